This design comes from an exercise in tuning for small area, a short achievable clock period and few clock cycles on the open sky130 flow, not from production work. RTL that was checked went through simulation tests only; none was proved equivalent to the original. Order is by start time. A run may have started before the one above it ended, and the first run may already hold edits. Not every run is shown, and edits may drop behaviour that the tests do not exercise. The RTL of runs 6, 8, 9, 15, 25 and 26 was laid out without a check of its function.

## design/flow/constraint.sdc

```tcl
create_clock -name core_clock -period 13.0 [get_ports {clk}]
set_input_delay 2.6000 -clock core_clock [delete_from_list [all_inputs] [get_ports {clk}]]
set_output_delay 2.6000 -clock core_clock [all_outputs]
set_load 0.01 [all_outputs]
```

## design/flow/design.v

```verilog
module muldiv_unit_p #(
    parameter int WIDTH   = 32,
    parameter int MUL_LAT = 5
) (
    input  logic             clk,
    input  logic             reset,
    input  logic             start,
    input  logic [2:0]       op,
    input  logic [WIDTH-1:0] src_a,
    input  logic [WIDTH-1:0] src_b,
    input  logic             cancel,
    input  logic             wr_en,
    input  logic             wr_hi,
    input  logic [WIDTH-1:0] wr_data,
    output logic             busy,
    output logic             done,
    output logic [WIDTH-1:0] hi,
    output logic [WIDTH-1:0] lo
);
    localparam int MAX_LAT = (WIDTH > MUL_LAT) ? WIDTH : MUL_LAT;
    localparam int CW      = $clog2(MAX_LAT + 1);
    localparam logic [CW-1:0] MUL_LAST = CW'(MUL_LAT - 1);
    localparam logic [CW-1:0] DIV_LAST = CW'(WIDTH - 1);
    typedef enum logic [1:0] {IDLE, MUL, DIV} state_t;
    state_t           state, state_next;
    logic [CW-1:0]    count;
    logic [2:0]       op_q;
    logic [WIDTH-1:0] a_q, b_q;
    logic [WIDTH-1:0] rem, quo, dmag;
    logic             accept, last, commit;
    logic             start_sdiv, a_neg_in, b_neg_in;
    logic [WIDTH-1:0] amag_in, bmag_in;
    logic [WIDTH:0]   shifted, diff;
    logic [WIDTH-1:0] rem_n, quo_n;
    logic [2*WIDTH-1:0] ext_a, ext_b, product, acc, mul_res;
    logic [WIDTH-1:0] res_hi, res_lo;
    logic             sdiv, smul;
    assign busy   = (state != IDLE);
    assign accept = (state == IDLE) && start && !cancel;
    assign last   = ((state == MUL) && (count == MUL_LAST)) ||
                    ((state == DIV) && (count == DIV_LAST));
    assign commit = last && !cancel;
    always_ff @(posedge clk or posedge reset) begin
        if (reset) state <= IDLE;
        else       state <= state_next;
    end
    always_comb begin
        state_next = state;
        case (state)
            IDLE: if (accept) state_next = (op[2:1] == 2'b01) ? DIV : MUL;
            MUL, DIV: if (cancel || last) state_next = IDLE;
            default: state_next = IDLE;
        endcase
    end
    always_comb begin
        start_sdiv = (op[2:1] == 2'b01) && !op[0];
        a_neg_in   = start_sdiv && src_a[WIDTH-1];
        b_neg_in   = start_sdiv && src_b[WIDTH-1];
        amag_in    = a_neg_in ? (~src_a + WIDTH'(1)) : src_a;
        bmag_in    = b_neg_in ? (~src_b + WIDTH'(1)) : src_b;
    end
    always_comb begin
        shifted = {rem, quo[WIDTH-1]};
        diff    = shifted - {1'b0, dmag};
        if (!diff[WIDTH]) begin
            rem_n = diff[WIDTH-1:0];
            quo_n = {quo[WIDTH-2:0], 1'b1};
        end else begin
            rem_n = shifted[WIDTH-1:0];
            quo_n = {quo[WIDTH-2:0], 1'b0};
        end
    end
    always_comb begin
        smul    = !op_q[0];
        sdiv    = !op_q[0];
        ext_a   = {{WIDTH{smul & a_q[WIDTH-1]}}, a_q};
        ext_b   = {{WIDTH{smul & b_q[WIDTH-1]}}, b_q};
        product = ext_a * ext_b;
        acc     = {hi, lo};
        case (op_q[2:1])
            2'b10:   mul_res = acc + product;
            2'b11:   mul_res = acc - product;
            default: mul_res = product;
        endcase
        if (state == DIV) begin
            if (b_q == '0) begin
                res_hi = a_q;
                res_lo = '1;
            end else begin
                res_lo = (sdiv && (a_q[WIDTH-1] ^ b_q[WIDTH-1])) ? (~quo_n + WIDTH'(1)) : quo_n;
                res_hi = (sdiv && a_q[WIDTH-1]) ? (~rem_n + WIDTH'(1)) : rem_n;
            end
        end else begin
            res_hi = mul_res[2*WIDTH-1:WIDTH];
            res_lo = mul_res[WIDTH-1:0];
        end
    end
    always_ff @(posedge clk or posedge reset) begin
        if (reset) begin
            count <= '0;
            op_q  <= '0;
            a_q   <= '0;
            b_q   <= '0;
            rem   <= '0;
            quo   <= '0;
            dmag  <= '0;
            hi    <= '0;
            lo    <= '0;
            done  <= 1'b0;
        end else begin
            done <= commit;
            if (accept) begin
                op_q  <= op;
                a_q   <= src_a;
                b_q   <= src_b;
                count <= '0;
                rem   <= '0;
                quo   <= amag_in;
                dmag  <= bmag_in;
            end else if (state != IDLE) begin
                count <= count + CW'(1);
                if (state == DIV) begin
                    rem <= rem_n;
                    quo <= quo_n;
                end
            end
            if (commit) begin
                hi <= res_hi;
                lo <= res_lo;
            end else if ((state == IDLE) && wr_en && !accept) begin
                if (wr_hi) hi <= wr_data;
                else       lo <= wr_data;
            end
        end
    end
endmodule
```

## design/flow/config.mk

```make
export PLATFORM = sky130hd
export DESIGN_NAME = muldiv_unit_p
export DESIGN_NICKNAME = muldiv_unit_p
export VERILOG_FILES = /design/flow/design.v
export SDC_FILE = /design/flow/constraint.sdc
export NUM_CORES = 4
export LEC_CHECK = 0
export CAP_MARGIN = 20
export CORE_MARGIN = 2
export CORE_UTILIZATION = 40
export SLEW_MARGIN = 20
```

## design/flow/run.sh

```bash
#!/bin/bash
# synth_recipe.tcl (not shown) runs the flow's synth.tcl, then flattens the netlist and writes it again
# the make line also repeats each setting of config.mk as NAME=value (left out here)
make -C /OpenROAD-flow-scripts/flow DESIGN_CONFIG=/design/flow/config.mk WORK_HOME=/design/flow/orfs CLKGATE_MAP_FILE= SYNTH_SCRIPT=/design/flow/synth_recipe.tcl finish
```

==> metrics.yaml, run 1 <==
run_status:
  outcome: "no timing/DRC/antenna violations"
drt:
  wl_per_cell_microns: 22.9
  first_pass_iters: 6
  drc: 0
  antenna_left: 0
  viasPerCell: 5.51
  vias: 48759
  routed_wl_mm: 203
  drt_iter0_drc: 3938
yosys:
  synth_most_common_cell: "inv_1"
  yosys-top-cells-count: "1198 x inv_1, 1168 x nand2_1, 1127 x fa_1, 396 x and2_1, 393 x clkbuf_1"
  synth_top_area_cell: "fa_1"
  syn_area_sq_um: 59200
  async_reset_ff_frac: 1.00
  yosysSeqAreaShare: 0.0994
  yosys-top-cells-area: "fa_1 38%, dfrtp_1 9.9%, inv_1 7.6%"
  synthFlopType: "dfrtp_1"
  synth_edf_count: 0
  netlist.area_leader.share: 0.381
  synth-seq-cells: 235
  ys_types: 94
  syn_avg_cell_area_sq_um: 8.50
  syn_inst: 6958
  ys_warn_count: 1
critical_path:
  crit_fanout: 31
  cp-end-kind: "register"
  crit_path_frequent_cell: "fa_1"
  required_ns: 13.45
  slowest_delay_ns: 0.80
  worstPathArrival_ns: 12.93
  reg2reg_slack_ns: 0.52
  critPathLaunchType: "register"
  crit_path_top_delay_cell: "a2111oi_0"
  path_class: "register to register"
floorplan:
  fp.dieH_microns: 389
  fp.dieW_microns: 389
  ios: 171
  dieArea_sq_um: 151000
  std_cell_rows: 141
  core_area_sq_um: 147000
  start_util: 0.402
global_routing:
  antenna_found_initial: 7
  met1_usage: 0.361
  gr-usage-all-layers: 0.269
  use_met3: 0.0373
  grt_max_degree: 114
  grt_pass1_vias: 50001
  busiest_layer: "met2"
  grt_pass1_wl_mm: 311
  met2_usage: 0.446
  overflow: 0
clock_tree:
  clockRootBuffer: "clkbuf_16"
  cts.htree.levels: 1
  worst_skew_pair.late_latency_ns: 0.62
  cts.sinks: 235
  cts_buffers: 31
  cts_tree: "done"
  cts_buffer_depth: 3
  clk_pin_slew_ns: 0.06
timing:
  setup_viol: 0
  drv_slew: 0
  relSlewSlack: 0.243
  whs_ns: 0.480
  finalCriticalPeriod_ns: 12.48
  finalHoldViolCount: 0
  tightest_slew_ns: 1.12
  max_freq_mhz: 80.2
  final.setup.tns_ns: 0
  period_share: 0.960
  rsz0062_at_grt: "false"
  skew_ns: 0.0282
placement:
  dpl.hpwl_mm: 168
  place_area_sq_um: 62900
  finalWeightedCongestion: 0.985
  port-buffer-count: 170
cells_and_area:
  final_cell_area_sq_um: 64300
  area_growth_syn_to_layout_pct: 8.61
  drive_above_1_share: 0.0455
  fillCellCount: 14646
  nNetsFinal: 8448
run:
  drv_cap: 0
min_path:
  hp-class: "register to register"
==> worst paths after layout <==
kind,cells past startpoint,start,endpoint
setup / recovery,43,dmag[0],hi[19]
min in group asynchronous,2,reset,dmag[22]
setup reg to reg,43,dmag[0],hi[19]
hold / removal,2,dmag[15],dmag[15]
hold reg to reg,2,dmag[15],dmag[15]
max in group asynchronous,4,reset,a_q[8]
==> flip-flops by register name, indices dropped and copies added, names as in the netlist <==
| register | cells |
|---|---|
| done | 1 |
| lo | 32 |
| rem | 32 |
| quo | 32 |
| a_q | 32 |
| state | 2 |
| dmag | 32 |
| count | 6 |
| op_q | 3 |
| b_q | 31 |
| hi | 32 |
==> cells by family after synthesis <==
kind of cell | after synthesis | synth area share
AOI/OAI and AO/OA | 995 | 0.106
and+or+nand+nor | 2218 | 0.174
muxes | 123 | 0.0210
adders and majority gates | 1445 | 0.449
xor gates and xnor gates | 327 | 0.0484
buffers and inverters | 1615 | 0.103
DFF | 235 | 0.0994
==> worst max-delay path, delay by kind of cell, from the launching register on <==
family	cells	cell delay, ns
muxes	2	0.42
adders and majority gates	10	4.84
buffers and inverters	7	0.58
and+or+nand+nor	10	2.08
AOI/OAI and AO/OA	12	3.49
xor gates and xnor gates	2	0.44
DFF	1	0.42
==> through the flow <==
| step | setup slack (ns) | util | instances |
|---|---|---|---|
| global placement | 0.00371 | 0.427 | 8792 |
| finish | 0.524 | 0.436 | 8855 |
| floorplan | 1.90 | - | 6958 |
| CTS | 0.135 | 0.435 | 8850 |
| global route | 0.0738 | 0.436 | 8854 |
| detailed placement | 0.143 | 0.427 | 8792 |
==> cell usage in the layout (no fill, tap or decap), types with 9 or more instances in the layout <==
master           netlist  final
o21bai_1              24     24
buf_4                  0    146
o311ai_0               9      9
a221oi_1              10     10
o21a_1                26     26
nand4_1               41     41
dfrtp_1              235    203
nand3_1               85     82
o31ai_1               41     41
o21ai_1               13     11
nand2_1             1168   1167
mux2_2                 9      9
clkbuf_16              0     31
or2_2                 23     23
or3_1                 29     29
nor3_1                67     65
a21o_1                62     62
mux2i_1              113    113
o21ai_0              291    291
a31oi_1               55     55
nor4_1                27     27
and3_1                32     31
o41ai_1                9      9
and2_1               396    395
o22ai_1                9      9
o221ai_1              31     31
nor2b_1               29     27
xor2_1               133    133
nor2_1               233    231
o211ai_1              39     39
ha_1                 318    317
inv_1               1198   1197
fa_1                1127   1127
a21oi_1              255    250
a211oi_1              31     31
xnor2_1              194    193
dfrtp_2                0     32
clkdlybuf4s50_1        0    170
nand2b_1              39     38
==> timing repair <==
action                     CTS  global route
hold buffers                 0             0
setup buffers                0             2
setup endpoints to repair    0            19
resized for setup            0            38
==> cell type report <==
type,instances,area [sq um],area share
well taps,1930,2410,0.0376
repair buffers,321,2900,0.0451
multi-input cells,5108,47300,0.736
flip-flops and latches,235,5920,0.0921
inverters,1201,4520,0.0703
clock buffers,41,873,0.0136
diodes,2,5.00,0.0000779
clock inverters,17,308,0.00479
==> per-layer routing <==
metal  vias to the layer above  routed length (microns)
li1                      21603                        -
met1                     25022                    84300
met2                      1786                    96500
met3                       340                    13600
met4                         8                     8400
met5                         -                       57
Testbench counts, summed over its fixed seeds: cycles 75,132.
Power of run 1 is left out: the tool's default activity adds up to more than one toggle a clock period on the data nets, which glitch-free logic cannot reach.
==> inputs of run 2 (changes only) <==
==> design/flow/design.v (replaced) <==
module muldiv_unit_p #(
    parameter int WIDTH = 32,
    parameter int K     = 2
) (
    input  logic             clk,
    input  logic             reset,
    input  logic             start,
    input  logic [2:0]       op,
    input  logic [WIDTH-1:0] src_a,
    input  logic [WIDTH-1:0] src_b,
    input  logic             cancel,
    input  logic             wr_en,
    input  logic             wr_hi,
    input  logic [WIDTH-1:0] wr_data,
    output logic             busy,
    output logic             done,
    output logic [WIDTH-1:0] hi,
    output logic [WIDTH-1:0] lo
);
    localparam int DW = 32 + K - 1;    
    typedef enum logic [2:0] {M0, M1, DSET, DSTEP, DFIX} mode_t;
    mode_t        mode;
    logic         short_q;             
    logic [2:0]   op_q;
    logic [32:0]  xe_q, ye_q;          
    logic         ym1_q;               
    logic [31:0]  r_q, q_q;            
    logic [DW-1:0] d_q;                
    logic [5:0]   cnt_q;               
    logic         qneg_q, rneg_q;
    logic in_sgn, in_div, fit_a, fit_b, swap;
    always_comb begin
        in_sgn = !op[0];
        in_div = (op[2:1] == 2'b01);
        fit_a  = (src_a[31:17] == 15'h0) || (in_sgn && (src_a[31:17] == 15'h7fff));
        fit_b  = (src_b[31:17] == 15'h0) || (in_sgn && (src_b[31:17] == 15'h7fff));
        swap   = !in_div && !fit_b && fit_a;
    end
    logic accept;
    assign accept = !busy && start && !cancel;
    logic        sub;
    logic [34:0] yb;                   
    logic [63:0] pprow [0:8];
    logic [63:0] crow, addend, tsum;
    logic        fixq, fixr;
    localparam logic [63:0] CONST = -(64'h0
        + (64'h1 << 33) + (64'h1 << 35) + (64'h1 << 37) + (64'h1 << 39) + (64'h1 << 41)
        + (64'h1 << 43) + (64'h1 << 45) + (64'h1 << 47) + (64'h1 << 49));
    always_comb begin
        sub = op_q[2] & op_q[1];
        yb  = {ye_q[32], ye_q, ym1_q};
        crow = CONST;
        for (int j = 0; j < 9; j++) begin
            logic h, m, l, one, two, neg;
            logic [33:0] mm, p;
            h   = yb[2*j+2];
            m   = yb[2*j+1];
            l   = yb[2*j];
            one = m ^ l;
            two = (h & !m & !l) | (!h & m & l);
            neg = h ^ sub;
            mm  = one ? {xe_q[32], xe_q} : (two ? {xe_q, 1'b0} : 34'h0);
            p   = mm ^ {34{neg}};
            pprow[j] = 64'({~p[33], p[32:0]}) << (2*j);
            crow[2*j] = neg;
        end
        fixq = (mode == DFIX) && qneg_q && (q_q != 32'h0);
        fixr = (mode == DFIX) && rneg_q;
        crow[0]  = crow[0] | fixq;
        crow[32] = fixr;
        case (mode)
            M0:      addend = op_q[2] ? {hi, lo} : 64'h0;
            M1:      addend = {18'h0, r_q, q_q[31:18]};
            default: addend = {(fixr ? ~r_q : r_q), (fixq ? ~q_q : q_q)};
        endcase
        tsum = addend + crow + pprow[0] + pprow[1] + pprow[2] + pprow[3] + pprow[4]
             + pprow[5] + pprow[6] + pprow[7] + pprow[8];
    end
    function automatic logic [5:0] lzc32(input logic [31:0] v);
        lzc32 = 6'd32;
        for (int i = 0; i < 32; i++) if (v[i]) lzc32 = 6'(31 - i);
    endfunction
    logic        sa, sb;
    logic [31:0] amag, bmag;
    logic [5:0]  za, zb;
    logic [4:0]  sh, shp;
    logic [5:0]  ncyc;
    logic        bzero, qzero;
    always_comb begin
        sa    = xe_q[32];
        sb    = ye_q[32];
        amag  = sa ? (~xe_q[31:0] + 32'h1) : xe_q[31:0];
        bmag  = sb ? (~ye_q[31:0] + 32'h1) : ye_q[31:0];
        za    = lzc32(amag);
        zb    = lzc32(bmag);
        bzero = (ye_q[31:0] == 32'h0);
        qzero = (za > zb);
        sh    = 5'(zb - za);
        ncyc  = 6'(sh / K) + 6'd1;
        shp   = 5'(ncyc * K - 1);      
    end
    logic [31:0]   r_n, q_n;
    always_comb begin
        r_n = r_q;
        q_n = q_q;
        for (int j = 0; j < K; j++) begin
            logic [DW-1:0] dj;
            logic [DW:0]   df;
            dj = d_q >> j;
            df = {1'b0, (DW)'(r_n)} - {1'b0, dj};
            if (!df[DW]) r_n = df[31:0];
            q_n = {q_n[30:0], !df[DW]};
        end
    end
    logic mul_last, div_last;
    assign mul_last = (mode == M1) || ((mode == M0) && short_q);
    always_ff @(posedge clk or posedge reset) begin
        if (reset) begin
            busy <= 1'b0;
            done <= 1'b0;
            hi   <= '0;
            lo   <= '0;
            mode <= M0;
        end else begin
            done <= 1'b0;
            if (!busy) begin
                if (accept) begin
                    busy <= 1'b1;
                    mode <= in_div ? DSET : M0;
                end else if (wr_en) begin
                    if (wr_hi) hi <= wr_data;
                    else       lo <= wr_data;
                end
            end else if (cancel) begin
                busy <= 1'b0;
            end else begin
                case (mode)
                    M0: begin
                        if (short_q) begin
                            hi   <= tsum[63:32];
                            lo   <= tsum[31:0];
                            busy <= 1'b0;
                            done <= 1'b1;
                        end else begin
                            mode <= M1;
                        end
                    end
                    M1, DFIX: begin
                        if (mode == M1) {hi, lo} <= {tsum[45:0], q_q[17:0]};
                        else            {hi, lo} <= tsum;
                        busy <= 1'b0;
                        done <= 1'b1;
                    end
                    DSET: begin
                        if (bzero || qzero) begin
                            hi   <= xe_q[31:0];
                            lo   <= bzero ? 32'hFFFF_FFFF : 32'h0;
                            busy <= 1'b0;
                            done <= 1'b1;
                        end else begin
                            mode <= DSTEP;
                        end
                    end
                    DSTEP: begin
                        if (cnt_q == 6'd1) begin
                            if (qneg_q || rneg_q) begin
                                mode <= DFIX;
                            end else begin
                                hi   <= r_n;
                                lo   <= q_n;
                                busy <= 1'b0;
                                done <= 1'b1;
                            end
                        end
                    end
                    default: begin
                        busy <= 1'b0;
                    end
                endcase
            end
        end
    end
    always_ff @(posedge clk) begin
        if (!busy) begin
            op_q    <= op;
            xe_q    <= swap ? {in_sgn & src_b[31], src_b} : {in_sgn & src_a[31], src_a};
            ye_q    <= swap ? {in_sgn & src_a[31], src_a} : {in_sgn & src_b[31], src_b};
            ym1_q   <= 1'b0;
            short_q <= fit_a || fit_b;
        end else begin
            case (mode)
                M0: begin
                    {r_q, q_q} <= tsum;
                    ye_q  <= {{18{ye_q[32]}}, ye_q[32:18]};
                    ym1_q <= ye_q[17];
                end
                DSET: begin
                    r_q    <= amag;
                    q_q    <= 32'h0;
                    d_q    <= DW'(bmag) << shp;
                    cnt_q  <= ncyc;
                    qneg_q <= sa ^ sb;
                    rneg_q <= sa;
                    ye_q   <= '0;
                    ym1_q  <= 1'b0;
                end
                DSTEP: begin
                    r_q   <= r_n;
                    q_q   <= q_n;
                    d_q   <= d_q >> K;
                    cnt_q <= cnt_q - 6'd1;
                end
                default: ;
            endcase
        end
    end
endmodule
==> metrics.yaml, run 2 <==
floorplan:
  fp.dieW_microns: 321
  ios: 171
  fp.dieH_microns: 321
  start_util: 0.403
  std_cell_rows: 116
  core_area_sq_um: 100000
  dieArea_sq_um: 103000
min_path:
  min_from: "mode[1]"
  hp-class: "register to register"
  holdPathEnd: "mode[1]"
  hold_depth: 1
yosys:
  syn_avg_cell_area_sq_um: 8.41
  synth_most_common_cell: "nor2_1"
  syn_area_sq_um: 40300
  synth_fa_ha_area_frac: 0.226
  netlist.area_leader.share: 0.134
  synth_xor_area_frac: 0.123
  syn_inst: 4786
  synth_top_area_cell: "fa_1"
  yosys-top-cells-area: "fa_1 13%, edfxtp_1 13%, xnor2_1 9.9%"
  async_reset_ff_frac: 0.283
  ys_warn_count: 2
  synthFlopType: "edfxtp_1"
  yosys-top-cells-count: "473 x nor2_1, 457 x xnor2_1, 448 x nand2_1, 343 x inv_1, 304 x clkbuf_1"
  ys_types: 82
  synth_edf_count: 174
  synth_compound_area_frac: 0.183
  synth-seq-cells: 244
  synth-simple-area-share: 0.138
  synthMuxAreaShare: 0.0917
  yosysSeqAreaShare: 0.173
  synth_comb_area_leader: "adder cells"
drt:
  antenna_left: 0
  first_pass_iters: 10
  wl_per_cell_microns: 28.5
  vias: 38320
  routed_wl_mm: 173
  drc: 0
  drt_iter0_drc: 5568
  viasPerCell: 6.31
clock_tree:
  cts_buffers: 30
  cts_buffer_depth: 3
  post_cts_resized: 0
  cts_tree: "done"
  cts.sinks: 244
  cts.htree.levels: 1
  clk_pin_slew_ns: 0.07
  worst_skew_pair.late_latency_ns: 0.61
  clockRootBuffer: "clkbuf_16"
  cts_setup_buffers: 0
  ctsHoldBuffers: 0
critical_path:
  rr_startpoint: "mode[0]"
  required_ns: 13.46
  r2r_cells: 20
  path_class: "register to register"
  cp-end-kind: "register"
  crit_fanout: 38
  reg2reg_slack_ns: 3.51
  r2r-end: "hi[30]"
  critPathLaunchType: "register"
  worstPathArrival_ns: 9.95
cells_and_area:
  final_cell_mix: "467 x nor2_1, 451 x xnor2_1, 445 x nand2_1"
  reg_top3: "d_q (33), xe_q (33), ye_q (33)"
  nNetsFinal: 5415
  final_common_cell: "nor2_1"
  fillCellCount: 9871
  area_growth_syn_to_layout_pct: 10.3
  final_cell_area_sq_um: 44400
  drive_above_1_share: 0.0589
global_routing:
  grt_pass1_vias: 36523
  busiest_layer: "met2"
  antenna_found_initial: 5
  met1_usage: 0.456
  use_met3: 0.0880
  overflow: 0
  met2_usage: 0.485
  grt_pass1_wl_mm: 254
  gr-usage-all-layers: 0.329
  grt_max_degree: 70
placement:
  place_area_sq_um: 43300
  dpl.hpwl_mm: 132
  port-buffer-count: 170
  finalWeightedCongestion: 1.06
timing:
  max_freq_mhz: 105
  final.setup.tns_ns: 0
  skew_ns: 0.0346
  drv_slew: 0
  finalCriticalPeriod_ns: 9.49
  rsz0062_at_grt: "false"
  setup_viol: 0
  period_share: 0.730
  relSlewSlack: 0.162
  finalHoldViolCount: 0
  tightest_slew_ns: 1.26
run:
  drv_cap: 0
run_status:
  outcome: "no timing/DRC/antenna violations"
-- run 2: cell count changes after synthesis, sizes merged, moves of 240 or more --
cell,delta
and2,-383
nor2,+240
nand2,-720
inv,-854
xnor2,+263
fa,-857
-- run 2: critical path, cell delays in order (launching register included) --
cell and delay, ns:
dfrtp_1 0.61, nor2_1 0.70, and3_2 0.79, buf_4 0.55
a222oi_1 0.39, fa_1 0.61, inv_1 0.07, fa_1 0.52
fa_1 0.52, fa_1 0.54, fa_1 0.52, ha_1 0.45
nand2_1 0.08, nor2_1 0.20, nand2_1 0.10, o41ai_1 0.65
a31oi_1 0.53, xor2_1 0.73, o21ai_0 0.20, a2111oi_0 0.37
o22ai_1 0.15
-- run 2: area by class of cell --
type	count	area, sq um	share of cell area
multi-input combinational	3846	31000	0.697
sequential	244	6970	0.157
timing repair buffer	271	2490	0.0562
tap	1298	1620	0.0366
inverter	353	1330	0.0299
clock buffer	38	873	0.0197
clock inverter	18	153	0.00344
antenna	1	2.50	0.0000564
-- run 2: cells by family (layout without fill, tap and decap cells) --
logic type / after synthesis / after routing
compound gates: 1104 / 1104
xor+xnor: 567 / 567
fa+ha+maj: 564 / 564
buf+inv: 696 / 680
flops: 244 / 244
mux: 343 / 343
other cells: 0 / 1
simple gates: 1268 / 1268
-- run 2: how the worst max path moves through the flow --
stage	endpoint	start	slack, ns	cells past startpoint
finish	hi[30]	mode[0]	3.51	20
global route	hi[30]	mode[1]	3.29	21
CTS	hi[30]	mode[1]	3.82	21
detailed placement	hi[30]	mode[1]	3.86	21
global placement	hi[30]	mode[1]	3.95	24
floorplan	r_q[28]	op_q[2]	5.77	21
-- run 2: through the flow --
stage / hold slack [ns] / cells / util / setup WS [ns]
3_3_place_gp: 0.524 / 6008 / 0.433 / 3.95
4_1_cts: 0.545 / 6064 / 0.443 / 3.82
5_1_grt: 0.584 / 6068 / 0.444 / 3.29
3_5_place_dp: 0.532 / 6008 / 0.433 / 3.86
2_1_floorplan: 0.424 / 4786 / - / 5.77
6_report: 0.544 / 6069 / 0.444 / 3.51
-- run 2: metal layers --
metal  vias to the layer above  routed length (microns)
li1                      16756                        -
met1                     18773                    71500
met2                      2379                    72000
met3                       404                    21100
met4                         8                     8220
met5                         -                       52
Testbench counts for the RTL of run 2, summed over its fixed seeds: cycles 16,562.
Power of run 2 is left out for the same reason.
==> inputs of run 3 (changes only) <==
==> design/flow/design.v (replaced) <==
module muldiv_unit_p #(
    parameter int WIDTH = 32,
    parameter int K     = 2
) (
    input  logic             clk,
    input  logic             reset,
    input  logic             start,
    input  logic [2:0]       op,
    input  logic [WIDTH-1:0] src_a,
    input  logic [WIDTH-1:0] src_b,
    input  logic             cancel,
    input  logic             wr_en,
    input  logic             wr_hi,
    input  logic [WIDTH-1:0] wr_data,
    output logic             busy,
    output logic             done,
    output logic [WIDTH-1:0] hi,
    output logic [WIDTH-1:0] lo
);
    localparam int DW = 33 + K;                
    localparam int YW = (DW > 33) ? DW : 33;
    typedef enum logic [1:0] {M0, M1, DSTEP, DFIX} mode_t;
    mode_t         mode;
    logic          short_q;              
    logic [2:0]    op_q;
    logic [32:0]   xe_q;                 
    logic [YW-1:0] ye_q;                 
    logic          ym1_q;                
    logic [31:0]   r_q, q_q;             
    logic [5:0]    cnt_q;                
    logic          first_q;              
    logic          triv_q, bzero_q;      
    logic          qneg_q, rneg_q, fixq_q, fixr_q;
    logic          selacc_q, selt_q, selfix_q;    
    function automatic logic [5:0] lzc32(input logic [31:0] v);
        lzc32 = 6'd32;
        for (int i = 0; i < 32; i++) if (v[i]) lzc32 = 6'(31 - i);
    endfunction
    logic        in_sgn, in_div, fit_a, fit_b, swap, in_sa, in_sb, am_co, bm_co;
    logic [31:0] in_am, in_bm;
    logic [5:0]  in_za, in_zb;
    logic [5:0]  in_shp, in_ncyc;
    logic [DW-1:0] in_dal;
    always_comb begin
        in_sgn = !op[0];
        in_div = (op[2:1] == 2'b01);
        fit_a  = (src_a[31:17] == 15'h0) || (in_sgn && (src_a[31:17] == 15'h7fff));
        fit_b  = (src_b[31:17] == 15'h0) || (in_sgn && (src_b[31:17] == 15'h7fff));
        swap   = !in_div && !fit_b && fit_a;
        in_sa  = in_sgn && src_a[31];
        in_sb  = in_sgn && src_b[31];
    end
    muldiv_bk_add #(.W(32)) u_am (.a(src_a ^ {32{in_sa}}), .b(32'h0), .cin(in_sa), .s(in_am), .cout(am_co));
    muldiv_bk_add #(.W(32)) u_bm (.a(src_b ^ {32{in_sb}}), .b(32'h0), .cin(in_sb), .s(in_bm), .cout(bm_co));
    logic [5:0]  in_she;
    logic [31:0] in_cmp_s;
    logic        in_a_ge_b;
    muldiv_bk_add #(.W(32)) u_icmp (.a(in_am), .b(~in_bm), .cin(1'b1), .s(in_cmp_s), .cout(in_a_ge_b));
    always_comb begin
        in_za  = lzc32(src_a ^ {32{in_sa}});
        in_zb  = lzc32(src_b ^ {32{in_sb}});
        in_she = 6'(in_zb - in_za) + 6'(in_sa);    
        in_ncyc = 6'd1;
        in_shp  = 6'(K - 1);
        for (int i = 0; i < 34; i++) begin
            if (in_she == 6'(i)) begin
                in_ncyc = 6'(i / K + 1);
                in_shp  = 6'((i / K + 1) * K - 1);
            end
        end
        in_dal = DW'(in_bm) << in_shp;
    end
    logic accept;
    assign accept = !busy && start && !cancel;
    logic        sub;
    logic [33:0] xs;
    logic [18:0] yb;
    logic [63:0] addend, tree_a, tree_b, tsum;
    logic        fixq, fixr, tsum_co;
    assign sub  = op_q[2] & op_q[1];
    assign xs   = {xe_q[32], xe_q};
    assign yb   = {ye_q[17:0], ym1_q};
    assign fixq = selfix_q && fixq_q;
    assign fixr = selfix_q && fixr_q;
    always_comb begin
        addend = 64'h0;
        if (selacc_q) addend = {hi, lo};
        if (selt_q)   addend = {18'h0, r_q, q_q[31:18]};
        if (selfix_q) addend = {(fixr ? ~r_q : r_q), (fixq ? ~q_q : q_q)};
    end
    wire bh0 = yb[2], bm0 = yb[1], bl0 = yb[0];
    wire one0 = bm0 ^ bl0;
    wire two0 = (bh0 & ~bm0 & ~bl0) | (~bh0 & bm0 & bl0);
    wire neg0 = bh0 ^ sub;
    wire pp0_0 = (one0 & xs[0]) ^ neg0;
    wire pp0_1 = ((one0 & xs[1]) | (two0 & xs[0])) ^ neg0;
    wire pp0_2 = ((one0 & xs[2]) | (two0 & xs[1])) ^ neg0;
    wire pp0_3 = ((one0 & xs[3]) | (two0 & xs[2])) ^ neg0;
    wire pp0_4 = ((one0 & xs[4]) | (two0 & xs[3])) ^ neg0;
    wire pp0_5 = ((one0 & xs[5]) | (two0 & xs[4])) ^ neg0;
    wire pp0_6 = ((one0 & xs[6]) | (two0 & xs[5])) ^ neg0;
    wire pp0_7 = ((one0 & xs[7]) | (two0 & xs[6])) ^ neg0;
    wire pp0_8 = ((one0 & xs[8]) | (two0 & xs[7])) ^ neg0;
    wire pp0_9 = ((one0 & xs[9]) | (two0 & xs[8])) ^ neg0;
    wire pp0_10 = ((one0 & xs[10]) | (two0 & xs[9])) ^ neg0;
    wire pp0_11 = ((one0 & xs[11]) | (two0 & xs[10])) ^ neg0;
    wire pp0_12 = ((one0 & xs[12]) | (two0 & xs[11])) ^ neg0;
    wire pp0_13 = ((one0 & xs[13]) | (two0 & xs[12])) ^ neg0;
    wire pp0_14 = ((one0 & xs[14]) | (two0 & xs[13])) ^ neg0;
    wire pp0_15 = ((one0 & xs[15]) | (two0 & xs[14])) ^ neg0;
    wire pp0_16 = ((one0 & xs[16]) | (two0 & xs[15])) ^ neg0;
    wire pp0_17 = ((one0 & xs[17]) | (two0 & xs[16])) ^ neg0;
    wire pp0_18 = ((one0 & xs[18]) | (two0 & xs[17])) ^ neg0;
    wire pp0_19 = ((one0 & xs[19]) | (two0 & xs[18])) ^ neg0;
    wire pp0_20 = ((one0 & xs[20]) | (two0 & xs[19])) ^ neg0;
    wire pp0_21 = ((one0 & xs[21]) | (two0 & xs[20])) ^ neg0;
    wire pp0_22 = ((one0 & xs[22]) | (two0 & xs[21])) ^ neg0;
    wire pp0_23 = ((one0 & xs[23]) | (two0 & xs[22])) ^ neg0;
    wire pp0_24 = ((one0 & xs[24]) | (two0 & xs[23])) ^ neg0;
    wire pp0_25 = ((one0 & xs[25]) | (two0 & xs[24])) ^ neg0;
    wire pp0_26 = ((one0 & xs[26]) | (two0 & xs[25])) ^ neg0;
    wire pp0_27 = ((one0 & xs[27]) | (two0 & xs[26])) ^ neg0;
    wire pp0_28 = ((one0 & xs[28]) | (two0 & xs[27])) ^ neg0;
    wire pp0_29 = ((one0 & xs[29]) | (two0 & xs[28])) ^ neg0;
    wire pp0_30 = ((one0 & xs[30]) | (two0 & xs[29])) ^ neg0;
    wire pp0_31 = ((one0 & xs[31]) | (two0 & xs[30])) ^ neg0;
    wire pp0_32 = ((one0 & xs[32]) | (two0 & xs[31])) ^ neg0;
    wire pp0_33 = ~(((one0 & xs[33]) | (two0 & xs[32])) ^ neg0);
    wire bh1 = yb[4], bm1 = yb[3], bl1 = yb[2];
    wire one1 = bm1 ^ bl1;
    wire two1 = (bh1 & ~bm1 & ~bl1) | (~bh1 & bm1 & bl1);
    wire neg1 = bh1 ^ sub;
    wire pp1_0 = (one1 & xs[0]) ^ neg1;
    wire pp1_1 = ((one1 & xs[1]) | (two1 & xs[0])) ^ neg1;
    wire pp1_2 = ((one1 & xs[2]) | (two1 & xs[1])) ^ neg1;
    wire pp1_3 = ((one1 & xs[3]) | (two1 & xs[2])) ^ neg1;
    wire pp1_4 = ((one1 & xs[4]) | (two1 & xs[3])) ^ neg1;
    wire pp1_5 = ((one1 & xs[5]) | (two1 & xs[4])) ^ neg1;
    wire pp1_6 = ((one1 & xs[6]) | (two1 & xs[5])) ^ neg1;
    wire pp1_7 = ((one1 & xs[7]) | (two1 & xs[6])) ^ neg1;
    wire pp1_8 = ((one1 & xs[8]) | (two1 & xs[7])) ^ neg1;
    wire pp1_9 = ((one1 & xs[9]) | (two1 & xs[8])) ^ neg1;
    wire pp1_10 = ((one1 & xs[10]) | (two1 & xs[9])) ^ neg1;
    wire pp1_11 = ((one1 & xs[11]) | (two1 & xs[10])) ^ neg1;
    wire pp1_12 = ((one1 & xs[12]) | (two1 & xs[11])) ^ neg1;
    wire pp1_13 = ((one1 & xs[13]) | (two1 & xs[12])) ^ neg1;
    wire pp1_14 = ((one1 & xs[14]) | (two1 & xs[13])) ^ neg1;
    wire pp1_15 = ((one1 & xs[15]) | (two1 & xs[14])) ^ neg1;
    wire pp1_16 = ((one1 & xs[16]) | (two1 & xs[15])) ^ neg1;
    wire pp1_17 = ((one1 & xs[17]) | (two1 & xs[16])) ^ neg1;
    wire pp1_18 = ((one1 & xs[18]) | (two1 & xs[17])) ^ neg1;
    wire pp1_19 = ((one1 & xs[19]) | (two1 & xs[18])) ^ neg1;
    wire pp1_20 = ((one1 & xs[20]) | (two1 & xs[19])) ^ neg1;
    wire pp1_21 = ((one1 & xs[21]) | (two1 & xs[20])) ^ neg1;
    wire pp1_22 = ((one1 & xs[22]) | (two1 & xs[21])) ^ neg1;
    wire pp1_23 = ((one1 & xs[23]) | (two1 & xs[22])) ^ neg1;
    wire pp1_24 = ((one1 & xs[24]) | (two1 & xs[23])) ^ neg1;
    wire pp1_25 = ((one1 & xs[25]) | (two1 & xs[24])) ^ neg1;
    wire pp1_26 = ((one1 & xs[26]) | (two1 & xs[25])) ^ neg1;
    wire pp1_27 = ((one1 & xs[27]) | (two1 & xs[26])) ^ neg1;
    wire pp1_28 = ((one1 & xs[28]) | (two1 & xs[27])) ^ neg1;
    wire pp1_29 = ((one1 & xs[29]) | (two1 & xs[28])) ^ neg1;
    wire pp1_30 = ((one1 & xs[30]) | (two1 & xs[29])) ^ neg1;
    wire pp1_31 = ((one1 & xs[31]) | (two1 & xs[30])) ^ neg1;
    wire pp1_32 = ((one1 & xs[32]) | (two1 & xs[31])) ^ neg1;
    wire pp1_33 = ~(((one1 & xs[33]) | (two1 & xs[32])) ^ neg1);
    wire bh2 = yb[6], bm2 = yb[5], bl2 = yb[4];
    wire one2 = bm2 ^ bl2;
    wire two2 = (bh2 & ~bm2 & ~bl2) | (~bh2 & bm2 & bl2);
    wire neg2 = bh2 ^ sub;
    wire pp2_0 = (one2 & xs[0]) ^ neg2;
    wire pp2_1 = ((one2 & xs[1]) | (two2 & xs[0])) ^ neg2;
    wire pp2_2 = ((one2 & xs[2]) | (two2 & xs[1])) ^ neg2;
    wire pp2_3 = ((one2 & xs[3]) | (two2 & xs[2])) ^ neg2;
    wire pp2_4 = ((one2 & xs[4]) | (two2 & xs[3])) ^ neg2;
    wire pp2_5 = ((one2 & xs[5]) | (two2 & xs[4])) ^ neg2;
    wire pp2_6 = ((one2 & xs[6]) | (two2 & xs[5])) ^ neg2;
    wire pp2_7 = ((one2 & xs[7]) | (two2 & xs[6])) ^ neg2;
    wire pp2_8 = ((one2 & xs[8]) | (two2 & xs[7])) ^ neg2;
    wire pp2_9 = ((one2 & xs[9]) | (two2 & xs[8])) ^ neg2;
    wire pp2_10 = ((one2 & xs[10]) | (two2 & xs[9])) ^ neg2;
    wire pp2_11 = ((one2 & xs[11]) | (two2 & xs[10])) ^ neg2;
    wire pp2_12 = ((one2 & xs[12]) | (two2 & xs[11])) ^ neg2;
    wire pp2_13 = ((one2 & xs[13]) | (two2 & xs[12])) ^ neg2;
    wire pp2_14 = ((one2 & xs[14]) | (two2 & xs[13])) ^ neg2;
    wire pp2_15 = ((one2 & xs[15]) | (two2 & xs[14])) ^ neg2;
    wire pp2_16 = ((one2 & xs[16]) | (two2 & xs[15])) ^ neg2;
    wire pp2_17 = ((one2 & xs[17]) | (two2 & xs[16])) ^ neg2;
    wire pp2_18 = ((one2 & xs[18]) | (two2 & xs[17])) ^ neg2;
    wire pp2_19 = ((one2 & xs[19]) | (two2 & xs[18])) ^ neg2;
    wire pp2_20 = ((one2 & xs[20]) | (two2 & xs[19])) ^ neg2;
    wire pp2_21 = ((one2 & xs[21]) | (two2 & xs[20])) ^ neg2;
    wire pp2_22 = ((one2 & xs[22]) | (two2 & xs[21])) ^ neg2;
    wire pp2_23 = ((one2 & xs[23]) | (two2 & xs[22])) ^ neg2;
    wire pp2_24 = ((one2 & xs[24]) | (two2 & xs[23])) ^ neg2;
    wire pp2_25 = ((one2 & xs[25]) | (two2 & xs[24])) ^ neg2;
    wire pp2_26 = ((one2 & xs[26]) | (two2 & xs[25])) ^ neg2;
    wire pp2_27 = ((one2 & xs[27]) | (two2 & xs[26])) ^ neg2;
    wire pp2_28 = ((one2 & xs[28]) | (two2 & xs[27])) ^ neg2;
    wire pp2_29 = ((one2 & xs[29]) | (two2 & xs[28])) ^ neg2;
    wire pp2_30 = ((one2 & xs[30]) | (two2 & xs[29])) ^ neg2;
    wire pp2_31 = ((one2 & xs[31]) | (two2 & xs[30])) ^ neg2;
    wire pp2_32 = ((one2 & xs[32]) | (two2 & xs[31])) ^ neg2;
    wire pp2_33 = ~(((one2 & xs[33]) | (two2 & xs[32])) ^ neg2);
    wire bh3 = yb[8], bm3 = yb[7], bl3 = yb[6];
    wire one3 = bm3 ^ bl3;
    wire two3 = (bh3 & ~bm3 & ~bl3) | (~bh3 & bm3 & bl3);
    wire neg3 = bh3 ^ sub;
    wire pp3_0 = (one3 & xs[0]) ^ neg3;
    wire pp3_1 = ((one3 & xs[1]) | (two3 & xs[0])) ^ neg3;
    wire pp3_2 = ((one3 & xs[2]) | (two3 & xs[1])) ^ neg3;
    wire pp3_3 = ((one3 & xs[3]) | (two3 & xs[2])) ^ neg3;
    wire pp3_4 = ((one3 & xs[4]) | (two3 & xs[3])) ^ neg3;
    wire pp3_5 = ((one3 & xs[5]) | (two3 & xs[4])) ^ neg3;
    wire pp3_6 = ((one3 & xs[6]) | (two3 & xs[5])) ^ neg3;
    wire pp3_7 = ((one3 & xs[7]) | (two3 & xs[6])) ^ neg3;
    wire pp3_8 = ((one3 & xs[8]) | (two3 & xs[7])) ^ neg3;
    wire pp3_9 = ((one3 & xs[9]) | (two3 & xs[8])) ^ neg3;
    wire pp3_10 = ((one3 & xs[10]) | (two3 & xs[9])) ^ neg3;
    wire pp3_11 = ((one3 & xs[11]) | (two3 & xs[10])) ^ neg3;
    wire pp3_12 = ((one3 & xs[12]) | (two3 & xs[11])) ^ neg3;
    wire pp3_13 = ((one3 & xs[13]) | (two3 & xs[12])) ^ neg3;
    wire pp3_14 = ((one3 & xs[14]) | (two3 & xs[13])) ^ neg3;
    wire pp3_15 = ((one3 & xs[15]) | (two3 & xs[14])) ^ neg3;
    wire pp3_16 = ((one3 & xs[16]) | (two3 & xs[15])) ^ neg3;
    wire pp3_17 = ((one3 & xs[17]) | (two3 & xs[16])) ^ neg3;
    wire pp3_18 = ((one3 & xs[18]) | (two3 & xs[17])) ^ neg3;
    wire pp3_19 = ((one3 & xs[19]) | (two3 & xs[18])) ^ neg3;
    wire pp3_20 = ((one3 & xs[20]) | (two3 & xs[19])) ^ neg3;
    wire pp3_21 = ((one3 & xs[21]) | (two3 & xs[20])) ^ neg3;
    wire pp3_22 = ((one3 & xs[22]) | (two3 & xs[21])) ^ neg3;
    wire pp3_23 = ((one3 & xs[23]) | (two3 & xs[22])) ^ neg3;
    wire pp3_24 = ((one3 & xs[24]) | (two3 & xs[23])) ^ neg3;
    wire pp3_25 = ((one3 & xs[25]) | (two3 & xs[24])) ^ neg3;
    wire pp3_26 = ((one3 & xs[26]) | (two3 & xs[25])) ^ neg3;
    wire pp3_27 = ((one3 & xs[27]) | (two3 & xs[26])) ^ neg3;
    wire pp3_28 = ((one3 & xs[28]) | (two3 & xs[27])) ^ neg3;
    wire pp3_29 = ((one3 & xs[29]) | (two3 & xs[28])) ^ neg3;
    wire pp3_30 = ((one3 & xs[30]) | (two3 & xs[29])) ^ neg3;
    wire pp3_31 = ((one3 & xs[31]) | (two3 & xs[30])) ^ neg3;
    wire pp3_32 = ((one3 & xs[32]) | (two3 & xs[31])) ^ neg3;
    wire pp3_33 = ~(((one3 & xs[33]) | (two3 & xs[32])) ^ neg3);
    wire bh4 = yb[10], bm4 = yb[9], bl4 = yb[8];
    wire one4 = bm4 ^ bl4;
    wire two4 = (bh4 & ~bm4 & ~bl4) | (~bh4 & bm4 & bl4);
    wire neg4 = bh4 ^ sub;
    wire pp4_0 = (one4 & xs[0]) ^ neg4;
    wire pp4_1 = ((one4 & xs[1]) | (two4 & xs[0])) ^ neg4;
    wire pp4_2 = ((one4 & xs[2]) | (two4 & xs[1])) ^ neg4;
    wire pp4_3 = ((one4 & xs[3]) | (two4 & xs[2])) ^ neg4;
    wire pp4_4 = ((one4 & xs[4]) | (two4 & xs[3])) ^ neg4;
    wire pp4_5 = ((one4 & xs[5]) | (two4 & xs[4])) ^ neg4;
    wire pp4_6 = ((one4 & xs[6]) | (two4 & xs[5])) ^ neg4;
    wire pp4_7 = ((one4 & xs[7]) | (two4 & xs[6])) ^ neg4;
    wire pp4_8 = ((one4 & xs[8]) | (two4 & xs[7])) ^ neg4;
    wire pp4_9 = ((one4 & xs[9]) | (two4 & xs[8])) ^ neg4;
    wire pp4_10 = ((one4 & xs[10]) | (two4 & xs[9])) ^ neg4;
    wire pp4_11 = ((one4 & xs[11]) | (two4 & xs[10])) ^ neg4;
    wire pp4_12 = ((one4 & xs[12]) | (two4 & xs[11])) ^ neg4;
    wire pp4_13 = ((one4 & xs[13]) | (two4 & xs[12])) ^ neg4;
    wire pp4_14 = ((one4 & xs[14]) | (two4 & xs[13])) ^ neg4;
    wire pp4_15 = ((one4 & xs[15]) | (two4 & xs[14])) ^ neg4;
    wire pp4_16 = ((one4 & xs[16]) | (two4 & xs[15])) ^ neg4;
    wire pp4_17 = ((one4 & xs[17]) | (two4 & xs[16])) ^ neg4;
    wire pp4_18 = ((one4 & xs[18]) | (two4 & xs[17])) ^ neg4;
    wire pp4_19 = ((one4 & xs[19]) | (two4 & xs[18])) ^ neg4;
    wire pp4_20 = ((one4 & xs[20]) | (two4 & xs[19])) ^ neg4;
    wire pp4_21 = ((one4 & xs[21]) | (two4 & xs[20])) ^ neg4;
    wire pp4_22 = ((one4 & xs[22]) | (two4 & xs[21])) ^ neg4;
    wire pp4_23 = ((one4 & xs[23]) | (two4 & xs[22])) ^ neg4;
    wire pp4_24 = ((one4 & xs[24]) | (two4 & xs[23])) ^ neg4;
    wire pp4_25 = ((one4 & xs[25]) | (two4 & xs[24])) ^ neg4;
    wire pp4_26 = ((one4 & xs[26]) | (two4 & xs[25])) ^ neg4;
    wire pp4_27 = ((one4 & xs[27]) | (two4 & xs[26])) ^ neg4;
    wire pp4_28 = ((one4 & xs[28]) | (two4 & xs[27])) ^ neg4;
    wire pp4_29 = ((one4 & xs[29]) | (two4 & xs[28])) ^ neg4;
    wire pp4_30 = ((one4 & xs[30]) | (two4 & xs[29])) ^ neg4;
    wire pp4_31 = ((one4 & xs[31]) | (two4 & xs[30])) ^ neg4;
    wire pp4_32 = ((one4 & xs[32]) | (two4 & xs[31])) ^ neg4;
    wire pp4_33 = ~(((one4 & xs[33]) | (two4 & xs[32])) ^ neg4);
    wire bh5 = yb[12], bm5 = yb[11], bl5 = yb[10];
    wire one5 = bm5 ^ bl5;
    wire two5 = (bh5 & ~bm5 & ~bl5) | (~bh5 & bm5 & bl5);
    wire neg5 = bh5 ^ sub;
    wire pp5_0 = (one5 & xs[0]) ^ neg5;
    wire pp5_1 = ((one5 & xs[1]) | (two5 & xs[0])) ^ neg5;
    wire pp5_2 = ((one5 & xs[2]) | (two5 & xs[1])) ^ neg5;
    wire pp5_3 = ((one5 & xs[3]) | (two5 & xs[2])) ^ neg5;
    wire pp5_4 = ((one5 & xs[4]) | (two5 & xs[3])) ^ neg5;
    wire pp5_5 = ((one5 & xs[5]) | (two5 & xs[4])) ^ neg5;
    wire pp5_6 = ((one5 & xs[6]) | (two5 & xs[5])) ^ neg5;
    wire pp5_7 = ((one5 & xs[7]) | (two5 & xs[6])) ^ neg5;
    wire pp5_8 = ((one5 & xs[8]) | (two5 & xs[7])) ^ neg5;
    wire pp5_9 = ((one5 & xs[9]) | (two5 & xs[8])) ^ neg5;
    wire pp5_10 = ((one5 & xs[10]) | (two5 & xs[9])) ^ neg5;
    wire pp5_11 = ((one5 & xs[11]) | (two5 & xs[10])) ^ neg5;
    wire pp5_12 = ((one5 & xs[12]) | (two5 & xs[11])) ^ neg5;
    wire pp5_13 = ((one5 & xs[13]) | (two5 & xs[12])) ^ neg5;
    wire pp5_14 = ((one5 & xs[14]) | (two5 & xs[13])) ^ neg5;
    wire pp5_15 = ((one5 & xs[15]) | (two5 & xs[14])) ^ neg5;
    wire pp5_16 = ((one5 & xs[16]) | (two5 & xs[15])) ^ neg5;
    wire pp5_17 = ((one5 & xs[17]) | (two5 & xs[16])) ^ neg5;
    wire pp5_18 = ((one5 & xs[18]) | (two5 & xs[17])) ^ neg5;
    wire pp5_19 = ((one5 & xs[19]) | (two5 & xs[18])) ^ neg5;
    wire pp5_20 = ((one5 & xs[20]) | (two5 & xs[19])) ^ neg5;
    wire pp5_21 = ((one5 & xs[21]) | (two5 & xs[20])) ^ neg5;
    wire pp5_22 = ((one5 & xs[22]) | (two5 & xs[21])) ^ neg5;
    wire pp5_23 = ((one5 & xs[23]) | (two5 & xs[22])) ^ neg5;
    wire pp5_24 = ((one5 & xs[24]) | (two5 & xs[23])) ^ neg5;
    wire pp5_25 = ((one5 & xs[25]) | (two5 & xs[24])) ^ neg5;
    wire pp5_26 = ((one5 & xs[26]) | (two5 & xs[25])) ^ neg5;
    wire pp5_27 = ((one5 & xs[27]) | (two5 & xs[26])) ^ neg5;
    wire pp5_28 = ((one5 & xs[28]) | (two5 & xs[27])) ^ neg5;
    wire pp5_29 = ((one5 & xs[29]) | (two5 & xs[28])) ^ neg5;
    wire pp5_30 = ((one5 & xs[30]) | (two5 & xs[29])) ^ neg5;
    wire pp5_31 = ((one5 & xs[31]) | (two5 & xs[30])) ^ neg5;
    wire pp5_32 = ((one5 & xs[32]) | (two5 & xs[31])) ^ neg5;
    wire pp5_33 = ~(((one5 & xs[33]) | (two5 & xs[32])) ^ neg5);
    wire bh6 = yb[14], bm6 = yb[13], bl6 = yb[12];
    wire one6 = bm6 ^ bl6;
    wire two6 = (bh6 & ~bm6 & ~bl6) | (~bh6 & bm6 & bl6);
    wire neg6 = bh6 ^ sub;
    wire pp6_0 = (one6 & xs[0]) ^ neg6;
    wire pp6_1 = ((one6 & xs[1]) | (two6 & xs[0])) ^ neg6;
    wire pp6_2 = ((one6 & xs[2]) | (two6 & xs[1])) ^ neg6;
    wire pp6_3 = ((one6 & xs[3]) | (two6 & xs[2])) ^ neg6;
    wire pp6_4 = ((one6 & xs[4]) | (two6 & xs[3])) ^ neg6;
    wire pp6_5 = ((one6 & xs[5]) | (two6 & xs[4])) ^ neg6;
    wire pp6_6 = ((one6 & xs[6]) | (two6 & xs[5])) ^ neg6;
    wire pp6_7 = ((one6 & xs[7]) | (two6 & xs[6])) ^ neg6;
    wire pp6_8 = ((one6 & xs[8]) | (two6 & xs[7])) ^ neg6;
    wire pp6_9 = ((one6 & xs[9]) | (two6 & xs[8])) ^ neg6;
    wire pp6_10 = ((one6 & xs[10]) | (two6 & xs[9])) ^ neg6;
    wire pp6_11 = ((one6 & xs[11]) | (two6 & xs[10])) ^ neg6;
    wire pp6_12 = ((one6 & xs[12]) | (two6 & xs[11])) ^ neg6;
    wire pp6_13 = ((one6 & xs[13]) | (two6 & xs[12])) ^ neg6;
    wire pp6_14 = ((one6 & xs[14]) | (two6 & xs[13])) ^ neg6;
    wire pp6_15 = ((one6 & xs[15]) | (two6 & xs[14])) ^ neg6;
    wire pp6_16 = ((one6 & xs[16]) | (two6 & xs[15])) ^ neg6;
    wire pp6_17 = ((one6 & xs[17]) | (two6 & xs[16])) ^ neg6;
    wire pp6_18 = ((one6 & xs[18]) | (two6 & xs[17])) ^ neg6;
    wire pp6_19 = ((one6 & xs[19]) | (two6 & xs[18])) ^ neg6;
    wire pp6_20 = ((one6 & xs[20]) | (two6 & xs[19])) ^ neg6;
    wire pp6_21 = ((one6 & xs[21]) | (two6 & xs[20])) ^ neg6;
    wire pp6_22 = ((one6 & xs[22]) | (two6 & xs[21])) ^ neg6;
    wire pp6_23 = ((one6 & xs[23]) | (two6 & xs[22])) ^ neg6;
    wire pp6_24 = ((one6 & xs[24]) | (two6 & xs[23])) ^ neg6;
    wire pp6_25 = ((one6 & xs[25]) | (two6 & xs[24])) ^ neg6;
    wire pp6_26 = ((one6 & xs[26]) | (two6 & xs[25])) ^ neg6;
    wire pp6_27 = ((one6 & xs[27]) | (two6 & xs[26])) ^ neg6;
    wire pp6_28 = ((one6 & xs[28]) | (two6 & xs[27])) ^ neg6;
    wire pp6_29 = ((one6 & xs[29]) | (two6 & xs[28])) ^ neg6;
    wire pp6_30 = ((one6 & xs[30]) | (two6 & xs[29])) ^ neg6;
    wire pp6_31 = ((one6 & xs[31]) | (two6 & xs[30])) ^ neg6;
    wire pp6_32 = ((one6 & xs[32]) | (two6 & xs[31])) ^ neg6;
    wire pp6_33 = ~(((one6 & xs[33]) | (two6 & xs[32])) ^ neg6);
    wire bh7 = yb[16], bm7 = yb[15], bl7 = yb[14];
    wire one7 = bm7 ^ bl7;
    wire two7 = (bh7 & ~bm7 & ~bl7) | (~bh7 & bm7 & bl7);
    wire neg7 = bh7 ^ sub;
    wire pp7_0 = (one7 & xs[0]) ^ neg7;
    wire pp7_1 = ((one7 & xs[1]) | (two7 & xs[0])) ^ neg7;
    wire pp7_2 = ((one7 & xs[2]) | (two7 & xs[1])) ^ neg7;
    wire pp7_3 = ((one7 & xs[3]) | (two7 & xs[2])) ^ neg7;
    wire pp7_4 = ((one7 & xs[4]) | (two7 & xs[3])) ^ neg7;
    wire pp7_5 = ((one7 & xs[5]) | (two7 & xs[4])) ^ neg7;
    wire pp7_6 = ((one7 & xs[6]) | (two7 & xs[5])) ^ neg7;
    wire pp7_7 = ((one7 & xs[7]) | (two7 & xs[6])) ^ neg7;
    wire pp7_8 = ((one7 & xs[8]) | (two7 & xs[7])) ^ neg7;
    wire pp7_9 = ((one7 & xs[9]) | (two7 & xs[8])) ^ neg7;
    wire pp7_10 = ((one7 & xs[10]) | (two7 & xs[9])) ^ neg7;
    wire pp7_11 = ((one7 & xs[11]) | (two7 & xs[10])) ^ neg7;
    wire pp7_12 = ((one7 & xs[12]) | (two7 & xs[11])) ^ neg7;
    wire pp7_13 = ((one7 & xs[13]) | (two7 & xs[12])) ^ neg7;
    wire pp7_14 = ((one7 & xs[14]) | (two7 & xs[13])) ^ neg7;
    wire pp7_15 = ((one7 & xs[15]) | (two7 & xs[14])) ^ neg7;
    wire pp7_16 = ((one7 & xs[16]) | (two7 & xs[15])) ^ neg7;
    wire pp7_17 = ((one7 & xs[17]) | (two7 & xs[16])) ^ neg7;
    wire pp7_18 = ((one7 & xs[18]) | (two7 & xs[17])) ^ neg7;
    wire pp7_19 = ((one7 & xs[19]) | (two7 & xs[18])) ^ neg7;
    wire pp7_20 = ((one7 & xs[20]) | (two7 & xs[19])) ^ neg7;
    wire pp7_21 = ((one7 & xs[21]) | (two7 & xs[20])) ^ neg7;
    wire pp7_22 = ((one7 & xs[22]) | (two7 & xs[21])) ^ neg7;
    wire pp7_23 = ((one7 & xs[23]) | (two7 & xs[22])) ^ neg7;
    wire pp7_24 = ((one7 & xs[24]) | (two7 & xs[23])) ^ neg7;
    wire pp7_25 = ((one7 & xs[25]) | (two7 & xs[24])) ^ neg7;
    wire pp7_26 = ((one7 & xs[26]) | (two7 & xs[25])) ^ neg7;
    wire pp7_27 = ((one7 & xs[27]) | (two7 & xs[26])) ^ neg7;
    wire pp7_28 = ((one7 & xs[28]) | (two7 & xs[27])) ^ neg7;
    wire pp7_29 = ((one7 & xs[29]) | (two7 & xs[28])) ^ neg7;
    wire pp7_30 = ((one7 & xs[30]) | (two7 & xs[29])) ^ neg7;
    wire pp7_31 = ((one7 & xs[31]) | (two7 & xs[30])) ^ neg7;
    wire pp7_32 = ((one7 & xs[32]) | (two7 & xs[31])) ^ neg7;
    wire pp7_33 = ~(((one7 & xs[33]) | (two7 & xs[32])) ^ neg7);
    wire bh8 = yb[18], bm8 = yb[17], bl8 = yb[16];
    wire one8 = bm8 ^ bl8;
    wire two8 = (bh8 & ~bm8 & ~bl8) | (~bh8 & bm8 & bl8);
    wire neg8 = bh8 ^ sub;
    wire pp8_0 = (one8 & xs[0]) ^ neg8;
    wire pp8_1 = ((one8 & xs[1]) | (two8 & xs[0])) ^ neg8;
    wire pp8_2 = ((one8 & xs[2]) | (two8 & xs[1])) ^ neg8;
    wire pp8_3 = ((one8 & xs[3]) | (two8 & xs[2])) ^ neg8;
    wire pp8_4 = ((one8 & xs[4]) | (two8 & xs[3])) ^ neg8;
    wire pp8_5 = ((one8 & xs[5]) | (two8 & xs[4])) ^ neg8;
    wire pp8_6 = ((one8 & xs[6]) | (two8 & xs[5])) ^ neg8;
    wire pp8_7 = ((one8 & xs[7]) | (two8 & xs[6])) ^ neg8;
    wire pp8_8 = ((one8 & xs[8]) | (two8 & xs[7])) ^ neg8;
    wire pp8_9 = ((one8 & xs[9]) | (two8 & xs[8])) ^ neg8;
    wire pp8_10 = ((one8 & xs[10]) | (two8 & xs[9])) ^ neg8;
    wire pp8_11 = ((one8 & xs[11]) | (two8 & xs[10])) ^ neg8;
    wire pp8_12 = ((one8 & xs[12]) | (two8 & xs[11])) ^ neg8;
    wire pp8_13 = ((one8 & xs[13]) | (two8 & xs[12])) ^ neg8;
    wire pp8_14 = ((one8 & xs[14]) | (two8 & xs[13])) ^ neg8;
    wire pp8_15 = ((one8 & xs[15]) | (two8 & xs[14])) ^ neg8;
    wire pp8_16 = ((one8 & xs[16]) | (two8 & xs[15])) ^ neg8;
    wire pp8_17 = ((one8 & xs[17]) | (two8 & xs[16])) ^ neg8;
    wire pp8_18 = ((one8 & xs[18]) | (two8 & xs[17])) ^ neg8;
    wire pp8_19 = ((one8 & xs[19]) | (two8 & xs[18])) ^ neg8;
    wire pp8_20 = ((one8 & xs[20]) | (two8 & xs[19])) ^ neg8;
    wire pp8_21 = ((one8 & xs[21]) | (two8 & xs[20])) ^ neg8;
    wire pp8_22 = ((one8 & xs[22]) | (two8 & xs[21])) ^ neg8;
    wire pp8_23 = ((one8 & xs[23]) | (two8 & xs[22])) ^ neg8;
    wire pp8_24 = ((one8 & xs[24]) | (two8 & xs[23])) ^ neg8;
    wire pp8_25 = ((one8 & xs[25]) | (two8 & xs[24])) ^ neg8;
    wire pp8_26 = ((one8 & xs[26]) | (two8 & xs[25])) ^ neg8;
    wire pp8_27 = ((one8 & xs[27]) | (two8 & xs[26])) ^ neg8;
    wire pp8_28 = ((one8 & xs[28]) | (two8 & xs[27])) ^ neg8;
    wire pp8_29 = ((one8 & xs[29]) | (two8 & xs[28])) ^ neg8;
    wire pp8_30 = ((one8 & xs[30]) | (two8 & xs[29])) ^ neg8;
    wire pp8_31 = ((one8 & xs[31]) | (two8 & xs[30])) ^ neg8;
    wire pp8_32 = ((one8 & xs[32]) | (two8 & xs[31])) ^ neg8;
    wire pp8_33 = ~(((one8 & xs[33]) | (two8 & xs[32])) ^ neg8);
    wire hs1 = neg7 ^ addend[14];
    wire hc1 = neg7 & addend[14];
    wire hs2 = addend[15] ^ pp0_15;
    wire hc2 = addend[15] & pp0_15;
    wire fs3 = neg8 ^ addend[16] ^ pp0_16;
    wire fc3 = (neg8 & addend[16]) | (pp0_16 & (neg8 ^ addend[16]));
    wire hs4 = pp1_14 ^ pp2_12;
    wire hc4 = pp1_14 & pp2_12;
    wire fs5 = addend[17] ^ pp0_17 ^ pp1_15;
    wire fc5 = (addend[17] & pp0_17) | (pp1_15 & (addend[17] ^ pp0_17));
    wire hs6 = pp2_13 ^ pp3_11;
    wire hc6 = pp2_13 & pp3_11;
    wire fs7 = addend[18] ^ pp0_18 ^ pp1_16;
    wire fc7 = (addend[18] & pp0_18) | (pp1_16 & (addend[18] ^ pp0_18));
    wire hs8 = pp2_14 ^ pp3_12;
    wire hc8 = pp2_14 & pp3_12;
    wire fs9 = addend[19] ^ pp0_19 ^ pp1_17;
    wire fc9 = (addend[19] & pp0_19) | (pp1_17 & (addend[19] ^ pp0_19));
    wire hs10 = pp2_15 ^ pp3_13;
    wire hc10 = pp2_15 & pp3_13;
    wire fs11 = addend[20] ^ pp0_20 ^ pp1_18;
    wire fc11 = (addend[20] & pp0_20) | (pp1_18 & (addend[20] ^ pp0_20));
    wire hs12 = pp2_16 ^ pp3_14;
    wire hc12 = pp2_16 & pp3_14;
    wire fs13 = addend[21] ^ pp0_21 ^ pp1_19;
    wire fc13 = (addend[21] & pp0_21) | (pp1_19 & (addend[21] ^ pp0_21));
    wire hs14 = pp2_17 ^ pp3_15;
    wire hc14 = pp2_17 & pp3_15;
    wire fs15 = addend[22] ^ pp0_22 ^ pp1_20;
    wire fc15 = (addend[22] & pp0_22) | (pp1_20 & (addend[22] ^ pp0_22));
    wire hs16 = pp2_18 ^ pp3_16;
    wire hc16 = pp2_18 & pp3_16;
    wire fs17 = addend[23] ^ pp0_23 ^ pp1_21;
    wire fc17 = (addend[23] & pp0_23) | (pp1_21 & (addend[23] ^ pp0_23));
    wire hs18 = pp2_19 ^ pp3_17;
    wire hc18 = pp2_19 & pp3_17;
    wire fs19 = addend[24] ^ pp0_24 ^ pp1_22;
    wire fc19 = (addend[24] & pp0_24) | (pp1_22 & (addend[24] ^ pp0_24));
    wire hs20 = pp2_20 ^ pp3_18;
    wire hc20 = pp2_20 & pp3_18;
    wire fs21 = addend[25] ^ pp0_25 ^ pp1_23;
    wire fc21 = (addend[25] & pp0_25) | (pp1_23 & (addend[25] ^ pp0_25));
    wire hs22 = pp2_21 ^ pp3_19;
    wire hc22 = pp2_21 & pp3_19;
    wire fs23 = addend[26] ^ pp0_26 ^ pp1_24;
    wire fc23 = (addend[26] & pp0_26) | (pp1_24 & (addend[26] ^ pp0_26));
    wire hs24 = pp2_22 ^ pp3_20;
    wire hc24 = pp2_22 & pp3_20;
    wire fs25 = addend[27] ^ pp0_27 ^ pp1_25;
    wire fc25 = (addend[27] & pp0_27) | (pp1_25 & (addend[27] ^ pp0_27));
    wire hs26 = pp2_23 ^ pp3_21;
    wire hc26 = pp2_23 & pp3_21;
    wire fs27 = addend[28] ^ pp0_28 ^ pp1_26;
    wire fc27 = (addend[28] & pp0_28) | (pp1_26 & (addend[28] ^ pp0_28));
    wire hs28 = pp2_24 ^ pp3_22;
    wire hc28 = pp2_24 & pp3_22;
    wire fs29 = addend[29] ^ pp0_29 ^ pp1_27;
    wire fc29 = (addend[29] & pp0_29) | (pp1_27 & (addend[29] ^ pp0_29));
    wire hs30 = pp2_25 ^ pp3_23;
    wire hc30 = pp2_25 & pp3_23;
    wire fs31 = addend[30] ^ pp0_30 ^ pp1_28;
    wire fc31 = (addend[30] & pp0_30) | (pp1_28 & (addend[30] ^ pp0_30));
    wire hs32 = pp2_26 ^ pp3_24;
    wire hc32 = pp2_26 & pp3_24;
    wire fs33 = addend[31] ^ pp0_31 ^ pp1_29;
    wire fc33 = (addend[31] & pp0_31) | (pp1_29 & (addend[31] ^ pp0_31));
    wire hs34 = pp2_27 ^ pp3_25;
    wire hc34 = pp2_27 & pp3_25;
    wire fs35 = addend[32] ^ fixr ^ pp0_32;
    wire fc35 = (addend[32] & fixr) | (pp0_32 & (addend[32] ^ fixr));
    wire fs36 = pp1_30 ^ pp2_28 ^ pp3_26;
    wire fc36 = (pp1_30 & pp2_28) | (pp3_26 & (pp1_30 ^ pp2_28));
    wire fs37 = 1'b1 ^ addend[33] ^ pp0_33;
    wire fc37 = (1'b1 & addend[33]) | (pp0_33 & (1'b1 ^ addend[33]));
    wire fs38 = pp1_31 ^ pp2_29 ^ pp3_27;
    wire fc38 = (pp1_31 & pp2_29) | (pp3_27 & (pp1_31 ^ pp2_29));
    wire fs39 = 1'b1 ^ addend[34] ^ pp1_32;
    wire fc39 = (1'b1 & addend[34]) | (pp1_32 & (1'b1 ^ addend[34]));
    wire hs40 = pp2_30 ^ pp3_28;
    wire hc40 = pp2_30 & pp3_28;
    wire fs41 = addend[35] ^ pp1_33 ^ pp2_31;
    wire fc41 = (addend[35] & pp1_33) | (pp2_31 & (addend[35] ^ pp1_33));
    wire hs42 = 1'b1 ^ addend[36];
    wire hc42 = 1'b1 & addend[36];
    wire hs43 = neg4 ^ addend[8];
    wire hc43 = neg4 & addend[8];
    wire hs44 = addend[9] ^ pp0_9;
    wire hc44 = addend[9] & pp0_9;
    wire fs45 = neg5 ^ addend[10] ^ pp0_10;
    wire fc45 = (neg5 & addend[10]) | (pp0_10 & (neg5 ^ addend[10]));
    wire hs46 = pp1_8 ^ pp2_6;
    wire hc46 = pp1_8 & pp2_6;
    wire fs47 = addend[11] ^ pp0_11 ^ pp1_9;
    wire fc47 = (addend[11] & pp0_11) | (pp1_9 & (addend[11] ^ pp0_11));
    wire hs48 = pp2_7 ^ pp3_5;
    wire hc48 = pp2_7 & pp3_5;
    wire fs49 = neg6 ^ addend[12] ^ pp0_12;
    wire fc49 = (neg6 & addend[12]) | (pp0_12 & (neg6 ^ addend[12]));
    wire fs50 = pp1_10 ^ pp2_8 ^ pp3_6;
    wire fc50 = (pp1_10 & pp2_8) | (pp3_6 & (pp1_10 ^ pp2_8));
    wire hs51 = pp4_4 ^ pp5_2;
    wire hc51 = pp4_4 & pp5_2;
    wire fs52 = addend[13] ^ pp0_13 ^ pp1_11;
    wire fc52 = (addend[13] & pp0_13) | (pp1_11 & (addend[13] ^ pp0_13));
    wire fs53 = pp2_9 ^ pp3_7 ^ pp4_5;
    wire fc53 = (pp2_9 & pp3_7) | (pp4_5 & (pp2_9 ^ pp3_7));
    wire hs54 = pp5_3 ^ pp6_1;
    wire hc54 = pp5_3 & pp6_1;
    wire fs55 = hs1 ^ pp0_14 ^ pp1_12;
    wire fc55 = (hs1 & pp0_14) | (pp1_12 & (hs1 ^ pp0_14));
    wire fs56 = pp2_10 ^ pp3_8 ^ pp4_6;
    wire fc56 = (pp2_10 & pp3_8) | (pp4_6 & (pp2_10 ^ pp3_8));
    wire fs57 = pp5_4 ^ pp6_2 ^ pp7_0;
    wire fc57 = (pp5_4 & pp6_2) | (pp7_0 & (pp5_4 ^ pp6_2));
    wire fs58 = hc1 ^ pp1_13 ^ pp2_11;
    wire fc58 = (hc1 & pp1_13) | (pp2_11 & (hc1 ^ pp1_13));
    wire fs59 = pp3_9 ^ pp4_7 ^ pp5_5;
    wire fc59 = (pp3_9 & pp4_7) | (pp5_5 & (pp3_9 ^ pp4_7));
    wire fs60 = pp6_3 ^ pp7_1 ^ hs2;
    wire fc60 = (pp6_3 & pp7_1) | (hs2 & (pp6_3 ^ pp7_1));
    wire fs61 = pp3_10 ^ pp4_8 ^ pp5_6;
    wire fc61 = (pp3_10 & pp4_8) | (pp5_6 & (pp3_10 ^ pp4_8));
    wire fs62 = pp6_4 ^ pp7_2 ^ pp8_0;
    wire fc62 = (pp6_4 & pp7_2) | (pp8_0 & (pp6_4 ^ pp7_2));
    wire fs63 = hc2 ^ hs4 ^ fs3;
    wire fc63 = (hc2 & hs4) | (fs3 & (hc2 ^ hs4));
    wire fs64 = pp4_9 ^ pp5_7 ^ pp6_5;
    wire fc64 = (pp4_9 & pp5_7) | (pp6_5 & (pp4_9 ^ pp5_7));
    wire fs65 = pp7_3 ^ pp8_1 ^ hc4;
    wire fc65 = (pp7_3 & pp8_1) | (hc4 & (pp7_3 ^ pp8_1));
    wire fs66 = hs6 ^ fc3 ^ fs5;
    wire fc66 = (hs6 & fc3) | (fs5 & (hs6 ^ fc3));
    wire fs67 = pp4_10 ^ pp5_8 ^ pp6_6;
    wire fc67 = (pp4_10 & pp5_8) | (pp6_6 & (pp4_10 ^ pp5_8));
    wire fs68 = pp7_4 ^ pp8_2 ^ hc6;
    wire fc68 = (pp7_4 & pp8_2) | (hc6 & (pp7_4 ^ pp8_2));
    wire fs69 = hs8 ^ fc5 ^ fs7;
    wire fc69 = (hs8 & fc5) | (fs7 & (hs8 ^ fc5));
    wire fs70 = pp4_11 ^ pp5_9 ^ pp6_7;
    wire fc70 = (pp4_11 & pp5_9) | (pp6_7 & (pp4_11 ^ pp5_9));
    wire fs71 = pp7_5 ^ pp8_3 ^ hc8;
    wire fc71 = (pp7_5 & pp8_3) | (hc8 & (pp7_5 ^ pp8_3));
    wire fs72 = hs10 ^ fc7 ^ fs9;
    wire fc72 = (hs10 & fc7) | (fs9 & (hs10 ^ fc7));
    wire fs73 = pp4_12 ^ pp5_10 ^ pp6_8;
    wire fc73 = (pp4_12 & pp5_10) | (pp6_8 & (pp4_12 ^ pp5_10));
    wire fs74 = pp7_6 ^ pp8_4 ^ hc10;
    wire fc74 = (pp7_6 & pp8_4) | (hc10 & (pp7_6 ^ pp8_4));
    wire fs75 = hs12 ^ fc9 ^ fs11;
    wire fc75 = (hs12 & fc9) | (fs11 & (hs12 ^ fc9));
    wire fs76 = pp4_13 ^ pp5_11 ^ pp6_9;
    wire fc76 = (pp4_13 & pp5_11) | (pp6_9 & (pp4_13 ^ pp5_11));
    wire fs77 = pp7_7 ^ pp8_5 ^ hc12;
    wire fc77 = (pp7_7 & pp8_5) | (hc12 & (pp7_7 ^ pp8_5));
    wire fs78 = hs14 ^ fc11 ^ fs13;
    wire fc78 = (hs14 & fc11) | (fs13 & (hs14 ^ fc11));
    wire fs79 = pp4_14 ^ pp5_12 ^ pp6_10;
    wire fc79 = (pp4_14 & pp5_12) | (pp6_10 & (pp4_14 ^ pp5_12));
    wire fs80 = pp7_8 ^ pp8_6 ^ hc14;
    wire fc80 = (pp7_8 & pp8_6) | (hc14 & (pp7_8 ^ pp8_6));
    wire fs81 = hs16 ^ fc13 ^ fs15;
    wire fc81 = (hs16 & fc13) | (fs15 & (hs16 ^ fc13));
    wire fs82 = pp4_15 ^ pp5_13 ^ pp6_11;
    wire fc82 = (pp4_15 & pp5_13) | (pp6_11 & (pp4_15 ^ pp5_13));
    wire fs83 = pp7_9 ^ pp8_7 ^ hc16;
    wire fc83 = (pp7_9 & pp8_7) | (hc16 & (pp7_9 ^ pp8_7));
    wire fs84 = hs18 ^ fc15 ^ fs17;
    wire fc84 = (hs18 & fc15) | (fs17 & (hs18 ^ fc15));
    wire fs85 = pp4_16 ^ pp5_14 ^ pp6_12;
    wire fc85 = (pp4_16 & pp5_14) | (pp6_12 & (pp4_16 ^ pp5_14));
    wire fs86 = pp7_10 ^ pp8_8 ^ hc18;
    wire fc86 = (pp7_10 & pp8_8) | (hc18 & (pp7_10 ^ pp8_8));
    wire fs87 = hs20 ^ fc17 ^ fs19;
    wire fc87 = (hs20 & fc17) | (fs19 & (hs20 ^ fc17));
    wire fs88 = pp4_17 ^ pp5_15 ^ pp6_13;
    wire fc88 = (pp4_17 & pp5_15) | (pp6_13 & (pp4_17 ^ pp5_15));
    wire fs89 = pp7_11 ^ pp8_9 ^ hc20;
    wire fc89 = (pp7_11 & pp8_9) | (hc20 & (pp7_11 ^ pp8_9));
    wire fs90 = hs22 ^ fc19 ^ fs21;
    wire fc90 = (hs22 & fc19) | (fs21 & (hs22 ^ fc19));
    wire fs91 = pp4_18 ^ pp5_16 ^ pp6_14;
    wire fc91 = (pp4_18 & pp5_16) | (pp6_14 & (pp4_18 ^ pp5_16));
    wire fs92 = pp7_12 ^ pp8_10 ^ hc22;
    wire fc92 = (pp7_12 & pp8_10) | (hc22 & (pp7_12 ^ pp8_10));
    wire fs93 = hs24 ^ fc21 ^ fs23;
    wire fc93 = (hs24 & fc21) | (fs23 & (hs24 ^ fc21));
    wire fs94 = pp4_19 ^ pp5_17 ^ pp6_15;
    wire fc94 = (pp4_19 & pp5_17) | (pp6_15 & (pp4_19 ^ pp5_17));
    wire fs95 = pp7_13 ^ pp8_11 ^ hc24;
    wire fc95 = (pp7_13 & pp8_11) | (hc24 & (pp7_13 ^ pp8_11));
    wire fs96 = hs26 ^ fc23 ^ fs25;
    wire fc96 = (hs26 & fc23) | (fs25 & (hs26 ^ fc23));
    wire fs97 = pp4_20 ^ pp5_18 ^ pp6_16;
    wire fc97 = (pp4_20 & pp5_18) | (pp6_16 & (pp4_20 ^ pp5_18));
    wire fs98 = pp7_14 ^ pp8_12 ^ hc26;
    wire fc98 = (pp7_14 & pp8_12) | (hc26 & (pp7_14 ^ pp8_12));
    wire fs99 = hs28 ^ fc25 ^ fs27;
    wire fc99 = (hs28 & fc25) | (fs27 & (hs28 ^ fc25));
    wire fs100 = pp4_21 ^ pp5_19 ^ pp6_17;
    wire fc100 = (pp4_21 & pp5_19) | (pp6_17 & (pp4_21 ^ pp5_19));
    wire fs101 = pp7_15 ^ pp8_13 ^ hc28;
    wire fc101 = (pp7_15 & pp8_13) | (hc28 & (pp7_15 ^ pp8_13));
    wire fs102 = hs30 ^ fc27 ^ fs29;
    wire fc102 = (hs30 & fc27) | (fs29 & (hs30 ^ fc27));
    wire fs103 = pp4_22 ^ pp5_20 ^ pp6_18;
    wire fc103 = (pp4_22 & pp5_20) | (pp6_18 & (pp4_22 ^ pp5_20));
    wire fs104 = pp7_16 ^ pp8_14 ^ hc30;
    wire fc104 = (pp7_16 & pp8_14) | (hc30 & (pp7_16 ^ pp8_14));
    wire fs105 = hs32 ^ fc29 ^ fs31;
    wire fc105 = (hs32 & fc29) | (fs31 & (hs32 ^ fc29));
    wire fs106 = pp4_23 ^ pp5_21 ^ pp6_19;
    wire fc106 = (pp4_23 & pp5_21) | (pp6_19 & (pp4_23 ^ pp5_21));
    wire fs107 = pp7_17 ^ pp8_15 ^ hc32;
    wire fc107 = (pp7_17 & pp8_15) | (hc32 & (pp7_17 ^ pp8_15));
    wire fs108 = hs34 ^ fc31 ^ fs33;
    wire fc108 = (hs34 & fc31) | (fs33 & (hs34 ^ fc31));
    wire fs109 = pp4_24 ^ pp5_22 ^ pp6_20;
    wire fc109 = (pp4_24 & pp5_22) | (pp6_20 & (pp4_24 ^ pp5_22));
    wire fs110 = pp7_18 ^ pp8_16 ^ hc34;
    wire fc110 = (pp7_18 & pp8_16) | (hc34 & (pp7_18 ^ pp8_16));
    wire fs111 = fc33 ^ fs35 ^ fs36;
    wire fc111 = (fc33 & fs35) | (fs36 & (fc33 ^ fs35));
    wire fs112 = pp4_25 ^ pp5_23 ^ pp6_21;
    wire fc112 = (pp4_25 & pp5_23) | (pp6_21 & (pp4_25 ^ pp5_23));
    wire fs113 = pp7_19 ^ pp8_17 ^ fc35;
    wire fc113 = (pp7_19 & pp8_17) | (fc35 & (pp7_19 ^ pp8_17));
    wire fs114 = fc36 ^ fs37 ^ fs38;
    wire fc114 = (fc36 & fs37) | (fs38 & (fc36 ^ fs37));
    wire fs115 = pp4_26 ^ pp5_24 ^ pp6_22;
    wire fc115 = (pp4_26 & pp5_24) | (pp6_22 & (pp4_26 ^ pp5_24));
    wire fs116 = pp7_20 ^ pp8_18 ^ hs40;
    wire fc116 = (pp7_20 & pp8_18) | (hs40 & (pp7_20 ^ pp8_18));
    wire fs117 = fc37 ^ fc38 ^ fs39;
    wire fc117 = (fc37 & fc38) | (fs39 & (fc37 ^ fc38));
    wire fs118 = pp3_29 ^ pp4_27 ^ pp5_25;
    wire fc118 = (pp3_29 & pp4_27) | (pp5_25 & (pp3_29 ^ pp4_27));
    wire fs119 = pp6_23 ^ pp7_21 ^ pp8_19;
    wire fc119 = (pp6_23 & pp7_21) | (pp8_19 & (pp6_23 ^ pp7_21));
    wire fs120 = hc40 ^ fc39 ^ fs41;
    wire fc120 = (hc40 & fc39) | (fs41 & (hc40 ^ fc39));
    wire fs121 = hs42 ^ pp2_32 ^ pp3_30;
    wire fc121 = (hs42 & pp2_32) | (pp3_30 & (hs42 ^ pp2_32));
    wire fs122 = pp4_28 ^ pp5_26 ^ pp6_24;
    wire fc122 = (pp4_28 & pp5_26) | (pp6_24 & (pp4_28 ^ pp5_26));
    wire fs123 = pp7_22 ^ pp8_20 ^ fc41;
    wire fc123 = (pp7_22 & pp8_20) | (fc41 & (pp7_22 ^ pp8_20));
    wire fs124 = addend[37] ^ hc42 ^ pp2_33;
    wire fc124 = (addend[37] & hc42) | (pp2_33 & (addend[37] ^ hc42));
    wire fs125 = pp3_31 ^ pp4_29 ^ pp5_27;
    wire fc125 = (pp3_31 & pp4_29) | (pp5_27 & (pp3_31 ^ pp4_29));
    wire fs126 = pp6_25 ^ pp7_23 ^ pp8_21;
    wire fc126 = (pp6_25 & pp7_23) | (pp8_21 & (pp6_25 ^ pp7_23));
    wire fs127 = 1'b1 ^ addend[38] ^ pp3_32;
    wire fc127 = (1'b1 & addend[38]) | (pp3_32 & (1'b1 ^ addend[38]));
    wire fs128 = pp4_30 ^ pp5_28 ^ pp6_26;
    wire fc128 = (pp4_30 & pp5_28) | (pp6_26 & (pp4_30 ^ pp5_28));
    wire hs129 = pp7_24 ^ pp8_22;
    wire hc129 = pp7_24 & pp8_22;
    wire fs130 = addend[39] ^ pp3_33 ^ pp4_31;
    wire fc130 = (addend[39] & pp3_33) | (pp4_31 & (addend[39] ^ pp3_33));
    wire fs131 = pp5_29 ^ pp6_27 ^ pp7_25;
    wire fc131 = (pp5_29 & pp6_27) | (pp7_25 & (pp5_29 ^ pp6_27));
    wire fs132 = 1'b1 ^ addend[40] ^ pp4_32;
    wire fc132 = (1'b1 & addend[40]) | (pp4_32 & (1'b1 ^ addend[40]));
    wire hs133 = pp5_30 ^ pp6_28;
    wire hc133 = pp5_30 & pp6_28;
    wire fs134 = addend[41] ^ pp4_33 ^ pp5_31;
    wire fc134 = (addend[41] & pp4_33) | (pp5_31 & (addend[41] ^ pp4_33));
    wire hs135 = 1'b1 ^ addend[42];
    wire hc135 = 1'b1 & addend[42];
    wire hs136 = neg2 ^ addend[4];
    wire hc136 = neg2 & addend[4];
    wire hs137 = addend[5] ^ pp0_5;
    wire hc137 = addend[5] & pp0_5;
    wire fs138 = neg3 ^ addend[6] ^ pp0_6;
    wire fc138 = (neg3 & addend[6]) | (pp0_6 & (neg3 ^ addend[6]));
    wire hs139 = pp1_4 ^ pp2_2;
    wire hc139 = pp1_4 & pp2_2;
    wire fs140 = addend[7] ^ pp0_7 ^ pp1_5;
    wire fc140 = (addend[7] & pp0_7) | (pp1_5 & (addend[7] ^ pp0_7));
    wire hs141 = pp2_3 ^ pp3_1;
    wire hc141 = pp2_3 & pp3_1;
    wire fs142 = hs43 ^ pp0_8 ^ pp1_6;
    wire fc142 = (hs43 & pp0_8) | (pp1_6 & (hs43 ^ pp0_8));
    wire fs143 = pp2_4 ^ pp3_2 ^ pp4_0;
    wire fc143 = (pp2_4 & pp3_2) | (pp4_0 & (pp2_4 ^ pp3_2));
    wire fs144 = hc43 ^ pp1_7 ^ pp2_5;
    wire fc144 = (hc43 & pp1_7) | (pp2_5 & (hc43 ^ pp1_7));
    wire fs145 = pp3_3 ^ pp4_1 ^ hs44;
    wire fc145 = (pp3_3 & pp4_1) | (hs44 & (pp3_3 ^ pp4_1));
    wire fs146 = pp3_4 ^ pp4_2 ^ pp5_0;
    wire fc146 = (pp3_4 & pp4_2) | (pp5_0 & (pp3_4 ^ pp4_2));
    wire fs147 = hc44 ^ hs46 ^ fs45;
    wire fc147 = (hc44 & hs46) | (fs45 & (hc44 ^ hs46));
    wire fs148 = pp4_3 ^ pp5_1 ^ hc46;
    wire fc148 = (pp4_3 & pp5_1) | (hc46 & (pp4_3 ^ pp5_1));
    wire fs149 = hs48 ^ fc45 ^ fs47;
    wire fc149 = (hs48 & fc45) | (fs47 & (hs48 ^ fc45));
    wire fs150 = pp6_0 ^ hc48 ^ hs51;
    wire fc150 = (pp6_0 & hc48) | (hs51 & (pp6_0 ^ hc48));
    wire fs151 = fc47 ^ fs49 ^ fs50;
    wire fc151 = (fc47 & fs49) | (fs50 & (fc47 ^ fs49));
    wire fs152 = hc51 ^ hs54 ^ fc49;
    wire fc152 = (hc51 & hs54) | (fc49 & (hc51 ^ hs54));
    wire fs153 = fc50 ^ fs52 ^ fs53;
    wire fc153 = (fc50 & fs52) | (fs53 & (fc50 ^ fs52));
    wire fs154 = hc54 ^ fc52 ^ fc53;
    wire fc154 = (hc54 & fc52) | (fc53 & (hc54 ^ fc52));
    wire fs155 = fs55 ^ fs56 ^ fs57;
    wire fc155 = (fs55 & fs56) | (fs57 & (fs55 ^ fs56));
    wire fs156 = fc55 ^ fc56 ^ fc57;
    wire fc156 = (fc55 & fc56) | (fc57 & (fc55 ^ fc56));
    wire fs157 = fs58 ^ fs59 ^ fs60;
    wire fc157 = (fs58 & fs59) | (fs60 & (fs58 ^ fs59));
    wire fs158 = fc58 ^ fc59 ^ fs61;
    wire fc158 = (fc58 & fc59) | (fs61 & (fc58 ^ fc59));
    wire fs159 = fs62 ^ fc60 ^ fs63;
    wire fc159 = (fs62 & fc60) | (fs63 & (fs62 ^ fc60));
    wire fs160 = fc61 ^ fc62 ^ fs64;
    wire fc160 = (fc61 & fc62) | (fs64 & (fc61 ^ fc62));
    wire fs161 = fs65 ^ fc63 ^ fs66;
    wire fc161 = (fs65 & fc63) | (fs66 & (fs65 ^ fc63));
    wire fs162 = fc64 ^ fs67 ^ fc65;
    wire fc162 = (fc64 & fs67) | (fc65 & (fc64 ^ fs67));
    wire fs163 = fs68 ^ fc66 ^ fs69;
    wire fc163 = (fs68 & fc66) | (fs69 & (fs68 ^ fc66));
    wire fs164 = fc67 ^ fs70 ^ fc68;
    wire fc164 = (fc67 & fs70) | (fc68 & (fc67 ^ fs70));
    wire fs165 = fs71 ^ fc69 ^ fs72;
    wire fc165 = (fs71 & fc69) | (fs72 & (fs71 ^ fc69));
    wire fs166 = fc70 ^ fs73 ^ fc71;
    wire fc166 = (fc70 & fs73) | (fc71 & (fc70 ^ fs73));
    wire fs167 = fs74 ^ fc72 ^ fs75;
    wire fc167 = (fs74 & fc72) | (fs75 & (fs74 ^ fc72));
    wire fs168 = fc73 ^ fs76 ^ fc74;
    wire fc168 = (fc73 & fs76) | (fc74 & (fc73 ^ fs76));
    wire fs169 = fs77 ^ fc75 ^ fs78;
    wire fc169 = (fs77 & fc75) | (fs78 & (fs77 ^ fc75));
    wire fs170 = fc76 ^ fs79 ^ fc77;
    wire fc170 = (fc76 & fs79) | (fc77 & (fc76 ^ fs79));
    wire fs171 = fs80 ^ fc78 ^ fs81;
    wire fc171 = (fs80 & fc78) | (fs81 & (fs80 ^ fc78));
    wire fs172 = fc79 ^ fs82 ^ fc80;
    wire fc172 = (fc79 & fs82) | (fc80 & (fc79 ^ fs82));
    wire fs173 = fs83 ^ fc81 ^ fs84;
    wire fc173 = (fs83 & fc81) | (fs84 & (fs83 ^ fc81));
    wire fs174 = fc82 ^ fs85 ^ fc83;
    wire fc174 = (fc82 & fs85) | (fc83 & (fc82 ^ fs85));
    wire fs175 = fs86 ^ fc84 ^ fs87;
    wire fc175 = (fs86 & fc84) | (fs87 & (fs86 ^ fc84));
    wire fs176 = fc85 ^ fs88 ^ fc86;
    wire fc176 = (fc85 & fs88) | (fc86 & (fc85 ^ fs88));
    wire fs177 = fs89 ^ fc87 ^ fs90;
    wire fc177 = (fs89 & fc87) | (fs90 & (fs89 ^ fc87));
    wire fs178 = fc88 ^ fs91 ^ fc89;
    wire fc178 = (fc88 & fs91) | (fc89 & (fc88 ^ fs91));
    wire fs179 = fs92 ^ fc90 ^ fs93;
    wire fc179 = (fs92 & fc90) | (fs93 & (fs92 ^ fc90));
    wire fs180 = fc91 ^ fs94 ^ fc92;
    wire fc180 = (fc91 & fs94) | (fc92 & (fc91 ^ fs94));
    wire fs181 = fs95 ^ fc93 ^ fs96;
    wire fc181 = (fs95 & fc93) | (fs96 & (fs95 ^ fc93));
    wire fs182 = fc94 ^ fs97 ^ fc95;
    wire fc182 = (fc94 & fs97) | (fc95 & (fc94 ^ fs97));
    wire fs183 = fs98 ^ fc96 ^ fs99;
    wire fc183 = (fs98 & fc96) | (fs99 & (fs98 ^ fc96));
    wire fs184 = fc97 ^ fs100 ^ fc98;
    wire fc184 = (fc97 & fs100) | (fc98 & (fc97 ^ fs100));
    wire fs185 = fs101 ^ fc99 ^ fs102;
    wire fc185 = (fs101 & fc99) | (fs102 & (fs101 ^ fc99));
    wire fs186 = fc100 ^ fs103 ^ fc101;
    wire fc186 = (fc100 & fs103) | (fc101 & (fc100 ^ fs103));
    wire fs187 = fs104 ^ fc102 ^ fs105;
    wire fc187 = (fs104 & fc102) | (fs105 & (fs104 ^ fc102));
    wire fs188 = fc103 ^ fs106 ^ fc104;
    wire fc188 = (fc103 & fs106) | (fc104 & (fc103 ^ fs106));
    wire fs189 = fs107 ^ fc105 ^ fs108;
    wire fc189 = (fs107 & fc105) | (fs108 & (fs107 ^ fc105));
    wire fs190 = fc106 ^ fs109 ^ fc107;
    wire fc190 = (fc106 & fs109) | (fc107 & (fc106 ^ fs109));
    wire fs191 = fs110 ^ fc108 ^ fs111;
    wire fc191 = (fs110 & fc108) | (fs111 & (fs110 ^ fc108));
    wire fs192 = fc109 ^ fs112 ^ fc110;
    wire fc192 = (fc109 & fs112) | (fc110 & (fc109 ^ fs112));
    wire fs193 = fc111 ^ fs113 ^ fs114;
    wire fc193 = (fc111 & fs113) | (fs114 & (fc111 ^ fs113));
    wire fs194 = fc112 ^ fs115 ^ fc113;
    wire fc194 = (fc112 & fs115) | (fc113 & (fc112 ^ fs115));
    wire fs195 = fs116 ^ fc114 ^ fs117;
    wire fc195 = (fs116 & fc114) | (fs117 & (fs116 ^ fc114));
    wire fs196 = fc115 ^ fs118 ^ fs119;
    wire fc196 = (fc115 & fs118) | (fs119 & (fc115 ^ fs118));
    wire fs197 = fc116 ^ fc117 ^ fs120;
    wire fc197 = (fc116 & fc117) | (fs120 & (fc116 ^ fc117));
    wire fs198 = fc118 ^ fc119 ^ fs121;
    wire fc198 = (fc118 & fc119) | (fs121 & (fc118 ^ fc119));
    wire fs199 = fs122 ^ fc120 ^ fs123;
    wire fc199 = (fs122 & fc120) | (fs123 & (fs122 ^ fc120));
    wire fs200 = fc121 ^ fc122 ^ fs124;
    wire fc200 = (fc121 & fc122) | (fs124 & (fc121 ^ fc122));
    wire fs201 = fs125 ^ fs126 ^ fc123;
    wire fc201 = (fs125 & fs126) | (fc123 & (fs125 ^ fs126));
    wire fs202 = hs129 ^ fc124 ^ fc125;
    wire fc202 = (hs129 & fc124) | (fc125 & (hs129 ^ fc124));
    wire fs203 = fc126 ^ fs127 ^ fs128;
    wire fc203 = (fc126 & fs127) | (fs128 & (fc126 ^ fs127));
    wire fs204 = pp8_23 ^ hc129 ^ fc127;
    wire fc204 = (pp8_23 & hc129) | (fc127 & (pp8_23 ^ hc129));
    wire fs205 = fc128 ^ fs130 ^ fs131;
    wire fc205 = (fc128 & fs130) | (fs131 & (fc128 ^ fs130));
    wire fs206 = pp7_26 ^ pp8_24 ^ hs133;
    wire fc206 = (pp7_26 & pp8_24) | (hs133 & (pp7_26 ^ pp8_24));
    wire fs207 = fc130 ^ fc131 ^ fs132;
    wire fc207 = (fc130 & fc131) | (fs132 & (fc130 ^ fc131));
    wire fs208 = pp6_29 ^ pp7_27 ^ pp8_25;
    wire fc208 = (pp6_29 & pp7_27) | (pp8_25 & (pp6_29 ^ pp7_27));
    wire fs209 = hc133 ^ fc132 ^ fs134;
    wire fc209 = (hc133 & fc132) | (fs134 & (hc133 ^ fc132));
    wire fs210 = hs135 ^ pp5_32 ^ pp6_30;
    wire fc210 = (hs135 & pp5_32) | (pp6_30 & (hs135 ^ pp5_32));
    wire fs211 = pp7_28 ^ pp8_26 ^ fc134;
    wire fc211 = (pp7_28 & pp8_26) | (fc134 & (pp7_28 ^ pp8_26));
    wire fs212 = addend[43] ^ hc135 ^ pp5_33;
    wire fc212 = (addend[43] & hc135) | (pp5_33 & (addend[43] ^ hc135));
    wire fs213 = pp6_31 ^ pp7_29 ^ pp8_27;
    wire fc213 = (pp6_31 & pp7_29) | (pp8_27 & (pp6_31 ^ pp7_29));
    wire fs214 = 1'b1 ^ addend[44] ^ pp6_32;
    wire fc214 = (1'b1 & addend[44]) | (pp6_32 & (1'b1 ^ addend[44]));
    wire hs215 = pp7_30 ^ pp8_28;
    wire hc215 = pp7_30 & pp8_28;
    wire fs216 = addend[45] ^ pp6_33 ^ pp7_31;
    wire fc216 = (addend[45] & pp6_33) | (pp7_31 & (addend[45] ^ pp6_33));
    wire hs217 = 1'b1 ^ addend[46];
    wire hc217 = 1'b1 & addend[46];
    wire hs218 = neg0 ^ addend[0];
    wire hc218 = neg0 & addend[0];
    wire hs219 = neg1 ^ addend[2];
    wire hc219 = neg1 & addend[2];
    wire hs220 = addend[3] ^ pp0_3;
    wire hc220 = addend[3] & pp0_3;
    wire fs221 = hs136 ^ pp0_4 ^ pp1_2;
    wire fc221 = (hs136 & pp0_4) | (pp1_2 & (hs136 ^ pp0_4));
    wire fs222 = hc136 ^ pp1_3 ^ pp2_1;
    wire fc222 = (hc136 & pp1_3) | (pp2_1 & (hc136 ^ pp1_3));
    wire fs223 = pp3_0 ^ hc137 ^ hs139;
    wire fc223 = (pp3_0 & hc137) | (hs139 & (pp3_0 ^ hc137));
    wire fs224 = hc139 ^ hs141 ^ fc138;
    wire fc224 = (hc139 & hs141) | (fc138 & (hc139 ^ hs141));
    wire fs225 = hc141 ^ fc140 ^ fs142;
    wire fc225 = (hc141 & fc140) | (fs142 & (hc141 ^ fc140));
    wire fs226 = fc142 ^ fc143 ^ fs144;
    wire fc226 = (fc142 & fc143) | (fs144 & (fc142 ^ fc143));
    wire fs227 = fc144 ^ fs146 ^ fc145;
    wire fc227 = (fc144 & fs146) | (fc145 & (fc144 ^ fs146));
    wire fs228 = fc146 ^ fs148 ^ fc147;
    wire fc228 = (fc146 & fs148) | (fc147 & (fc146 ^ fs148));
    wire fs229 = fc148 ^ fs150 ^ fc149;
    wire fc229 = (fc148 & fs150) | (fc149 & (fc148 ^ fs150));
    wire fs230 = fc150 ^ fc151 ^ fs152;
    wire fc230 = (fc150 & fc151) | (fs152 & (fc150 ^ fc151));
    wire fs231 = fc152 ^ fc153 ^ fs154;
    wire fc231 = (fc152 & fc153) | (fs154 & (fc152 ^ fc153));
    wire fs232 = fc154 ^ fc155 ^ fs156;
    wire fc232 = (fc154 & fc155) | (fs156 & (fc154 ^ fc155));
    wire fs233 = fc156 ^ fs158 ^ fc157;
    wire fc233 = (fc156 & fs158) | (fc157 & (fc156 ^ fs158));
    wire fs234 = fc158 ^ fs160 ^ fc159;
    wire fc234 = (fc158 & fs160) | (fc159 & (fc158 ^ fs160));
    wire fs235 = fc160 ^ fs162 ^ fc161;
    wire fc235 = (fc160 & fs162) | (fc161 & (fc160 ^ fs162));
    wire fs236 = fc162 ^ fs164 ^ fc163;
    wire fc236 = (fc162 & fs164) | (fc163 & (fc162 ^ fs164));
    wire fs237 = fc164 ^ fs166 ^ fc165;
    wire fc237 = (fc164 & fs166) | (fc165 & (fc164 ^ fs166));
    wire fs238 = fc166 ^ fs168 ^ fc167;
    wire fc238 = (fc166 & fs168) | (fc167 & (fc166 ^ fs168));
    wire fs239 = fc168 ^ fs170 ^ fc169;
    wire fc239 = (fc168 & fs170) | (fc169 & (fc168 ^ fs170));
    wire fs240 = fc170 ^ fs172 ^ fc171;
    wire fc240 = (fc170 & fs172) | (fc171 & (fc170 ^ fs172));
    wire fs241 = fc172 ^ fs174 ^ fc173;
    wire fc241 = (fc172 & fs174) | (fc173 & (fc172 ^ fs174));
    wire fs242 = fc174 ^ fs176 ^ fc175;
    wire fc242 = (fc174 & fs176) | (fc175 & (fc174 ^ fs176));
    wire fs243 = fc176 ^ fs178 ^ fc177;
    wire fc243 = (fc176 & fs178) | (fc177 & (fc176 ^ fs178));
    wire fs244 = fc178 ^ fs180 ^ fc179;
    wire fc244 = (fc178 & fs180) | (fc179 & (fc178 ^ fs180));
    wire fs245 = fc180 ^ fs182 ^ fc181;
    wire fc245 = (fc180 & fs182) | (fc181 & (fc180 ^ fs182));
    wire fs246 = fc182 ^ fs184 ^ fc183;
    wire fc246 = (fc182 & fs184) | (fc183 & (fc182 ^ fs184));
    wire fs247 = fc184 ^ fs186 ^ fc185;
    wire fc247 = (fc184 & fs186) | (fc185 & (fc184 ^ fs186));
    wire fs248 = fc186 ^ fs188 ^ fc187;
    wire fc248 = (fc186 & fs188) | (fc187 & (fc186 ^ fs188));
    wire fs249 = fc188 ^ fs190 ^ fc189;
    wire fc249 = (fc188 & fs190) | (fc189 & (fc188 ^ fs190));
    wire fs250 = fc190 ^ fs192 ^ fc191;
    wire fc250 = (fc190 & fs192) | (fc191 & (fc190 ^ fs192));
    wire fs251 = fc192 ^ fs194 ^ fc193;
    wire fc251 = (fc192 & fs194) | (fc193 & (fc192 ^ fs194));
    wire fs252 = fs196 ^ fc194 ^ fc195;
    wire fc252 = (fs196 & fc194) | (fc195 & (fs196 ^ fc194));
    wire fs253 = fc196 ^ fs198 ^ fc197;
    wire fc253 = (fc196 & fs198) | (fc197 & (fc196 ^ fs198));
    wire fs254 = fc198 ^ fs200 ^ fc199;
    wire fc254 = (fc198 & fs200) | (fc199 & (fc198 ^ fs200));
    wire fs255 = fc200 ^ fs202 ^ fs203;
    wire fc255 = (fc200 & fs202) | (fs203 & (fc200 ^ fs202));
    wire fs256 = fc202 ^ fc203 ^ fs204;
    wire fc256 = (fc202 & fc203) | (fs204 & (fc202 ^ fc203));
    wire fs257 = fc204 ^ fs206 ^ fc205;
    wire fc257 = (fc204 & fs206) | (fc205 & (fc204 ^ fs206));
    wire fs258 = fs208 ^ fc206 ^ fc207;
    wire fc258 = (fs208 & fc206) | (fc207 & (fs208 ^ fc206));
    wire fs259 = fc208 ^ fs210 ^ fc209;
    wire fc259 = (fc208 & fs210) | (fc209 & (fc208 ^ fs210));
    wire fs260 = fc210 ^ fs212 ^ fs213;
    wire fc260 = (fc210 & fs212) | (fs213 & (fc210 ^ fs212));
    wire fs261 = hs215 ^ fc212 ^ fc213;
    wire fc261 = (hs215 & fc212) | (fc213 & (hs215 ^ fc212));
    wire fs262 = pp8_29 ^ hc215 ^ fc214;
    wire fc262 = (pp8_29 & hc215) | (fc214 & (pp8_29 ^ hc215));
    wire fs263 = hs217 ^ pp7_32 ^ pp8_30;
    wire fc263 = (hs217 & pp7_32) | (pp8_30 & (hs217 ^ pp7_32));
    wire fs264 = addend[47] ^ hc217 ^ pp7_33;
    wire fc264 = (addend[47] & hc217) | (pp7_33 & (addend[47] ^ hc217));
    wire hs265 = 1'b1 ^ addend[48];
    wire hc265 = 1'b1 & addend[48];
    wire hs266 = fixq ^ hs218;
    wire hc266 = fixq & hs218;
    wire fs267 = addend[1] ^ hc218 ^ pp0_1;
    wire fc267 = (addend[1] & hc218) | (pp0_1 & (addend[1] ^ hc218));
    wire fs268 = hs219 ^ pp0_2 ^ pp1_0;
    wire fc268 = (hs219 & pp0_2) | (pp1_0 & (hs219 ^ pp0_2));
    wire fs269 = hc219 ^ pp1_1 ^ hs220;
    wire fc269 = (hc219 & pp1_1) | (hs220 & (hc219 ^ pp1_1));
    wire fs270 = pp2_0 ^ hc220 ^ fs221;
    wire fc270 = (pp2_0 & hc220) | (fs221 & (pp2_0 ^ hc220));
    wire fs271 = hs137 ^ fc221 ^ fs222;
    wire fc271 = (hs137 & fc221) | (fs222 & (hs137 ^ fc221));
    wire fs272 = fc222 ^ fs138 ^ fs223;
    wire fc272 = (fc222 & fs138) | (fs223 & (fc222 ^ fs138));
    wire fs273 = fs140 ^ fc223 ^ fs224;
    wire fc273 = (fs140 & fc223) | (fs224 & (fs140 ^ fc223));
    wire fs274 = fs143 ^ fc224 ^ fs225;
    wire fc274 = (fs143 & fc224) | (fs225 & (fs143 ^ fc224));
    wire fs275 = fs145 ^ fc225 ^ fs226;
    wire fc275 = (fs145 & fc225) | (fs226 & (fs145 ^ fc225));
    wire fs276 = fc226 ^ fs147 ^ fs227;
    wire fc276 = (fc226 & fs147) | (fs227 & (fc226 ^ fs147));
    wire fs277 = fc227 ^ fs149 ^ fs228;
    wire fc277 = (fc227 & fs149) | (fs228 & (fc227 ^ fs149));
    wire fs278 = fs151 ^ fc228 ^ fs229;
    wire fc278 = (fs151 & fc228) | (fs229 & (fs151 ^ fc228));
    wire fs279 = fs153 ^ fc229 ^ fs230;
    wire fc279 = (fs153 & fc229) | (fs230 & (fs153 ^ fc229));
    wire fs280 = fs155 ^ fc230 ^ fs231;
    wire fc280 = (fs155 & fc230) | (fs231 & (fs155 ^ fc230));
    wire fs281 = fc231 ^ fs157 ^ fs232;
    wire fc281 = (fc231 & fs157) | (fs232 & (fc231 ^ fs157));
    wire fs282 = fc232 ^ fs159 ^ fs233;
    wire fc282 = (fc232 & fs159) | (fs233 & (fc232 ^ fs159));
    wire fs283 = fc233 ^ fs161 ^ fs234;
    wire fc283 = (fc233 & fs161) | (fs234 & (fc233 ^ fs161));
    wire fs284 = fs163 ^ fc234 ^ fs235;
    wire fc284 = (fs163 & fc234) | (fs235 & (fs163 ^ fc234));
    wire fs285 = fs165 ^ fc235 ^ fs236;
    wire fc285 = (fs165 & fc235) | (fs236 & (fs165 ^ fc235));
    wire fs286 = fs167 ^ fc236 ^ fs237;
    wire fc286 = (fs167 & fc236) | (fs237 & (fs167 ^ fc236));
    wire fs287 = fs169 ^ fc237 ^ fs238;
    wire fc287 = (fs169 & fc237) | (fs238 & (fs169 ^ fc237));
    wire fs288 = fs171 ^ fc238 ^ fs239;
    wire fc288 = (fs171 & fc238) | (fs239 & (fs171 ^ fc238));
    wire fs289 = fs173 ^ fc239 ^ fs240;
    wire fc289 = (fs173 & fc239) | (fs240 & (fs173 ^ fc239));
    wire fs290 = fs175 ^ fc240 ^ fs241;
    wire fc290 = (fs175 & fc240) | (fs241 & (fs175 ^ fc240));
    wire fs291 = fs177 ^ fc241 ^ fs242;
    wire fc291 = (fs177 & fc241) | (fs242 & (fs177 ^ fc241));
    wire fs292 = fs179 ^ fc242 ^ fs243;
    wire fc292 = (fs179 & fc242) | (fs243 & (fs179 ^ fc242));
    wire fs293 = fs181 ^ fc243 ^ fs244;
    wire fc293 = (fs181 & fc243) | (fs244 & (fs181 ^ fc243));
    wire fs294 = fs183 ^ fc244 ^ fs245;
    wire fc294 = (fs183 & fc244) | (fs245 & (fs183 ^ fc244));
    wire fs295 = fs185 ^ fc245 ^ fs246;
    wire fc295 = (fs185 & fc245) | (fs246 & (fs185 ^ fc245));
    wire fs296 = fs187 ^ fc246 ^ fs247;
    wire fc296 = (fs187 & fc246) | (fs247 & (fs187 ^ fc246));
    wire fs297 = fs189 ^ fc247 ^ fs248;
    wire fc297 = (fs189 & fc247) | (fs248 & (fs189 ^ fc247));
    wire fs298 = fs191 ^ fc248 ^ fs249;
    wire fc298 = (fs191 & fc248) | (fs249 & (fs191 ^ fc248));
    wire fs299 = fs193 ^ fc249 ^ fs250;
    wire fc299 = (fs193 & fc249) | (fs250 & (fs193 ^ fc249));
    wire fs300 = fs195 ^ fc250 ^ fs251;
    wire fc300 = (fs195 & fc250) | (fs251 & (fs195 ^ fc250));
    wire fs301 = fs197 ^ fc251 ^ fs252;
    wire fc301 = (fs197 & fc251) | (fs252 & (fs197 ^ fc251));
    wire fs302 = fs199 ^ fc252 ^ fs253;
    wire fc302 = (fs199 & fc252) | (fs253 & (fs199 ^ fc252));
    wire fs303 = fs201 ^ fc253 ^ fs254;
    wire fc303 = (fs201 & fc253) | (fs254 & (fs201 ^ fc253));
    wire fs304 = fc201 ^ fs255 ^ fc254;
    wire fc304 = (fc201 & fs255) | (fc254 & (fc201 ^ fs255));
    wire fs305 = fs205 ^ fc255 ^ fs256;
    wire fc305 = (fs205 & fc255) | (fs256 & (fs205 ^ fc255));
    wire fs306 = fs207 ^ fc256 ^ fs257;
    wire fc306 = (fs207 & fc256) | (fs257 & (fs207 ^ fc256));
    wire fs307 = fs209 ^ fc257 ^ fs258;
    wire fc307 = (fs209 & fc257) | (fs258 & (fs209 ^ fc257));
    wire fs308 = fs211 ^ fc258 ^ fs259;
    wire fc308 = (fs211 & fc258) | (fs259 & (fs211 ^ fc258));
    wire fs309 = fc211 ^ fs260 ^ fc259;
    wire fc309 = (fc211 & fs260) | (fc259 & (fc211 ^ fs260));
    wire fs310 = fs214 ^ fc260 ^ fs261;
    wire fc310 = (fs214 & fc260) | (fs261 & (fs214 ^ fc260));
    wire fs311 = fs216 ^ fc261 ^ fs262;
    wire fc311 = (fs216 & fc261) | (fs262 & (fs216 ^ fc261));
    wire fs312 = fc216 ^ fs263 ^ fc262;
    wire fc312 = (fc216 & fs263) | (fc262 & (fc216 ^ fs263));
    wire fs313 = pp8_31 ^ fc263 ^ fs264;
    wire fc313 = (pp8_31 & fc263) | (fs264 & (pp8_31 ^ fc263));
    wire fs314 = hs265 ^ pp8_32 ^ fc264;
    wire fc314 = (hs265 & pp8_32) | (fc264 & (hs265 ^ pp8_32));
    wire fs315 = addend[49] ^ hc265 ^ pp8_33;
    wire fc315 = (addend[49] & hc265) | (pp8_33 & (addend[49] ^ hc265));
    wire hs316 = 1'b1 ^ addend[50];
    wire hc316 = 1'b1 & addend[50];
    wire hs317 = 1'b1 ^ addend[51];
    wire hc317 = 1'b1 & addend[51];
    wire hs318 = 1'b1 ^ addend[52];
    wire hc318 = 1'b1 & addend[52];
    wire hs319 = 1'b1 ^ addend[53];
    wire hc319 = 1'b1 & addend[53];
    wire hs320 = 1'b1 ^ addend[54];
    wire hc320 = 1'b1 & addend[54];
    wire hs321 = 1'b1 ^ addend[55];
    wire hc321 = 1'b1 & addend[55];
    wire hs322 = 1'b1 ^ addend[56];
    wire hc322 = 1'b1 & addend[56];
    wire hs323 = 1'b1 ^ addend[57];
    wire hc323 = 1'b1 & addend[57];
    wire hs324 = 1'b1 ^ addend[58];
    wire hc324 = 1'b1 & addend[58];
    wire hs325 = 1'b1 ^ addend[59];
    wire hc325 = 1'b1 & addend[59];
    wire hs326 = 1'b1 ^ addend[60];
    wire hc326 = 1'b1 & addend[60];
    wire hs327 = 1'b1 ^ addend[61];
    wire hc327 = 1'b1 & addend[61];
    wire hs328 = 1'b1 ^ addend[62];
    wire hc328 = 1'b1 & addend[62];
    wire hs329 = 1'b1 ^ addend[63];
    wire hc329 = 1'b1 & addend[63];
    assign tree_a[0] = pp0_0;
    assign tree_b[0] = hs266;
    assign tree_a[1] = hc266;
    assign tree_b[1] = fs267;
    assign tree_a[2] = fc267;
    assign tree_b[2] = fs268;
    assign tree_a[3] = fc268;
    assign tree_b[3] = fs269;
    assign tree_a[4] = fc269;
    assign tree_b[4] = fs270;
    assign tree_a[5] = fc270;
    assign tree_b[5] = fs271;
    assign tree_a[6] = fc271;
    assign tree_b[6] = fs272;
    assign tree_a[7] = fc272;
    assign tree_b[7] = fs273;
    assign tree_a[8] = fc273;
    assign tree_b[8] = fs274;
    assign tree_a[9] = fc274;
    assign tree_b[9] = fs275;
    assign tree_a[10] = fc275;
    assign tree_b[10] = fs276;
    assign tree_a[11] = fc276;
    assign tree_b[11] = fs277;
    assign tree_a[12] = fc277;
    assign tree_b[12] = fs278;
    assign tree_a[13] = fc278;
    assign tree_b[13] = fs279;
    assign tree_a[14] = fc279;
    assign tree_b[14] = fs280;
    assign tree_a[15] = fc280;
    assign tree_b[15] = fs281;
    assign tree_a[16] = fc281;
    assign tree_b[16] = fs282;
    assign tree_a[17] = fc282;
    assign tree_b[17] = fs283;
    assign tree_a[18] = fc283;
    assign tree_b[18] = fs284;
    assign tree_a[19] = fc284;
    assign tree_b[19] = fs285;
    assign tree_a[20] = fc285;
    assign tree_b[20] = fs286;
    assign tree_a[21] = fc286;
    assign tree_b[21] = fs287;
    assign tree_a[22] = fc287;
    assign tree_b[22] = fs288;
    assign tree_a[23] = fc288;
    assign tree_b[23] = fs289;
    assign tree_a[24] = fc289;
    assign tree_b[24] = fs290;
    assign tree_a[25] = fc290;
    assign tree_b[25] = fs291;
    assign tree_a[26] = fc291;
    assign tree_b[26] = fs292;
    assign tree_a[27] = fc292;
    assign tree_b[27] = fs293;
    assign tree_a[28] = fc293;
    assign tree_b[28] = fs294;
    assign tree_a[29] = fc294;
    assign tree_b[29] = fs295;
    assign tree_a[30] = fc295;
    assign tree_b[30] = fs296;
    assign tree_a[31] = fc296;
    assign tree_b[31] = fs297;
    assign tree_a[32] = fc297;
    assign tree_b[32] = fs298;
    assign tree_a[33] = fc298;
    assign tree_b[33] = fs299;
    assign tree_a[34] = fc299;
    assign tree_b[34] = fs300;
    assign tree_a[35] = fc300;
    assign tree_b[35] = fs301;
    assign tree_a[36] = fc301;
    assign tree_b[36] = fs302;
    assign tree_a[37] = fc302;
    assign tree_b[37] = fs303;
    assign tree_a[38] = fc303;
    assign tree_b[38] = fs304;
    assign tree_a[39] = fs305;
    assign tree_b[39] = fc304;
    assign tree_a[40] = fc305;
    assign tree_b[40] = fs306;
    assign tree_a[41] = fc306;
    assign tree_b[41] = fs307;
    assign tree_a[42] = fc307;
    assign tree_b[42] = fs308;
    assign tree_a[43] = fc308;
    assign tree_b[43] = fs309;
    assign tree_a[44] = fs310;
    assign tree_b[44] = fc309;
    assign tree_a[45] = fc310;
    assign tree_b[45] = fs311;
    assign tree_a[46] = fc311;
    assign tree_b[46] = fs312;
    assign tree_a[47] = fs313;
    assign tree_b[47] = fc312;
    assign tree_a[48] = fc313;
    assign tree_b[48] = fs314;
    assign tree_a[49] = fs315;
    assign tree_b[49] = fc314;
    assign tree_a[50] = hs316;
    assign tree_b[50] = fc315;
    assign tree_a[51] = hc316;
    assign tree_b[51] = hs317;
    assign tree_a[52] = hc317;
    assign tree_b[52] = hs318;
    assign tree_a[53] = hc318;
    assign tree_b[53] = hs319;
    assign tree_a[54] = hc319;
    assign tree_b[54] = hs320;
    assign tree_a[55] = hc320;
    assign tree_b[55] = hs321;
    assign tree_a[56] = hc321;
    assign tree_b[56] = hs322;
    assign tree_a[57] = hc322;
    assign tree_b[57] = hs323;
    assign tree_a[58] = hc323;
    assign tree_b[58] = hs324;
    assign tree_a[59] = hc324;
    assign tree_b[59] = hs325;
    assign tree_a[60] = hc325;
    assign tree_b[60] = hs326;
    assign tree_a[61] = hc326;
    assign tree_b[61] = hs327;
    assign tree_a[62] = hc327;
    assign tree_b[62] = hs328;
    assign tree_a[63] = hc328;
    assign tree_b[63] = hs329;
    muldiv_bk_add #(.W(64)) u_cpa (.a(tree_a), .b(tree_b), .cin(1'b0), .s(tsum), .cout(tsum_co));
    logic [DW-1:0] rs [0:K];
    logic [DW-1:0] dsub [0:K-1];
    logic          dge [0:K-1];
    assign rs[0] = DW'(r_q);
    for (genvar j = 0; j < K; j++) begin : g_step
        logic [DW-1:0] dj;
        assign dj = DW'(ye_q) >> j;
        muldiv_bk_add #(.W(DW)) u_sub (.a(rs[j]), .b(~dj), .cin(1'b1), .s(dsub[j]), .cout(dge[j]));
        assign rs[j+1] = dge[j] ? dsub[j] : rs[j];
    end
    logic [31:0] r_n, q_n;
    always_comb begin
        r_n = rs[K][31:0];
        q_n = q_q;
        for (int j = 0; j < K; j++) q_n = {q_n[30:0], dge[j]};
    end
    logic negres;
    assign negres = qneg_q || rneg_q;
    always_ff @(posedge clk or posedge reset) begin
        if (reset) begin
            busy <= 1'b0;
            done <= 1'b0;
            hi   <= '0;
            lo   <= '0;
            mode <= M0;
        end else begin
            done <= 1'b0;
            if (!busy) begin
                if (accept) begin
                    busy <= 1'b1;
                    mode <= in_div ? DSTEP : M0;
                end else if (wr_en) begin
                    if (wr_hi) hi <= wr_data;
                    else       lo <= wr_data;
                end
            end else if (cancel) begin
                busy <= 1'b0;
            end else begin
                case (mode)
                    M0: begin
                        if (short_q) begin
                            {hi, lo} <= tsum;
                            busy <= 1'b0;
                            done <= 1'b1;
                        end else begin
                            mode <= M1;
                        end
                    end
                    M1: begin
                        {hi, lo} <= {tsum[45:0], q_q[17:0]};
                        busy <= 1'b0;
                        done <= 1'b1;
                    end
                    DFIX: begin
                        {hi, lo} <= tsum;
                        busy <= 1'b0;
                        done <= 1'b1;
                    end
                    DSTEP: begin
                        if (first_q && triv_q) begin
                            hi   <= xe_q[31:0];
                            lo   <= bzero_q ? 32'hFFFF_FFFF : 32'h0;
                            busy <= 1'b0;
                            done <= 1'b1;
                        end else if (cnt_q == 6'd1) begin
                            if (negres) begin
                                mode <= DFIX;
                            end else begin
                                hi   <= r_n;
                                lo   <= q_n;
                                busy <= 1'b0;
                                done <= 1'b1;
                            end
                        end
                    end
                    default: begin
                        busy <= 1'b0;
                    end
                endcase
            end
        end
    end
    always_ff @(posedge clk) begin
        selacc_q <= !busy && op[2];
        selt_q   <= busy && (mode == M0);
        selfix_q <= busy && (mode == DSTEP) && (cnt_q == 6'd1);
    end
    always_ff @(posedge clk) begin
        if (!busy) begin
            op_q    <= op;
            ym1_q   <= 1'b0;
            short_q <= fit_a || fit_b;
            first_q <= 1'b1;
            bzero_q <= (src_b == 32'h0);
            triv_q  <= (src_b == 32'h0) || !in_a_ge_b;
            qneg_q  <= in_sa ^ in_sb;
            rneg_q  <= in_sa;
            r_q     <= in_am;
            q_q     <= 32'h0;
            cnt_q   <= in_ncyc;
            xe_q    <= swap ? {in_sgn & src_b[31], src_b} : {in_sgn & src_a[31], src_a};
            if (in_div) ye_q <= YW'(in_dal);
            else        ye_q <= YW'(swap ? {in_sgn & src_a[31], src_a} : {in_sgn & src_b[31], src_b});
        end else begin
            first_q <= 1'b0;
            case (mode)
                M0: begin
                    {r_q, q_q} <= tsum;
                    ye_q  <= YW'({{18{ye_q[32]}}, ye_q[32:18]});
                    ym1_q <= ye_q[17];
                end
                DSTEP: begin
                    r_q    <= r_n;
                    q_q    <= q_n;
                    cnt_q  <= cnt_q - 6'd1;
                    ye_q   <= (cnt_q == 6'd1) ? '0 : YW'(ye_q >> K);
                    fixq_q <= qneg_q;    
                    fixr_q <= rneg_q;
                end
                default: ;
            endcase
        end
    end
endmodule
module muldiv_bk_add #(
    parameter int W = 32
) (
    input  logic [W-1:0] a,
    input  logic [W-1:0] b,
    input  logic         cin,
    output logic [W-1:0] s,
    output logic         cout
);
    localparam int TOP = 1 << ($clog2(W) - 1);    
    logic [W-1:0] g, p, gg, pp;
    always_comb begin
        g  = a & b;
        p  = a ^ b;
        gg = g;
        pp = p;
        gg[0] = g[0] | (p[0] & cin);
        for (int l = 1; l < W; l = l * 2)
            for (int i = 2 * l - 1; i < W; i += 2 * l) begin
                gg[i] = gg[i] | (pp[i] & gg[i-l]);
                pp[i] = pp[i] & pp[i-l];
            end
        for (int l = TOP / 2; l >= 1; l = l / 2)
            for (int i = 3 * l - 1; i < W; i += 2 * l) begin
                gg[i] = gg[i] | (pp[i] & gg[i-l]);
                pp[i] = pp[i] & pp[i-l];
            end
        s    = p ^ {gg[W-2:0], cin};
        cout = gg[W-1];
    end
endmodule
==> metrics.yaml, run 3 <==
run_status:
  outcome: "no timing/DRC/antenna violations"
critical_path:
  crit_path_top_delay_cell: "clkdlybuf4s50_1"
  required_ns: 13.45
  slowest_delay_ns: 0.82
  critPathLaunchType: "input pin"
  reg2reg_slack_ns: 3.67
  startpoint: "op[0]"
  cp_num_buf_inv: 5
  cp-end-kind: "register"
  crit_family: "compound AO/OA/AOI/OAI gates"
  worstPathArrival_ns: 10.37
  path_class: "input pin to register"
  rr_startpoint: "ye_q[1]"
  crit_fanout: 50
cells_and_area:
  top_register: "ye_q"
  fillCellCount: 9706
  reg_top3: "ye_q (35), xe_q (33)"
  nNetsFinal: 5325
  largest_reg_flops: 35
  final_cell_mix: "450 x inv_1, 445 x xnor2_1, 360 x a21oi_1"
  drive_above_1_share: 0.0620
  area_growth_syn_to_layout_pct: 9.59
  final_common_cell: "inv_1"
drt:
  first_pass_iters: 8
  routed_wl_mm: 173
  wl_per_cell_microns: 29.1
  drc: 0
  drt_iter0_drc: 5230
  vias: 37271
  antenna_left: 0
  viasPerCell: 6.28
clock_tree:
  cts_tree: "done"
  cts.htree.levels: 1
  cts.sinks: 220
  cts_buffer_depth: 3
  cts_buffers: 29
  ctsHoldBuffers: 0
  clk_pin_slew_ns: 0.08
  post_cts_resized: 0
  worst_skew_pair.late_latency_ns: 0.61
  clockRootBuffer: "clkbuf_16"
  cts_setup_buffers: 0
yosys:
  syn_inst: 4727
  async_reset_ff_frac: 0.309
  synth_most_common_cell: "xnor2_1"
  yosys-top-cells-area: "fa_1 17%, xnor2_1 10%, edfxtp_1 8.9%"
  netlist.area_leader.share: 0.173
  yosys-top-cells-count: "454 x xnor2_1, 453 x inv_1, 360 x a21oi_1, 353 x nor2_1, 335 x fa_1"
  yosysSeqAreaShare: 0.152
  synth_edf_count: 115
  synth_top_area_cell: "fa_1"
  ys_types: 99
  syn_avg_cell_area_sq_um: 8.20
  synthFlopType: "edfxtp_1"
  ys_warn_count: 8
  synth-seq-cells: 220
  syn_area_sq_um: 38800
floorplan:
  std_cell_rows: 114
  fp.dieH_microns: 315
  core_area_sq_um: 96400
  ios: 171
  dieArea_sq_um: 99400
  start_util: 0.402
  fp.dieW_microns: 315
timing:
  whs_ns: 0.570
  finalCriticalPeriod_ns: 9.92
  setup_viol: 0
  skew_ns: 0.0241
  relSlewSlack: 0.165
  max_freq_mhz: 101
  tightest_slew_ns: 1.24
  finalHoldViolCount: 0
  drv_slew: 0
  final.setup.tns_ns: 0
  period_share: 0.763
  rsz0062_at_grt: "false"
min_path:
  hp-class: "register to register"
  min_from: "qneg_q"
global_routing:
  antenna_found_initial: 3
  grt_pass1_wl_mm: 250
  gr-usage-all-layers: 0.341
  grt_max_degree: 74
  grt_pass1_vias: 35577
  overflow: 0
placement:
  finalWeightedCongestion: 0.995
  dpl.hpwl_mm: 130
  port-buffer-count: 170
run:
  drv_cap: 0
-- run 3: worst paths after layout --
path                       endpoint  depth (start not counted)
setup reg to reg             hi[31]                         33
hold reg to reg              fixq_q                          0
min in group asynchronous     lo[5]                          2
hold / removal               fixq_q                          0
setup / recovery           ye_q[31]                         29
max in group asynchronous      busy                          3
-- run 3: logic make-up after synthesis --
logic type / Yosys count / share of synthesized area
buffers and inverters: 863 / 0.0854
AO/OA/AOI/OAI: 1392 / 0.235
AND/OR/NAND/NOR: 992 / 0.116
XOR/XNOR: 556 / 0.126
adder cells (fa/ha/maj): 585 / 0.254
multiplexers: 119 / 0.0328
flip-flops: 220 / 0.152
-- run 3: final cells by class --
type	instances	area, sq um	area share
Multi-Input combinational cell	3644	29800	0.701
Sequential cell	220	5900	0.139
Timing Repair Buffer	277	2500	0.0589
Inverter	463	1740	0.0410
Tap cell	1276	1600	0.0376
Clock buffer	38	801	0.0188
Clock inverter	16	131	0.00309
Antenna cell	2	5.00	0.000118
-- run 3: routing by layer --
metal | share of wire | global-route usage | up-vias
met3 | 0.10 | 0.0524 | 477
met2 | 0.44 | 0.524 | 2337
li1 | - | - | 16204
met1 | 0.38 | 0.449 | 18251
met4 | 0.077 | 0.216 | 2
met5 | 0.000069 | 0 | -
-- run 3: per-stage QoR --
step / std cells / setup WS, ns / util / cell area, sq um
finish: 5936 / 3.08 / 0.441 / 42500
detailed placement: 5880 / 2.68 / 0.431 / 41600
global placement: 5880 / 2.82 / 0.431 / 41600
CTS: 5934 / 3.26 / 0.441 / 42500
floorplan: 4727 / 3.94 / - / 38800
global route: 5934 / 2.58 / 0.441 / 42500
Testbench counts for the RTL of run 3, summed over its fixed seeds: cycles 15,716.
Power of run 3 is left out for the same reason.
==> inputs of run 4 (changes only) <==
==> design/flow/flow/run.sh (new file) <==
#!/bin/bash
# The standard layout, with timing repair aiming for more setup slack
# than the design's clock period needs.
set -euo pipefail
MARGIN=${MARGIN:-7}
bash standard.sh SETUP_SLACK_MARGIN=$MARGIN finish > orfs_make.log 2>&1
==> design/flow/standard.sh (new file) <==
#!/bin/bash
# synth_recipe.tcl (not shown) runs the flow's synth.tcl, then flattens the netlist and writes it again
# the make line also repeats each setting of config.mk as NAME=value (left out here)
make -C /OpenROAD-flow-scripts/flow DESIGN_CONFIG=/design/flow/config.mk WORK_HOME=/design/flow/orfs CLKGATE_MAP_FILE= SYNTH_SCRIPT=/design/flow/synth_recipe.tcl "${@:-finish}"
--- a/design/flow/config.mk
+++ b/design/flow/config.mk
@@ -6,6 +6,6 @@
 export NUM_CORES = 4
 export LEC_CHECK = 0
-export CAP_MARGIN = 20
+export CAP_MARGIN = 30
 export CORE_MARGIN = 2
 export CORE_UTILIZATION = 40
-export SLEW_MARGIN = 20
+export SLEW_MARGIN = 30
removed: design/flow/run.sh
==> metrics.yaml, run 4 <==
floorplan:
  core_area_sq_um: 96400
  ios: 171
  fp.dieH_microns: 315
  fp.dieW_microns: 315
  dieArea_sq_um: 99400
  start_util: 0.402
  std_cell_rows: 114
cells_and_area:
  seq_area_sq_um: 5910
  final_cell_mix: "427 x inv_1, 416 x xnor2_1, 322 x nor2_1"
  top_register: "ye_q"
  reg_top3: "ye_q (35), xe_q (33)"
  drive_above_1_share: 0.209
  area_growth_syn_to_layout_pct: 26.2
  multiInputGateArea_sq_um: 32900
  final_common_cell: "inv_1"
  largest_reg_flops: 35
  fillCellCount: 9108
  nNetsFinal: 5606
global_routing:
  overflow: 0
  grt_pass1_vias: 37403
  grt_pass1_wl_mm: 258
  gr-usage-all-layers: 0.351
  grt_max_degree: 96
  antenna_found_initial: 4
clock_tree:
  ctsHoldBuffers: 0
  clk_pin_slew_ns: 0.06
  clockRootBuffer: "clkbuf_16"
  worst_skew_pair.late_latency_ns: 0.63
  cts_buffer_depth: 3
  cts_buffers: 29
  cts_tree: "done"
  cts.sinks: 220
  cts.htree.levels: 1
yosys:
  synth_most_common_cell: "xnor2_1"
  syn_inst: 4727
  netlist.area_leader.share: 0.173
  synth_top_area_cell: "fa_1"
  syn_area_sq_um: 38800
  synth-seq-cells: 220
  synth_edf_count: 115
  yosys-top-cells-count: "454 x xnor2_1, 453 x inv_1, 360 x a21oi_1, 353 x nor2_1, 335 x fa_1"
  async_reset_ff_frac: 0.309
  synthFlopType: "edfxtp_1"
  yosysSeqAreaShare: 0.152
  syn_avg_cell_area_sq_um: 8.20
  ys_types: 99
  ys_warn_count: 8
  yosys-top-cells-area: "fa_1 17%, xnor2_1 10%, edfxtp_1 8.9%"
placement:
  port-buffer-count: 170
  dpl.hpwl_mm: 128
  finalWeightedCongestion: 1.01
min_path:
  hp-class: "register to register"
critical_path:
  slowest_delay_ns: 0.70
  critPathLaunchType: "register"
  required_ns: 13.51
  crit_family: "adder cells"
  cp-end-kind: "register"
  cp_num_buf_inv: 3
  worstPathArrival_ns: 8.11
  crit_fanout: 4
  path_class: "register to register"
  crit_path_top_delay_cell: "o21ai_1"
timing:
  finalCriticalPeriod_ns: 7.60
  final.setup.tns_ns: 0
  relSlewSlack: 0.234
  drv_slew: 0
  tightest_slew_ns: 1.15
  finalHoldViolCount: 0
  setup_viol: 0
  rsz0062_at_grt: "true"
  skew_ns: 0.0326
  max_freq_mhz: 132
  period_share: 0.584
run:
  drv_cap: 0
drt:
  first_pass_iters: 7
  viasPerCell: 6.36
  routed_wl_mm: 181
  vias: 39498
  wl_per_cell_microns: 29.1
  drc: 0
  drt_iter0_drc: 5401
  antenna_left: 0
run_status:
  outcome: "no timing/DRC/antenna violations"
## run 4: cell counts after synthesis
No cell type changed its count.
## run 4: logic make-up after synthesis
family,Yosys count,share of synthesized area
compound gates,1392,0.235
xor+xnor,556,0.126
mux,119,0.0328
flops,220,0.152
simple gates,992,0.116
fa+ha+maj,585,0.254
buf+inv,863,0.0854
## run 4: worst paths after layout
path / cells after the start / slack [ns] / end / start
setup / recovery: 27 / 5.40 / hi[31] / r_q[9]
hold / removal: 0 / 0.47 / fixq_q / qneg_q
setup reg to reg: 27 / 5.40 / hi[31] / r_q[9]
hold reg to reg: 0 / 0.47 / fixq_q / qneg_q
max in group asynchronous: 3 / 9.53 / busy / reset
min in group asynchronous: 2 / 2.31 / lo[5] / reset
## run 4: timing repair
item	CTS	global route
endpoints found under the hold margin	0	0
setup endpoints to repair	190	149
setup buffers	179	87
cloned	16	7
pin swaps	169	156
resized for setup	478	249
## run 4: final cells by class
| cell class | count | area share |
|---|---|---|
| inverters | 463 | 0.0369 |
| flip-flops and latches | 220 | 0.121 |
| clock inverters | 13 | 0.00256 |
| well taps | 1276 | 0.0326 |
| diodes | 1 | 0.0000512 |
| multi-input cells | 3647 | 0.673 |
| repair buffers | 553 | 0.116 |
| clock buffers | 40 | 0.0169 |
| repair inverters | 2 | 0.000358 |
## run 4: metrics by stage
stage | std cells | worst slack (ns) | hold WS, ns | instance area (sq um) | util
2_1_floorplan | 4727 | 5.17 | 0.427 | 40000 | -
3_3_place_gp | 5868 | 2.17 | 0.440 | 42300 | 0.439
6_report | 6215 | 5.40 | 0.470 | 48900 | 0.507
3_5_place_dp | 5871 | 2.23 | 0.449 | 42400 | 0.439
4_1_cts | 6119 | 5.51 | 0.464 | 46900 | 0.487
5_1_grt | 6214 | 5.20 | 0.480 | 48900 | 0.507
## run 4: per-layer routing
metal,up-vias,GRT usage,routed length [microns]
met4,6,0.238,15600
met2,2747,0.537,78700
met3,635,0.0585,18900
li1,16799,-,-
met1,19311,0.456,67800
met5,-,0,36
Power of run 4 is left out for the same reason.
==> inputs of run 5 (changes only) <==
==> design/flow/flow/run.sh (replaced) <==
#!/bin/bash
# The standard layout, with timing repair aiming for more setup slack
# than the design's clock period needs.
set -euo pipefail
MARGIN=${MARGIN:-9}
bash standard.sh SETUP_SLACK_MARGIN=$MARGIN finish > orfs_make.log 2>&1
==> metrics.yaml, run 5 <==
clock_tree:
  clk_pin_slew_ns: 0.07
  cts.sinks: 220
  worst_skew_pair.late_latency_ns: 0.61
  cts_tree: "done"
  ctsHoldBuffers: 0
  cts.htree.levels: 1
  clockRootBuffer: "clkbuf_16"
  cts_buffers: 29
  cts_buffer_depth: 3
critical_path:
  required_ns: 13.52
  slowest_delay_ns: 0.58
  path_class: "register to register"
  worstPathArrival_ns: 8.03
  crit_path_top_delay_cell: "fa_1"
  cp-end-kind: "register"
  crit_path_frequent_cell: "fa_1"
  critPathLaunchType: "register"
  crit_fanout: 7
global_routing:
  gr-usage-all-layers: 0.364
  busiest_layer: "met2"
  overflow: 0
  grt_pass1_wl_mm: 265
  met2_usage: 0.555
  grt_max_degree: 89
  met1_usage: 0.470
  use_met3: 0.0655
  antenna_found_initial: 4
  grt_pass1_vias: 37599
yosys:
  ys_types: 99
  synth-seq-cells: 220
  syn_inst: 4727
  yosys-top-cells-area: "fa_1 17%, xnor2_1 10%, edfxtp_1 8.9%"
  syn_area_sq_um: 38800
  yosysSeqAreaShare: 0.152
  netlist.area_leader.share: 0.173
  syn_avg_cell_area_sq_um: 8.20
  async_reset_ff_frac: 0.309
  synthFlopType: "edfxtp_1"
  synth_edf_count: 115
  synth_top_area_cell: "fa_1"
  ys_warn_count: 8
  yosys-top-cells-count: "454 x xnor2_1, 453 x inv_1, 360 x a21oi_1, 353 x nor2_1, 335 x fa_1"
  synth_most_common_cell: "xnor2_1"
timing:
  finalHoldViolCount: 0
  rsz0062_at_grt: "true"
  final.setup.tns_ns: 0
  finalCriticalPeriod_ns: 7.51
  skew_ns: 0.0401
  drv_slew: 0
  max_freq_mhz: 133
  relSlewSlack: 0.213
  tightest_slew_ns: 1.18
  setup_viol: 0
  period_share: 0.578
cells_and_area:
  reg_top3: "ye_q (35), xe_q (33)"
  top_register: "ye_q"
  final_common_cell: "inv_1"
  area_growth_syn_to_layout_pct: 27.8
  multiInputGateArea_sq_um: 33300
  seq_area_sq_um: 5920
  largest_reg_flops: 35
  fillCellCount: 9126
  nNetsFinal: 5636
  final_cell_mix: "424 x inv_1, 408 x xnor2_1, 324 x nor2_1"
  drive_above_1_share: 0.231
placement:
  port-buffer-count: 170
  finalWeightedCongestion: 1.00
  dpl.hpwl_mm: 130
run:
  drv_cap: 0
drt:
  viasPerCell: 6.35
  vias: 39658
  antenna_left: 0
  routed_wl_mm: 186
  drc: 0
  wl_per_cell_microns: 29.8
  first_pass_iters: 8
  drt_iter0_drc: 5307
floorplan:
  fp.dieH_microns: 315
  std_cell_rows: 114
  core_area_sq_um: 96400
  ios: 171
  start_util: 0.402
  fp.dieW_microns: 315
  dieArea_sq_um: 99400
run_status:
  outcome: "no timing/DRC/antenna violations"
min_path:
  hp-class: "register to register"
-- run 5: cell counts after synthesis --
Identical to the previous run, type by type.
-- run 5: stage by stage --
stage	cells	hold WS [ns]	util	setup WS [ns]	area, sq um
final	6247	0.465	0.514	5.49	49500
after global placement	5868	0.439	0.442	2.65	42600
after global routing	6245	0.467	0.514	5.26	49500
after detailed placement	5868	0.456	0.442	3.00	42600
after CTS	6158	0.459	0.497	5.60	47900
after floorplan	4727	0.427	-	5.17	40400
-- run 5: routing by layer --
layer / share of wire / vias to the layer above
li1: - / 16888
met1: 0.37 / 19496
met2: 0.43 / 2679
met3: 0.11 / 593
met4: 0.086 / 2
met5: 0.000070 / -
-- run 5: final timing paths --
| check | startpoint | end | slack [ns] | cells after the start |
|---|---|---|---|---|
| max in group asynchronous | reset | busy | 9.38 | 3 |
| hold reg to reg | qneg_q | fixq_q | 0.47 | 0 |
| hold / removal | qneg_q | fixq_q | 0.47 | 0 |
| setup / recovery | ye_q[1] | hi[15] | 5.49 | 30 |
| setup reg to reg | ye_q[1] | hi[15] | 5.49 | 30 |
| min in group asynchronous | reset | lo[9] | 2.43 | 2 |
-- run 5: area by class of cell --
class | instances | area share
Antenna cell | 2 | 0.000101
Timing Repair inverter | 2 | 0.000354
Clock buffer | 35 | 0.0159
Inverter | 463 | 0.0366
Tap cell | 1276 | 0.0322
Multi-Input combinational cell | 3650 | 0.672
Clock inverter | 19 | 0.00351
Timing Repair Buffer | 580 | 0.120
Sequential cell | 220 | 0.120
-- run 5: logic make-up after synthesis --
family / after synthesis / share of synthesized area
adders and majority gates: 585 / 0.254
and+or+nand+nor: 992 / 0.116
DFF: 220 / 0.152
buffers and inverters: 863 / 0.0854
muxes: 119 / 0.0328
xor gates and xnor gates: 556 / 0.126
AOI/OAI and AO/OA: 1392 / 0.235
-- run 5: repair_timing --
item,CTS,global route
pin swaps,175,162
setup buffers,213,80
gates resized for setup,681,244
cloned,23,6
endpoints found under the setup margin,272,209
-- run 5: critical path: cells and delay by family (launching register included) --
family                   cells  cell delay [ns]
XOR/XNOR                     2             0.45
adder cells (fa/ha/maj)      7             3.36
buffers and inverters        6             0.65
flip-flops                   1             0.53
AND/OR/NAND/NOR              6             1.00
AO/OA/AOI/OAI                9             1.42
Power of run 5 is left out for the same reason.
==> inputs of run 6 (changes only) <==
--- a/design/flow/design.v
+++ b/design/flow/design.v
@@ -1,5 +1,6 @@
 module muldiv_unit_p #(
     parameter int WIDTH = 32,
-    parameter int K     = 2
+    parameter int K     = 2,
+    parameter int R4    = 0
 ) (
     input  logic             clk,
@@ -26,5 +27,5 @@
     logic [32:0]   xe_q;                 
     logic [YW-1:0] ye_q;                 
-    logic          ym1_q;                
+    logic [8:0]    bone_q, btwo_q, bneg_q;    
     logic [31:0]   r_q, q_q;             
     logic [5:0]    cnt_q;                
@@ -37,4 +38,16 @@
         for (int i = 0; i < 32; i++) if (v[i]) lzc32 = 6'(31 - i);
     endfunction
+    function automatic logic [26:0] booth9(input logic [18:0] w, input logic s);
+        logic h, m, l;
+        booth9 = '0;
+        for (int j = 0; j < 9; j++) begin
+            h = w[2*j+2];
+            m = w[2*j+1];
+            l = w[2*j];
+            booth9[j]      = m ^ l;
+            booth9[9 + j]  = (h & !m & !l) | (!h & m & l);
+            booth9[18 + j] = h ^ s;
+        end
+    endfunction
     logic        in_sgn, in_div, fit_a, fit_b, swap, in_sa, in_sb, am_co, bm_co;
     logic [31:0] in_am, in_bm;
@@ -73,12 +86,8 @@
     logic accept;
     assign accept = !busy && start && !cancel;
-    logic        sub;
     logic [33:0] xs;
-    logic [18:0] yb;
     logic [63:0] addend, tree_a, tree_b, tsum;
     logic        fixq, fixr, tsum_co;
-    assign sub  = op_q[2] & op_q[1];
     assign xs   = {xe_q[32], xe_q};
-    assign yb   = {ye_q[17:0], ym1_q};
     assign fixq = selfix_q && fixq_q;
     assign fixr = selfix_q && fixr_q;
@@ -89,8 +98,5 @@
         if (selfix_q) addend = {(fixr ? ~r_q : r_q), (fixq ? ~q_q : q_q)};
     end
-    wire bh0 = yb[2], bm0 = yb[1], bl0 = yb[0];
-    wire one0 = bm0 ^ bl0;
-    wire two0 = (bh0 & ~bm0 & ~bl0) | (~bh0 & bm0 & bl0);
-    wire neg0 = bh0 ^ sub;
+    wire one0 = bone_q[0], two0 = btwo_q[0], neg0 = bneg_q[0];
     wire pp0_0 = (one0 & xs[0]) ^ neg0;
     wire pp0_1 = ((one0 & xs[1]) | (two0 & xs[0])) ^ neg0;
@@ -127,8 +133,5 @@
     wire pp0_32 = ((one0 & xs[32]) | (two0 & xs[31])) ^ neg0;
     wire pp0_33 = ~(((one0 & xs[33]) | (two0 & xs[32])) ^ neg0);
-    wire bh1 = yb[4], bm1 = yb[3], bl1 = yb[2];
-    wire one1 = bm1 ^ bl1;
-    wire two1 = (bh1 & ~bm1 & ~bl1) | (~bh1 & bm1 & bl1);
-    wire neg1 = bh1 ^ sub;
+    wire one1 = bone_q[1], two1 = btwo_q[1], neg1 = bneg_q[1];
     wire pp1_0 = (one1 & xs[0]) ^ neg1;
     wire pp1_1 = ((one1 & xs[1]) | (two1 & xs[0])) ^ neg1;
@@ -165,8 +168,5 @@
     wire pp1_32 = ((one1 & xs[32]) | (two1 & xs[31])) ^ neg1;
     wire pp1_33 = ~(((one1 & xs[33]) | (two1 & xs[32])) ^ neg1);
-    wire bh2 = yb[6], bm2 = yb[5], bl2 = yb[4];
-    wire one2 = bm2 ^ bl2;
-    wire two2 = (bh2 & ~bm2 & ~bl2) | (~bh2 & bm2 & bl2);
-    wire neg2 = bh2 ^ sub;
+    wire one2 = bone_q[2], two2 = btwo_q[2], neg2 = bneg_q[2];
     wire pp2_0 = (one2 & xs[0]) ^ neg2;
     wire pp2_1 = ((one2 & xs[1]) | (two2 & xs[0])) ^ neg2;
@@ -203,8 +203,5 @@
     wire pp2_32 = ((one2 & xs[32]) | (two2 & xs[31])) ^ neg2;
     wire pp2_33 = ~(((one2 & xs[33]) | (two2 & xs[32])) ^ neg2);
-    wire bh3 = yb[8], bm3 = yb[7], bl3 = yb[6];
-    wire one3 = bm3 ^ bl3;
-    wire two3 = (bh3 & ~bm3 & ~bl3) | (~bh3 & bm3 & bl3);
-    wire neg3 = bh3 ^ sub;
+    wire one3 = bone_q[3], two3 = btwo_q[3], neg3 = bneg_q[3];
     wire pp3_0 = (one3 & xs[0]) ^ neg3;
     wire pp3_1 = ((one3 & xs[1]) | (two3 & xs[0])) ^ neg3;
@@ -241,8 +238,5 @@
     wire pp3_32 = ((one3 & xs[32]) | (two3 & xs[31])) ^ neg3;
     wire pp3_33 = ~(((one3 & xs[33]) | (two3 & xs[32])) ^ neg3);
-    wire bh4 = yb[10], bm4 = yb[9], bl4 = yb[8];
-    wire one4 = bm4 ^ bl4;
-    wire two4 = (bh4 & ~bm4 & ~bl4) | (~bh4 & bm4 & bl4);
-    wire neg4 = bh4 ^ sub;
+    wire one4 = bone_q[4], two4 = btwo_q[4], neg4 = bneg_q[4];
     wire pp4_0 = (one4 & xs[0]) ^ neg4;
     wire pp4_1 = ((one4 & xs[1]) | (two4 & xs[0])) ^ neg4;
@@ -279,8 +273,5 @@
     wire pp4_32 = ((one4 & xs[32]) | (two4 & xs[31])) ^ neg4;
     wire pp4_33 = ~(((one4 & xs[33]) | (two4 & xs[32])) ^ neg4);
-    wire bh5 = yb[12], bm5 = yb[11], bl5 = yb[10];
-    wire one5 = bm5 ^ bl5;
-    wire two5 = (bh5 & ~bm5 & ~bl5) | (~bh5 & bm5 & bl5);
-    wire neg5 = bh5 ^ sub;
+    wire one5 = bone_q[5], two5 = btwo_q[5], neg5 = bneg_q[5];
     wire pp5_0 = (one5 & xs[0]) ^ neg5;
     wire pp5_1 = ((one5 & xs[1]) | (two5 & xs[0])) ^ neg5;
@@ -317,8 +308,5 @@
     wire pp5_32 = ((one5 & xs[32]) | (two5 & xs[31])) ^ neg5;
     wire pp5_33 = ~(((one5 & xs[33]) | (two5 & xs[32])) ^ neg5);
-    wire bh6 = yb[14], bm6 = yb[13], bl6 = yb[12];
-    wire one6 = bm6 ^ bl6;
-    wire two6 = (bh6 & ~bm6 & ~bl6) | (~bh6 & bm6 & bl6);
-    wire neg6 = bh6 ^ sub;
+    wire one6 = bone_q[6], two6 = btwo_q[6], neg6 = bneg_q[6];
     wire pp6_0 = (one6 & xs[0]) ^ neg6;
     wire pp6_1 = ((one6 & xs[1]) | (two6 & xs[0])) ^ neg6;
@@ -355,8 +343,5 @@
     wire pp6_32 = ((one6 & xs[32]) | (two6 & xs[31])) ^ neg6;
     wire pp6_33 = ~(((one6 & xs[33]) | (two6 & xs[32])) ^ neg6);
-    wire bh7 = yb[16], bm7 = yb[15], bl7 = yb[14];
-    wire one7 = bm7 ^ bl7;
-    wire two7 = (bh7 & ~bm7 & ~bl7) | (~bh7 & bm7 & bl7);
-    wire neg7 = bh7 ^ sub;
+    wire one7 = bone_q[7], two7 = btwo_q[7], neg7 = bneg_q[7];
     wire pp7_0 = (one7 & xs[0]) ^ neg7;
     wire pp7_1 = ((one7 & xs[1]) | (two7 & xs[0])) ^ neg7;
@@ -393,8 +378,5 @@
     wire pp7_32 = ((one7 & xs[32]) | (two7 & xs[31])) ^ neg7;
     wire pp7_33 = ~(((one7 & xs[33]) | (two7 & xs[32])) ^ neg7);
-    wire bh8 = yb[18], bm8 = yb[17], bl8 = yb[16];
-    wire one8 = bm8 ^ bl8;
-    wire two8 = (bh8 & ~bm8 & ~bl8) | (~bh8 & bm8 & bl8);
-    wire neg8 = bh8 ^ sub;
+    wire one8 = bone_q[8], two8 = btwo_q[8], neg8 = bneg_q[8];
     wire pp8_0 = (one8 & xs[0]) ^ neg8;
     wire pp8_1 = ((one8 & xs[1]) | (two8 & xs[0])) ^ neg8;
@@ -1217,21 +1199,53 @@
     assign tree_a[63] = hc328;
     assign tree_b[63] = hs329;
-    muldiv_bk_add #(.W(64)) u_cpa (.a(tree_a), .b(tree_b), .cin(1'b0), .s(tsum), .cout(tsum_co));
-    logic [DW-1:0] rs [0:K];
-    logic [DW-1:0] dsub [0:K-1];
-    logic          dge [0:K-1];
-    assign rs[0] = DW'(r_q);
-    for (genvar j = 0; j < K; j++) begin : g_step
-        logic [DW-1:0] dj;
-        assign dj = DW'(ye_q) >> j;
-        muldiv_bk_add #(.W(DW)) u_sub (.a(rs[j]), .b(~dj), .cin(1'b1), .s(dsub[j]), .cout(dge[j]));
-        assign rs[j+1] = dge[j] ? dsub[j] : rs[j];
+    assign tsum = tree_a + tree_b;    
+    localparam int NU = R4 + (K - 2 * R4);
+    logic [31:0]   rs [0:NU];
+    logic [K-1:0]  qbits;
+    assign rs[0] = r_q;
+    for (genvar u = 0; u < NU; u++) begin : g_unit
+        if (u < R4) begin : g_r4
+            localparam int J = 2 * u;
+            logic [DW-1:0] d1, d2;
+            logic          z1, z2, c1, c2, ge1, ge2, ge3, co3;
+            logic [31:0]   t1, t2;
+            logic [33:0]   cs_s, cs_c, t3;
+            assign d2 = DW'(ye_q) >> J;           
+            assign d1 = DW'(ye_q) >> (J + 1);
+            assign z1 = (d1[DW-1:32] == '0);
+            assign z2 = (d2[DW-1:32] == '0);
+            muldiv_bk_add #(.W(32)) u_t1 (.a(rs[u]), .b(~d1[31:0]), .cin(1'b1), .s(t1), .cout(c1));
+            muldiv_bk_add #(.W(32)) u_t2 (.a(rs[u]), .b(~d2[31:0]), .cin(1'b1), .s(t2), .cout(c2));
+            always_comb begin
+                logic [33:0] x, y, z;
+                x    = {2'b00, rs[u]};
+                y    = ~{2'b00, d1[31:0]};
+                z    = ~{2'b00, d2[31:0]};
+                cs_s = x ^ y ^ z;
+                cs_c = {((x[32:0] & y[32:0]) | (x[32:0] & z[32:0]) | (y[32:0] & z[32:0])), 1'b1};
+            end
+            muldiv_bk_add #(.W(34)) u_t3 (.a(cs_s), .b(cs_c), .cin(1'b1), .s(t3), .cout(co3));
+            assign ge1 = z1 && c1;
+            assign ge2 = z2 && c2;
+            assign ge3 = z2 && !t3[33];
+            assign qbits[K-1-J]   = ge2;
+            assign qbits[K-2-J]   = ge2 ? ge3 : ge1;
+            assign rs[u+1] = ge2 ? (ge3 ? t3[31:0] : t2) : (ge1 ? t1 : rs[u]);
+        end else begin : g_r2
+            localparam int J = 2 * R4 + (u - R4);
+            logic [DW-1:0] d1;
+            logic          z1, c1, ge1;
+            logic [31:0]   t1;
+            assign d1 = DW'(ye_q) >> J;
+            assign z1 = (d1[DW-1:32] == '0);
+            muldiv_bk_add #(.W(32)) u_t1 (.a(rs[u]), .b(~d1[31:0]), .cin(1'b1), .s(t1), .cout(c1));
+            assign ge1 = z1 && c1;
+            assign qbits[K-1-J] = ge1;
+            assign rs[u+1] = ge1 ? t1 : rs[u];
+        end
     end
     logic [31:0] r_n, q_n;
-    always_comb begin
-        r_n = rs[K][31:0];
-        q_n = q_q;
-        for (int j = 0; j < K; j++) q_n = {q_n[30:0], dge[j]};
-    end
+    assign r_n = rs[NU];
+    assign q_n = {q_q[31-K:0], qbits};
     logic negres;
     assign negres = qneg_q || rneg_q;
@@ -1308,5 +1322,5 @@
         if (!busy) begin
             op_q    <= op;
-            ym1_q   <= 1'b0;
+            {bneg_q, btwo_q, bone_q} <= booth9({swap ? src_a[17:0] : src_b[17:0], 1'b0}, op[2] & op[1]);
             short_q <= fit_a || fit_b;
             first_q <= 1'b1;
@@ -1326,6 +1340,5 @@
                 M0: begin
                     {r_q, q_q} <= tsum;
-                    ye_q  <= YW'({{18{ye_q[32]}}, ye_q[32:18]});
-                    ym1_q <= ye_q[17];
+                    {bneg_q, btwo_q, bone_q} <= booth9({{3{ye_q[32]}}, ye_q[32:18], ye_q[17]}, op_q[2] & op_q[1]);
                 end
                 DSTEP: begin
@@ -1333,5 +1346,6 @@
                     q_q    <= q_n;
                     cnt_q  <= cnt_q - 6'd1;
-                    ye_q   <= (cnt_q == 6'd1) ? '0 : YW'(ye_q >> K);
+                    ye_q   <= YW'(ye_q >> K);
+                    {bneg_q, btwo_q, bone_q} <= '0;
                     fixq_q <= qneg_q;    
                     fixr_q <= rneg_q;
==> design/flow/run.sh (new file) <==
#!/bin/bash
# synth_recipe.tcl (not shown) runs the flow's synth.tcl, then flattens the netlist and writes it again
# the make line also repeats each setting of config.mk as NAME=value (left out here)
make -C /OpenROAD-flow-scripts/flow DESIGN_CONFIG=/design/flow/config.mk WORK_HOME=/design/flow/orfs CLKGATE_MAP_FILE= SYNTH_SCRIPT=/design/flow/synth_recipe.tcl finish
--- a/design/flow/config.mk
+++ b/design/flow/config.mk
@@ -9,3 +9,4 @@
 export CORE_MARGIN = 2
 export CORE_UTILIZATION = 40
+export SETUP_SLACK_MARGIN = 5
 export SLEW_MARGIN = 30
removed: design/flow/flow/run.sh
removed: design/flow/standard.sh
==> metrics.yaml, run 6 <==
yosys:
  yosysSeqAreaShare: 0.163
  synth_edf_count: 142
  synth_top_area_cell: "fa_1"
  async_reset_ff_frac: 0.276
  ys_warn_count: 4
  yosys-top-cells-area: "fa_1 15%, edfxtp_1 10%, xnor2_1 9.5%"
  ys_types: 90
  synth_most_common_cell: "xnor2_1"
  syn_area_sq_um: 40900
  synth-seq-cells: 246
  syn_avg_cell_area_sq_um: 8.25
  yosys-top-cells-count: "443 x xnor2_1, 436 x inv_1, 390 x nand2_1, 352 x clkbuf_1, 320 x a21oi_1"
  synthFlopType: "edfxtp_1"
  netlist.area_leader.share: 0.149
  syn_inst: 4963
timing:
  relSlewSlack: 0.212
  max_freq_mhz: 126
  tightest_slew_ns: 1.15
  whs_ns: 0.492
  setup_viol: 0
  finalHoldViolCount: 0
  finalCriticalPeriod_ns: 7.91
  period_share: 0.608
  rsz0062_at_grt: "false"
  final.setup.tns_ns: 0
  skew_ns: 0.0314
  drv_slew: 0
floorplan:
  ios: 171
  dieArea_sq_um: 105000
  fp.dieW_microns: 324
  std_cell_rows: 117
  core_area_sq_um: 102000
  fp.dieH_microns: 324
  start_util: 0.403
drt:
  vias: 39874
  antenna_left: 0
  drt_iter0_drc: 5298
  first_pass_iters: 8
  routed_wl_mm: 181
  viasPerCell: 6.36
  wl_per_cell_microns: 28.8
  drc: 0
clock_tree:
  clockRootBuffer: "clkbuf_16"
  worst_skew_pair.late_latency_ns: 0.58
  ctsHoldBuffers: 0
  cts.sinks: 246
  clk_pin_slew_ns: 0.08
  cts_buffers: 34
  cts_tree: "done"
  cts.htree.levels: 2
  cts_buffer_depth: 3
placement:
  dpl.hpwl_mm: 137
  port-buffer-count: 170
  dp_cells: 6167
  finalWeightedCongestion: 1.04
cells_and_area:
  drive_above_1_share: 0.0759
  largest_reg_flops: 35
  final_cell_mix: "438 x xnor2_1, 430 x inv_1, 387 x nand2_1"
  nNetsFinal: 5533
  area_growth_syn_to_layout_pct: 11.6
  reg_top3: "ye_q (35), xe_q (33)"
  top_register: "ye_q"
  instances_no_fill: 6272
  final_common_cell: "xnor2_1"
global_routing:
  grt_max_degree: 80
  antenna_found_initial: 7
  grt_pass1_wl_mm: 261
  grt_pass1_vias: 37828
  overflow: 0
  gr-usage-all-layers: 0.338
min_path:
  hp-class: "register to register"
critical_path:
  critPathLaunchType: "register"
  crit_fanout: 43
  cp-end-kind: "register"
  path_class: "register to register"
  worstPathArrival_ns: 8.36
  required_ns: 13.45
run:
  drv_cap: 0
run_status:
  outcome: "no timing/DRC/antenna violations"
-- run 6: changes by cell type after synthesis, moves of 17 or more --
cell	before	now
mux2i_1	68	116
o21ai_0	243	302
a21o_1	79	110
nand2_1	318	390
edfxtp_1	115	142
clkbuf_1	311	352
nor2b_1	51	32
xor2_1	102	149
fa_1	335	304
and3_1	14	45
inv_1	453	436
a21oi_1	360	320
nor2_1	353	248
-- run 6: worst max-delay path: stages (launching register included) --
cell       delay, ns
dfxtp_1         0.30
buf_4           0.21
nor2b_4         0.20
clkbuf_8        0.29
a221oi_1        0.37
a21oi_1         0.14
fa_1            0.53
inv_1           0.05
fa_1            0.54
inv_1           0.06
fa_1            0.44
fa_1            0.55
inv_1           0.05
fa_1            0.54
inv_1           0.05
ha_1            0.37
a21oi_1         0.20
o21bai_1        0.12
a2111oi_1       0.51
o31a_1          0.18
o21ai_0         0.29
a41oi_2         0.32
buf_4           0.21
o221ai_1        0.22
a21oi_1         0.22
xor2_1          0.43
a211oi_1        0.15
a21o_1          0.17
-- run 6: metrics by stage --
stage / util / cell area, sq um / setup WS [ns]
after floorplan: - / 41100 / 5.02
after global placement: 0.429 / 43500 / 2.66
after detailed placement: 0.429 / 43600 / 2.57
after CTS: 0.445 / 45300 / 5.00
after global routing: 0.450 / 45700 / 4.94
final: 0.450 / 45700 / 5.09
-- run 6: worst paths after layout --
kind / start / to / slack [ns] / cells after the start
min in group asynchronous: reset / lo[12] / 2.43 / 2
worst max-delay path: selacc_q / hi[24] / 5.09 / 27
max in group asynchronous: reset / busy / 9.52 / 3
worst min-delay path: qneg_q / fixq_q / 0.49 / 0
worst min register to register: qneg_q / fixq_q / 0.49 / 0
worst max register to register: selacc_q / hi[24] / 5.09 / 27
-- run 6: cells by family after synthesis --
group | share of synthesized area
AOI/OAI and AO/OA | 0.243
DFF | 0.163
xor gates and xnor gates | 0.127
and+or+nand+nor | 0.117
adders and majority gates | 0.224
buffers and inverters | 0.0815
muxes | 0.0440
-- run 6: per-layer routing --
layer | wire length [microns] | share of wire | global-route usage | vias to the layer above
met4 | 12000 | 0.066 | 0.193 | 8
met3 | 18000 | 0.099 | 0.0607 | 477
met5 | 62 | 0.00034 | 0 | -
met2 | 81100 | 0.45 | 0.527 | 2412
li1 | - | - | - | 17299
met1 | 69800 | 0.39 | 0.440 | 19678
-- run 6: final cells by class --
class	instances	area, sq um
fill	10219	55900
multi-input combinational	3848	31400
sequential	246	6700
timing repair buffer	309	3000
tap	1368	1710
inverter	437	1660
clock buffer	39	921
clock inverter	22	292
antenna	3	7.51
-- run 6: what timing repair did --
item	CTS	global route
resized for setup	63	74
cloned	4	4
setup buffers	21	12
setup endpoints to repair	50	98
pin swaps	9	21
Power of run 6 is left out for the same reason.
==> inputs of run 7 (changes only) <==
==> design/flow/design.v: back to that of run 3 <==
--- a/design/flow/config.mk
+++ b/design/flow/config.mk
@@ -8,5 +8,5 @@
 export CAP_MARGIN = 30
 export CORE_MARGIN = 2
-export CORE_UTILIZATION = 40
+export CORE_UTILIZATION = 65
 export SETUP_SLACK_MARGIN = 5
 export SLEW_MARGIN = 30
==> metrics.yaml, run 7 <==
clock_tree:
  clockRootBuffer: "clkbuf_16"
  cts_buffers: 29
  worst_skew_pair.late_latency_ns: 0.61
  cts.sinks: 220
  clk_pin_slew_ns: 0.06
  cts_buffer_depth: 3
  ctsHoldBuffers: 0
  cts_tree: "done"
  cts.htree.levels: 1
yosys:
  ys_warn_count: 8
  synth-seq-cells: 220
  netlist.area_leader.share: 0.173
  yosysSeqAreaShare: 0.152
  synth_edf_count: 115
  ys_types: 99
  syn_avg_cell_area_sq_um: 8.20
  synthFlopType: "edfxtp_1"
  synth_top_area_cell: "fa_1"
  async_reset_ff_frac: 0.309
  yosys-top-cells-count: "454 x xnor2_1, 453 x inv_1, 360 x a21oi_1, 353 x nor2_1, 335 x fa_1"
  yosys-top-cells-area: "fa_1 17%, xnor2_1 10%, edfxtp_1 8.9%"
  syn_area_sq_um: 38800
  syn_inst: 4727
  synth_most_common_cell: "xnor2_1"
run:
  drv_cap: 0
floorplan:
  core_area_sq_um: 59000
  ios: 171
  start_util: 0.657
  fp.dieW_microns: 248
  std_cell_rows: 89
  fp.dieH_microns: 248
  dieArea_sq_um: 61600
timing:
  drv_slew: 0
  setup_viol: 0
  rsz0062_at_grt: "true"
  whs_ns: 0.499
  finalCriticalPeriod_ns: 7.93
  max_freq_mhz: 126
  final.setup.tns_ns: 0
  finalHoldViolCount: 0
  relSlewSlack: 0.223
  period_share: 0.610
  tightest_slew_ns: 1.16
  skew_ns: 0.0329
global_routing:
  grt_max_degree: 82
  antenna_found_initial: 7
  grt_pass1_wl_mm: 238
  overflow: 0
  grt_pass1_vias: 36456
  gr-usage-all-layers: 0.526
cells_and_area:
  reg_top3: "ye_q (35), xe_q (33)"
  nNetsFinal: 5413
  area_growth_syn_to_layout_pct: 13.1
  final_cell_mix: "447 x inv_1, 438 x xnor2_1, 352 x a21oi_1"
  largest_reg_flops: 35
  fin_util: 0.743
  fillCellCount: 4497
  final_common_cell: "inv_1"
  multiInputGateArea_sq_um: 30700
  drive_above_1_share: 0.103
  final_cell_area_sq_um: 43800
  top_register: "ye_q"
  seq_area_sq_um: 5910
drt:
  drc: 0
  routed_wl_mm: 166
  first_pass_iters: 10
  antenna_left: 0
  drt_iter0_drc: 6280
  viasPerCell: 7.14
  wl_per_cell_microns: 30.1
  vias: 39414
critical_path:
  crit_fanout: 57
  worstPathArrival_ns: 8.40
  cp-end-kind: "register"
  required_ns: 13.47
  path_class: "register to register"
  critPathLaunchType: "register"
run_status:
  outcome: "no timing/DRC/antenna violations"
placement:
  dpl.hpwl_mm: 118
  place_area_sq_um: 40900
  port-buffer-count: 170
  finalWeightedCongestion: 1.07
min_path:
  hp-class: "register to register"
run 7: cell count changes after synthesis, sizes merged, moves of 20 or more:
cell / previous run / this run
nor2: 251 / 354
nand2: 392 / 318
o21ai: 307 / 256
mux2i: 117 / 69
xor2: 149 / 102
a21oi: 321 / 361
clkbuf: 352 / 312
a21o: 110 / 79
and3: 45 / 14
fa: 304 / 335
edfxtp: 142 / 115
inv: 437 / 461
nor2b: 32 / 52
run 7: final cells by class:
class | instances | share of cell area
clock buffers | 40 | 0.0189
inverters | 463 | 0.0415
diodes | 5 | 0.000285
flip-flops and latches | 220 | 0.135
well taps | 773 | 0.0221
repair buffers | 358 | 0.0786
repair inverters | 3 | 0.000770
clock inverters | 14 | 0.00411
multi-input cells | 3648 | 0.699
run 7: routing by layer:
layer | share of wire | track usage | vias to the layer above | wire length [microns]
met2 | 0.41 | 0.748 | 3508 | 67800
met5 | 0.00070 | 0.0151 | - | 117
met3 | 0.15 | 0.179 | 1017 | 24900
met1 | 0.33 | 0.639 | 18458 | 54900
met4 | 0.11 | 0.444 | 4 | 18700
li1 | - | - | 16427 | -
run 7: critical path, cell delays in order, from the launching register on:
cell       delay, ns
dfxtp_2         0.32
buf_6           0.38
o21ai_0         0.17
o21ai_1         0.81
fa_1            0.61
fa_1            0.49
fa_2            0.40
fa_1            0.47
fa_1            0.55
inv_1           0.07
ha_1            0.36
a21oi_1         0.21
nand2_1         0.09
a211oi_2        0.29
a21oi_1         0.10
a2111o_1        0.43
a21o_1          0.21
a21oi_1         0.26
o21bai_1        0.10
a21oi_1         0.31
fa_2            0.38
nor2_1          0.09
a2111oi_2       0.53
a21oi_1         0.12
run 7: cells by family (layout without fill, tap and decap cells):
| group | after synthesis | in the layout | share of synthesized area |
|---|---|---|---|
| AO/OA/AOI/OAI | 1392 | 1393 | 0.235 |
| AND/OR/NAND/NOR | 992 | 995 | 0.116 |
| buffers and inverters | 863 | 878 | 0.0854 |
| adder cells (fa/ha/maj) | 585 | 585 | 0.254 |
| XOR/XNOR | 556 | 556 | 0.126 |
| flip-flops | 220 | 220 | 0.152 |
| multiplexers | 119 | 119 | 0.0328 |
| other | 0 | 5 | 0 |
run 7: path summary, 6_finish.rpt:
kind	slack [ns]	from	depth (start not counted)	to
max	5.07	selt_q	23	hi[24]
min in group asynchronous	2.51	reset	3	lo[5]
min	0.50	qneg_q	0	fixq_q
max reg2reg	5.07	selt_q	23	hi[24]
min reg2reg	0.50	qneg_q	0	fixq_q
max in group asynchronous	9.87	reset	3	busy
run 7: per-stage QoR:
step / setup WS (ns) / instances
2_1_floorplan: 5.02 / 4727
3_3_place_gp: 2.05 / 5366
3_5_place_dp: 1.99 / 5367
4_1_cts: 5.00 / 5462
5_1_grt: 4.81 / 5520
6_report: 5.07 / 5524
run 7: repair_timing:
item | in CTS | in global routing
cloned | 4 | 6
hold endpoints to repair | 0 | 0
resized for setup | 95 | 144
pin swaps | 20 | 78
setup buffers | 37 | 48
endpoints found under the setup margin | 120 | 111
Testbench counts for the RTL of run 7, summed over its fixed seeds: cycles 15,716.
Power of run 7 is left out for the same reason.
==> inputs of run 8 (changes only) <==
==> design/flow/design.v: back to that of run 6 <==
==> design/flow/flow/run.sh (new file) <==
#!/bin/bash
# The standard layout, with timing repair aiming for more setup slack
# than the design's clock period needs.
set -euo pipefail
MARGIN=${MARGIN:-6.5}
bash standard.sh SETUP_SLACK_MARGIN=$MARGIN finish > orfs_make.log 2>&1
==> design/flow/standard.sh (new file) <==
#!/bin/bash
# synth_recipe.tcl (not shown) runs the flow's synth.tcl, then flattens the netlist and writes it again
# the make line also repeats each setting of config.mk as NAME=value (left out here)
make -C /OpenROAD-flow-scripts/flow DESIGN_CONFIG=/design/flow/config.mk WORK_HOME=/design/flow/orfs CLKGATE_MAP_FILE= SYNTH_SCRIPT=/design/flow/synth_recipe.tcl "${@:-finish}"
--- a/design/flow/config.mk
+++ b/design/flow/config.mk
@@ -8,5 +8,4 @@
 export CAP_MARGIN = 30
 export CORE_MARGIN = 2
-export CORE_UTILIZATION = 65
-export SETUP_SLACK_MARGIN = 5
+export CORE_UTILIZATION = 40
 export SLEW_MARGIN = 30
removed: design/flow/run.sh
==> metrics.yaml, run 8 <==
yosys:
  synth-seq-cells: 246
  ys_warn_count: 4
  yosys-top-cells-area: "fa_1 15%, edfxtp_1 10%, xnor2_1 9.5%"
  synth_edf_count: 142
  syn_inst: 4963
  synthMuxAreaShare: 0.0440
  yosys-top-cells-count: "443 x xnor2_1, 436 x inv_1, 390 x nand2_1, 352 x clkbuf_1, 320 x a21oi_1"
  yosysSeqAreaShare: 0.163
  synthFlopType: "edfxtp_1"
  synth_compound_area_frac: 0.243
  async_reset_ff_frac: 0.276
  synth-simple-area-share: 0.117
  synth_most_common_cell: "xnor2_1"
  ys_types: 90
  synth_xor_area_frac: 0.127
  syn_area_sq_um: 40900
  synth_comb_area_leader: "compound AO/OA/AOI/OAI gates"
  synth_fa_ha_area_frac: 0.224
  syn_avg_cell_area_sq_um: 8.25
  synth_top_area_cell: "fa_1"
  netlist.area_leader.share: 0.149
drt:
  antenna_left: 0
  viasPerCell: 6.37
  drt_iter0_drc: 5562
  first_pass_iters: 8
  drc: 0
  routed_wl_mm: 196
  wl_per_cell_microns: 30.1
  vias: 41517
global_routing:
  overflow: 0
  grt_pass1_vias: 39444
  gr-usage-all-layers: 0.362
  grt_pass1_wl_mm: 279
  grt_max_degree: 72
  antenna_found_initial: 3
clock_tree:
  cts_buffer_depth: 3
  cts_buffers: 35
  clk_pin_slew_ns: 0.06
  worst_skew_pair.late_latency_ns: 0.59
  cts.sinks: 246
  ctsHoldBuffers: 0
  cts_tree: "done"
  cts.htree.levels: 2
  clockRootBuffer: "clkbuf_16"
floorplan:
  dieArea_sq_um: 105000
  ios: 171
  fp.dieH_microns: 324
  start_util: 0.403
  core_area_sq_um: 102000
  fp.dieW_microns: 324
  std_cell_rows: 117
cells_and_area:
  fillCellCount: 9643
  final_common_cell: "inv_1"
  largest_reg_flops: 35
  top_register: "ye_q"
  nNetsFinal: 5775
  final_cell_mix: "418 x inv_1, 411 x xnor2_1, 374 x nand2_1"
  area_growth_syn_to_layout_pct: 25.1
  multiInputGateArea_sq_um: 34500
  drive_above_1_share: 0.198
  seq_area_sq_um: 6700
  reg_top3: "ye_q (35), xe_q (33)"
critical_path:
  cp-end-kind: "register"
  worstPathArrival_ns: 7.73
  crit_fanout: 6
  required_ns: 13.27
  path_class: "input pin to register"
  crit_path_frequent_cell: "buf_12"
  crit_family: "compound AO/OA/AOI/OAI gates"
  slowest_delay_ns: 0.40
  crit_path_top_delay_cell: "a2111oi_4"
  critPathLaunchType: "input pin"
  cp_num_buf_inv: 7
timing:
  relSlewSlack: 0.232
  drv_slew: 0
  final.setup.tns_ns: 0
  finalHoldViolCount: 0
  period_share: 0.574
  setup_viol: 0
  finalCriticalPeriod_ns: 7.46
  rsz0062_at_grt: "true"
  skew_ns: 0.0371
  tightest_slew_ns: 1.14
  finalWorstSetupSlack_ns: 5.54
  max_freq_mhz: 134
min_path:
  hp-class: "register to register"
placement:
  finalWeightedCongestion: 1.02
  dpl.hpwl_mm: 140
  place_ws_ns: 2.30
  port-buffer-count: 170
run_status:
  outcome: "no timing/DRC/antenna violations"
run:
  drv_cap: 0
-- run 8: changes by cell type after synthesis, sizes merged, moves of 20 or more --
cell	delta
nor2	-103
nand2	+74
o21ai	+51
mux2i	+48
xor2	+47
a21oi	-40
clkbuf	+40
a21o	+31
and3	+31
fa	-31
edfxtp	+27
inv	-24
nor2b	-20
-- run 8: layer usage --
metal,global-route usage,share of wire,wire length [microns]
met1,0.472,0.38,75100
met3,0.0679,0.10,20300
met5,0,0.00020,40
met2,0.555,0.44,86000
met4,0.222,0.075,14700
-- run 8: layout make-up --
type	instances	area share
clock buffers	48	0.0193
multi-input cells	3854	0.674
flip-flops and latches	246	0.131
clock inverters	16	0.00374
diodes	5	0.000244
inverters	437	0.0330
well taps	1368	0.0334
repair inverters	3	0.000513
repair buffers	541	0.105
-- run 8: path summary, 6_finish.rpt --
| path | to | slack (ns) | cells after the start | startpoint |
|---|---|---|---|---|
| max reg2reg | r_q[29] | 6.20 | 24 | selacc_q |
| min in group asynchronous | lo[17] | 2.29 | 2 | reset |
| max in group asynchronous | busy | 9.43 | 3 | reset |
| max | ye_q[26] | 5.54 | 31 | op[0] |
| min reg2reg | hi[24] | 0.51 | 1 | hi[24] |
| min | hi[24] | 0.51 | 1 | hi[24] |
-- run 8: cells by family after synthesis --
kind of cell	count (synthesis)
adders and majority gates	552
xor gates and xnor gates	592
and+or+nand+nor	1026
AOI/OAI and AO/OA	1503
buffers and inverters	873
DFF	246
muxes	171
-- run 8: worst reg2reg max path: cells and delay by family (launching register included) --
family	cells	cell delay, ns
fa+ha+maj	5	2.24
compound gates	8	2.13
simple gates	6	1.22
buf+inv	5	0.61
flops	1	0.34
-- run 8: what timing repair did --
item                                    CTS  global route
resized for setup                       528           330
setup buffers                           172            81
pin swaps                               185           201
cloned                                   22             4
endpoints found under the setup margin  154           134
-- run 8: through the flow --
| step | util | std cells | area, sq um | hold slack (ns) |
|---|---|---|---|---|
| after floorplan | - | 4963 | 41500 | 0.477 |
| after global placement | 0.431 | 6170 | 43800 | 0.501 |
| after detailed placement | 0.431 | 6170 | 43800 | 0.496 |
| after CTS | 0.482 | 6428 | 48900 | 0.509 |
| after global routing | 0.504 | 6513 | 51200 | 0.537 |
| final | 0.504 | 6518 | 51200 | 0.510 |
Power of run 8 is left out for the same reason.
==> inputs of run 9 (changes only) <==
==> design/flow/flow/run.sh (replaced) <==
#!/bin/bash
# The standard layout (standard.sh), with ORFS make settings from
# flow/make_args.txt: a larger timing-repair target than the clock period
# needs, and area recovery on paths with slack to spare.
set -euo pipefail
ARGS=$(cat flow/make_args.txt)
bash standard.sh $ARGS finish > orfs_make.log 2>&1
==> design/flow/flow/make_args.txt (new file) <==
SETUP_SLACK_MARGIN=5 RECOVER_POWER=100
==> metrics.yaml, run 9 <==
run_status:
  outcome: "failed layout checks"
  violations: "max-capacitance violations, max-slew violations"
timing:
  max_freq_mhz: 95.6
  skew_ns: 0.0335
  period_share: 0.805
  finalHoldViolCount: 0
  rsz0062_at_grt: "false"
  relSlewSlack: -1.54
  finalCriticalPeriod_ns: 10.46
  drv_slew: 655
  setup_viol: 0
  final.setup.tns_ns: 0
  tightest_slew_ns: 3.80
cells_and_area:
  final_cell_mix: "443 x xnor2_1, 431 x inv_1, 388 x nand2_1"
  area_growth_syn_to_layout_pct: 10.9
  final_common_cell: "xnor2_1"
  seq_area_sq_um: 6690
  final_cell_area_sq_um: 45400
  fillCellCount: 10269
  nNetsFinal: 5533
  top_register: "ye_q"
  drive_above_1_share: 0.0612
  multiInputGateArea_sq_um: 31300
  reg_top3: "ye_q (35), xe_q (33)"
  largest_reg_flops: 35
placement:
  finalWeightedCongestion: 1.04
  place_area_sq_um: 43600
  dpl.hpwl_mm: 137
  port-buffer-count: 170
floorplan:
  fp.dieH_microns: 324
  dieArea_sq_um: 105000
  core_area_sq_um: 102000
  fp.dieW_microns: 324
  std_cell_rows: 117
  start_util: 0.403
  ios: 171
global_routing:
  gr-usage-all-layers: 0.338
  overflow: 0
  busiest_layer: "met2"
  grt_max_degree: 80
  use_met3: 0.0607
  grt_pass1_vias: 37828
  met2_usage: 0.527
  met1_usage: 0.440
  grt_pass1_wl_mm: 261
  antenna_found_initial: 8
drt:
  viasPerCell: 6.36
  drc: 0
  antenna_left: 0
  routed_wl_mm: 181
  first_pass_iters: 6
  drt_iter0_drc: 5035
  vias: 39888
  wl_per_cell_microns: 28.8
yosys:
  yosysSeqAreaShare: 0.163
  synth_most_common_cell: "xnor2_1"
  ys_types: 90
  synth_fa_ha_area_frac: 0.224
  synthFlopType: "edfxtp_1"
  synth_top_area_cell: "fa_1"
  synth-simple-area-share: 0.117
  yosys-top-cells-count: "443 x xnor2_1, 436 x inv_1, 390 x nand2_1, 352 x clkbuf_1, 320 x a21oi_1"
  synthMuxAreaShare: 0.0440
  netlist.area_leader.share: 0.149
  async_reset_ff_frac: 0.276
  synth-seq-cells: 246
  syn_avg_cell_area_sq_um: 8.25
  syn_area_sq_um: 40900
  synth_compound_area_frac: 0.243
  ys_warn_count: 4
  yosys-top-cells-area: "fa_1 15%, edfxtp_1 10%, xnor2_1 9.5%"
  synth_xor_area_frac: 0.127
  syn_inst: 4963
  synth_edf_count: 142
  synth_comb_area_leader: "compound AO/OA/AOI/OAI gates"
min_path:
  hold_depth: 0
  hp-class: "register to register"
  min_from: "qneg_q"
  holdPathEnd: "fixq_q"
clock_tree:
  cts_buffer_depth: 3
  cts.sinks: 246
  ctsHoldBuffers: 0
  cts.htree.levels: 2
  cts_buffers: 34
  clockRootBuffer: "clkbuf_16"
  cts_tree: "done"
  worst_skew_pair.late_latency_ns: 0.57
  clk_pin_slew_ns: 0.08
critical_path:
  rr_startpoint: "selacc_q"
  critPathLaunchType: "register"
  crit_path_top_delay_cell: "clkbuf_1"
  path_class: "register to register"
  r2r_cells: 23
  required_ns: 13.51
  worstPathCellList: "clkbuf_1 -> nor2b_4 -> clkbuf_1 -> a221oi_1 -> a21oi_1 -> ha_1 -> inv_1 -> fa_1 -> fa_1 -> inv_1 -> fa_1 -> ha_1 -> a211oi_1 -> nor2_1 -> a221o_1 -> a221oi_1 -> o21ai_0 -> a21oi_1 -> o21ai_0 -> xor2_1 -> a221o_1 -> o221ai_1 -> nand2_1"
  crit_path_frequent_cell: "fa_1"
  slowest_delay_ns: 1.76
  crit_fanout: 43
  worstPathArrival_ns: 10.97
  crit_family: "compound AO/OA/AOI/OAI gates"
  cp-end-kind: "register"
  cp_num_buf_inv: 4
  reg2reg_slack_ns: 2.54
  r2r-end: "hi[22]"
run:
  drv_cap: 13
## run 9: cell count changes in the layout (fill, tap and decap cells not counted), moves of 34 or more
cell,change
dlygate4sd3_1,+71
buf_4,-149
a21oi_2,-44
ha_4,-34
o21ai_0,+70
clkdlybuf4s50_1,-56
ha_1,+38
a21oi_1,+59
o21ai_1,-37
buf_6,-60
## run 9: what timing repair did
action                                  in CTS  in global routing
setup buffers                               21                 12
gates resized for setup                     63                 74
pin swaps                                    9                 21
endpoints found under the setup margin      50                 98
cloned                                       4                  4
## run 9: metrics by stage
step	util	std cells	hold slack (ns)	setup slack [ns]
after detailed placement	0.429	6167	0.498	2.57
after floorplan	-	4963	0.477	5.02
after global routing	0.447	6270	0.537	2.51
after global placement	0.429	6164	0.492	2.66
final	0.447	6271	0.496	2.54
after CTS	0.445	6253	0.491	5.00
## run 9: how the worst max path moves through the flow
stage / slack [ns] / startpoint / depth (start not counted) / end
finish: 2.54 / selacc_q / 23 / hi[22]
global route: 2.51 / selacc_q / 22 / hi[27]
CTS: 5.00 / src_a[0] / 28 / ye_q[27]
detailed placement: 2.57 / op[0] / 28 / ye_q[11]
global placement: 2.66 / op[0] / 28 / ye_q[11]
floorplan: 5.02 / op[0] / 30 / ye_q[31]
## run 9: final cells by class
type,count,share of cell area
repair buffers,309,0.0633
flip-flops and latches,246,0.147
inverters,437,0.0364
well taps,1368,0.0377
clock buffers,39,0.0203
diodes,2,0.000110
clock inverters,22,0.00642
multi-input cells,3848,0.688
## run 9: logic make-up after synthesis
group	Yosys count
compound gates	1503
xor+xnor	592
fa+ha+maj	552
buf+inv	873
flops	246
mux	171
simple gates	1026
## run 9: worst reg2reg max path, delay by kind of cell (launching register included)
family	cells	cell delay [ns]
AOI/OAI and AO/OA	10	3.74
buffers and inverters	4	2.87
adders and majority gates	5	2.05
xor gates and xnor gates	1	0.72
and+or+nand+nor	3	0.71
DFF	1	0.31
## run 9: layer usage
layer,wire length [microns],share of wire
met1,69400,0.38
met2,80600,0.45
met5,42,0.00023
met3,18400,0.10
met4,12500,0.069
Power of run 9 is left out for the same reason.
==> inputs of run 10 (changes only) <==
==> design/flow/design.v: back to that of run 3 <==
==> design/flow/run.sh (new file) <==
#!/bin/bash
# synth_recipe.tcl (not shown) runs the flow's synth.tcl, then flattens the netlist and writes it again
# the make line also repeats each setting of config.mk as NAME=value (left out here)
make -C /OpenROAD-flow-scripts/flow DESIGN_CONFIG=/design/flow/config.mk WORK_HOME=/design/flow/orfs CLKGATE_MAP_FILE= SYNTH_SCRIPT=/design/flow/synth_recipe.tcl finish
--- a/design/flow/config.mk
+++ b/design/flow/config.mk
@@ -9,3 +9,4 @@
 export CORE_MARGIN = 2
 export CORE_UTILIZATION = 40
+export SETUP_SLACK_MARGIN = 5
 export SLEW_MARGIN = 30
removed: design/flow/flow/run.sh
removed: design/flow/flow/make_args.txt
removed: design/flow/standard.sh
==> metrics.yaml, run 10 <==
yosys:
  yosysSeqAreaShare: 0.152
  yosys-top-cells-area: "fa_1 17%, xnor2_1 10%, edfxtp_1 8.9%"
  yosys-top-cells-count: "454 x xnor2_1, 453 x inv_1, 360 x a21oi_1, 353 x nor2_1, 335 x fa_1"
  synth-simple-area-share: 0.116
  synth_compound_area_frac: 0.235
  synth_comb_area_leader: "adder cells"
  ys_types: 99
  synth_most_common_cell: "xnor2_1"
  synthMuxAreaShare: 0.0328
  netlist.area_leader.share: 0.173
  synth_xor_area_frac: 0.126
  synth_top_area_cell: "fa_1"
  syn_area_sq_um: 38800
  syn_avg_cell_area_sq_um: 8.20
  synthFlopType: "edfxtp_1"
  synth_fa_ha_area_frac: 0.254
  async_reset_ff_frac: 0.309
  syn_inst: 4727
  synth-seq-cells: 220
  ys_warn_count: 8
  synth_edf_count: 115
global_routing:
  overflow: 0
  grt_pass1_wl_mm: 248
  antenna_found_initial: 4
  grt_pass1_vias: 36171
  grt_max_degree: 76
  gr-usage-all-layers: 0.336
placement:
  dpl.hpwl_mm: 127
  place_area_sq_um: 41600
  finalWeightedCongestion: 0.998
  port-buffer-count: 170
  dp_cells: 5880
drt:
  vias: 37999
  drt_iter0_drc: 4737
  routed_wl_mm: 173
  antenna_left: 0
  drc: 0
  viasPerCell: 6.30
  wl_per_cell_microns: 28.7
  first_pass_iters: 9
critical_path:
  startpoint: "selt_q"
  r2r_cells: 22
  critPathLaunchType: "register"
  worstPathArrival_ns: 8.48
  cp-end-kind: "register"
  path_class: "register to register"
  required_ns: 13.47
  rr_startpoint: "selt_q"
  crit_fanout: 58
cells_and_area:
  nNetsFinal: 5421
  instances_no_fill: 6030
  reg_top3: "ye_q (35), xe_q (33)"
  drive_above_1_share: 0.107
  top_register: "ye_q"
  final_cell_area_sq_um: 44500
  area_growth_syn_to_layout_pct: 14.8
  fin_util: 0.462
  final_cell_mix: "444 x inv_1, 442 x xnor2_1, 351 x a21oi_1"
  final_common_cell: "inv_1"
  largest_reg_flops: 35
run_status:
  outcome: "no timing/DRC/antenna violations"
min_path:
  min_from: "qneg_q"
  hp-class: "register to register"
  hold_depth: 0
clock_tree:
  ctsHoldBuffers: 0
  cts_buffer_depth: 3
  cts_tree: "done"
  clockRootBuffer: "clkbuf_16"
  cts_buffers: 28
  clk_pin_slew_ns: 0.07
  worst_skew_pair.late_latency_ns: 0.59
  cts.htree.levels: 1
  cts.sinks: 220
floorplan:
  ios: 171
  dieArea_sq_um: 99400
  fp.dieH_microns: 315
  start_util: 0.402
  fp.dieW_microns: 315
  std_cell_rows: 114
  core_area_sq_um: 96400
timing:
  drv_slew: 0
  period_share: 0.616
  final.setup.tns_ns: 0
  tightest_slew_ns: 1.13
  skew_ns: 0.0179
  setup_viol: 0
  max_freq_mhz: 125
  finalCriticalPeriod_ns: 8.01
  finalHoldViolCount: 0
  rsz0062_at_grt: "true"
  relSlewSlack: 0.244
run:
  drv_cap: 0
## run 10: changes by cell type in the layout (fill, tap and decap cells not counted), sizes merged, moves of 25 or more
cell	before	now
a21o	110	79
a21oi	321	361
and3	45	14
buf	121	190
clkdlybuf4s50	80	162
dlygate4sd3	71	0
edfxtp	142	115
fa	304	335
inv	438	463
mux2i	117	69
nand2	392	318
nor2	251	354
o21ai	307	256
xor2	149	102
## run 10: through the flow
| step | hold slack, ns | setup slack, ns |
|---|---|---|
| after floorplan | 0.427 | 5.02 |
| after global placement | 0.469 | 2.87 |
| after detailed placement | 0.490 | 2.91 |
| after CTS | 0.505 | 5.00 |
| after global routing | 0.522 | 4.95 |
| final | 0.524 | 4.99 |
## run 10: timing repair
| item | 4_1_cts | 5_1_grt |
|---|---|---|
| pin swaps | 24 | 105 |
| setup buffers | 38 | 43 |
| resized for setup | 92 | 151 |
| cloned | 6 | 9 |
| endpoints found under the setup margin | 127 | 101 |
## run 10: final timing paths
| kind | end | slack [ns] |
|---|---|---|
| max | hi[31] | 4.99 |
| min | fixq_q | 0.52 |
| max reg2reg | hi[31] | 4.99 |
| min reg2reg | fixq_q | 0.52 |
| max in group asynchronous | busy | 9.89 |
| min in group asynchronous | lo[23] | 2.51 |
## run 10: kinds of logic (layout without fill, tap and decap cells)
family                     after synthesis  count (layout)
muxes                                  119             119
adders and majority gates              585             585
other                                    0               1
xor gates and xnor gates               556             556
DFF                                    220             220
AOI/OAI and AO/OA                     1392            1393
and+or+nand+nor                        992             993
buffers and inverters                  863             887
## run 10: worst max-delay path, stage by stage, from the launching register on
cell	delay, ns
dfxtp_2	0.32
buf_6	0.25
nor2b_4	0.39
buf_4	0.48
a221oi_1	0.16
a21oi_1	0.41
fa_1	0.53
fa_1	0.53
fa_1	0.46
fa_1	0.51
fa_1	0.50
ha_1	0.36
and3_4	0.19
and2_1	0.13
a2111o_1	0.46
a21o_1	0.24
nand2b_1	0.16
and2_1	0.17
fa_1	0.19
xor2_1	0.85
o22ai_1	0.14
a211oi_1	0.28
o21ai_1	0.10
## run 10: metal layers
metal,global-route usage,part of all wire
met1,0.438,0.38
met2,0.528,0.44
met3,0.0532,0.11
met4,0.201,0.073
met5,0,0.000075
## run 10: final cells by class
class                           count  area (sq um)
Inverter                          463          1790
Tap cell                         1276          1600
Timing Repair Buffer              371          3640
Clock inverter                     17           191
Antenna cell                        1          2.50
Multi-Input combinational cell   3646         30600
Timing Repair inverter              1          11.3
Sequential cell                   220          5910
Clock buffer                       35           778
Fill cell                        9496         51900
Testbench counts for the RTL of run 10, summed over its fixed seeds: cycles 15,716.
Power of run 10 is left out for the same reason.
==> inputs of run 11 (changes only) <==
--- a/design/flow/design.v
+++ b/design/flow/design.v
@@ -1,5 +1,6 @@
 module muldiv_unit_p #(
     parameter int WIDTH = 32,
-    parameter int K     = 2
+    parameter int K     = 2,
+    parameter int R4    = 0
 ) (
     input  logic             clk,
@@ -31,5 +32,5 @@
     logic          first_q;              
     logic          triv_q, bzero_q;      
-    logic          qneg_q, rneg_q, fixq_q, fixr_q;
+    logic          qneg_q, rneg_q;
     logic          selacc_q, selt_q, selfix_q;    
     function automatic logic [5:0] lzc32(input logic [31:0] v);
@@ -81,6 +82,6 @@
     assign xs   = {xe_q[32], xe_q};
     assign yb   = {ye_q[17:0], ym1_q};
-    assign fixq = selfix_q && fixq_q;
-    assign fixr = selfix_q && fixr_q;
+    assign fixq = selfix_q && qneg_q;    
+    assign fixr = selfix_q && rneg_q;
     always_comb begin
         addend = 64'h0;
@@ -1218,20 +1219,52 @@
     assign tree_b[63] = hs329;
     muldiv_bk_add #(.W(64)) u_cpa (.a(tree_a), .b(tree_b), .cin(1'b0), .s(tsum), .cout(tsum_co));
-    logic [DW-1:0] rs [0:K];
-    logic [DW-1:0] dsub [0:K-1];
-    logic          dge [0:K-1];
-    assign rs[0] = DW'(r_q);
-    for (genvar j = 0; j < K; j++) begin : g_step
-        logic [DW-1:0] dj;
-        assign dj = DW'(ye_q) >> j;
-        muldiv_bk_add #(.W(DW)) u_sub (.a(rs[j]), .b(~dj), .cin(1'b1), .s(dsub[j]), .cout(dge[j]));
-        assign rs[j+1] = dge[j] ? dsub[j] : rs[j];
+    localparam int NU = R4 + (K - 2 * R4);
+    logic [31:0]   rs [0:NU];
+    logic [K-1:0]  qbits;
+    assign rs[0] = r_q;
+    for (genvar u = 0; u < NU; u++) begin : g_unit
+        if (u < R4) begin : g_r4
+            localparam int J = 2 * u;
+            logic [DW-1:0] d1, d2;
+            logic          z1, z2, c1, c2, ge1, ge2, ge3, co3;
+            logic [31:0]   t1, t2;
+            logic [33:0]   cs_s, cs_c, t3;
+            assign d2 = DW'(ye_q) >> J;           
+            assign d1 = DW'(ye_q) >> (J + 1);
+            assign z1 = (d1[DW-1:32] == '0);
+            assign z2 = (d2[DW-1:32] == '0);
+            muldiv_bk_add #(.W(32)) u_t1 (.a(rs[u]), .b(~d1[31:0]), .cin(1'b1), .s(t1), .cout(c1));
+            muldiv_bk_add #(.W(32)) u_t2 (.a(rs[u]), .b(~d2[31:0]), .cin(1'b1), .s(t2), .cout(c2));
+            always_comb begin
+                logic [33:0] x, y, z;
+                x    = {2'b00, rs[u]};
+                y    = ~{2'b00, d1[31:0]};
+                z    = ~{2'b00, d2[31:0]};
+                cs_s = x ^ y ^ z;
+                cs_c = {((x[32:0] & y[32:0]) | (x[32:0] & z[32:0]) | (y[32:0] & z[32:0])), 1'b1};
+            end
+            muldiv_bk_add #(.W(34)) u_t3 (.a(cs_s), .b(cs_c), .cin(1'b1), .s(t3), .cout(co3));
+            assign ge1 = z1 && c1;
+            assign ge2 = z2 && c2;
+            assign ge3 = z2 && !t3[33];
+            assign qbits[K-1-J]   = ge2;
+            assign qbits[K-2-J]   = ge2 ? ge3 : ge1;
+            assign rs[u+1] = ge2 ? (ge3 ? t3[31:0] : t2) : (ge1 ? t1 : rs[u]);
+        end else begin : g_r2
+            localparam int J = 2 * R4 + (u - R4);
+            logic [DW-1:0] d1;
+            logic          z1, c1, ge1;
+            logic [31:0]   t1;
+            assign d1 = DW'(ye_q) >> J;
+            assign z1 = (d1[DW-1:32] == '0);
+            muldiv_bk_add #(.W(32)) u_t1 (.a(rs[u]), .b(~d1[31:0]), .cin(1'b1), .s(t1), .cout(c1));
+            assign ge1 = z1 && c1;
+            assign qbits[K-1-J] = ge1;
+            assign rs[u+1] = ge1 ? t1 : rs[u];
+        end
     end
     logic [31:0] r_n, q_n;
-    always_comb begin
-        r_n = rs[K][31:0];
-        q_n = q_q;
-        for (int j = 0; j < K; j++) q_n = {q_n[30:0], dge[j]};
-    end
+    assign r_n = rs[NU];
+    assign q_n = {q_q[31-K:0], qbits};
     logic negres;
     assign negres = qneg_q || rneg_q;
@@ -1334,6 +1367,4 @@
                     cnt_q  <= cnt_q - 6'd1;
                     ye_q   <= (cnt_q == 6'd1) ? '0 : YW'(ye_q >> K);
-                    fixq_q <= qneg_q;    
-                    fixr_q <= rneg_q;
                 end
                 default: ;
--- a/design/flow/config.mk
+++ b/design/flow/config.mk
@@ -11,2 +11,3 @@
 export SETUP_SLACK_MARGIN = 5
 export SLEW_MARGIN = 30
+export TNS_END_PERCENT = 0
==> metrics.yaml, run 11 <==
run_status:
  outcome: "no timing/DRC/antenna violations"
timing:
  skew_ns: 0.0588
  period_share: 0.615
  tightest_slew_ns: 1.07
  rsz0062_at_grt: "true"
  finalHoldViolCount: 0
  finalCriticalPeriod_ns: 7.99
  setup_viol: 0
  max_freq_mhz: 125
  final.setup.tns_ns: 0
  drv_slew: 0
  relSlewSlack: 0.286
cells_and_area:
  fin_util: 0.465
  area_growth_syn_to_layout_pct: 15.5
  final_common_cell: "inv_1"
  drive_above_1_share: 0.108
  top_register: "ye_q"
  reg_top3: "ye_q (35), xe_q (33)"
  nNetsFinal: 5412
  largest_reg_flops: 35
  instances_no_fill: 6029
  multiInputGateArea_sq_um: 30700
  fillCellCount: 9441
  seq_area_sq_um: 5850
  final_cell_mix: "453 x inv_1, 423 x xnor2_1, 384 x nand2_1"
floorplan:
  ios: 171
  core_area_sq_um: 96400
  dieArea_sq_um: 99600
  fp.dieH_microns: 316
  fp.dieW_microns: 316
  std_cell_rows: 114
  start_util: 0.403
placement:
  dpl.hpwl_mm: 128
  port-buffer-count: 170
  dp_cells: 5863
  finalWeightedCongestion: 1.01
min_path:
  hp-class: "register to register"
  holdPathEnd: "lo[26]"
  hold_depth: 2
  min_from: "lo[26]"
yosys:
  synth_edf_count: 113
  async_reset_ff_frac: 0.312
  ys_types: 102
  synth-seq-cells: 218
  syn_inst: 4701
  ys_warn_count: 5
  netlist.area_leader.share: 0.173
  synth_top_area_cell: "fa_1"
  synth_most_common_cell: "inv_1"
  yosys-top-cells-count: "461 x inv_1, 438 x xnor2_1, 387 x nand2_1, 335 x fa_1, 318 x clkbuf_1"
  yosys-top-cells-area: "fa_1 17%, xnor2_1 9.9%, edfxtp_1 8.7%"
  syn_avg_cell_area_sq_um: 8.26
  yosysSeqAreaShare: 0.150
  synthFlopType: "edfxtp_1"
  syn_area_sq_um: 38800
critical_path:
  path_class: "input pin to register"
  crit_path_top_delay_cell: "clkdlybuf4s50_1"
  crit_family: "compound AO/OA/AOI/OAI gates"
  cp-end-kind: "register"
  cp_num_buf_inv: 3
  crit_path_frequent_cell: "ha_1"
  worstPathArrival_ns: 8.35
  worstPathCellList: "clkdlybuf4s50_1 -> or3_1 -> or3_4 -> a2111oi_4 -> o21ai_0 -> ha_1 -> ha_1 -> nand2_1 -> o21ai_2 -> and4_4 -> o211ai_4 -> buf_6 -> nand3b_4 -> buf_12 -> mux4_2 -> mux2i_4 -> a211oi_2 -> a2111o_1"
  reg2reg_slack_ns: 5.12
  rr_startpoint: "selfix_q"
  r2r_cells: 23
  critPathLaunchType: "input pin"
  startpoint: "src_a[18]"
  crit_fanout: 11
  required_ns: 13.35
  r2r-end: "hi[26]"
  slowest_delay_ns: 0.65
drt:
  drt_iter0_drc: 5097
  drc: 0
  antenna_left: 0
  viasPerCell: 6.31
  vias: 38067
  routed_wl_mm: 173
  wl_per_cell_microns: 28.7
  first_pass_iters: 8
clock_tree:
  cts.sinks: 218
  ctsHoldBuffers: 0
  clockRootBuffer: "clkbuf_16"
  cts_buffers: 31
  worst_skew_pair.late_latency_ns: 0.64
  cts_tree: "done"
  cts_buffer_depth: 3
  clk_pin_slew_ns: 0.07
  cts.htree.levels: 1
global_routing:
  antenna_found_initial: 6
  grt_pass1_wl_mm: 249
  grt_max_degree: 82
  gr-usage-all-layers: 0.337
  overflow: 0
  grt_pass1_vias: 35900
run:
  drv_cap: 0
## run 11: changes by cell type after synthesis, sizes merged, moves of 15 or more
cell     previous run  this run
nand3              48        65
nand2             318       390
nor2              354       256
a21oi             361       259
o211ai             21        36
o21ai             256       302
a2bb2oi             1        17
mux2i              69        94
a22oi             298       315
xnor2             454       438
## run 11: metrics by stage
step,setup slack (ns),hold WS [ns],instance area [sq um]
after global routing,4.98,0.559,44800
final,5.01,0.533,44900
after CTS,4.91,0.535,43600
after detailed placement,2.54,0.522,41700
after global placement,2.57,0.513,41700
after floorplan,5.01,0.517,39000
## run 11: per-layer routing
layer | up-vias | GRT usage | share of wire
met2 | 2471 | 0.515 | 0.44
met4 | 8 | 0.218 | 0.080
met5 | - | 0 | 0.00033
met3 | 544 | 0.0578 | 0.10
li1 | 16411 | - | -
met1 | 18633 | 0.442 | 0.38
## run 11: worst max-delay path by stage
stage	to	depth (start not counted)
after floorplan	ye_q[17]	32
after global placement	ye_q[21]	28
after detailed placement	ye_q[21]	28
after CTS	hi[30]	30
after global routing	hi[26]	27
final	ye_q[17]	18
## run 11: final cells by class
cell class,instances,area share
Clock buffer,37,0.0189
Inverter,471,0.0405
Antenna cell,2,0.000112
Timing Repair inverter,2,0.000391
Timing Repair Buffer,377,0.0828
Clock inverter,21,0.00583
Tap cell,1276,0.0356
Sequential cell,218,0.130
Multi-Input combinational cell,3625,0.686
## run 11: logic make-up after synthesis
family / count (synthesis) / share of synthesized area
AOI/OAI and AO/OA: 1357 / 0.231
xor gates and xnor gates: 554 / 0.125
adders and majority gates: 581 / 0.252
buffers and inverters: 864 / 0.0854
DFF: 218 / 0.150
muxes: 141 / 0.0390
and+or+nand+nor: 986 / 0.118
## run 11: what timing repair did
| item | in CTS | in global routing |
|---|---|---|
| endpoints found under the setup margin | 134 | 85 |
| gates cloned | 7 | 9 |
| pin swaps | 12 | 45 |
| gates resized for setup | 108 | 129 |
| setup buffers | 24 | 65 |
## run 11: tightest hold or removal path: stages, from the launching register on
cell	delay, ns
dfrtp_1	0.38
nand2_1	0.05
o21ai_0	0.06
Testbench counts for the RTL of run 11, summed over its fixed seeds: cycles 15,716.
Power of run 11 is left out for the same reason.
==> inputs of run 12 (changes only) <==
--- a/design/flow/config.mk
+++ b/design/flow/config.mk
@@ -11,3 +11,3 @@
 export SETUP_SLACK_MARGIN = 5
 export SLEW_MARGIN = 30
-export TNS_END_PERCENT = 0
+export TNS_END_PERCENT = 10
==> metrics.yaml, run 12 <==
yosys:
  ys_warn_count: 5
  yosys-top-cells-area: "fa_1 17%, xnor2_1 9.9%, edfxtp_1 8.7%"
  async_reset_ff_frac: 0.312
  synth_edf_count: 113
  netlist.area_leader.share: 0.173
  synth_top_area_cell: "fa_1"
  syn_avg_cell_area_sq_um: 8.26
  synth-seq-cells: 218
  syn_inst: 4701
  yosys-top-cells-count: "461 x inv_1, 438 x xnor2_1, 387 x nand2_1, 335 x fa_1, 318 x clkbuf_1"
  synthFlopType: "edfxtp_1"
  synth_most_common_cell: "inv_1"
  yosysSeqAreaShare: 0.150
  ys_types: 102
  syn_area_sq_um: 38800
placement:
  dpl.hpwl_mm: 128
  place_ws_ns: 2.54
  port-buffer-count: 170
  finalWeightedCongestion: 1.01
  dp_cells: 5863
cells_and_area:
  top_register: "ye_q"
  fillCellCount: 9470
  final_common_cell: "inv_1"
  reg_top3: "ye_q (35), xe_q (33)"
  largest_reg_flops: 35
  nNetsFinal: 5411
  instances_no_fill: 6028
  area_growth_syn_to_layout_pct: 15.3
  final_cell_mix: "454 x inv_1, 423 x xnor2_1, 384 x nand2_1"
  drive_above_1_share: 0.107
critical_path:
  r2r_cells: 23
  r2r-end: "hi[26]"
  rr_startpoint: "selfix_q"
  required_ns: 13.31
  reg2reg_slack_ns: 5.14
  cp-end-kind: "register"
  crit_fanout: 10
  worstPathArrival_ns: 8.31
  path_class: "input pin to register"
  critPathLaunchType: "input pin"
timing:
  rsz0062_at_grt: "true"
  setup_viol: 0
  finalWorstSetupSlack_ns: 5.00
  max_freq_mhz: 125
  tightest_slew_ns: 1.10
  drv_slew: 0
  period_share: 0.615
  relSlewSlack: 0.261
  finalHoldViolCount: 0
  final.setup.tns_ns: 0
  whs_ns: 0.534
  finalCriticalPeriod_ns: 8.00
  skew_ns: 0.0605
clock_tree:
  clk_pin_slew_ns: 0.06
  worst_skew_pair.late_latency_ns: 0.65
  clockRootBuffer: "clkbuf_16"
  cts_buffer_depth: 3
  cts.htree.levels: 1
  cts.sinks: 218
  cts_tree: "done"
  cts_buffers: 31
min_path:
  min_from: "lo[24]"
  hp-class: "register to register"
  hold_depth: 2
  holdPathEnd: "lo[24]"
global_routing:
  antenna_found_initial: 6
  gr-usage-all-layers: 0.337
  overflow: 0
  grt_pass1_vias: 35899
  grt_pass1_wl_mm: 249
  grt_max_degree: 82
floorplan:
  ios: 171
  fp.dieH_microns: 316
  core_area_sq_um: 96400
  fp.dieW_microns: 316
  start_util: 0.403
  std_cell_rows: 114
  dieArea_sq_um: 99600
drt:
  drt_iter0_drc: 5461
  first_pass_iters: 6
  wl_per_cell_microns: 28.7
  drc: 0
  antenna_left: 0
  viasPerCell: 6.33
  vias: 38168
  routed_wl_mm: 173
run_status:
  outcome: "no timing/DRC/antenna violations"
run:
  drv_cap: 0
==> run 12: worst max path at each step <==
stage | to | depth (start not counted) | start
after global routing | hi[24] | 27 | ye_q[3]
after CTS | hi[30] | 30 | ye_q[1]
after global placement | ye_q[21] | 28 | src_b[31]
final | ye_q[31] | 26 | src_b[2]
after floorplan | ye_q[17] | 32 | op[0]
after detailed placement | ye_q[21] | 28 | src_b[31]
==> run 12: logic make-up after synthesis <==
kind of cell	synth area share
flops	0.150
xor+xnor	0.125
compound gates	0.231
fa+ha+maj	0.252
buf+inv	0.0854
mux	0.0390
simple gates	0.118
==> run 12: repair_timing <==
action,in CTS,in global routing
resized for setup,111,115
setup buffers,26,64
hold buffers,0,0
setup endpoints to repair,134,86
gates cloned,7,7
pin swaps,14,38
==> run 12: per-layer routing <==
layer / up-vias / track usage / part of all wire
met3: 552 / 0.0580 / 0.11
li1: 16432 / - / -
met4: 8 / 0.219 / 0.082
met1: 18626 / 0.441 / 0.37
met5: - / 0 / 0.00049
met2: 2550 / 0.515 / 0.44
==> run 12: cell type report <==
class                      instances  area (sq um)  area share
sequential                       218          5850       0.131
multi-input combinational       3625         30700       0.686
timing repair buffer             377          3660      0.0818
inverter                         471          1810      0.0404
timing repair inverter             1          8.76    0.000196
antenna                            2          5.00    0.000112
tap                             1276          1600      0.0357
clock buffer                      37           850      0.0190
clock inverter                    21           262     0.00584
==> run 12: per-stage QoR <==
stage	utilization	cell area, sq um
2_1_floorplan	-	39000
3_3_place_gp	0.433	41700
3_5_place_dp	0.433	41700
4_1_cts	0.452	43600
5_1_grt	0.464	44800
6_report	0.464	44800
==> run 12: worst max-delay path, cell delays in order <==
cell and delay, ns:
clkdlybuf4s50_1 0.69, nand4b_1 0.30, a21bo_2 0.25, a211oi_2 0.19
a21oi_1 0.09, o21ai_1 0.13, a21oi_1 0.08, a211oi_1 0.23
o221ai_1 0.16, a221oi_1 0.31, a21oi_1 0.08, or2_4 0.28
ha_4 0.25, ha_1 0.27, a21o_1 0.17, a21oi_2 0.18
o21ai_2 0.11, and4_4 0.19, o211ai_4 0.30, and2b_4 0.32
buf_12 0.14, nand2_8 0.04, buf_12 0.15, buf_4 0.16
o21ai_0 0.45, o221ai_1 0.17
Power of run 12 is left out for the same reason.
==> inputs of run 13 (changes only) <==
--- a/design/flow/design.v
+++ b/design/flow/design.v
@@ -32,5 +32,5 @@
     logic          first_q;              
     logic          triv_q, bzero_q;      
-    logic          qneg_q, rneg_q;
+    logic          qneg_q, rneg_q, qz_q;    
     logic          selacc_q, selt_q, selfix_q;    
     function automatic logic [5:0] lzc32(input logic [31:0] v);
@@ -54,16 +54,13 @@
     muldiv_bk_add #(.W(32)) u_am (.a(src_a ^ {32{in_sa}}), .b(32'h0), .cin(in_sa), .s(in_am), .cout(am_co));
     muldiv_bk_add #(.W(32)) u_bm (.a(src_b ^ {32{in_sb}}), .b(32'h0), .cin(in_sb), .s(in_bm), .cout(bm_co));
-    logic [5:0]  in_she;
-    logic [31:0] in_cmp_s;
-    logic        in_a_ge_b;
-    muldiv_bk_add #(.W(32)) u_icmp (.a(in_am), .b(~in_bm), .cin(1'b1), .s(in_cmp_s), .cout(in_a_ge_b));
+    logic [6:0]  in_she;
     always_comb begin
         in_za  = lzc32(src_a ^ {32{in_sa}});
         in_zb  = lzc32(src_b ^ {32{in_sb}});
-        in_she = 6'(in_zb - in_za) + 6'(in_sa);    
+        in_she = 7'({1'b0, in_zb} - {1'b0, in_za}) + 7'(in_sa);
         in_ncyc = 6'd1;
         in_shp  = 6'(K - 1);
         for (int i = 0; i < 34; i++) begin
-            if (in_she == 6'(i)) begin
+            if (in_she == 7'(i)) begin
                 in_ncyc = 6'(i / K + 1);
                 in_shp  = 6'((i / K + 1) * K - 1);
@@ -82,5 +79,5 @@
     assign xs   = {xe_q[32], xe_q};
     assign yb   = {ye_q[17:0], ym1_q};
-    assign fixq = selfix_q && qneg_q;    
+    assign fixq = selfix_q && qneg_q && !qz_q;    
     assign fixr = selfix_q && rneg_q;
     always_comb begin
@@ -1345,5 +1342,5 @@
             first_q <= 1'b1;
             bzero_q <= (src_b == 32'h0);
-            triv_q  <= (src_b == 32'h0) || !in_a_ge_b;
+            triv_q  <= (src_b == 32'h0) || in_she[6];
             qneg_q  <= in_sa ^ in_sb;
             rneg_q  <= in_sa;
@@ -1366,4 +1363,5 @@
                     q_q    <= q_n;
                     cnt_q  <= cnt_q - 6'd1;
+                    qz_q   <= (q_n == 32'h0);
                     ye_q   <= (cnt_q == 6'd1) ? '0 : YW'(ye_q >> K);
                 end
--- a/design/flow/config.mk
+++ b/design/flow/config.mk
@@ -11,3 +11,2 @@
 export SETUP_SLACK_MARGIN = 5
 export SLEW_MARGIN = 30
-export TNS_END_PERCENT = 10
==> metrics.yaml, run 13 <==
cells_and_area:
  top_register: "ye_q"
  drive_above_1_share: 0.130
  area_growth_syn_to_layout_pct: 16.3
  final_cell_mix: "451 x inv_1, 400 x xnor2_1, 309 x a22oi_1"
  largest_reg_flops: 35
  instances_no_fill: 5824
  reg_top3: "ye_q (35), xe_q (33)"
  final_common_cell: "inv_1"
  nNetsFinal: 5204
critical_path:
  critPathLaunchType: "input pin"
  worstPathArrival_ns: 8.55
  reg2reg_slack_ns: 5.12
  r2r-end: "hi[14]"
  crit_path_top_delay_cell: "or4_4"
  required_ns: 13.47
  crit_fanout: 10
  path_class: "input pin to register"
  cp_num_buf_inv: 4
  rr_startpoint: "ye_q[2]"
  crit_family: "compound AO/OA/AOI/OAI gates"
  cp-end-kind: "register"
  slowest_delay_ns: 0.62
  r2r_cells: 31
  startpoint: "src_b[1]"
  crit_path_frequent_cell: "o21ai_2"
floorplan:
  core_area_sq_um: 93500
  start_util: 0.404
  ios: 171
  std_cell_rows: 112
  dieArea_sq_um: 96800
  fp.dieW_microns: 311
  fp.dieH_microns: 311
timing:
  drv_slew: 0
  rsz0062_at_grt: "true"
  finalHoldViolCount: 0
  finalCriticalPeriod_ns: 8.08
  skew_ns: 0.0303
  setup_viol: 0
  final.setup.tns_ns: 0
  tightest_slew_ns: 1.11
  relSlewSlack: 0.251
  whs_ns: 0.570
  max_freq_mhz: 124
  period_share: 0.622
yosys:
  synth_edf_count: 114
  syn_avg_cell_area_sq_um: 8.36
  yosys-top-cells-area: "fa_1 18%, xnor2_1 9.7%, edfxtp_1 9.1%"
  yosysSeqAreaShare: 0.155
  synth_most_common_cell: "inv_1"
  synthFlopType: "edfxtp_1"
  ys_warn_count: 5
  async_reset_ff_frac: 0.311
  synth-seq-cells: 219
  netlist.area_leader.share: 0.178
  syn_area_sq_um: 37700
  synth_top_area_cell: "fa_1"
  syn_inst: 4512
  ys_types: 87
  yosys-top-cells-count: "462 x inv_1, 417 x xnor2_1, 335 x fa_1, 321 x a22oi_1, 306 x clkbuf_1"
clock_tree:
  cts.sinks: 219
  ctsHoldBuffers: 0
  cts.htree.levels: 1
  worst_skew_pair.late_latency_ns: 0.62
  clk_pin_slew_ns: 0.06
  clockRootBuffer: "clkbuf_16"
  cts_buffers: 29
  cts_tree: "done"
  cts_buffer_depth: 3
global_routing:
  grt_max_degree: 80
  grt_pass1_wl_mm: 238
  grt_pass1_vias: 34314
  gr-usage-all-layers: 0.329
  overflow: 0
  antenna_found_initial: 2
drt:
  antenna_left: 0
  vias: 36123
  wl_per_cell_microns: 28.4
  routed_wl_mm: 166
  drt_iter0_drc: 4179
  drc: 0
  first_pass_iters: 6
  viasPerCell: 6.20
placement:
  dp_cells: 5647
  finalWeightedCongestion: 1.02
  port-buffer-count: 170
  dpl.hpwl_mm: 122
min_path:
  hp-class: "register to register"
  holdPathEnd: "lo[1]"
  hold_depth: 1
  min_from: "lo[1]"
run_status:
  outcome: "no timing/DRC/antenna violations"
run:
  drv_cap: 0
run 13: cell types whose count changed after synthesis, moves of 15 or more:
cell       previous run  this run
nand2_1             387       275
o21ai_0             281       224
ha_1                246       217
xor2_1              116       144
xnor2_1             438       417
a21o_1               76        56
a221oi_1             52        34
a2bb2oi_1            17         0
nand3_1              65        82
a211oi_1             48        64
a22o_1                2        17
o211ai_1             35        20
run 13: kinds of logic (layout without fill, tap and decap cells):
logic type	count (synthesis)	in the layout	share of synthesized area
DFF	219	219	0.155
other	0	1	0
muxes	166	166	0.0471
and+or+nand+nor	892	896	0.109
buffers and inverters	858	911	0.0870
adders and majority gates	552	552	0.250
xor gates and xnor gates	561	561	0.130
AOI/OAI and AO/OA	1264	1264	0.221
run 13: area by class of cell:
cell class | count | area [sq um]
Fill cell | 9124 | 49600
Clock buffer | 39 | 836
Clock inverter | 14 | 120
Timing Repair Buffer | 384 | 3820
Antenna cell | 1 | 2.50
Multi-Input combinational cell | 3439 | 29800
Timing Repair inverter | 3 | 26.3
Inverter | 471 | 1840
Tap cell | 1254 | 1570
Sequential cell | 219 | 5870
run 13: routing by layer:
metal,GRT usage,up-vias,wire (microns),share of wire
met5,0,-,0,0
met3,0.0549,499,15600,0.094
met4,0.212,0,13500,0.082
li1,-,15703,-,-
met1,0.417,17796,62200,0.38
met2,0.520,2125,74200,0.45
run 13: stage by stage:
| step | area, sq um | utilization | worst slack [ns] |
|---|---|---|---|
| final | 43900 | 0.470 | 4.92 |
| after global routing | 43900 | 0.470 | 4.65 |
| after CTS | 42500 | 0.455 | 4.86 |
| after detailed placement | 40600 | 0.434 | 2.13 |
| after global placement | 40600 | 0.434 | 2.15 |
| after floorplan | 38000 | - | 4.36 |
run 13: worst reg2reg max path: cells and delay by family (launching register included):
family / cells / cell delay [ns]
flops: 1 / 0.54
compound gates: 12 / 1.95
xor+xnor: 1 / 0.16
fa+ha+maj: 7 / 3.33
buf+inv: 4 / 0.53
simple gates: 7 / 1.24
run 13: worst max path at each step:
| stage | endpoint | slack, ns | cells after the start |
|---|---|---|---|
| 5_1_grt | ye_q[18] | 4.65 | 37 |
| 3_3_place_gp | ye_q[32] | 2.15 | 32 |
| 2_1_floorplan | ye_q[20] | 4.36 | 39 |
| 6_report | ye_q[18] | 4.92 | 32 |
| 4_1_cts | ye_q[20] | 4.86 | 36 |
| 3_5_place_dp | ye_q[32] | 2.13 | 32 |
run 13: repair_timing:
item,in CTS,in global routing
endpoints found under the hold margin,0,0
pin swaps,51,126
resized for setup,163,199
setup buffers,48,58
endpoints found under the setup margin,126,89
gates cloned,10,6
Testbench counts for the RTL of run 13, summed over its fixed seeds: cycles 15,792.
Power of run 13 is left out for the same reason.
==> inputs of run 14 (changes only) <==
--- a/design/flow/config.mk
+++ b/design/flow/config.mk
@@ -6,4 +6,5 @@
 export NUM_CORES = 4
 export LEC_CHECK = 0
+export ABC_AREA = 1
 export CAP_MARGIN = 30
 export CORE_MARGIN = 2
==> metrics.yaml, run 14 <==
global_routing:
  antenna_found_initial: 3
  overflow: 0
  grt_pass1_wl_mm: 241
  gr-usage-all-layers: 0.346
  grt_pass1_vias: 35725
  grt_max_degree: 87
drt:
  drc: 0
  vias: 37210
  routed_wl_mm: 167
  antenna_left: 0
  first_pass_iters: 7
  wl_per_cell_microns: 27.2
  viasPerCell: 6.06
  drt_iter0_drc: 5095
floorplan:
  start_util: 0.404
  std_cell_rows: 110
  fp.dieH_microns: 306
  core_area_sq_um: 90300
  dieArea_sq_um: 93700
  ios: 171
  fp.dieW_microns: 306
cells_and_area:
  fillCellCount: 9112
  multiInputGateArea_sq_um: 27500
  area_growth_syn_to_layout_pct: 15.5
  largest_reg_flops: 35
  final_cell_mix: "757 x nand2_1, 683 x inv_1, 410 x xor2_1"
  top_register: "ye_q"
  drive_above_1_share: 0.0952
  nNetsFinal: 5601
  final_common_cell: "nand2_1"
  reg_top3: "ye_q (35), xe_q (33)"
  seq_area_sq_um: 5870
  fin_util: 0.467
timing:
  finalHoldViolCount: 0
  finalWorstSetupSlack_ns: 5.10
  rsz0062_at_grt: "true"
  setup_viol: 0
  max_freq_mhz: 127
  tightest_slew_ns: 1.00
  period_share: 0.608
  relSlewSlack: 0.326
  drv_slew: 0
  final.setup.tns_ns: 0
  skew_ns: 0.0332
  finalCriticalPeriod_ns: 7.90
critical_path:
  crit_path_top_delay_cell: "xor2_1"
  crit_path_frequent_cell: "fa_1"
  cp-end-kind: "register"
  critPathLaunchType: "register"
  slowest_delay_ns: 0.70
  crit_fanout: 25
  worstPathArrival_ns: 8.40
  path_class: "register to register"
  required_ns: 13.50
yosys:
  yosys-top-cells-count: "776 x nand2_1, 699 x inv_1, 429 x xor2_1, 335 x fa_1, 331 x o22ai_1"
  syn_avg_cell_area_sq_um: 7.51
  synthMuxAreaShare: 0.00219
  synth_edf_count: 114
  synth_fa_ha_area_frac: 0.258
  synth-seq-cells: 219
  synth_most_common_cell: "nand2_1"
  synth-simple-area-share: 0.146
  synth_xor_area_frac: 0.116
  ys_warn_count: 5
  netlist.area_leader.share: 0.184
  synth_comb_area_leader: "adder cells"
  yosysSeqAreaShare: 0.161
  synth_top_area_cell: "fa_1"
  syn_inst: 4863
  async_reset_ff_frac: 0.311
  syn_area_sq_um: 36500
  yosys-top-cells-area: "fa_1 18%, xor2_1 10%, edfxtp_1 9.4%"
  synthFlopType: "edfxtp_1"
  ys_types: 76
  synth_compound_area_frac: 0.207
clock_tree:
  cts.sinks: 219
  worst_skew_pair.late_latency_ns: 0.63
  cts_buffers: 29
  cts.htree.levels: 1
  cts_buffer_depth: 3
  ctsHoldBuffers: 0
  clk_pin_slew_ns: 0.06
  cts_tree: "done"
  clockRootBuffer: "clkbuf_16"
placement:
  finalWeightedCongestion: 1.01
  place_ws_ns: 2.85
  port-buffer-count: 170
  dpl.hpwl_mm: 123
run_status:
  outcome: "no timing/DRC/antenna violations"
min_path:
  hp-class: "register to register"
run:
  drv_cap: 0
run 14: changes by cell type after synthesis, moves of 42 or more:
cell and change:
o211ai_1 +42, inv_1 +237, a21oi_1 +55, o21ai_0 +106
mux2_2 -55, a211oi_1 -57, mux2i_1 -93, clkbuf_1 -61
xor2_1 +285, a22oi_1 -318, o22ai_1 +295, nor2b_1 -46
nand2_1 +501, xnor2_1 -366
run 14: routing by layer:
metal	GRT usage	wire length, microns	vias to the layer above
li1	-	-	16335
met1	0.437	62900	18002
met2	0.542	73700	2320
met3	0.0767	17600	551
met4	0.210	12900	2
met5	0	11	-
run 14: kinds of logic after synthesis:
kind of cell | Yosys count
fa+ha+maj | 552
compound gates | 1278
mux | 8
buf+inv | 1059
simple gates | 1266
xor+xnor | 481
flops | 219
run 14: final timing paths:
kind                       startpoint  endpoint  slack, ns  depth (start not counted)
max in group asynchronous       reset      busy      10.02                          3
max reg2reg                    qneg_q    hi[23]       5.10                         30
min                             lo[9]     lo[9]       0.54                          2
min in group asynchronous       reset     hi[8]       2.49                          3
max                            qneg_q    hi[23]       5.10                         30
min reg2reg                     lo[9]     lo[9]       0.54                          2
run 14: stage by stage:
stage	hold WS, ns	cell area, sq um	std cells
2_1_floorplan	0.480	36600	4863
3_3_place_gp	0.525	39300	6002
3_5_place_dp	0.530	39300	6003
4_1_cts	0.548	40900	6096
5_1_grt	0.553	42200	6144
6_report	0.538	42200	6145
run 14: cell type report:
class / count / share of cell area
Clock buffer: 38 / 0.0195
Timing Repair Buffer: 337 / 0.0783
Sequential cell: 219 / 0.139
Multi-Input combinational cell: 3593 / 0.653
Inverter: 763 / 0.0704
Tap cell: 1176 / 0.0349
Antenna cell: 2 / 0.000119
Clock inverter: 16 / 0.00481
Timing Repair inverter: 1 / 0.000178
run 14: critical path: cells and delay by family (launching register included):
kind / cells / cell delay [ns]
and+or+nand+nor: 4 / 0.48
xor gates and xnor gates: 1 / 0.70
DFF: 1 / 0.46
AOI/OAI and AO/OA: 11 / 1.86
buffers and inverters: 7 / 0.82
adders and majority gates: 7 / 3.39
run 14: repair_timing:
item | CTS | global route
cloned | 7 | 6
endpoints found under the setup margin | 93 | 85
pin swaps | 13 | 41
setup buffers | 32 | 41
resized for setup | 86 | 216
Power of run 14 is left out for the same reason.
==> run 15: too many edits to list; what changed since run 14 <==
design/flow/design.v: 1403 -> 1422 lines; modules unchanged: 1
  muldiv_unit_p: edited, 1372 -> 1372 lines, shown in part
  muldiv_fa: new, 10 lines
  muldiv_ha: new, 9 lines
==> module muldiv_unit_p as of run 15, first 48 of 1372 lines <==
module muldiv_unit_p #(
    parameter int WIDTH = 32,
    parameter int K     = 2,
    parameter int R4    = 0
) (
    input  logic             clk,
    input  logic             reset,
    input  logic             start,
    input  logic [2:0]       op,
    input  logic [WIDTH-1:0] src_a,
    input  logic [WIDTH-1:0] src_b,
    input  logic             cancel,
    input  logic             wr_en,
    input  logic             wr_hi,
    input  logic [WIDTH-1:0] wr_data,
    output logic             busy,
    output logic             done,
    output logic [WIDTH-1:0] hi,
    output logic [WIDTH-1:0] lo
);
    localparam int DW = 33 + K;                
    localparam int YW = (DW > 33) ? DW : 33;
    typedef enum logic [1:0] {M0, M1, DSTEP, DFIX} mode_t;
    mode_t         mode;
    logic          short_q;              
    logic [2:0]    op_q;
    logic [32:0]   xe_q;                 
    logic [YW-1:0] ye_q;                 
    logic          ym1_q;                
    logic [31:0]   r_q, q_q;             
    logic [5:0]    cnt_q;                
    logic          first_q;              
    logic          triv_q, bzero_q;      
    logic          qneg_q, rneg_q, qz_q;    
    logic          selacc_q, selt_q, selfix_q;    
    function automatic logic [5:0] lzc32(input logic [31:0] v);
        lzc32 = 6'd32;
        for (int i = 0; i < 32; i++) if (v[i]) lzc32 = 6'(31 - i);
    endfunction
    logic        in_sgn, in_div, fit_a, fit_b, swap, in_sa, in_sb, am_co, bm_co;
    logic [31:0] in_am, in_bm;
    logic [5:0]  in_za, in_zb;
    logic [5:0]  in_shp, in_ncyc;
    logic [DW-1:0] in_dal;
    always_comb begin
        in_sgn = !op[0];
        in_div = (op[2:1] == 2'b01);
        fit_a  = (src_a[31:17] == 15'h0) || (in_sgn && (src_a[31:17] == 15'h7fff));
==> module muldiv_fa as of run 15 <==
module muldiv_fa (
    input  logic a,
    input  logic b,
    input  logic c,
    output logic s,
    output logic co
);
    assign s  = a ^ b ^ c;
    assign co = (a & b) | (c & (a ^ b));
endmodule
==> module muldiv_ha as of run 15 <==
module muldiv_ha (
    input  logic a,
    input  logic b,
    output logic s,
    output logic co
);
    assign s  = a ^ b;
    assign co = a & b;
endmodule
--- a/design/flow/config.mk
+++ b/design/flow/config.mk
@@ -12,2 +12,3 @@
 export SETUP_SLACK_MARGIN = 5
 export SLEW_MARGIN = 30
+export SYNTH_HIERARCHICAL = 1
==> metrics.yaml, run 15 <==
yosys:
  syn_inst: 4578
  syn_area_sq_um: 36100
  syn_avg_cell_area_sq_um: 7.88
  ys_warn_count: 11
timing:
  setup_viol: 0
  tightest_slew_ns: 1.10
  finalHoldViolCount: 0
  whs_ns: 0.525
  drv_slew: 0
  rsz0062_at_grt: "true"
  max_freq_mhz: 125
  relSlewSlack: 0.262
  finalCriticalPeriod_ns: 8.01
  period_share: 0.616
  skew_ns: 0.0300
  final.setup.tns_ns: 0
cells_and_area:
  area_growth_syn_to_layout_pct: 13.5
  nNetsFinal: 5300
  final_common_cell: "nand2_1"
  instances_no_fill: 5854
  drive_above_1_share: 0.0999
  final_cell_mix: "751 x nand2_1, 431 x xor2_1, 396 x inv_1"
  top_register: "ye_q"
  reg_top3: "ye_q (35), xe_q (33)"
  largest_reg_flops: 35
clock_tree:
  worst_skew_pair.late_latency_ns: 0.59
  cts.htree.levels: 1
  cts_buffers: 27
  clockRootBuffer: "clkbuf_16"
  cts_tree: "done"
  cts_buffer_depth: 3
  cts.sinks: 219
  clk_pin_slew_ns: 0.07
  ctsHoldBuffers: 0
critical_path:
  crit_path_frequent_cell: "nand2_1"
  slowest_delay_ns: 0.80
  critPathLaunchType: "input pin"
  cp-end-kind: "register"
  crit_path_top_delay_cell: "clkdlybuf4s50_1"
  path_class: "input pin to register"
  required_ns: 13.33
  worstPathArrival_ns: 8.35
  crit_fanout: 39
drt:
  drc: 0
  antenna_left: 0
  first_pass_iters: 6
  drt_iter0_drc: 4573
  vias: 36337
  wl_per_cell_microns: 27.7
  routed_wl_mm: 162
  viasPerCell: 6.21
global_routing:
  antenna_found_initial: 5
  grt_pass1_wl_mm: 234
  grt_max_degree: 79
  gr-usage-all-layers: 0.338
  overflow: 0
  grt_pass1_vias: 34108
floorplan:
  fp.dieW_microns: 304
  start_util: 0.402
  std_cell_rows: 110
  dieArea_sq_um: 92600
  ios: 171
  fp.dieH_microns: 304
  core_area_sq_um: 89700
placement:
  dpl.hpwl_mm: 123
  finalWeightedCongestion: 1.04
  port-buffer-count: 170
  dp_cells: 5736
run:
  drv_cap: 0
run_status:
  outcome: "no timing/DRC/antenna violations"
min_path:
  hp-class: "register to register"
-- run 15: what timing repair did --
item / CTS / global route
endpoints found under the setup margin: 39 / 66
resized for setup: 48 / 161
pin swaps: 8 / 36
setup buffers: 22 / 33
gates cloned: 5 / 3
-- run 15: cell type report --
class | count | area, sq um
diodes | 3 | 7.51
clock buffers | 39 | 761
clock inverters | 11 | 119
fillers | 8935 | 48800
inverters | 469 | 1820
multi-input cells | 3630 | 28000
flip-flops and latches | 219 | 5870
well taps | 1176 | 1470
repair buffers | 304 | 2900
repair inverters | 3 | 22.5
-- run 15: metal layers --
metal | wire length, microns | share of wire | global-route usage
met1 | 62400 | 0.38 | 0.449
met2 | 69100 | 0.43 | 0.507
met5 | 27 | 0.00017 | 0
met4 | 13800 | 0.085 | 0.229
met3 | 17000 | 0.10 | 0.0549
-- run 15: path summary, 6_finish.rpt --
check                           slack [ns]  cells after the start       from        to
worst min-delay path                  0.53                      1     lo[22]    lo[22]
worst max-delay path                  4.99                     42  src_a[10]  ye_q[34]
worst max register to register        5.22                     26     qneg_q    hi[27]
max in group asynchronous             9.96                      3      reset      busy
min in group asynchronous             2.51                      3      reset     lo[4]
worst min register to register        0.53                      1     lo[22]    lo[22]
-- run 15: per-stage QoR --
stage           util  cell area (sq um)  setup WS [ns]
4_1_cts        0.447              40100           5.00
2_1_floorplan      -              36200           4.94
3_5_place_dp   0.433              38900           2.32
6_report       0.456              40900           4.99
3_3_place_gp   0.433              38900           2.42
5_1_grt        0.456              40900           4.49
-- run 15: critical path: cells and delay by family --
kind | cells | cell delay, ns
adders and majority gates | 3 | 0.88
xor gates and xnor gates | 2 | 0.72
and+or+nand+nor | 24 | 1.91
buffers and inverters | 8 | 1.68
AOI/OAI and AO/OA | 5 | 0.51
Power of run 15 is left out for the same reason.
==> inputs of run 16 (changes only) <==
==> design/flow/design.v: back to that of run 11 <==
--- a/design/flow/config.mk
+++ b/design/flow/config.mk
@@ -12,3 +12,2 @@
 export SETUP_SLACK_MARGIN = 5
 export SLEW_MARGIN = 30
-export SYNTH_HIERARCHICAL = 1
==> metrics.yaml, run 16 <==
run_status:
  outcome: "no timing/DRC/antenna violations"
yosys:
  yosys-top-cells-area: "fa_1 18%, xor2_1 9.3%, edfxtp_1 9.1%"
  synth_most_common_cell: "nand2_1"
  syn_avg_cell_area_sq_um: 7.64
  ys_types: 72
  netlist.area_leader.share: 0.180
  syn_inst: 4885
  yosysSeqAreaShare: 0.156
  synthFlopType: "edfxtp_1"
  syn_area_sq_um: 37300
  synth-seq-cells: 218
  synth_edf_count: 113
  async_reset_ff_frac: 0.312
  yosys-top-cells-count: "808 x nand2_1, 707 x inv_1, 398 x xor2_1, 335 x fa_1, 322 x o21ai_0"
  ys_warn_count: 5
  synth_top_area_cell: "fa_1"
critical_path:
  required_ns: 13.52
  reg2reg_slack_ns: 5.31
  crit_path_top_delay_cell: "fa_1"
  crit_family: "adder cells"
  crit_path_frequent_cell: "fa_1"
  cp-end-kind: "register"
  critPathLaunchType: "register"
  slowest_delay_ns: 0.55
  crit_fanout: 21
  path_class: "register to register"
  worstPathArrival_ns: 8.21
  cp_num_buf_inv: 6
global_routing:
  busiest_layer: "met2"
  use_met3: 0.0569
  overflow: 0
  met2_usage: 0.529
  grt_max_degree: 74
  grt_pass1_wl_mm: 239
  met1_usage: 0.440
  gr-usage-all-layers: 0.340
  antenna_found_initial: 5
  grt_pass1_vias: 34796
clock_tree:
  clk_pin_slew_ns: 0.07
  cts_buffers: 29
  clockRootBuffer: "clkbuf_16"
  worst_skew_pair.late_latency_ns: 0.61
  cts.sinks: 218
  cts_buffer_depth: 3
  ctsHoldBuffers: 0
  cts.htree.levels: 1
  cts_tree: "done"
timing:
  rsz0062_at_grt: "true"
  skew_ns: 0.0189
  relSlewSlack: 0.246
  period_share: 0.591
  setup_viol: 0
  drv_slew: 0
  max_freq_mhz: 130
  finalCriticalPeriod_ns: 7.69
  finalHoldViolCount: 0
  tightest_slew_ns: 1.12
  final.setup.tns_ns: 0
cells_and_area:
  drive_above_1_share: 0.0763
  fillCellCount: 9337
  area_growth_syn_to_layout_pct: 12.7
  instances_no_fill: 6209
  multiInputGateArea_sq_um: 27800
  largest_reg_flops: 35
  final_common_cell: "nand2_1"
  nNetsFinal: 5617
  top_register: "ye_q"
  seq_area_sq_um: 5840
  reg_top3: "ye_q (35), xe_q (33)"
  final_cell_mix: "803 x nand2_1, 695 x inv_1, 389 x xor2_1"
floorplan:
  std_cell_rows: 112
  start_util: 0.402
  core_area_sq_um: 92900
  ios: 171
  fp.dieH_microns: 309
  dieArea_sq_um: 95700
  fp.dieW_microns: 309
run:
  drv_cap: 0
drt:
  viasPerCell: 5.95
  drc: 0
  antenna_left: 0
  wl_per_cell_microns: 26.8
  vias: 36959
  drt_iter0_drc: 5157
  routed_wl_mm: 167
  first_pass_iters: 8
placement:
  dpl.hpwl_mm: 126
  port-buffer-count: 170
  dp_cells: 6112
  finalWeightedCongestion: 1.01
min_path:
  hp-class: "register to register"
run 16: routing by layer:
metal	up-vias	wire (microns)
li1	16287	-
met1	17815	63200
met2	2337	73400
met3	514	16800
met4	6	13100
met5	-	27
run 16: worst paths after layout:
path,start,end,cells past startpoint
setup / recovery,ye_q[1],hi[29],32
hold / removal,q_q[19],q_q[21],2
setup reg to reg,ye_q[1],hi[29],32
hold reg to reg,q_q[19],q_q[21],2
max in group asynchronous,reset,busy,3
min in group asynchronous,reset,lo[25],3
run 16: cells by family after synthesis:
logic type               after synthesis  share of synthesized area
AND/OR/NAND/NOR                     1278                      0.142
AO/OA/AOI/OAI                       1254                      0.201
buffers and inverters               1049                      0.110
adder cells (fa/ha/maj)              581                      0.262
XOR/XNOR                             503                      0.127
flip-flops                           218                      0.156
multiplexers                           2                   0.000537
run 16: repair_timing:
action | in CTS | in global routing
setup endpoints to repair | 112 | 103
resized for setup | 41 | 126
gates cloned | 7 | 7
endpoints found under the hold margin | 0 | 0
pin swaps | 5 | 14
setup buffers | 12 | 16
run 16: worst min-delay path: cells and delay by family (launching register included):
kind / cells / cell delay, ns
AOI/OAI and AO/OA: 1 / 0.07
DFF: 1 / 0.35
and+or+nand+nor: 1 / 0.07
run 16: final cells by class:
cell class | count | share of cell area
antenna | 1 | 0.0000595
clock buffer | 36 | 0.0186
clock inverter | 18 | 0.00672
inverter | 763 | 0.0705
multi-input combinational | 3628 | 0.662
sequential | 218 | 0.139
tap | 1254 | 0.0373
timing repair buffer | 289 | 0.0657
timing repair inverter | 2 | 0.000357
run 16: through the flow:
| step | instance area [sq um] | util | hold WS [ns] | worst slack (ns) |
|---|---|---|---|---|
| after global routing | 42100 | 0.453 | 0.564 | 4.93 |
| after floorplan | 37300 | - | 0.489 | 5.72 |
| after CTS | 41400 | 0.446 | 0.530 | 5.00 |
| final | 42100 | 0.453 | 0.537 | 5.31 |
| after detailed placement | 40100 | 0.432 | 0.516 | 2.76 |
| after global placement | 40100 | 0.432 | 0.524 | 2.77 |
Testbench counts for the RTL of run 16, summed over its fixed seeds: cycles 15,716.
Power of run 16 is left out for the same reason.
==> inputs of run 17 (changes only) <==
==> design/flow/design.v (replaced) <==
module muldiv_unit_p #(
    parameter int WIDTH = 32,
    parameter int K     = 2,
    parameter int R4    = 0
) (
    input  logic             clk,
    input  logic             reset,
    input  logic             start,
    input  logic [2:0]       op,
    input  logic [WIDTH-1:0] src_a,
    input  logic [WIDTH-1:0] src_b,
    input  logic             cancel,
    input  logic             wr_en,
    input  logic             wr_hi,
    input  logic [WIDTH-1:0] wr_data,
    output logic             busy,
    output logic             done,
    output logic [WIDTH-1:0] hi,
    output logic [WIDTH-1:0] lo
);
    localparam int DW = 33 + K;                
    localparam int YW = (DW > 33) ? DW : 33;
    typedef enum logic [1:0] {M0, M1, DSTEP, DFIX} mode_t;
    mode_t         mode;
    logic          short_q;              
    logic [2:0]    op_q;
    logic [32:0]   xe_q;                 
    logic [YW-1:0] ye_q;                 
    logic          ym1_q;                
    logic [31:0]   r_q, q_q;             
    logic [5:0]    cnt_q;                
    logic          first_q;              
    logic          triv_q, bzero_q;      
    logic          qneg_q, rneg_q, qz_q;    
    logic          selacc_q, selt_q, selfix_q;    
    function automatic logic [5:0] lzc32(input logic [31:0] v);
        logic [31:0] vl;
        logic [4:0]  pos [0:31];
        for (int i = 0; i < 32; i++) begin
            vl[i]  = v[31-i];
            pos[i] = 5'd0;
        end
        for (int l = 0; l < 5; l++) begin
            for (int i = 0; i < (32 >> (l + 1)); i++) begin
                pos[i] = vl[2*i] ? pos[2*i] : (pos[2*i+1] | 5'(1 << l));
                vl[i]  = vl[2*i] | vl[2*i+1];
            end
        end
        lzc32 = vl[0] ? {1'b0, pos[0]} : 6'd32;
    endfunction
    logic        in_sgn, in_div, fit_a, fit_b, swap, in_sa, in_sb, am_co, bm_co;
    logic [31:0] in_am, in_bm;
    logic [5:0]  in_za, in_zb;
    logic [5:0]  in_shp, in_ncyc;
    logic [DW-1:0] in_dal;
    always_comb begin
        in_sgn = !op[0];
        in_div = (op[2:1] == 2'b01);
        fit_a  = (src_a[31:17] == 15'h0) || (in_sgn && (src_a[31:17] == 15'h7fff));
        fit_b  = (src_b[31:17] == 15'h0) || (in_sgn && (src_b[31:17] == 15'h7fff));
        swap   = !in_div && !fit_b && fit_a;
        in_sa  = in_sgn && src_a[31];
        in_sb  = in_sgn && src_b[31];
    end
    assign {am_co, in_am} = {1'b0, src_a ^ {32{in_sa}}} + 33'(in_sa);
    assign {bm_co, in_bm} = {1'b0, src_b ^ {32{in_sb}}} + 33'(in_sb);
    logic [6:0]  in_she;
    always_comb begin
        in_za  = lzc32(src_a ^ {32{in_sa}});
        in_zb  = lzc32(src_b ^ {32{in_sb}});
        in_she = 7'({1'b0, in_zb} - {1'b0, in_za}) + 7'(in_sa);
        in_ncyc = 6'd1;
        in_shp  = 6'(K - 1);
        for (int i = 0; i < 34; i++) begin
            if (in_she == 7'(i)) begin
                in_ncyc = 6'(i / K + 1);
                in_shp  = 6'((i / K + 1) * K - 1);
            end
        end
        in_dal = DW'(in_bm) << in_shp;
    end
    logic accept;
    assign accept = !busy && start && !cancel;
    logic        sub;
    logic [33:0] xs;
    logic [18:0] yb;
    logic [63:0] addend, tree_a, tree_b, tsum;
    logic        fixq, fixr, tsum_co;
    assign sub  = op_q[2] & op_q[1];
    assign xs   = {xe_q[32], xe_q};
    assign yb   = {ye_q[17:0], ym1_q};
    assign fixq = selfix_q && qneg_q && !qz_q;    
    assign fixr = selfix_q && rneg_q;
    always_comb begin
        addend = 64'h0;
        if (selacc_q) addend = {hi, lo};
        if (selt_q)   addend = {18'h0, r_q, q_q[31:18]};
        if (selfix_q) addend = {(fixr ? ~r_q : r_q), (fixq ? ~q_q : q_q)};
    end
    wire bh0 = yb[2], bm0 = yb[1], bl0 = yb[0];
    wire one0 = bm0 ^ bl0;
    wire two0 = (bh0 & ~bm0 & ~bl0) | (~bh0 & bm0 & bl0);
    wire neg0 = bh0 ^ sub;
    wire pp0_0 = (one0 & xs[0]) ^ neg0;
    wire pp0_1 = ((one0 & xs[1]) | (two0 & xs[0])) ^ neg0;
    wire pp0_2 = ((one0 & xs[2]) | (two0 & xs[1])) ^ neg0;
    wire pp0_3 = ((one0 & xs[3]) | (two0 & xs[2])) ^ neg0;
    wire pp0_4 = ((one0 & xs[4]) | (two0 & xs[3])) ^ neg0;
    wire pp0_5 = ((one0 & xs[5]) | (two0 & xs[4])) ^ neg0;
    wire pp0_6 = ((one0 & xs[6]) | (two0 & xs[5])) ^ neg0;
    wire pp0_7 = ((one0 & xs[7]) | (two0 & xs[6])) ^ neg0;
    wire pp0_8 = ((one0 & xs[8]) | (two0 & xs[7])) ^ neg0;
    wire pp0_9 = ((one0 & xs[9]) | (two0 & xs[8])) ^ neg0;
    wire pp0_10 = ((one0 & xs[10]) | (two0 & xs[9])) ^ neg0;
    wire pp0_11 = ((one0 & xs[11]) | (two0 & xs[10])) ^ neg0;
    wire pp0_12 = ((one0 & xs[12]) | (two0 & xs[11])) ^ neg0;
    wire pp0_13 = ((one0 & xs[13]) | (two0 & xs[12])) ^ neg0;
    wire pp0_14 = ((one0 & xs[14]) | (two0 & xs[13])) ^ neg0;
    wire pp0_15 = ((one0 & xs[15]) | (two0 & xs[14])) ^ neg0;
    wire pp0_16 = ((one0 & xs[16]) | (two0 & xs[15])) ^ neg0;
    wire pp0_17 = ((one0 & xs[17]) | (two0 & xs[16])) ^ neg0;
    wire pp0_18 = ((one0 & xs[18]) | (two0 & xs[17])) ^ neg0;
    wire pp0_19 = ((one0 & xs[19]) | (two0 & xs[18])) ^ neg0;
    wire pp0_20 = ((one0 & xs[20]) | (two0 & xs[19])) ^ neg0;
    wire pp0_21 = ((one0 & xs[21]) | (two0 & xs[20])) ^ neg0;
    wire pp0_22 = ((one0 & xs[22]) | (two0 & xs[21])) ^ neg0;
    wire pp0_23 = ((one0 & xs[23]) | (two0 & xs[22])) ^ neg0;
    wire pp0_24 = ((one0 & xs[24]) | (two0 & xs[23])) ^ neg0;
    wire pp0_25 = ((one0 & xs[25]) | (two0 & xs[24])) ^ neg0;
    wire pp0_26 = ((one0 & xs[26]) | (two0 & xs[25])) ^ neg0;
    wire pp0_27 = ((one0 & xs[27]) | (two0 & xs[26])) ^ neg0;
    wire pp0_28 = ((one0 & xs[28]) | (two0 & xs[27])) ^ neg0;
    wire pp0_29 = ((one0 & xs[29]) | (two0 & xs[28])) ^ neg0;
    wire pp0_30 = ((one0 & xs[30]) | (two0 & xs[29])) ^ neg0;
    wire pp0_31 = ((one0 & xs[31]) | (two0 & xs[30])) ^ neg0;
    wire pp0_32 = ((one0 & xs[32]) | (two0 & xs[31])) ^ neg0;
    wire pp0_33 = ~(((one0 & xs[33]) | (two0 & xs[32])) ^ neg0);
    wire bh1 = yb[4], bm1 = yb[3], bl1 = yb[2];
    wire one1 = bm1 ^ bl1;
    wire two1 = (bh1 & ~bm1 & ~bl1) | (~bh1 & bm1 & bl1);
    wire neg1 = bh1 ^ sub;
    wire pp1_0 = (one1 & xs[0]) ^ neg1;
    wire pp1_1 = ((one1 & xs[1]) | (two1 & xs[0])) ^ neg1;
    wire pp1_2 = ((one1 & xs[2]) | (two1 & xs[1])) ^ neg1;
    wire pp1_3 = ((one1 & xs[3]) | (two1 & xs[2])) ^ neg1;
    wire pp1_4 = ((one1 & xs[4]) | (two1 & xs[3])) ^ neg1;
    wire pp1_5 = ((one1 & xs[5]) | (two1 & xs[4])) ^ neg1;
    wire pp1_6 = ((one1 & xs[6]) | (two1 & xs[5])) ^ neg1;
    wire pp1_7 = ((one1 & xs[7]) | (two1 & xs[6])) ^ neg1;
    wire pp1_8 = ((one1 & xs[8]) | (two1 & xs[7])) ^ neg1;
    wire pp1_9 = ((one1 & xs[9]) | (two1 & xs[8])) ^ neg1;
    wire pp1_10 = ((one1 & xs[10]) | (two1 & xs[9])) ^ neg1;
    wire pp1_11 = ((one1 & xs[11]) | (two1 & xs[10])) ^ neg1;
    wire pp1_12 = ((one1 & xs[12]) | (two1 & xs[11])) ^ neg1;
    wire pp1_13 = ((one1 & xs[13]) | (two1 & xs[12])) ^ neg1;
    wire pp1_14 = ((one1 & xs[14]) | (two1 & xs[13])) ^ neg1;
    wire pp1_15 = ((one1 & xs[15]) | (two1 & xs[14])) ^ neg1;
    wire pp1_16 = ((one1 & xs[16]) | (two1 & xs[15])) ^ neg1;
    wire pp1_17 = ((one1 & xs[17]) | (two1 & xs[16])) ^ neg1;
    wire pp1_18 = ((one1 & xs[18]) | (two1 & xs[17])) ^ neg1;
    wire pp1_19 = ((one1 & xs[19]) | (two1 & xs[18])) ^ neg1;
    wire pp1_20 = ((one1 & xs[20]) | (two1 & xs[19])) ^ neg1;
    wire pp1_21 = ((one1 & xs[21]) | (two1 & xs[20])) ^ neg1;
    wire pp1_22 = ((one1 & xs[22]) | (two1 & xs[21])) ^ neg1;
    wire pp1_23 = ((one1 & xs[23]) | (two1 & xs[22])) ^ neg1;
    wire pp1_24 = ((one1 & xs[24]) | (two1 & xs[23])) ^ neg1;
    wire pp1_25 = ((one1 & xs[25]) | (two1 & xs[24])) ^ neg1;
    wire pp1_26 = ((one1 & xs[26]) | (two1 & xs[25])) ^ neg1;
    wire pp1_27 = ((one1 & xs[27]) | (two1 & xs[26])) ^ neg1;
    wire pp1_28 = ((one1 & xs[28]) | (two1 & xs[27])) ^ neg1;
    wire pp1_29 = ((one1 & xs[29]) | (two1 & xs[28])) ^ neg1;
    wire pp1_30 = ((one1 & xs[30]) | (two1 & xs[29])) ^ neg1;
    wire pp1_31 = ((one1 & xs[31]) | (two1 & xs[30])) ^ neg1;
    wire pp1_32 = ((one1 & xs[32]) | (two1 & xs[31])) ^ neg1;
    wire pp1_33 = ~(((one1 & xs[33]) | (two1 & xs[32])) ^ neg1);
    wire bh2 = yb[6], bm2 = yb[5], bl2 = yb[4];
    wire one2 = bm2 ^ bl2;
    wire two2 = (bh2 & ~bm2 & ~bl2) | (~bh2 & bm2 & bl2);
    wire neg2 = bh2 ^ sub;
    wire pp2_0 = (one2 & xs[0]) ^ neg2;
    wire pp2_1 = ((one2 & xs[1]) | (two2 & xs[0])) ^ neg2;
    wire pp2_2 = ((one2 & xs[2]) | (two2 & xs[1])) ^ neg2;
    wire pp2_3 = ((one2 & xs[3]) | (two2 & xs[2])) ^ neg2;
    wire pp2_4 = ((one2 & xs[4]) | (two2 & xs[3])) ^ neg2;
    wire pp2_5 = ((one2 & xs[5]) | (two2 & xs[4])) ^ neg2;
    wire pp2_6 = ((one2 & xs[6]) | (two2 & xs[5])) ^ neg2;
    wire pp2_7 = ((one2 & xs[7]) | (two2 & xs[6])) ^ neg2;
    wire pp2_8 = ((one2 & xs[8]) | (two2 & xs[7])) ^ neg2;
    wire pp2_9 = ((one2 & xs[9]) | (two2 & xs[8])) ^ neg2;
    wire pp2_10 = ((one2 & xs[10]) | (two2 & xs[9])) ^ neg2;
    wire pp2_11 = ((one2 & xs[11]) | (two2 & xs[10])) ^ neg2;
    wire pp2_12 = ((one2 & xs[12]) | (two2 & xs[11])) ^ neg2;
    wire pp2_13 = ((one2 & xs[13]) | (two2 & xs[12])) ^ neg2;
    wire pp2_14 = ((one2 & xs[14]) | (two2 & xs[13])) ^ neg2;
    wire pp2_15 = ((one2 & xs[15]) | (two2 & xs[14])) ^ neg2;
    wire pp2_16 = ((one2 & xs[16]) | (two2 & xs[15])) ^ neg2;
    wire pp2_17 = ((one2 & xs[17]) | (two2 & xs[16])) ^ neg2;
    wire pp2_18 = ((one2 & xs[18]) | (two2 & xs[17])) ^ neg2;
    wire pp2_19 = ((one2 & xs[19]) | (two2 & xs[18])) ^ neg2;
    wire pp2_20 = ((one2 & xs[20]) | (two2 & xs[19])) ^ neg2;
    wire pp2_21 = ((one2 & xs[21]) | (two2 & xs[20])) ^ neg2;
    wire pp2_22 = ((one2 & xs[22]) | (two2 & xs[21])) ^ neg2;
    wire pp2_23 = ((one2 & xs[23]) | (two2 & xs[22])) ^ neg2;
    wire pp2_24 = ((one2 & xs[24]) | (two2 & xs[23])) ^ neg2;
    wire pp2_25 = ((one2 & xs[25]) | (two2 & xs[24])) ^ neg2;
    wire pp2_26 = ((one2 & xs[26]) | (two2 & xs[25])) ^ neg2;
    wire pp2_27 = ((one2 & xs[27]) | (two2 & xs[26])) ^ neg2;
    wire pp2_28 = ((one2 & xs[28]) | (two2 & xs[27])) ^ neg2;
    wire pp2_29 = ((one2 & xs[29]) | (two2 & xs[28])) ^ neg2;
    wire pp2_30 = ((one2 & xs[30]) | (two2 & xs[29])) ^ neg2;
    wire pp2_31 = ((one2 & xs[31]) | (two2 & xs[30])) ^ neg2;
    wire pp2_32 = ((one2 & xs[32]) | (two2 & xs[31])) ^ neg2;
    wire pp2_33 = ~(((one2 & xs[33]) | (two2 & xs[32])) ^ neg2);
    wire bh3 = yb[8], bm3 = yb[7], bl3 = yb[6];
    wire one3 = bm3 ^ bl3;
    wire two3 = (bh3 & ~bm3 & ~bl3) | (~bh3 & bm3 & bl3);
    wire neg3 = bh3 ^ sub;
    wire pp3_0 = (one3 & xs[0]) ^ neg3;
    wire pp3_1 = ((one3 & xs[1]) | (two3 & xs[0])) ^ neg3;
    wire pp3_2 = ((one3 & xs[2]) | (two3 & xs[1])) ^ neg3;
    wire pp3_3 = ((one3 & xs[3]) | (two3 & xs[2])) ^ neg3;
    wire pp3_4 = ((one3 & xs[4]) | (two3 & xs[3])) ^ neg3;
    wire pp3_5 = ((one3 & xs[5]) | (two3 & xs[4])) ^ neg3;
    wire pp3_6 = ((one3 & xs[6]) | (two3 & xs[5])) ^ neg3;
    wire pp3_7 = ((one3 & xs[7]) | (two3 & xs[6])) ^ neg3;
    wire pp3_8 = ((one3 & xs[8]) | (two3 & xs[7])) ^ neg3;
    wire pp3_9 = ((one3 & xs[9]) | (two3 & xs[8])) ^ neg3;
    wire pp3_10 = ((one3 & xs[10]) | (two3 & xs[9])) ^ neg3;
    wire pp3_11 = ((one3 & xs[11]) | (two3 & xs[10])) ^ neg3;
    wire pp3_12 = ((one3 & xs[12]) | (two3 & xs[11])) ^ neg3;
    wire pp3_13 = ((one3 & xs[13]) | (two3 & xs[12])) ^ neg3;
    wire pp3_14 = ((one3 & xs[14]) | (two3 & xs[13])) ^ neg3;
    wire pp3_15 = ((one3 & xs[15]) | (two3 & xs[14])) ^ neg3;
    wire pp3_16 = ((one3 & xs[16]) | (two3 & xs[15])) ^ neg3;
    wire pp3_17 = ((one3 & xs[17]) | (two3 & xs[16])) ^ neg3;
    wire pp3_18 = ((one3 & xs[18]) | (two3 & xs[17])) ^ neg3;
    wire pp3_19 = ((one3 & xs[19]) | (two3 & xs[18])) ^ neg3;
    wire pp3_20 = ((one3 & xs[20]) | (two3 & xs[19])) ^ neg3;
    wire pp3_21 = ((one3 & xs[21]) | (two3 & xs[20])) ^ neg3;
    wire pp3_22 = ((one3 & xs[22]) | (two3 & xs[21])) ^ neg3;
    wire pp3_23 = ((one3 & xs[23]) | (two3 & xs[22])) ^ neg3;
    wire pp3_24 = ((one3 & xs[24]) | (two3 & xs[23])) ^ neg3;
    wire pp3_25 = ((one3 & xs[25]) | (two3 & xs[24])) ^ neg3;
    wire pp3_26 = ((one3 & xs[26]) | (two3 & xs[25])) ^ neg3;
    wire pp3_27 = ((one3 & xs[27]) | (two3 & xs[26])) ^ neg3;
    wire pp3_28 = ((one3 & xs[28]) | (two3 & xs[27])) ^ neg3;
    wire pp3_29 = ((one3 & xs[29]) | (two3 & xs[28])) ^ neg3;
    wire pp3_30 = ((one3 & xs[30]) | (two3 & xs[29])) ^ neg3;
    wire pp3_31 = ((one3 & xs[31]) | (two3 & xs[30])) ^ neg3;
    wire pp3_32 = ((one3 & xs[32]) | (two3 & xs[31])) ^ neg3;
    wire pp3_33 = ~(((one3 & xs[33]) | (two3 & xs[32])) ^ neg3);
    wire bh4 = yb[10], bm4 = yb[9], bl4 = yb[8];
    wire one4 = bm4 ^ bl4;
    wire two4 = (bh4 & ~bm4 & ~bl4) | (~bh4 & bm4 & bl4);
    wire neg4 = bh4 ^ sub;
    wire pp4_0 = (one4 & xs[0]) ^ neg4;
    wire pp4_1 = ((one4 & xs[1]) | (two4 & xs[0])) ^ neg4;
    wire pp4_2 = ((one4 & xs[2]) | (two4 & xs[1])) ^ neg4;
    wire pp4_3 = ((one4 & xs[3]) | (two4 & xs[2])) ^ neg4;
    wire pp4_4 = ((one4 & xs[4]) | (two4 & xs[3])) ^ neg4;
    wire pp4_5 = ((one4 & xs[5]) | (two4 & xs[4])) ^ neg4;
    wire pp4_6 = ((one4 & xs[6]) | (two4 & xs[5])) ^ neg4;
    wire pp4_7 = ((one4 & xs[7]) | (two4 & xs[6])) ^ neg4;
    wire pp4_8 = ((one4 & xs[8]) | (two4 & xs[7])) ^ neg4;
    wire pp4_9 = ((one4 & xs[9]) | (two4 & xs[8])) ^ neg4;
    wire pp4_10 = ((one4 & xs[10]) | (two4 & xs[9])) ^ neg4;
    wire pp4_11 = ((one4 & xs[11]) | (two4 & xs[10])) ^ neg4;
    wire pp4_12 = ((one4 & xs[12]) | (two4 & xs[11])) ^ neg4;
    wire pp4_13 = ((one4 & xs[13]) | (two4 & xs[12])) ^ neg4;
    wire pp4_14 = ((one4 & xs[14]) | (two4 & xs[13])) ^ neg4;
    wire pp4_15 = ((one4 & xs[15]) | (two4 & xs[14])) ^ neg4;
    wire pp4_16 = ((one4 & xs[16]) | (two4 & xs[15])) ^ neg4;
    wire pp4_17 = ((one4 & xs[17]) | (two4 & xs[16])) ^ neg4;
    wire pp4_18 = ((one4 & xs[18]) | (two4 & xs[17])) ^ neg4;
    wire pp4_19 = ((one4 & xs[19]) | (two4 & xs[18])) ^ neg4;
    wire pp4_20 = ((one4 & xs[20]) | (two4 & xs[19])) ^ neg4;
    wire pp4_21 = ((one4 & xs[21]) | (two4 & xs[20])) ^ neg4;
    wire pp4_22 = ((one4 & xs[22]) | (two4 & xs[21])) ^ neg4;
    wire pp4_23 = ((one4 & xs[23]) | (two4 & xs[22])) ^ neg4;
    wire pp4_24 = ((one4 & xs[24]) | (two4 & xs[23])) ^ neg4;
    wire pp4_25 = ((one4 & xs[25]) | (two4 & xs[24])) ^ neg4;
    wire pp4_26 = ((one4 & xs[26]) | (two4 & xs[25])) ^ neg4;
    wire pp4_27 = ((one4 & xs[27]) | (two4 & xs[26])) ^ neg4;
    wire pp4_28 = ((one4 & xs[28]) | (two4 & xs[27])) ^ neg4;
    wire pp4_29 = ((one4 & xs[29]) | (two4 & xs[28])) ^ neg4;
    wire pp4_30 = ((one4 & xs[30]) | (two4 & xs[29])) ^ neg4;
    wire pp4_31 = ((one4 & xs[31]) | (two4 & xs[30])) ^ neg4;
    wire pp4_32 = ((one4 & xs[32]) | (two4 & xs[31])) ^ neg4;
    wire pp4_33 = ~(((one4 & xs[33]) | (two4 & xs[32])) ^ neg4);
    wire bh5 = yb[12], bm5 = yb[11], bl5 = yb[10];
    wire one5 = bm5 ^ bl5;
    wire two5 = (bh5 & ~bm5 & ~bl5) | (~bh5 & bm5 & bl5);
    wire neg5 = bh5 ^ sub;
    wire pp5_0 = (one5 & xs[0]) ^ neg5;
    wire pp5_1 = ((one5 & xs[1]) | (two5 & xs[0])) ^ neg5;
    wire pp5_2 = ((one5 & xs[2]) | (two5 & xs[1])) ^ neg5;
    wire pp5_3 = ((one5 & xs[3]) | (two5 & xs[2])) ^ neg5;
    wire pp5_4 = ((one5 & xs[4]) | (two5 & xs[3])) ^ neg5;
    wire pp5_5 = ((one5 & xs[5]) | (two5 & xs[4])) ^ neg5;
    wire pp5_6 = ((one5 & xs[6]) | (two5 & xs[5])) ^ neg5;
    wire pp5_7 = ((one5 & xs[7]) | (two5 & xs[6])) ^ neg5;
    wire pp5_8 = ((one5 & xs[8]) | (two5 & xs[7])) ^ neg5;
    wire pp5_9 = ((one5 & xs[9]) | (two5 & xs[8])) ^ neg5;
    wire pp5_10 = ((one5 & xs[10]) | (two5 & xs[9])) ^ neg5;
    wire pp5_11 = ((one5 & xs[11]) | (two5 & xs[10])) ^ neg5;
    wire pp5_12 = ((one5 & xs[12]) | (two5 & xs[11])) ^ neg5;
    wire pp5_13 = ((one5 & xs[13]) | (two5 & xs[12])) ^ neg5;
    wire pp5_14 = ((one5 & xs[14]) | (two5 & xs[13])) ^ neg5;
    wire pp5_15 = ((one5 & xs[15]) | (two5 & xs[14])) ^ neg5;
    wire pp5_16 = ((one5 & xs[16]) | (two5 & xs[15])) ^ neg5;
    wire pp5_17 = ((one5 & xs[17]) | (two5 & xs[16])) ^ neg5;
    wire pp5_18 = ((one5 & xs[18]) | (two5 & xs[17])) ^ neg5;
    wire pp5_19 = ((one5 & xs[19]) | (two5 & xs[18])) ^ neg5;
    wire pp5_20 = ((one5 & xs[20]) | (two5 & xs[19])) ^ neg5;
    wire pp5_21 = ((one5 & xs[21]) | (two5 & xs[20])) ^ neg5;
    wire pp5_22 = ((one5 & xs[22]) | (two5 & xs[21])) ^ neg5;
    wire pp5_23 = ((one5 & xs[23]) | (two5 & xs[22])) ^ neg5;
    wire pp5_24 = ((one5 & xs[24]) | (two5 & xs[23])) ^ neg5;
    wire pp5_25 = ((one5 & xs[25]) | (two5 & xs[24])) ^ neg5;
    wire pp5_26 = ((one5 & xs[26]) | (two5 & xs[25])) ^ neg5;
    wire pp5_27 = ((one5 & xs[27]) | (two5 & xs[26])) ^ neg5;
    wire pp5_28 = ((one5 & xs[28]) | (two5 & xs[27])) ^ neg5;
    wire pp5_29 = ((one5 & xs[29]) | (two5 & xs[28])) ^ neg5;
    wire pp5_30 = ((one5 & xs[30]) | (two5 & xs[29])) ^ neg5;
    wire pp5_31 = ((one5 & xs[31]) | (two5 & xs[30])) ^ neg5;
    wire pp5_32 = ((one5 & xs[32]) | (two5 & xs[31])) ^ neg5;
    wire pp5_33 = ~(((one5 & xs[33]) | (two5 & xs[32])) ^ neg5);
    wire bh6 = yb[14], bm6 = yb[13], bl6 = yb[12];
    wire one6 = bm6 ^ bl6;
    wire two6 = (bh6 & ~bm6 & ~bl6) | (~bh6 & bm6 & bl6);
    wire neg6 = bh6 ^ sub;
    wire pp6_0 = (one6 & xs[0]) ^ neg6;
    wire pp6_1 = ((one6 & xs[1]) | (two6 & xs[0])) ^ neg6;
    wire pp6_2 = ((one6 & xs[2]) | (two6 & xs[1])) ^ neg6;
    wire pp6_3 = ((one6 & xs[3]) | (two6 & xs[2])) ^ neg6;
    wire pp6_4 = ((one6 & xs[4]) | (two6 & xs[3])) ^ neg6;
    wire pp6_5 = ((one6 & xs[5]) | (two6 & xs[4])) ^ neg6;
    wire pp6_6 = ((one6 & xs[6]) | (two6 & xs[5])) ^ neg6;
    wire pp6_7 = ((one6 & xs[7]) | (two6 & xs[6])) ^ neg6;
    wire pp6_8 = ((one6 & xs[8]) | (two6 & xs[7])) ^ neg6;
    wire pp6_9 = ((one6 & xs[9]) | (two6 & xs[8])) ^ neg6;
    wire pp6_10 = ((one6 & xs[10]) | (two6 & xs[9])) ^ neg6;
    wire pp6_11 = ((one6 & xs[11]) | (two6 & xs[10])) ^ neg6;
    wire pp6_12 = ((one6 & xs[12]) | (two6 & xs[11])) ^ neg6;
    wire pp6_13 = ((one6 & xs[13]) | (two6 & xs[12])) ^ neg6;
    wire pp6_14 = ((one6 & xs[14]) | (two6 & xs[13])) ^ neg6;
    wire pp6_15 = ((one6 & xs[15]) | (two6 & xs[14])) ^ neg6;
    wire pp6_16 = ((one6 & xs[16]) | (two6 & xs[15])) ^ neg6;
    wire pp6_17 = ((one6 & xs[17]) | (two6 & xs[16])) ^ neg6;
    wire pp6_18 = ((one6 & xs[18]) | (two6 & xs[17])) ^ neg6;
    wire pp6_19 = ((one6 & xs[19]) | (two6 & xs[18])) ^ neg6;
    wire pp6_20 = ((one6 & xs[20]) | (two6 & xs[19])) ^ neg6;
    wire pp6_21 = ((one6 & xs[21]) | (two6 & xs[20])) ^ neg6;
    wire pp6_22 = ((one6 & xs[22]) | (two6 & xs[21])) ^ neg6;
    wire pp6_23 = ((one6 & xs[23]) | (two6 & xs[22])) ^ neg6;
    wire pp6_24 = ((one6 & xs[24]) | (two6 & xs[23])) ^ neg6;
    wire pp6_25 = ((one6 & xs[25]) | (two6 & xs[24])) ^ neg6;
    wire pp6_26 = ((one6 & xs[26]) | (two6 & xs[25])) ^ neg6;
    wire pp6_27 = ((one6 & xs[27]) | (two6 & xs[26])) ^ neg6;
    wire pp6_28 = ((one6 & xs[28]) | (two6 & xs[27])) ^ neg6;
    wire pp6_29 = ((one6 & xs[29]) | (two6 & xs[28])) ^ neg6;
    wire pp6_30 = ((one6 & xs[30]) | (two6 & xs[29])) ^ neg6;
    wire pp6_31 = ((one6 & xs[31]) | (two6 & xs[30])) ^ neg6;
    wire pp6_32 = ((one6 & xs[32]) | (two6 & xs[31])) ^ neg6;
    wire pp6_33 = ~(((one6 & xs[33]) | (two6 & xs[32])) ^ neg6);
    wire bh7 = yb[16], bm7 = yb[15], bl7 = yb[14];
    wire one7 = bm7 ^ bl7;
    wire two7 = (bh7 & ~bm7 & ~bl7) | (~bh7 & bm7 & bl7);
    wire neg7 = bh7 ^ sub;
    wire pp7_0 = (one7 & xs[0]) ^ neg7;
    wire pp7_1 = ((one7 & xs[1]) | (two7 & xs[0])) ^ neg7;
    wire pp7_2 = ((one7 & xs[2]) | (two7 & xs[1])) ^ neg7;
    wire pp7_3 = ((one7 & xs[3]) | (two7 & xs[2])) ^ neg7;
    wire pp7_4 = ((one7 & xs[4]) | (two7 & xs[3])) ^ neg7;
    wire pp7_5 = ((one7 & xs[5]) | (two7 & xs[4])) ^ neg7;
    wire pp7_6 = ((one7 & xs[6]) | (two7 & xs[5])) ^ neg7;
    wire pp7_7 = ((one7 & xs[7]) | (two7 & xs[6])) ^ neg7;
    wire pp7_8 = ((one7 & xs[8]) | (two7 & xs[7])) ^ neg7;
    wire pp7_9 = ((one7 & xs[9]) | (two7 & xs[8])) ^ neg7;
    wire pp7_10 = ((one7 & xs[10]) | (two7 & xs[9])) ^ neg7;
    wire pp7_11 = ((one7 & xs[11]) | (two7 & xs[10])) ^ neg7;
    wire pp7_12 = ((one7 & xs[12]) | (two7 & xs[11])) ^ neg7;
    wire pp7_13 = ((one7 & xs[13]) | (two7 & xs[12])) ^ neg7;
    wire pp7_14 = ((one7 & xs[14]) | (two7 & xs[13])) ^ neg7;
    wire pp7_15 = ((one7 & xs[15]) | (two7 & xs[14])) ^ neg7;
    wire pp7_16 = ((one7 & xs[16]) | (two7 & xs[15])) ^ neg7;
    wire pp7_17 = ((one7 & xs[17]) | (two7 & xs[16])) ^ neg7;
    wire pp7_18 = ((one7 & xs[18]) | (two7 & xs[17])) ^ neg7;
    wire pp7_19 = ((one7 & xs[19]) | (two7 & xs[18])) ^ neg7;
    wire pp7_20 = ((one7 & xs[20]) | (two7 & xs[19])) ^ neg7;
    wire pp7_21 = ((one7 & xs[21]) | (two7 & xs[20])) ^ neg7;
    wire pp7_22 = ((one7 & xs[22]) | (two7 & xs[21])) ^ neg7;
    wire pp7_23 = ((one7 & xs[23]) | (two7 & xs[22])) ^ neg7;
    wire pp7_24 = ((one7 & xs[24]) | (two7 & xs[23])) ^ neg7;
    wire pp7_25 = ((one7 & xs[25]) | (two7 & xs[24])) ^ neg7;
    wire pp7_26 = ((one7 & xs[26]) | (two7 & xs[25])) ^ neg7;
    wire pp7_27 = ((one7 & xs[27]) | (two7 & xs[26])) ^ neg7;
    wire pp7_28 = ((one7 & xs[28]) | (two7 & xs[27])) ^ neg7;
    wire pp7_29 = ((one7 & xs[29]) | (two7 & xs[28])) ^ neg7;
    wire pp7_30 = ((one7 & xs[30]) | (two7 & xs[29])) ^ neg7;
    wire pp7_31 = ((one7 & xs[31]) | (two7 & xs[30])) ^ neg7;
    wire pp7_32 = ((one7 & xs[32]) | (two7 & xs[31])) ^ neg7;
    wire pp7_33 = ~(((one7 & xs[33]) | (two7 & xs[32])) ^ neg7);
    wire bh8 = yb[18], bm8 = yb[17], bl8 = yb[16];
    wire one8 = bm8 ^ bl8;
    wire two8 = (bh8 & ~bm8 & ~bl8) | (~bh8 & bm8 & bl8);
    wire neg8 = bh8 ^ sub;
    wire pp8_0 = (one8 & xs[0]) ^ neg8;
    wire pp8_1 = ((one8 & xs[1]) | (two8 & xs[0])) ^ neg8;
    wire pp8_2 = ((one8 & xs[2]) | (two8 & xs[1])) ^ neg8;
    wire pp8_3 = ((one8 & xs[3]) | (two8 & xs[2])) ^ neg8;
    wire pp8_4 = ((one8 & xs[4]) | (two8 & xs[3])) ^ neg8;
    wire pp8_5 = ((one8 & xs[5]) | (two8 & xs[4])) ^ neg8;
    wire pp8_6 = ((one8 & xs[6]) | (two8 & xs[5])) ^ neg8;
    wire pp8_7 = ((one8 & xs[7]) | (two8 & xs[6])) ^ neg8;
    wire pp8_8 = ((one8 & xs[8]) | (two8 & xs[7])) ^ neg8;
    wire pp8_9 = ((one8 & xs[9]) | (two8 & xs[8])) ^ neg8;
    wire pp8_10 = ((one8 & xs[10]) | (two8 & xs[9])) ^ neg8;
    wire pp8_11 = ((one8 & xs[11]) | (two8 & xs[10])) ^ neg8;
    wire pp8_12 = ((one8 & xs[12]) | (two8 & xs[11])) ^ neg8;
    wire pp8_13 = ((one8 & xs[13]) | (two8 & xs[12])) ^ neg8;
    wire pp8_14 = ((one8 & xs[14]) | (two8 & xs[13])) ^ neg8;
    wire pp8_15 = ((one8 & xs[15]) | (two8 & xs[14])) ^ neg8;
    wire pp8_16 = ((one8 & xs[16]) | (two8 & xs[15])) ^ neg8;
    wire pp8_17 = ((one8 & xs[17]) | (two8 & xs[16])) ^ neg8;
    wire pp8_18 = ((one8 & xs[18]) | (two8 & xs[17])) ^ neg8;
    wire pp8_19 = ((one8 & xs[19]) | (two8 & xs[18])) ^ neg8;
    wire pp8_20 = ((one8 & xs[20]) | (two8 & xs[19])) ^ neg8;
    wire pp8_21 = ((one8 & xs[21]) | (two8 & xs[20])) ^ neg8;
    wire pp8_22 = ((one8 & xs[22]) | (two8 & xs[21])) ^ neg8;
    wire pp8_23 = ((one8 & xs[23]) | (two8 & xs[22])) ^ neg8;
    wire pp8_24 = ((one8 & xs[24]) | (two8 & xs[23])) ^ neg8;
    wire pp8_25 = ((one8 & xs[25]) | (two8 & xs[24])) ^ neg8;
    wire pp8_26 = ((one8 & xs[26]) | (two8 & xs[25])) ^ neg8;
    wire pp8_27 = ((one8 & xs[27]) | (two8 & xs[26])) ^ neg8;
    wire pp8_28 = ((one8 & xs[28]) | (two8 & xs[27])) ^ neg8;
    wire pp8_29 = ((one8 & xs[29]) | (two8 & xs[28])) ^ neg8;
    wire pp8_30 = ((one8 & xs[30]) | (two8 & xs[29])) ^ neg8;
    wire pp8_31 = ((one8 & xs[31]) | (two8 & xs[30])) ^ neg8;
    wire pp8_32 = ((one8 & xs[32]) | (two8 & xs[31])) ^ neg8;
    wire pp8_33 = ~(((one8 & xs[33]) | (two8 & xs[32])) ^ neg8);
    wire hs1, hc1;
    muldiv_ha u_ha1 (.a(neg7), .b(addend[14]), .s(hs1), .co(hc1));
    wire hs2, hc2;
    muldiv_ha u_ha2 (.a(addend[15]), .b(pp0_15), .s(hs2), .co(hc2));
    wire fs3, fc3;
    muldiv_fa u_fa3 (.a(neg8), .b(addend[16]), .c(pp0_16), .s(fs3), .co(fc3));
    wire hs4, hc4;
    muldiv_ha u_ha4 (.a(pp1_14), .b(pp2_12), .s(hs4), .co(hc4));
    wire fs5, fc5;
    muldiv_fa u_fa5 (.a(addend[17]), .b(pp0_17), .c(pp1_15), .s(fs5), .co(fc5));
    wire hs6, hc6;
    muldiv_ha u_ha6 (.a(pp2_13), .b(pp3_11), .s(hs6), .co(hc6));
    wire fs7, fc7;
    muldiv_fa u_fa7 (.a(addend[18]), .b(pp0_18), .c(pp1_16), .s(fs7), .co(fc7));
    wire hs8, hc8;
    muldiv_ha u_ha8 (.a(pp2_14), .b(pp3_12), .s(hs8), .co(hc8));
    wire fs9, fc9;
    muldiv_fa u_fa9 (.a(addend[19]), .b(pp0_19), .c(pp1_17), .s(fs9), .co(fc9));
    wire hs10, hc10;
    muldiv_ha u_ha10 (.a(pp2_15), .b(pp3_13), .s(hs10), .co(hc10));
    wire fs11, fc11;
    muldiv_fa u_fa11 (.a(addend[20]), .b(pp0_20), .c(pp1_18), .s(fs11), .co(fc11));
    wire hs12, hc12;
    muldiv_ha u_ha12 (.a(pp2_16), .b(pp3_14), .s(hs12), .co(hc12));
    wire fs13, fc13;
    muldiv_fa u_fa13 (.a(addend[21]), .b(pp0_21), .c(pp1_19), .s(fs13), .co(fc13));
    wire hs14, hc14;
    muldiv_ha u_ha14 (.a(pp2_17), .b(pp3_15), .s(hs14), .co(hc14));
    wire fs15, fc15;
    muldiv_fa u_fa15 (.a(addend[22]), .b(pp0_22), .c(pp1_20), .s(fs15), .co(fc15));
    wire hs16, hc16;
    muldiv_ha u_ha16 (.a(pp2_18), .b(pp3_16), .s(hs16), .co(hc16));
    wire fs17, fc17;
    muldiv_fa u_fa17 (.a(addend[23]), .b(pp0_23), .c(pp1_21), .s(fs17), .co(fc17));
    wire hs18, hc18;
    muldiv_ha u_ha18 (.a(pp2_19), .b(pp3_17), .s(hs18), .co(hc18));
    wire fs19, fc19;
    muldiv_fa u_fa19 (.a(addend[24]), .b(pp0_24), .c(pp1_22), .s(fs19), .co(fc19));
    wire hs20, hc20;
    muldiv_ha u_ha20 (.a(pp2_20), .b(pp3_18), .s(hs20), .co(hc20));
    wire fs21, fc21;
    muldiv_fa u_fa21 (.a(addend[25]), .b(pp0_25), .c(pp1_23), .s(fs21), .co(fc21));
    wire hs22, hc22;
    muldiv_ha u_ha22 (.a(pp2_21), .b(pp3_19), .s(hs22), .co(hc22));
    wire fs23, fc23;
    muldiv_fa u_fa23 (.a(addend[26]), .b(pp0_26), .c(pp1_24), .s(fs23), .co(fc23));
    wire hs24, hc24;
    muldiv_ha u_ha24 (.a(pp2_22), .b(pp3_20), .s(hs24), .co(hc24));
    wire fs25, fc25;
    muldiv_fa u_fa25 (.a(addend[27]), .b(pp0_27), .c(pp1_25), .s(fs25), .co(fc25));
    wire hs26, hc26;
    muldiv_ha u_ha26 (.a(pp2_23), .b(pp3_21), .s(hs26), .co(hc26));
    wire fs27, fc27;
    muldiv_fa u_fa27 (.a(addend[28]), .b(pp0_28), .c(pp1_26), .s(fs27), .co(fc27));
    wire hs28, hc28;
    muldiv_ha u_ha28 (.a(pp2_24), .b(pp3_22), .s(hs28), .co(hc28));
    wire fs29, fc29;
    muldiv_fa u_fa29 (.a(addend[29]), .b(pp0_29), .c(pp1_27), .s(fs29), .co(fc29));
    wire hs30, hc30;
    muldiv_ha u_ha30 (.a(pp2_25), .b(pp3_23), .s(hs30), .co(hc30));
    wire fs31, fc31;
    muldiv_fa u_fa31 (.a(addend[30]), .b(pp0_30), .c(pp1_28), .s(fs31), .co(fc31));
    wire hs32, hc32;
    muldiv_ha u_ha32 (.a(pp2_26), .b(pp3_24), .s(hs32), .co(hc32));
    wire fs33, fc33;
    muldiv_fa u_fa33 (.a(addend[31]), .b(pp0_31), .c(pp1_29), .s(fs33), .co(fc33));
    wire hs34, hc34;
    muldiv_ha u_ha34 (.a(pp2_27), .b(pp3_25), .s(hs34), .co(hc34));
    wire fs35, fc35;
    muldiv_fa u_fa35 (.a(addend[32]), .b(fixr), .c(pp0_32), .s(fs35), .co(fc35));
    wire fs36, fc36;
    muldiv_fa u_fa36 (.a(pp1_30), .b(pp2_28), .c(pp3_26), .s(fs36), .co(fc36));
    wire fs37, fc37;
    muldiv_fa u_fa37 (.a(1'b1), .b(addend[33]), .c(pp0_33), .s(fs37), .co(fc37));
    wire fs38, fc38;
    muldiv_fa u_fa38 (.a(pp1_31), .b(pp2_29), .c(pp3_27), .s(fs38), .co(fc38));
    wire fs39, fc39;
    muldiv_fa u_fa39 (.a(1'b1), .b(addend[34]), .c(pp1_32), .s(fs39), .co(fc39));
    wire hs40, hc40;
    muldiv_ha u_ha40 (.a(pp2_30), .b(pp3_28), .s(hs40), .co(hc40));
    wire fs41, fc41;
    muldiv_fa u_fa41 (.a(addend[35]), .b(pp1_33), .c(pp2_31), .s(fs41), .co(fc41));
    wire hs42, hc42;
    muldiv_ha u_ha42 (.a(1'b1), .b(addend[36]), .s(hs42), .co(hc42));
    wire hs43, hc43;
    muldiv_ha u_ha43 (.a(neg4), .b(addend[8]), .s(hs43), .co(hc43));
    wire hs44, hc44;
    muldiv_ha u_ha44 (.a(addend[9]), .b(pp0_9), .s(hs44), .co(hc44));
    wire fs45, fc45;
    muldiv_fa u_fa45 (.a(neg5), .b(addend[10]), .c(pp0_10), .s(fs45), .co(fc45));
    wire hs46, hc46;
    muldiv_ha u_ha46 (.a(pp1_8), .b(pp2_6), .s(hs46), .co(hc46));
    wire fs47, fc47;
    muldiv_fa u_fa47 (.a(addend[11]), .b(pp0_11), .c(pp1_9), .s(fs47), .co(fc47));
    wire hs48, hc48;
    muldiv_ha u_ha48 (.a(pp2_7), .b(pp3_5), .s(hs48), .co(hc48));
    wire fs49, fc49;
    muldiv_fa u_fa49 (.a(neg6), .b(addend[12]), .c(pp0_12), .s(fs49), .co(fc49));
    wire fs50, fc50;
    muldiv_fa u_fa50 (.a(pp1_10), .b(pp2_8), .c(pp3_6), .s(fs50), .co(fc50));
    wire hs51, hc51;
    muldiv_ha u_ha51 (.a(pp4_4), .b(pp5_2), .s(hs51), .co(hc51));
    wire fs52, fc52;
    muldiv_fa u_fa52 (.a(addend[13]), .b(pp0_13), .c(pp1_11), .s(fs52), .co(fc52));
    wire fs53, fc53;
    muldiv_fa u_fa53 (.a(pp2_9), .b(pp3_7), .c(pp4_5), .s(fs53), .co(fc53));
    wire hs54, hc54;
    muldiv_ha u_ha54 (.a(pp5_3), .b(pp6_1), .s(hs54), .co(hc54));
    wire fs55, fc55;
    muldiv_fa u_fa55 (.a(hs1), .b(pp0_14), .c(pp1_12), .s(fs55), .co(fc55));
    wire fs56, fc56;
    muldiv_fa u_fa56 (.a(pp2_10), .b(pp3_8), .c(pp4_6), .s(fs56), .co(fc56));
    wire fs57, fc57;
    muldiv_fa u_fa57 (.a(pp5_4), .b(pp6_2), .c(pp7_0), .s(fs57), .co(fc57));
    wire fs58, fc58;
    muldiv_fa u_fa58 (.a(hc1), .b(pp1_13), .c(pp2_11), .s(fs58), .co(fc58));
    wire fs59, fc59;
    muldiv_fa u_fa59 (.a(pp3_9), .b(pp4_7), .c(pp5_5), .s(fs59), .co(fc59));
    wire fs60, fc60;
    muldiv_fa u_fa60 (.a(pp6_3), .b(pp7_1), .c(hs2), .s(fs60), .co(fc60));
    wire fs61, fc61;
    muldiv_fa u_fa61 (.a(pp3_10), .b(pp4_8), .c(pp5_6), .s(fs61), .co(fc61));
    wire fs62, fc62;
    muldiv_fa u_fa62 (.a(pp6_4), .b(pp7_2), .c(pp8_0), .s(fs62), .co(fc62));
    wire fs63, fc63;
    muldiv_fa u_fa63 (.a(hc2), .b(hs4), .c(fs3), .s(fs63), .co(fc63));
    wire fs64, fc64;
    muldiv_fa u_fa64 (.a(pp4_9), .b(pp5_7), .c(pp6_5), .s(fs64), .co(fc64));
    wire fs65, fc65;
    muldiv_fa u_fa65 (.a(pp7_3), .b(pp8_1), .c(hc4), .s(fs65), .co(fc65));
    wire fs66, fc66;
    muldiv_fa u_fa66 (.a(hs6), .b(fc3), .c(fs5), .s(fs66), .co(fc66));
    wire fs67, fc67;
    muldiv_fa u_fa67 (.a(pp4_10), .b(pp5_8), .c(pp6_6), .s(fs67), .co(fc67));
    wire fs68, fc68;
    muldiv_fa u_fa68 (.a(pp7_4), .b(pp8_2), .c(hc6), .s(fs68), .co(fc68));
    wire fs69, fc69;
    muldiv_fa u_fa69 (.a(hs8), .b(fc5), .c(fs7), .s(fs69), .co(fc69));
    wire fs70, fc70;
    muldiv_fa u_fa70 (.a(pp4_11), .b(pp5_9), .c(pp6_7), .s(fs70), .co(fc70));
    wire fs71, fc71;
    muldiv_fa u_fa71 (.a(pp7_5), .b(pp8_3), .c(hc8), .s(fs71), .co(fc71));
    wire fs72, fc72;
    muldiv_fa u_fa72 (.a(hs10), .b(fc7), .c(fs9), .s(fs72), .co(fc72));
    wire fs73, fc73;
    muldiv_fa u_fa73 (.a(pp4_12), .b(pp5_10), .c(pp6_8), .s(fs73), .co(fc73));
    wire fs74, fc74;
    muldiv_fa u_fa74 (.a(pp7_6), .b(pp8_4), .c(hc10), .s(fs74), .co(fc74));
    wire fs75, fc75;
    muldiv_fa u_fa75 (.a(hs12), .b(fc9), .c(fs11), .s(fs75), .co(fc75));
    wire fs76, fc76;
    muldiv_fa u_fa76 (.a(pp4_13), .b(pp5_11), .c(pp6_9), .s(fs76), .co(fc76));
    wire fs77, fc77;
    muldiv_fa u_fa77 (.a(pp7_7), .b(pp8_5), .c(hc12), .s(fs77), .co(fc77));
    wire fs78, fc78;
    muldiv_fa u_fa78 (.a(hs14), .b(fc11), .c(fs13), .s(fs78), .co(fc78));
    wire fs79, fc79;
    muldiv_fa u_fa79 (.a(pp4_14), .b(pp5_12), .c(pp6_10), .s(fs79), .co(fc79));
    wire fs80, fc80;
    muldiv_fa u_fa80 (.a(pp7_8), .b(pp8_6), .c(hc14), .s(fs80), .co(fc80));
    wire fs81, fc81;
    muldiv_fa u_fa81 (.a(hs16), .b(fc13), .c(fs15), .s(fs81), .co(fc81));
    wire fs82, fc82;
    muldiv_fa u_fa82 (.a(pp4_15), .b(pp5_13), .c(pp6_11), .s(fs82), .co(fc82));
    wire fs83, fc83;
    muldiv_fa u_fa83 (.a(pp7_9), .b(pp8_7), .c(hc16), .s(fs83), .co(fc83));
    wire fs84, fc84;
    muldiv_fa u_fa84 (.a(hs18), .b(fc15), .c(fs17), .s(fs84), .co(fc84));
    wire fs85, fc85;
    muldiv_fa u_fa85 (.a(pp4_16), .b(pp5_14), .c(pp6_12), .s(fs85), .co(fc85));
    wire fs86, fc86;
    muldiv_fa u_fa86 (.a(pp7_10), .b(pp8_8), .c(hc18), .s(fs86), .co(fc86));
    wire fs87, fc87;
    muldiv_fa u_fa87 (.a(hs20), .b(fc17), .c(fs19), .s(fs87), .co(fc87));
    wire fs88, fc88;
    muldiv_fa u_fa88 (.a(pp4_17), .b(pp5_15), .c(pp6_13), .s(fs88), .co(fc88));
    wire fs89, fc89;
    muldiv_fa u_fa89 (.a(pp7_11), .b(pp8_9), .c(hc20), .s(fs89), .co(fc89));
    wire fs90, fc90;
    muldiv_fa u_fa90 (.a(hs22), .b(fc19), .c(fs21), .s(fs90), .co(fc90));
    wire fs91, fc91;
    muldiv_fa u_fa91 (.a(pp4_18), .b(pp5_16), .c(pp6_14), .s(fs91), .co(fc91));
    wire fs92, fc92;
    muldiv_fa u_fa92 (.a(pp7_12), .b(pp8_10), .c(hc22), .s(fs92), .co(fc92));
    wire fs93, fc93;
    muldiv_fa u_fa93 (.a(hs24), .b(fc21), .c(fs23), .s(fs93), .co(fc93));
    wire fs94, fc94;
    muldiv_fa u_fa94 (.a(pp4_19), .b(pp5_17), .c(pp6_15), .s(fs94), .co(fc94));
    wire fs95, fc95;
    muldiv_fa u_fa95 (.a(pp7_13), .b(pp8_11), .c(hc24), .s(fs95), .co(fc95));
    wire fs96, fc96;
    muldiv_fa u_fa96 (.a(hs26), .b(fc23), .c(fs25), .s(fs96), .co(fc96));
    wire fs97, fc97;
    muldiv_fa u_fa97 (.a(pp4_20), .b(pp5_18), .c(pp6_16), .s(fs97), .co(fc97));
    wire fs98, fc98;
    muldiv_fa u_fa98 (.a(pp7_14), .b(pp8_12), .c(hc26), .s(fs98), .co(fc98));
    wire fs99, fc99;
    muldiv_fa u_fa99 (.a(hs28), .b(fc25), .c(fs27), .s(fs99), .co(fc99));
    wire fs100, fc100;
    muldiv_fa u_fa100 (.a(pp4_21), .b(pp5_19), .c(pp6_17), .s(fs100), .co(fc100));
    wire fs101, fc101;
    muldiv_fa u_fa101 (.a(pp7_15), .b(pp8_13), .c(hc28), .s(fs101), .co(fc101));
    wire fs102, fc102;
    muldiv_fa u_fa102 (.a(hs30), .b(fc27), .c(fs29), .s(fs102), .co(fc102));
    wire fs103, fc103;
    muldiv_fa u_fa103 (.a(pp4_22), .b(pp5_20), .c(pp6_18), .s(fs103), .co(fc103));
    wire fs104, fc104;
    muldiv_fa u_fa104 (.a(pp7_16), .b(pp8_14), .c(hc30), .s(fs104), .co(fc104));
    wire fs105, fc105;
    muldiv_fa u_fa105 (.a(hs32), .b(fc29), .c(fs31), .s(fs105), .co(fc105));
    wire fs106, fc106;
    muldiv_fa u_fa106 (.a(pp4_23), .b(pp5_21), .c(pp6_19), .s(fs106), .co(fc106));
    wire fs107, fc107;
    muldiv_fa u_fa107 (.a(pp7_17), .b(pp8_15), .c(hc32), .s(fs107), .co(fc107));
    wire fs108, fc108;
    muldiv_fa u_fa108 (.a(hs34), .b(fc31), .c(fs33), .s(fs108), .co(fc108));
    wire fs109, fc109;
    muldiv_fa u_fa109 (.a(pp4_24), .b(pp5_22), .c(pp6_20), .s(fs109), .co(fc109));
    wire fs110, fc110;
    muldiv_fa u_fa110 (.a(pp7_18), .b(pp8_16), .c(hc34), .s(fs110), .co(fc110));
    wire fs111, fc111;
    muldiv_fa u_fa111 (.a(fc33), .b(fs35), .c(fs36), .s(fs111), .co(fc111));
    wire fs112, fc112;
    muldiv_fa u_fa112 (.a(pp4_25), .b(pp5_23), .c(pp6_21), .s(fs112), .co(fc112));
    wire fs113, fc113;
    muldiv_fa u_fa113 (.a(pp7_19), .b(pp8_17), .c(fc35), .s(fs113), .co(fc113));
    wire fs114, fc114;
    muldiv_fa u_fa114 (.a(fc36), .b(fs37), .c(fs38), .s(fs114), .co(fc114));
    wire fs115, fc115;
    muldiv_fa u_fa115 (.a(pp4_26), .b(pp5_24), .c(pp6_22), .s(fs115), .co(fc115));
    wire fs116, fc116;
    muldiv_fa u_fa116 (.a(pp7_20), .b(pp8_18), .c(hs40), .s(fs116), .co(fc116));
    wire fs117, fc117;
    muldiv_fa u_fa117 (.a(fc37), .b(fc38), .c(fs39), .s(fs117), .co(fc117));
    wire fs118, fc118;
    muldiv_fa u_fa118 (.a(pp3_29), .b(pp4_27), .c(pp5_25), .s(fs118), .co(fc118));
    wire fs119, fc119;
    muldiv_fa u_fa119 (.a(pp6_23), .b(pp7_21), .c(pp8_19), .s(fs119), .co(fc119));
    wire fs120, fc120;
    muldiv_fa u_fa120 (.a(hc40), .b(fc39), .c(fs41), .s(fs120), .co(fc120));
    wire fs121, fc121;
    muldiv_fa u_fa121 (.a(hs42), .b(pp2_32), .c(pp3_30), .s(fs121), .co(fc121));
    wire fs122, fc122;
    muldiv_fa u_fa122 (.a(pp4_28), .b(pp5_26), .c(pp6_24), .s(fs122), .co(fc122));
    wire fs123, fc123;
    muldiv_fa u_fa123 (.a(pp7_22), .b(pp8_20), .c(fc41), .s(fs123), .co(fc123));
    wire fs124, fc124;
    muldiv_fa u_fa124 (.a(addend[37]), .b(hc42), .c(pp2_33), .s(fs124), .co(fc124));
    wire fs125, fc125;
    muldiv_fa u_fa125 (.a(pp3_31), .b(pp4_29), .c(pp5_27), .s(fs125), .co(fc125));
    wire fs126, fc126;
    muldiv_fa u_fa126 (.a(pp6_25), .b(pp7_23), .c(pp8_21), .s(fs126), .co(fc126));
    wire fs127, fc127;
    muldiv_fa u_fa127 (.a(1'b1), .b(addend[38]), .c(pp3_32), .s(fs127), .co(fc127));
    wire fs128, fc128;
    muldiv_fa u_fa128 (.a(pp4_30), .b(pp5_28), .c(pp6_26), .s(fs128), .co(fc128));
    wire hs129, hc129;
    muldiv_ha u_ha129 (.a(pp7_24), .b(pp8_22), .s(hs129), .co(hc129));
    wire fs130, fc130;
    muldiv_fa u_fa130 (.a(addend[39]), .b(pp3_33), .c(pp4_31), .s(fs130), .co(fc130));
    wire fs131, fc131;
    muldiv_fa u_fa131 (.a(pp5_29), .b(pp6_27), .c(pp7_25), .s(fs131), .co(fc131));
    wire fs132, fc132;
    muldiv_fa u_fa132 (.a(1'b1), .b(addend[40]), .c(pp4_32), .s(fs132), .co(fc132));
    wire hs133, hc133;
    muldiv_ha u_ha133 (.a(pp5_30), .b(pp6_28), .s(hs133), .co(hc133));
    wire fs134, fc134;
    muldiv_fa u_fa134 (.a(addend[41]), .b(pp4_33), .c(pp5_31), .s(fs134), .co(fc134));
    wire hs135, hc135;
    muldiv_ha u_ha135 (.a(1'b1), .b(addend[42]), .s(hs135), .co(hc135));
    wire hs136, hc136;
    muldiv_ha u_ha136 (.a(neg2), .b(addend[4]), .s(hs136), .co(hc136));
    wire hs137, hc137;
    muldiv_ha u_ha137 (.a(addend[5]), .b(pp0_5), .s(hs137), .co(hc137));
    wire fs138, fc138;
    muldiv_fa u_fa138 (.a(neg3), .b(addend[6]), .c(pp0_6), .s(fs138), .co(fc138));
    wire hs139, hc139;
    muldiv_ha u_ha139 (.a(pp1_4), .b(pp2_2), .s(hs139), .co(hc139));
    wire fs140, fc140;
    muldiv_fa u_fa140 (.a(addend[7]), .b(pp0_7), .c(pp1_5), .s(fs140), .co(fc140));
    wire hs141, hc141;
    muldiv_ha u_ha141 (.a(pp2_3), .b(pp3_1), .s(hs141), .co(hc141));
    wire fs142, fc142;
    muldiv_fa u_fa142 (.a(hs43), .b(pp0_8), .c(pp1_6), .s(fs142), .co(fc142));
    wire fs143, fc143;
    muldiv_fa u_fa143 (.a(pp2_4), .b(pp3_2), .c(pp4_0), .s(fs143), .co(fc143));
    wire fs144, fc144;
    muldiv_fa u_fa144 (.a(hc43), .b(pp1_7), .c(pp2_5), .s(fs144), .co(fc144));
    wire fs145, fc145;
    muldiv_fa u_fa145 (.a(pp3_3), .b(pp4_1), .c(hs44), .s(fs145), .co(fc145));
    wire fs146, fc146;
    muldiv_fa u_fa146 (.a(pp3_4), .b(pp4_2), .c(pp5_0), .s(fs146), .co(fc146));
    wire fs147, fc147;
    muldiv_fa u_fa147 (.a(hc44), .b(hs46), .c(fs45), .s(fs147), .co(fc147));
    wire fs148, fc148;
    muldiv_fa u_fa148 (.a(pp4_3), .b(pp5_1), .c(hc46), .s(fs148), .co(fc148));
    wire fs149, fc149;
    muldiv_fa u_fa149 (.a(hs48), .b(fc45), .c(fs47), .s(fs149), .co(fc149));
    wire fs150, fc150;
    muldiv_fa u_fa150 (.a(pp6_0), .b(hc48), .c(hs51), .s(fs150), .co(fc150));
    wire fs151, fc151;
    muldiv_fa u_fa151 (.a(fc47), .b(fs49), .c(fs50), .s(fs151), .co(fc151));
    wire fs152, fc152;
    muldiv_fa u_fa152 (.a(hc51), .b(hs54), .c(fc49), .s(fs152), .co(fc152));
    wire fs153, fc153;
    muldiv_fa u_fa153 (.a(fc50), .b(fs52), .c(fs53), .s(fs153), .co(fc153));
    wire fs154, fc154;
    muldiv_fa u_fa154 (.a(hc54), .b(fc52), .c(fc53), .s(fs154), .co(fc154));
    wire fs155, fc155;
    muldiv_fa u_fa155 (.a(fs55), .b(fs56), .c(fs57), .s(fs155), .co(fc155));
    wire fs156, fc156;
    muldiv_fa u_fa156 (.a(fc55), .b(fc56), .c(fc57), .s(fs156), .co(fc156));
    wire fs157, fc157;
    muldiv_fa u_fa157 (.a(fs58), .b(fs59), .c(fs60), .s(fs157), .co(fc157));
    wire fs158, fc158;
    muldiv_fa u_fa158 (.a(fc58), .b(fc59), .c(fs61), .s(fs158), .co(fc158));
    wire fs159, fc159;
    muldiv_fa u_fa159 (.a(fs62), .b(fc60), .c(fs63), .s(fs159), .co(fc159));
    wire fs160, fc160;
    muldiv_fa u_fa160 (.a(fc61), .b(fc62), .c(fs64), .s(fs160), .co(fc160));
    wire fs161, fc161;
    muldiv_fa u_fa161 (.a(fs65), .b(fc63), .c(fs66), .s(fs161), .co(fc161));
    wire fs162, fc162;
    muldiv_fa u_fa162 (.a(fc64), .b(fs67), .c(fc65), .s(fs162), .co(fc162));
    wire fs163, fc163;
    muldiv_fa u_fa163 (.a(fs68), .b(fc66), .c(fs69), .s(fs163), .co(fc163));
    wire fs164, fc164;
    muldiv_fa u_fa164 (.a(fc67), .b(fs70), .c(fc68), .s(fs164), .co(fc164));
    wire fs165, fc165;
    muldiv_fa u_fa165 (.a(fs71), .b(fc69), .c(fs72), .s(fs165), .co(fc165));
    wire fs166, fc166;
    muldiv_fa u_fa166 (.a(fc70), .b(fs73), .c(fc71), .s(fs166), .co(fc166));
    wire fs167, fc167;
    muldiv_fa u_fa167 (.a(fs74), .b(fc72), .c(fs75), .s(fs167), .co(fc167));
    wire fs168, fc168;
    muldiv_fa u_fa168 (.a(fc73), .b(fs76), .c(fc74), .s(fs168), .co(fc168));
    wire fs169, fc169;
    muldiv_fa u_fa169 (.a(fs77), .b(fc75), .c(fs78), .s(fs169), .co(fc169));
    wire fs170, fc170;
    muldiv_fa u_fa170 (.a(fc76), .b(fs79), .c(fc77), .s(fs170), .co(fc170));
    wire fs171, fc171;
    muldiv_fa u_fa171 (.a(fs80), .b(fc78), .c(fs81), .s(fs171), .co(fc171));
    wire fs172, fc172;
    muldiv_fa u_fa172 (.a(fc79), .b(fs82), .c(fc80), .s(fs172), .co(fc172));
    wire fs173, fc173;
    muldiv_fa u_fa173 (.a(fs83), .b(fc81), .c(fs84), .s(fs173), .co(fc173));
    wire fs174, fc174;
    muldiv_fa u_fa174 (.a(fc82), .b(fs85), .c(fc83), .s(fs174), .co(fc174));
    wire fs175, fc175;
    muldiv_fa u_fa175 (.a(fs86), .b(fc84), .c(fs87), .s(fs175), .co(fc175));
    wire fs176, fc176;
    muldiv_fa u_fa176 (.a(fc85), .b(fs88), .c(fc86), .s(fs176), .co(fc176));
    wire fs177, fc177;
    muldiv_fa u_fa177 (.a(fs89), .b(fc87), .c(fs90), .s(fs177), .co(fc177));
    wire fs178, fc178;
    muldiv_fa u_fa178 (.a(fc88), .b(fs91), .c(fc89), .s(fs178), .co(fc178));
    wire fs179, fc179;
    muldiv_fa u_fa179 (.a(fs92), .b(fc90), .c(fs93), .s(fs179), .co(fc179));
    wire fs180, fc180;
    muldiv_fa u_fa180 (.a(fc91), .b(fs94), .c(fc92), .s(fs180), .co(fc180));
    wire fs181, fc181;
    muldiv_fa u_fa181 (.a(fs95), .b(fc93), .c(fs96), .s(fs181), .co(fc181));
    wire fs182, fc182;
    muldiv_fa u_fa182 (.a(fc94), .b(fs97), .c(fc95), .s(fs182), .co(fc182));
    wire fs183, fc183;
    muldiv_fa u_fa183 (.a(fs98), .b(fc96), .c(fs99), .s(fs183), .co(fc183));
    wire fs184, fc184;
    muldiv_fa u_fa184 (.a(fc97), .b(fs100), .c(fc98), .s(fs184), .co(fc184));
    wire fs185, fc185;
    muldiv_fa u_fa185 (.a(fs101), .b(fc99), .c(fs102), .s(fs185), .co(fc185));
    wire fs186, fc186;
    muldiv_fa u_fa186 (.a(fc100), .b(fs103), .c(fc101), .s(fs186), .co(fc186));
    wire fs187, fc187;
    muldiv_fa u_fa187 (.a(fs104), .b(fc102), .c(fs105), .s(fs187), .co(fc187));
    wire fs188, fc188;
    muldiv_fa u_fa188 (.a(fc103), .b(fs106), .c(fc104), .s(fs188), .co(fc188));
    wire fs189, fc189;
    muldiv_fa u_fa189 (.a(fs107), .b(fc105), .c(fs108), .s(fs189), .co(fc189));
    wire fs190, fc190;
    muldiv_fa u_fa190 (.a(fc106), .b(fs109), .c(fc107), .s(fs190), .co(fc190));
    wire fs191, fc191;
    muldiv_fa u_fa191 (.a(fs110), .b(fc108), .c(fs111), .s(fs191), .co(fc191));
    wire fs192, fc192;
    muldiv_fa u_fa192 (.a(fc109), .b(fs112), .c(fc110), .s(fs192), .co(fc192));
    wire fs193, fc193;
    muldiv_fa u_fa193 (.a(fc111), .b(fs113), .c(fs114), .s(fs193), .co(fc193));
    wire fs194, fc194;
    muldiv_fa u_fa194 (.a(fc112), .b(fs115), .c(fc113), .s(fs194), .co(fc194));
    wire fs195, fc195;
    muldiv_fa u_fa195 (.a(fs116), .b(fc114), .c(fs117), .s(fs195), .co(fc195));
    wire fs196, fc196;
    muldiv_fa u_fa196 (.a(fc115), .b(fs118), .c(fs119), .s(fs196), .co(fc196));
    wire fs197, fc197;
    muldiv_fa u_fa197 (.a(fc116), .b(fc117), .c(fs120), .s(fs197), .co(fc197));
    wire fs198, fc198;
    muldiv_fa u_fa198 (.a(fc118), .b(fc119), .c(fs121), .s(fs198), .co(fc198));
    wire fs199, fc199;
    muldiv_fa u_fa199 (.a(fs122), .b(fc120), .c(fs123), .s(fs199), .co(fc199));
    wire fs200, fc200;
    muldiv_fa u_fa200 (.a(fc121), .b(fc122), .c(fs124), .s(fs200), .co(fc200));
    wire fs201, fc201;
    muldiv_fa u_fa201 (.a(fs125), .b(fs126), .c(fc123), .s(fs201), .co(fc201));
    wire fs202, fc202;
    muldiv_fa u_fa202 (.a(hs129), .b(fc124), .c(fc125), .s(fs202), .co(fc202));
    wire fs203, fc203;
    muldiv_fa u_fa203 (.a(fc126), .b(fs127), .c(fs128), .s(fs203), .co(fc203));
    wire fs204, fc204;
    muldiv_fa u_fa204 (.a(pp8_23), .b(hc129), .c(fc127), .s(fs204), .co(fc204));
    wire fs205, fc205;
    muldiv_fa u_fa205 (.a(fc128), .b(fs130), .c(fs131), .s(fs205), .co(fc205));
    wire fs206, fc206;
    muldiv_fa u_fa206 (.a(pp7_26), .b(pp8_24), .c(hs133), .s(fs206), .co(fc206));
    wire fs207, fc207;
    muldiv_fa u_fa207 (.a(fc130), .b(fc131), .c(fs132), .s(fs207), .co(fc207));
    wire fs208, fc208;
    muldiv_fa u_fa208 (.a(pp6_29), .b(pp7_27), .c(pp8_25), .s(fs208), .co(fc208));
    wire fs209, fc209;
    muldiv_fa u_fa209 (.a(hc133), .b(fc132), .c(fs134), .s(fs209), .co(fc209));
    wire fs210, fc210;
    muldiv_fa u_fa210 (.a(hs135), .b(pp5_32), .c(pp6_30), .s(fs210), .co(fc210));
    wire fs211, fc211;
    muldiv_fa u_fa211 (.a(pp7_28), .b(pp8_26), .c(fc134), .s(fs211), .co(fc211));
    wire fs212, fc212;
    muldiv_fa u_fa212 (.a(addend[43]), .b(hc135), .c(pp5_33), .s(fs212), .co(fc212));
    wire fs213, fc213;
    muldiv_fa u_fa213 (.a(pp6_31), .b(pp7_29), .c(pp8_27), .s(fs213), .co(fc213));
    wire fs214, fc214;
    muldiv_fa u_fa214 (.a(1'b1), .b(addend[44]), .c(pp6_32), .s(fs214), .co(fc214));
    wire hs215, hc215;
    muldiv_ha u_ha215 (.a(pp7_30), .b(pp8_28), .s(hs215), .co(hc215));
    wire fs216, fc216;
    muldiv_fa u_fa216 (.a(addend[45]), .b(pp6_33), .c(pp7_31), .s(fs216), .co(fc216));
    wire hs217, hc217;
    muldiv_ha u_ha217 (.a(1'b1), .b(addend[46]), .s(hs217), .co(hc217));
    wire hs218, hc218;
    muldiv_ha u_ha218 (.a(neg0), .b(addend[0]), .s(hs218), .co(hc218));
    wire hs219, hc219;
    muldiv_ha u_ha219 (.a(neg1), .b(addend[2]), .s(hs219), .co(hc219));
    wire hs220, hc220;
    muldiv_ha u_ha220 (.a(addend[3]), .b(pp0_3), .s(hs220), .co(hc220));
    wire fs221, fc221;
    muldiv_fa u_fa221 (.a(hs136), .b(pp0_4), .c(pp1_2), .s(fs221), .co(fc221));
    wire fs222, fc222;
    muldiv_fa u_fa222 (.a(hc136), .b(pp1_3), .c(pp2_1), .s(fs222), .co(fc222));
    wire fs223, fc223;
    muldiv_fa u_fa223 (.a(pp3_0), .b(hc137), .c(hs139), .s(fs223), .co(fc223));
    wire fs224, fc224;
    muldiv_fa u_fa224 (.a(hc139), .b(hs141), .c(fc138), .s(fs224), .co(fc224));
    wire fs225, fc225;
    muldiv_fa u_fa225 (.a(hc141), .b(fc140), .c(fs142), .s(fs225), .co(fc225));
    wire fs226, fc226;
    muldiv_fa u_fa226 (.a(fc142), .b(fc143), .c(fs144), .s(fs226), .co(fc226));
    wire fs227, fc227;
    muldiv_fa u_fa227 (.a(fc144), .b(fs146), .c(fc145), .s(fs227), .co(fc227));
    wire fs228, fc228;
    muldiv_fa u_fa228 (.a(fc146), .b(fs148), .c(fc147), .s(fs228), .co(fc228));
    wire fs229, fc229;
    muldiv_fa u_fa229 (.a(fc148), .b(fs150), .c(fc149), .s(fs229), .co(fc229));
    wire fs230, fc230;
    muldiv_fa u_fa230 (.a(fc150), .b(fc151), .c(fs152), .s(fs230), .co(fc230));
    wire fs231, fc231;
    muldiv_fa u_fa231 (.a(fc152), .b(fc153), .c(fs154), .s(fs231), .co(fc231));
    wire fs232, fc232;
    muldiv_fa u_fa232 (.a(fc154), .b(fc155), .c(fs156), .s(fs232), .co(fc232));
    wire fs233, fc233;
    muldiv_fa u_fa233 (.a(fc156), .b(fs158), .c(fc157), .s(fs233), .co(fc233));
    wire fs234, fc234;
    muldiv_fa u_fa234 (.a(fc158), .b(fs160), .c(fc159), .s(fs234), .co(fc234));
    wire fs235, fc235;
    muldiv_fa u_fa235 (.a(fc160), .b(fs162), .c(fc161), .s(fs235), .co(fc235));
    wire fs236, fc236;
    muldiv_fa u_fa236 (.a(fc162), .b(fs164), .c(fc163), .s(fs236), .co(fc236));
    wire fs237, fc237;
    muldiv_fa u_fa237 (.a(fc164), .b(fs166), .c(fc165), .s(fs237), .co(fc237));
    wire fs238, fc238;
    muldiv_fa u_fa238 (.a(fc166), .b(fs168), .c(fc167), .s(fs238), .co(fc238));
    wire fs239, fc239;
    muldiv_fa u_fa239 (.a(fc168), .b(fs170), .c(fc169), .s(fs239), .co(fc239));
    wire fs240, fc240;
    muldiv_fa u_fa240 (.a(fc170), .b(fs172), .c(fc171), .s(fs240), .co(fc240));
    wire fs241, fc241;
    muldiv_fa u_fa241 (.a(fc172), .b(fs174), .c(fc173), .s(fs241), .co(fc241));
    wire fs242, fc242;
    muldiv_fa u_fa242 (.a(fc174), .b(fs176), .c(fc175), .s(fs242), .co(fc242));
    wire fs243, fc243;
    muldiv_fa u_fa243 (.a(fc176), .b(fs178), .c(fc177), .s(fs243), .co(fc243));
    wire fs244, fc244;
    muldiv_fa u_fa244 (.a(fc178), .b(fs180), .c(fc179), .s(fs244), .co(fc244));
    wire fs245, fc245;
    muldiv_fa u_fa245 (.a(fc180), .b(fs182), .c(fc181), .s(fs245), .co(fc245));
    wire fs246, fc246;
    muldiv_fa u_fa246 (.a(fc182), .b(fs184), .c(fc183), .s(fs246), .co(fc246));
    wire fs247, fc247;
    muldiv_fa u_fa247 (.a(fc184), .b(fs186), .c(fc185), .s(fs247), .co(fc247));
    wire fs248, fc248;
    muldiv_fa u_fa248 (.a(fc186), .b(fs188), .c(fc187), .s(fs248), .co(fc248));
    wire fs249, fc249;
    muldiv_fa u_fa249 (.a(fc188), .b(fs190), .c(fc189), .s(fs249), .co(fc249));
    wire fs250, fc250;
    muldiv_fa u_fa250 (.a(fc190), .b(fs192), .c(fc191), .s(fs250), .co(fc250));
    wire fs251, fc251;
    muldiv_fa u_fa251 (.a(fc192), .b(fs194), .c(fc193), .s(fs251), .co(fc251));
    wire fs252, fc252;
    muldiv_fa u_fa252 (.a(fs196), .b(fc194), .c(fc195), .s(fs252), .co(fc252));
    wire fs253, fc253;
    muldiv_fa u_fa253 (.a(fc196), .b(fs198), .c(fc197), .s(fs253), .co(fc253));
    wire fs254, fc254;
    muldiv_fa u_fa254 (.a(fc198), .b(fs200), .c(fc199), .s(fs254), .co(fc254));
    wire fs255, fc255;
    muldiv_fa u_fa255 (.a(fc200), .b(fs202), .c(fs203), .s(fs255), .co(fc255));
    wire fs256, fc256;
    muldiv_fa u_fa256 (.a(fc202), .b(fc203), .c(fs204), .s(fs256), .co(fc256));
    wire fs257, fc257;
    muldiv_fa u_fa257 (.a(fc204), .b(fs206), .c(fc205), .s(fs257), .co(fc257));
    wire fs258, fc258;
    muldiv_fa u_fa258 (.a(fs208), .b(fc206), .c(fc207), .s(fs258), .co(fc258));
    wire fs259, fc259;
    muldiv_fa u_fa259 (.a(fc208), .b(fs210), .c(fc209), .s(fs259), .co(fc259));
    wire fs260, fc260;
    muldiv_fa u_fa260 (.a(fc210), .b(fs212), .c(fs213), .s(fs260), .co(fc260));
    wire fs261, fc261;
    muldiv_fa u_fa261 (.a(hs215), .b(fc212), .c(fc213), .s(fs261), .co(fc261));
    wire fs262, fc262;
    muldiv_fa u_fa262 (.a(pp8_29), .b(hc215), .c(fc214), .s(fs262), .co(fc262));
    wire fs263, fc263;
    muldiv_fa u_fa263 (.a(hs217), .b(pp7_32), .c(pp8_30), .s(fs263), .co(fc263));
    wire fs264, fc264;
    muldiv_fa u_fa264 (.a(addend[47]), .b(hc217), .c(pp7_33), .s(fs264), .co(fc264));
    wire hs265, hc265;
    muldiv_ha u_ha265 (.a(1'b1), .b(addend[48]), .s(hs265), .co(hc265));
    wire hs266, hc266;
    muldiv_ha u_ha266 (.a(fixq), .b(hs218), .s(hs266), .co(hc266));
    wire fs267, fc267;
    muldiv_fa u_fa267 (.a(addend[1]), .b(hc218), .c(pp0_1), .s(fs267), .co(fc267));
    wire fs268, fc268;
    muldiv_fa u_fa268 (.a(hs219), .b(pp0_2), .c(pp1_0), .s(fs268), .co(fc268));
    wire fs269, fc269;
    muldiv_fa u_fa269 (.a(hc219), .b(pp1_1), .c(hs220), .s(fs269), .co(fc269));
    wire fs270, fc270;
    muldiv_fa u_fa270 (.a(pp2_0), .b(hc220), .c(fs221), .s(fs270), .co(fc270));
    wire fs271, fc271;
    muldiv_fa u_fa271 (.a(hs137), .b(fc221), .c(fs222), .s(fs271), .co(fc271));
    wire fs272, fc272;
    muldiv_fa u_fa272 (.a(fc222), .b(fs138), .c(fs223), .s(fs272), .co(fc272));
    wire fs273, fc273;
    muldiv_fa u_fa273 (.a(fs140), .b(fc223), .c(fs224), .s(fs273), .co(fc273));
    wire fs274, fc274;
    muldiv_fa u_fa274 (.a(fs143), .b(fc224), .c(fs225), .s(fs274), .co(fc274));
    wire fs275, fc275;
    muldiv_fa u_fa275 (.a(fs145), .b(fc225), .c(fs226), .s(fs275), .co(fc275));
    wire fs276, fc276;
    muldiv_fa u_fa276 (.a(fc226), .b(fs147), .c(fs227), .s(fs276), .co(fc276));
    wire fs277, fc277;
    muldiv_fa u_fa277 (.a(fc227), .b(fs149), .c(fs228), .s(fs277), .co(fc277));
    wire fs278, fc278;
    muldiv_fa u_fa278 (.a(fs151), .b(fc228), .c(fs229), .s(fs278), .co(fc278));
    wire fs279, fc279;
    muldiv_fa u_fa279 (.a(fs153), .b(fc229), .c(fs230), .s(fs279), .co(fc279));
    wire fs280, fc280;
    muldiv_fa u_fa280 (.a(fs155), .b(fc230), .c(fs231), .s(fs280), .co(fc280));
    wire fs281, fc281;
    muldiv_fa u_fa281 (.a(fc231), .b(fs157), .c(fs232), .s(fs281), .co(fc281));
    wire fs282, fc282;
    muldiv_fa u_fa282 (.a(fc232), .b(fs159), .c(fs233), .s(fs282), .co(fc282));
    wire fs283, fc283;
    muldiv_fa u_fa283 (.a(fc233), .b(fs161), .c(fs234), .s(fs283), .co(fc283));
    wire fs284, fc284;
    muldiv_fa u_fa284 (.a(fs163), .b(fc234), .c(fs235), .s(fs284), .co(fc284));
    wire fs285, fc285;
    muldiv_fa u_fa285 (.a(fs165), .b(fc235), .c(fs236), .s(fs285), .co(fc285));
    wire fs286, fc286;
    muldiv_fa u_fa286 (.a(fs167), .b(fc236), .c(fs237), .s(fs286), .co(fc286));
    wire fs287, fc287;
    muldiv_fa u_fa287 (.a(fs169), .b(fc237), .c(fs238), .s(fs287), .co(fc287));
    wire fs288, fc288;
    muldiv_fa u_fa288 (.a(fs171), .b(fc238), .c(fs239), .s(fs288), .co(fc288));
    wire fs289, fc289;
    muldiv_fa u_fa289 (.a(fs173), .b(fc239), .c(fs240), .s(fs289), .co(fc289));
    wire fs290, fc290;
    muldiv_fa u_fa290 (.a(fs175), .b(fc240), .c(fs241), .s(fs290), .co(fc290));
    wire fs291, fc291;
    muldiv_fa u_fa291 (.a(fs177), .b(fc241), .c(fs242), .s(fs291), .co(fc291));
    wire fs292, fc292;
    muldiv_fa u_fa292 (.a(fs179), .b(fc242), .c(fs243), .s(fs292), .co(fc292));
    wire fs293, fc293;
    muldiv_fa u_fa293 (.a(fs181), .b(fc243), .c(fs244), .s(fs293), .co(fc293));
    wire fs294, fc294;
    muldiv_fa u_fa294 (.a(fs183), .b(fc244), .c(fs245), .s(fs294), .co(fc294));
    wire fs295, fc295;
    muldiv_fa u_fa295 (.a(fs185), .b(fc245), .c(fs246), .s(fs295), .co(fc295));
    wire fs296, fc296;
    muldiv_fa u_fa296 (.a(fs187), .b(fc246), .c(fs247), .s(fs296), .co(fc296));
    wire fs297, fc297;
    muldiv_fa u_fa297 (.a(fs189), .b(fc247), .c(fs248), .s(fs297), .co(fc297));
    wire fs298, fc298;
    muldiv_fa u_fa298 (.a(fs191), .b(fc248), .c(fs249), .s(fs298), .co(fc298));
    wire fs299, fc299;
    muldiv_fa u_fa299 (.a(fs193), .b(fc249), .c(fs250), .s(fs299), .co(fc299));
    wire fs300, fc300;
    muldiv_fa u_fa300 (.a(fs195), .b(fc250), .c(fs251), .s(fs300), .co(fc300));
    wire fs301, fc301;
    muldiv_fa u_fa301 (.a(fs197), .b(fc251), .c(fs252), .s(fs301), .co(fc301));
    wire fs302, fc302;
    muldiv_fa u_fa302 (.a(fs199), .b(fc252), .c(fs253), .s(fs302), .co(fc302));
    wire fs303, fc303;
    muldiv_fa u_fa303 (.a(fs201), .b(fc253), .c(fs254), .s(fs303), .co(fc303));
    wire fs304, fc304;
    muldiv_fa u_fa304 (.a(fc201), .b(fs255), .c(fc254), .s(fs304), .co(fc304));
    wire fs305, fc305;
    muldiv_fa u_fa305 (.a(fs205), .b(fc255), .c(fs256), .s(fs305), .co(fc305));
    wire fs306, fc306;
    muldiv_fa u_fa306 (.a(fs207), .b(fc256), .c(fs257), .s(fs306), .co(fc306));
    wire fs307, fc307;
    muldiv_fa u_fa307 (.a(fs209), .b(fc257), .c(fs258), .s(fs307), .co(fc307));
    wire fs308, fc308;
    muldiv_fa u_fa308 (.a(fs211), .b(fc258), .c(fs259), .s(fs308), .co(fc308));
    wire fs309, fc309;
    muldiv_fa u_fa309 (.a(fc211), .b(fs260), .c(fc259), .s(fs309), .co(fc309));
    wire fs310, fc310;
    muldiv_fa u_fa310 (.a(fs214), .b(fc260), .c(fs261), .s(fs310), .co(fc310));
    wire fs311, fc311;
    muldiv_fa u_fa311 (.a(fs216), .b(fc261), .c(fs262), .s(fs311), .co(fc311));
    wire fs312, fc312;
    muldiv_fa u_fa312 (.a(fc216), .b(fs263), .c(fc262), .s(fs312), .co(fc312));
    wire fs313, fc313;
    muldiv_fa u_fa313 (.a(pp8_31), .b(fc263), .c(fs264), .s(fs313), .co(fc313));
    wire fs314, fc314;
    muldiv_fa u_fa314 (.a(hs265), .b(pp8_32), .c(fc264), .s(fs314), .co(fc314));
    wire fs315, fc315;
    muldiv_fa u_fa315 (.a(addend[49]), .b(hc265), .c(pp8_33), .s(fs315), .co(fc315));
    wire hs316, hc316;
    muldiv_ha u_ha316 (.a(1'b1), .b(addend[50]), .s(hs316), .co(hc316));
    wire hs317, hc317;
    muldiv_ha u_ha317 (.a(1'b1), .b(addend[51]), .s(hs317), .co(hc317));
    wire hs318, hc318;
    muldiv_ha u_ha318 (.a(1'b1), .b(addend[52]), .s(hs318), .co(hc318));
    wire hs319, hc319;
    muldiv_ha u_ha319 (.a(1'b1), .b(addend[53]), .s(hs319), .co(hc319));
    wire hs320, hc320;
    muldiv_ha u_ha320 (.a(1'b1), .b(addend[54]), .s(hs320), .co(hc320));
    wire hs321, hc321;
    muldiv_ha u_ha321 (.a(1'b1), .b(addend[55]), .s(hs321), .co(hc321));
    wire hs322, hc322;
    muldiv_ha u_ha322 (.a(1'b1), .b(addend[56]), .s(hs322), .co(hc322));
    wire hs323, hc323;
    muldiv_ha u_ha323 (.a(1'b1), .b(addend[57]), .s(hs323), .co(hc323));
    wire hs324, hc324;
    muldiv_ha u_ha324 (.a(1'b1), .b(addend[58]), .s(hs324), .co(hc324));
    wire hs325, hc325;
    muldiv_ha u_ha325 (.a(1'b1), .b(addend[59]), .s(hs325), .co(hc325));
    wire hs326, hc326;
    muldiv_ha u_ha326 (.a(1'b1), .b(addend[60]), .s(hs326), .co(hc326));
    wire hs327, hc327;
    muldiv_ha u_ha327 (.a(1'b1), .b(addend[61]), .s(hs327), .co(hc327));
    wire hs328, hc328;
    muldiv_ha u_ha328 (.a(1'b1), .b(addend[62]), .s(hs328), .co(hc328));
    wire hs329, hc329;
    muldiv_ha u_ha329 (.a(1'b1), .b(addend[63]), .s(hs329), .co(hc329));
    assign tree_a[0] = pp0_0;
    assign tree_b[0] = hs266;
    assign tree_a[1] = hc266;
    assign tree_b[1] = fs267;
    assign tree_a[2] = fc267;
    assign tree_b[2] = fs268;
    assign tree_a[3] = fc268;
    assign tree_b[3] = fs269;
    assign tree_a[4] = fc269;
    assign tree_b[4] = fs270;
    assign tree_a[5] = fc270;
    assign tree_b[5] = fs271;
    assign tree_a[6] = fc271;
    assign tree_b[6] = fs272;
    assign tree_a[7] = fc272;
    assign tree_b[7] = fs273;
    assign tree_a[8] = fc273;
    assign tree_b[8] = fs274;
    assign tree_a[9] = fc274;
    assign tree_b[9] = fs275;
    assign tree_a[10] = fc275;
    assign tree_b[10] = fs276;
    assign tree_a[11] = fc276;
    assign tree_b[11] = fs277;
    assign tree_a[12] = fc277;
    assign tree_b[12] = fs278;
    assign tree_a[13] = fc278;
    assign tree_b[13] = fs279;
    assign tree_a[14] = fc279;
    assign tree_b[14] = fs280;
    assign tree_a[15] = fc280;
    assign tree_b[15] = fs281;
    assign tree_a[16] = fc281;
    assign tree_b[16] = fs282;
    assign tree_a[17] = fc282;
    assign tree_b[17] = fs283;
    assign tree_a[18] = fc283;
    assign tree_b[18] = fs284;
    assign tree_a[19] = fc284;
    assign tree_b[19] = fs285;
    assign tree_a[20] = fc285;
    assign tree_b[20] = fs286;
    assign tree_a[21] = fc286;
    assign tree_b[21] = fs287;
    assign tree_a[22] = fc287;
    assign tree_b[22] = fs288;
    assign tree_a[23] = fc288;
    assign tree_b[23] = fs289;
    assign tree_a[24] = fc289;
    assign tree_b[24] = fs290;
    assign tree_a[25] = fc290;
    assign tree_b[25] = fs291;
    assign tree_a[26] = fc291;
    assign tree_b[26] = fs292;
    assign tree_a[27] = fc292;
    assign tree_b[27] = fs293;
    assign tree_a[28] = fc293;
    assign tree_b[28] = fs294;
    assign tree_a[29] = fc294;
    assign tree_b[29] = fs295;
    assign tree_a[30] = fc295;
    assign tree_b[30] = fs296;
    assign tree_a[31] = fc296;
    assign tree_b[31] = fs297;
    assign tree_a[32] = fc297;
    assign tree_b[32] = fs298;
    assign tree_a[33] = fc298;
    assign tree_b[33] = fs299;
    assign tree_a[34] = fc299;
    assign tree_b[34] = fs300;
    assign tree_a[35] = fc300;
    assign tree_b[35] = fs301;
    assign tree_a[36] = fc301;
    assign tree_b[36] = fs302;
    assign tree_a[37] = fc302;
    assign tree_b[37] = fs303;
    assign tree_a[38] = fc303;
    assign tree_b[38] = fs304;
    assign tree_a[39] = fs305;
    assign tree_b[39] = fc304;
    assign tree_a[40] = fc305;
    assign tree_b[40] = fs306;
    assign tree_a[41] = fc306;
    assign tree_b[41] = fs307;
    assign tree_a[42] = fc307;
    assign tree_b[42] = fs308;
    assign tree_a[43] = fc308;
    assign tree_b[43] = fs309;
    assign tree_a[44] = fs310;
    assign tree_b[44] = fc309;
    assign tree_a[45] = fc310;
    assign tree_b[45] = fs311;
    assign tree_a[46] = fc311;
    assign tree_b[46] = fs312;
    assign tree_a[47] = fs313;
    assign tree_b[47] = fc312;
    assign tree_a[48] = fc313;
    assign tree_b[48] = fs314;
    assign tree_a[49] = fs315;
    assign tree_b[49] = fc314;
    assign tree_a[50] = hs316;
    assign tree_b[50] = fc315;
    assign tree_a[51] = hc316;
    assign tree_b[51] = hs317;
    assign tree_a[52] = hc317;
    assign tree_b[52] = hs318;
    assign tree_a[53] = hc318;
    assign tree_b[53] = hs319;
    assign tree_a[54] = hc319;
    assign tree_b[54] = hs320;
    assign tree_a[55] = hc320;
    assign tree_b[55] = hs321;
    assign tree_a[56] = hc321;
    assign tree_b[56] = hs322;
    assign tree_a[57] = hc322;
    assign tree_b[57] = hs323;
    assign tree_a[58] = hc323;
    assign tree_b[58] = hs324;
    assign tree_a[59] = hc324;
    assign tree_b[59] = hs325;
    assign tree_a[60] = hc325;
    assign tree_b[60] = hs326;
    assign tree_a[61] = hc326;
    assign tree_b[61] = hs327;
    assign tree_a[62] = hc327;
    assign tree_b[62] = hs328;
    assign tree_a[63] = hc328;
    assign tree_b[63] = hs329;
    muldiv_bk_add #(.W(64)) u_cpa (.a(tree_a), .b(tree_b), .cin(1'b0), .s(tsum), .cout(tsum_co));
    localparam int NU = R4 + (K - 2 * R4);
    logic [31:0]   rs [0:NU];
    logic [K-1:0]  qbits;
    assign rs[0] = r_q;
    for (genvar u = 0; u < NU; u++) begin : g_unit
        if (u < R4) begin : g_r4
            localparam int J = 2 * u;
            logic [DW-1:0] d1, d2;
            logic          z1, z2, c1, c2, ge1, ge2, ge3, co3;
            logic [31:0]   t1, t2;
            logic [33:0]   cs_s, cs_c, t3;
            assign d2 = DW'(ye_q) >> J;           
            assign d1 = DW'(ye_q) >> (J + 1);
            assign z1 = (d1[DW-1:32] == '0);
            assign z2 = (d2[DW-1:32] == '0);
            muldiv_bk_add #(.W(32)) u_t1 (.a(rs[u]), .b(~d1[31:0]), .cin(1'b1), .s(t1), .cout(c1));
            muldiv_bk_add #(.W(32)) u_t2 (.a(rs[u]), .b(~d2[31:0]), .cin(1'b1), .s(t2), .cout(c2));
            always_comb begin
                logic [33:0] x, y, z;
                x    = {2'b00, rs[u]};
                y    = ~{2'b00, d1[31:0]};
                z    = ~{2'b00, d2[31:0]};
                cs_s = x ^ y ^ z;
                cs_c = {((x[32:0] & y[32:0]) | (x[32:0] & z[32:0]) | (y[32:0] & z[32:0])), 1'b1};
            end
            muldiv_bk_add #(.W(34)) u_t3 (.a(cs_s), .b(cs_c), .cin(1'b1), .s(t3), .cout(co3));
            assign ge1 = z1 && c1;
            assign ge2 = z2 && c2;
            assign ge3 = z2 && !t3[33];
            assign qbits[K-1-J]   = ge2;
            assign qbits[K-2-J]   = ge2 ? ge3 : ge1;
            assign rs[u+1] = ge2 ? (ge3 ? t3[31:0] : t2) : (ge1 ? t1 : rs[u]);
        end else begin : g_r2
            localparam int J = 2 * R4 + (u - R4);
            logic [DW-1:0] d1;
            logic          z1, c1, ge1;
            logic [31:0]   t1;
            assign d1 = DW'(ye_q) >> J;
            assign z1 = (d1[DW-1:32] == '0);
            muldiv_bk_add #(.W(32)) u_t1 (.a(rs[u]), .b(~d1[31:0]), .cin(1'b1), .s(t1), .cout(c1));
            assign ge1 = z1 && c1;
            assign qbits[K-1-J] = ge1;
            assign rs[u+1] = ge1 ? t1 : rs[u];
        end
    end
    logic [31:0] r_n, q_n;
    assign r_n = rs[NU];
    assign q_n = {q_q[31-K:0], qbits};
    logic negres;
    assign negres = qneg_q || rneg_q;
    always_ff @(posedge clk or posedge reset) begin
        if (reset) begin
            busy <= 1'b0;
            done <= 1'b0;
            hi   <= '0;
            lo   <= '0;
            mode <= M0;
        end else begin
            done <= 1'b0;
            if (!busy) begin
                if (accept) begin
                    busy <= 1'b1;
                    mode <= in_div ? DSTEP : M0;
                end else if (wr_en) begin
                    if (wr_hi) hi <= wr_data;
                    else       lo <= wr_data;
                end
            end else if (cancel) begin
                busy <= 1'b0;
            end else begin
                case (mode)
                    M0: begin
                        if (short_q) begin
                            {hi, lo} <= tsum;
                            busy <= 1'b0;
                            done <= 1'b1;
                        end else begin
                            mode <= M1;
                        end
                    end
                    M1: begin
                        {hi, lo} <= {tsum[45:0], q_q[17:0]};
                        busy <= 1'b0;
                        done <= 1'b1;
                    end
                    DFIX: begin
                        {hi, lo} <= tsum;
                        busy <= 1'b0;
                        done <= 1'b1;
                    end
                    DSTEP: begin
                        if (first_q && triv_q) begin
                            hi   <= xe_q[31:0];
                            lo   <= bzero_q ? 32'hFFFF_FFFF : 32'h0;
                            busy <= 1'b0;
                            done <= 1'b1;
                        end else if (cnt_q == 6'd1) begin
                            if (negres) begin
                                mode <= DFIX;
                            end else begin
                                hi   <= r_n;
                                lo   <= q_n;
                                busy <= 1'b0;
                                done <= 1'b1;
                            end
                        end
                    end
                    default: begin
                        busy <= 1'b0;
                    end
                endcase
            end
        end
    end
    always_ff @(posedge clk) begin
        selacc_q <= !busy && op[2];
        selt_q   <= busy && (mode == M0);
        selfix_q <= busy && (mode == DSTEP) && (cnt_q == 6'd1);
    end
    always_ff @(posedge clk) begin
        if (!busy) begin
            op_q    <= op;
            ym1_q   <= 1'b0;
            short_q <= fit_a || fit_b;
            first_q <= 1'b1;
            bzero_q <= (src_b == 32'h0);
            triv_q  <= (src_b == 32'h0) || in_she[6];
            qneg_q  <= in_sa ^ in_sb;
            rneg_q  <= in_sa;
            r_q     <= in_am;
            q_q     <= 32'h0;
            cnt_q   <= in_ncyc;
            xe_q    <= swap ? {in_sgn & src_b[31], src_b} : {in_sgn & src_a[31], src_a};
            if (in_div) ye_q <= YW'(in_dal);
            else        ye_q <= YW'(swap ? {in_sgn & src_a[31], src_a} : {in_sgn & src_b[31], src_b});
        end else begin
            first_q <= 1'b0;
            case (mode)
                M0: begin
                    {r_q, q_q} <= tsum;
                    ye_q  <= YW'({{18{ye_q[32]}}, ye_q[32:18]});
                    ym1_q <= ye_q[17];
                end
                DSTEP: begin
                    r_q    <= r_n;
                    q_q    <= q_n;
                    cnt_q  <= cnt_q - 6'd1;
                    qz_q   <= (q_n == 32'h0);
                    ye_q   <= (cnt_q == 6'd1) ? '0 : YW'(ye_q >> K);
                end
                default: ;
            endcase
        end
    end
endmodule
module muldiv_bk_add #(
    parameter int W = 32
) (
    input  logic [W-1:0] a,
    input  logic [W-1:0] b,
    input  logic         cin,
    output logic [W-1:0] s,
    output logic         cout
);
    localparam int TOP = 1 << ($clog2(W) - 1);    
    logic [W-1:0] g, p, gg, pp;
    always_comb begin
        g  = a & b;
        p  = a ^ b;
        gg = g;
        pp = p;
        gg[0] = g[0] | (p[0] & cin);
        for (int l = 1; l < W; l = l * 2)
            for (int i = 2 * l - 1; i < W; i += 2 * l) begin
                gg[i] = gg[i] | (pp[i] & gg[i-l]);
                pp[i] = pp[i] & pp[i-l];
            end
        for (int l = TOP / 2; l >= 1; l = l / 2)
            for (int i = 3 * l - 1; i < W; i += 2 * l) begin
                gg[i] = gg[i] | (pp[i] & gg[i-l]);
                pp[i] = pp[i] & pp[i-l];
            end
        s    = p ^ {gg[W-2:0], cin};
        cout = gg[W-1];
    end
endmodule
module muldiv_fa (
    input  logic a,
    input  logic b,
    input  logic c,
    output logic s,
    output logic co
);
    assign s  = a ^ b ^ c;
    assign co = (a & b) | (c & (a ^ b));
endmodule
module muldiv_ha (
    input  logic a,
    input  logic b,
    output logic s,
    output logic co
);
    assign s  = a ^ b;
    assign co = a & b;
endmodule
--- a/design/flow/config.mk
+++ b/design/flow/config.mk
@@ -12,2 +12,3 @@
 export SETUP_SLACK_MARGIN = 5
 export SLEW_MARGIN = 30
+export SYNTH_HIERARCHICAL = 1
==> metrics.yaml, run 17 <==
run_status:
  outcome: "no timing/DRC/antenna violations"
critical_path:
  crit_fanout: 34
  cp-end-kind: "register"
  reg2reg_slack_ns: 5.14
  path_class: "register to register"
  r2r-end: "hi[29]"
  rr_startpoint: "qneg_q"
  crit_path_frequent_cell: "fa_1"
  r2r_cells: 30
  slowest_delay_ns: 0.57
  crit_path_top_delay_cell: "a22oi_1"
  critPathLaunchType: "register"
  required_ns: 13.54
  worstPathArrival_ns: 8.40
timing:
  drv_slew: 0
  final.setup.tns_ns: 0
  rsz0062_at_grt: "false"
  skew_ns: 0.0308
  finalHoldViolCount: 0
  finalCriticalPeriod_ns: 7.86
  period_share: 0.605
  finalWorstSetupSlack_ns: 5.14
  setup_viol: 0
  relSlewSlack: 0.274
  tightest_slew_ns: 1.08
  max_freq_mhz: 127
placement:
  port-buffer-count: 170
  dpl.hpwl_mm: 129
  finalWeightedCongestion: 0.995
  place_ws_ns: 3.17
cells_and_area:
  multiInputGateArea_sq_um: 28200
  fillCellCount: 9252
  drive_above_1_share: 0.0812
  top_register: "ye_q"
  area_growth_syn_to_layout_pct: 11.9
  fin_util: 0.450
  nNetsFinal: 5378
  largest_reg_flops: 35
  seq_area_sq_um: 5870
  reg_top3: "ye_q (35), xe_q (33)"
  final_common_cell: "nand2_1"
  final_cell_mix: "764 x nand2_1, 429 x inv_1, 402 x xor2_1"
clock_tree:
  cts.htree.levels: 1
  clk_pin_slew_ns: 0.07
  cts_buffers: 29
  cts.sinks: 219
  cts_buffer_depth: 3
  clockRootBuffer: "clkbuf_16"
  cts_tree: "done"
  worst_skew_pair.late_latency_ns: 0.62
floorplan:
  ios: 171
  fp.dieW_microns: 307
  std_cell_rows: 111
  core_area_sq_um: 91200
  start_util: 0.402
  fp.dieH_microns: 307
  dieArea_sq_um: 94100
drt:
  first_pass_iters: 6
  drc: 0
  antenna_left: 0
  routed_wl_mm: 169
  wl_per_cell_microns: 28.4
  viasPerCell: 6.20
  drt_iter0_drc: 4991
  vias: 36888
global_routing:
  overflow: 0
  gr-usage-all-layers: 0.349
  grt_pass1_wl_mm: 244
  antenna_found_initial: 4
  grt_pass1_vias: 35187
  grt_max_degree: 76
min_path:
  min_from: "q_q[11]"
  holdPathEnd: "q_q[13]"
  hp-class: "register to register"
  hold_depth: 2
yosys:
  syn_inst: 4690
  syn_area_sq_um: 36700
  syn_avg_cell_area_sq_um: 7.82
  ys_warn_count: 15
run:
  drv_cap: 0
## run 17: per-stage QoR
stage	hold WS (ns)	cells	instance area [sq um]
3_5_place_dp	0.550	5855	39400
6_report	0.569	5945	41000
2_1_floorplan	0.501	4714	36700
5_1_grt	0.592	5942	41000
4_1_cts	0.561	5920	40700
3_3_place_gp	0.545	5854	39400
## run 17: final cells by class
type | count | area share
multi-input combinational | 3709 | 0.688
sequential | 219 | 0.143
clock buffer | 40 | 0.0192
timing repair inverter | 1 | 0.000183
inverter | 498 | 0.0463
clock inverter | 14 | 0.00403
tap | 1186 | 0.0362
timing repair buffer | 275 | 0.0632
antenna | 3 | 0.000183
## run 17: how the worst max path moves through the flow
stage,depth (start not counted),end,start
6_report,30,hi[29],qneg_q
5_1_grt,34,ye_q[28],src_b[29]
4_1_cts,36,ye_q[27],src_a[31]
3_5_place_dp,34,ye_q[27],op[0]
3_3_place_gp,34,ye_q[29],op[0]
2_1_floorplan,37,ye_q[33],op[0]
## run 17: timing repair
item,4_1_cts,5_1_grt
setup endpoints to repair,40,47
pin swaps,2,7
hold buffers,0,0
setup buffers,8,21
gates resized for setup,38,44
gates cloned,3,1
## run 17: per-layer routing
metal  track usage  vias up  share of wire
li1              -    16092              -
met2         0.527     2316           0.43
met5             0        -        0.00015
met1         0.468    18041           0.39
met3        0.0659      435           0.10
met4         0.197        4          0.070
## run 17: critical path, delay by kind of cell, from the launching register on
kind | cells | cell delay (ns)
AO/OA/AOI/OAI | 8 | 1.97
buffers and inverters | 4 | 0.78
AND/OR/NAND/NOR | 10 | 0.89
flip-flops | 1 | 0.53
adder cells (fa/ha/maj) | 7 | 3.13
XOR/XNOR | 1 | 0.40
Testbench counts for the RTL of run 17, summed over its fixed seeds: cycles 15,792.
Power of run 17 is left out for the same reason.
==> inputs of run 18 (changes only) <==
==> design/flow/flow/run.sh (new file) <==
#!/bin/bash
set -euo pipefail
ARGS=$(cat flow/make_args.txt)
bash standard.sh $ARGS finish > orfs_make.log 2>&1
==> design/flow/flow/make_args.txt (new file) <==
SETUP_SLACK_MARGIN=6.5
==> design/flow/standard.sh (new file) <==
#!/bin/bash
# synth_recipe.tcl (not shown) runs the flow's synth.tcl, then flattens the netlist and writes it again
# the make line also repeats each setting of config.mk as NAME=value (left out here)
make -C /OpenROAD-flow-scripts/flow DESIGN_CONFIG=/design/flow/config.mk WORK_HOME=/design/flow/orfs CLKGATE_MAP_FILE= SYNTH_SCRIPT=/design/flow/synth_recipe.tcl "${@:-finish}"
--- a/design/flow/config.mk
+++ b/design/flow/config.mk
@@ -10,5 +10,4 @@
 export CORE_MARGIN = 2
 export CORE_UTILIZATION = 40
-export SETUP_SLACK_MARGIN = 5
 export SLEW_MARGIN = 30
 export SYNTH_HIERARCHICAL = 1
removed: design/flow/run.sh
==> metrics.yaml, run 18 <==
clock_tree:
  clockRootBuffer: "clkbuf_16"
  cts_buffer_depth: 3
  cts_tree: "done"
  clk_pin_slew_ns: 0.06
  cts.htree.levels: 1
  cts_buffers: 28
  cts.sinks: 219
  worst_skew_pair.late_latency_ns: 0.61
  ctsHoldBuffers: 0
floorplan:
  core_area_sq_um: 91200
  fp.dieW_microns: 307
  dieArea_sq_um: 94100
  start_util: 0.402
  ios: 171
  fp.dieH_microns: 307
  std_cell_rows: 111
placement:
  port-buffer-count: 170
  finalWeightedCongestion: 1.02
  dpl.hpwl_mm: 128
critical_path:
  worstPathArrival_ns: 7.37
  crit_family: "simple AND/OR/NAND/NOR gates"
  required_ns: 13.48
  path_class: "input pin to register"
  crit_path_top_delay_cell: "o211ai_1"
  cp_num_buf_inv: 11
  crit_fanout: 7
  crit_path_frequent_cell: "nand2_1"
  cp-end-kind: "register"
  slowest_delay_ns: 0.43
  critPathLaunchType: "input pin"
timing:
  finalCriticalPeriod_ns: 6.89
  relSlewSlack: 0.284
  period_share: 0.530
  skew_ns: 0.0357
  tightest_slew_ns: 1.07
  final.setup.tns_ns: 0
  drv_slew: 0
  rsz0062_at_grt: "true"
  max_freq_mhz: 145
  finalHoldViolCount: 0
  setup_viol: 0
yosys:
  syn_area_sq_um: 36700
  syn_inst: 4690
  ys_warn_count: 15
  syn_avg_cell_area_sq_um: 7.82
drt:
  drc: 0
  routed_wl_mm: 177
  vias: 38553
  first_pass_iters: 7
  viasPerCell: 6.26
  antenna_left: 0
  wl_per_cell_microns: 28.7
  drt_iter0_drc: 4881
cells_and_area:
  multiInputGateArea_sq_um: 31500
  fillCellCount: 8601
  drive_above_1_share: 0.247
  seq_area_sq_um: 5870
  area_growth_syn_to_layout_pct: 28.2
  nNetsFinal: 5595
  reg_top3: "ye_q (35), xe_q (33)"
  top_register: "ye_q"
  largest_reg_flops: 35
  final_common_cell: "nand2_1"
  final_cell_mix: "649 x nand2_1, 369 x inv_1, 366 x xor2_1"
run:
  drv_cap: 0
global_routing:
  grt_pass1_wl_mm: 253
  gr-usage-all-layers: 0.363
  overflow: 0
  grt_max_degree: 83
  grt_pass1_vias: 36595
  antenna_found_initial: 5
min_path:
  hp-class: "register to register"
run_status:
  outcome: "no timing/DRC/antenna violations"
-- run 18: worst paths after layout --
kind / slack [ns] / startpoint / cells past startpoint / endpoint
max: 6.11 / op[0] / 35 / ye_q[26]
min in group asynchronous: 2.53 / reset / 3 / lo[5]
min: 0.57 / q_q[6] / 2 / q_q[8]
max reg2reg: 6.13 / qneg_q / 28 / hi[29]
max in group asynchronous: 9.95 / reset / 3 / busy
min reg2reg: 0.57 / q_q[6] / 2 / q_q[8]
-- run 18: worst reg2reg max path: cells and delay by family (launching register included) --
kind / cells / cell delay (ns)
XOR/XNOR: 1 / 0.30
adder cells (fa/ha/maj): 7 / 3.00
buffers and inverters: 3 / 0.44
AO/OA/AOI/OAI: 9 / 1.68
AND/OR/NAND/NOR: 8 / 0.79
flip-flops: 1 / 0.55
-- run 18: cell type report --
type / instances / share of cell area
repair inverters: 9 / 0.00170
flip-flops and latches: 219 / 0.125
multi-input cells: 3712 / 0.670
inverters: 498 / 0.0443
diodes: 2 / 0.000106
clock inverters: 18 / 0.00509
well taps: 1186 / 0.0316
clock buffers: 34 / 0.0165
repair buffers: 482 / 0.106
-- run 18: timing repair --
action                                  in CTS  in global routing
endpoints found under the setup margin     138                117
pin swaps                                  191                219
gates cloned                                25                  5
setup buffers                              137                 86
resized for setup                          629                421
-- run 18: through the flow --
step                 util  worst slack [ns]  std cells  hold WS [ns]  area, sq um
finish              0.515              6.11       6160         0.572        47000
global placement    0.433              3.51       5852         0.552        39500
floorplan               -              6.13       4714         0.501        36900
detailed placement  0.433              3.47       5853         0.552        39500
global route        0.515              5.92       6159         0.591        47000
CTS                 0.489              6.07       6067         0.562        44600
-- run 18: metal layers --
layer  GRT usage  vias to the layer above  share of wire  wire (microns)
met5           0                        -        0.00021              38
met4       0.200                        6          0.075           13300
met3      0.0764                      533           0.11           20100
met2       0.549                     2603           0.43           75900
met1       0.484                    18874           0.38           67500
li1            -                    16537              -               -
Power of run 18 is left out for the same reason.
==> inputs of run 19 (changes only) <==
==> design/flow/flow/make_args.txt (replaced) <==
SETUP_SLACK_MARGIN=7
==> metrics.yaml, run 19 <==
drt:
  drt_iter0_drc: 5067
  routed_wl_mm: 178
  drc: 0
  viasPerCell: 6.28
  wl_per_cell_microns: 28.6
  first_pass_iters: 8
  antenna_left: 0
  vias: 39098
timing:
  tightest_slew_ns: 1.07
  period_share: 0.538
  rsz0062_at_grt: "true"
  final.setup.tns_ns: 0
  relSlewSlack: 0.283
  skew_ns: 0.0560
  max_freq_mhz: 143
  drv_slew: 0
  finalHoldViolCount: 0
  setup_viol: 0
  finalCriticalPeriod_ns: 7.00
yosys:
  syn_avg_cell_area_sq_um: 7.82
  ys_warn_count: 15
  syn_area_sq_um: 36700
  syn_inst: 4690
floorplan:
  core_area_sq_um: 91200
  ios: 171
  std_cell_rows: 111
  start_util: 0.402
  fp.dieH_microns: 307
  fp.dieW_microns: 307
  dieArea_sq_um: 94100
min_path:
  min_from: "lo[21]"
  holdPathEnd: "lo[21]"
  hold_depth: 2
  hp-class: "register to register"
cells_and_area:
  top_register: "ye_q"
  final_common_cell: "nand2_1"
  nNetsFinal: 5659
  final_cell_mix: "657 x nand2_1, 363 x inv_1, 359 x xor2_1"
  largest_reg_flops: 35
  area_growth_syn_to_layout_pct: 30.6
  drive_above_1_share: 0.254
  fillCellCount: 8348
  reg_top3: "ye_q (35), xe_q (33)"
  antenna_cells: 0
critical_path:
  r2r-end: "hi[30]"
  r2r_cells: 31
  slowest_delay_ns: 0.57
  worstPathArrival_ns: 7.39
  cp-end-kind: "register"
  critPathLaunchType: "input pin"
  path_class: "input pin to register"
  reg2reg_slack_ns: 6.05
  crit_family: "simple AND/OR/NAND/NOR gates"
  crit_path_frequent_cell: "nand2_1"
  rr_startpoint: "qneg_q"
  crit_fanout: 34
  required_ns: 13.39
  cp_num_buf_inv: 6
  crit_path_top_delay_cell: "dlygate4sd2_1"
clock_tree:
  cts.htree.levels: 1
  cts_tree: "done"
  worst_skew_pair.late_latency_ns: 0.64
  cts.sinks: 219
  clk_pin_slew_ns: 0.06
  cts_buffers: 29
  clockRootBuffer: "clkbuf_16"
  cts_buffer_depth: 3
global_routing:
  grt_pass1_wl_mm: 254
  gr-usage-all-layers: 0.362
  grt_max_degree: 81
  grt_pass1_vias: 37079
  antenna_found_initial: 5
  overflow: 0
run:
  drv_cap: 0
placement:
  port-buffer-count: 170
  dpl.hpwl_mm: 127
  finalWeightedCongestion: 1.01
run_status:
  outcome: "no timing/DRC/antenna violations"
## run 19: changes by cell type in the layout (fill, tap and decap cells not counted), sizes merged, moves of 4 or more
cell           before  now
bufinv              5    1
dlymetal6s2s        2    6
clkinv             52   47
inv               450  454
clkdlybuf4s50     129  122
clkbuf             39   50
buf               310  374
## run 19: layout make-up
type / count / area (sq um) / share of cell area
well taps: 1186 / 1480 / 0.0310
inverters: 498 / 2090 / 0.0436
repair buffers: 550 / 5800 / 0.121
multi-input cells: 3709 / 31600 / 0.661
repair inverters: 7 / 71.3 / 0.00149
flip-flops and latches: 219 / 5870 / 0.123
clock inverters: 12 / 104 / 0.00217
clock buffers: 42 / 815 / 0.0170
## run 19: how the worst max path moves through the flow
stage                     endpoint  depth (start not counted)  slack (ns)       from
after floorplan           ye_q[26]                         35        6.13      op[0]
after global placement    ye_q[32]                         33        3.18      op[0]
after detailed placement  ye_q[32]                         32        3.26      op[0]
after CTS                 ye_q[27]                         37        6.18      op[0]
after global routing      ye_q[19]                         37        5.84      op[0]
final                     ye_q[25]                         27        6.00  src_b[13]
## run 19: worst reg2reg max path: cells and delay by family, from the launching register on
family                     cells  cell delay, ns
AOI/OAI and AO/OA              9            1.37
adders and majority gates      7            3.49
and+or+nand+nor                9            0.75
DFF                            1            0.39
buffers and inverters          6            0.84
## run 19: metal layers
layer,vias to the layer above,part of all wire,track usage
met5,-,0.00023,0
met4,6,0.081,0.219
met3,587,0.11,0.0734
met2,2702,0.43,0.551
met1,19173,0.37,0.475
li1,16630,-,-
## run 19: through the flow
stage                     setup WS [ns]  cell area, sq um  instances  hold WS [ns]  utilization
final                              6.00             47900       6223         0.571        0.525
after detailed placement           3.26             39600       5853         0.548        0.434
after CTS                          6.18             45300       6096         0.570        0.497
after global placement             3.18             39600       5853         0.546        0.434
after global routing               5.84             47900       6223         0.595        0.525
after floorplan                    6.13             37000       4714         0.501            -
## run 19: repair_timing
item | in CTS | in global routing
hold buffers | 0 | 0
setup endpoints to repair | 142 | 143
pin swaps | 233 | 237
gates cloned | 16 | 11
resized for setup | 816 | 309
setup buffers | 173 | 116
Power of run 19 is left out for the same reason.
==> inputs of run 20 (changes only) <==
==> design/flow/flow/make_args.txt (replaced) <==
SETUP_SLACK_MARGIN=6
==> metrics.yaml, run 20 <==
cells_and_area:
  drive_above_1_share: 0.163
  final_common_cell: "nand2_1"
  final_cell_mix: "715 x nand2_1, 397 x inv_1, 380 x xor2_1"
  largest_reg_flops: 35
  final_cell_area_sq_um: 44100
  nNetsFinal: 5496
  reg_top3: "ye_q (35), xe_q (33)"
  area_growth_syn_to_layout_pct: 20.3
  top_register: "ye_q"
floorplan:
  dieArea_sq_um: 94100
  std_cell_rows: 111
  fp.dieH_microns: 307
  core_area_sq_um: 91200
  ios: 171
  fp.dieW_microns: 307
  start_util: 0.402
drt:
  drc: 0
  viasPerCell: 6.27
  wl_per_cell_microns: 28.5
  routed_wl_mm: 173
  antenna_left: 0
  first_pass_iters: 8
  drt_iter0_drc: 5483
  vias: 38035
timing:
  setup_viol: 0
  skew_ns: 0.0818
  finalCriticalPeriod_ns: 7.06
  rsz0062_at_grt: "true"
  max_freq_mhz: 142
  final.setup.tns_ns: 0
  finalWorstSetupSlack_ns: 5.94
  drv_slew: 0
  tightest_slew_ns: 1.12
  relSlewSlack: 0.245
  period_share: 0.543
  whs_ns: 0.574
  finalHoldViolCount: 0
placement:
  place_ws_ns: 3.40
  port-buffer-count: 170
  finalWeightedCongestion: 1.04
  dpl.hpwl_mm: 128
  place_area_sq_um: 39400
global_routing:
  overflow: 0
  met1_usage: 0.486
  grt_max_degree: 88
  gr-usage-all-layers: 0.354
  grt_pass1_vias: 35683
  met2_usage: 0.534
  antenna_found_initial: 5
  grt_pass1_wl_mm: 247
  busiest_layer: "met2"
  use_met3: 0.0496
yosys:
  ys_warn_count: 15
  syn_inst: 4690
  syn_avg_cell_area_sq_um: 7.82
  syn_area_sq_um: 36700
min_path:
  min_from: "q_q[5]"
  hold_depth: 2
  hp-class: "register to register"
  holdPathEnd: "q_q[7]"
critical_path:
  rr_startpoint: "qneg_q"
  required_ns: 13.34
  reg2reg_slack_ns: 6.04
  cp-end-kind: "register"
  worstPathArrival_ns: 7.40
  r2r_cells: 31
  crit_fanout: 9
  path_class: "input pin to register"
  slowest_delay_ns: 0.50
  crit_path_top_delay_cell: "fa_2"
  critPathLaunchType: "input pin"
  r2r-end: "hi[29]"
clock_tree:
  cts.htree.levels: 1
  cts_tree: "done"
  worst_skew_pair.late_latency_ns: 0.65
  clk_pin_slew_ns: 0.06
  clockRootBuffer: "clkbuf_16"
  cts_buffer_depth: 3
  cts.sinks: 219
  cts_buffers: 30
  ctsHoldBuffers: 0
run_status:
  outcome: "no timing/DRC/antenna violations"
run:
  drv_cap: 0
## run 20: layout make-up
| type | instances | area [sq um] |
|---|---|---|
| diodes | 4 | 10.0 |
| clock buffers | 37 | 808 |
| clock inverters | 18 | 203 |
| fillers | 8920 | 47200 |
| inverters | 498 | 2010 |
| multi-input cells | 3713 | 29800 |
| flip-flops and latches | 219 | 5870 |
| well taps | 1186 | 1480 |
| repair buffers | 385 | 3900 |
| repair inverters | 4 | 31.3 |
## run 20: critical path: cells and delay by family
family                     cells  cell delay, ns
and+or+nand+nor               18            1.75
AOI/OAI and AO/OA              4            0.59
buffers and inverters         13            1.45
adders and majority gates      3            0.95
## run 20: stage by stage
| step | util | instances |
|---|---|---|
| 2_1_floorplan | - | 4714 |
| 3_3_place_gp | 0.432 | 5848 |
| 3_5_place_dp | 0.432 | 5848 |
| 4_1_cts | 0.460 | 5979 |
| 5_1_grt | 0.483 | 6060 |
| 6_report | 0.483 | 6064 |
## run 20: worst max-delay path by stage
stage / from / end / cells after the start
2_1_floorplan: op[0] / ye_q[34] / 35
3_3_place_gp: src_b[31] / ye_q[20] / 29
3_5_place_dp: src_b[31] / ye_q[20] / 30
4_1_cts: qneg_q / hi[30] / 25
5_1_grt: op[0] / ye_q[25] / 39
6_report: src_b[31] / ye_q[25] / 38
## run 20: repair_timing
| action | 4_1_cts | 5_1_grt |
|---|---|---|
| resized for setup | 261 | 306 |
| cloned | 13 | 10 |
| setup endpoints to repair | 131 | 72 |
| pin swaps | 41 | 99 |
| setup buffers | 63 | 71 |
## run 20: layer usage
layer | share of wire | up-vias | routed length, microns
li1 | - | 16310 | -
met5 | 0.00014 | - | 24
met4 | 0.073 | 4 | 12600
met1 | 0.39 | 18677 | 68000
met3 | 0.10 | 492 | 17600
met2 | 0.43 | 2552 | 74700
Power of run 20 is left out for the same reason.
==> inputs of run 21 (changes only) <==
--- a/design/flow/design.v
+++ b/design/flow/design.v
@@ -32,5 +32,6 @@
     logic          first_q;              
     logic          triv_q, bzero_q;      
-    logic          qneg_q, rneg_q, qz_q;    
+    logic          qneg_q, rneg_q;
+    logic          fixq_q, fixr_q;       
     logic          selacc_q, selt_q, selfix_q;    
     function automatic logic [5:0] lzc32(input logic [31:0] v);
@@ -90,6 +91,6 @@
     assign xs   = {xe_q[32], xe_q};
     assign yb   = {ye_q[17:0], ym1_q};
-    assign fixq = selfix_q && qneg_q && !qz_q;    
-    assign fixr = selfix_q && rneg_q;
+    assign fixq = fixq_q;
+    assign fixr = fixr_q;
     always_comb begin
         addend = 64'h0;
@@ -1345,4 +1346,6 @@
         selt_q   <= busy && (mode == M0);
         selfix_q <= busy && (mode == DSTEP) && (cnt_q == 6'd1);
+        fixq_q   <= busy && (mode == DSTEP) && (cnt_q == 6'd1) && qneg_q && (q_n != 32'h0);    
+        fixr_q   <= busy && (mode == DSTEP) && (cnt_q == 6'd1) && rneg_q;
     end
     always_ff @(posedge clk) begin
@@ -1374,5 +1377,4 @@
                     q_q    <= q_n;
                     cnt_q  <= cnt_q - 6'd1;
-                    qz_q   <= (q_n == 32'h0);
                     ye_q   <= (cnt_q == 6'd1) ? '0 : YW'(ye_q >> K);
                 end
==> metrics.yaml, run 21 <==
run_status:
  outcome: "no timing/DRC/antenna violations"
drt:
  viasPerCell: 6.23
  drt_iter0_drc: 5345
  antenna_left: 0
  first_pass_iters: 7
  drc: 0
  vias: 37746
  routed_wl_mm: 170
  wl_per_cell_microns: 28.0
placement:
  dpl.hpwl_mm: 126
  dp_cells: 5872
  place_ws_ns: 3.64
  finalWeightedCongestion: 1.07
  port-buffer-count: 170
timing:
  period_share: 0.534
  rsz0062_at_grt: "true"
  skew_ns: 0.0185
  finalCriticalPeriod_ns: 6.94
  finalHoldViolCount: 0
  whs_ns: 0.563
  setup_viol: 0
  max_freq_mhz: 144
  relSlewSlack: 0.291
  tightest_slew_ns: 1.06
  finalWorstSetupSlack_ns: 6.06
  final.setup.tns_ns: 0
  drv_slew: 0
floorplan:
  dieArea_sq_um: 93600
  fp.dieH_microns: 306
  std_cell_rows: 110
  start_util: 0.405
  fp.dieW_microns: 306
  ios: 171
  core_area_sq_um: 90100
global_routing:
  grt_pass1_vias: 35155
  use_met3: 0.0564
  overflow: 0
  met2_usage: 0.530
  busiest_layer: "met2"
  met1_usage: 0.466
  gr-usage-all-layers: 0.347
  grt_max_degree: 128
  grt_pass1_wl_mm: 242
  antenna_found_initial: 4
critical_path:
  crit_path_top_delay_cell: "fa_2"
  required_ns: 13.33
  crit_fanout: 25
  critPathLaunchType: "input pin"
  worstPathArrival_ns: 7.27
  path_class: "input pin to register"
  slowest_delay_ns: 0.44
  cp-end-kind: "register"
yosys:
  syn_area_sq_um: 36500
  syn_avg_cell_area_sq_um: 7.74
  ys_warn_count: 15
  syn_inst: 4711
run:
  drv_cap: 0
min_path:
  hp-class: "register to register"
clock_tree:
  ctsHoldBuffers: 0
  cts.sinks: 220
  worst_skew_pair.late_latency_ns: 0.61
  cts_buffer_depth: 3
  clk_pin_slew_ns: 0.07
  clockRootBuffer: "clkbuf_16"
  cts_tree: "done"
  cts.htree.levels: 1
  cts_buffers: 30
cells_and_area:
  nNetsFinal: 5508
  final_cell_mix: "784 x nand2_1, 398 x inv_1, 376 x xor2_1"
  area_growth_syn_to_layout_pct: 19.4
  final_common_cell: "nand2_1"
  reg_top3: "ye_q (35), xe_q (33)"
  largest_reg_flops: 35
  drive_above_1_share: 0.131
  top_register: "ye_q"
  instances_no_fill: 6063
## run 21: metrics by stage
stage           util  cell area, sq um
2_1_floorplan      -             36600
4_1_cts        0.460             41500
3_5_place_dp   0.437             39400
5_1_grt        0.483             43500
3_3_place_gp   0.436             39300
6_report       0.483             43500
## run 21: what timing repair did
| action | CTS | global route |
|---|---|---|
| gates resized for setup | 182 | 276 |
| setup buffers | 31 | 83 |
| gates cloned | 10 | 11 |
| endpoints found under the hold margin | 0 | 0 |
| endpoints found under the setup margin | 112 | 76 |
| pin swaps | 20 | 51 |
## run 21: path summary, 6_finish.rpt
path                            startpoint  cells after the start  slack (ns)        to
min in group asynchronous            reset                      3        2.51     lo[2]
max in group asynchronous            reset                      3       10.00      busy
worst max register to register     op_q[1]                     23        6.13     hi[9]
worst min-delay path                q_q[7]                      2        0.56    q_q[7]
worst min register to register      q_q[7]                      2        0.56    q_q[7]
worst max-delay path                 op[0]                     33        6.06  cnt_q[2]
## run 21: per-layer routing
layer  share of wire  vias to the layer above
met5               0                        -
met4           0.075                        0
met3            0.11                      511
met2            0.43                     2544
met1            0.38                    18344
li1                -                    16347
## run 21: final cells by class
type | instances | area [sq um]
antenna | 1 | 2.50
clock buffer | 33 | 793
clock inverter | 22 | 205
fill | 8870 | 46600
inverter | 496 | 1990
multi-input combinational | 3746 | 29300
sequential | 220 | 5880
tap | 1176 | 1470
timing repair buffer | 366 | 3840
timing repair inverter | 3 | 26.3
## run 21: critical path, delay by kind of cell
family                   cells  cell delay (ns)
AO/OA/AOI/OAI                4             0.93
adder cells (fa/ha/maj)      3             0.81
buffers and inverters       12             1.47
AND/OR/NAND/NOR             14             1.40
Testbench counts for the RTL of run 21, summed over its fixed seeds: cycles 15,792.
Power of run 21 is left out for the same reason.
==> inputs of run 22 (changes only) <==
--- a/design/flow/design.v
+++ b/design/flow/design.v
@@ -53,5 +53,5 @@
     logic [31:0] in_am, in_bm;
     logic [5:0]  in_za, in_zb;
-    logic [5:0]  in_shp, in_ncyc;
+    logic [5:0]  in_shp, in_ncyc;        
     logic [DW-1:0] in_dal;
     always_comb begin
@@ -71,9 +71,9 @@
         in_zb  = lzc32(src_b ^ {32{in_sb}});
         in_she = 7'({1'b0, in_zb} - {1'b0, in_za}) + 7'(in_sa);
-        in_ncyc = 6'd1;
+        in_ncyc = 6'd0;
         in_shp  = 6'(K - 1);
         for (int i = 0; i < 34; i++) begin
             if (in_she == 7'(i)) begin
-                in_ncyc = 6'(i / K + 1);
+                in_ncyc = 6'(i / K);
                 in_shp  = 6'((i / K + 1) * K - 1);
             end
@@ -1324,5 +1324,5 @@
                             busy <= 1'b0;
                             done <= 1'b1;
-                        end else if (cnt_q == 6'd1) begin
+                        end else if (cnt_q == 6'd0) begin
                             if (negres) begin
                                 mode <= DFIX;
@@ -1345,7 +1345,7 @@
         selacc_q <= !busy && op[2];
         selt_q   <= busy && (mode == M0);
-        selfix_q <= busy && (mode == DSTEP) && (cnt_q == 6'd1);
-        fixq_q   <= busy && (mode == DSTEP) && (cnt_q == 6'd1) && qneg_q && (q_n != 32'h0);    
-        fixr_q   <= busy && (mode == DSTEP) && (cnt_q == 6'd1) && rneg_q;
+        selfix_q <= busy && (mode == DSTEP) && (cnt_q == 6'd0);
+        fixq_q   <= busy && (mode == DSTEP) && (cnt_q == 6'd0) && qneg_q && (q_n != 32'h0);    
+        fixr_q   <= busy && (mode == DSTEP) && (cnt_q == 6'd0) && rneg_q;
     end
     always_ff @(posedge clk) begin
@@ -1377,5 +1377,5 @@
                     q_q    <= q_n;
                     cnt_q  <= cnt_q - 6'd1;
-                    ye_q   <= (cnt_q == 6'd1) ? '0 : YW'(ye_q >> K);
+                    ye_q   <= (cnt_q == 6'd0) ? '0 : YW'(ye_q >> K);
                 end
                 default: ;
--- a/design/flow/config.mk
+++ b/design/flow/config.mk
@@ -9,5 +9,6 @@
 export CAP_MARGIN = 30
 export CORE_MARGIN = 2
-export CORE_UTILIZATION = 40
+export CORE_UTILIZATION = 55
+export PLACE_DENSITY = 0.8
 export SLEW_MARGIN = 30
 export SYNTH_HIERARCHICAL = 1
==> metrics.yaml, run 22 <==
min_path:
  hp-class: "register to register"
  hold_depth: 1
floorplan:
  start_util: 0.557
  std_cell_rows: 94
  fp.dieW_microns: 262
  dieArea_sq_um: 68800
  ios: 171
  fp.dieH_microns: 262
  core_area_sq_um: 65900
critical_path:
  worstPathArrival_ns: 7.46
  critPathLaunchType: "register"
  cp-end-kind: "register"
  path_class: "register to register"
  r2r_cells: 25
  required_ns: 13.48
  crit_fanout: 17
timing:
  setup_viol: 0
  period_share: 0.537
  rsz0062_at_grt: "true"
  tightest_slew_ns: 1.05
  finalHoldViolCount: 0
  drv_slew: 0
  finalCriticalPeriod_ns: 6.98
  skew_ns: 0.0731
  relSlewSlack: 0.290
  max_freq_mhz: 143
  final.setup.tns_ns: 0
drt:
  wl_per_cell_microns: 29.0
  first_pass_iters: 9
  drc: 0
  routed_wl_mm: 165
  viasPerCell: 6.78
  drt_iter0_drc: 6283
  vias: 38602
  antenna_left: 0
yosys:
  syn_avg_cell_area_sq_um: 7.75
  syn_area_sq_um: 36700
  ys_warn_count: 15
  syn_inst: 4735
global_routing:
  grt_pass1_vias: 36544
  grt_pass1_wl_mm: 238
  grt_max_degree: 69
  gr-usage-all-layers: 0.461
  overflow: 0
  antenna_found_initial: 6
cells_and_area:
  nNetsFinal: 5453
  reg_top3: "ye_q (35), xe_q (33)"
  drive_above_1_share: 0.0984
  final_common_cell: "nand2_1"
  top_register: "ye_q"
  final_cell_mix: "839 x nand2_1, 387 x inv_1, 359 x xor2_1"
  area_growth_syn_to_layout_pct: 14.1
  fillCellCount: 5794
  largest_reg_flops: 35
run_status:
  outcome: "no timing/DRC/antenna violations"
clock_tree:
  cts_tree: "done"
  cts_buffers: 26
  cts.htree.levels: 1
  worst_skew_pair.late_latency_ns: 0.62
  cts.sinks: 220
  ctsHoldBuffers: 0
  clk_pin_slew_ns: 0.06
  clockRootBuffer: "clkbuf_16"
  cts_buffer_depth: 3
placement:
  port-buffer-count: 170
  finalWeightedCongestion: 1.07
  dpl.hpwl_mm: 123
run:
  drv_cap: 0
## run 22: path summary, 6_finish.rpt
kind / startpoint / endpoint / slack [ns]
min: lo[4] / lo[4] / 0.53
max reg2reg: ye_q[0] / hi[21] / 6.02
min reg2reg: lo[4] / lo[4] / 0.53
min in group asynchronous: reset / lo[8] / 2.47
max in group asynchronous: reset / busy / 10.01
max: ye_q[0] / hi[21] / 6.02
## run 22: layout make-up
type	instances	area [sq um]	area share
repair inverters	3	23.8	0.000568
inverters	474	1890	0.0451
diodes	4	10.0	0.000239
multi-input cells	3779	28900	0.691
repair buffers	304	3170	0.0758
clock inverters	11	138	0.00329
well taps	864	1080	0.0258
clock buffers	37	763	0.0182
flip-flops and latches	220	5880	0.140
## run 22: per-layer routing
layer	share of wire	vias to the layer above	global-route usage
li1	-	16315	-
met1	0.34	18121	0.573
met2	0.42	3271	0.679
met3	0.15	891	0.137
met4	0.095	4	0.339
met5	0.00014	-	0
## run 22: through the flow
stage	utilization	std cells	setup WS [ns]	hold WS (ns)	instance area (sq um)
floorplan	-	4759	6.01	0.480	36800
global placement	0.593	5578	4.02	0.500	39100
global route	0.636	5692	5.87	0.554	41900
detailed placement	0.593	5578	3.98	0.510	39100
finish	0.636	5696	6.02	0.528	41900
CTS	0.619	5653	6.01	0.523	40800
## run 22: repair_timing
item                       CTS  global route
setup endpoints to repair  133            85
setup buffers               16            31
gates cloned                11             5
pin swaps                    9            23
resized for setup          138           172
## run 22: worst max-delay path, cell delays in order (launching register included)
cell      delay (ns)
edfxtp_1        0.48
nor2_1          0.30
nor2_2          0.11
inv_4           0.18
buf_6           0.24
o22ai_1         0.12
xor2_1          0.28
fa_1            0.52
fa_1            0.42
fa_1            0.43
fa_1            0.53
fa_1            0.44
ha_1            0.38
nand2_1         0.11
nand2_1         0.06
nor2_1          0.10
nand2_1         0.09
a21oi_2         0.18
nand2_4         0.11
a31o_2          0.22
fa_1            0.41
xor2_2          0.26
a21oi_1         0.38
o221ai_1        0.25
o211ai_1        0.17
a31oi_1         0.10
Testbench counts for the RTL of run 22, summed over its fixed seeds: cycles 15,792.
Power of run 22 is left out for the same reason.
==> inputs of run 23 (changes only) <==
--- a/design/flow/config.mk
+++ b/design/flow/config.mk
@@ -9,6 +9,5 @@
 export CAP_MARGIN = 30
 export CORE_MARGIN = 2
-export CORE_UTILIZATION = 55
-export PLACE_DENSITY = 0.8
+export CORE_UTILIZATION = 40
 export SLEW_MARGIN = 30
 export SYNTH_HIERARCHICAL = 1
==> metrics.yaml, run 23 <==
floorplan:
  ios: 171
  core_area_sq_um: 91200
  fp.dieW_microns: 307
  dieArea_sq_um: 94200
  start_util: 0.402
  fp.dieH_microns: 307
  std_cell_rows: 111
clock_tree:
  cts_buffer_depth: 3
  worst_skew_pair.late_latency_ns: 0.59
  clockRootBuffer: "clkbuf_16"
  ctsHoldBuffers: 0
  cts.sinks: 220
  cts.htree.levels: 1
  clk_pin_slew_ns: 0.07
  cts_tree: "done"
  cts_buffers: 28
cells_and_area:
  area_growth_syn_to_layout_pct: 15.2
  largest_reg_flops: 35
  reg_top3: "ye_q (35), xe_q (33)"
  final_cell_mix: "844 x nand2_1, 381 x inv_1, 357 x xor2_1"
  final_common_cell: "nand2_1"
  top_register: "ye_q"
  drive_above_1_share: 0.102
  nNetsFinal: 5469
  fillCellCount: 9122
critical_path:
  cp-end-kind: "register"
  crit_fanout: 33
  path_class: "register to register"
  cp_num_buf_inv: 3
  slowest_delay_ns: 0.63
  crit_path_frequent_cell: "fa_1"
  worstPathArrival_ns: 7.36
  critPathLaunchType: "register"
  crit_path_top_delay_cell: "fa_2"
  crit_family: "adder cells"
  required_ns: 13.45
drt:
  antenna_left: 0
  wl_per_cell_microns: 28.5
  first_pass_iters: 6
  drc: 0
  viasPerCell: 6.26
  routed_wl_mm: 172
  vias: 37755
  drt_iter0_drc: 5249
global_routing:
  antenna_found_initial: 3
  gr-usage-all-layers: 0.356
  overflow: 0
  grt_pass1_vias: 35801
  grt_max_degree: 69
  grt_pass1_wl_mm: 248
timing:
  finalHoldViolCount: 0
  setup_viol: 0
  rsz0062_at_grt: "true"
  tightest_slew_ns: 1.02
  relSlewSlack: 0.311
  period_share: 0.531
  finalCriticalPeriod_ns: 6.90
  max_freq_mhz: 145
  finalWorstSetupSlack_ns: 6.10
  skew_ns: 0.0200
  drv_slew: 0
  final.setup.tns_ns: 0
placement:
  port-buffer-count: 170
  place_ws_ns: 3.93
  finalWeightedCongestion: 1.01
  dpl.hpwl_mm: 129
yosys:
  syn_avg_cell_area_sq_um: 7.75
  syn_inst: 4735
  ys_warn_count: 15
  syn_area_sq_um: 36700
run:
  drv_cap: 0
min_path:
  hp-class: "register to register"
run_status:
  outcome: "no timing/DRC/antenna violations"
run 23: cell count changes in the layout (fill, tap and decap cells not counted), sizes merged:
| cell | previous run | this run |
|---|---|---|
| clkbuf | 44 | 48 |
| dlymetal6s2s | 14 | 16 |
| dlygate4sd2 | 10 | 7 |
| inv | 437 | 432 |
| clkinv | 40 | 46 |
| clkinvlp | 8 | 7 |
| clkdlybuf4s50 | 142 | 144 |
| nor2 | 338 | 340 |
| buf | 128 | 138 |
run 23: worst paths after layout:
| path | start | end | slack, ns | depth (start not counted) |
|---|---|---|---|---|
| max | selfix_q | hi[30] | 6.10 | 26 |
| max in group asynchronous | reset | busy | 9.91 | 3 |
| min reg2reg | lo[5] | lo[5] | 0.53 | 1 |
| min | lo[5] | lo[5] | 0.53 | 1 |
| max reg2reg | selfix_q | hi[30] | 6.10 | 26 |
| min in group asynchronous | reset | lo[22] | 2.49 | 3 |
run 23: cell type report:
type,instances,area (sq um),share of cell area
multi-input combinational,3781,28900,0.684
sequential,220,5880,0.139
timing repair buffer,316,3200,0.0756
inverter,474,1880,0.0445
tap,1186,1480,0.0351
clock buffer,40,807,0.0191
clock inverter,11,86.3,0.00204
timing repair inverter,3,21.3,0.000503
antenna,4,10.0,0.000237
run 23: routing by layer:
layer	part of all wire	global-route usage	vias up	wire (microns)
met5	0	0	-	0
met4	0.069	0.192	0	11800
met2	0.44	0.546	2495	75000
li1	-	-	16358	-
met3	0.11	0.0603	503	18900
met1	0.39	0.478	18399	66400
run 23: timing repair:
action / CTS / global route
setup buffers: 13 / 42
pin swaps: 9 / 24
gates cloned: 10 / 8
resized for setup: 124 / 176
setup endpoints to repair: 132 / 88
run 23: per-stage QoR:
step / cells / hold WS (ns) / cell area (sq um) / util
after floorplan: 4759 / 0.480 / 36800 / -
after global placement: 5905 / 0.507 / 39500 / 0.433
after detailed placement: 5907 / 0.515 / 39500 / 0.433
after CTS: 5981 / 0.533 / 41100 / 0.450
after global routing: 6031 / 0.541 / 42300 / 0.463
final: 6035 / 0.530 / 42300 / 0.464
Power of run 23 is left out for the same reason.
==> inputs of run 24 (changes only) <==
==> design/flow/flow/make_args.txt (replaced) <==
SETUP_SLACK_MARGIN=6.25
==> metrics.yaml, run 24 <==
run_status:
  outcome: "no timing/DRC/antenna violations"
cells_and_area:
  top_register: "ye_q"
  drive_above_1_share: 0.131
  multiInputGateArea_sq_um: 29700
  instances_no_fill: 6060
  seq_area_sq_um: 5880
  largest_reg_flops: 35
  fillCellCount: 8927
  nNetsFinal: 5496
  area_growth_syn_to_layout_pct: 18.2
  final_common_cell: "nand2_1"
  reg_top3: "ye_q (35), xe_q (33)"
  final_cell_mix: "831 x nand2_1, 376 x inv_1, 343 x xor2_1"
clock_tree:
  cts_buffer_depth: 3
  worst_skew_pair.late_latency_ns: 0.60
  clk_pin_slew_ns: 0.07
  cts.htree.levels: 1
  cts_tree: "done"
  cts_buffers: 28
  clockRootBuffer: "clkbuf_16"
  cts.sinks: 220
critical_path:
  reg2reg_slack_ns: 6.38
  crit_path_frequent_cell: "nand2_1"
  r2r-end: "hi[31]"
  path_class: "input pin to register"
  cp_num_buf_inv: 10
  r2r_cells: 27
  rr_startpoint: "ye_q[0]"
  worstPathArrival_ns: 7.00
  crit_family: "simple AND/OR/NAND/NOR gates"
  critPathLaunchType: "input pin"
  cp-end-kind: "register"
  crit_path_top_delay_cell: "clkdlybuf4s15_1"
  required_ns: 13.36
  crit_fanout: 5
  slowest_delay_ns: 0.41
floorplan:
  dieArea_sq_um: 94200
  std_cell_rows: 111
  start_util: 0.402
  ios: 171
  fp.dieH_microns: 307
  fp.dieW_microns: 307
  core_area_sq_um: 91200
timing:
  final.setup.tns_ns: 0
  tightest_slew_ns: 1.13
  setup_viol: 0
  rsz0062_at_grt: "true"
  period_share: 0.511
  finalHoldViolCount: 0
  drv_slew: 0
  max_freq_mhz: 151
  skew_ns: 0.0246
  finalWorstSetupSlack_ns: 6.36
  relSlewSlack: 0.237
  finalCriticalPeriod_ns: 6.64
  whs_ns: 0.521
global_routing:
  overflow: 0
  gr-usage-all-layers: 0.349
  grt_pass1_vias: 36157
  grt_pass1_wl_mm: 245
  antenna_found_initial: 3
  grt_max_degree: 69
drt:
  first_pass_iters: 6
  viasPerCell: 6.32
  wl_per_cell_microns: 28.0
  antenna_left: 0
  vias: 38281
  drt_iter0_drc: 5219
  drc: 0
  routed_wl_mm: 170
placement:
  port-buffer-count: 170
  finalWeightedCongestion: 1.01
  dpl.hpwl_mm: 126
  place_ws_ns: 4.13
  dp_cells: 5905
yosys:
  syn_area_sq_um: 36700
  syn_avg_cell_area_sq_um: 7.75
  syn_inst: 4735
  ys_warn_count: 15
min_path:
  hold_depth: 1
  holdPathEnd: "lo[5]"
  min_from: "lo[5]"
  hp-class: "register to register"
run:
  drv_cap: 0
-- run 24: layout make-up --
cell class	count	area share
clock inverters	13	0.00326
flip-flops and latches	220	0.136
repair buffers	336	0.0807
inverters	474	0.0434
repair inverters	6	0.00110
diodes	1	0.0000577
well taps	1186	0.0342
clock buffers	39	0.0180
multi-input cells	3785	0.684
-- run 24: worst max path at each step --
| stage | startpoint | end | slack [ns] | depth (start not counted) |
|---|---|---|---|---|
| floorplan | src_b[31] | ye_q[32] | 6.25 | 36 |
| global placement | op[0] | ye_q[30] | 4.15 | 29 |
| detailed placement | op[0] | ye_q[30] | 4.13 | 30 |
| CTS | selacc_q | hi[9] | 6.21 | 23 |
| global route | ye_q[1] | hi[25] | 6.10 | 29 |
| finish | src_b[27] | ye_q[32] | 6.36 | 36 |
-- run 24: what timing repair did --
| item | 4_1_cts | 5_1_grt |
|---|---|---|
| cloned | 17 | 7 |
| setup buffers | 41 | 37 |
| pin swaps | 22 | 75 |
| endpoints found under the hold margin | 0 | 0 |
| hold buffers | 0 | 0 |
| resized for setup | 201 | 268 |
| endpoints found under the setup margin | 125 | 106 |
-- run 24: stage by stage --
stage                     area (sq um)   util
after detailed placement         39500  0.433
final                            43400  0.475
after global placement           39500  0.433
after CTS                        41800  0.458
after global routing             43400  0.475
after floorplan                  36900      -
-- run 24: layer usage --
metal | vias up | share of wire | track usage
met5 | - | 0.00081 | 0.00982
met4 | 4 | 0.067 | 0.173
met3 | 548 | 0.11 | 0.0575
met2 | 2699 | 0.44 | 0.540
met1 | 18628 | 0.38 | 0.472
li1 | 16402 | - | -
Power of run 24 is left out for the same reason.
==> inputs of run 25 (changes only) <==
--- a/design/flow/design.v
+++ b/design/flow/design.v
@@ -27,4 +27,5 @@
     logic [32:0]   xe_q;                 
     logic [YW-1:0] ye_q;                 
+    logic [5:0]    shp_q;                
     logic          ym1_q;                
     logic [31:0]   r_q, q_q;             
@@ -54,5 +55,4 @@
     logic [5:0]  in_za, in_zb;
     logic [5:0]  in_shp, in_ncyc;        
-    logic [DW-1:0] in_dal;
     always_comb begin
         in_sgn = !op[0];
@@ -79,5 +79,4 @@
             end
         end
-        in_dal = DW'(in_bm) << in_shp;
     end
     logic accept;
@@ -1229,4 +1228,6 @@
     muldiv_bk_add #(.W(64)) u_cpa (.a(tree_a), .b(tree_b), .cin(1'b0), .s(tsum), .cout(tsum_co));
     localparam int NU = R4 + (K - 2 * R4);
+    logic [DW-1:0] dcur;                 
+    assign dcur = first_q ? (DW'(ye_q[31:0]) << shp_q) : DW'(ye_q);
     logic [31:0]   rs [0:NU];
     logic [K-1:0]  qbits;
@@ -1239,6 +1240,6 @@
             logic [31:0]   t1, t2;
             logic [33:0]   cs_s, cs_c, t3;
-            assign d2 = DW'(ye_q) >> J;           
-            assign d1 = DW'(ye_q) >> (J + 1);
+            assign d2 = dcur >> J;           
+            assign d1 = dcur >> (J + 1);
             assign z1 = (d1[DW-1:32] == '0);
             assign z2 = (d2[DW-1:32] == '0);
@@ -1265,5 +1266,5 @@
             logic          z1, c1, ge1;
             logic [31:0]   t1;
-            assign d1 = DW'(ye_q) >> J;
+            assign d1 = dcur >> J;
             assign z1 = (d1[DW-1:32] == '0);
             muldiv_bk_add #(.W(32)) u_t1 (.a(rs[u]), .b(~d1[31:0]), .cin(1'b1), .s(t1), .cout(c1));
@@ -1363,5 +1364,6 @@
             cnt_q   <= in_ncyc;
             xe_q    <= swap ? {in_sgn & src_b[31], src_b} : {in_sgn & src_a[31], src_a};
-            if (in_div) ye_q <= YW'(in_dal);
+            shp_q   <= in_shp;
+            if (in_div) ye_q <= YW'(in_bm);
             else        ye_q <= YW'(swap ? {in_sgn & src_a[31], src_a} : {in_sgn & src_b[31], src_b});
         end else begin
@@ -1377,5 +1379,5 @@
                     q_q    <= q_n;
                     cnt_q  <= cnt_q - 6'd1;
-                    ye_q   <= (cnt_q == 6'd0) ? '0 : YW'(ye_q >> K);
+                    ye_q   <= (cnt_q == 6'd0) ? '0 : YW'(dcur >> K);
                 end
                 default: ;
==> design/flow/flow/make_args.txt (replaced) <==
SETUP_SLACK_MARGIN=6
==> metrics.yaml, run 25 <==
run_status:
  outcome: "no timing/DRC/antenna violations"
global_routing:
  grt_pass1_wl_mm: 258
  gr-usage-all-layers: 0.359
  overflow: 0
  grt_max_degree: 84
  grt_pass1_vias: 36656
  antenna_found_initial: 11
drt:
  viasPerCell: 6.16
  vias: 39052
  wl_per_cell_microns: 28.5
  antenna_left: 0
  routed_wl_mm: 181
  drt_iter0_drc: 5401
  drc: 0
  first_pass_iters: 8
clock_tree:
  worst_skew_pair.late_latency_ns: 0.64
  cts.sinks: 223
  clockRootBuffer: "clkbuf_16"
  cts_buffer_depth: 3
  cts_buffers: 30
  clk_pin_slew_ns: 0.06
  cts_tree: "done"
  cts.htree.levels: 1
  ctsHoldBuffers: 0
floorplan:
  fp.dieW_microns: 311
  ios: 171
  dieArea_sq_um: 96900
  start_util: 0.404
  core_area_sq_um: 93500
  std_cell_rows: 112
  fp.dieH_microns: 311
cells_and_area:
  instances_no_fill: 6344
  fillCellCount: 9390
  final_cell_mix: "880 x nand2_1, 467 x inv_1, 398 x xor2_1"
  fin_util: 0.462
  area_growth_syn_to_layout_pct: 14.3
  final_common_cell: "nand2_1"
  drive_above_1_share: 0.0969
  reg_top3: "xe_q (33), ye_q (33)"
  nNetsFinal: 5707
timing:
  skew_ns: 0.0570
  relSlewSlack: 0.273
  max_freq_mhz: 143
  rsz0062_at_grt: "false"
  finalWorstSetupSlack_ns: 6.00
  finalHoldViolCount: 0
  setup_viol: 0
  finalCriticalPeriod_ns: 7.00
  final.setup.tns_ns: 0
  drv_slew: 0
  tightest_slew_ns: 1.08
  period_share: 0.539
yosys:
  syn_avg_cell_area_sq_um: 7.60
  ys_warn_count: 15
  syn_inst: 4972
  syn_area_sq_um: 37800
placement:
  dpl.hpwl_mm: 135
  place_ws_ns: 4.42
  finalWeightedCongestion: 1.04
  port-buffer-count: 170
  dp_cells: 6208
critical_path:
  path_class: "register to register"
  required_ns: 13.57
  r2r_cells: 23
  cp-end-kind: "register"
  slowest_delay_ns: 0.74
  crit_path_top_delay_cell: "xor2_1"
  crit_fanout: 42
  worstPathArrival_ns: 7.57
  critPathLaunchType: "register"
  worstPathCellList: "buf_16 -> a21oi_1 -> a22oi_2 -> fa_1 -> fa_1 -> fa_1 -> fa_1 -> fa_1 -> ha_1 -> nand2_1 -> a21oi_1 -> nor2_1 -> nand2_1 -> a21oi_2 -> nand2_4 -> nand2_1 -> nand3_1 -> fa_1 -> xor2_1 -> a21oi_1 -> nand2_1 -> nand2_1 -> a21oi_2"
  crit_path_frequent_cell: "fa_1"
min_path:
  hold_depth: 2
  hp-class: "register to register"
run:
  drv_cap: 0
## run 25: worst max-delay path, delay by kind of cell (launching register included)
kind,cells,cell delay [ns]
adders and majority gates,7,3.11
AOI/OAI and AO/OA,6,1.32
and+or+nand+nor,8,0.79
xor gates and xnor gates,1,0.74
DFF,1,0.68
buffers and inverters,1,0.31
## run 25: path summary, 6_finish.rpt
| path | from | end | slack (ns) |
|---|---|---|---|
| worst max-delay path | selfix_q | hi[27] | 6.00 |
| worst min-delay path | q_q[30] | q_q[30] | 0.53 |
| worst max register to register | selfix_q | hi[27] | 6.00 |
| worst min register to register | q_q[30] | q_q[30] | 0.53 |
| max in group asynchronous | reset | busy | 9.96 |
| min in group asynchronous | reset | done | 2.51 |
## run 25: cell type report
cell class,count,area [sq um],area share
timing repair inverter,1,7.51,0.000174
timing repair buffer,341,3260,0.0755
tap,1254,1570,0.0364
inverter,539,2120,0.0490
clock inverter,11,185,0.00429
clock buffer,45,867,0.0201
sequential,223,5970,0.138
antenna,2,5.00,0.000116
multi-input combinational,3928,29200,0.676
## run 25: per-stage QoR
stage               hold slack, ns  instance area (sq um)
global route                 0.566                  43200
CTS                          0.519                  42200
global placement             0.497                  40600
floorplan                    0.470                  37900
finish                       0.527                  43200
detailed placement           0.510                  40700
## run 25: repair_timing
action | 4_1_cts | 5_1_grt
cloned | 6 | 5
resized for setup | 64 | 91
setup buffers | 18 | 48
endpoints found under the setup margin | 102 | 92
pin swaps | 4 | 15
## run 25: metal layers
layer / vias to the layer above / global-route usage / share of wire
li1: 16855 / - / -
met1: 18826 / 0.483 / 0.39
met2: 2841 / 0.525 / 0.41
met3: 512 / 0.111 / 0.14
met4: 18 / 0.164 / 0.058
met5: - / 0 / 0.00070
Power of run 25 is left out for the same reason.
==> inputs of run 26 (changes only) <==
==> design/flow/flow/make_args.txt (replaced) <==
SETUP_SLACK_MARGIN=6.5
==> metrics.yaml, run 26 <==
run_status:
  outcome: "no timing/DRC/antenna violations"
drt:
  first_pass_iters: 7
  vias: 39629
  wl_per_cell_microns: 28.7
  antenna_left: 0
  routed_wl_mm: 185
  drt_iter0_drc: 5710
  drc: 0
  viasPerCell: 6.16
floorplan:
  dieArea_sq_um: 96900
  fp.dieH_microns: 311
  start_util: 0.404
  std_cell_rows: 112
  fp.dieW_microns: 311
  ios: 171
  core_area_sq_um: 93500
critical_path:
  path_class: "register to register"
  required_ns: 13.56
  startpoint: "selt_q"
  cp-end-kind: "register"
  crit_fanout: 12
  critPathLaunchType: "register"
  rr_startpoint: "selt_q"
  crit_path_frequent_cell: "nand2_1"
  crit_path_top_delay_cell: "fa_1"
  slowest_delay_ns: 0.56
  worstPathArrival_ns: 7.17
global_routing:
  antenna_found_initial: 13
  overflow: 0
  grt_max_degree: 80
  gr-usage-all-layers: 0.363
  grt_pass1_wl_mm: 261
  grt_pass1_vias: 36982
min_path:
  min_from: "q_q[30]"
  hp-class: "register to register"
placement:
  port-buffer-count: 170
  dp_cells: 6208
  finalWeightedCongestion: 1.04
  dpl.hpwl_mm: 135
clock_tree:
  clk_pin_slew_ns: 0.06
  clockRootBuffer: "clkbuf_16"
  cts_buffer_depth: 3
  cts_buffers: 30
  ctsHoldBuffers: 0
  cts.sinks: 223
  worst_skew_pair.late_latency_ns: 0.64
  cts_tree: "done"
  cts.htree.levels: 1
timing:
  period_share: 0.508
  final.setup.tns_ns: 0
  rsz0062_at_grt: "true"
  finalCriticalPeriod_ns: 6.61
  skew_ns: 0.0559
  relSlewSlack: 0.227
  tightest_slew_ns: 1.15
  finalHoldViolCount: 0
  max_freq_mhz: 151
  setup_viol: 0
  drv_slew: 0
cells_and_area:
  final_cell_mix: "869 x nand2_1, 452 x inv_1, 369 x xor2_1"
  multiInputGateArea_sq_um: 30400
  area_growth_syn_to_layout_pct: 20.4
  instances_no_fill: 6433
  fin_util: 0.487
  nNetsFinal: 5791
  reg_top3: "xe_q (33), ye_q (33)"
  fillCellCount: 9187
  drive_above_1_share: 0.148
  final_common_cell: "nand2_1"
  seq_area_sq_um: 5980
yosys:
  syn_area_sq_um: 37800
  syn_inst: 4972
  ys_warn_count: 15
  syn_avg_cell_area_sq_um: 7.60
run:
  drv_cap: 0
run 26: area by class of cell:
cell class              instances  area share
inverters                     539      0.0476
repair buffers                420      0.0933
flip-flops and latches        223       0.131
well taps                    1254      0.0345
multi-input cells            3931       0.669
clock inverters                11     0.00407
diodes                          7    0.000385
repair inverters                3    0.000770
clock buffers                  45      0.0191
run 26: path summary, 6_finish.rpt:
path / to / slack, ns / cells past startpoint
min: q_q[30] / 0.51 / 2
max: hi[23] / 6.39 / 30
min reg2reg: q_q[30] / 0.51 / 2
max reg2reg: hi[23] / 6.39 / 30
min in group asynchronous: done / 2.50 / 3
max in group asynchronous: busy / 9.97 / 3
run 26: per-layer routing:
metal | share of wire | track usage | wire (microns)
met1 | 0.39 | 0.489 | 71200
met2 | 0.41 | 0.533 | 75800
met3 | 0.14 | 0.108 | 25600
met4 | 0.065 | 0.169 | 11900
met5 | 0.00053 | 0 | 97
run 26: through the flow:
step           worst slack [ns]  hold slack, ns  cell area [sq um]
2_1_floorplan              6.60           0.470              37900
3_3_place_gp               4.46           0.497              40600
5_1_grt                    6.26           0.566              45500
3_5_place_dp               4.42           0.510              40700
6_report                   6.39           0.514              45500
4_1_cts                    6.49           0.519              43100
run 26: what timing repair did:
action,4_1_cts,5_1_grt
setup buffers,45,94
resized for setup,184,287
pin swaps,24,92
cloned,10,11
endpoints found under the setup margin,110,100
run 26: worst max-delay path, delay by kind of cell (launching register included):
kind / cells / cell delay, ns
adder cells (fa/ha/maj): 7 / 3.06
AND/OR/NAND/NOR: 14 / 1.32
AO/OA/AOI/OAI: 4 / 0.99
buffers and inverters: 4 / 0.56
flip-flops: 1 / 0.35
XOR/XNOR: 1 / 0.24
Power of run 26 is left out for the same reason.
==> inputs of run 27 (changes only) <==
--- a/design/flow/design.v
+++ b/design/flow/design.v
@@ -27,5 +27,4 @@
     logic [32:0]   xe_q;                 
     logic [YW-1:0] ye_q;                 
-    logic [5:0]    shp_q;                
     logic          ym1_q;                
     logic [31:0]   r_q, q_q;             
@@ -55,4 +54,5 @@
     logic [5:0]  in_za, in_zb;
     logic [5:0]  in_shp, in_ncyc;        
+    logic [DW-1:0] in_dal;
     always_comb begin
         in_sgn = !op[0];
@@ -79,4 +79,5 @@
             end
         end
+        in_dal = DW'(in_bm) << in_shp;
     end
     logic accept;
@@ -1228,6 +1229,4 @@
     muldiv_bk_add #(.W(64)) u_cpa (.a(tree_a), .b(tree_b), .cin(1'b0), .s(tsum), .cout(tsum_co));
     localparam int NU = R4 + (K - 2 * R4);
-    logic [DW-1:0] dcur;                 
-    assign dcur = first_q ? (DW'(ye_q[31:0]) << shp_q) : DW'(ye_q);
     logic [31:0]   rs [0:NU];
     logic [K-1:0]  qbits;
@@ -1240,6 +1239,6 @@
             logic [31:0]   t1, t2;
             logic [33:0]   cs_s, cs_c, t3;
-            assign d2 = dcur >> J;           
-            assign d1 = dcur >> (J + 1);
+            assign d2 = DW'(ye_q) >> J;           
+            assign d1 = DW'(ye_q) >> (J + 1);
             assign z1 = (d1[DW-1:32] == '0);
             assign z2 = (d2[DW-1:32] == '0);
@@ -1266,5 +1265,5 @@
             logic          z1, c1, ge1;
             logic [31:0]   t1;
-            assign d1 = dcur >> J;
+            assign d1 = DW'(ye_q) >> J;
             assign z1 = (d1[DW-1:32] == '0);
             muldiv_bk_add #(.W(32)) u_t1 (.a(rs[u]), .b(~d1[31:0]), .cin(1'b1), .s(t1), .cout(c1));
@@ -1364,6 +1363,5 @@
             cnt_q   <= in_ncyc;
             xe_q    <= swap ? {in_sgn & src_b[31], src_b} : {in_sgn & src_a[31], src_a};
-            shp_q   <= in_shp;
-            if (in_div) ye_q <= YW'(in_bm);
+            if (in_div) ye_q <= YW'(in_dal);
             else        ye_q <= YW'(swap ? {in_sgn & src_a[31], src_a} : {in_sgn & src_b[31], src_b});
         end else begin
@@ -1379,5 +1377,5 @@
                     q_q    <= q_n;
                     cnt_q  <= cnt_q - 6'd1;
-                    ye_q   <= (cnt_q == 6'd0) ? '0 : YW'(dcur >> K);
+                    ye_q   <= (cnt_q == 6'd0) ? '0 : YW'(ye_q >> K);
                 end
                 default: ;
==> design/flow/flow/make_args.txt (replaced) <==
SETUP_SLACK_MARGIN=6
--- a/design/flow/config.mk
+++ b/design/flow/config.mk
@@ -7,7 +7,7 @@
 export LEC_CHECK = 0
 export ABC_AREA = 1
-export CAP_MARGIN = 30
+export CAP_MARGIN = 20
 export CORE_MARGIN = 2
 export CORE_UTILIZATION = 40
-export SLEW_MARGIN = 30
+export SLEW_MARGIN = 20
 export SYNTH_HIERARCHICAL = 1
==> metrics.yaml, run 27 <==
run_status:
  outcome: "no timing/DRC/antenna violations"
floorplan:
  start_util: 0.402
  fp.dieW_microns: 307
  ios: 171
  dieArea_sq_um: 94200
  fp.dieH_microns: 307
  core_area_sq_um: 91200
  std_cell_rows: 111
critical_path:
  rr_startpoint: "selfix_q"
  crit_path_top_delay_cell: "clkdlybuf4s50_1"
  worstPathArrival_ns: 7.25
  cp_num_buf_inv: 9
  cp-end-kind: "register"
  cp_num_cells: 32
  startpoint: "src_b[19]"
  required_ns: 13.36
  path_class: "input pin to register"
  crit_family: "simple AND/OR/NAND/NOR gates"
  r2r_cells: 27
  critPathLaunchType: "input pin"
  slowest_delay_ns: 0.52
  crit_fanout: 16
clock_tree:
  clockRootBuffer: "clkbuf_16"
  cts_buffers: 29
  cts_buffer_depth: 3
  worst_skew_pair.late_latency_ns: 0.61
  cts.sinks: 220
  clk_pin_slew_ns: 0.06
  cts_tree: "done"
  cts.htree.levels: 1
drt:
  routed_wl_mm: 172
  first_pass_iters: 9
  drt_iter0_drc: 5410
  vias: 37795
  viasPerCell: 6.27
  wl_per_cell_microns: 28.6
  drc: 0
  antenna_left: 0
cells_and_area:
  final_common_cell: "nand2_1"
  drive_above_1_share: 0.0989
  instances_no_fill: 6030
  top_register: "ye_q"
  final_cell_mix: "847 x nand2_1, 386 x inv_1, 356 x xor2_1"
  area_growth_syn_to_layout_pct: 15.4
  final_cell_area_sq_um: 42400
  nNetsFinal: 5464
  reg_top3: "ye_q (35), xe_q (33)"
  largest_reg_flops: 35
global_routing:
  overflow: 0
  grt_pass1_vias: 35648
  grt_pass1_wl_mm: 247
  gr-usage-all-layers: 0.355
  antenna_found_initial: 8
  grt_max_degree: 69
yosys:
  syn_inst: 4735
  syn_area_sq_um: 36700
  ys_warn_count: 15
  syn_avg_cell_area_sq_um: 7.75
min_path:
  hp-class: "register to register"
  min_from: "lo[8]"
  hold_depth: 1
timing:
  finalCriticalPeriod_ns: 6.89
  period_share: 0.530
  skew_ns: 0.0431
  setup_viol: 0
  drv_slew: 0
  final.setup.tns_ns: 0
  relSlewSlack: 0.281
  finalHoldViolCount: 0
  rsz0062_at_grt: "true"
  tightest_slew_ns: 1.08
  max_freq_mhz: 145
placement:
  dpl.hpwl_mm: 129
  dp_cells: 5906
  finalWeightedCongestion: 1.01
  place_area_sq_um: 39500
  port-buffer-count: 170
run:
  drv_cap: 0
[run 27: worst paths after layout]
path,slack (ns),to
worst min-delay path,0.53,lo[8]
worst max-delay path,6.11,ye_q[24]
worst max register to register,6.15,hi[11]
worst min register to register,0.53,lo[8]
min in group asynchronous,2.62,lo[8]
max in group asynchronous,9.60,busy
[run 27: layout make-up]
type | count | area, sq um
Antenna cell | 3 | 7.51
Clock buffer | 39 | 803
Clock inverter | 14 | 170
Fill cell | 9069 | 48900
Inverter | 474 | 1890
Multi-Input combinational cell | 3783 | 28900
Sequential cell | 220 | 5880
Tap cell | 1186 | 1480
Timing Repair Buffer | 307 | 3180
Timing Repair inverter | 4 | 35.0
[run 27: worst reg2reg max path, stage by stage (launching register included)]
cell       delay [ns]
dfxtp_1          0.32
bufinv_16        0.31
nand2_1          0.13
nor2_4           0.16
buf_12           0.19
nand2_1          0.17
o221ai_2         0.13
ha_1             0.31
fa_1             0.52
fa_1             0.46
fa_1             0.53
fa_1             0.46
ha_1             0.37
nand2_2          0.08
nor2_2           0.11
inv_1            0.05
nor2_1           0.09
nand2_1          0.07
nand2_2          0.16
inv_1            0.13
o21bai_1         0.25
inv_1            0.12
fa_1             0.42
xnor2_2          0.47
a21oi_1          0.24
o221ai_1         0.17
o211ai_1         0.17
a31oi_1          0.19
[run 27: through the flow]
step / hold WS (ns) / setup WS (ns) / util
after detailed placement: 0.513 / 3.83 / 0.433
after global placement: 0.507 / 3.83 / 0.433
after floorplan: 0.480 / 6.01 / -
after CTS: 0.531 / 5.98 / 0.452
final: 0.529 / 6.11 / 0.464
after global routing: 0.541 / 5.96 / 0.464
[run 27: per-layer routing]
layer	track usage	vias to the layer above	part of all wire
li1	-	16330	-
met1	0.477	18509	0.39
met3	0.0602	489	0.11
met2	0.549	2463	0.44
met4	0.181	4	0.064
met5	0	-	0.00016
[run 27: repair_timing]
item / in CTS / in global routing
hold buffers: 0 / 0
setup buffers: 18 / 29
gates cloned: 13 / 8
resized for setup: 119 / 178
endpoints found under the setup margin: 132 / 89
pin swaps: 11 / 24
Testbench counts for the RTL of run 27, summed over its fixed seeds: cycles 15,792.
Power of run 27 is left out for the same reason.
==> inputs of run 28 (changes only) <==
--- a/design/flow/config.mk
+++ b/design/flow/config.mk
@@ -7,7 +7,8 @@
 export LEC_CHECK = 0
 export ABC_AREA = 1
-export CAP_MARGIN = 20
+export CAP_MARGIN = 30
 export CORE_MARGIN = 2
 export CORE_UTILIZATION = 40
-export SLEW_MARGIN = 20
+export CTS_BUF_LIST = sky130_fd_sc_hd__clkbuf_4 sky130_fd_sc_hd__clkbuf_8
+export SLEW_MARGIN = 30
 export SYNTH_HIERARCHICAL = 1
==> metrics.yaml, run 28 <==
yosys:
  syn_area_sq_um: 36700
  ys_warn_count: 15
  syn_inst: 4735
  syn_avg_cell_area_sq_um: 7.75
floorplan:
  core_area_sq_um: 91200
  ios: 171
  fp.dieW_microns: 307
  start_util: 0.402
  fp.dieH_microns: 307
  std_cell_rows: 111
  dieArea_sq_um: 94200
critical_path:
  path_class: "register to register"
  crit_family: "adder cells"
  crit_path_frequent_cell: "fa_1"
  cp-end-kind: "register"
  worstPathArrival_ns: 7.33
  crit_fanout: 33
  required_ns: 13.47
  slowest_delay_ns: 0.53
  crit_path_top_delay_cell: "fa_1"
  critPathLaunchType: "register"
  cp_num_buf_inv: 7
min_path:
  hp-class: "register to register"
clock_tree:
  clockRootBuffer: "clkbuf_8"
  cts_tree: "done"
  clk_pin_slew_ns: 0.06
  cts_buffer_depth: 3
  cts.sinks: 220
  ctsHoldBuffers: 0
  worst_skew_pair.late_latency_ns: 0.65
  cts_buffers: 43
  cts.htree.levels: 2
placement:
  port-buffer-count: 170
  place_ws_ns: 3.93
  place_area_sq_um: 39500
  dpl.hpwl_mm: 129
  finalWeightedCongestion: 1.01
timing:
  finalHoldViolCount: 0
  period_share: 0.528
  final.setup.tns_ns: 0
  rsz0062_at_grt: "true"
  setup_viol: 0
  tightest_slew_ns: 1.05
  finalCriticalPeriod_ns: 6.86
  relSlewSlack: 0.295
  finalWorstSetupSlack_ns: 6.14
  drv_slew: 0
  max_freq_mhz: 146
  skew_ns: 0.0502
global_routing:
  grt_pass1_vias: 35806
  grt_max_degree: 69
  gr-usage-all-layers: 0.356
  overflow: 0
  grt_pass1_wl_mm: 248
  antenna_found_initial: 7
cells_and_area:
  area_growth_syn_to_layout_pct: 14.7
  drive_above_1_share: 0.104
  fillCellCount: 9137
  largest_reg_flops: 35
  reg_top3: "ye_q (35), xe_q (33)"
  fin_util: 0.462
  nNetsFinal: 5472
  final_common_cell: "nand2_1"
  final_cell_area_sq_um: 42100
  final_cell_mix: "847 x nand2_1, 382 x inv_1, 356 x xor2_1"
  top_register: "ye_q"
drt:
  vias: 37734
  first_pass_iters: 9
  antenna_left: 0
  wl_per_cell_microns: 28.4
  drc: 0
  viasPerCell: 6.24
  routed_wl_mm: 172
  drt_iter0_drc: 5330
run_status:
  outcome: "no timing/DRC/antenna violations"
run:
  drv_cap: 0
run 28: cell types whose count changed in the layout (fill, tap and decap cells not counted), sizes merged:
cell | before | now
clkbuf | 49 | 69
clkinv | 44 | 50
clkinvlp | 9 | 3
clkdlybuf4s50 | 142 | 145
dlygate4sd2 | 6 | 3
clkdlybuf4s15 | 0 | 2
dlymetal6s2s | 18 | 16
buf | 128 | 127
diode | 3 | 2
nand2 | 903 | 902
run 28: worst paths after layout:
check,from,endpoint,slack [ns],cells past startpoint
max,op_q[1],hi[10],6.14,26
min,lo[8],lo[8],0.53,1
max reg2reg,op_q[1],hi[10],6.14,26
min reg2reg,lo[8],lo[8],0.53,1
max in group asynchronous,reset,busy,9.95,3
min in group asynchronous,reset,lo[10],2.45,3
run 28: area by class of cell:
class / instances / area [sq um] / share of cell area
repair inverters: 2 / 16.3 / 0.000386
well taps: 1186 / 1480 / 0.0352
clock buffers: 61 / 764 / 0.0182
clock inverters: 16 / 135 / 0.00321
flip-flops and latches: 220 / 5880 / 0.140
multi-input cells: 3782 / 28900 / 0.685
inverters: 474 / 1870 / 0.0444
repair buffers: 304 / 3090 / 0.0735
diodes: 2 / 5.00 / 0.000119
run 28: per-layer routing:
metal | part of all wire | GRT usage | routed length, microns | vias up
met5 | 0.00049 | 0 | 84 | -
met1 | 0.39 | 0.481 | 67100 | 18390
met3 | 0.11 | 0.0575 | 18100 | 506
li1 | - | - | - | 16360
met2 | 0.44 | 0.549 | 75300 | 2474
met4 | 0.065 | 0.185 | 11300 | 4
run 28: what timing repair did:
item                                   4_1_cts  5_1_grt
cloned                                      10        5
setup buffers                               11       34
resized for setup                          121      164
endpoints found under the hold margin        0        0
setup endpoints to repair                  132       87
pin swaps                                    9       20
run 28: metrics by stage:
stage / cells / hold WS [ns]
final: 6047 / 0.532
after global routing: 6046 / 0.542
after CTS: 6005 / 0.534
after detailed placement: 5907 / 0.515
after global placement: 5905 / 0.507
after floorplan: 4759 / 0.480
Power of run 28 is left out for the same reason.

## re-timing with driven ports
The results above use ideal ports. As a check the final layouts listed here were re-extracted and re-timed, cells and wires unchanged.
Step 1 (the two cells are an assumption about what drives the block):
set clk [get_ports {clk}]
set_driving_cell -lib_cell sky130_fd_sc_hd__clkbuf_16 $clk
set_driving_cell -lib_cell sky130_fd_sc_hd__buf_2 [delete_from_list [all_inputs] $clk]
Step 2 adds t to the input delays and takes it off the output delays; t is the mean of the earliest and latest rising clock arrival at the registers after step 1. Input paths then give back, and output paths get back, about the clock's delay inside the block.
Slacks: ideal ports / drivers / drivers and shift; pairs: ideal ports / drivers.
| run | t, ns | setup WS [ns] | hold WS [ns] | clock arrival spread, ns |
|---|---|---|---|---|
| run 1 | 0.663 | 0.524 / 0.524 / 0.524 | 0.480 / 0.480 / 0.480 | 0.033 / 0.033 |
| run 2 | 0.669 | 3.509 / 3.509 / 3.509 | 0.544 / 0.544 / 0.544 | 0.035 / 0.035 |
| run 3 | 0.673 | 3.078 / 3.131 / 2.457 | 0.570 / 0.570 / 0.570 | 0.025 / 0.025 |
| run 4 | 0.692 | 5.405 / 5.405 / 4.898 | 0.470 / 0.470 / 0.470 | 0.032 / 0.032 |
| run 5 | 0.668 | 5.488 / 5.488 / 5.140 | 0.465 / 0.465 / 0.465 | 0.041 / 0.040 |
| run 6 | 0.625 | 5.093 / 5.093 / 4.678 | 0.492 / 0.492 / 0.492 | 0.031 / 0.032 |
| run 7 | 0.661 | 5.072 / 5.072 / 4.499 | 0.499 / 0.499 / 0.499 | 0.033 / 0.033 |
| run 8 | 0.633 | 5.541 / 5.544 / 4.911 | 0.510 / 0.510 / 0.510 | 0.037 / 0.037 |
| run 9 | 0.620 | 2.541 / 2.541 / 2.409 | 0.496 / 0.496 / 0.496 | 0.034 / 0.034 |
| run 10 | 0.661 | 4.991 / 4.991 / 4.467 | 0.524 / 0.524 / 0.524 | 0.018 / 0.018 |
| run 11 | 0.680 | 5.009 / 5.048 / 4.367 | 0.533 / 0.533 / 0.533 | 0.059 / 0.059 |
| run 12 | 0.683 | 5.001 / 5.046 / 4.362 | 0.534 / 0.534 / 0.534 | 0.061 / 0.061 |
| run 13 | 0.680 | 4.919 / 4.949 / 4.269 | 0.570 / 0.570 / 0.570 | 0.030 / 0.030 |
| run 14 | 0.687 | 5.101 / 5.101 / 4.562 | 0.538 / 0.538 / 0.538 | 0.033 / 0.034 |
| run 15 | 0.646 | 4.989 / 5.014 / 4.368 | 0.525 / 0.525 / 0.525 | 0.030 / 0.030 |
| run 16 | 0.673 | 5.311 / 5.311 / 4.817 | 0.537 / 0.537 / 0.537 | 0.019 / 0.019 |
| run 17 | 0.672 | 5.140 / 5.140 / 4.657 | 0.569 / 0.569 / 0.569 | 0.031 / 0.031 |
| run 18 | 0.657 | 6.106 / 6.112 / 5.455 | 0.572 / 0.572 / 0.572 | 0.036 / 0.035 |
| run 19 | 0.683 | 6.003 / 6.050 / 5.372 | 0.571 / 0.571 / 0.571 | 0.056 / 0.056 |
| run 20 | 0.685 | 5.943 / 5.955 / 5.270 | 0.574 / 0.574 / 0.574 | 0.082 / 0.082 |
| run 21 | 0.667 | 6.062 / 6.085 / 5.418 | 0.563 / 0.563 / 0.563 | 0.019 / 0.019 |
| run 22 | 0.645 | 6.023 / 6.023 / 5.516 | 0.528 / 0.528 / 0.528 | 0.073 / 0.073 |
| run 23 | 0.645 | 6.097 / 6.097 / 5.514 | 0.530 / 0.530 / 0.530 | 0.020 / 0.020 |
| run 24 | 0.655 | 6.359 / 6.380 / 5.740 | 0.521 / 0.521 / 0.521 | 0.026 / 0.025 |
| run 25 | 0.688 | 5.997 / 5.997 / 5.621 | 0.527 / 0.527 / 0.527 | 0.057 / 0.057 |
| run 26 | 0.685 | 6.391 / 6.391 / 5.973 | 0.514 / 0.514 / 0.514 | 0.056 / 0.056 |
| run 27 | 0.651 | 6.110 / 6.116 / 5.465 | 0.529 / 0.529 / 0.529 | 0.043 / 0.043 |
| run 28 | 0.691 | 6.141 / 6.141 / 5.561 | 0.532 / 0.532 / 0.532 | 0.051 / 0.050 |
For run 20, which loses most, drivers alone change the setup slack by +0.012 ns; drivers and shift together by -0.673 ns.
